This design comes from an exercise in tuning for small area, a short achievable clock period and few clock cycles per item on the open sky130 flow, not from production work. RTL that was checked went through simulation tests only; none was proved equivalent to the original. Order is by start time. A run may have started before the one above it ended, and the first run may already hold edits. Not every run is shown, and edits may drop behaviour that the tests do not exercise. No functional check of the RTL was part of runs 2, 3, 6, 12 and 13. No activity file was given, so power comes from the tool's default toggle rates.

### flow/config.mk
export PLATFORM = sky130hd
export DESIGN_NAME = conv_core
export DESIGN_NICKNAME = conv_core
export VERILOG_FILES = /design/flow/design.v
export SDC_FILE = /design/flow/constraint.sdc
export NUM_CORES = 4
export LEC_CHECK = 0
export CAP_MARGIN = 20
export CORE_MARGIN = 2
export CORE_UTILIZATION = 40
export SLEW_MARGIN = 20
### flow/constraint.sdc
create_clock -name core_clock -period 11.0 [get_ports {clk}]
set_input_delay 2.2000 -clock core_clock [delete_from_list [all_inputs] [get_ports {clk}]]
set_output_delay 2.2000 -clock core_clock [all_outputs]
set_load 0.01 [all_outputs]
### flow/design.v
package conv_pkg;
	typedef logic signed [8-1:0] dat_t;
	typedef logic [8*8-1:0] dat_vec_t;
	typedef logic signed [24-1:0] acc_t;
	typedef logic [5-1:0] shift_t;
	typedef logic [2-1:0] csr_addr_t;
	typedef logic [32-1:0] csr_data_t;
endpackage
module conv_csr
(
	input  logic      clk,
	input  logic      rst,
	input  logic      csr_wr,
	input  logic      csr_rd,
	input  conv_pkg::csr_addr_t csr_addr,
	input  conv_pkg::csr_data_t csr_wdata,
	output logic      csr_rd_vld,
	output conv_pkg::csr_data_t csr_rdata,
	output logic      relu_en,
	output logic      res_en,
	output conv_pkg::shift_t    out_shift
);
	conv_pkg::csr_data_t rd_word;
	always_ff @(posedge clk) begin
		if (rst) begin
			relu_en   <= 1'b0;
			res_en    <= 1'b0;
			out_shift <= '0;
		end else if (csr_wr) begin
			case (csr_addr)
				0: begin
					relu_en <= csr_wdata[0];
					res_en  <= csr_wdata[1];
				end
				1: begin
					out_shift <= csr_wdata[5-1:0];
				end
				default: begin
				end
			endcase
		end
	end
	always_comb begin
		rd_word = '0;
		case (csr_addr)
			0: begin
				rd_word[0] = relu_en;
				rd_word[1] = res_en;
			end
			1: begin
				rd_word[5-1:0] = out_shift;
			end
			2: begin
				rd_word = 32'h434f_4e56;
			end
			default: begin
				rd_word = '0;
			end
		endcase
	end
	always_ff @(posedge clk) begin
		if (rst) begin
			csr_rd_vld <= 1'b0;
		end else begin
			csr_rd_vld <= csr_rd;
		end
	end
	always_ff @(posedge clk) begin
		if (csr_rd) begin
			csr_rdata <= rd_word;
		end
	end
endmodule
module conv_mac
(
	input  logic     clk,
	input  logic     rst,
	input  logic     dat_vld,
	input  conv_pkg::dat_vec_t dat,
	input  conv_pkg::dat_vec_t wt,
	input  logic     last,
	input  conv_pkg::dat_t     res,
	output logic     acc_vld,
	output conv_pkg::acc_t     acc,
	output conv_pkg::dat_t     acc_res
);
	localparam int TIN = 8;
	localparam int DAT_DW = 8;
	localparam int PROD_DW = 2 * DAT_DW;
	localparam int TREE_DW = PROD_DW + $clog2(TIN);
	logic signed [PROD_DW-1:0] prod_q [TIN];
	logic                      s1_vld;
	logic                      s1_last;
	conv_pkg::dat_t                      s1_res;
	logic signed [TREE_DW-1:0] tree [1:2*TIN-1];
	logic                      s2_vld;
	logic                      s2_last;
	conv_pkg::acc_t                      s2_sum;
	conv_pkg::dat_t                      s2_res;
	logic                      grp_open;
	always_ff @(posedge clk) begin
		if (rst) begin
			s1_vld <= 1'b0;
		end else begin
			s1_vld <= dat_vld;
		end
	end
	always_ff @(posedge clk) begin
		for (int i = 0; i < TIN; i++) begin
			prod_q[i] <= $signed(dat[i*DAT_DW +: DAT_DW])
				* $signed(wt[i*DAT_DW +: DAT_DW]);
		end
		s1_last <= last;
		s1_res  <= res;
	end
	always_comb begin
		for (int i = 0; i < TIN; i++) begin
			tree[TIN+i] = prod_q[i];
		end
		for (int n = TIN - 1; n >= 1; n--) begin
			tree[n] = tree[2*n] + tree[2*n+1];
		end
	end
	always_ff @(posedge clk) begin
		if (rst) begin
			s2_vld <= 1'b0;
		end else begin
			s2_vld <= s1_vld;
		end
	end
	always_ff @(posedge clk) begin
		s2_sum  <= tree[1];
		s2_last <= s1_last;
		s2_res  <= s1_res;
	end
	always_ff @(posedge clk) begin
		if (rst) begin
			grp_open <= 1'b0;
			acc_vld  <= 1'b0;
		end else begin
			acc_vld <= s2_vld & s2_last;
			if (s2_vld) begin
				grp_open <= ~s2_last;
			end
		end
	end
	always_ff @(posedge clk) begin
		if (s2_vld) begin
			if (grp_open) begin
				acc <= acc + s2_sum;
			end else begin
				acc <= s2_sum;
			end
		end
		if (s2_vld && s2_last) begin
			acc_res <= s2_res;
		end
	end
endmodule
module conv_requant
(
	input  logic   clk,
	input  logic   rst,
	input  logic   acc_vld,
	input  conv_pkg::acc_t   acc,
	input  conv_pkg::dat_t   acc_res,
	input  logic   relu_en,
	input  logic   res_en,
	input  conv_pkg::shift_t out_shift,
	output logic   out_vld,
	output conv_pkg::dat_t   out_dat
);
	localparam int WIDE_DW = (1 << 5) + 2;
	localparam logic signed [WIDE_DW-1:0] SAT_MAX = (1 <<< (8 - 1)) - 1;
	localparam logic signed [WIDE_DW-1:0] SAT_MIN = -(1 <<< (8 - 1));
	logic signed [WIDE_DW-1:0] acc_wide;
	logic signed [WIDE_DW-1:0] bias;
	logic signed [WIDE_DW-1:0] shifted;
	logic signed [WIDE_DW-1:0] with_res;
	logic signed [WIDE_DW-1:0] relu_val;
	conv_pkg::dat_t                      sat_val;
	always_comb begin
		acc_wide = acc;
		bias = '0;
		if (out_shift != '0) begin
			bias[out_shift - 1'b1] = 1'b1;
		end
		shifted = (acc_wide + bias) >>> out_shift;
		if (res_en) begin
			with_res = shifted + acc_res;
		end else begin
			with_res = shifted;
		end
		if (relu_en && with_res < 0) begin
			relu_val = '0;
		end else begin
			relu_val = with_res;
		end
		if (relu_val > SAT_MAX) begin
			sat_val = SAT_MAX[8-1:0];
		end else if (relu_val < SAT_MIN) begin
			sat_val = SAT_MIN[8-1:0];
		end else begin
			sat_val = relu_val[8-1:0];
		end
	end
	always_ff @(posedge clk) begin
		if (rst) begin
			out_vld <= 1'b0;
		end else begin
			out_vld <= acc_vld;
		end
	end
	always_ff @(posedge clk) begin
		if (acc_vld) begin
			out_dat <= sat_val;
		end
	end
endmodule
module conv_core
(
	input  logic      clk,
	input  logic      rst,
	input  logic      csr_wr,
	input  logic      csr_rd,
	input  conv_pkg::csr_addr_t csr_addr,
	input  conv_pkg::csr_data_t csr_wdata,
	output logic      csr_rd_vld,
	output conv_pkg::csr_data_t csr_rdata,
	input  logic      dat_vld,
	input  conv_pkg::dat_vec_t  dat,
	input  conv_pkg::dat_vec_t  wt,
	input  logic      last,
	input  conv_pkg::dat_t      res,
	output logic      out_vld,
	output conv_pkg::dat_t      out_dat
);
	logic   relu_en;
	logic   res_en;
	conv_pkg::shift_t out_shift;
	logic   acc_vld;
	conv_pkg::acc_t   acc;
	conv_pkg::dat_t   acc_res;
	conv_csr u_csr (
		.clk        (clk),
		.rst        (rst),
		.csr_wr     (csr_wr),
		.csr_rd     (csr_rd),
		.csr_addr   (csr_addr),
		.csr_wdata  (csr_wdata),
		.csr_rd_vld (csr_rd_vld),
		.csr_rdata  (csr_rdata),
		.relu_en    (relu_en),
		.res_en     (res_en),
		.out_shift  (out_shift)
	);
	conv_mac u_mac (
		.clk     (clk),
		.rst     (rst),
		.dat_vld (dat_vld),
		.dat     (dat),
		.wt      (wt),
		.last    (last),
		.res     (res),
		.acc_vld (acc_vld),
		.acc     (acc),
		.acc_res (acc_res)
	);
	conv_requant u_requant (
		.clk       (clk),
		.rst       (rst),
		.acc_vld   (acc_vld),
		.acc       (acc),
		.acc_res   (acc_res),
		.relu_en   (relu_en),
		.res_en    (res_en),
		.out_shift (out_shift),
		.out_vld   (out_vld),
		.out_dat   (out_dat)
	);
endmodule
### flow/run.sh
#!/bin/bash
# synth_recipe.tcl (not shown) runs the flow's synth.tcl, then flattens the netlist and writes it again
# the make line also repeats each setting of config.mk as NAME=value (left out here)
make -C /OpenROAD-flow-scripts/flow DESIGN_CONFIG=/design/flow/config.mk WORK_HOME=/design/flow/orfs CLKGATE_MAP_FILE= SYNTH_SCRIPT=/design/flow/synth_recipe.tcl finish
==> run notes, run 1 <==
* Period Utilization, post-route at a little over nine tenths
* Result of the run: timing/DRC/antenna clean
* Row Count at 111
* Number of enable flip-flop cells after synthesis at between 40 and 50
* Final wirelength at 85370 um
* Initial DRC count at 1516
* Post-Layout Cell Count at 5467
* Die Y-Extent at 307.9 um
* Clock Pin Slew Worst Setup and Hold Paths at 0.06 ns
* Number of hold-slack violations in the final timing report at 0
* Flop and latch count out of synthesis at 224
* Fraction of final layout cells with drive strength greater than 1 at 3.691%
* Residual DRC at 0
* Total clock buffers created by CTS at 27
* Complex-gate fraction of the synthesized area at 14.59%
* Combinational family with the most area after synthesis: adder cells
* Crit path largest cell delay at 0.64 ns
* Deepest level of the CTS H-tree at 1
* Total Negative Setup Slacks at 0 ns
* Crit Path Category: flop to flop
* Total gr overflow at 0
* Max-cap viol count at 0
* Average size of a mapped cell at 8.959 um^2
* Fraction of registers with async set or reset after synthesis at 0%
* Setup repair after global routing missed its margin: no
* Crit path max-delay cell type: sky130_fd_sc_hd__a2111oi_2
* Basic-gate share of the synthesized area counting and, or, nand and nor cells at 14.98%
* Final Max Slew Viols at 0
* Area overhead of the layout relative to synthesis at 10.66%
* Most frequent cell on the critical path: sky130_fd_sc_hd__a21oi_1
* Post-CTS Setup Bufs at 0
* Clock tree from TritonCTS: built
* Post-synthesis xor/xnor area fraction at 6.497%
* Starting density of the core at 40.36%
* Share of synthesized area occupied by flip-flops and latches at 13.39%
* Most frequently used cell type in the post-synthesis netlist: sky130_fd_sc_hd__inv_1
* Highest Clock Rate at 96.70 MHz
* Detailed-route via count at 27780
* # diodes at 0
* Number of buffers and inverters on the critical path at 3
* Detail Route Antenna Nets at 0
* Post-DR vias/cell at 5.082
* Most common flop cell mapped by yosys: sky130_fd_sc_hd__dfxtp_1
* Root cell of the clock tree: sky130_fd_sc_hd__clkbuf_16
* Area leader, netlist: sky130_fd_sc_hd__fa_1
* Count of yosys warnings during synthesis at 5
* Number of top-level design ports at 218
* Setup Skew at 0.01989 ns
* Routed WL per cell at 15.61 um
* Endpoint class of the critical path: flop
* Proportion of netlist area held by the largest area contributor at about a quarter
* Type of element launching the critical path: flop
* Die X-Extent at roughly 310 um
* Commonest cells post-synth: sky130_fd_sc_hd__inv_1 (673), sky130_fd_sc_hd__fa_1 (482), sky130_fd_sc_hd__ha_1 (412)
* Critical path required time at 11.26 ns
* Post-synthesis cell area at 36940 um^2
* Maximum net fanout on the critical path at 10
* Number of distinct standard cells referenced by the synthesized netlist at 103
* Count of endpoints failing setup in the final report at 0
* Antenna violations before repair at 0
* Clock latency reported for the late side of the worst-skew pair at roughly 0.55 ns
* Final Core Density at 44.66%
* Die outline area at approximately 95000 um^2
* Wire length of the first global-routing pass at 144400 um
* Number of iterations in the first detailed-routing pass at 11
* Inst Count DP at between 5000 and 6000
* Buffer depth of the longest clock path at 3
* Post-Synthesis Cells at 4123
* Global-route usage over all layers at 18.42%
* Multiplexer area fraction after synthesis at 2.178%
* Detail Placement HPWL at 72010 um
* Arrival time reported for the critical path endpoint at 10.60 ns
* Clock net sink count at 224
* Class of the worst hold path: flop to flop
* Largest net degree at the start of global routing at 62
* Final net count at 5332
* Ranking of synthesized cells by area: sky130_fd_sc_hd__fa_1 (26%), sky130_fd_sc_hd__ha_1 (14%), sky130_fd_sc_hd__dfxtp_1 (9.6%)
* Worst Tran Pin Value at between 0.9 and 1 ns
* Cell type group with the largest total delay on the critical path: compound AO/OA/AOI/OAI gates
* Final GP Congestion at approximately 0.91
* Tmin final at 10.34 ns
* Adder-cell share of the synthesized area at 40.08%
* Via count of the first global-routing pass at 28400
* Core outline area at 91520 um^2
* Worst slew slack as a fraction of its limit at around two fifths
* Number of buffers added on ports at 176
metrics by stage:
step / hold WS [ns] / worst slack [ns] / instance area (um^2)
2_1_floorplan: 0.3096 / 0.9170 / 36990
3_3_place_gp: 0.3136 / 0.5029 / 39920
3_5_place_dp: 0.3121 / 0.3624 / 39920
4_1_cts: 0.3270 / 0.3333 / 40840
5_1_grt: 0.3330 / 0.01207 / 40880
6_report: 0.3274 / 0.6588 / 40880
final cells by class:
class / instances / area, um^2
repair buffers: 204 / 1972
well taps: 1186 / 1484
clock inverters: 15 / 192.7
fillers: 8962 / 50650
clock buffers: 33 / 729.5
flip-flops and latches: 224 / 4947
inverters: 674 / 2530
multi-input cells: 3131 / 29020
routing by layer:
metal	track usage, %	up-vias	wire, um
met5	0	-	0
met4	4.050	0	1839
met3	1.443	96	2882
met2	32.90	474	42520
met1	24.22	13330	38120
li1	-	13880	-
cells by family (layout without fill, tap and decap cells):
family / after synthesis / in the layout
simple gates: 1083 / 1083
fa+ha+maj: 894 / 894
compound gates: 801 / 801
buf+inv: 781 / 926
xor+xnor: 274 / 274
flops: 224 / 224
mux: 65 / 65
other cells: 1 / 14
registers in the layout, indices dropped and copies added (netlist names), 5 cells and up:
| register | flops |
|---|---|
| u_csr.csr_rdata | 6 |
| u_csr.out_shift | 5 |
| u_mac.acc | 24 |
| u_mac.acc_res | 8 |
| u_mac.prod_q | 128 |
| u_mac.s1_res | 8 |
| u_mac.s2_res | 8 |
| u_mac.s2_sum | 19 |
| u_requant.out_dat | 8 |
worst paths after layout:
| kind | from | endpoint | slack [ns] | cells past startpoint |
|---|---|---|---|---|
| worst max-delay path | u_csr.out_shift[0]$_SDFFE_PP0P_ | u_requant.out_dat[4]$_SDFFCE_PN1P_ | 0.66 | 37 |
| worst min register to register | u_mac.s1_res[1]$_DFF_P_ | u_mac.s2_res[1]$_DFF_P_ | 0.33 | 0 |
| worst min-delay path | u_mac.s1_res[1]$_DFF_P_ | u_mac.s2_res[1]$_DFF_P_ | 0.33 | 0 |
| worst max register to register | u_csr.out_shift[0]$_SDFFE_PP0P_ | u_requant.out_dat[4]$_SDFFCE_PN1P_ | 0.66 | 37 |
cell usage in the layout, fill, tap and decap left out, drive strengths merged, types with 15 or more instances in the layout:
cell type,count
o21a,19
edfxtp,46
clkbuf,33
inv,682
and2,317
a31oi,22
nor2b,26
nor3,40
xnor2,207
xor2,67
a21o,63
mux2,23
nand2b,68
nor2,184
a21boi,15
buf,28
o31ai,21
a211oi,26
dfxtp,178
a21oi,243
ha,412
o21ai,122
mux2i,32
o21bai,102
nand2,311
fa,482
clkdlybuf4s50,176
o211ai,38
nand3,48
o311ai,17
nand4,17
timing repair:
action	4_1_cts	5_1_grt
hold buffers	0	0
endpoints found under the setup margin	0	7
resized for setup	0	6
Testbench counts, summed over its fixed seeds: cycles 16,693, beats 16,661.
Power of run 1 is not shown: the default activity estimate is doubtful for this run.
==> inputs of run 2 (changes only) <==
==> flow/design.v (replaced) <==
package conv_pkg;
	typedef logic signed [8-1:0] dat_t;
	typedef logic [8*8-1:0] dat_vec_t;
	typedef logic signed [24-1:0] acc_t;
	typedef logic [5-1:0] shift_t;
	typedef logic [2-1:0] csr_addr_t;
	typedef logic [32-1:0] csr_data_t;
endpackage
module conv_csr
(
	input  logic        clk,
	input  logic        rst,
	input  logic        csr_wr,
	input  logic        csr_rd,
	input  logic [1:0]  csr_addr,
	input  logic [31:0] csr_wdata,
	output logic        csr_rd_vld,
	output logic [31:0] csr_rdata,
	output logic        relu_en,
	output logic        res_en,
	output logic [4:0]  out_shift
);
	localparam logic [31:0] ID = 32'h434f_4e56;
	logic [4:0] rd_lo;
	logic       rd_id;
	always_ff @(posedge clk) begin
		if (rst) begin
			relu_en   <= 1'b0;
			res_en    <= 1'b0;
			out_shift <= '0;
		end else if (csr_wr) begin
			if (csr_addr == 2'd0) begin
				relu_en <= csr_wdata[0];
				res_en  <= csr_wdata[1];
			end
			if (csr_addr == 2'd1) begin
				out_shift <= csr_wdata[4:0];
			end
		end
	end
	always_ff @(posedge clk) begin
		if (rst) begin
			csr_rd_vld <= 1'b0;
		end else begin
			csr_rd_vld <= csr_rd;
		end
	end
	always_ff @(posedge clk) begin
		case (csr_addr)
			2'd0:  rd_lo <= {3'b000, res_en, relu_en};
			2'd1: rd_lo <= out_shift;
			2'd2:    rd_lo <= ID[4:0];
			default:            rd_lo <= 5'd0;
		endcase
		rd_id <= (csr_addr == 2'd2);
	end
	assign csr_rdata = {ID[31:5] & {27{rd_id}}, rd_lo};
endmodule
module conv_mac
(
	input  logic        clk,
	input  logic        rst,
	input  logic        dat_vld,
	input  logic [63:0] dat,
	input  logic [63:0] wt,
	input  logic        last,
	input  logic [7:0]  res,
	output logic        acc_vld,
	output logic [23:0] acc_a,
	output logic [23:0] acc_b,
	output logic [7:0]  acc_res
);
	logic [31:0] one, two, neg;
	logic        v0, l0;
	logic [7:0]  res0;
	logic [63:0] d0;
	logic [31:0] one0, two0, neg0;
	logic        v1, l1;
	logic [7:0]  res1;
	logic [77:0] r1;
	logic        open;
	logic [23:0] ga, gb;
	logic [23:0] row_a, row_b;
	logic m1, m2, m3, m4, m5, m6, m7, m8, m9, m10, m11, m12, m13, m14, m15, m16;
	logic m17, m18, m19, m20, m21, m22, m23, m24, m25, m26, m27, m28, m29, m30, m31, m32;
	logic m33, m34, m35, m36, m37, m38, m39, m40, m41, m42, m43, m44, m45, m46, m47, m48;
	logic m49, m50, m51, m52, m53, m54, m55, m56, m57, m58, m59, m60, m61, m62, m63, m64;
	logic m65, m66, m67, m68, m69, m70, m71, m72, m73, m74, m75, m76, m77, m78, m79, m80;
	logic m81, m82, m83, m84, m85, m86, m87, m88, m89, m90, m91, m92, m93, m94, m95, m96;
	logic m97, m98, m99, m100, m101, m102, m103, m104, m105, m106, m107, m108, m109, m110, m111, m112;
	logic m113, m114, m115, m116, m117, m118, m119, m120, m121, m122, m123, m124, m125, m126, m127, m128;
	logic m129, m130, m131, m132, m133, m134, m135, m136, m137, m138, m139, m140, m141, m142, m143, m144;
	logic m145, m146, m147, m148, m149, m150, m151, m152, m153, m154, m155, m156, m157, m158, m159, m160;
	logic m161, m162, m163, m164, m165, m166, m167, m168, m169, m170, m171, m172, m173, m174, m175, m176;
	logic m177, m178, m179, m180, m181, m182, m183, m184, m185, m186, m187, m188, m189, m190, m191, m192;
	logic m193, m194, m195, m196, m197, m198, m199, m200, m201, m202, m203, m204, m205, m206, m207, m208;
	logic m209, m210, m211, m212, m213, m214, m215, m216, m217, m218, m219, m220, m221, m222, m223, m224;
	logic m225, m226, m227, m228, m229, m230, m231, m232, m233, m234, m235, m236, m237, m238, m239, m240;
	logic m241, m242, m243, m244, m245, m246, m247, m248, m249, m250, m251, m252, m253, m254, m255, m256;
	logic m257, m258, m259, m260, m261, m262, m263, m264, m265, m266, m267, m268, m269, m270, m271, m272;
	logic m273, m274, m275, m276, m277, m278, m279, m280, m281, m282, m283, m284, m285, m286, m287, m288;
	logic s289, c290, s291, c292, s293, c294, s295, c296, s297, c298, s299, c300, s301, c302, s303, c304;
	logic s305, c306, s307, c308, s309, c310, s311, c312, s313, c314, s315, c316, s317, c318, s319, c320;
	logic s321, c322, s323, c324, s325, c326, s327, c328, s329, c330, s331, c332, s333, c334, s335, c336;
	logic s337, c338, s339, c340, s341, c342, s343, c344, s345, c346, s347, c348, s349, c350, s351, c352;
	logic s353, c354, s355, c356, s357, c358, s359, c360, s361, c362, s363, c364, s365, c366, s367, c368;
	logic s369, c370, s371, c372, s373, c374, s375, c376, s377, c378, s379, c380, s381, c382, s383, c384;
	logic s385, c386, s387, c388, s389, c390, s391, c392, s393, c394, s395, c396, s397, c398, s399, c400;
	logic s401, c402, s403, c404, s405, c406, s407, c408, s409, c410, s411, c412, s413, c414, s415, c416;
	logic s417, c418, s419, c420, s421, c422, s423, c424, s425, c426, s427, c428, s429, c430, s431, c432;
	logic s433, c434, s435, c436, s437, c438, s439, c440, s441, c442, s443, c444, s445, c446, s447, c448;
	logic s449, c450, s451, c452, s453, c454, s455, c456, s457, c458, s459, c460, s461, c462, s463, c464;
	logic s465, c466, s467, c468, s469, c470, s471, c472, s473, c474, s475, c476, s477, c478, s479, c480;
	logic s481, c482, s483, c484, s485, c486, s487, c488, s489, c490, s491, c492, s493, c494, s495, c496;
	logic s497, c498, s499, c500, s501, c502, s503, c504, s505, c506, s507, c508, s509, c510, s511, c512;
	logic s513, c514, s515, c516, s517, c518, s519, c520, s521, c522, s523, c524, s525, c526, s527, c528;
	logic s529, c530, s531, c532, s533, c534, s535, c536, s537, c538, s539, c540, s541, c542, s543, c544;
	logic s545, c546, s547, c548, s549, c550, s551, c552, s553, c554, s555, c556, s557, c558, s559, c560;
	logic s561, c562, s563, c564, s565, c566, s567, c568, s569, c570, s571, c572, s573, c574, s575, c576;
	logic s577, c578, s579, c580, s581, c582, s583, c584, s585, c586, s587, c588, s589, c590, s591, c592;
	logic s593, c594, s595, c596, s597, c598, s599, c600, s601, c602, s603, c604, s605, c606, s607, c608;
	logic s609, c610, s611, c612, s613, c614, s615, c616, s617, c618, s619, c620, s621, c622, s623, c624;
	logic s625, c626, s627, c628, s629, c630, s631, c632, s633, c634, s635, c636, s637, c638, s639, c640;
	logic s641, c642, s643, c644, s645, c646, s647, c648, s649, c650, s651, c652, s653, c654, s655, c656;
	logic s657, c658, s659, c660, s661, c662, s663, c664, s665, c666, s667, c668, s669, c670, s671, c672;
	logic s673, c674, s675, c676, s677, c678, s679, c680, s681, c682, s683, c684, s685, c686, s687, c688;
	logic s689, c690, s691, c692, s693, c694, s695, c696, s697, c698, s699, c700, s701, c702, s703, c704;
	logic s705, c706, s707, c708, s709, c710, s711, c712, s713, c714, s715, c716, s717, c718, s719, c720;
	logic s721, c722, s723, c724, s725, c726, s727, c728, s729, c730, s731, c732, s733, c734, s735, c736;
	logic s737, c738, s739, c740, s741, c742, s743, c744, s745, c746, s747, c748, s749, c750, s751, c752;
	logic s753, c754, s755, c756, s757, c758, s759, c760, s761, c762, s763, c764, s765, c766, s767, c768;
	logic s769, c770, s771, c772, s773, c774, s775, c776, s777, c778, s779, c780, s781, c782, s783, c784;
	logic s785, c786, s787, c788, s789, c790, s791, c792, s793, c794, s795, c796, s797, c798, s799, c800;
	logic s801, c802, s803, c804, s805, c806, s807, c808, s809, c810, s811, c812, s813, c814, s815, c816;
	logic s817, c818, s819, c820, s821, c822, s823, s824, c825, s826, c827, s828, c829, s830, c831, s832;
	logic c833, s834, c835, s836, c837, s838, c839, s840, c841, s842, c843, s844, c845, s846, c847, s848;
	logic c849, s850, c851, s852, c853, s854, c855, s856, c857, s858, c859, s860, c861, s862, c863, s864;
	logic c865, s866, c867, s868, c869, s870, c871, s872, c873, s874, c875, s876, c877, s878, c879, s880;
	logic c881, s882, c883, s884, c885, s886, c887, s888, s889, c890, s891, c892, s893, c894, s895, c896;
	logic s897, c898, s899, c900, s901, c902, s903, c904, s905, c906, s907, c908, s909, c910, s911, c912;
	logic s913, c914, s915, c916, s917, c918, s919, c920, s921, c922, s923, c924, s925, c926, s927, c928;
	logic s929, c930, s931, c932, s933, c934, s935, c936, s937, c938, s939, c940, s941, c942, s943, c944;
	logic s945, c946, s947, c948, s949, c950, s951, c952, s953, c954, s955, c956, s957, c958, s959, c960;
	logic s961, c962, s963, c964, s965, c966, s967, c968, s969, c970, s971, c972, s973, c974, s975, c976;
	logic s977, c978, s979, c980, s981, c982, s983, c984;
	always_comb begin
		for (int l = 0; l < 8; l++) begin
			for (int k = 0; k < 4; k++) begin
				logic y2, y1, y0;
				y2 = wt[8*l + 2*k + 1];
				y1 = wt[8*l + 2*k];
				y0 = (k == 0) ? 1'b0 : wt[8*l + 2*k - 1];
				one[4*l + k] = dat_vld & (y1 ^ y0);
				two[4*l + k] = dat_vld & ((y2 & ~y1 & ~y0) | (~y2 & y1 & y0));
				neg[4*l + k] = y2;
			end
		end
	end
	always_ff @(posedge clk) begin
		if (rst) begin
			v0 <= 1'b0;
			v1 <= 1'b0;
			acc_vld <= 1'b0;
			open <= 1'b0;
		end else begin
			v0 <= dat_vld;
			v1 <= v0;
			acc_vld <= v1 & l1;
			if (v1) open <= ~l1;
		end
	end
	always_ff @(posedge clk) begin
		d0 <= dat;
		one0 <= one;
		two0 <= two;
		neg0 <= neg;
		l0 <= last;
		res0 <= res;
		l1 <= l0;
		res1 <= res0;
		acc_res <= res1;
	end
	assign m1 = (d0[0] & one0[0]) ^ neg0[0];
	assign m2 = ((d0[1] & one0[0]) | (d0[0] & two0[0])) ^ neg0[0];
	assign m3 = ((d0[2] & one0[0]) | (d0[1] & two0[0])) ^ neg0[0];
	assign m4 = ((d0[3] & one0[0]) | (d0[2] & two0[0])) ^ neg0[0];
	assign m5 = ((d0[4] & one0[0]) | (d0[3] & two0[0])) ^ neg0[0];
	assign m6 = ((d0[5] & one0[0]) | (d0[4] & two0[0])) ^ neg0[0];
	assign m7 = ((d0[6] & one0[0]) | (d0[5] & two0[0])) ^ neg0[0];
	assign m8 = ((d0[7] & one0[0]) | (d0[6] & two0[0])) ^ neg0[0];
	assign m9 = ~((d0[7] & (one0[0] | two0[0])) ^ neg0[0]);
	assign m10 = (d0[0] & one0[1]) ^ neg0[1];
	assign m11 = ((d0[1] & one0[1]) | (d0[0] & two0[1])) ^ neg0[1];
	assign m12 = ((d0[2] & one0[1]) | (d0[1] & two0[1])) ^ neg0[1];
	assign m13 = ((d0[3] & one0[1]) | (d0[2] & two0[1])) ^ neg0[1];
	assign m14 = ((d0[4] & one0[1]) | (d0[3] & two0[1])) ^ neg0[1];
	assign m15 = ((d0[5] & one0[1]) | (d0[4] & two0[1])) ^ neg0[1];
	assign m16 = ((d0[6] & one0[1]) | (d0[5] & two0[1])) ^ neg0[1];
	assign m17 = ((d0[7] & one0[1]) | (d0[6] & two0[1])) ^ neg0[1];
	assign m18 = ~((d0[7] & (one0[1] | two0[1])) ^ neg0[1]);
	assign m19 = (d0[0] & one0[2]) ^ neg0[2];
	assign m20 = ((d0[1] & one0[2]) | (d0[0] & two0[2])) ^ neg0[2];
	assign m21 = ((d0[2] & one0[2]) | (d0[1] & two0[2])) ^ neg0[2];
	assign m22 = ((d0[3] & one0[2]) | (d0[2] & two0[2])) ^ neg0[2];
	assign m23 = ((d0[4] & one0[2]) | (d0[3] & two0[2])) ^ neg0[2];
	assign m24 = ((d0[5] & one0[2]) | (d0[4] & two0[2])) ^ neg0[2];
	assign m25 = ((d0[6] & one0[2]) | (d0[5] & two0[2])) ^ neg0[2];
	assign m26 = ((d0[7] & one0[2]) | (d0[6] & two0[2])) ^ neg0[2];
	assign m27 = ~((d0[7] & (one0[2] | two0[2])) ^ neg0[2]);
	assign m28 = (d0[0] & one0[3]) ^ neg0[3];
	assign m29 = ((d0[1] & one0[3]) | (d0[0] & two0[3])) ^ neg0[3];
	assign m30 = ((d0[2] & one0[3]) | (d0[1] & two0[3])) ^ neg0[3];
	assign m31 = ((d0[3] & one0[3]) | (d0[2] & two0[3])) ^ neg0[3];
	assign m32 = ((d0[4] & one0[3]) | (d0[3] & two0[3])) ^ neg0[3];
	assign m33 = ((d0[5] & one0[3]) | (d0[4] & two0[3])) ^ neg0[3];
	assign m34 = ((d0[6] & one0[3]) | (d0[5] & two0[3])) ^ neg0[3];
	assign m35 = ((d0[7] & one0[3]) | (d0[6] & two0[3])) ^ neg0[3];
	assign m36 = ~((d0[7] & (one0[3] | two0[3])) ^ neg0[3]);
	assign m37 = (d0[8] & one0[4]) ^ neg0[4];
	assign m38 = ((d0[9] & one0[4]) | (d0[8] & two0[4])) ^ neg0[4];
	assign m39 = ((d0[10] & one0[4]) | (d0[9] & two0[4])) ^ neg0[4];
	assign m40 = ((d0[11] & one0[4]) | (d0[10] & two0[4])) ^ neg0[4];
	assign m41 = ((d0[12] & one0[4]) | (d0[11] & two0[4])) ^ neg0[4];
	assign m42 = ((d0[13] & one0[4]) | (d0[12] & two0[4])) ^ neg0[4];
	assign m43 = ((d0[14] & one0[4]) | (d0[13] & two0[4])) ^ neg0[4];
	assign m44 = ((d0[15] & one0[4]) | (d0[14] & two0[4])) ^ neg0[4];
	assign m45 = ~((d0[15] & (one0[4] | two0[4])) ^ neg0[4]);
	assign m46 = (d0[8] & one0[5]) ^ neg0[5];
	assign m47 = ((d0[9] & one0[5]) | (d0[8] & two0[5])) ^ neg0[5];
	assign m48 = ((d0[10] & one0[5]) | (d0[9] & two0[5])) ^ neg0[5];
	assign m49 = ((d0[11] & one0[5]) | (d0[10] & two0[5])) ^ neg0[5];
	assign m50 = ((d0[12] & one0[5]) | (d0[11] & two0[5])) ^ neg0[5];
	assign m51 = ((d0[13] & one0[5]) | (d0[12] & two0[5])) ^ neg0[5];
	assign m52 = ((d0[14] & one0[5]) | (d0[13] & two0[5])) ^ neg0[5];
	assign m53 = ((d0[15] & one0[5]) | (d0[14] & two0[5])) ^ neg0[5];
	assign m54 = ~((d0[15] & (one0[5] | two0[5])) ^ neg0[5]);
	assign m55 = (d0[8] & one0[6]) ^ neg0[6];
	assign m56 = ((d0[9] & one0[6]) | (d0[8] & two0[6])) ^ neg0[6];
	assign m57 = ((d0[10] & one0[6]) | (d0[9] & two0[6])) ^ neg0[6];
	assign m58 = ((d0[11] & one0[6]) | (d0[10] & two0[6])) ^ neg0[6];
	assign m59 = ((d0[12] & one0[6]) | (d0[11] & two0[6])) ^ neg0[6];
	assign m60 = ((d0[13] & one0[6]) | (d0[12] & two0[6])) ^ neg0[6];
	assign m61 = ((d0[14] & one0[6]) | (d0[13] & two0[6])) ^ neg0[6];
	assign m62 = ((d0[15] & one0[6]) | (d0[14] & two0[6])) ^ neg0[6];
	assign m63 = ~((d0[15] & (one0[6] | two0[6])) ^ neg0[6]);
	assign m64 = (d0[8] & one0[7]) ^ neg0[7];
	assign m65 = ((d0[9] & one0[7]) | (d0[8] & two0[7])) ^ neg0[7];
	assign m66 = ((d0[10] & one0[7]) | (d0[9] & two0[7])) ^ neg0[7];
	assign m67 = ((d0[11] & one0[7]) | (d0[10] & two0[7])) ^ neg0[7];
	assign m68 = ((d0[12] & one0[7]) | (d0[11] & two0[7])) ^ neg0[7];
	assign m69 = ((d0[13] & one0[7]) | (d0[12] & two0[7])) ^ neg0[7];
	assign m70 = ((d0[14] & one0[7]) | (d0[13] & two0[7])) ^ neg0[7];
	assign m71 = ((d0[15] & one0[7]) | (d0[14] & two0[7])) ^ neg0[7];
	assign m72 = ~((d0[15] & (one0[7] | two0[7])) ^ neg0[7]);
	assign m73 = (d0[16] & one0[8]) ^ neg0[8];
	assign m74 = ((d0[17] & one0[8]) | (d0[16] & two0[8])) ^ neg0[8];
	assign m75 = ((d0[18] & one0[8]) | (d0[17] & two0[8])) ^ neg0[8];
	assign m76 = ((d0[19] & one0[8]) | (d0[18] & two0[8])) ^ neg0[8];
	assign m77 = ((d0[20] & one0[8]) | (d0[19] & two0[8])) ^ neg0[8];
	assign m78 = ((d0[21] & one0[8]) | (d0[20] & two0[8])) ^ neg0[8];
	assign m79 = ((d0[22] & one0[8]) | (d0[21] & two0[8])) ^ neg0[8];
	assign m80 = ((d0[23] & one0[8]) | (d0[22] & two0[8])) ^ neg0[8];
	assign m81 = ~((d0[23] & (one0[8] | two0[8])) ^ neg0[8]);
	assign m82 = (d0[16] & one0[9]) ^ neg0[9];
	assign m83 = ((d0[17] & one0[9]) | (d0[16] & two0[9])) ^ neg0[9];
	assign m84 = ((d0[18] & one0[9]) | (d0[17] & two0[9])) ^ neg0[9];
	assign m85 = ((d0[19] & one0[9]) | (d0[18] & two0[9])) ^ neg0[9];
	assign m86 = ((d0[20] & one0[9]) | (d0[19] & two0[9])) ^ neg0[9];
	assign m87 = ((d0[21] & one0[9]) | (d0[20] & two0[9])) ^ neg0[9];
	assign m88 = ((d0[22] & one0[9]) | (d0[21] & two0[9])) ^ neg0[9];
	assign m89 = ((d0[23] & one0[9]) | (d0[22] & two0[9])) ^ neg0[9];
	assign m90 = ~((d0[23] & (one0[9] | two0[9])) ^ neg0[9]);
	assign m91 = (d0[16] & one0[10]) ^ neg0[10];
	assign m92 = ((d0[17] & one0[10]) | (d0[16] & two0[10])) ^ neg0[10];
	assign m93 = ((d0[18] & one0[10]) | (d0[17] & two0[10])) ^ neg0[10];
	assign m94 = ((d0[19] & one0[10]) | (d0[18] & two0[10])) ^ neg0[10];
	assign m95 = ((d0[20] & one0[10]) | (d0[19] & two0[10])) ^ neg0[10];
	assign m96 = ((d0[21] & one0[10]) | (d0[20] & two0[10])) ^ neg0[10];
	assign m97 = ((d0[22] & one0[10]) | (d0[21] & two0[10])) ^ neg0[10];
	assign m98 = ((d0[23] & one0[10]) | (d0[22] & two0[10])) ^ neg0[10];
	assign m99 = ~((d0[23] & (one0[10] | two0[10])) ^ neg0[10]);
	assign m100 = (d0[16] & one0[11]) ^ neg0[11];
	assign m101 = ((d0[17] & one0[11]) | (d0[16] & two0[11])) ^ neg0[11];
	assign m102 = ((d0[18] & one0[11]) | (d0[17] & two0[11])) ^ neg0[11];
	assign m103 = ((d0[19] & one0[11]) | (d0[18] & two0[11])) ^ neg0[11];
	assign m104 = ((d0[20] & one0[11]) | (d0[19] & two0[11])) ^ neg0[11];
	assign m105 = ((d0[21] & one0[11]) | (d0[20] & two0[11])) ^ neg0[11];
	assign m106 = ((d0[22] & one0[11]) | (d0[21] & two0[11])) ^ neg0[11];
	assign m107 = ((d0[23] & one0[11]) | (d0[22] & two0[11])) ^ neg0[11];
	assign m108 = ~((d0[23] & (one0[11] | two0[11])) ^ neg0[11]);
	assign m109 = (d0[24] & one0[12]) ^ neg0[12];
	assign m110 = ((d0[25] & one0[12]) | (d0[24] & two0[12])) ^ neg0[12];
	assign m111 = ((d0[26] & one0[12]) | (d0[25] & two0[12])) ^ neg0[12];
	assign m112 = ((d0[27] & one0[12]) | (d0[26] & two0[12])) ^ neg0[12];
	assign m113 = ((d0[28] & one0[12]) | (d0[27] & two0[12])) ^ neg0[12];
	assign m114 = ((d0[29] & one0[12]) | (d0[28] & two0[12])) ^ neg0[12];
	assign m115 = ((d0[30] & one0[12]) | (d0[29] & two0[12])) ^ neg0[12];
	assign m116 = ((d0[31] & one0[12]) | (d0[30] & two0[12])) ^ neg0[12];
	assign m117 = ~((d0[31] & (one0[12] | two0[12])) ^ neg0[12]);
	assign m118 = (d0[24] & one0[13]) ^ neg0[13];
	assign m119 = ((d0[25] & one0[13]) | (d0[24] & two0[13])) ^ neg0[13];
	assign m120 = ((d0[26] & one0[13]) | (d0[25] & two0[13])) ^ neg0[13];
	assign m121 = ((d0[27] & one0[13]) | (d0[26] & two0[13])) ^ neg0[13];
	assign m122 = ((d0[28] & one0[13]) | (d0[27] & two0[13])) ^ neg0[13];
	assign m123 = ((d0[29] & one0[13]) | (d0[28] & two0[13])) ^ neg0[13];
	assign m124 = ((d0[30] & one0[13]) | (d0[29] & two0[13])) ^ neg0[13];
	assign m125 = ((d0[31] & one0[13]) | (d0[30] & two0[13])) ^ neg0[13];
	assign m126 = ~((d0[31] & (one0[13] | two0[13])) ^ neg0[13]);
	assign m127 = (d0[24] & one0[14]) ^ neg0[14];
	assign m128 = ((d0[25] & one0[14]) | (d0[24] & two0[14])) ^ neg0[14];
	assign m129 = ((d0[26] & one0[14]) | (d0[25] & two0[14])) ^ neg0[14];
	assign m130 = ((d0[27] & one0[14]) | (d0[26] & two0[14])) ^ neg0[14];
	assign m131 = ((d0[28] & one0[14]) | (d0[27] & two0[14])) ^ neg0[14];
	assign m132 = ((d0[29] & one0[14]) | (d0[28] & two0[14])) ^ neg0[14];
	assign m133 = ((d0[30] & one0[14]) | (d0[29] & two0[14])) ^ neg0[14];
	assign m134 = ((d0[31] & one0[14]) | (d0[30] & two0[14])) ^ neg0[14];
	assign m135 = ~((d0[31] & (one0[14] | two0[14])) ^ neg0[14]);
	assign m136 = (d0[24] & one0[15]) ^ neg0[15];
	assign m137 = ((d0[25] & one0[15]) | (d0[24] & two0[15])) ^ neg0[15];
	assign m138 = ((d0[26] & one0[15]) | (d0[25] & two0[15])) ^ neg0[15];
	assign m139 = ((d0[27] & one0[15]) | (d0[26] & two0[15])) ^ neg0[15];
	assign m140 = ((d0[28] & one0[15]) | (d0[27] & two0[15])) ^ neg0[15];
	assign m141 = ((d0[29] & one0[15]) | (d0[28] & two0[15])) ^ neg0[15];
	assign m142 = ((d0[30] & one0[15]) | (d0[29] & two0[15])) ^ neg0[15];
	assign m143 = ((d0[31] & one0[15]) | (d0[30] & two0[15])) ^ neg0[15];
	assign m144 = ~((d0[31] & (one0[15] | two0[15])) ^ neg0[15]);
	assign m145 = (d0[32] & one0[16]) ^ neg0[16];
	assign m146 = ((d0[33] & one0[16]) | (d0[32] & two0[16])) ^ neg0[16];
	assign m147 = ((d0[34] & one0[16]) | (d0[33] & two0[16])) ^ neg0[16];
	assign m148 = ((d0[35] & one0[16]) | (d0[34] & two0[16])) ^ neg0[16];
	assign m149 = ((d0[36] & one0[16]) | (d0[35] & two0[16])) ^ neg0[16];
	assign m150 = ((d0[37] & one0[16]) | (d0[36] & two0[16])) ^ neg0[16];
	assign m151 = ((d0[38] & one0[16]) | (d0[37] & two0[16])) ^ neg0[16];
	assign m152 = ((d0[39] & one0[16]) | (d0[38] & two0[16])) ^ neg0[16];
	assign m153 = ~((d0[39] & (one0[16] | two0[16])) ^ neg0[16]);
	assign m154 = (d0[32] & one0[17]) ^ neg0[17];
	assign m155 = ((d0[33] & one0[17]) | (d0[32] & two0[17])) ^ neg0[17];
	assign m156 = ((d0[34] & one0[17]) | (d0[33] & two0[17])) ^ neg0[17];
	assign m157 = ((d0[35] & one0[17]) | (d0[34] & two0[17])) ^ neg0[17];
	assign m158 = ((d0[36] & one0[17]) | (d0[35] & two0[17])) ^ neg0[17];
	assign m159 = ((d0[37] & one0[17]) | (d0[36] & two0[17])) ^ neg0[17];
	assign m160 = ((d0[38] & one0[17]) | (d0[37] & two0[17])) ^ neg0[17];
	assign m161 = ((d0[39] & one0[17]) | (d0[38] & two0[17])) ^ neg0[17];
	assign m162 = ~((d0[39] & (one0[17] | two0[17])) ^ neg0[17]);
	assign m163 = (d0[32] & one0[18]) ^ neg0[18];
	assign m164 = ((d0[33] & one0[18]) | (d0[32] & two0[18])) ^ neg0[18];
	assign m165 = ((d0[34] & one0[18]) | (d0[33] & two0[18])) ^ neg0[18];
	assign m166 = ((d0[35] & one0[18]) | (d0[34] & two0[18])) ^ neg0[18];
	assign m167 = ((d0[36] & one0[18]) | (d0[35] & two0[18])) ^ neg0[18];
	assign m168 = ((d0[37] & one0[18]) | (d0[36] & two0[18])) ^ neg0[18];
	assign m169 = ((d0[38] & one0[18]) | (d0[37] & two0[18])) ^ neg0[18];
	assign m170 = ((d0[39] & one0[18]) | (d0[38] & two0[18])) ^ neg0[18];
	assign m171 = ~((d0[39] & (one0[18] | two0[18])) ^ neg0[18]);
	assign m172 = (d0[32] & one0[19]) ^ neg0[19];
	assign m173 = ((d0[33] & one0[19]) | (d0[32] & two0[19])) ^ neg0[19];
	assign m174 = ((d0[34] & one0[19]) | (d0[33] & two0[19])) ^ neg0[19];
	assign m175 = ((d0[35] & one0[19]) | (d0[34] & two0[19])) ^ neg0[19];
	assign m176 = ((d0[36] & one0[19]) | (d0[35] & two0[19])) ^ neg0[19];
	assign m177 = ((d0[37] & one0[19]) | (d0[36] & two0[19])) ^ neg0[19];
	assign m178 = ((d0[38] & one0[19]) | (d0[37] & two0[19])) ^ neg0[19];
	assign m179 = ((d0[39] & one0[19]) | (d0[38] & two0[19])) ^ neg0[19];
	assign m180 = ~((d0[39] & (one0[19] | two0[19])) ^ neg0[19]);
	assign m181 = (d0[40] & one0[20]) ^ neg0[20];
	assign m182 = ((d0[41] & one0[20]) | (d0[40] & two0[20])) ^ neg0[20];
	assign m183 = ((d0[42] & one0[20]) | (d0[41] & two0[20])) ^ neg0[20];
	assign m184 = ((d0[43] & one0[20]) | (d0[42] & two0[20])) ^ neg0[20];
	assign m185 = ((d0[44] & one0[20]) | (d0[43] & two0[20])) ^ neg0[20];
	assign m186 = ((d0[45] & one0[20]) | (d0[44] & two0[20])) ^ neg0[20];
	assign m187 = ((d0[46] & one0[20]) | (d0[45] & two0[20])) ^ neg0[20];
	assign m188 = ((d0[47] & one0[20]) | (d0[46] & two0[20])) ^ neg0[20];
	assign m189 = ~((d0[47] & (one0[20] | two0[20])) ^ neg0[20]);
	assign m190 = (d0[40] & one0[21]) ^ neg0[21];
	assign m191 = ((d0[41] & one0[21]) | (d0[40] & two0[21])) ^ neg0[21];
	assign m192 = ((d0[42] & one0[21]) | (d0[41] & two0[21])) ^ neg0[21];
	assign m193 = ((d0[43] & one0[21]) | (d0[42] & two0[21])) ^ neg0[21];
	assign m194 = ((d0[44] & one0[21]) | (d0[43] & two0[21])) ^ neg0[21];
	assign m195 = ((d0[45] & one0[21]) | (d0[44] & two0[21])) ^ neg0[21];
	assign m196 = ((d0[46] & one0[21]) | (d0[45] & two0[21])) ^ neg0[21];
	assign m197 = ((d0[47] & one0[21]) | (d0[46] & two0[21])) ^ neg0[21];
	assign m198 = ~((d0[47] & (one0[21] | two0[21])) ^ neg0[21]);
	assign m199 = (d0[40] & one0[22]) ^ neg0[22];
	assign m200 = ((d0[41] & one0[22]) | (d0[40] & two0[22])) ^ neg0[22];
	assign m201 = ((d0[42] & one0[22]) | (d0[41] & two0[22])) ^ neg0[22];
	assign m202 = ((d0[43] & one0[22]) | (d0[42] & two0[22])) ^ neg0[22];
	assign m203 = ((d0[44] & one0[22]) | (d0[43] & two0[22])) ^ neg0[22];
	assign m204 = ((d0[45] & one0[22]) | (d0[44] & two0[22])) ^ neg0[22];
	assign m205 = ((d0[46] & one0[22]) | (d0[45] & two0[22])) ^ neg0[22];
	assign m206 = ((d0[47] & one0[22]) | (d0[46] & two0[22])) ^ neg0[22];
	assign m207 = ~((d0[47] & (one0[22] | two0[22])) ^ neg0[22]);
	assign m208 = (d0[40] & one0[23]) ^ neg0[23];
	assign m209 = ((d0[41] & one0[23]) | (d0[40] & two0[23])) ^ neg0[23];
	assign m210 = ((d0[42] & one0[23]) | (d0[41] & two0[23])) ^ neg0[23];
	assign m211 = ((d0[43] & one0[23]) | (d0[42] & two0[23])) ^ neg0[23];
	assign m212 = ((d0[44] & one0[23]) | (d0[43] & two0[23])) ^ neg0[23];
	assign m213 = ((d0[45] & one0[23]) | (d0[44] & two0[23])) ^ neg0[23];
	assign m214 = ((d0[46] & one0[23]) | (d0[45] & two0[23])) ^ neg0[23];
	assign m215 = ((d0[47] & one0[23]) | (d0[46] & two0[23])) ^ neg0[23];
	assign m216 = ~((d0[47] & (one0[23] | two0[23])) ^ neg0[23]);
	assign m217 = (d0[48] & one0[24]) ^ neg0[24];
	assign m218 = ((d0[49] & one0[24]) | (d0[48] & two0[24])) ^ neg0[24];
	assign m219 = ((d0[50] & one0[24]) | (d0[49] & two0[24])) ^ neg0[24];
	assign m220 = ((d0[51] & one0[24]) | (d0[50] & two0[24])) ^ neg0[24];
	assign m221 = ((d0[52] & one0[24]) | (d0[51] & two0[24])) ^ neg0[24];
	assign m222 = ((d0[53] & one0[24]) | (d0[52] & two0[24])) ^ neg0[24];
	assign m223 = ((d0[54] & one0[24]) | (d0[53] & two0[24])) ^ neg0[24];
	assign m224 = ((d0[55] & one0[24]) | (d0[54] & two0[24])) ^ neg0[24];
	assign m225 = ~((d0[55] & (one0[24] | two0[24])) ^ neg0[24]);
	assign m226 = (d0[48] & one0[25]) ^ neg0[25];
	assign m227 = ((d0[49] & one0[25]) | (d0[48] & two0[25])) ^ neg0[25];
	assign m228 = ((d0[50] & one0[25]) | (d0[49] & two0[25])) ^ neg0[25];
	assign m229 = ((d0[51] & one0[25]) | (d0[50] & two0[25])) ^ neg0[25];
	assign m230 = ((d0[52] & one0[25]) | (d0[51] & two0[25])) ^ neg0[25];
	assign m231 = ((d0[53] & one0[25]) | (d0[52] & two0[25])) ^ neg0[25];
	assign m232 = ((d0[54] & one0[25]) | (d0[53] & two0[25])) ^ neg0[25];
	assign m233 = ((d0[55] & one0[25]) | (d0[54] & two0[25])) ^ neg0[25];
	assign m234 = ~((d0[55] & (one0[25] | two0[25])) ^ neg0[25]);
	assign m235 = (d0[48] & one0[26]) ^ neg0[26];
	assign m236 = ((d0[49] & one0[26]) | (d0[48] & two0[26])) ^ neg0[26];
	assign m237 = ((d0[50] & one0[26]) | (d0[49] & two0[26])) ^ neg0[26];
	assign m238 = ((d0[51] & one0[26]) | (d0[50] & two0[26])) ^ neg0[26];
	assign m239 = ((d0[52] & one0[26]) | (d0[51] & two0[26])) ^ neg0[26];
	assign m240 = ((d0[53] & one0[26]) | (d0[52] & two0[26])) ^ neg0[26];
	assign m241 = ((d0[54] & one0[26]) | (d0[53] & two0[26])) ^ neg0[26];
	assign m242 = ((d0[55] & one0[26]) | (d0[54] & two0[26])) ^ neg0[26];
	assign m243 = ~((d0[55] & (one0[26] | two0[26])) ^ neg0[26]);
	assign m244 = (d0[48] & one0[27]) ^ neg0[27];
	assign m245 = ((d0[49] & one0[27]) | (d0[48] & two0[27])) ^ neg0[27];
	assign m246 = ((d0[50] & one0[27]) | (d0[49] & two0[27])) ^ neg0[27];
	assign m247 = ((d0[51] & one0[27]) | (d0[50] & two0[27])) ^ neg0[27];
	assign m248 = ((d0[52] & one0[27]) | (d0[51] & two0[27])) ^ neg0[27];
	assign m249 = ((d0[53] & one0[27]) | (d0[52] & two0[27])) ^ neg0[27];
	assign m250 = ((d0[54] & one0[27]) | (d0[53] & two0[27])) ^ neg0[27];
	assign m251 = ((d0[55] & one0[27]) | (d0[54] & two0[27])) ^ neg0[27];
	assign m252 = ~((d0[55] & (one0[27] | two0[27])) ^ neg0[27]);
	assign m253 = (d0[56] & one0[28]) ^ neg0[28];
	assign m254 = ((d0[57] & one0[28]) | (d0[56] & two0[28])) ^ neg0[28];
	assign m255 = ((d0[58] & one0[28]) | (d0[57] & two0[28])) ^ neg0[28];
	assign m256 = ((d0[59] & one0[28]) | (d0[58] & two0[28])) ^ neg0[28];
	assign m257 = ((d0[60] & one0[28]) | (d0[59] & two0[28])) ^ neg0[28];
	assign m258 = ((d0[61] & one0[28]) | (d0[60] & two0[28])) ^ neg0[28];
	assign m259 = ((d0[62] & one0[28]) | (d0[61] & two0[28])) ^ neg0[28];
	assign m260 = ((d0[63] & one0[28]) | (d0[62] & two0[28])) ^ neg0[28];
	assign m261 = ~((d0[63] & (one0[28] | two0[28])) ^ neg0[28]);
	assign m262 = (d0[56] & one0[29]) ^ neg0[29];
	assign m263 = ((d0[57] & one0[29]) | (d0[56] & two0[29])) ^ neg0[29];
	assign m264 = ((d0[58] & one0[29]) | (d0[57] & two0[29])) ^ neg0[29];
	assign m265 = ((d0[59] & one0[29]) | (d0[58] & two0[29])) ^ neg0[29];
	assign m266 = ((d0[60] & one0[29]) | (d0[59] & two0[29])) ^ neg0[29];
	assign m267 = ((d0[61] & one0[29]) | (d0[60] & two0[29])) ^ neg0[29];
	assign m268 = ((d0[62] & one0[29]) | (d0[61] & two0[29])) ^ neg0[29];
	assign m269 = ((d0[63] & one0[29]) | (d0[62] & two0[29])) ^ neg0[29];
	assign m270 = ~((d0[63] & (one0[29] | two0[29])) ^ neg0[29]);
	assign m271 = (d0[56] & one0[30]) ^ neg0[30];
	assign m272 = ((d0[57] & one0[30]) | (d0[56] & two0[30])) ^ neg0[30];
	assign m273 = ((d0[58] & one0[30]) | (d0[57] & two0[30])) ^ neg0[30];
	assign m274 = ((d0[59] & one0[30]) | (d0[58] & two0[30])) ^ neg0[30];
	assign m275 = ((d0[60] & one0[30]) | (d0[59] & two0[30])) ^ neg0[30];
	assign m276 = ((d0[61] & one0[30]) | (d0[60] & two0[30])) ^ neg0[30];
	assign m277 = ((d0[62] & one0[30]) | (d0[61] & two0[30])) ^ neg0[30];
	assign m278 = ((d0[63] & one0[30]) | (d0[62] & two0[30])) ^ neg0[30];
	assign m279 = ~((d0[63] & (one0[30] | two0[30])) ^ neg0[30]);
	assign m280 = (d0[56] & one0[31]) ^ neg0[31];
	assign m281 = ((d0[57] & one0[31]) | (d0[56] & two0[31])) ^ neg0[31];
	assign m282 = ((d0[58] & one0[31]) | (d0[57] & two0[31])) ^ neg0[31];
	assign m283 = ((d0[59] & one0[31]) | (d0[58] & two0[31])) ^ neg0[31];
	assign m284 = ((d0[60] & one0[31]) | (d0[59] & two0[31])) ^ neg0[31];
	assign m285 = ((d0[61] & one0[31]) | (d0[60] & two0[31])) ^ neg0[31];
	assign m286 = ((d0[62] & one0[31]) | (d0[61] & two0[31])) ^ neg0[31];
	assign m287 = ((d0[63] & one0[31]) | (d0[62] & two0[31])) ^ neg0[31];
	assign m288 = ~((d0[63] & (one0[31] | two0[31])) ^ neg0[31]);
	conv_fa u_fa1 (.a(m1), .b(neg0[0]), .c(m37), .s(s289), .co(c290));
	conv_fa u_fa2 (.a(neg0[4]), .b(m73), .c(neg0[8]), .s(s291), .co(c292));
	conv_fa u_fa3 (.a(m109), .b(neg0[12]), .c(m145), .s(s293), .co(c294));
	conv_fa u_fa4 (.a(neg0[16]), .b(m181), .c(neg0[20]), .s(s295), .co(c296));
	conv_fa u_fa5 (.a(m217), .b(neg0[24]), .c(m253), .s(s297), .co(c298));
	conv_fa u_fa6 (.a(m2), .b(m38), .c(m74), .s(s299), .co(c300));
	conv_fa u_fa7 (.a(m110), .b(m146), .c(m182), .s(s301), .co(c302));
	conv_fa u_fa8 (.a(m3), .b(m10), .c(neg0[1]), .s(s303), .co(c304));
	conv_fa u_fa9 (.a(m39), .b(m46), .c(neg0[5]), .s(s305), .co(c306));
	conv_fa u_fa10 (.a(m75), .b(m82), .c(neg0[9]), .s(s307), .co(c308));
	conv_fa u_fa11 (.a(m111), .b(m118), .c(neg0[13]), .s(s309), .co(c310));
	conv_fa u_fa12 (.a(m147), .b(m154), .c(neg0[17]), .s(s311), .co(c312));
	conv_fa u_fa13 (.a(m183), .b(m190), .c(neg0[21]), .s(s313), .co(c314));
	conv_fa u_fa14 (.a(m219), .b(m226), .c(neg0[25]), .s(s315), .co(c316));
	conv_fa u_fa15 (.a(m255), .b(m262), .c(neg0[29]), .s(s317), .co(c318));
	conv_fa u_fa16 (.a(m4), .b(m11), .c(m40), .s(s319), .co(c320));
	conv_fa u_fa17 (.a(m47), .b(m76), .c(m83), .s(s321), .co(c322));
	conv_fa u_fa18 (.a(m112), .b(m119), .c(m148), .s(s323), .co(c324));
	conv_fa u_fa19 (.a(m155), .b(m184), .c(m191), .s(s325), .co(c326));
	conv_fa u_fa20 (.a(m220), .b(m227), .c(m256), .s(s327), .co(c328));
	conv_fa u_fa21 (.a(m5), .b(m12), .c(m19), .s(s329), .co(c330));
	conv_fa u_fa22 (.a(neg0[2]), .b(m41), .c(m48), .s(s331), .co(c332));
	conv_fa u_fa23 (.a(m55), .b(neg0[6]), .c(m77), .s(s333), .co(c334));
	conv_fa u_fa24 (.a(m84), .b(m91), .c(neg0[10]), .s(s335), .co(c336));
	conv_fa u_fa25 (.a(m113), .b(m120), .c(m127), .s(s337), .co(c338));
	conv_fa u_fa26 (.a(neg0[14]), .b(m149), .c(m156), .s(s339), .co(c340));
	conv_fa u_fa27 (.a(m163), .b(neg0[18]), .c(m185), .s(s341), .co(c342));
	conv_fa u_fa28 (.a(m192), .b(m199), .c(neg0[22]), .s(s343), .co(c344));
	conv_fa u_fa29 (.a(m221), .b(m228), .c(m235), .s(s345), .co(c346));
	conv_fa u_fa30 (.a(neg0[26]), .b(m257), .c(m264), .s(s347), .co(c348));
	conv_fa u_fa31 (.a(m6), .b(m13), .c(m20), .s(s349), .co(c350));
	conv_fa u_fa32 (.a(m42), .b(m49), .c(m56), .s(s351), .co(c352));
	conv_fa u_fa33 (.a(m78), .b(m85), .c(m92), .s(s353), .co(c354));
	conv_fa u_fa34 (.a(m114), .b(m121), .c(m128), .s(s355), .co(c356));
	conv_fa u_fa35 (.a(m150), .b(m157), .c(m164), .s(s357), .co(c358));
	conv_fa u_fa36 (.a(m186), .b(m193), .c(m200), .s(s359), .co(c360));
	conv_fa u_fa37 (.a(m222), .b(m229), .c(m236), .s(s361), .co(c362));
	conv_fa u_fa38 (.a(m258), .b(m265), .c(m272), .s(s363), .co(c364));
	conv_fa u_fa39 (.a(m7), .b(m14), .c(m21), .s(s365), .co(c366));
	conv_fa u_fa40 (.a(m28), .b(neg0[3]), .c(m43), .s(s367), .co(c368));
	conv_fa u_fa41 (.a(m50), .b(m57), .c(m64), .s(s369), .co(c370));
	conv_fa u_fa42 (.a(neg0[7]), .b(m79), .c(m86), .s(s371), .co(c372));
	conv_fa u_fa43 (.a(m93), .b(m100), .c(neg0[11]), .s(s373), .co(c374));
	conv_fa u_fa44 (.a(m115), .b(m122), .c(m129), .s(s375), .co(c376));
	conv_fa u_fa45 (.a(m136), .b(neg0[15]), .c(m151), .s(s377), .co(c378));
	conv_fa u_fa46 (.a(m158), .b(m165), .c(m172), .s(s379), .co(c380));
	conv_fa u_fa47 (.a(neg0[19]), .b(m187), .c(m194), .s(s381), .co(c382));
	conv_fa u_fa48 (.a(m201), .b(m208), .c(neg0[23]), .s(s383), .co(c384));
	conv_fa u_fa49 (.a(m223), .b(m230), .c(m237), .s(s385), .co(c386));
	conv_fa u_fa50 (.a(m244), .b(neg0[27]), .c(m259), .s(s387), .co(c388));
	conv_fa u_fa51 (.a(m266), .b(m273), .c(m280), .s(s389), .co(c390));
	conv_fa u_fa52 (.a(m8), .b(m15), .c(m22), .s(s391), .co(c392));
	conv_fa u_fa53 (.a(m29), .b(m44), .c(m51), .s(s393), .co(c394));
	conv_fa u_fa54 (.a(m58), .b(m65), .c(m80), .s(s395), .co(c396));
	conv_fa u_fa55 (.a(m87), .b(m94), .c(m101), .s(s397), .co(c398));
	conv_fa u_fa56 (.a(m116), .b(m123), .c(m130), .s(s399), .co(c400));
	conv_fa u_fa57 (.a(m137), .b(m152), .c(m159), .s(s401), .co(c402));
	conv_fa u_fa58 (.a(m166), .b(m173), .c(m188), .s(s403), .co(c404));
	conv_fa u_fa59 (.a(m195), .b(m202), .c(m209), .s(s405), .co(c406));
	conv_fa u_fa60 (.a(m224), .b(m231), .c(m238), .s(s407), .co(c408));
	conv_fa u_fa61 (.a(m245), .b(m260), .c(m267), .s(s409), .co(c410));
	conv_fa u_fa62 (.a(m9), .b(m16), .c(m23), .s(s411), .co(c412));
	conv_fa u_fa63 (.a(m30), .b(m45), .c(m52), .s(s413), .co(c414));
	conv_fa u_fa64 (.a(m59), .b(m66), .c(m81), .s(s415), .co(c416));
	conv_fa u_fa65 (.a(m88), .b(m95), .c(m102), .s(s417), .co(c418));
	conv_fa u_fa66 (.a(m117), .b(m124), .c(m131), .s(s419), .co(c420));
	conv_fa u_fa67 (.a(m138), .b(m153), .c(m160), .s(s421), .co(c422));
	conv_fa u_fa68 (.a(m167), .b(m174), .c(m189), .s(s423), .co(c424));
	conv_fa u_fa69 (.a(m196), .b(m203), .c(m210), .s(s425), .co(c426));
	conv_fa u_fa70 (.a(m225), .b(m232), .c(m239), .s(s427), .co(c428));
	conv_fa u_fa71 (.a(m246), .b(m261), .c(m268), .s(s429), .co(c430));
	conv_fa u_fa72 (.a(m17), .b(m24), .c(m31), .s(s431), .co(c432));
	conv_fa u_fa73 (.a(m53), .b(m60), .c(m67), .s(s433), .co(c434));
	conv_fa u_fa74 (.a(m89), .b(m96), .c(m103), .s(s435), .co(c436));
	conv_fa u_fa75 (.a(m125), .b(m132), .c(m139), .s(s437), .co(c438));
	conv_fa u_fa76 (.a(m161), .b(m168), .c(m175), .s(s439), .co(c440));
	conv_fa u_fa77 (.a(m197), .b(m204), .c(m211), .s(s441), .co(c442));
	conv_fa u_fa78 (.a(m233), .b(m240), .c(m247), .s(s443), .co(c444));
	conv_fa u_fa79 (.a(m269), .b(m276), .c(m283), .s(s445), .co(c446));
	conv_fa u_fa80 (.a(m18), .b(m25), .c(m32), .s(s447), .co(c448));
	conv_fa u_fa81 (.a(m54), .b(m61), .c(m68), .s(s449), .co(c450));
	conv_fa u_fa82 (.a(m90), .b(m97), .c(m104), .s(s451), .co(c452));
	conv_fa u_fa83 (.a(m126), .b(m133), .c(m140), .s(s453), .co(c454));
	conv_fa u_fa84 (.a(m162), .b(m169), .c(m176), .s(s455), .co(c456));
	conv_fa u_fa85 (.a(m198), .b(m205), .c(m212), .s(s457), .co(c458));
	conv_fa u_fa86 (.a(m234), .b(m241), .c(m248), .s(s459), .co(c460));
	conv_fa u_fa87 (.a(m270), .b(m277), .c(m284), .s(s461), .co(c462));
	conv_fa u_fa88 (.a(m26), .b(m33), .c(m62), .s(s463), .co(c464));
	conv_fa u_fa89 (.a(m69), .b(m98), .c(m105), .s(s465), .co(c466));
	conv_fa u_fa90 (.a(m134), .b(m141), .c(m170), .s(s467), .co(c468));
	conv_fa u_fa91 (.a(m177), .b(m206), .c(m213), .s(s469), .co(c470));
	conv_fa u_fa92 (.a(m242), .b(m249), .c(m278), .s(s471), .co(c472));
	conv_fa u_fa93 (.a(m27), .b(m34), .c(m63), .s(s473), .co(c474));
	conv_fa u_fa94 (.a(m70), .b(m99), .c(m106), .s(s475), .co(c476));
	conv_fa u_fa95 (.a(m135), .b(m142), .c(m171), .s(s477), .co(c478));
	conv_fa u_fa96 (.a(m178), .b(m207), .c(m214), .s(s479), .co(c480));
	conv_fa u_fa97 (.a(m243), .b(m250), .c(m279), .s(s481), .co(c482));
	conv_fa u_fa98 (.a(m35), .b(m71), .c(m107), .s(s483), .co(c484));
	conv_fa u_fa99 (.a(m143), .b(m179), .c(m215), .s(s485), .co(c486));
	conv_fa u_fa100 (.a(m36), .b(m72), .c(m108), .s(s487), .co(c488));
	conv_fa u_fa101 (.a(m144), .b(m180), .c(m216), .s(s489), .co(c490));
	conv_fa u_fa102 (.a(s289), .b(s291), .c(s293), .s(s491), .co(c492));
	conv_fa u_fa103 (.a(s295), .b(s297), .c(neg0[28]), .s(s493), .co(c494));
	conv_fa u_fa104 (.a(c290), .b(c292), .c(c294), .s(s495), .co(c496));
	conv_fa u_fa105 (.a(c296), .b(c298), .c(s299), .s(s497), .co(c498));
	conv_fa u_fa106 (.a(s301), .b(m218), .c(m254), .s(s499), .co(c500));
	conv_fa u_fa107 (.a(c300), .b(c302), .c(s303), .s(s501), .co(c502));
	conv_fa u_fa108 (.a(s305), .b(s307), .c(s309), .s(s503), .co(c504));
	conv_fa u_fa109 (.a(s311), .b(s313), .c(s315), .s(s505), .co(c506));
	conv_fa u_fa110 (.a(c304), .b(c306), .c(c308), .s(s507), .co(c508));
	conv_fa u_fa111 (.a(c310), .b(c312), .c(c314), .s(s509), .co(c510));
	conv_fa u_fa112 (.a(c316), .b(c318), .c(s319), .s(s511), .co(c512));
	conv_fa u_fa113 (.a(s321), .b(s323), .c(s325), .s(s513), .co(c514));
	conv_fa u_fa114 (.a(c320), .b(c322), .c(c324), .s(s515), .co(c516));
	conv_fa u_fa115 (.a(c326), .b(c328), .c(s329), .s(s517), .co(c518));
	conv_fa u_fa116 (.a(s331), .b(s333), .c(s335), .s(s519), .co(c520));
	conv_fa u_fa117 (.a(s337), .b(s339), .c(s341), .s(s521), .co(c522));
	conv_fa u_fa118 (.a(s343), .b(s345), .c(s347), .s(s523), .co(c524));
	conv_fa u_fa119 (.a(c330), .b(c332), .c(c334), .s(s525), .co(c526));
	conv_fa u_fa120 (.a(c336), .b(c338), .c(c340), .s(s527), .co(c528));
	conv_fa u_fa121 (.a(c342), .b(c344), .c(c346), .s(s529), .co(c530));
	conv_fa u_fa122 (.a(c348), .b(s349), .c(s351), .s(s531), .co(c532));
	conv_fa u_fa123 (.a(s353), .b(s355), .c(s357), .s(s533), .co(c534));
	conv_fa u_fa124 (.a(s359), .b(s361), .c(s363), .s(s535), .co(c536));
	conv_fa u_fa125 (.a(c350), .b(c352), .c(c354), .s(s537), .co(c538));
	conv_fa u_fa126 (.a(c356), .b(c358), .c(c360), .s(s539), .co(c540));
	conv_fa u_fa127 (.a(c362), .b(c364), .c(s365), .s(s541), .co(c542));
	conv_fa u_fa128 (.a(s367), .b(s369), .c(s371), .s(s543), .co(c544));
	conv_fa u_fa129 (.a(s373), .b(s375), .c(s377), .s(s545), .co(c546));
	conv_fa u_fa130 (.a(s379), .b(s381), .c(s383), .s(s547), .co(c548));
	conv_fa u_fa131 (.a(s385), .b(s387), .c(s389), .s(s549), .co(c550));
	conv_fa u_fa132 (.a(c366), .b(c368), .c(c370), .s(s551), .co(c552));
	conv_fa u_fa133 (.a(c372), .b(c374), .c(c376), .s(s553), .co(c554));
	conv_fa u_fa134 (.a(c378), .b(c380), .c(c382), .s(s555), .co(c556));
	conv_fa u_fa135 (.a(c384), .b(c386), .c(c388), .s(s557), .co(c558));
	conv_fa u_fa136 (.a(c390), .b(s391), .c(s393), .s(s559), .co(c560));
	conv_fa u_fa137 (.a(s395), .b(s397), .c(s399), .s(s561), .co(c562));
	conv_fa u_fa138 (.a(s401), .b(s403), .c(s405), .s(s563), .co(c564));
	conv_fa u_fa139 (.a(s407), .b(s409), .c(m274), .s(s565), .co(c566));
	conv_fa u_fa140 (.a(c392), .b(c394), .c(c396), .s(s567), .co(c568));
	conv_fa u_fa141 (.a(c398), .b(c400), .c(c402), .s(s569), .co(c570));
	conv_fa u_fa142 (.a(c404), .b(c406), .c(c408), .s(s571), .co(c572));
	conv_fa u_fa143 (.a(c410), .b(s411), .c(s413), .s(s573), .co(c574));
	conv_fa u_fa144 (.a(s415), .b(s417), .c(s419), .s(s575), .co(c576));
	conv_fa u_fa145 (.a(s421), .b(s423), .c(s425), .s(s577), .co(c578));
	conv_fa u_fa146 (.a(s427), .b(s429), .c(m275), .s(s579), .co(c580));
	conv_fa u_fa147 (.a(c412), .b(c414), .c(c416), .s(s581), .co(c582));
	conv_fa u_fa148 (.a(c418), .b(c420), .c(c422), .s(s583), .co(c584));
	conv_fa u_fa149 (.a(c424), .b(c426), .c(c428), .s(s585), .co(c586));
	conv_fa u_fa150 (.a(c430), .b(s431), .c(s433), .s(s587), .co(c588));
	conv_fa u_fa151 (.a(s435), .b(s437), .c(s439), .s(s589), .co(c590));
	conv_fa u_fa152 (.a(s441), .b(s443), .c(s445), .s(s591), .co(c592));
	conv_fa u_fa153 (.a(c432), .b(c434), .c(c436), .s(s593), .co(c594));
	conv_fa u_fa154 (.a(c438), .b(c440), .c(c442), .s(s595), .co(c596));
	conv_fa u_fa155 (.a(c444), .b(c446), .c(s447), .s(s597), .co(c598));
	conv_fa u_fa156 (.a(s449), .b(s451), .c(s453), .s(s599), .co(c600));
	conv_fa u_fa157 (.a(s455), .b(s457), .c(s459), .s(s601), .co(c602));
	conv_fa u_fa158 (.a(c448), .b(c450), .c(c452), .s(s603), .co(c604));
	conv_fa u_fa159 (.a(c454), .b(c456), .c(c458), .s(s605), .co(c606));
	conv_fa u_fa160 (.a(c460), .b(c462), .c(s463), .s(s607), .co(c608));
	conv_fa u_fa161 (.a(s465), .b(s467), .c(s469), .s(s609), .co(c610));
	conv_fa u_fa162 (.a(c464), .b(c466), .c(c468), .s(s611), .co(c612));
	conv_fa u_fa163 (.a(c470), .b(c472), .c(s473), .s(s613), .co(c614));
	conv_fa u_fa164 (.a(s475), .b(s477), .c(s479), .s(s615), .co(c616));
	conv_fa u_fa165 (.a(c474), .b(c476), .c(c478), .s(s617), .co(c618));
	conv_fa u_fa166 (.a(c480), .b(c482), .c(s483), .s(s619), .co(c620));
	conv_fa u_fa167 (.a(s485), .b(m251), .c(m287), .s(s621), .co(c622));
	conv_fa u_fa168 (.a(c484), .b(c486), .c(s487), .s(s623), .co(c624));
	conv_fa u_fa169 (.a(s489), .b(m252), .c(m288), .s(s625), .co(c626));
	conv_fa u_fa170 (.a(c492), .b(c494), .c(s495), .s(s627), .co(c628));
	conv_fa u_fa171 (.a(c496), .b(c498), .c(c500), .s(s629), .co(c630));
	conv_fa u_fa172 (.a(s501), .b(s503), .c(s505), .s(s631), .co(c632));
	conv_fa u_fa173 (.a(c502), .b(c504), .c(c506), .s(s633), .co(c634));
	conv_fa u_fa174 (.a(s507), .b(s509), .c(s511), .s(s635), .co(c636));
	conv_fa u_fa175 (.a(s513), .b(s327), .c(m263), .s(s637), .co(c638));
	conv_fa u_fa176 (.a(c508), .b(c510), .c(c512), .s(s639), .co(c640));
	conv_fa u_fa177 (.a(c514), .b(s515), .c(s517), .s(s641), .co(c642));
	conv_fa u_fa178 (.a(s519), .b(s521), .c(s523), .s(s643), .co(c644));
	conv_fa u_fa179 (.a(c516), .b(c518), .c(c520), .s(s645), .co(c646));
	conv_fa u_fa180 (.a(c522), .b(c524), .c(s525), .s(s647), .co(c648));
	conv_fa u_fa181 (.a(s527), .b(s529), .c(s531), .s(s649), .co(c650));
	conv_fa u_fa182 (.a(c526), .b(c528), .c(c530), .s(s651), .co(c652));
	conv_fa u_fa183 (.a(c532), .b(c534), .c(c536), .s(s653), .co(c654));
	conv_fa u_fa184 (.a(s537), .b(s539), .c(s541), .s(s655), .co(c656));
	conv_fa u_fa185 (.a(s543), .b(s545), .c(s547), .s(s657), .co(c658));
	conv_fa u_fa186 (.a(c538), .b(c540), .c(c542), .s(s659), .co(c660));
	conv_fa u_fa187 (.a(c544), .b(c546), .c(c548), .s(s661), .co(c662));
	conv_fa u_fa188 (.a(c550), .b(s551), .c(s553), .s(s663), .co(c664));
	conv_fa u_fa189 (.a(s555), .b(s557), .c(s559), .s(s665), .co(c666));
	conv_fa u_fa190 (.a(s561), .b(s563), .c(s565), .s(s667), .co(c668));
	conv_fa u_fa191 (.a(c552), .b(c554), .c(c556), .s(s669), .co(c670));
	conv_fa u_fa192 (.a(c558), .b(c560), .c(c562), .s(s671), .co(c672));
	conv_fa u_fa193 (.a(c564), .b(c566), .c(s567), .s(s673), .co(c674));
	conv_fa u_fa194 (.a(s569), .b(s571), .c(s573), .s(s675), .co(c676));
	conv_fa u_fa195 (.a(s575), .b(s577), .c(s579), .s(s677), .co(c678));
	conv_fa u_fa196 (.a(c568), .b(c570), .c(c572), .s(s679), .co(c680));
	conv_fa u_fa197 (.a(c574), .b(c576), .c(c578), .s(s681), .co(c682));
	conv_fa u_fa198 (.a(c580), .b(s581), .c(s583), .s(s683), .co(c684));
	conv_fa u_fa199 (.a(s585), .b(s587), .c(s589), .s(s685), .co(c686));
	conv_fa u_fa200 (.a(c582), .b(c584), .c(c586), .s(s687), .co(c688));
	conv_fa u_fa201 (.a(c588), .b(c590), .c(c592), .s(s689), .co(c690));
	conv_fa u_fa202 (.a(s593), .b(s595), .c(s597), .s(s691), .co(c692));
	conv_fa u_fa203 (.a(s599), .b(s601), .c(s461), .s(s693), .co(c694));
	conv_fa u_fa204 (.a(c594), .b(c596), .c(c598), .s(s695), .co(c696));
	conv_fa u_fa205 (.a(c600), .b(c602), .c(s603), .s(s697), .co(c698));
	conv_fa u_fa206 (.a(s605), .b(s607), .c(s609), .s(s699), .co(c700));
	conv_fa u_fa207 (.a(c604), .b(c606), .c(c608), .s(s701), .co(c702));
	conv_fa u_fa208 (.a(c610), .b(s611), .c(s613), .s(s703), .co(c704));
	conv_fa u_fa209 (.a(s615), .b(s481), .c(m286), .s(s705), .co(c706));
	conv_fa u_fa210 (.a(c612), .b(c614), .c(c616), .s(s707), .co(c708));
	conv_fa u_fa211 (.a(s617), .b(s619), .c(s621), .s(s709), .co(c710));
	conv_fa u_fa212 (.a(c618), .b(c620), .c(c622), .s(s711), .co(c712));
	conv_fa u_fa213 (.a(c624), .b(c626), .c(c488), .s(s713), .co(c714));
	conv_fa u_fa214 (.a(s627), .b(s497), .c(s499), .s(s715), .co(c716));
	conv_fa u_fa215 (.a(c628), .b(s629), .c(s631), .s(s717), .co(c718));
	conv_fa u_fa216 (.a(c630), .b(c632), .c(s633), .s(s719), .co(c720));
	conv_fa u_fa217 (.a(c634), .b(c636), .c(c638), .s(s721), .co(c722));
	conv_fa u_fa218 (.a(s639), .b(s641), .c(s643), .s(s723), .co(c724));
	conv_fa u_fa219 (.a(c640), .b(c642), .c(c644), .s(s725), .co(c726));
	conv_fa u_fa220 (.a(s645), .b(s647), .c(s649), .s(s727), .co(c728));
	conv_fa u_fa221 (.a(c646), .b(c648), .c(c650), .s(s729), .co(c730));
	conv_fa u_fa222 (.a(s651), .b(s653), .c(s655), .s(s731), .co(c732));
	conv_fa u_fa223 (.a(s657), .b(s549), .c(neg0[31]), .s(s733), .co(c734));
	conv_fa u_fa224 (.a(c652), .b(c654), .c(c656), .s(s735), .co(c736));
	conv_fa u_fa225 (.a(c658), .b(s659), .c(s661), .s(s737), .co(c738));
	conv_fa u_fa226 (.a(s663), .b(s665), .c(s667), .s(s739), .co(c740));
	conv_fa u_fa227 (.a(c660), .b(c662), .c(c664), .s(s741), .co(c742));
	conv_fa u_fa228 (.a(c666), .b(c668), .c(s669), .s(s743), .co(c744));
	conv_fa u_fa229 (.a(s671), .b(s673), .c(s675), .s(s745), .co(c746));
	conv_fa u_fa230 (.a(c670), .b(c672), .c(c674), .s(s747), .co(c748));
	conv_fa u_fa231 (.a(c676), .b(c678), .c(s679), .s(s749), .co(c750));
	conv_fa u_fa232 (.a(s681), .b(s683), .c(s685), .s(s751), .co(c752));
	conv_fa u_fa233 (.a(c680), .b(c682), .c(c684), .s(s753), .co(c754));
	conv_fa u_fa234 (.a(c686), .b(s687), .c(s689), .s(s755), .co(c756));
	conv_fa u_fa235 (.a(c688), .b(c690), .c(c692), .s(s757), .co(c758));
	conv_fa u_fa236 (.a(c694), .b(s695), .c(s697), .s(s759), .co(c760));
	conv_fa u_fa237 (.a(s699), .b(s471), .c(m285), .s(s761), .co(c762));
	conv_fa u_fa238 (.a(c696), .b(c698), .c(c700), .s(s763), .co(c764));
	conv_fa u_fa239 (.a(s701), .b(s703), .c(s705), .s(s765), .co(c766));
	conv_fa u_fa240 (.a(c702), .b(c704), .c(c706), .s(s767), .co(c768));
	conv_fa u_fa241 (.a(c708), .b(c710), .c(s711), .s(s769), .co(c770));
	conv_fa u_fa242 (.a(c712), .b(s713), .c(c490), .s(s771), .co(c772));
	always_ff @(posedge clk) begin
		r1[0] <= s491;
		r1[1] <= s493;
		r1[2] <= s715;
		r1[3] <= c716;
		r1[4] <= s717;
		r1[5] <= s317;
		r1[6] <= c718;
		r1[7] <= s719;
		r1[8] <= s635;
		r1[9] <= s637;
		r1[10] <= c720;
		r1[11] <= s721;
		r1[12] <= s723;
		r1[13] <= m271;
		r1[14] <= neg0[30];
		r1[15] <= c722;
		r1[16] <= c724;
		r1[17] <= s725;
		r1[18] <= s727;
		r1[19] <= s533;
		r1[20] <= s535;
		r1[21] <= c726;
		r1[22] <= c728;
		r1[23] <= s729;
		r1[24] <= s731;
		r1[25] <= s733;
		r1[26] <= c730;
		r1[27] <= c732;
		r1[28] <= c734;
		r1[29] <= s735;
		r1[30] <= s737;
		r1[31] <= s739;
		r1[32] <= m281;
		r1[33] <= c736;
		r1[34] <= c738;
		r1[35] <= c740;
		r1[36] <= s741;
		r1[37] <= s743;
		r1[38] <= s745;
		r1[39] <= s677;
		r1[40] <= m282;
		r1[41] <= c742;
		r1[42] <= c744;
		r1[43] <= c746;
		r1[44] <= s747;
		r1[45] <= s749;
		r1[46] <= s751;
		r1[47] <= s591;
		r1[48] <= c748;
		r1[49] <= c750;
		r1[50] <= c752;
		r1[51] <= s753;
		r1[52] <= s755;
		r1[53] <= s691;
		r1[54] <= s693;
		r1[55] <= c754;
		r1[56] <= c756;
		r1[57] <= s757;
		r1[58] <= s759;
		r1[59] <= s761;
		r1[60] <= c758;
		r1[61] <= c760;
		r1[62] <= c762;
		r1[63] <= s763;
		r1[64] <= s765;
		r1[65] <= c764;
		r1[66] <= c766;
		r1[67] <= s767;
		r1[68] <= s707;
		r1[69] <= s709;
		r1[70] <= c768;
		r1[71] <= s769;
		r1[72] <= s623;
		r1[73] <= s625;
		r1[74] <= c770;
		r1[75] <= s771;
		r1[76] <= c772;
		r1[77] <= c714;
	end
	assign ga = acc_a & {24{open}};
	assign gb = acc_b & {24{open}};
	conv_ha u_ha1 (.a(r1[33]), .b(r1[34]), .s(s773), .co(c774));
	conv_ha u_ha2 (.a(r1[41]), .b(r1[42]), .s(s775), .co(c776));
	conv_ha u_ha3 (.a(r1[48]), .b(r1[49]), .s(s777), .co(c778));
	conv_ha u_ha4 (.a(r1[10]), .b(r1[11]), .s(s779), .co(c780));
	conv_fa u_fa243 (.a(r1[15]), .b(r1[16]), .c(r1[17]), .s(s781), .co(c782));
	conv_ha u_ha5 (.a(r1[18]), .b(r1[19]), .s(s783), .co(c784));
	conv_fa u_fa244 (.a(r1[21]), .b(r1[22]), .c(r1[23]), .s(s785), .co(c786));
	conv_ha u_ha6 (.a(r1[24]), .b(r1[25]), .s(s787), .co(c788));
	conv_fa u_fa245 (.a(r1[26]), .b(r1[27]), .c(r1[28]), .s(s789), .co(c790));
	conv_fa u_fa246 (.a(r1[29]), .b(r1[30]), .c(r1[31]), .s(s791), .co(c792));
	conv_ha u_ha7 (.a(r1[32]), .b(ga[7]), .s(s793), .co(c794));
	conv_fa u_fa247 (.a(s773), .b(r1[35]), .c(r1[36]), .s(s795), .co(c796));
	conv_fa u_fa248 (.a(r1[37]), .b(r1[38]), .c(r1[39]), .s(s797), .co(c798));
	conv_fa u_fa249 (.a(r1[40]), .b(ga[8]), .c(gb[8]), .s(s799), .co(c800));
	conv_fa u_fa250 (.a(c774), .b(s775), .c(r1[43]), .s(s801), .co(c802));
	conv_fa u_fa251 (.a(r1[44]), .b(r1[45]), .c(r1[46]), .s(s803), .co(c804));
	conv_fa u_fa252 (.a(r1[47]), .b(ga[9]), .c(gb[9]), .s(s805), .co(c806));
	conv_fa u_fa253 (.a(c776), .b(s777), .c(r1[50]), .s(s807), .co(c808));
	conv_fa u_fa254 (.a(r1[51]), .b(r1[52]), .c(r1[53]), .s(s809), .co(c810));
	conv_fa u_fa255 (.a(r1[54]), .b(ga[10]), .c(gb[10]), .s(s811), .co(c812));
	conv_fa u_fa256 (.a(c778), .b(r1[55]), .c(r1[56]), .s(s813), .co(c814));
	conv_fa u_fa257 (.a(r1[57]), .b(r1[58]), .c(r1[59]), .s(s815), .co(c816));
	assign s817 = ~(ga[11] ^ gb[11]);
	assign c818 = ga[11] | gb[11];
	conv_fa u_fa258 (.a(r1[60]), .b(r1[61]), .c(r1[62]), .s(s819), .co(c820));
	conv_fa u_fa259 (.a(r1[63]), .b(r1[64]), .c(ga[12]), .s(s821), .co(c822));
	assign s823 = ~gb[12];
	conv_fa u_fa260 (.a(r1[65]), .b(r1[66]), .c(r1[67]), .s(s824), .co(c825));
	conv_fa u_fa261 (.a(r1[68]), .b(r1[69]), .c(ga[13]), .s(s826), .co(c827));
	conv_fa u_fa262 (.a(r1[70]), .b(r1[71]), .c(r1[72]), .s(s828), .co(c829));
	conv_ha u_ha8 (.a(r1[73]), .b(ga[14]), .s(s830), .co(c831));
	conv_ha u_ha9 (.a(r1[3]), .b(r1[4]), .s(s832), .co(c833));
	conv_fa u_fa263 (.a(r1[6]), .b(r1[7]), .c(r1[8]), .s(s834), .co(c835));
	conv_ha u_ha10 (.a(r1[9]), .b(ga[3]), .s(s836), .co(c837));
	conv_fa u_fa264 (.a(s779), .b(r1[12]), .c(r1[13]), .s(s838), .co(c839));
	conv_fa u_fa265 (.a(r1[14]), .b(ga[4]), .c(gb[4]), .s(s840), .co(c841));
	conv_fa u_fa266 (.a(c780), .b(s781), .c(s783), .s(s842), .co(c843));
	conv_fa u_fa267 (.a(r1[20]), .b(ga[5]), .c(gb[5]), .s(s844), .co(c845));
	conv_fa u_fa268 (.a(c782), .b(c784), .c(s785), .s(s846), .co(c847));
	conv_fa u_fa269 (.a(s787), .b(ga[6]), .c(gb[6]), .s(s848), .co(c849));
	conv_fa u_fa270 (.a(c786), .b(c788), .c(s789), .s(s850), .co(c851));
	conv_fa u_fa271 (.a(s791), .b(s793), .c(gb[7]), .s(s852), .co(c853));
	conv_fa u_fa272 (.a(c790), .b(c792), .c(c794), .s(s854), .co(c855));
	conv_fa u_fa273 (.a(s795), .b(s797), .c(s799), .s(s856), .co(c857));
	conv_fa u_fa274 (.a(c796), .b(c798), .c(c800), .s(s858), .co(c859));
	conv_fa u_fa275 (.a(s801), .b(s803), .c(s805), .s(s860), .co(c861));
	conv_fa u_fa276 (.a(c802), .b(c804), .c(c806), .s(s862), .co(c863));
	conv_fa u_fa277 (.a(s807), .b(s809), .c(s811), .s(s864), .co(c865));
	conv_fa u_fa278 (.a(c808), .b(c810), .c(c812), .s(s866), .co(c867));
	conv_fa u_fa279 (.a(s813), .b(s815), .c(s817), .s(s868), .co(c869));
	conv_fa u_fa280 (.a(c814), .b(c816), .c(c818), .s(s870), .co(c871));
	conv_fa u_fa281 (.a(s819), .b(s821), .c(s823), .s(s872), .co(c873));
	conv_fa u_fa282 (.a(c820), .b(c822), .c(gb[12]), .s(s874), .co(c875));
	conv_fa u_fa283 (.a(s824), .b(s826), .c(gb[13]), .s(s876), .co(c877));
	conv_fa u_fa284 (.a(c825), .b(c827), .c(s828), .s(s878), .co(c879));
	assign s880 = ~(s830 ^ gb[14]);
	assign c881 = s830 | gb[14];
	conv_fa u_fa285 (.a(c829), .b(c831), .c(r1[74]), .s(s882), .co(c883));
	conv_fa u_fa286 (.a(r1[75]), .b(ga[15]), .c(gb[15]), .s(s884), .co(c885));
	conv_fa u_fa287 (.a(r1[76]), .b(r1[77]), .c(ga[16]), .s(s886), .co(c887));
	assign s888 = ~gb[16];
	conv_ha u_ha11 (.a(r1[0]), .b(r1[1]), .s(s889), .co(c890));
	conv_ha u_ha12 (.a(r1[2]), .b(ga[1]), .s(s891), .co(c892));
	conv_fa u_fa288 (.a(s832), .b(r1[5]), .c(ga[2]), .s(s893), .co(c894));
	conv_fa u_fa289 (.a(c833), .b(s834), .c(s836), .s(s895), .co(c896));
	conv_fa u_fa290 (.a(c835), .b(c837), .c(s838), .s(s897), .co(c898));
	conv_fa u_fa291 (.a(c839), .b(c841), .c(s842), .s(s899), .co(c900));
	conv_fa u_fa292 (.a(c843), .b(c845), .c(s846), .s(s901), .co(c902));
	conv_fa u_fa293 (.a(c847), .b(c849), .c(s850), .s(s903), .co(c904));
	conv_fa u_fa294 (.a(c851), .b(c853), .c(s854), .s(s905), .co(c906));
	conv_fa u_fa295 (.a(c855), .b(c857), .c(s858), .s(s907), .co(c908));
	conv_fa u_fa296 (.a(c859), .b(c861), .c(s862), .s(s909), .co(c910));
	conv_fa u_fa297 (.a(c863), .b(c865), .c(s866), .s(s911), .co(c912));
	conv_fa u_fa298 (.a(c867), .b(c869), .c(s870), .s(s913), .co(c914));
	conv_fa u_fa299 (.a(c871), .b(c873), .c(s874), .s(s915), .co(c916));
	conv_fa u_fa300 (.a(c875), .b(c877), .c(s878), .s(s917), .co(c918));
	conv_fa u_fa301 (.a(c879), .b(c881), .c(s882), .s(s919), .co(c920));
	conv_fa u_fa302 (.a(c883), .b(c885), .c(s886), .s(s921), .co(c922));
	conv_fa u_fa303 (.a(c887), .b(gb[16]), .c(ga[17]), .s(s923), .co(c924));
	conv_ha u_ha13 (.a(ga[18]), .b(gb[18]), .s(s925), .co(c926));
	conv_ha u_ha14 (.a(ga[19]), .b(gb[19]), .s(s927), .co(c928));
	conv_ha u_ha15 (.a(ga[20]), .b(gb[20]), .s(s929), .co(c930));
	conv_ha u_ha16 (.a(ga[21]), .b(gb[21]), .s(s931), .co(c932));
	conv_ha u_ha17 (.a(ga[22]), .b(gb[22]), .s(s933), .co(c934));
	conv_ha u_ha18 (.a(ga[23]), .b(gb[23]), .s(s935), .co(c936));
	conv_ha u_ha19 (.a(s889), .b(ga[0]), .s(s937), .co(c938));
	conv_fa u_fa304 (.a(c890), .b(s891), .c(gb[1]), .s(s939), .co(c940));
	conv_fa u_fa305 (.a(c892), .b(s893), .c(gb[2]), .s(s941), .co(c942));
	conv_fa u_fa306 (.a(c894), .b(s895), .c(gb[3]), .s(s943), .co(c944));
	conv_fa u_fa307 (.a(c896), .b(s897), .c(s840), .s(s945), .co(c946));
	conv_fa u_fa308 (.a(c898), .b(s899), .c(s844), .s(s947), .co(c948));
	conv_fa u_fa309 (.a(c900), .b(s901), .c(s848), .s(s949), .co(c950));
	conv_fa u_fa310 (.a(c902), .b(s903), .c(s852), .s(s951), .co(c952));
	conv_fa u_fa311 (.a(c904), .b(s905), .c(s856), .s(s953), .co(c954));
	conv_fa u_fa312 (.a(c906), .b(s907), .c(s860), .s(s955), .co(c956));
	conv_fa u_fa313 (.a(c908), .b(s909), .c(s864), .s(s957), .co(c958));
	conv_fa u_fa314 (.a(c910), .b(s911), .c(s868), .s(s959), .co(c960));
	conv_fa u_fa315 (.a(c912), .b(s913), .c(s872), .s(s961), .co(c962));
	conv_fa u_fa316 (.a(c914), .b(s915), .c(s876), .s(s963), .co(c964));
	conv_fa u_fa317 (.a(c916), .b(s917), .c(s880), .s(s965), .co(c966));
	conv_fa u_fa318 (.a(c918), .b(s919), .c(s884), .s(s967), .co(c968));
	conv_fa u_fa319 (.a(c920), .b(s921), .c(s888), .s(s969), .co(c970));
	conv_fa u_fa320 (.a(c922), .b(s923), .c(gb[17]), .s(s971), .co(c972));
	assign s973 = ~(c924 ^ s925);
	assign c974 = c924 | s925;
	assign s975 = ~(c926 ^ s927);
	assign c976 = c926 | s927;
	assign s977 = ~(c928 ^ s929);
	assign c978 = c928 | s929;
	assign s979 = ~(c930 ^ s931);
	assign c980 = c930 | s931;
	assign s981 = ~(c932 ^ s933);
	assign c982 = c932 | s933;
	assign s983 = ~(c934 ^ s935);
	assign c984 = c934 | s935;
	assign row_a = {c982, c980, c978, c976, c974, c972, c970, c968, c966, c964, c962, c960, c958, c956, c954, c952, c950, c948, c946, c944, c942, c940, c938, s937};
	assign row_b = {s983, s981, s979, s977, s975, s973, s971, s969, s967, s965, s963, s961, s959, s957, s955, s953, s951, s949, s947, s945, s943, s941, s939, gb[0]};
	always_ff @(posedge clk) begin
		acc_a <= row_a;
		acc_b <= row_b;
	end
endmodule
module conv_fa (input logic a, input logic b, input logic c, output logic s, output logic co);
	assign s = a ^ b ^ c;
	assign co = (a & b) | (a & c) | (b & c);
endmodule
module conv_ha (input logic a, input logic b, output logic s, output logic co);
	assign s = a ^ b;
	assign co = a & b;
endmodule
module conv_requant
(
	input  logic        clk,
	input  logic        rst,
	input  logic        acc_vld,
	input  logic [23:0] acc_a,
	input  logic [23:0] acc_b,
	input  logic [7:0]  acc_res,
	input  logic        relu_en,
	input  logic        res_en,
	input  logic [4:0]  out_shift,
	output logic        out_vld,
	output logic [7:0]  out_dat
);
	logic [23:0] sum;
	logic [24:0] ext;
	logic [14:0] mask;
	logic        q_vld;
	logic [9:0]  q_win;
	logic        q_ovf;
	logic        q_neg;
	logic [7:0]  q_res;
	logic [9:0]  rsum;
	logic [7:0]  sat;
	always_comb begin
		sum  = acc_a + acc_b;
		ext  = $signed({sum, 1'b0}) >>> out_shift;
		for (int j = 0; j < 15; j++) begin
			mask[j] = ({1'b0, out_shift} <= 6'(j));
		end
	end
	always_ff @(posedge clk) begin
		if (rst) begin
			q_vld   <= 1'b0;
			out_vld <= 1'b0;
		end else begin
			q_vld   <= acc_vld;
			out_vld <= q_vld;
		end
	end
	always_ff @(posedge clk) begin
		q_win <= ext[9:0];
		q_ovf <= |((sum[22:8] ^ {15{sum[23]}}) & mask);
		q_neg <= sum[23];
		q_res <= acc_res;
	end
	always_comb begin
		rsum = {q_win[9], q_win[9:1]} + {9'd0, q_win[0]}
			+ (res_en ? {{2{q_res[7]}}, q_res} : 10'd0);
		if (q_ovf) begin
			sat = q_neg ? (relu_en ? 8'h00 : 8'h80) : 8'h7f;
		end else if (rsum[9] && relu_en) begin
			sat = 8'h00;
		end else if (!rsum[9] && rsum[8:7] != 2'b00) begin
			sat = 8'h7f;
		end else if (rsum[9] && rsum[8:7] != 2'b11) begin
			sat = 8'h80;
		end else begin
			sat = rsum[7:0];
		end
	end
	always_ff @(posedge clk) begin
		out_dat <= sat;
	end
endmodule
module conv_core
(
	input  logic      clk,
	input  logic      rst,
	input  logic      csr_wr,
	input  logic      csr_rd,
	input  conv_pkg::csr_addr_t csr_addr,
	input  conv_pkg::csr_data_t csr_wdata,
	output logic      csr_rd_vld,
	output conv_pkg::csr_data_t csr_rdata,
	input  logic      dat_vld,
	input  conv_pkg::dat_vec_t  dat,
	input  conv_pkg::dat_vec_t  wt,
	input  logic      last,
	input  conv_pkg::dat_t      res,
	output logic      out_vld,
	output conv_pkg::dat_t      out_dat
);
	logic        relu_en;
	logic        res_en;
	logic [4:0]  out_shift;
	logic        acc_vld;
	logic [23:0] acc_a;
	logic [23:0] acc_b;
	logic [7:0]  acc_res;
	conv_csr u_csr (
		.clk        (clk),
		.rst        (rst),
		.csr_wr     (csr_wr),
		.csr_rd     (csr_rd),
		.csr_addr   (csr_addr),
		.csr_wdata  (csr_wdata),
		.csr_rd_vld (csr_rd_vld),
		.csr_rdata  (csr_rdata),
		.relu_en    (relu_en),
		.res_en     (res_en),
		.out_shift  (out_shift)
	);
	conv_mac u_mac (
		.clk     (clk),
		.rst     (rst),
		.dat_vld (dat_vld),
		.dat     (dat),
		.wt      (wt),
		.last    (last),
		.res     (res),
		.acc_vld (acc_vld),
		.acc_a   (acc_a),
		.acc_b   (acc_b),
		.acc_res (acc_res)
	);
	conv_requant u_requant (
		.clk       (clk),
		.rst       (rst),
		.acc_vld   (acc_vld),
		.acc_a     (acc_a),
		.acc_b     (acc_b),
		.acc_res   (acc_res),
		.relu_en   (relu_en),
		.res_en    (res_en),
		.out_shift (out_shift),
		.out_vld   (out_vld),
		.out_dat   (out_dat)
	);
endmodule
==> flow/flow/run.sh (new file) <==
#!/bin/bash
# The standard layout, with small port buffers in place of the default delay cells.
set -euo pipefail
bash standard.sh "BUFFER_PORTS_ARGS=-buffer_cell sky130_fd_sc_hd__buf_1" finish > standard.log 2>&1
==> flow/standard.sh (new file) <==
#!/bin/bash
# synth_recipe.tcl (not shown) runs the flow's synth.tcl, then flattens the netlist and writes it again
# the make line also repeats each setting of config.mk as NAME=value (left out here)
make -C /OpenROAD-flow-scripts/flow DESIGN_CONFIG=/design/flow/config.mk WORK_HOME=/design/flow/orfs CLKGATE_MAP_FILE= SYNTH_SCRIPT=/design/flow/synth_recipe.tcl "${@:-finish}"
--- a/flow/config.mk
+++ b/flow/config.mk
@@ -10,2 +10,3 @@
 export CORE_UTILIZATION = 40
 export SLEW_MARGIN = 20
+export SYNTH_HIERARCHICAL = 1
removed: flow/run.sh
==> run 2 against run 1 <==
Compared with the run above: maximum frequency rose to 2.8 times the previous value; critical path depth is 25 lower; worst setup slack improved by 6.7 ns; wire length shrank 29%; highest routed layer unchanged.
==> run notes, run 2 <==
* Clock tree from TritonCTS: built (unchanged)
* Die outline area at 63240 um^2 (was 94790 um^2)
* Detail Placement HPWL at 49610 um (was 72010 um)
* Largest net degree at the start of global routing at 66 (was 62)
* Tmin final at 3.657 ns (was 10.34 ns)
* Max-cap viol count at 0 (unchanged)
* Share of synthesized area occupied by flip-flops and latches at 29.42% (was 13.39%)
* Buffer depth of the longest clock path at 3 (unchanged)
* Core outline area at 60470 um^2 (was 91520 um^2)
* Arrival time reported for the critical path endpoint at 4.06 ns (was 10.60 ns)
* Clock Pin Slew Worst Setup and Hold Paths at 0.06 ns (about the same)
* Post-synthesis xor/xnor area fraction at 12.35% (was 6.497%)
* Number of flip-flops in the largest register at 78 (was 128)
* Type of element launching the critical path: flop (unchanged)
* Final net count at 2776 (was 5332)
* Total gr overflow at 0 (unchanged)
* Total Negative Setup Slacks at 0 ns (unchanged)
* Area leader, netlist: sky130_fd_sc_hd__dfxtp_1 (was sky130_fd_sc_hd__fa_1)
* Hold-fix buffers at CTS at 0 (unchanged)
* Adder-cell share of the synthesized area at 29.31% (was 40.08%)
* Multiplexer area fraction after synthesis at 1.670% (was 2.178%)
* Commonest cells post-synth: sky130_fd_sc_hd__dfxtp_1 (360), sky130_fd_sc_hd__fa_1 (323), sky130_fd_sc_hd__xnor2_1 (279) (was sky130_fd_sc_hd__inv_1 (673), sky130_fd_sc_hd__fa_1 (482), sky130_fd_sc_hd__ha_1 (412))
* # diodes at 0 (unchanged)
* Highest Clock Rate at 273.5 MHz (was 96.70 MHz)
* Class of the worst hold path: flop to flop (unchanged)
* Deepest level of the CTS H-tree at 2 (was 1)
* Worst slew slack as a fraction of its limit at 38.57% (was 38.33%)
* Most common cell after layout, fill and taps aside: sky130_fd_sc_hd__dfxtp_1 (was sky130_fd_sc_hd__inv_1)
* Peak supply drop at 0.0001471 V
* Highest-count cells in the layout ignoring fill and taps: sky130_fd_sc_hd__dfxtp_1 (359), sky130_fd_sc_hd__fa_1 (323), sky130_fd_sc_hd__xnor2_1 (279), sky130_fd_sc_hd__a22oi_1 (224), sky130_fd_sc_hd__buf_1 (175) (was sky130_fd_sc_hd__inv_1 (673), sky130_fd_sc_hd__fa_1 (482), sky130_fd_sc_hd__ha_1 (412), sky130_fd_sc_hd__and2_1 (316), sky130_fd_sc_hd__nand2_1 (309))
* Die Y-Extent at 251.5 um (was 307.9 um)
* Total clock buffers created by CTS at 42 (was 27)
* Starting density of the core at 40.51% (was 40.36%)
* Number of hold-slack violations in the final timing report at 0 (unchanged)
* Most common flop cell mapped by yosys: sky130_fd_sc_hd__dfxtp_1 (unchanged)
* Proportion of netlist area held by the largest area contributor at 29.42% (was 26.12%)
* Die X-Extent at 251.5 um (was 307.9 um)
* Complex-gate fraction of the synthesized area at 13.46% (was 14.59%)
* Routed WL per cell at 20.08 um (was 15.61 um)
* Final wirelength at 60950 um (was 85370 um)
* Worst Tran Pin Value at 0.9099 ns (was 0.9017 ns)
* Average size of a mapped cell at 11.11 um^2 (was 8.959 um^2)
* Antenna violations before repair at 1 (was 0)
* Final GP Congestion at 0.9378 (was 0.9135)
* Post-DR vias/cell at 5.235 (was 5.082)
* Result of the run: timing/DRC/antenna clean (unchanged)
* Clock latency reported for the late side of the worst-skew pair at 0.58 ns (was 0.55 ns)
* Clock net sink count at 360 (was 224)
* Global-route usage over all layers at 19.37% (was 18.42%)
* Area overhead of the layout relative to synthesis at 8.279% (was 10.66%)
* Via count of the first global-routing pass at 16500 (was 28400)
* Post-Synthesis Cells at 2205 (was 4123)
* Detailed-route via count at 15890 (was 27780)
* Flop and latch count out of synthesis at 360 (was 224)
* Crit Path Category: flop to flop (unchanged)
* Endpoint class of the critical path: flop (unchanged)
* Final Max Slew Viols at 0 (unchanged)
* Number of buffers added on ports at 176 (unchanged)
* Setup repair after global routing missed its margin: no (unchanged)
* Basic-gate share of the synthesized area counting and, or, nand and nor cells at 8.401% (was 14.98%)
* Residual DRC at 0 (unchanged)
* Fraction of registers with async set or reset after synthesis at 0% (unchanged)
* Period Utilization, post-route at 33.24% (was 94.01%)
* Wire length of the first global-routing pass at 94960 um (was 144400 um)
* Setup Skew at 0.02747 ns (was 0.01989 ns)
* Critical path required time at 11.40 ns (was 11.26 ns)
* Detail Route Antenna Nets at 0 (unchanged)
* P_leak at between 0.009 and 0.01 uW
* Inst Count DP at 2958 (was 5419)
* Row Count at 90 (was 111)
* Largest regs: u_mac.r1 (78), u_mac.d0 (64) (was u_mac.prod_q (128), u_mac.acc (24), u_mac.s2_sum (19))
* Post-synthesis cell area at 24500 um^2 (was 36940 um^2)
* Power per cell area at 304.7 nW/um^2
* Count of endpoints failing setup in the final report at 0 (unchanged)
* Initial DRC count at 1118 (was 1516)
* Post-CTS Setup Bufs at 0 (unchanged)
* Number of distinct standard cells referenced by the synthesized netlist at 88 (was 103)
* Post-cts repair resize count at 0 (unchanged)
* Largest reg by FF count: u_mac.r1 (was u_mac.prod_q)
* Most frequently used cell type in the post-synthesis netlist: sky130_fd_sc_hd__dfxtp_1 (was sky130_fd_sc_hd__inv_1)
* Root cell of the clock tree: sky130_fd_sc_hd__clkbuf_16 (unchanged)
* Combinational family with the most area after synthesis: adder cells (unchanged)
* Maximum net fanout on the critical path at 6 (was 10)
* Count of yosys warnings during synthesis at 9 (was 5)
* Post-Layout Cell Count at 3035 (was 5467)
* Number of enable flip-flop cells after synthesis at 0 (was 46)
* Number of top-level design ports at 218 (unchanged)
* Number of iterations in the first detailed-routing pass at 6 (was 11)
* Fraction of final layout cells with drive strength greater than 1 at 4.882% (was 3.691%)
* Ranking of synthesized cells by area: sky130_fd_sc_hd__dfxtp_1 (29%), sky130_fd_sc_hd__fa_1 (26%), sky130_fd_sc_hd__xnor2_1 (10%) (was sky130_fd_sc_hd__fa_1 (26%), sky130_fd_sc_hd__ha_1 (14%), sky130_fd_sc_hd__dfxtp_1 (9.6%))
run 2: changes by cell type after synthesis, moves of 48 or more:
cell | before | now
sky130_fd_sc_hd__nand2_1 | 309 | 85
sky130_fd_sc_hd__buf_2 | 7 | 122
sky130_fd_sc_hd__ha_1 | 412 | 57
sky130_fd_sc_hd__nand2b_1 | 68 | 18
sky130_fd_sc_hd__a21oi_1 | 241 | 47
sky130_fd_sc_hd__nor2_1 | 181 | 48
sky130_fd_sc_hd__a22oi_1 | 5 | 224
sky130_fd_sc_hd__dfxtp_1 | 178 | 360
sky130_fd_sc_hd__inv_1 | 673 | 38
sky130_fd_sc_hd__o21bai_1 | 102 | 3
sky130_fd_sc_hd__fa_1 | 482 | 323
sky130_fd_sc_hd__and2_1 | 316 | 90
sky130_fd_sc_hd__xnor2_1 | 207 | 279
sky130_fd_sc_hd__o21ai_0 | 107 | 59
run 2: kinds of logic after synthesis:
family,count (synthesis)
fa+ha+maj,380
buf+inv,260
mux,36
compound gates,462
xor+xnor,343
flops,360
other cells,1
simple gates,363
run 2: modules after synthesis, one instance, submodules excluded, a selection:
module | cells inside | flops+latches
conv_ha | 1 | 0
conv_fa | 1 | 0
conv_csr | 75 | 14
conv_mac | 1282 | 316
conv_requant | 509 | 30
run 2: critical path, stage by stage (launching register included):
cell	delay (ns)
sky130_fd_sc_hd__dfxtp_1	0.33
sky130_fd_sc_hd__ha_1	0.21
sky130_fd_sc_hd__inv_1	0.07
sky130_fd_sc_hd__fa_1	0.39
sky130_fd_sc_hd__and2b_1	0.25
sky130_fd_sc_hd__o2111ai_2	0.20
sky130_fd_sc_hd__a21oi_1	0.27
sky130_fd_sc_hd__o21ai_1	0.12
sky130_fd_sc_hd__a211oi_1	0.63
sky130_fd_sc_hd__mux2i_1	0.23
sky130_fd_sc_hd__mux2i_1	0.23
sky130_fd_sc_hd__a21oi_1	0.10
sky130_fd_sc_hd__a221oi_1	0.47
run 2: power by group:
group,switching (uW),internal (uW)
Sequential,225,1710
Combinational,2590,2080
Clock,573,900
run 2: final timing paths:
path / slack (ns) / depth (start not counted) / endpoint / from
worst min-delay path: 0.32 / 0 / u_requant.q_res[3]$_DFF_P_ / u_mac.acc_res[3]$_DFF_P_
worst max register to register: 7.34 / 12 / u_requant.q_win[4]$_DFF_P_ / u_mac.acc_a[0]$_DFF_P_
worst max-delay path: 7.34 / 12 / u_requant.q_win[4]$_DFF_P_ / u_mac.acc_a[0]$_DFF_P_
worst min register to register: 0.32 / 0 / u_requant.q_res[3]$_DFF_P_ / u_mac.acc_res[3]$_DFF_P_
run 2: layer usage:
layer	vias up	track usage, %	part of all wire, %
met3	94	2.455	4.3
met4	0	6.616	3.2
met2	468	34.79	51
li1	7432	-	-
met1	7893	23.95	42
met5	-	0	0
run 2: cell type report:
class / instances / area, um^2
fillers: 5640 / 33940
multi-input cells: 1598 / 16020
flip-flops and latches: 360 / 7208
clock buffers: 52 / 1160
well taps: 782 / 978.4
repair buffers: 179 / 684.4
clock inverters: 25 / 325.3
inverters: 39 / 146.4
run 2: metrics by stage:
step	utilization [%]	power (uW)	setup slack (ns)	hold WS [ns]	area (um^2)
after global placement	41.41	6531	7.317	0.3127	25040
after global routing	43.87	8824	7.065	0.3289	26530
final	43.87	8083	7.343	0.3242	26530
after CTS	43.87	8180	7.323	0.3257	26530
after detailed placement	41.41	6689	7.332	0.3121	25040
after floorplan	-	5211	7.795	0.3096	24550
==> inputs of run 3 (changes only) <==
==> flow/flow/run.sh (replaced) <==
#!/bin/bash
# The standard layout, with small port buffers in place of the default delay cells.
set -euo pipefail
bash standard.sh "BUFFER_PORTS_ARGS=-buffer_cell sky130_fd_sc_hd__buf_1" SETUP_SLACK_MARGIN=7.8 finish > standard.log 2>&1
==> run 3 against run 2 <==
Compared with the run above: flip-flop and latch count did not move; critical path type is now flop to output pin; still clean on timing, DRC and antenna; highest routed layer unchanged; largest power group unchanged; clock power barely moved; final area rose by 2.2%; synthesized area did not move; count of clock-buffer cells in the layout rose by 1.
==> run notes, run 3 <==
* Result of the run: timing/DRC/antenna clean (unchanged)
* Number of distinct standard cells referenced by the synthesized netlist at 88 (unchanged)
* Switching pwr at 3466 uW (was 3389 uW)
* Total gr overflow at 0 (unchanged)
* Endpoint class of the critical path: output pin (was flop)
* Tmin final at 3.380 ns (was 3.657 ns)
* Worst slew slack as a fraction of its limit at 35.63% (was 38.57%)
* Register area at 7360 um^2 (was 7208 um^2)
* Most frequently used cell type in the post-synthesis netlist: sky130_fd_sc_hd__dfxtp_1 (unchanged)
* Cell depth of the worst min-delay path at 0 (unchanged)
* Post-Synthesis Cells at 2205 (unchanged)
* Clock net sink count at 360 (unchanged)
* Largest reg by FF count: u_mac.r1 (unchanged)
* Highest-count cells in the layout ignoring fill and taps: sky130_fd_sc_hd__fa_1 (320), sky130_fd_sc_hd__xnor2_1 (273), sky130_fd_sc_hd__dfxtp_1 (240), sky130_fd_sc_hd__a22oi_1 (224), sky130_fd_sc_hd__buf_1 (147) (was sky130_fd_sc_hd__dfxtp_1 (359), sky130_fd_sc_hd__fa_1 (323), sky130_fd_sc_hd__xnor2_1 (279), sky130_fd_sc_hd__a22oi_1 (224), sky130_fd_sc_hd__buf_1 (175))
* Die outline area at 63240 um^2 (unchanged)
* Final Core Density at 44.82% (was 43.87%)
* Number of top-level design ports at 218 (unchanged)
* Depth of the most critical reg-to-reg path at 12 (unchanged)
* Comb pwr share at 58.7% (was 57.8%)
* Power per cell area at 305.2 nW/um^2 (was 304.7 nW/um^2)
* Inst Count DP at 2958 (unchanged)
* Arrival time reported for the critical path endpoint at 1.18 ns (was 4.06 ns)
* Filler instances at 5610 (was 5640)
* Fraction of final layout cells with drive strength greater than 1 at 13.44% (was 4.882%)
* Period Utilization, post-route at 30.72% (was 33.24%)
* Most common cell after layout, fill and taps aside: sky130_fd_sc_hd__fa_1 (was sky130_fd_sc_hd__dfxtp_1)
* Most common flop cell mapped by yosys: sky130_fd_sc_hd__dfxtp_1 (unchanged)
* Final GP Congestion at 0.9512 (was 0.9378)
* Buffer depth of the longest clock path at 3 (unchanged)
* Total Negative Setup Slacks at 0 ns (unchanged)
* Flop and latch count out of synthesis at 360 (unchanged)
* Number of buffers added on ports at 176 (unchanged)
* Row Count at 90 (unchanged)
* Global-route usage over all layers at 19.60% (was 19.37%)
* Via count of the first global-routing pass at 16610 (was 16500)
* Final cell area excluding filler cells at 27100 um^2 (was 26530 um^2)
* Setup Skew at 0.02944 ns (was 0.02747 ns)
* Maximum net fanout on the critical path at 6 (unchanged)
* Proportion of netlist area held by the largest area contributor at 29.42% (unchanged)
* Total design power at 8273 uW (was 8083 uW)
* Critical path required time at 8.80 ns (was 11.40 ns)
* Detailed-route via count at 16000 (was 15890)
* Average size of a mapped cell at 11.11 um^2 (unchanged)
* Fraction of registers with async set or reset after synthesis at 0% (unchanged)
* Fraction of power consumed by sequential logic at 23.5% (was 24.0%)
* Clock tree from TritonCTS: built (unchanged)
* Antenna violations before repair at 0 (was 1)
* Ranking of synthesized cells by area: sky130_fd_sc_hd__dfxtp_1 (29%), sky130_fd_sc_hd__fa_1 (26%), sky130_fd_sc_hd__xnor2_1 (10%) (unchanged)
* Post-DR vias/cell at 5.255 (was 5.235)
* Highest Clock Rate at 295.9 MHz (was 273.5 MHz)
* Post-Layout Cell Count at 3044 (was 3035)
* Root cell of the clock tree: sky130_fd_sc_hd__clkbuf_16 (unchanged)
* Area leader, netlist: sky130_fd_sc_hd__dfxtp_1 (unchanged)
* Share of synthesized area occupied by flip-flops and latches at 29.42% (unchanged)
* Final wirelength at 61800 um (was 60950 um)
* Clock latency reported for the late side of the worst-skew pair at 0.58 ns (about the same)
* Deepest level of the CTS H-tree at 2 (unchanged)
* Total clock buffers created by CTS at 41 (was 42)
* Count of endpoints failing setup in the final report at 0 (unchanged)
* Detail Placement HPWL at 49530 um (was 49610 um)
* Worst Tran Pin Value at 0.9642 ns (was 0.9099 ns)
* Wire length of the first global-routing pass at 95690 um (was 94960 um)
* Routed WL per cell at 20.30 um (was 20.08 um)
* Placed instance area at 25040 um^2 (unchanged)
* Reg2Reg Setup Slack at 7.70 ns (was 7.34 ns)
* P_leak at 0.01017 uW (was 0.009942 uW)
* Starting density of the core at 40.51% (unchanged)
* Number of flip-flops in the largest register at 78 (unchanged)
* Clock Pin Slew Worst Setup and Hold Paths at 0.06 ns (about the same)
* # diodes at 0 (unchanged)
* Commonest cells post-synth: sky130_fd_sc_hd__dfxtp_1 (360), sky130_fd_sc_hd__fa_1 (323), sky130_fd_sc_hd__xnor2_1 (279) (unchanged)
* Type of element launching the critical path: flop (unchanged)
* Class of the worst hold path: flop to flop (unchanged)
* Crit Path Category: flop to output pin (was flop to flop)
* Largest regs: u_mac.r1 (78), u_mac.d0 (64) (unchanged)
* Number of hold-slack violations in the final timing report at 0 (unchanged)
* Initial DRC count at 1205 (was 1118)
* Internal power at 4807 uW (was 4694 uW)
* Setup repair after global routing missed its margin: yes (was no)
* Die X-Extent at 251.5 um (unchanged)
* Final Max Slew Viols at 0 (unchanged)
* Die Y-Extent at 251.5 um (unchanged)
* Number of iterations in the first detailed-routing pass at 8 (was 6)
* Switching power as a share of total power at 41.90% (was 41.93%)
* Post-synthesis cell area at 24500 um^2 (unchanged)
* Detail Route Antenna Nets at 0 (unchanged)
* Residual DRC at 0 (unchanged)
* Max-cap viol count at 0 (unchanged)
* Count of yosys warnings during synthesis at 9 (unchanged)
* Multi-input gate area at 16290 um^2 (was 16020 um^2)
* Proportion of power drawn by the clock network at 17.8% (was 18.2%)
* Number of enable flip-flop cells after synthesis at 0 (unchanged)
* Core outline area at 60470 um^2 (unchanged)
* Final net count at 2787 (was 2776)
* Peak supply drop at 0.0001516 V (was 0.0001471 V)
* Largest net degree at the start of global routing at 66 (unchanged)
* Area overhead of the layout relative to synthesis at 10.63% (was 8.279%)
run 3: cell counts after synthesis:
Identical to the previous run, type by type.
run 3: final timing paths:
kind | start | end
setup reg to reg | u_mac.acc_a[0]$_DFF_P_ | u_requant.q_win[0]$_DFF_P_
hold reg to reg | u_mac.res0[6]$_DFF_P_ | u_mac.res1[6]$_DFF_P_
hold / removal | u_mac.res0[6]$_DFF_P_ | u_mac.res1[6]$_DFF_P_
setup / recovery | u_csr.rd_id$_DFF_P_ | csr_rdata[6]
run 3: cell type report:
type / count / share of cell area (%)
Multi-Input combinational cell: 1598 / 60.12
Sequential cell: 360 / 27.15
Clock buffer: 53 / 4.173
Tap cell: 782 / 3.610
Timing Repair Buffer: 191 / 3.195
Clock inverter: 21 / 1.200
Inverter: 39 / 0.5493
run 3: timing repair:
action / in CTS / in global routing
setup buffers: 5 / 7
cloned: 0 / 0
setup endpoints to repair: 51 / 69
pin swaps: 7 / 13
hold buffers: 0 / 0
resized for setup: 78 / 138
run 3: power groups by stage:
stage                     sequential [uW]  clock, uW  combinational, uW
after floorplan                      1850          0               3360
after global placement               1960          0               4580
after detailed placement             1970          0               4700
after CTS                            1940       1510               4800
after global routing                 1990       1560               5460
final                                1950       1470               4860
run 3: logic make-up after synthesis:
kind of cell / share of synthesized area, %
xor+xnor: 12.35
compound gates: 13.46
fa+ha+maj: 29.31
mux: 1.670
flops: 29.42
buf+inv: 5.373
other cells: 0.01531
simple gates: 8.401
run 3: stage by stage:
| step | hold slack [ns] | setup WS, ns |
|---|---|---|
| after CTS | 0.3256 | 7.638 |
| after global placement | 0.3136 | 7.325 |
| after detailed placement | 0.3121 | 7.325 |
| after floorplan | 0.3096 | 7.828 |
| final | 0.3244 | 7.620 |
| after global routing | 0.3327 | 7.568 |
run 3: Yosys stat by module (local to each module, per instance), a selection:
module	times used	flip-flops and latches	cells inside	cell area (um^2)
conv_requant	1	30	509	3925
conv_csr	1	14	75	735.7
conv_ha	19	0	1	12.51
conv_mac	1	316	1282	13190
conv_fa	320	0	1	20.02
run 3: metal layers:
| metal | vias to the layer above | wire length [um] | track usage (%) |
|---|---|---|---|
| met2 | 462 | 30470 | 33.76 |
| met5 | - | 0 | 0 |
| li1 | 7478 | - | - |
| met1 | 7937 | 25180 | 23.76 |
| met4 | 0 | 3133 | 9.983 |
| met3 | 119 | 3020 | 3.074 |
run 3: worst max-delay path, stage by stage, from the launching register on:
cell                      delay [ns]
sky130_fd_sc_hd__dfxtp_4        0.34
sky130_fd_sc_hd__buf_4          0.15
sky130_fd_sc_hd__buf_2          0.14
==> inputs of run 4 (changes only) <==
--- a/flow/design.v
+++ b/flow/design.v
@@ -23,5 +23,5 @@
 	localparam logic [31:0] ID = 32'h434f_4e56;
 	logic [4:0] rd_lo;
-	logic       rd_id;
+	logic [2:0] rd_id;
 	always_ff @(posedge clk) begin
 		if (rst) begin
@@ -53,7 +53,14 @@
 			default:            rd_lo <= 5'd0;
 		endcase
-		rd_id <= (csr_addr == 2'd2);
+		rd_id[0] <= (csr_addr == 2'd2);
+		rd_id[1] <= (csr_addr == 2'd2) & csr_rd;
+		rd_id[2] <= (csr_addr == 2'd2) & ~rst;
+	end
+	always_comb begin
+		csr_rdata = {27'd0, rd_lo};
+		for (int k = 5; k < 32; k++) begin
+			csr_rdata[k] = ID[k] & rd_id[k % 3];
+		end
 	end
-	assign csr_rdata = {ID[31:5] & {27{rd_id}}, rd_lo};
 endmodule
 module conv_mac
--- a/flow/config.mk
+++ b/flow/config.mk
@@ -9,4 +9,6 @@
 export CORE_MARGIN = 2
 export CORE_UTILIZATION = 40
+export CTS_CLUSTER_DIAMETER = 80
+export CTS_CLUSTER_SIZE = 24
 export SLEW_MARGIN = 20
 export SYNTH_HIERARCHICAL = 1
==> run 4 against run 3 <==
Compared with the run above: critical endpoint is now u_requant.q_win[0]$_DFF_P_; flip-flop and latch count is 2 higher; global-route usage is 0.16 points lower; synthesized area is 0.12% higher; count of clock-buffer cells in the layout is 25 lower.
==> run notes, run 4 <==
* Number of top-level design ports at 218 (unchanged)
* Commonest cells post-synth: sky130_fd_sc_hd__dfxtp_1 (362), sky130_fd_sc_hd__fa_1 (323), sky130_fd_sc_hd__xnor2_1 (279) (was sky130_fd_sc_hd__dfxtp_1 (360), sky130_fd_sc_hd__fa_1 (323), sky130_fd_sc_hd__xnor2_1 (279))
* Row Count at 90 (unchanged)
* Post-DR vias/cell at 5.280 (was 5.255)
* Worst setup slack after layout at 7.646 ns (was 7.620 ns)
* Deepest level of the CTS H-tree at 1 (was 2)
* Die outline area at 63320 um^2 (was 63240 um^2)
* Clock tree from TritonCTS: built (unchanged)
* Worst setup timing slack at the placement stage at 7.377 ns (was 7.325 ns)
* Result of the run: timing/DRC/antenna clean (unchanged)
* Fraction of registers with async set or reset after synthesis at 0% (unchanged)
* Count of yosys warnings during synthesis at 9 (unchanged)
* Final GP Congestion at 0.9386 (was 0.9512)
* Residual DRC at 0 (unchanged)
* Number of flip-flops in the largest register at 78 (unchanged)
* Setup repair after global routing missed its margin: yes (unchanged)
* Detail Placement HPWL at 50380 um (was 49530 um)
* Total Negative Setup Slacks at 0 ns (unchanged)
* Fraction of final layout cells with drive strength greater than 1 at 12.66% (was 13.44%)
* Final wirelength at 61760 um (was 61800 um)
* Starting density of the core at 40.56% (was 40.51%)
* Share of synthesized area occupied by flip-flops and latches at 29.55% (was 29.42%)
* Core outline area at 60470 um^2 (unchanged)
* Number of distinct standard cells referenced by the synthesized netlist at 87 (was 88)
* Antenna violations before repair at 0 (unchanged)
* # diodes at 0 (unchanged)
* Filler instances at 5616 (was 5610)
* Total gr overflow at 0 (unchanged)
* Highest-count cells in the layout ignoring fill and taps: sky130_fd_sc_hd__fa_1 (321), sky130_fd_sc_hd__xnor2_1 (273), sky130_fd_sc_hd__dfxtp_1 (237), sky130_fd_sc_hd__a22oi_1 (223), sky130_fd_sc_hd__buf_1 (147) (was sky130_fd_sc_hd__fa_1 (320), sky130_fd_sc_hd__xnor2_1 (273), sky130_fd_sc_hd__dfxtp_1 (240), sky130_fd_sc_hd__a22oi_1 (224), sky130_fd_sc_hd__buf_1 (147))
* Die X-Extent at 251.6 um (was 251.5 um)
* Tmin final at 3.354 ns (was 3.380 ns)
* Max-cap viol count at 0 (unchanged)
* Highest Clock Rate at 298.1 MHz (was 295.9 MHz)
* Via count of the first global-routing pass at 16430 (was 16610)
* Clock Pin Slew Worst Setup and Hold Paths at 0.09 ns (was 0.06 ns)
* Register area at 7408 um^2 (was 7360 um^2)
* Largest reg by FF count: u_mac.r1 (unchanged)
* Root cell of the clock tree: sky130_fd_sc_hd__clkbuf_16 (unchanged)
* Wire length of the first global-routing pass at 95440 um (was 95690 um)
* Endpoint class of the critical path: flop (was output pin)
* Initial DRC count at 1024 (was 1205)
* Post-Synthesis Cells at 2206 (was 2205)
* Largest net degree at the start of global routing at 66 (unchanged)
* Post-synthesis cell area at 24530 um^2 (was 24500 um^2)
* Routed WL per cell at 20.46 um (was 20.30 um)
* P_leak at 0.009885 uW (was 0.01017 uW)
* Number of buffers added on ports at 176 (unchanged)
* Hold-fix buffers at CTS at 0 (unchanged)
* Class of the worst hold path: flop to flop (unchanged)
* Number of hold-slack violations in the final timing report at 0 (unchanged)
* Crit Path Category: flop to flop (was flop to output pin)
* Arrival time reported for the critical path endpoint at 3.82 ns (was 1.18 ns)
* Final net count at 2775 (was 2787)
* Count of endpoints failing setup in the final report at 0 (unchanged)
* Most common flop cell mapped by yosys: sky130_fd_sc_hd__dfxtp_1 (unchanged)
* Most common cell after layout, fill and taps aside: sky130_fd_sc_hd__fa_1 (unchanged)
* Buffer depth of the longest clock path at 3 (unchanged)
* Worst slew slack as a fraction of its limit at 31.66% (was 35.63%)
* Number of enable flip-flop cells after synthesis at 0 (unchanged)
* Total clock buffers created by CTS at 25 (was 41)
* Flop and latch count out of synthesis at 362 (was 360)
* Power per cell area at 295.8 nW/um^2 (was 305.2 nW/um^2)
* Period Utilization, post-route at 30.49% (was 30.72%)
* Detail Route Antenna Nets at 0 (unchanged)
* Ranking of synthesized cells by area: sky130_fd_sc_hd__dfxtp_1 (30%), sky130_fd_sc_hd__fa_1 (26%), sky130_fd_sc_hd__xnor2_1 (10%) (was sky130_fd_sc_hd__dfxtp_1 (29%), sky130_fd_sc_hd__fa_1 (26%), sky130_fd_sc_hd__xnor2_1 (10%))
* Proportion of netlist area held by the largest area contributor at 29.55% (was 29.42%)
* Multi-input gate area at 16310 um^2 (was 16290 um^2)
* Number of iterations in the first detailed-routing pass at 7 (was 8)
* Clock latency reported for the late side of the worst-skew pair at 0.59 ns (was 0.58 ns)
* Maximum net fanout on the critical path at 6 (unchanged)
* Worst Tran Pin Value at 1.024 ns (was 0.9642 ns)
* Global-route usage over all layers at 19.43% (was 19.60%)
* Peak supply drop at 0.0001549 V (was 0.0001516 V)
* Area leader, netlist: sky130_fd_sc_hd__dfxtp_1 (unchanged)
* Area overhead of the layout relative to synthesis at 8.529% (was 10.63%)
* Most frequently used cell type in the post-synthesis netlist: sky130_fd_sc_hd__dfxtp_1 (unchanged)
* Detailed-route via count at 15930 (was 16000)
* Die Y-Extent at 251.6 um (was 251.5 um)
* Critical path required time at 11.47 ns (was 8.80 ns)
* Average size of a mapped cell at 11.12 um^2 (was 11.11 um^2)
* Setup Skew at 0.01732 ns (was 0.02944 ns)
* Type of element launching the critical path: flop (unchanged)
* Largest regs: u_mac.r1 (78), u_mac.d0 (64) (unchanged)
* Final Max Slew Viols at 0 (unchanged)
* Clock net sink count at 362 (was 360)
-- run 4: cell count changes after synthesis, sizes merged --
cell	change
and2	+1
and2b	+1
buf	-3
dfxtp	+2
nor3b	+1
or3b	-1
-- run 4: power breakdown --
group | leakage (uW) | switching, uW | internal [uW]
clock | 0.000408 | 528 | 458
combinational | 0.00643 | 2700 | 2240
sequential | 0.00305 | 229 | 1720
total | 0.00989 | 3450 | 4420
-- run 4: path summary, 6_finish.rpt --
| check | from | end | slack [ns] | depth (start not counted) |
|---|---|---|---|---|
| worst min-delay path | u_mac.res1[4]$_DFF_P_ | u_mac.acc_res[4]$_DFF_P_ | 0.32 | 0 |
| worst max-delay path | u_mac.acc_b[0]$_DFF_P_ | u_requant.q_win[0]$_DFF_P_ | 7.65 | 13 |
| worst min register to register | u_mac.res1[4]$_DFF_P_ | u_mac.acc_res[4]$_DFF_P_ | 0.32 | 0 |
| worst max register to register | u_mac.acc_b[0]$_DFF_P_ | u_requant.q_win[0]$_DFF_P_ | 7.65 | 13 |
-- run 4: cell type report --
class	count	area share, %
Inverter	39	0.5593
Multi-Input combinational cell	1600	61.26
Clock buffer	28	2.430
Clock inverter	16	0.7803
Timing Repair Buffer	191	3.464
Tap cell	782	3.676
Sequential cell	362	27.83
-- run 4: kinds of logic (layout without fill, tap and decap cells) --
group                      after synthesis  after routing  share of synthesized area [%]
AOI/OAI and AO/OA                      462            462                          13.45
adders and majority gates              380            380                          29.27
and+or+nand+nor                        365            365                          8.437
DFF                                    362            362                          29.55
xor gates and xnor gates               343            343                          12.34
buffers and inverters                  257            274                          5.275
muxes                                   36             36                          1.668
other                                    1             14                        0.01529
-- run 4: through the flow --
stage | hold slack (ns) | instances | power, uW | instance area (um^2) | util [%]
finish | 0.3247 | 3018 | 7873 | 26620 | 44.02
global route | 0.3308 | 3018 | 8608 | 26620 | 44.02
CTS | 0.3315 | 3010 | 7808 | 26280 | 43.46
detailed placement | 0.3121 | 2962 | 6721 | 25090 | 41.49
global placement | 0.3132 | 2962 | 6566 | 25090 | 41.49
floorplan | 0.3096 | 2219 | 5218 | 24580 | -
-- run 4: per-layer routing --
layer	wire (um)	global-route usage (%)	share of wire [%]
met4	1777	5.017	2.9
met3	2216	1.836	3.6
met2	31820	35.71	52
met5	0	0	0
met1	25950	24.37	42
-- run 4: modules after synthesis (local to each module, per instance), excerpt --
module	area [um^2]	flip-flops and latches	times used
conv_csr	764.5	16	1
conv_fa	20.02	0	320
conv_ha	12.51	0	19
conv_mac	13190	316	1
conv_requant	3925	30	1
-- run 4: worst max-delay path: stages, from the launching register on --
cell                        delay (ns)
sky130_fd_sc_hd__dfxtp_2          0.35
sky130_fd_sc_hd__ha_4             0.14
sky130_fd_sc_hd__inv_2            0.03
sky130_fd_sc_hd__fa_2             0.33
sky130_fd_sc_hd__and2b_2          0.25
sky130_fd_sc_hd__o2111ai_4        0.17
sky130_fd_sc_hd__a211o_1          0.37
sky130_fd_sc_hd__a211oi_2         0.23
sky130_fd_sc_hd__a211oi_2         0.06
sky130_fd_sc_hd__buf_4            0.18
sky130_fd_sc_hd__mux2i_2          0.21
sky130_fd_sc_hd__mux2i_1          0.13
sky130_fd_sc_hd__mux2_4           0.30
sky130_fd_sc_hd__mux4_2           0.48
-- run 4: timing repair --
action,in CTS,in global routing
resized for setup,108,121
setup buffers,4,8
endpoints found under the setup margin,56,65
pin swaps,8,19
endpoints found under the hold margin,0,0
Testbench counts for the RTL of run 4, summed over its fixed seeds: cycles 16,701, beats 16,661.
==> inputs of run 5 (changes only) <==
--- a/flow/config.mk
+++ b/flow/config.mk
@@ -9,6 +9,6 @@
 export CORE_MARGIN = 2
 export CORE_UTILIZATION = 40
-export CTS_CLUSTER_DIAMETER = 80
-export CTS_CLUSTER_SIZE = 24
+export CTS_CLUSTER_DIAMETER = 100
+export CTS_CLUSTER_SIZE = 30
 export SLEW_MARGIN = 20
 export SYNTH_HIERARCHICAL = 1
==> run 5 against run 4 <==
Compared with the run above: critical path type unchanged; largest power group unchanged; sequential power hardly changed; non-clock buffer count fell by 2; core utilization fell by 0.25 points; worst hold slack better by 0.011 ns; die area is the same; clock power is 6.3% lower; combinational power fell by 1%; maximum frequency rose by 1.2%; flip-flop and latch count unchanged.
==> run notes, run 5 <==
* Clock Pin Slew Worst Setup and Hold Paths at 0.11 ns (was 0.09 ns)
* Crit path max-delay cell type: sky130_fd_sc_hd__mux4_2 (unchanged)
* Starting density of the core at 40.56% (unchanged)
* Worst slew slack as a fraction of its limit at 33.13% (was 31.66%)
* Result of the run: timing/DRC/antenna clean (unchanged)
* Setup Skew at 0.02222 ns (was 0.01732 ns)
* Post-DR vias/cell at 5.286 (was 5.280)
* Cell depth of the worst min-delay path at 0 (unchanged)
* Deepest level of the CTS H-tree at 1 (unchanged)
* Final GP Congestion at 0.9386 (unchanged)
* Number of buffers added on ports at 176 (unchanged)
* Total clock buffers created by CTS at 21 (was 25)
* Post-synthesis cell area at 24530 um^2 (unchanged)
* Hold-fix buffers at CTS at 0 (unchanged)
* Highest Clock Rate at 301.7 MHz (was 298.1 MHz)
* Filler instances at 5634 (was 5616)
* Max-cap viol count at 0 (unchanged)
* Cell type group with the largest total delay on the critical path: compound AO/OA/AOI/OAI gates (was multiplexers)
* # diodes at 0 (unchanged)
* End point of the most critical hold path: u_mac.acc_res[4]$_DFF_P_ (unchanged)
* Row Count at 90 (unchanged)
* Worst slack on hold paths at 0.3359 ns (was 0.3247 ns)
* R2r endpoint: u_requant.q_win[0]$_DFF_P_ (unchanged)
* Crit path largest cell delay at 0.48 ns (about the same)
* Area leader, netlist: sky130_fd_sc_hd__dfxtp_1 (unchanged)
* Post-Layout Cell Count at 3009 (was 3018)
* Number of iterations in the first detailed-routing pass at 6 (was 7)
* Detail Route Antenna Nets at 0 (unchanged)
* Number of enable flip-flop cells after synthesis at 0 (unchanged)
* Die outline area at 63320 um^2 (unchanged)
* Via count of the first global-routing pass at 16440 (was 16430)
* Routed WL per cell at 20.57 um (was 20.46 um)
* Most common cell after layout, fill and taps aside: sky130_fd_sc_hd__fa_1 (unchanged)
* Clock tree from TritonCTS: built (unchanged)
* Setup repair after global routing missed its margin: yes (unchanged)
* Most frequently used cell type in the post-synthesis netlist: sky130_fd_sc_hd__dfxtp_1 (unchanged)
* Register area at 7417 um^2 (was 7408 um^2)
* Total design power at 7746 uW (was 7873 uW)
* Reg2Reg Setup Slack at 7.69 ns (was 7.65 ns)
* Crit Path Category: flop to flop (unchanged)
* Multi-input gate area at 16260 um^2 (was 16310 um^2)
* Endpoint class of the critical path: flop (unchanged)
* Fraction of registers with async set or reset after synthesis at 0% (unchanged)
* Root cell of the clock tree: sky130_fd_sc_hd__clkbuf_16 (unchanged)
* Largest reg by FF count: u_mac.r1 (unchanged)
* Total Negative Setup Slacks at 0 ns (unchanged)
* Initial DRC count at 1015 (was 1024)
* Antenna violations before repair at 0 (unchanged)
* Share of synthesized area occupied by flip-flops and latches at 29.55% (unchanged)
* Number of flip-flops in the largest register at 78 (unchanged)
* Worst setup slack after layout at 7.686 ns (was 7.646 ns)
* Area overhead of the layout relative to synthesis at 7.917% (was 8.529%)
* Period Utilization, post-route at 30.13% (was 30.49%)
* Die Y-Extent at 251.6 um (unchanged)
* Most common flop cell mapped by yosys: sky130_fd_sc_hd__dfxtp_1 (unchanged)
* Series of cell instances along the critical path: ha_4 -> inv_2 -> fa_2 -> and2b_2 -> o2111ai_4 -> a211o_1 -> a31oi_2 -> a311oi_2 -> and2_1 -> o21ba_4 -> a21oi_4 -> mux2_4 -> mux4_2 (was ha_4 -> inv_2 -> fa_2 -> and2b_2 -> o2111ai_4 -> a211o_1 -> a211oi_2 -> a211oi_2 -> buf_4 -> mux2i_2 -> mux2i_1 -> mux2_4 -> mux4_2)
* Detail Placement HPWL at 50380 um (unchanged)
* Ranking of synthesized cells by area: sky130_fd_sc_hd__dfxtp_1 (30%), sky130_fd_sc_hd__fa_1 (26%), sky130_fd_sc_hd__xnor2_1 (10%) (unchanged)
* Number of buffers and inverters on the critical path at 1 (was 2)
* Global-route usage over all layers at 19.51% (was 19.43%)
* Worst reg2reg path startpoint: u_mac.acc_b[0]$_DFF_P_ (unchanged)
* Launch instance of the worst min-delay path: u_mac.res1[4]$_DFF_P_ (unchanged)
* Maximum net fanout on the critical path at 6 (unchanged)
* Die X-Extent at 251.6 um (unchanged)
* Worst Tran Pin Value at 1.002 ns (was 1.024 ns)
* Detailed-route via count at 15910 (was 15930)
* Final net count at 2769 (was 2775)
* Final wirelength at 61900 um (was 61760 um)
* Core outline area at 60470 um^2 (unchanged)
* Worst setup timing slack at the placement stage at 7.377 ns (unchanged)
* Clock net sink count at 362 (unchanged)
* Highest-count cells in the layout ignoring fill and taps: sky130_fd_sc_hd__fa_1 (321), sky130_fd_sc_hd__xnor2_1 (276), sky130_fd_sc_hd__dfxtp_1 (232), sky130_fd_sc_hd__a22oi_1 (223), sky130_fd_sc_hd__buf_1 (147) (was sky130_fd_sc_hd__fa_1 (321), sky130_fd_sc_hd__xnor2_1 (273), sky130_fd_sc_hd__dfxtp_1 (237), sky130_fd_sc_hd__a22oi_1 (223), sky130_fd_sc_hd__buf_1 (147))
* Fraction of final layout cells with drive strength greater than 1 at 12.39% (was 12.66%)
* Count of yosys warnings during synthesis at 9 (unchanged)
* Flop and latch count out of synthesis at 362 (unchanged)
* Average size of a mapped cell at 11.12 um^2 (unchanged)
* Power per cell area at 292.7 nW/um^2 (was 295.8 nW/um^2)
* Number of hold-slack violations in the final timing report at 0 (unchanged)
* Proportion of netlist area held by the largest area contributor at 29.55% (unchanged)
* Critical path required time at 11.46 ns (was 11.47 ns)
* Peak supply drop at 0.0001449 V (was 0.0001549 V)
* P_leak at 0.009819 uW (was 0.009885 uW)
* Largest regs: u_mac.r1 (78), u_mac.d0 (64) (unchanged)
* Count of endpoints failing setup in the final report at 0 (unchanged)
* Buffer depth of the longest clock path at 3 (unchanged)
* Tmin final at 3.314 ns (was 3.354 ns)
* Largest net degree at the start of global routing at 66 (unchanged)
* Clock latency reported for the late side of the worst-skew pair at 0.58 ns (was 0.59 ns)
* Post-Synthesis Cells at 2206 (unchanged)
* Final Max Slew Viols at 0 (unchanged)
* Commonest cells post-synth: sky130_fd_sc_hd__dfxtp_1 (362), sky130_fd_sc_hd__fa_1 (323), sky130_fd_sc_hd__xnor2_1 (279) (unchanged)
* Arrival time reported for the critical path endpoint at 3.77 ns (was 3.82 ns)
* Wire length of the first global-routing pass at 95730 um (was 95440 um)
* Type of element launching the critical path: flop (unchanged)
* Depth of the most critical reg-to-reg path at 13 (unchanged)
* Residual DRC at 0 (unchanged)
* Number of top-level design ports at 218 (unchanged)
* Inst Count DP at 2962 (unchanged)
* Class of the worst hold path: flop to flop (unchanged)
* Total gr overflow at 0 (unchanged)
* Number of distinct standard cells referenced by the synthesized netlist at 87 (unchanged)
-- run 5: cell types whose count changed in the layout (fill, tap and decap cells not counted), sizes merged --
| cell | previous run | this run |
|---|---|---|
| inv | 49 | 45 |
| clkinv | 4 | 6 |
| clkbuf | 29 | 24 |
| buf | 190 | 188 |
-- run 5: final cells by class --
cell class | count | area share [%]
multi-input combinational | 1600 | 61.44
timing repair buffer | 189 | 3.380
clock inverter | 14 | 0.8083
clock buffer | 23 | 2.089
inverter | 39 | 0.5625
tap | 782 | 3.697
sequential | 362 | 28.02
-- run 5: worst max-delay path by stage --
stage / from / endpoint / cells after the start
4_1_cts: u_mac.acc_b[0]$_DFF_P_ / u_requant.q_win[0]$_DFF_P_ / 13
3_5_place_dp: u_mac.acc_b[0]$_DFF_P_ / u_requant.q_win[4]$_DFF_P_ / 12
2_1_floorplan: u_mac.acc_a[0]$_DFF_P_ / u_requant.q_win[0]$_DFF_P_ / 13
3_3_place_gp: u_mac.acc_a[0]$_DFF_P_ / u_requant.q_win[4]$_DFF_P_ / 12
6_report: u_mac.acc_b[0]$_DFF_P_ / u_requant.q_win[0]$_DFF_P_ / 13
5_1_grt: u_mac.acc_a[0]$_DFF_P_ / u_requant.q_win[0]$_DFF_P_ / 13
-- run 5: worst register-to-register path, stage by stage (launching register included) --
cell	delay, ns
sky130_fd_sc_hd__dfxtp_2	0.36
sky130_fd_sc_hd__ha_4	0.14
sky130_fd_sc_hd__inv_2	0.03
sky130_fd_sc_hd__fa_2	0.33
sky130_fd_sc_hd__and2b_2	0.25
sky130_fd_sc_hd__o2111ai_4	0.16
sky130_fd_sc_hd__a211o_1	0.37
sky130_fd_sc_hd__a31oi_2	0.22
sky130_fd_sc_hd__a311oi_2	0.08
sky130_fd_sc_hd__and2_1	0.20
sky130_fd_sc_hd__o21ba_4	0.24
sky130_fd_sc_hd__a21oi_4	0.06
sky130_fd_sc_hd__mux2_4	0.29
sky130_fd_sc_hd__mux4_2	0.48
-- run 5: per-stage QoR --
| step | cell area [um^2] | util [%] |
|---|---|---|
| floorplan | 24580 | - |
| global placement | 25090 | 41.49 |
| detailed placement | 25090 | 41.49 |
| CTS | 26210 | 43.34 |
| global route | 26470 | 43.77 |
| finish | 26470 | 43.77 |
-- run 5: repair_timing --
action                     CTS  global route
setup endpoints to repair   59            65
resized for setup          117           110
setup buffers                4             6
pin swaps                   10            13
-- run 5: routing by layer --
metal	wire, um	global-route usage (%)	share of wire [%]	up-vias
li1	-	-	-	7421
met1	26170	24.49	42	8030
met2	31970	35.98	52	398
met3	2122	1.682	3.4	56
met4	1640	4.966	2.6	0
met5	0	0	0	-
-- run 5: modules after synthesis (local to each module, per instance), excerpt --
module / flops+latches / cells inside / cell area [um^2]
conv_csr: 16 / 76 / 764.5
conv_ha: 0 / 1 / 12.51
conv_fa: 0 / 1 / 20.02
conv_mac: 316 / 1282 / 13190
conv_requant: 30 / 509 / 3925
-- run 5: kinds of logic (layout without fill, tap and decap cells) --
kind of cell               after synthesis  after routing  synth area share (%)
buffers and inverters                  257            265                 5.275
AOI/OAI and AO/OA                      462            462                 13.45
adders and majority gates              380            380                 29.27
xor gates and xnor gates               343            343                 12.34
DFF                                    362            362                 29.55
and+or+nand+nor                        365            365                 8.437
muxes                                   36             36                 1.668
other                                    1             14               0.01529
-- run 5: power by group --
group | total, uW | internal [uW] | switching (uW)
Clock | 924 | 402 | 522
Sequential | 1950 | 1720 | 229
Combinational | 4870 | 2190 | 2680
==> inputs of run 6 (changes only) <==
--- a/flow/design.v
+++ b/flow/design.v
@@ -974,9 +974,8 @@
 		q_ovf <= |((sum[22:8] ^ {15{sum[23]}}) & mask);
 		q_neg <= sum[23];
-		q_res <= acc_res;
+		q_res <= acc_res & {8{res_en}};
 	end
 	always_comb begin
-		rsum = {q_win[9], q_win[9:1]} + {9'd0, q_win[0]}
-			+ (res_en ? {{2{q_res[7]}}, q_res} : 10'd0);
+		rsum = 10'(({q_win[9], q_win[9:1], 1'b1} + {{2{q_res[7]}}, q_res, q_win[0]}) >> 1);
 		if (q_ovf) begin
 			sat = q_neg ? (relu_en ? 8'h00 : 8'h80) : 8'h7f;
==> flow/flow/run.sh (replaced) <==
#!/bin/bash
# The standard layout with three changes to how it is made: small port
# buffers in place of the default delay cells, clock-tree synthesis with
# larger sink clusters and no dummy loads, and timing repair that aims for
# 7.8 ns of setup slack on the 11 ns clock.
set -euo pipefail
bash standard.sh \
	"BUFFER_PORTS_ARGS=-buffer_cell sky130_fd_sc_hd__buf_1" \
	"CTS_ARGS=-sink_clustering_enable -repair_clock_nets -dont_use_dummy_load -sink_clustering_size 30 -sink_clustering_max_diameter 100" \
	SETUP_SLACK_MARGIN=7.8 \
	finish > standard.log 2>&1
--- a/flow/config.mk
+++ b/flow/config.mk
@@ -9,6 +9,4 @@
 export CORE_MARGIN = 2
 export CORE_UTILIZATION = 40
-export CTS_CLUSTER_DIAMETER = 100
-export CTS_CLUSTER_SIZE = 30
 export SLEW_MARGIN = 20
 export SYNTH_HIERARCHICAL = 1
==> run 6 against run 5 <==
Compared with the run above: still clean on timing, DRC and antenna; worst setup slack improved by 0.069 ns; worst hold slack got worse by 0.0013 ns; combinational power rose by 7.4%; sequential share of layout area fell by 0.54 points; non-clock buffer count rose by 19; count of clock-buffer cells in the layout fell by 1; maximum frequency rose by 2.1%; global-route usage rose by 0.31 points; register-to-register slack improved by 0.13 ns; largest power group unchanged.
==> run notes, run 6 <==
* Ranking of synthesized cells by area: sky130_fd_sc_hd__dfxtp_1 (29%), sky130_fd_sc_hd__fa_1 (26%), sky130_fd_sc_hd__xnor2_1 (9.9%) (was sky130_fd_sc_hd__dfxtp_1 (30%), sky130_fd_sc_hd__fa_1 (26%), sky130_fd_sc_hd__xnor2_1 (10%))
* Peak supply drop at 0.0001799 V (was 0.0001449 V)
* Highest Clock Rate at 308.1 MHz (was 301.7 MHz)
* Most frequently used cell type in the post-synthesis netlist: sky130_fd_sc_hd__dfxtp_1 (unchanged)
* Post-DR vias/cell at 5.339 (was 5.286)
* Number of distinct standard cells referenced by the synthesized netlist at 81 (was 87)
* Residual DRC at 0 (unchanged)
* Max-cap viol count at 0 (unchanged)
* Most common flop cell mapped by yosys: sky130_fd_sc_hd__dfxtp_1 (unchanged)
* Area overhead of the layout relative to synthesis at 8.430% (was 7.917%)
* Setup Skew at 0.05682 ns (was 0.02222 ns)
* Total design power at 7972 uW (was 7746 uW)
* Cell type group with the largest total delay on the critical path: flip-flops (was compound AO/OA/AOI/OAI gates)
* Final GP Congestion at 0.9258 (was 0.9386)
* End point of the most critical hold path: u_mac.res1[5]$_DFF_P_ (was u_mac.acc_res[4]$_DFF_P_)
* Number of enable flip-flop cells after synthesis at 0 (unchanged)
* Maximum net fanout on the critical path at 5 (was 6)
* Starting density of the core at 40.29% (was 40.56%)
* Endpoint class of the critical path: output pin (was flop)
* Count of yosys warnings during synthesis at 9 (unchanged)
* Largest reg by FF count: u_mac.r1 (unchanged)
* Die Y-Extent at 252.9 um (was 251.6 um)
* Wire length of the first global-routing pass at 98210 um (was 95730 um)
* Period Utilization, post-route at 29.50% (was 30.13%)
* Number of flip-flops in the largest register at 78 (unchanged)
* R2r endpoint: u_mac.r1[4]$_DFF_P_ (was u_requant.q_win[0]$_DFF_P_)
* Largest regs: u_mac.r1 (78), u_mac.d0 (64) (unchanged)
* Clock net sink count at 362 (unchanged)
* Antenna violations before repair at 1 (was 0)
* # diodes at 0 (unchanged)
* Type of element launching the critical path: flop (unchanged)
* Number of top-level design ports at 218 (unchanged)
* Result of the run: timing/DRC/antenna clean (unchanged)
* Tmin final at 3.245 ns (was 3.314 ns)
* Highest-count cells in the layout ignoring fill and taps: sky130_fd_sc_hd__fa_1 (320), sky130_fd_sc_hd__xnor2_1 (274), sky130_fd_sc_hd__dfxtp_1 (259), sky130_fd_sc_hd__a22oi_1 (225), sky130_fd_sc_hd__buf_1 (147) (was sky130_fd_sc_hd__fa_1 (321), sky130_fd_sc_hd__xnor2_1 (276), sky130_fd_sc_hd__dfxtp_1 (232), sky130_fd_sc_hd__a22oi_1 (223), sky130_fd_sc_hd__buf_1 (147))
* Average size of a mapped cell at 11.11 um^2 (was 11.12 um^2)
* Area leader, netlist: sky130_fd_sc_hd__dfxtp_1 (unchanged)
* Clock tree from TritonCTS: built (unchanged)
* Fraction of registers with async set or reset after synthesis at 0% (unchanged)
* Detailed-routed wire length on met2 at 32730 um (was 31970 um)
* Most common cell after layout, fill and taps aside: sky130_fd_sc_hd__fa_1 (unchanged)
* Root cell of the clock tree: sky130_fd_sc_hd__clkbuf_16 (unchanged)
* Buffer depth of the longest clock path at 3 (unchanged)
* Clock Pin Slew Worst Setup and Hold Paths at 0.09 ns (was 0.11 ns)
* Total clock buffers created by CTS at 22 (was 21)
* Number of buffers and inverters on the critical path at 1 (unchanged)
* Worst slack on hold paths at 0.3346 ns (was 0.3359 ns)
* Critical path required time at 8.80 ns (was 11.46 ns)
* Detail Placement HPWL at 51460 um (was 50380 um)
* Final Core Density at 43.69% (was 43.77%)
* Routed WL per cell at 20.82 um (was 20.57 um)
* Core outline area at 61480 um^2 (was 60470 um^2)
* P_leak at 0.009895 uW (was 0.009819 uW)
* Final Max Slew Viols at 0 (unchanged)
* Proportion of netlist area held by the largest area contributor at 29.26% (was 29.55%)
* Post-synthesis cell area at 24770 um^2 (was 24530 um^2)
* Deepest level of the CTS H-tree at 1 (unchanged)
* Die outline area at 63940 um^2 (was 63320 um^2)
* Clock latency reported for the late side of the worst-skew pair at 0.57 ns (was 0.58 ns)
* Met3 routed WL at 2003 um (was 2122 um)
* Cell depth of the worst min-delay path at 0 (unchanged)
* Post-Synthesis Cells at 2229 (was 2206)
* Via count of the first global-routing pass at 16860 (was 16440)
* Setup repair after global routing missed its margin: yes (unchanged)
* Wire length the detailed router placed on met1 at 26140 um (was 26170 um)
* Reg2Reg Setup Slack at 7.82 ns (was 7.69 ns)
* Number of hold-slack violations in the final timing report at 0 (unchanged)
* Worst slew slack as a fraction of its limit at 34.89% (was 33.13%)
* Crit path max-delay cell type: sky130_fd_sc_hd__dfxtp_4 (was sky130_fd_sc_hd__mux4_2)
* Die X-Extent at 252.9 um (was 251.6 um)
* Filler instances at 5765 (was 5634)
* Power per cell area at 296.8 nW/um^2 (was 292.7 nW/um^2)
* Depth of the most critical reg-to-reg path at 6 (was 13)
* Total Negative Setup Slacks at 0 ns (unchanged)
* Arrival time reported for the critical path endpoint at 1.05 ns (was 3.77 ns)
* Commonest cells post-synth: sky130_fd_sc_hd__dfxtp_1 (362), sky130_fd_sc_hd__fa_1 (322), sky130_fd_sc_hd__xnor2_1 (281) (was sky130_fd_sc_hd__dfxtp_1 (362), sky130_fd_sc_hd__fa_1 (323), sky130_fd_sc_hd__xnor2_1 (279))
* Fraction of final layout cells with drive strength greater than 1 at 13.29% (was 12.39%)
* Total gr overflow at 0 (unchanged)
* Launch instance of the worst min-delay path: u_mac.res0[5]$_DFF_P_ (was u_mac.res1[4]$_DFF_P_)
* Row Count at 91 (was 90)
* Number of buffers added on ports at 176 (unchanged)
* Detail Route Antenna Nets at 0 (unchanged)
* Largest net degree at the start of global routing at 66 (unchanged)
* Flop and latch count out of synthesis at 362 (unchanged)
* Highest metal used: met4 (unchanged)
* Number of iterations in the first detailed-routing pass at 6 (unchanged)
* Detailed-route via count at 16230 (was 15910)
* Series of cell instances along the critical path: buf_2 (was ha_4 -> inv_2 -> fa_2 -> and2b_2 -> o2111ai_4 -> a211o_1 -> a31oi_2 -> a311oi_2 -> and2_1 -> o21ba_4 -> a21oi_4 -> mux2_4 -> mux4_2)
* Initial DRC count at 1104 (was 1015)
* Worst reg2reg path startpoint: u_mac.two0[20]$_DFF_P_ (was u_mac.acc_b[0]$_DFF_P_)
* Final wirelength at 63260 um (was 61900 um)
* Share of synthesized area occupied by flip-flops and latches at 29.26% (was 29.55%)
* Count of endpoints failing setup in the final report at 0 (unchanged)
* Final net count at 2807 (was 2769)
* Class of the worst hold path: flop to flop (unchanged)
* Global-route usage over all layers at 19.81% (was 19.51%)
* Crit Path Category: flop to output pin (was flop to flop)
* Worst Tran Pin Value at 0.9753 ns (was 1.002 ns)
* Crit path largest cell delay at 0.37 ns (was 0.48 ns)
[run 6: power breakdown]
part	internal, uW	leakage (uW)	switching [uW]
logic	2460	0.00658	2760
clock network	354	0.000271	424
registers	1720	0.00304	242
[run 6: logic make-up after synthesis]
logic type      count (synthesis)  share of synthesized area, %
flops                         362                         29.26
compound gates                451                         12.89
buf+inv                       270                         5.374
other cells                     1                       0.01514
xor+xnor                      351                         12.44
fa+ha+maj                     380                         28.95
simple gates                  373                         8.718
mux                            41                         2.359
[run 6: what timing repair did]
item | in CTS | in global routing
hold buffers | 0 | 0
setup endpoints to repair | 45 | 71
gates resized for setup | 104 | 143
pin swaps | 14 | 20
setup buffers | 16 | 11
[run 6: per-stage QoR]
| step | setup WS [ns] | area (um^2) | cells |
|---|---|---|---|
| global route | 7.705 | 26860 | 3039 |
| CTS | 7.743 | 26360 | 3028 |
| finish | 7.755 | 26860 | 3039 |
| detailed placement | 7.192 | 25350 | 2990 |
| global placement | 7.254 | 25350 | 2990 |
| floorplan | 7.917 | 24820 | 2242 |
[run 6: worst max path at each step]
stage	start	endpoint	slack, ns	cells past startpoint
2_1_floorplan	u_mac.acc_a[0]$_DFF_P_	u_requant.q_win[5]$_DFF_P_	7.92	12
3_3_place_gp	u_mac.acc_a[0]$_DFF_P_	u_requant.q_win[1]$_DFF_P_	7.25	12
3_5_place_dp	u_mac.acc_a[0]$_DFF_P_	u_requant.q_win[1]$_DFF_P_	7.19	12
4_1_cts	u_csr.rd_id[0]$_DFF_P_	csr_rdata[30]	7.74	1
5_1_grt	u_csr.rd_id[1]$_DFF_P_	csr_rdata[25]	7.70	1
6_report	u_csr.rd_id[1]$_DFF_P_	csr_rdata[25]	7.75	1
[run 6: worst register-to-register path: cells and delay by family, from the launching register on]
kind | cells | cell delay [ns]
AO/OA/AOI/OAI | 1 | 0.15
XOR/XNOR | 1 | 0.18
flip-flops | 1 | 0.49
adder cells (fa/ha/maj) | 4 | 2.24
[run 6: cell type report]
class	count	area, um^2	share of cell area (%)
Timing Repair Buffer	208	987.2	3.675
Inverter	47	178.9	0.6661
Multi-Input combinational cell	1610	16770	62.45
Tap cell	790	988.4	3.680
Clock buffer	22	550.5	2.050
Sequential cell	362	7381	27.48
[run 6: per-layer routing]
| metal | GRT usage (%) | vias to the layer above |
|---|---|---|
| li1 | - | 7543 |
| met1 | 24.44 | 8177 |
| met2 | 36.20 | 420 |
| met3 | 1.871 | 85 |
| met4 | 6.543 | 0 |
| met5 | 0 | - |
[run 6: per-module statistics from Yosys, one instance, submodules excluded, excerpt]
module | copies in the design | cells inside | flops+latches
conv_mac | 1 | 1282 | 316
conv_fa | 320 | 1 | 0
conv_ha | 19 | 1 | 0
conv_requant | 1 | 532 | 30
conv_csr | 1 | 76 | 16
==> inputs of run 7 (changes only) <==
--- a/flow/design.v
+++ b/flow/design.v
@@ -945,19 +945,21 @@
 );
 	logic [23:0] sum;
-	logic [24:0] ext;
-	logic [14:0] mask;
+	logic [40:0] ext;
+	logic [40:0] sh;
+	logic [10:0] part;
 	logic        q_vld;
-	logic [9:0]  q_win;
+	logic [10:0] q_part;
 	logic        q_ovf;
 	logic        q_neg;
 	logic [7:0]  q_res;
+	logic [9:0]  win;
+	logic        ovf;
 	logic [9:0]  rsum;
 	logic [7:0]  sat;
 	always_comb begin
 		sum  = acc_a + acc_b;
-		ext  = $signed({sum, 1'b0}) >>> out_shift;
-		for (int j = 0; j < 15; j++) begin
-			mask[j] = ({1'b0, out_shift} <= 6'(j));
-		end
+		ext  = {{16{sum[23]}}, sum, 1'b0};
+		sh   = $signed(ext) >>> {out_shift[4:1], 1'b0};
+		part = sh[10:0];
 	end
 	always_ff @(posedge clk) begin
@@ -971,12 +973,14 @@
 	end
 	always_ff @(posedge clk) begin
-		q_win <= ext[9:0];
-		q_ovf <= |((sum[22:8] ^ {15{sum[23]}}) & mask);
-		q_neg <= sum[23];
-		q_res <= acc_res & {8{res_en}};
+		q_part <= part;
+		q_ovf  <= |(sh[32:11] ^ {22{sum[23]}});
+		q_neg  <= sum[23];
+		q_res  <= acc_res & {8{res_en}};
 	end
 	always_comb begin
-		rsum = 10'(({q_win[9], q_win[9:1], 1'b1} + {{2{q_res[7]}}, q_res, q_win[0]}) >> 1);
-		if (q_ovf) begin
+		win = out_shift[0] ? q_part[10:1] : q_part[9:0];
+		ovf = q_ovf || (q_part[10] != q_neg) || (!out_shift[0] && q_part[9] != q_neg);
+		rsum = 10'(({win[9], win[9:1], 1'b1} + {{2{q_res[7]}}, q_res, win[0]}) >> 1);
+		if (ovf) begin
 			sat = q_neg ? (relu_en ? 8'h00 : 8'h80) : 8'h7f;
 		end else if (rsum[9] && relu_en) begin
==> flow/flow/run.sh (replaced) <==
#!/bin/bash
# The standard layout with three changes to how it is made: small port
# buffers in place of the default delay cells, clock-tree synthesis with
# larger sink clusters and no dummy loads, and timing repair that aims for
# 8.0 ns of setup slack on the 11 ns clock.
set -euo pipefail
bash standard.sh \
	"BUFFER_PORTS_ARGS=-buffer_cell sky130_fd_sc_hd__buf_1" \
	"CTS_ARGS=-sink_clustering_enable -repair_clock_nets -dont_use_dummy_load -sink_clustering_size 30 -sink_clustering_max_diameter 100" \
	SETUP_SLACK_MARGIN=8.0 \
	finish > standard.log 2>&1
==> run 7 against run 6 <==
Compared with the run above: global-route usage is 0.27 points higher; first-iteration DRC count is 11% lower; synthesized cell count is 0.36% lower; die area is 0.39% lower; core utilization is 1.2 points higher; flip-flop and latch count is 1 higher; wire length is 1.4% higher; highest routed layer unchanged; combinational power is 3.8% lower; critical path depth stayed put.
==> run notes, run 7 <==
* Result of the run: timing/DRC/antenna clean (unchanged)
* Clock net sink count at 363 (was 362)
* Worst slack on hold paths at 0.3350 ns (was 0.3346 ns)
* Number of buffers added on ports at 176 (unchanged)
* Most common flop cell mapped by yosys: sky130_fd_sc_hd__dfxtp_1 (unchanged)
* Core outline area at 61370 um^2 (was 61480 um^2)
* Number of distinct standard cells referenced by the synthesized netlist at 83 (was 81)
* Series of cell instances along the critical path: buf_6 (was buf_2)
* Proportion of power drawn by the clock network at 9.8% (about the same)
* Most frequently used cell type in the post-synthesis netlist: sky130_fd_sc_hd__dfxtp_1 (unchanged)
* Number of buffers and inverters on the critical path at 1 (unchanged)
* Number of top-level design ports at 218 (unchanged)
* Starting density of the core at 40.20% (was 40.29%)
* Peak supply drop at 0.0001573 V (was 0.0001799 V)
* Wire length of the first global-routing pass at 99100 um (was 98210 um)
* Basic-gate share of the synthesized area counting and, or, nand and nor cells at 8.301% (was 8.718%)
* Highest Clock Rate at 309.2 MHz (was 308.1 MHz)
* Total gr overflow at 0 (unchanged)
* Buffer depth of the longest clock path at 3 (unchanged)
* Adder-cell share of the synthesized area at 29.07% (was 28.95%)
* Die Y-Extent at 252.4 um (was 252.9 um)
* Endpoint class of the critical path: output pin (unchanged)
* Clock latency reported for the late side of the worst-skew pair at 0.57 ns (about the same)
* Switching pwr at 3411 uW (was 3431 uW)
* Routed WL per cell at 21.19 um (was 20.82 um)
* Period Utilization, post-route at 29.41% (was 29.50%)
* Comb pwr share at 64.8% (was 65.6%)
* Arrival time reported for the critical path endpoint at 1.03 ns (was 1.05 ns)
* Deepest level of the CTS H-tree at 1 (unchanged)
* P_leak at 0.009917 uW (was 0.009895 uW)
* Clock tree from TritonCTS: built (unchanged)
* Critical path required time at 8.80 ns (about the same)
* Initial DRC count at 983 (was 1104)
* Worst slew slack as a fraction of its limit at 41.19% (was 34.89%)
* Flop and latch count out of synthesis at 363 (was 362)
* Post-Synthesis Cells at 2221 (was 2229)
* Crit Path Category: flop to output pin (unchanged)
* Highest-count cells in the layout ignoring fill and taps: sky130_fd_sc_hd__fa_1 (266), sky130_fd_sc_hd__xnor2_1 (251), sky130_fd_sc_hd__dfxtp_1 (196), sky130_fd_sc_hd__a22oi_1 (156), sky130_fd_sc_hd__buf_1 (147) (was sky130_fd_sc_hd__fa_1 (320), sky130_fd_sc_hd__xnor2_1 (274), sky130_fd_sc_hd__dfxtp_1 (259), sky130_fd_sc_hd__a22oi_1 (225), sky130_fd_sc_hd__buf_1 (147))
* Power per cell area at 282.0 nW/um^2 (was 296.8 nW/um^2)
* Die outline area at 63690 um^2 (was 63940 um^2)
* Final Max Slew Viols at 0 (unchanged)
* Post-synthesis cell area at 24670 um^2 (was 24770 um^2)
* Share of synthesized area occupied by flip-flops and latches at 29.45% (was 29.26%)
* Fraction of final layout cells with drive strength greater than 1 at 21.83% (was 13.29%)
* Setup repair after global routing missed its margin: yes (unchanged)
* Detailed-route via count at 16080 (was 16230)
* Total clock buffers created by CTS at 21 (was 22)
* Number of hold-slack violations in the final timing report at 0 (unchanged)
* Worst Tran Pin Value at 0.8811 ns (was 0.9753 ns)
* Number of flip-flops in the largest register at 78 (unchanged)
* Proportion of netlist area held by the largest area contributor at 29.45% (was 29.26%)
* Max-cap viol count at 0 (unchanged)
* Combinational family with the most area after synthesis: adder cells (unchanged)
* Final net count at 2793 (was 2807)
* Detail Placement HPWL at 51450 um (was 51460 um)
* Count of endpoints failing setup in the final report at 0 (unchanged)
* Setup Skew at 0.05076 ns (was 0.05682 ns)
* Die X-Extent at 252.4 um (was 252.9 um)
* Number of iterations in the first detailed-routing pass at 5 (was 6)
* Class of the worst hold path: flop to flop (unchanged)
* Multiplexer area fraction after synthesis at 1.744% (was 2.359%)
* Total Negative Setup Slacks at 0 ns (unchanged)
* Fraction of registers with async set or reset after synthesis at 0% (unchanged)
* Average size of a mapped cell at 11.11 um^2 (about the same)
* Maximum net fanout on the critical path at 5 (unchanged)
* Row Count at 91 (unchanged)
* Crit path largest cell delay at 0.39 ns (was 0.37 ns)
* Post-synthesis xor/xnor area fraction at 12.10% (was 12.44%)
* Residual DRC at 0 (unchanged)
* Switching power as a share of total power at 43.93% (was 43.04%)
* Tmin final at 3.235 ns (was 3.245 ns)
* Detail Route Antenna Nets at 0 (unchanged)
* Root cell of the clock tree: sky130_fd_sc_hd__clkbuf_16 (unchanged)
* Largest net degree at the start of global routing at 66 (unchanged)
* Crit path max-delay cell type: sky130_fd_sc_hd__dfxtp_4 (unchanged)
* Clock Pin Slew Worst Setup and Hold Paths at 0.10 ns (was 0.09 ns)
* Area overhead of the layout relative to synthesis at 11.60% (was 8.430%)
* Largest reg by FF count: u_mac.r1 (unchanged)
* Type of element launching the critical path: flop (unchanged)
* Post-DR vias/cell at 5.314 (was 5.339)
* Number of enable flip-flop cells after synthesis at 0 (unchanged)
* Internal power at 4355 uW (was 4541 uW)
* # diodes at 0 (unchanged)
* Ranking of synthesized cells by area: sky130_fd_sc_hd__dfxtp_1 (29%), sky130_fd_sc_hd__fa_1 (26%), sky130_fd_sc_hd__xnor2_1 (9.8%) (was sky130_fd_sc_hd__dfxtp_1 (29%), sky130_fd_sc_hd__fa_1 (26%), sky130_fd_sc_hd__xnor2_1 (9.9%))
* Final wirelength at 64110 um (was 63260 um)
* Complex-gate fraction of the synthesized area at 13.95% (was 12.89%)
* Most common cell after layout, fill and taps aside: sky130_fd_sc_hd__fa_1 (unchanged)
* Area leader, netlist: sky130_fd_sc_hd__dfxtp_1 (unchanged)
* Commonest cells post-synth: sky130_fd_sc_hd__dfxtp_1 (363), sky130_fd_sc_hd__fa_1 (322), sky130_fd_sc_hd__xnor2_1 (275) (was sky130_fd_sc_hd__dfxtp_1 (362), sky130_fd_sc_hd__fa_1 (322), sky130_fd_sc_hd__xnor2_1 (281))
* Hold-fix buffers at CTS at 0 (unchanged)
* Final GP Congestion at 0.9343 (was 0.9258)
* Via count of the first global-routing pass at 16870 (was 16860)
* Cell type group with the largest total delay on the critical path: flip-flops (unchanged)
* Count of yosys warnings during synthesis at 9 (unchanged)
* Global-route usage over all layers at 20.09% (was 19.81%)
* Largest regs: u_mac.r1 (78), u_mac.d0 (64) (unchanged)
* Fraction of power consumed by sequential logic at 25.4% (was 24.7%)
* Antenna violations before repair at 0 (was 1)
run 7: path summary, 6_finish.rpt:
check / start / end / slack [ns] / cells after the start
hold / removal: u_mac.res1[7]$_DFF_P_ / u_mac.acc_res[7]$_DFF_P_ / 0.33 / 0
setup / recovery: u_csr.rd_id[0]$_DFF_P_ / csr_rdata[30] / 7.77 / 1
setup reg to reg: u_mac.acc_b[0]$_DFF_P_ / u_requant.q_ovf$_DFF_P_ / 7.80 / 13
hold reg to reg: u_mac.res1[7]$_DFF_P_ / u_mac.acc_res[7]$_DFF_P_ / 0.33 / 0
run 7: timing repair:
action                                  in CTS  in global routing
endpoints found under the setup margin     105                 84
pin swaps                                   33                103
setup buffers                                7                 14
gates resized for setup                    286                252
run 7: cells by family after synthesis:
group,Yosys count
mux,34
compound gates,478
fa+ha+maj,380
xor+xnor,341
other cells,1
simple gates,358
flops,363
buf+inv,266
run 7: final cells by class:
| type | count | area [um^2] |
|---|---|---|
| clock buffers | 21 | 525.5 |
| fillers | 5693 | 33840 |
| inverters | 44 | 165.2 |
| multi-input cells | 1605 | 17170 |
| flip-flops and latches | 363 | 7701 |
| well taps | 790 | 988.4 |
| repair buffers | 202 | 989.7 |
run 7: power by group through the flow:
stage | clock (uW) | combinational [uW] | sequential (uW)
2_1_floorplan | 0 | 3320 | 1860
3_3_place_gp | 0 | 4590 | 1970
3_5_place_dp | 0 | 4720 | 1980
4_1_cts | 799 | 4880 | 1960
5_1_grt | 835 | 5660 | 2010
6_report | 762 | 5030 | 1970
run 7: stage by stage:
stage | utilization, % | cells | setup slack, ns | area, um^2 | total power, uW
finish | 44.87 | 3025 | 7.765 | 27540 | 7766
global route | 44.87 | 3025 | 7.672 | 27540 | 8502
CTS | 43.14 | 3011 | 7.743 | 26480 | 7638
detailed placement | 41.19 | 2983 | 7.524 | 25280 | 6704
global placement | 41.19 | 2983 | 7.476 | 25280 | 6560
floorplan | - | 2234 | 8.005 | 24750 | 5187
run 7: routing by layer:
metal	share of wire, %	wire length [um]	global-route usage (%)
met1	42	26660	24.89
met4	3.3	2107	5.224
met2	52	33070	36.97
met5	0	0	0
met3	3.5	2270	2.266
run 7: modules after synthesis (local to each module, per instance), a selection:
module / cells / flip-flops and latches / times used / area, um^2
conv_fa: 1 / 0 / 320 / 20.02
conv_ha: 1 / 0 / 19 / 12.51
conv_mac: 1282 / 316 / 1 / 13190
conv_csr: 76 / 16 / 1 / 764.5
conv_requant: 524 / 31 / 1 / 4071
Testbench counts for the RTL of run 7, summed over its fixed seeds: cycles 16,701, beats 16,661.
==> inputs of run 8 (changes only) <==
==> flow/flow/run.sh (replaced) <==
#!/bin/bash
# The standard layout with three changes to how it is made: small port
# buffers in place of the default delay cells, clock-tree synthesis with
# larger sink clusters and no dummy loads, and timing repair that aims for
# 7.6 ns of setup slack on the 11 ns clock.
set -euo pipefail
bash standard.sh \
	"BUFFER_PORTS_ARGS=-buffer_cell sky130_fd_sc_hd__buf_1" \
	"CTS_ARGS=-sink_clustering_enable -repair_clock_nets -dont_use_dummy_load -sink_clustering_size 30 -sink_clustering_max_diameter 100" \
	SETUP_SLACK_MARGIN=7.6 \
	finish > standard.log 2>&1
==> run 8 against run 7 <==
Compared with the run above: synthesized cell count unchanged; final cell count decreased by 0.43%; combinational power decreased by 5.8%; clock skew increased by 0.0074 ns; largest cell class unchanged.
==> run notes, run 8 <==
* Internal power at 4165 uW (was 4355 uW)
* Largest regs: u_mac.r1 (78), u_mac.d0 (64) (unchanged)
* Detailed-route via count at 16050 (was 16080)
* Worst Tran Pin Value at 0.8543 ns (was 0.8811 ns)
* Share of synthesized area occupied by flip-flops and latches at 29.45% (unchanged)
* Adder-cell share of the synthesized area at 29.07% (unchanged)
* Cell type group with the largest total delay on the critical path: flip-flops (unchanged)
* Setup repair after global routing missed its margin: no (was yes)
* Final net count at 2780 (was 2793)
* Comb pwr share at 63.6% (was 64.8%)
* Detail Route Antenna Nets at 0 (unchanged)
* Commonest cells post-synth: sky130_fd_sc_hd__dfxtp_1 (363), sky130_fd_sc_hd__fa_1 (322), sky130_fd_sc_hd__xnor2_1 (275) (unchanged)
* Post-synthesis cell area at 24670 um^2 (unchanged)
* Worst setup slack after layout at 7.691 ns (was 7.765 ns)
* Die outline area at 63690 um^2 (unchanged)
* Worst setup timing slack at the placement stage at 7.423 ns (was 7.524 ns)
* Largest net degree at the start of global routing at 66 (unchanged)
* Number of hold-slack violations in the final timing report at 0 (unchanged)
* Ranking of synthesized cells by area: sky130_fd_sc_hd__dfxtp_1 (29%), sky130_fd_sc_hd__fa_1 (26%), sky130_fd_sc_hd__xnor2_1 (9.8%) (unchanged)
* Power per cell area at 286.8 nW/um^2 (was 282.0 nW/um^2)
* Clock tree from TritonCTS: built (unchanged)
* Number of distinct standard cells referenced by the synthesized netlist at 83 (unchanged)
* Total clock buffers created by CTS at 21 (unchanged)
* Via count of the first global-routing pass at 16730 (was 16870)
* Basic-gate share of the synthesized area counting and, or, nand and nor cells at 8.301% (unchanged)
* Fraction of power consumed by sequential logic at 26.2% (was 25.4%)
* Die X-Extent at 252.4 um (unchanged)
* Maximum net fanout on the critical path at 5 (unchanged)
* Number of flip-flops in the largest register at 78 (unchanged)
* Result of the run: timing/DRC/antenna clean (unchanged)
* Clock latency reported for the late side of the worst-skew pair at 0.58 ns (was 0.57 ns)
* Proportion of netlist area held by the largest area contributor at 29.45% (unchanged)
* Wire length of the first global-routing pass at 97980 um (was 99100 um)
* Final Max Slew Viols at 0 (unchanged)
* Count of endpoints failing setup in the final report at 0 (unchanged)
* Post-Layout Cell Count at 3012 (was 3025)
* Cell depth of the worst min-delay path at 0 (unchanged)
* Residual DRC at 0 (unchanged)
* Count of yosys warnings during synthesis at 9 (unchanged)
* Crit path largest cell delay at 0.38 ns (was 0.39 ns)
* Area overhead of the layout relative to synthesis at 5.233% (was 11.60%)
* Clock net sink count at 363 (unchanged)
* Most common cell after layout, fill and taps aside: sky130_fd_sc_hd__dfxtp_1 (was sky130_fd_sc_hd__fa_1)
* Depth of the most critical reg-to-reg path at 5 (was 13)
* Total stage count of the critical path at 1 (unchanged)
* Starting density of the core at 40.20% (unchanged)
* Fraction of registers with async set or reset after synthesis at 0% (unchanged)
* Number of iterations in the first detailed-routing pass at 5 (unchanged)
* Period Utilization, post-route at 30.08% (was 29.41%)
* Critical path required time at 8.80 ns (about the same)
* Proportion of power drawn by the clock network at 10.2% (was 9.8%)
* Tmin final at 3.309 ns (was 3.235 ns)
* Final GP Congestion at 0.9388 (was 0.9343)
* Series of cell instances along the critical path: buf_1 (was buf_6)
* Number of buffers added on ports at 176 (unchanged)
* Global-route usage over all layers at 19.86% (was 20.09%)
* Hold-fix buffers at CTS at 0 (unchanged)
* P_leak at 0.009539 uW (was 0.009917 uW)
* Clock Pin Slew Worst Setup and Hold Paths at 0.10 ns (about the same)
* Capture point of the worst path: csr_rdata[19] (was csr_rdata[30])
* Most common flop cell mapped by yosys: sky130_fd_sc_hd__dfxtp_1 (unchanged)
* Class of the worst hold path: flop to flop (unchanged)
* Antenna violations before repair at 1 (was 0)
* Setup Skew at 0.05821 ns (was 0.05076 ns)
* Initial DRC count at 1318 (was 983)
* Inst Count DP at 2982 (was 2983)
* # diodes at 0 (unchanged)
* Final cell area excluding filler cells at 25960 um^2 (was 27540 um^2)
* Worst reg2reg path startpoint: u_mac.neg0[24]$_DFF_P_ (was u_mac.acc_b[0]$_DFF_P_)
* Worst slew slack as a fraction of its limit at 42.99% (was 41.19%)
* Switching power as a share of total power at 44.06% (was 43.93%)
* Flop and latch count out of synthesis at 363 (unchanged)
* Max-cap viol count at 0 (unchanged)
* Core outline area at 61370 um^2 (unchanged)
* Most frequently used cell type in the post-synthesis netlist: sky130_fd_sc_hd__dfxtp_1 (unchanged)
* Placed instance area at 25240 um^2 (was 25280 um^2)
* R2r endpoint: u_mac.r1[31]$_DFF_P_ (was u_requant.q_ovf$_DFF_P_)
* Post-Synthesis Cells at 2221 (unchanged)
* Total gr overflow at 0 (unchanged)
* Peak supply drop at 0.0001540 V (was 0.0001573 V)
* Largest reg by FF count: u_mac.r1 (unchanged)
* Worst slack on hold paths at 0.3376 ns (was 0.3350 ns)
* Switching pwr at 3281 uW (was 3411 uW)
* Number of enable flip-flop cells after synthesis at 0 (unchanged)
* Post-DR vias/cell at 5.329 (was 5.314)
* Area leader, netlist: sky130_fd_sc_hd__dfxtp_1 (unchanged)
* Row Count at 91 (unchanged)
* Complex-gate fraction of the synthesized area at 13.95% (unchanged)
* Final wirelength at 62910 um (was 64110 um)
* Detail Placement HPWL at 51540 um (was 51450 um)
* Buffer depth of the longest clock path at 3 (unchanged)
* Die Y-Extent at 252.4 um (unchanged)
* Reg2Reg Setup Slack at 7.70 ns (was 7.80 ns)
* Fraction of final layout cells with drive strength greater than 1 at 4.410% (was 21.83%)
* Highest-count cells in the layout ignoring fill and taps: sky130_fd_sc_hd__dfxtp_1 (360), sky130_fd_sc_hd__fa_1 (321), sky130_fd_sc_hd__xnor2_1 (274), sky130_fd_sc_hd__a22oi_1 (226), sky130_fd_sc_hd__buf_1 (175) (was sky130_fd_sc_hd__fa_1 (266), sky130_fd_sc_hd__xnor2_1 (251), sky130_fd_sc_hd__dfxtp_1 (196), sky130_fd_sc_hd__a22oi_1 (156), sky130_fd_sc_hd__buf_1 (147))
* Routed WL per cell at 20.89 um (was 21.19 um)
* Launch point of the critical path: u_csr.rd_id[1]$_DFF_P_ (was u_csr.rd_id[0]$_DFF_P_)
* Deepest level of the CTS H-tree at 1 (unchanged)
* Highest Clock Rate at 302.2 MHz (was 309.2 MHz)
* Crit Path Category: flop to output pin (unchanged)
* Total Negative Setup Slacks at 0 ns (unchanged)
* Average size of a mapped cell at 11.11 um^2 (unchanged)
* Arrival time reported for the critical path endpoint at 1.11 ns (was 1.03 ns)
* Multiplexer area fraction after synthesis at 1.744% (unchanged)
* Number of buffers and inverters on the critical path at 1 (unchanged)
* Combinational family with the most area after synthesis: adder cells (unchanged)
* Root cell of the clock tree: sky130_fd_sc_hd__clkbuf_16 (unchanged)
* Post-synthesis xor/xnor area fraction at 12.10% (unchanged)
* Crit path max-delay cell type: sky130_fd_sc_hd__dfxtp_1 (was sky130_fd_sc_hd__dfxtp_4)
* Number of top-level design ports at 218 (unchanged)
* Endpoint class of the critical path: output pin (unchanged)
* Type of element launching the critical path: flop (unchanged)
==> run 8: cell types whose count changed in the layout (fill, tap and decap cells not counted), moves of 15 or more <==
cell / change
sky130_fd_sc_hd__a22oi_1: +70
sky130_fd_sc_hd__fa_1: +55
sky130_fd_sc_hd__o21ai_0: +18
sky130_fd_sc_hd__fa_2: -55
sky130_fd_sc_hd__xnor2_1: +23
sky130_fd_sc_hd__dfxtp_2: -74
sky130_fd_sc_hd__dfxtp_1: +164
sky130_fd_sc_hd__dfxtp_4: -90
sky130_fd_sc_hd__buf_2: -15
sky130_fd_sc_hd__buf_1: +28
sky130_fd_sc_hd__xnor2_2: -23
sky130_fd_sc_hd__a22oi_2: -70
==> run 8: power groups by stage <==
| stage | combinational [uW] | clock [uW] | sequential, uW |
|---|---|---|---|
| CTS | 4730 | 791 | 1950 |
| detailed placement | 4660 | 0 | 1980 |
| floorplan | 3310 | 0 | 1860 |
| global placement | 4590 | 0 | 1970 |
| global route | 5370 | 831 | 1990 |
| finish | 4740 | 756 | 1950 |
==> run 8: timing repair <==
action | 4_1_cts | 5_1_grt
pin swaps | 3 | 11
gates resized for setup | 8 | 20
setup endpoints to repair | 2 | 13
setup buffers | 4 | 5
==> run 8: modules after synthesis (local to each module, per instance), excerpt <==
module        flops+latches  cells inside  copies in the design
conv_fa                   0             1                   320
conv_ha                   0             1                    19
conv_csr                 16            76                     1
conv_mac                316          1282                     1
conv_requant             31           524                     1
==> run 8: cells by family (layout without fill, tap and decap cells) <==
kind of cell	Yosys count	count (layout)
adder cells (fa/ha/maj)	380	380
XOR/XNOR	341	341
other	1	14
AND/OR/NAND/NOR	358	358
AO/OA/AOI/OAI	478	478
flip-flops	363	363
multiplexers	34	34
buffers and inverters	266	254
==> run 8: layout make-up <==
type | count | area, um^2
clock buffer | 21 | 525.5
fill | 5833 | 35410
inverter | 44 | 165.2
multi-input combinational | 1605 | 16240
sequential | 363 | 7271
tap | 790 | 988.4
timing repair buffer | 189 | 772.0
==> run 8: how the worst min path moves through the flow <==
| stage | startpoint | end | slack, ns |
|---|---|---|---|
| floorplan | u_mac.res1[0]$_DFF_P_ | u_mac.acc_res[0]$_DFF_P_ | 0.31 |
| global placement | u_mac.res1[2]$_DFF_P_ | u_mac.acc_res[2]$_DFF_P_ | 0.31 |
| detailed placement | u_mac.res1[7]$_DFF_P_ | u_mac.acc_res[7]$_DFF_P_ | 0.31 |
| CTS | u_mac.res1[7]$_DFF_P_ | u_mac.acc_res[7]$_DFF_P_ | 0.34 |
| global route | u_mac.res1[7]$_DFF_P_ | u_mac.acc_res[7]$_DFF_P_ | 0.34 |
| finish | u_mac.res1[7]$_DFF_P_ | u_mac.acc_res[7]$_DFF_P_ | 0.34 |
==> run 8: layer usage <==
metal  global-route usage [%]  routed length (um)
met2                    36.10               32030
met3                    1.710                2153
met1                    25.26               26800
met4                    5.393                1923
met5                        0                   0
==> run 8: stage by stage <==
| step | utilization [%] | total power [uW] |
|---|---|---|
| 3_3_place_gp | 41.13 | 6558 |
| 5_1_grt | 42.31 | 8196 |
| 6_report | 42.31 | 7446 |
| 4_1_cts | 42.12 | 7471 |
| 2_1_floorplan | - | 5178 |
| 3_5_place_dp | 41.13 | 6644 |
==> inputs of run 9 (changes only) <==
==> flow/flow/run.sh (replaced) <==
#!/bin/bash
# The standard layout with three changes to how it is made: small port
# buffers in place of the default delay cells, clock-tree synthesis with
# larger sink clusters and no dummy loads, and timing repair that aims for
# 7.8 ns of setup slack on the 11 ns clock.
set -euo pipefail
bash standard.sh \
	"BUFFER_PORTS_ARGS=-buffer_cell sky130_fd_sc_hd__buf_1" \
	"CTS_ARGS=-sink_clustering_enable -repair_clock_nets -dont_use_dummy_load -sink_clustering_size 30 -sink_clustering_max_diameter 100" \
	SETUP_SLACK_MARGIN=7.8 \
	finish > standard.log 2>&1
--- a/flow/config.mk
+++ b/flow/config.mk
@@ -8,5 +8,5 @@
 export CAP_MARGIN = 20
 export CORE_MARGIN = 2
-export CORE_UTILIZATION = 40
+export CORE_UTILIZATION = 55
 export SLEW_MARGIN = 20
 export SYNTH_HIERARCHICAL = 1
==> run 9 against run 8 <==
Compared with the run above: first-iteration DRC count grew 1.1%; die area shrank 27%; sequential power is essentially flat; clock skew shrank 0.0091 ns; final cell count shrank 6.5%; still clean; count of clock-buffer cells in the layout shrank 4; non-clock buffer count grew 5; sequential share of layout area grew 0.34 points; flip-flop and latch count is the same; critical path depth grew 11; synthesized area is the same; maximum frequency grew 1.4%.
==> run notes, run 9 <==
* Hold-fix buffers at CTS at 0 (unchanged)
* Worst setup timing slack at the placement stage at 7.368 ns (was 7.423 ns)
* Count of yosys warnings during synthesis at 9 (unchanged)
* Total gr overflow at 0 (unchanged)
* Clock latency reported for the late side of the worst-skew pair at 0.55 ns (was 0.58 ns)
* Worst setup slack after layout at 7.738 ns (was 7.691 ns)
* Starting density of the core at 55.80% (was 40.20%)
* Die Y-Extent at 215.8 um (was 252.4 um)
* Critical path required time at 11.37 ns (was 8.80 ns)
* Total clock buffers created by CTS at 17 (was 21)
* Flop and latch count out of synthesis at 363 (unchanged)
* Most common cell after layout, fill and taps aside: sky130_fd_sc_hd__fa_1 (was sky130_fd_sc_hd__dfxtp_1)
* Type of element launching the critical path: flop (unchanged)
* Most frequently used cell type in the post-synthesis netlist: sky130_fd_sc_hd__dfxtp_1 (unchanged)
* Via count of the first global-routing pass at 16580 (was 16730)
* Inst Count DP at 2783 (was 2982)
* Row Count at 77 (was 91)
* Post-DR vias/cell at 5.800 (was 5.329)
* Final wirelength at 62960 um (was 62910 um)
* Crit path max-delay cell type: sky130_fd_sc_hd__or3_1 (was sky130_fd_sc_hd__dfxtp_1)
* Proportion of netlist area held by the largest area contributor at 29.45% (unchanged)
* Class of the worst hold path: flop to flop (unchanged)
* Number of distinct standard cells referenced by the synthesized netlist at 83 (unchanged)
* Detail Placement HPWL at 51050 um (was 51540 um)
* Largest reg by FF count: u_mac.r1 (unchanged)
* Ranking of synthesized cells by area: sky130_fd_sc_hd__dfxtp_1 (29%), sky130_fd_sc_hd__fa_1 (26%), sky130_fd_sc_hd__xnor2_1 (9.8%) (unchanged)
* Max-cap viol count at 0 (unchanged)
* Setup repair after global routing missed its margin: yes (was no)
* Post-synthesis cell area at 24670 um^2 (unchanged)
* Post-Layout Cell Count at 2815 (was 3012)
* Post-Synthesis Cells at 2221 (unchanged)
* Antenna violations before repair at 1 (unchanged)
* Wire length of the first global-routing pass at 96880 um (was 97980 um)
* Buffer depth of the longest clock path at 3 (unchanged)
* Peak supply drop at 0.0001797 V (was 0.0001540 V)
* Number of hold-slack violations in the final timing report at 0 (unchanged)
* Number of enable flip-flop cells after synthesis at 0 (unchanged)
* Number of iterations in the first detailed-routing pass at 6 (was 5)
* # diodes at 0 (unchanged)
* Area overhead of the layout relative to synthesis at 5.548% (was 5.233%)
* Final net count at 2781 (was 2780)
* Crit Path Category: flop to flop (was flop to output pin)
* Maximum net fanout on the critical path at 4 (was 5)
* Most common flop cell mapped by yosys: sky130_fd_sc_hd__dfxtp_1 (unchanged)
* Global-route usage over all layers at 27.03% (was 19.86%)
* Initial DRC count at 1333 (was 1318)
* Number of flip-flops in the largest register at 78 (unchanged)
* Comb pwr share at 65.0% (was 63.6%)
* Highest Clock Rate at 306.5 MHz (was 302.2 MHz)
* Highest-count cells in the layout ignoring fill and taps: sky130_fd_sc_hd__fa_1 (321), sky130_fd_sc_hd__dfxtp_1 (278), sky130_fd_sc_hd__xnor2_1 (271), sky130_fd_sc_hd__a22oi_1 (226), sky130_fd_sc_hd__buf_1 (147) (was sky130_fd_sc_hd__dfxtp_1 (360), sky130_fd_sc_hd__fa_1 (321), sky130_fd_sc_hd__xnor2_1 (274), sky130_fd_sc_hd__a22oi_1 (226), sky130_fd_sc_hd__buf_1 (175))
* Largest net degree at the start of global routing at 66 (unchanged)
* Worst Tran Pin Value at 0.9020 ns (was 0.8543 ns)
* Detailed-route via count at 16330 (was 16050)
* Power per cell area at 290.4 nW/um^2 (was 286.8 nW/um^2)
* Endpoint class of the critical path: flop (was output pin)
* Count of endpoints failing setup in the final report at 0 (unchanged)
* Die X-Extent at 215.8 um (was 252.4 um)
* Proportion of power drawn by the clock network at 9.1% (was 10.2%)
* Deepest level of the CTS H-tree at 1 (unchanged)
* Series of cell instances along the critical path: ha_2 -> fa_2 -> a211oi_4 -> o21ai_4 -> a21oi_4 -> nor3_1 -> or3_1 -> a32oi_2 -> o2111ai_2 -> o41ai_1 -> and4_1 -> a311oi_2 (was buf_1)
* Number of buffers added on ports at 176 (unchanged)
* Number of top-level design ports at 218 (unchanged)
* Core outline area at 44220 um^2 (was 61370 um^2)
* Fraction of registers with async set or reset after synthesis at 0% (unchanged)
* Clock Pin Slew Worst Setup and Hold Paths at 0.11 ns (was 0.10 ns)
* Total Negative Setup Slacks at 0 ns (unchanged)
* Root cell of the clock tree: sky130_fd_sc_hd__clkbuf_16 (unchanged)
* Internal power at 4185 uW (was 4165 uW)
* Largest regs: u_mac.r1 (78), u_mac.d0 (64) (unchanged)
* Worst slew slack as a fraction of its limit at 39.80% (was 42.99%)
* Period Utilization, post-route at 29.66% (was 30.08%)
* Number of buffers and inverters on the critical path at 0 (was 1)
* Final Max Slew Viols at 0 (unchanged)
* Clock tree from TritonCTS: built (unchanged)
* Fraction of power consumed by sequential logic at 26.0% (was 26.2%)
* Area leader, netlist: sky130_fd_sc_hd__dfxtp_1 (unchanged)
* Result of the run: timing/DRC/antenna clean (unchanged)
* Residual DRC at 0 (unchanged)
* Detail Route Antenna Nets at 0 (unchanged)
* Final GP Congestion at 0.9298 (was 0.9388)
* Average size of a mapped cell at 11.11 um^2 (unchanged)
* Share of synthesized area occupied by flip-flops and latches at 29.45% (unchanged)
* Routed WL per cell at 22.37 um (was 20.89 um)
* Tmin final at 3.262 ns (was 3.309 ns)
* Arrival time reported for the critical path endpoint at 3.63 ns (was 1.11 ns)
* Switching power as a share of total power at 44.66% (was 44.06%)
* Die outline area at 46570 um^2 (was 63690 um^2)
* Setup Skew at 0.04908 ns (was 0.05821 ns)
* Clock net sink count at 363 (unchanged)
* Switching pwr at 3377 uW (was 3281 uW)
* Cell type group with the largest total delay on the critical path: compound AO/OA/AOI/OAI gates (was flip-flops)
* Commonest cells post-synth: sky130_fd_sc_hd__dfxtp_1 (363), sky130_fd_sc_hd__fa_1 (322), sky130_fd_sc_hd__xnor2_1 (275) (unchanged)
* P_leak at 0.009672 uW (was 0.009539 uW)
* Crit path largest cell delay at 0.38 ns (about the same)
* Fraction of final layout cells with drive strength greater than 1 at 10.62% (was 4.410%)
run 9: cells by family after synthesis:
logic type	after synthesis	synth area share (%)
compound gates	478	13.95
other cells	1	0.01520
simple gates	358	8.301
fa+ha+maj	380	29.07
xor+xnor	341	12.10
flops	363	29.45
mux	34	1.744
buf+inv	266	5.365
run 9: Yosys stat by module (local to each module, per instance), excerpt:
module	cells	area (um^2)	times used	flops+latches
conv_mac	1282	13190	1	316
conv_requant	524	4071	1	31
conv_csr	76	764.5	1	16
conv_fa	1	20.02	320	0
conv_ha	1	12.51	19	0
run 9: stage by stage:
step	hold WS (ns)	cell area (um^2)	util (%)	total power (uW)
6_report	0.3263	26040	58.89	7562
5_1_grt	0.3355	26040	58.89	8225
4_1_cts	0.3302	25660	58.02	7448
3_5_place_dp	0.3121	24990	56.51	6654
3_3_place_gp	0.3095	24990	56.51	6545
2_1_floorplan	0.3096	24720	-	5178
run 9: path summary, 6_finish.rpt:
kind                                        startpoint                        to  slack, ns  cells after the start
worst min register to register   u_mac.res1[5]$_DFF_P_  u_mac.acc_res[5]$_DFF_P_       0.33                      0
worst max register to register  u_mac.acc_a[0]$_DFF_P_   u_requant.q_ovf$_DFF_P_       7.74                     12
worst max-delay path            u_mac.acc_a[0]$_DFF_P_   u_requant.q_ovf$_DFF_P_       7.74                     12
worst min-delay path             u_mac.res1[5]$_DFF_P_  u_mac.acc_res[5]$_DFF_P_       0.33                      0
run 9: cell type report:
type | instances | area [um^2]
sequential | 363 | 7381
clock buffer | 17 | 425.4
fill | 3771 | 18180
multi-input combinational | 1605 | 16390
tap | 592 | 740.7
timing repair buffer | 194 | 938.4
inverter | 44 | 165.2
run 9: power by group through the flow:
stage               clock network (uW)  registers, uW  logic (uW)
CTS                                711           1960        4780
detailed placement                   0           1990        4670
floorplan                            0           1860        3310
global placement                     0           1980        4570
finish                             687           1960        4910
global route                       756           2000        5470
run 9: timing repair:
action | CTS | global route
setup buffers | 8 | 6
endpoints found under the setup margin | 50 | 73
pin swaps | 13 | 18
gates resized for setup | 67 | 122
run 9: metal layers:
layer / track usage, % / vias to the layer above / routed length (um)
li1: - / 7487 / -
met1: 35.56 / 8263 / 25960
met2: 48.15 / 505 / 32350
met3: 2.100 / 73 / 2845
met4: 7.264 / 0 / 1797
met5: 0 / - / 0
run 9: worst reg2reg max path: stages (launching register included):
cell	delay (ns)
sky130_fd_sc_hd__dfxtp_2	0.34
sky130_fd_sc_hd__ha_2	0.19
sky130_fd_sc_hd__fa_2	0.37
sky130_fd_sc_hd__a211oi_4	0.31
sky130_fd_sc_hd__o21ai_4	0.14
sky130_fd_sc_hd__a21oi_4	0.22
sky130_fd_sc_hd__nor3_1	0.11
sky130_fd_sc_hd__or3_1	0.38
sky130_fd_sc_hd__a32oi_2	0.31
sky130_fd_sc_hd__o2111ai_2	0.15
sky130_fd_sc_hd__o41ai_1	0.26
sky130_fd_sc_hd__and4_1	0.25
sky130_fd_sc_hd__a311oi_2	0.05
==> inputs of run 10 (changes only) <==
--- a/flow/config.mk
+++ b/flow/config.mk
@@ -8,5 +8,5 @@
 export CAP_MARGIN = 20
 export CORE_MARGIN = 2
-export CORE_UTILIZATION = 55
+export CORE_UTILIZATION = 70
 export SLEW_MARGIN = 20
 export SYNTH_HIERARCHICAL = 1
==> run 10 against run 9 <==
Compared with the run above: maximum frequency up 0.24%; highest routed layer is now met5; register-to-register slack about the same; combinational power is 4% higher; critical endpoint unchanged; sequential power barely moved; core utilization up 16 points.
==> run notes, run 10 <==
* Largest reg by FF count: u_mac.r1 (unchanged)
* Number of buffers added on ports at 176 (unchanged)
* Die outline area at 36770 um^2 (was 46570 um^2)
* Crit Path Category: flop to flop (unchanged)
* Final GP Congestion at 0.9875 (was 0.9298)
* Worst Tran Pin Value at 0.9923 ns (was 0.9020 ns)
* Total clock buffers created by CTS at 16 (was 17)
* Filler instances at 2376 (was 3771)
* R2r endpoint: u_requant.q_ovf$_DFF_P_ (unchanged)
* Average size of a mapped cell at 11.11 um^2 (unchanged)
* Reg2Reg Setup Slack at 7.75 ns (was 7.74 ns)
* Crit path max-delay cell type: sky130_fd_sc_hd__fa_2 (was sky130_fd_sc_hd__or3_1)
* Total stage count of the critical path at 12 (unchanged)
* Number of hold-slack violations in the final timing report at 0 (unchanged)
* Adder-cell share of the synthesized area at 29.07% (unchanged)
* Final net count at 2780 (was 2781)
* Inst Count DP at 2646 (was 2783)
* Post-synthesis xor/xnor area fraction at 12.10% (unchanged)
* Highest-count cells in the layout ignoring fill and taps: sky130_fd_sc_hd__fa_1 (318), sky130_fd_sc_hd__xnor2_1 (274), sky130_fd_sc_hd__dfxtp_1 (227), sky130_fd_sc_hd__a22oi_1 (226), sky130_fd_sc_hd__buf_1 (147) (was sky130_fd_sc_hd__fa_1 (321), sky130_fd_sc_hd__dfxtp_1 (278), sky130_fd_sc_hd__xnor2_1 (271), sky130_fd_sc_hd__a22oi_1 (226), sky130_fd_sc_hd__buf_1 (147))
* Period Utilization, post-route at 29.59% (was 29.66%)
* Largest net degree at the start of global routing at 66 (unchanged)
* Proportion of netlist area held by the largest area contributor at 29.45% (unchanged)
* Crit path largest cell delay at 0.39 ns (was 0.38 ns)
* Multi-input gate area at 16430 um^2 (was 16390 um^2)
* Area overhead of the layout relative to synthesis at 5.228% (was 5.548%)
* Area leader, netlist: sky130_fd_sc_hd__dfxtp_1 (unchanged)
* Number of buffers and inverters on the critical path at 0 (unchanged)
* Buffer depth of the longest clock path at 3 (unchanged)
* Post-Layout Cell Count at 2677 (was 2815)
* Routed WL per cell at 22.84 um (was 22.37 um)
* Total design power at 7704 uW (was 7562 uW)
* End point of the most critical hold path: u_mac.acc_res[7]$_DFF_P_ (was u_mac.acc_res[5]$_DFF_P_)
* Cell depth of the worst min-delay path at 0 (unchanged)
* Endpoint class of the critical path: flop (unchanged)
* Die Y-Extent at 191.7 um (was 215.8 um)
* Most frequently used cell type in the post-synthesis netlist: sky130_fd_sc_hd__dfxtp_1 (unchanged)
* Critical path required time at 11.38 ns (was 11.37 ns)
* Peak supply drop at 0.0002386 V (was 0.0001797 V)
* Power per cell area at 296.7 nW/um^2 (was 290.4 nW/um^2)
* Worst reg2reg path startpoint: u_mac.acc_b[0]$_DFF_P_ (was u_mac.acc_a[0]$_DFF_P_)
* Most common flop cell mapped by yosys: sky130_fd_sc_hd__dfxtp_1 (unchanged)
* Via count of the first global-routing pass at 16750 (was 16580)
* Detail Placement HPWL at 48510 um (was 51050 um)
* Basic-gate share of the synthesized area counting and, or, nand and nor cells at 8.301% (unchanged)
* Clock latency reported for the late side of the worst-skew pair at 0.53 ns (was 0.55 ns)
* P_leak at 0.009664 uW (was 0.009672 uW)
* # diodes at 0 (unchanged)
* Residual DRC at 0 (unchanged)
* Detail Route Antenna Nets at 0 (unchanged)
* Register area at 7447 um^2 (was 7381 um^2)
* Initial DRC count at 1312 (was 1333)
* Setup repair after global routing missed its margin: yes (unchanged)
* Commonest cells post-synth: sky130_fd_sc_hd__dfxtp_1 (363), sky130_fd_sc_hd__fa_1 (322), sky130_fd_sc_hd__xnor2_1 (275) (unchanged)
* Max-cap viol count at 0 (unchanged)
* Ranking of synthesized cells by area: sky130_fd_sc_hd__dfxtp_1 (29%), sky130_fd_sc_hd__fa_1 (26%), sky130_fd_sc_hd__xnor2_1 (9.8%) (unchanged)
* Flop and latch count out of synthesis at 363 (unchanged)
* Final cell area excluding filler cells at 25960 um^2 (was 26040 um^2)
* Cell type group with the largest total delay on the critical path: compound AO/OA/AOI/OAI gates (unchanged)
* Highest Clock Rate at 307.3 MHz (was 306.5 MHz)
* Worst slew slack as a fraction of its limit at 33.85% (was 39.80%)
* Number of top-level design ports at 218 (unchanged)
* Fraction of final layout cells with drive strength greater than 1 at 13.05% (was 10.62%)
* Global-route usage over all layers at 33.60% (was 27.03%)
* Placed instance area at 24820 um^2 (was 24990 um^2)
* Post-synthesis cell area at 24670 um^2 (unchanged)
* Largest regs: u_mac.r1 (78), u_mac.d0 (64) (unchanged)
* Row Count at 68 (was 77)
* Detailed-route via count at 16710 (was 16330)
* Number of iterations in the first detailed-routing pass at 6 (unchanged)
* Most common cell after layout, fill and taps aside: sky130_fd_sc_hd__fa_1 (unchanged)
* Result of the run: timing/DRC/antenna clean (unchanged)
* Final wirelength at 61150 um (was 62960 um)
* Core outline area at 34630 um^2 (was 44220 um^2)
* Setup Skew at 0.02662 ns (was 0.04908 ns)
* Die X-Extent at 191.7 um (was 215.8 um)
* Series of cell instances along the critical path: ha_4 -> fa_2 -> a211oi_4 -> o21ai_4 -> a21oi_4 -> nor3_2 -> or3_1 -> a32oi_2 -> o2111ai_2 -> o41ai_1 -> and4_1 -> a311oi_2 (was ha_2 -> fa_2 -> a211oi_4 -> o21ai_4 -> a21oi_4 -> nor3_1 -> or3_1 -> a32oi_2 -> o2111ai_2 -> o41ai_1 -> and4_1 -> a311oi_2)
* Final Max Slew Viols at 0 (unchanged)
* Class of the worst hold path: flop to flop (unchanged)
* Depth of the most critical reg-to-reg path at 12 (unchanged)
* Total gr overflow at 0 (unchanged)
* Multiplexer area fraction after synthesis at 1.744% (unchanged)
* Maximum net fanout on the critical path at 6 (was 4)
* Number of flip-flops in the largest register at 78 (unchanged)
* Type of element launching the critical path: flop (unchanged)
* Clock tree from TritonCTS: built (unchanged)
* Arrival time reported for the critical path endpoint at 3.64 ns (was 3.63 ns)
* Fraction of registers with async set or reset after synthesis at 0% (unchanged)
* Clock net sink count at 363 (unchanged)
* Deepest level of the CTS H-tree at 1 (unchanged)
* Post-DR vias/cell at 6.240 (was 5.800)
* Count of yosys warnings during synthesis at 9 (unchanged)
* Worst slack on hold paths at 0.3357 ns (was 0.3263 ns)
* Complex-gate fraction of the synthesized area at 13.95% (unchanged)
* Share of synthesized area occupied by flip-flops and latches at 29.45% (unchanged)
* Antenna violations before repair at 1 (unchanged)
* Wire length of the first global-routing pass at 93660 um (was 96880 um)
* Launch instance of the worst min-delay path: u_mac.res1[7]$_DFF_P_ (was u_mac.res1[5]$_DFF_P_)
* Number of distinct standard cells referenced by the synthesized netlist at 83 (unchanged)
* Combinational family with the most area after synthesis: adder cells (unchanged)
* Tmin final at 3.255 ns (was 3.262 ns)
* Root cell of the clock tree: sky130_fd_sc_hd__clkbuf_16 (unchanged)
* Number of enable flip-flop cells after synthesis at 0 (unchanged)
* Starting density of the core at 71.25% (was 55.80%)
* Clock Pin Slew Worst Setup and Hold Paths at 0.11 ns (about the same)
* Post-Synthesis Cells at 2221 (unchanged)
* Total Negative Setup Slacks at 0 ns (unchanged)
* Count of endpoints failing setup in the final report at 0 (unchanged)
## run 10: cell types whose count changed in the layout (fill, tap and decap cells not counted), moves of 4 or more
cell	previous run	this run
sky130_fd_sc_hd__dfxtp_1	278	227
sky130_fd_sc_hd__dfxtp_2	82	132
sky130_fd_sc_hd__buf_6	15	19
sky130_fd_sc_hd__ha_4	0	4
## run 10: worst max path at each step
| stage | from | endpoint | slack [ns] |
|---|---|---|---|
| after floorplan | u_csr.out_shift[0]$_SDFFE_PP0P_ | u_requant.out_dat[0]$_DFF_P_ | 7.89 |
| after global placement | u_mac.acc_a[12]$_DFF_P_ | u_requant.q_ovf$_DFF_P_ | 7.47 |
| after detailed placement | u_mac.acc_a[12]$_DFF_P_ | u_requant.q_ovf$_DFF_P_ | 7.42 |
| after CTS | u_mac.acc_a[14]$_DFF_P_ | u_requant.q_ovf$_DFF_P_ | 7.68 |
| after global routing | u_mac.acc_b[0]$_DFF_P_ | u_requant.q_ovf$_DFF_P_ | 7.64 |
| final | u_mac.acc_b[0]$_DFF_P_ | u_requant.q_ovf$_DFF_P_ | 7.75 |
## run 10: metal layers
layer	share of wire [%]	routed length, um	track usage (%)	vias to the layer above
met3	6.1	3703	3.965	158
met1	38	23060	41.49	8327
li1	-	-	-	7478
met2	50	30750	58.21	740
met5	0.021	13	0	-
met4	5.9	3622	17.37	2
## run 10: where the power goes
group	switching, uW	internal (uW)	total (uW)
combinational	2830	2260	5090
clock	386	264	650
sequential	239	1730	1970
total	3450	4250	7700
## run 10: cell families (layout without fill, tap and decap cells)
logic type,count (synthesis),in the layout
other,1,14
XOR/XNOR,341,341
adder cells (fa/ha/maj),380,380
AO/OA/AOI/OAI,478,478
flip-flops,363,363
multiplexers,34,34
buffers and inverters,266,254
AND/OR/NAND/NOR,358,358
## run 10: per-module statistics from Yosys (local to each module, per instance), a selection
| module | times used | cell area, um^2 | cells |
|---|---|---|---|
| conv_requant | 1 | 4071 | 524 |
| conv_ha | 19 | 12.51 | 1 |
| conv_fa | 320 | 20.02 | 1 |
| conv_mac | 1 | 13190 | 1282 |
| conv_csr | 1 | 764.5 | 76 |
## run 10: repair_timing
action	CTS	global route
gates resized for setup	97	154
setup buffers	4	11
hold buffers	0	0
pin swaps	5	23
setup endpoints to repair	52	58
## run 10: final cells by class
cell class | instances | share of cell area, %
clock buffers | 16 | 1.542
inverters | 44 | 0.6361
multi-input cells | 1605 | 63.29
flip-flops and latches | 363 | 28.68
well taps | 455 | 2.193
repair buffers | 194 | 3.653
## run 10: metrics by stage
step | setup slack [ns] | utilization [%]
floorplan | 7.888 | -
global placement | 7.465 | 71.67
detailed placement | 7.418 | 71.67
CTS | 7.683 | 73.55
global route | 7.639 | 74.98
finish | 7.745 | 74.98
## run 10: worst register-to-register path: cells and delay by family, from the launching register on
family | cells | cell delay (ns)
AO/OA/AOI/OAI | 7 | 1.51
AND/OR/NAND/NOR | 3 | 0.72
adder cells (fa/ha/maj) | 2 | 0.56
flip-flops | 1 | 0.35
==> inputs of run 11 (changes only) <==
--- a/flow/config.mk
+++ b/flow/config.mk
@@ -8,5 +8,5 @@
 export CAP_MARGIN = 20
 export CORE_MARGIN = 2
-export CORE_UTILIZATION = 70
+export CORE_UTILIZATION = 40
 export SLEW_MARGIN = 20
 export SYNTH_HIERARCHICAL = 1
==> run 11 against run 10 <==
Compared with the run above: still clean on timing, DRC and antenna; die area rose by 73%; flip-flop and latch count unchanged; register-to-register slack gained 0.05 ns; final cell count is 13% higher; critical path depth is 11 lower; count of clock-buffer cells in the layout rose by 5; synthesized cell count is the same; critical path type is now flop to output pin; critical endpoint is now csr_rdata[9]; largest cell class unchanged; largest power group unchanged; highest routed layer is now met4.
==> run notes, run 11 <==
* Setup Skew at 0.05930 ns (was 0.02662 ns)
* Post-DR vias/cell at 5.315 (was 6.240)
* Final Max Slew Viols at 0 (unchanged)
* Count of yosys warnings during synthesis at 9 (unchanged)
* Series of cell instances along the critical path: buf_6 (was ha_4 -> fa_2 -> a211oi_4 -> o21ai_4 -> a21oi_4 -> nor3_2 -> or3_1 -> a32oi_2 -> o2111ai_2 -> o41ai_1 -> and4_1 -> a311oi_2)
* Buffer depth of the longest clock path at 3 (unchanged)
* Detail Route Antenna Nets at 0 (unchanged)
* Type of element launching the critical path: flop (unchanged)
* Flop and latch count out of synthesis at 363 (unchanged)
* Met3 usage at 1.710% (was 3.965%)
* Wire length of the first global-routing pass at 98170 um (was 93660 um)
* Worst slack on hold paths at 0.3374 ns (was 0.3357 ns)
* Core outline area at 61370 um^2 (was 34630 um^2)
* Period Utilization, post-route at 29.69% (was 29.59%)
* Busiest grt layer: met2 (unchanged)
* Tmin final at 3.266 ns (was 3.255 ns)
* Number of iterations in the first detailed-routing pass at 5 (was 6)
* Total Negative Setup Slacks at 0 ns (unchanged)
* Number of hold-slack violations in the final timing report at 0 (unchanged)
* Count of endpoints failing setup in the final report at 0 (unchanged)
* Post-synthesis cell area at 24670 um^2 (unchanged)
* Most frequently used cell type in the post-synthesis netlist: sky130_fd_sc_hd__dfxtp_1 (unchanged)
* Die outline area at 63690 um^2 (was 36770 um^2)
* Worst Tran Pin Value at 0.8619 ns (was 0.9923 ns)
* Class of the worst hold path: flop to flop (unchanged)
* Proportion of netlist area held by the largest area contributor at 29.45% (unchanged)
* Met1 GRT Util at 25.25% (was 41.49%)
* Most common cell after layout, fill and taps aside: sky130_fd_sc_hd__fa_1 (unchanged)
* Critical path required time at 8.80 ns (was 11.38 ns)
* Maximum net fanout on the critical path at 5 (was 6)
* Final GP Congestion at 0.9388 (was 0.9875)
* Die X-Extent at 252.4 um (was 191.7 um)
* Fraction of final layout cells with drive strength greater than 1 at 12.02% (was 13.05%)
* Final Core Density at 43.00% (was 74.98%)
* Residual DRC at 0 (unchanged)
* Largest net degree at the start of global routing at 66 (unchanged)
* Deepest level of the CTS H-tree at 1 (unchanged)
* Global-route usage over all layers at 19.91% (was 33.60%)
* # diodes at 0 (unchanged)
* Final net count at 2780 (unchanged)
* Average size of a mapped cell at 11.11 um^2 (unchanged)
* Hold-fix buffers at CTS at 0 (unchanged)
* Cell type group with the largest total delay on the critical path: flip-flops (was compound AO/OA/AOI/OAI gates)
* Final wirelength at 63110 um (was 61150 um)
* Ranking of synthesized cells by area: sky130_fd_sc_hd__dfxtp_1 (29%), sky130_fd_sc_hd__fa_1 (26%), sky130_fd_sc_hd__xnor2_1 (9.8%) (unchanged)
* Fraction of registers with async set or reset after synthesis at 0% (unchanged)
* Filler instances at 5798 (was 2376)
* Crit path max-delay cell type: sky130_fd_sc_hd__dfxtp_4 (was sky130_fd_sc_hd__fa_2)
* Die Y-Extent at 252.4 um (was 191.7 um)
* Share of synthesized area occupied by flip-flops and latches at 29.45% (unchanged)
* Number of flip-flops in the largest register at 78 (unchanged)
* Starting density of the core at 40.20% (was 71.25%)
* Most common flop cell mapped by yosys: sky130_fd_sc_hd__dfxtp_1 (unchanged)
* Commonest cells post-synth: sky130_fd_sc_hd__dfxtp_1 (363), sky130_fd_sc_hd__fa_1 (322), sky130_fd_sc_hd__xnor2_1 (275) (unchanged)
* Total gr overflow at 0 (unchanged)
* Number of buffers added on ports at 176 (unchanged)
* Clock net sink count at 363 (unchanged)
* Number of distinct standard cells referenced by the synthesized netlist at 83 (unchanged)
* Via count of the first global-routing pass at 16770 (was 16750)
* Max-cap viol count at 0 (unchanged)
* Antenna violations before repair at 1 (unchanged)
* Root cell of the clock tree: sky130_fd_sc_hd__clkbuf_16 (unchanged)
* Routed WL per cell at 20.95 um (was 22.84 um)
* Number of top-level design ports at 218 (unchanged)
* Number of enable flip-flop cells after synthesis at 0 (unchanged)
* P_leak at 0.009702 uW (was 0.009664 uW)
* Area leader, netlist: sky130_fd_sc_hd__dfxtp_1 (unchanged)
* Crit Path Category: flop to output pin (was flop to flop)
* Largest reg by FF count: u_mac.r1 (unchanged)
* Register area at 7426 um^2 (was 7447 um^2)
* Largest regs: u_mac.r1 (78), u_mac.d0 (64) (unchanged)
* Endpoint class of the critical path: output pin (was flop)
* Highest-count cells in the layout ignoring fill and taps: sky130_fd_sc_hd__fa_1 (320), sky130_fd_sc_hd__xnor2_1 (270), sky130_fd_sc_hd__dfxtp_1 (246), sky130_fd_sc_hd__a22oi_1 (226), sky130_fd_sc_hd__buf_1 (148) (was sky130_fd_sc_hd__fa_1 (318), sky130_fd_sc_hd__xnor2_1 (274), sky130_fd_sc_hd__dfxtp_1 (227), sky130_fd_sc_hd__a22oi_1 (226), sky130_fd_sc_hd__buf_1 (147))
* Initial DRC count at 1193 (was 1312)
* Arrival time reported for the critical path endpoint at 1.07 ns (was 3.64 ns)
* Total clock buffers created by CTS at 21 (was 16)
* Clock latency reported for the late side of the worst-skew pair at 0.58 ns (was 0.53 ns)
* Crit path largest cell delay at 0.40 ns (was 0.39 ns)
* Clock tree from TritonCTS: built (unchanged)
* Row Count at 91 (was 68)
* Setup repair after global routing missed its margin: yes (unchanged)
* Multi-input gate area at 16400 um^2 (was 16430 um^2)
* Result of the run: timing/DRC/antenna clean (unchanged)
* Worst slew slack as a fraction of its limit at 42.47% (was 33.85%)
* Power per cell area at 286.6 nW/um^2 (was 296.7 nW/um^2)
* Highest Clock Rate at 306.2 MHz (was 307.3 MHz)
* Area overhead of the layout relative to synthesis at 6.952% (was 5.228%)
* Peak supply drop at 0.0001563 V (was 0.0002386 V)
* Clock Pin Slew Worst Setup and Hold Paths at 0.10 ns (was 0.11 ns)
* Global routing usage on met2 at 36.25% (was 58.21%)
* Detail Placement HPWL at 51540 um (was 48510 um)
* Number of buffers and inverters on the critical path at 1 (was 0)
* Detailed-route via count at 16010 (was 16710)
* Post-Synthesis Cells at 2221 (unchanged)
run 11: changes by cell type in the layout (fill, tap and decap cells not counted), sizes merged:
cell    previous run  this run
clkbuf            16        22
buf              194       188
run 11: path summary, 6_finish.rpt:
path	end	depth (start not counted)	startpoint	slack [ns]
worst max-delay path	csr_rdata[9]	1	u_csr.rd_id[0]$_DFF_P_	7.73
worst min-delay path	u_mac.acc_res[7]$_DFF_P_	0	u_mac.res1[7]$_DFF_P_	0.34
worst max register to register	u_requant.q_part[5]$_DFF_P_	10	u_mac.acc_b[0]$_DFF_P_	7.80
worst min register to register	u_mac.acc_res[7]$_DFF_P_	0	u_mac.res1[7]$_DFF_P_	0.34
run 11: metrics by stage:
stage	instances	setup slack [ns]	area [um^2]	power (uW)
2_1_floorplan	2234	7.888	24720	5178
3_3_place_gp	2982	7.462	25240	6558
3_5_place_dp	2982	7.423	25240	6644
4_1_cts	3008	7.643	26030	7486
5_1_grt	3012	7.693	26390	8302
6_report	3012	7.734	26390	7564
run 11: power by group:
| part | internal, uW | total (uW) | switching (uW) | leakage (uW) |
|---|---|---|---|---|
| clock | 339 | 757 | 418 | 0.000259 |
| combinational | 2170 | 4850 | 2680 | 0.00639 |
| sequential | 1730 | 1960 | 233 | 0.00305 |
| total | 4230 | 7560 | 3330 | 0.00970 |
run 11: what timing repair did:
item / CTS / global route
resized for setup: 87 / 135
setup buffers: 5 / 4
setup endpoints to repair: 51 / 69
pin swaps: 4 / 17
run 11: worst register-to-register path, delay by kind of cell (launching register included):
kind / cells / cell delay [ns]
DFF: 1 / 0.34
and+or+nand+nor: 2 / 0.69
AOI/OAI and AO/OA: 6 / 1.51
adders and majority gates: 2 / 0.55
run 11: cells by family after synthesis:
group	after synthesis	share of synthesized area [%]
compound gates	478	13.95
fa+ha+maj	380	29.07
flops	363	29.45
simple gates	358	8.301
xor+xnor	341	12.10
buf+inv	266	5.365
mux	34	1.744
other cells	1	0.01520
run 11: routing by layer:
layer	up-vias	share of wire, %	routed length, um
met5	-	0	0
met4	0	2.8	1794
met3	68	3.4	2168
met2	393	51	32340
met1	8063	42	26810
li1	7484	-	-
run 11: cell type report:
type | count | share of cell area, %
Multi-Input combinational cell | 1605 | 62.14
Clock buffer | 21 | 1.991
Sequential cell | 363 | 28.14
Timing Repair Buffer | 189 | 3.362
Inverter | 44 | 0.6259
Tap cell | 790 | 3.746
run 11: Yosys stat by module, one instance, submodules excluded, a selection:
module,copies in the design,flops+latches,area [um^2]
conv_mac,1,316,13190
conv_requant,1,31,4071
conv_csr,1,16,764.5
conv_fa,320,0,20.02
conv_ha,19,0,12.51
==> inputs of run 12 (changes only) <==
--- a/flow/design.v
+++ b/flow/design.v
@@ -160,5 +160,5 @@
 				one[4*l + k] = dat_vld & (y1 ^ y0);
 				two[4*l + k] = dat_vld & ((y2 & ~y1 & ~y0) | (~y2 & y1 & y0));
-				neg[4*l + k] = y2;
+				neg[4*l + k] = dat_vld & y2 & ~(y1 & y0);
 			end
 		end
@@ -196,5 +196,5 @@
 	assign m7 = ((d0[6] & one0[0]) | (d0[5] & two0[0])) ^ neg0[0];
 	assign m8 = ((d0[7] & one0[0]) | (d0[6] & two0[0])) ^ neg0[0];
-	assign m9 = ~((d0[7] & (one0[0] | two0[0])) ^ neg0[0]);
+	assign m9 = ~((one0[0] | two0[0]) & (d0[7] ^ neg0[0]));
 	assign m10 = (d0[0] & one0[1]) ^ neg0[1];
 	assign m11 = ((d0[1] & one0[1]) | (d0[0] & two0[1])) ^ neg0[1];
@@ -205,5 +205,5 @@
 	assign m16 = ((d0[6] & one0[1]) | (d0[5] & two0[1])) ^ neg0[1];
 	assign m17 = ((d0[7] & one0[1]) | (d0[6] & two0[1])) ^ neg0[1];
-	assign m18 = ~((d0[7] & (one0[1] | two0[1])) ^ neg0[1]);
+	assign m18 = ~((one0[1] | two0[1]) & (d0[7] ^ neg0[1]));
 	assign m19 = (d0[0] & one0[2]) ^ neg0[2];
 	assign m20 = ((d0[1] & one0[2]) | (d0[0] & two0[2])) ^ neg0[2];
@@ -214,5 +214,5 @@
 	assign m25 = ((d0[6] & one0[2]) | (d0[5] & two0[2])) ^ neg0[2];
 	assign m26 = ((d0[7] & one0[2]) | (d0[6] & two0[2])) ^ neg0[2];
-	assign m27 = ~((d0[7] & (one0[2] | two0[2])) ^ neg0[2]);
+	assign m27 = ~((one0[2] | two0[2]) & (d0[7] ^ neg0[2]));
 	assign m28 = (d0[0] & one0[3]) ^ neg0[3];
 	assign m29 = ((d0[1] & one0[3]) | (d0[0] & two0[3])) ^ neg0[3];
@@ -223,5 +223,5 @@
 	assign m34 = ((d0[6] & one0[3]) | (d0[5] & two0[3])) ^ neg0[3];
 	assign m35 = ((d0[7] & one0[3]) | (d0[6] & two0[3])) ^ neg0[3];
-	assign m36 = ~((d0[7] & (one0[3] | two0[3])) ^ neg0[3]);
+	assign m36 = ~((one0[3] | two0[3]) & (d0[7] ^ neg0[3]));
 	assign m37 = (d0[8] & one0[4]) ^ neg0[4];
 	assign m38 = ((d0[9] & one0[4]) | (d0[8] & two0[4])) ^ neg0[4];
@@ -232,5 +232,5 @@
 	assign m43 = ((d0[14] & one0[4]) | (d0[13] & two0[4])) ^ neg0[4];
 	assign m44 = ((d0[15] & one0[4]) | (d0[14] & two0[4])) ^ neg0[4];
-	assign m45 = ~((d0[15] & (one0[4] | two0[4])) ^ neg0[4]);
+	assign m45 = ~((one0[4] | two0[4]) & (d0[15] ^ neg0[4]));
 	assign m46 = (d0[8] & one0[5]) ^ neg0[5];
 	assign m47 = ((d0[9] & one0[5]) | (d0[8] & two0[5])) ^ neg0[5];
@@ -241,5 +241,5 @@
 	assign m52 = ((d0[14] & one0[5]) | (d0[13] & two0[5])) ^ neg0[5];
 	assign m53 = ((d0[15] & one0[5]) | (d0[14] & two0[5])) ^ neg0[5];
-	assign m54 = ~((d0[15] & (one0[5] | two0[5])) ^ neg0[5]);
+	assign m54 = ~((one0[5] | two0[5]) & (d0[15] ^ neg0[5]));
 	assign m55 = (d0[8] & one0[6]) ^ neg0[6];
 	assign m56 = ((d0[9] & one0[6]) | (d0[8] & two0[6])) ^ neg0[6];
@@ -250,5 +250,5 @@
 	assign m61 = ((d0[14] & one0[6]) | (d0[13] & two0[6])) ^ neg0[6];
 	assign m62 = ((d0[15] & one0[6]) | (d0[14] & two0[6])) ^ neg0[6];
-	assign m63 = ~((d0[15] & (one0[6] | two0[6])) ^ neg0[6]);
+	assign m63 = ~((one0[6] | two0[6]) & (d0[15] ^ neg0[6]));
 	assign m64 = (d0[8] & one0[7]) ^ neg0[7];
 	assign m65 = ((d0[9] & one0[7]) | (d0[8] & two0[7])) ^ neg0[7];
@@ -259,5 +259,5 @@
 	assign m70 = ((d0[14] & one0[7]) | (d0[13] & two0[7])) ^ neg0[7];
 	assign m71 = ((d0[15] & one0[7]) | (d0[14] & two0[7])) ^ neg0[7];
-	assign m72 = ~((d0[15] & (one0[7] | two0[7])) ^ neg0[7]);
+	assign m72 = ~((one0[7] | two0[7]) & (d0[15] ^ neg0[7]));
 	assign m73 = (d0[16] & one0[8]) ^ neg0[8];
 	assign m74 = ((d0[17] & one0[8]) | (d0[16] & two0[8])) ^ neg0[8];
@@ -268,5 +268,5 @@
 	assign m79 = ((d0[22] & one0[8]) | (d0[21] & two0[8])) ^ neg0[8];
 	assign m80 = ((d0[23] & one0[8]) | (d0[22] & two0[8])) ^ neg0[8];
-	assign m81 = ~((d0[23] & (one0[8] | two0[8])) ^ neg0[8]);
+	assign m81 = ~((one0[8] | two0[8]) & (d0[23] ^ neg0[8]));
 	assign m82 = (d0[16] & one0[9]) ^ neg0[9];
 	assign m83 = ((d0[17] & one0[9]) | (d0[16] & two0[9])) ^ neg0[9];
@@ -277,5 +277,5 @@
 	assign m88 = ((d0[22] & one0[9]) | (d0[21] & two0[9])) ^ neg0[9];
 	assign m89 = ((d0[23] & one0[9]) | (d0[22] & two0[9])) ^ neg0[9];
-	assign m90 = ~((d0[23] & (one0[9] | two0[9])) ^ neg0[9]);
+	assign m90 = ~((one0[9] | two0[9]) & (d0[23] ^ neg0[9]));
 	assign m91 = (d0[16] & one0[10]) ^ neg0[10];
 	assign m92 = ((d0[17] & one0[10]) | (d0[16] & two0[10])) ^ neg0[10];
@@ -286,5 +286,5 @@
 	assign m97 = ((d0[22] & one0[10]) | (d0[21] & two0[10])) ^ neg0[10];
 	assign m98 = ((d0[23] & one0[10]) | (d0[22] & two0[10])) ^ neg0[10];
-	assign m99 = ~((d0[23] & (one0[10] | two0[10])) ^ neg0[10]);
+	assign m99 = ~((one0[10] | two0[10]) & (d0[23] ^ neg0[10]));
 	assign m100 = (d0[16] & one0[11]) ^ neg0[11];
 	assign m101 = ((d0[17] & one0[11]) | (d0[16] & two0[11])) ^ neg0[11];
@@ -295,5 +295,5 @@
 	assign m106 = ((d0[22] & one0[11]) | (d0[21] & two0[11])) ^ neg0[11];
 	assign m107 = ((d0[23] & one0[11]) | (d0[22] & two0[11])) ^ neg0[11];
-	assign m108 = ~((d0[23] & (one0[11] | two0[11])) ^ neg0[11]);
+	assign m108 = ~((one0[11] | two0[11]) & (d0[23] ^ neg0[11]));
 	assign m109 = (d0[24] & one0[12]) ^ neg0[12];
 	assign m110 = ((d0[25] & one0[12]) | (d0[24] & two0[12])) ^ neg0[12];
@@ -304,5 +304,5 @@
 	assign m115 = ((d0[30] & one0[12]) | (d0[29] & two0[12])) ^ neg0[12];
 	assign m116 = ((d0[31] & one0[12]) | (d0[30] & two0[12])) ^ neg0[12];
-	assign m117 = ~((d0[31] & (one0[12] | two0[12])) ^ neg0[12]);
+	assign m117 = ~((one0[12] | two0[12]) & (d0[31] ^ neg0[12]));
 	assign m118 = (d0[24] & one0[13]) ^ neg0[13];
 	assign m119 = ((d0[25] & one0[13]) | (d0[24] & two0[13])) ^ neg0[13];
@@ -313,5 +313,5 @@
 	assign m124 = ((d0[30] & one0[13]) | (d0[29] & two0[13])) ^ neg0[13];
 	assign m125 = ((d0[31] & one0[13]) | (d0[30] & two0[13])) ^ neg0[13];
-	assign m126 = ~((d0[31] & (one0[13] | two0[13])) ^ neg0[13]);
+	assign m126 = ~((one0[13] | two0[13]) & (d0[31] ^ neg0[13]));
 	assign m127 = (d0[24] & one0[14]) ^ neg0[14];
 	assign m128 = ((d0[25] & one0[14]) | (d0[24] & two0[14])) ^ neg0[14];
@@ -322,5 +322,5 @@
 	assign m133 = ((d0[30] & one0[14]) | (d0[29] & two0[14])) ^ neg0[14];
 	assign m134 = ((d0[31] & one0[14]) | (d0[30] & two0[14])) ^ neg0[14];
-	assign m135 = ~((d0[31] & (one0[14] | two0[14])) ^ neg0[14]);
+	assign m135 = ~((one0[14] | two0[14]) & (d0[31] ^ neg0[14]));
 	assign m136 = (d0[24] & one0[15]) ^ neg0[15];
 	assign m137 = ((d0[25] & one0[15]) | (d0[24] & two0[15])) ^ neg0[15];
@@ -331,5 +331,5 @@
 	assign m142 = ((d0[30] & one0[15]) | (d0[29] & two0[15])) ^ neg0[15];
 	assign m143 = ((d0[31] & one0[15]) | (d0[30] & two0[15])) ^ neg0[15];
-	assign m144 = ~((d0[31] & (one0[15] | two0[15])) ^ neg0[15]);
+	assign m144 = ~((one0[15] | two0[15]) & (d0[31] ^ neg0[15]));
 	assign m145 = (d0[32] & one0[16]) ^ neg0[16];
 	assign m146 = ((d0[33] & one0[16]) | (d0[32] & two0[16])) ^ neg0[16];
@@ -340,5 +340,5 @@
 	assign m151 = ((d0[38] & one0[16]) | (d0[37] & two0[16])) ^ neg0[16];
 	assign m152 = ((d0[39] & one0[16]) | (d0[38] & two0[16])) ^ neg0[16];
-	assign m153 = ~((d0[39] & (one0[16] | two0[16])) ^ neg0[16]);
+	assign m153 = ~((one0[16] | two0[16]) & (d0[39] ^ neg0[16]));
 	assign m154 = (d0[32] & one0[17]) ^ neg0[17];
 	assign m155 = ((d0[33] & one0[17]) | (d0[32] & two0[17])) ^ neg0[17];
@@ -349,5 +349,5 @@
 	assign m160 = ((d0[38] & one0[17]) | (d0[37] & two0[17])) ^ neg0[17];
 	assign m161 = ((d0[39] & one0[17]) | (d0[38] & two0[17])) ^ neg0[17];
-	assign m162 = ~((d0[39] & (one0[17] | two0[17])) ^ neg0[17]);
+	assign m162 = ~((one0[17] | two0[17]) & (d0[39] ^ neg0[17]));
 	assign m163 = (d0[32] & one0[18]) ^ neg0[18];
 	assign m164 = ((d0[33] & one0[18]) | (d0[32] & two0[18])) ^ neg0[18];
@@ -358,5 +358,5 @@
 	assign m169 = ((d0[38] & one0[18]) | (d0[37] & two0[18])) ^ neg0[18];
 	assign m170 = ((d0[39] & one0[18]) | (d0[38] & two0[18])) ^ neg0[18];
-	assign m171 = ~((d0[39] & (one0[18] | two0[18])) ^ neg0[18]);
+	assign m171 = ~((one0[18] | two0[18]) & (d0[39] ^ neg0[18]));
 	assign m172 = (d0[32] & one0[19]) ^ neg0[19];
 	assign m173 = ((d0[33] & one0[19]) | (d0[32] & two0[19])) ^ neg0[19];
@@ -367,5 +367,5 @@
 	assign m178 = ((d0[38] & one0[19]) | (d0[37] & two0[19])) ^ neg0[19];
 	assign m179 = ((d0[39] & one0[19]) | (d0[38] & two0[19])) ^ neg0[19];
-	assign m180 = ~((d0[39] & (one0[19] | two0[19])) ^ neg0[19]);
+	assign m180 = ~((one0[19] | two0[19]) & (d0[39] ^ neg0[19]));
 	assign m181 = (d0[40] & one0[20]) ^ neg0[20];
 	assign m182 = ((d0[41] & one0[20]) | (d0[40] & two0[20])) ^ neg0[20];
@@ -376,5 +376,5 @@
 	assign m187 = ((d0[46] & one0[20]) | (d0[45] & two0[20])) ^ neg0[20];
 	assign m188 = ((d0[47] & one0[20]) | (d0[46] & two0[20])) ^ neg0[20];
-	assign m189 = ~((d0[47] & (one0[20] | two0[20])) ^ neg0[20]);
+	assign m189 = ~((one0[20] | two0[20]) & (d0[47] ^ neg0[20]));
 	assign m190 = (d0[40] & one0[21]) ^ neg0[21];
 	assign m191 = ((d0[41] & one0[21]) | (d0[40] & two0[21])) ^ neg0[21];
@@ -385,5 +385,5 @@
 	assign m196 = ((d0[46] & one0[21]) | (d0[45] & two0[21])) ^ neg0[21];
 	assign m197 = ((d0[47] & one0[21]) | (d0[46] & two0[21])) ^ neg0[21];
-	assign m198 = ~((d0[47] & (one0[21] | two0[21])) ^ neg0[21]);
+	assign m198 = ~((one0[21] | two0[21]) & (d0[47] ^ neg0[21]));
 	assign m199 = (d0[40] & one0[22]) ^ neg0[22];
 	assign m200 = ((d0[41] & one0[22]) | (d0[40] & two0[22])) ^ neg0[22];
@@ -394,5 +394,5 @@
 	assign m205 = ((d0[46] & one0[22]) | (d0[45] & two0[22])) ^ neg0[22];
 	assign m206 = ((d0[47] & one0[22]) | (d0[46] & two0[22])) ^ neg0[22];
-	assign m207 = ~((d0[47] & (one0[22] | two0[22])) ^ neg0[22]);
+	assign m207 = ~((one0[22] | two0[22]) & (d0[47] ^ neg0[22]));
 	assign m208 = (d0[40] & one0[23]) ^ neg0[23];
 	assign m209 = ((d0[41] & one0[23]) | (d0[40] & two0[23])) ^ neg0[23];
@@ -403,5 +403,5 @@
 	assign m214 = ((d0[46] & one0[23]) | (d0[45] & two0[23])) ^ neg0[23];
 	assign m215 = ((d0[47] & one0[23]) | (d0[46] & two0[23])) ^ neg0[23];
-	assign m216 = ~((d0[47] & (one0[23] | two0[23])) ^ neg0[23]);
+	assign m216 = ~((one0[23] | two0[23]) & (d0[47] ^ neg0[23]));
 	assign m217 = (d0[48] & one0[24]) ^ neg0[24];
 	assign m218 = ((d0[49] & one0[24]) | (d0[48] & two0[24])) ^ neg0[24];
@@ -412,5 +412,5 @@
 	assign m223 = ((d0[54] & one0[24]) | (d0[53] & two0[24])) ^ neg0[24];
 	assign m224 = ((d0[55] & one0[24]) | (d0[54] & two0[24])) ^ neg0[24];
-	assign m225 = ~((d0[55] & (one0[24] | two0[24])) ^ neg0[24]);
+	assign m225 = ~((one0[24] | two0[24]) & (d0[55] ^ neg0[24]));
 	assign m226 = (d0[48] & one0[25]) ^ neg0[25];
 	assign m227 = ((d0[49] & one0[25]) | (d0[48] & two0[25])) ^ neg0[25];
@@ -421,5 +421,5 @@
 	assign m232 = ((d0[54] & one0[25]) | (d0[53] & two0[25])) ^ neg0[25];
 	assign m233 = ((d0[55] & one0[25]) | (d0[54] & two0[25])) ^ neg0[25];
-	assign m234 = ~((d0[55] & (one0[25] | two0[25])) ^ neg0[25]);
+	assign m234 = ~((one0[25] | two0[25]) & (d0[55] ^ neg0[25]));
 	assign m235 = (d0[48] & one0[26]) ^ neg0[26];
 	assign m236 = ((d0[49] & one0[26]) | (d0[48] & two0[26])) ^ neg0[26];
@@ -430,5 +430,5 @@
 	assign m241 = ((d0[54] & one0[26]) | (d0[53] & two0[26])) ^ neg0[26];
 	assign m242 = ((d0[55] & one0[26]) | (d0[54] & two0[26])) ^ neg0[26];
-	assign m243 = ~((d0[55] & (one0[26] | two0[26])) ^ neg0[26]);
+	assign m243 = ~((one0[26] | two0[26]) & (d0[55] ^ neg0[26]));
 	assign m244 = (d0[48] & one0[27]) ^ neg0[27];
 	assign m245 = ((d0[49] & one0[27]) | (d0[48] & two0[27])) ^ neg0[27];
@@ -439,5 +439,5 @@
 	assign m250 = ((d0[54] & one0[27]) | (d0[53] & two0[27])) ^ neg0[27];
 	assign m251 = ((d0[55] & one0[27]) | (d0[54] & two0[27])) ^ neg0[27];
-	assign m252 = ~((d0[55] & (one0[27] | two0[27])) ^ neg0[27]);
+	assign m252 = ~((one0[27] | two0[27]) & (d0[55] ^ neg0[27]));
 	assign m253 = (d0[56] & one0[28]) ^ neg0[28];
 	assign m254 = ((d0[57] & one0[28]) | (d0[56] & two0[28])) ^ neg0[28];
@@ -448,5 +448,5 @@
 	assign m259 = ((d0[62] & one0[28]) | (d0[61] & two0[28])) ^ neg0[28];
 	assign m260 = ((d0[63] & one0[28]) | (d0[62] & two0[28])) ^ neg0[28];
-	assign m261 = ~((d0[63] & (one0[28] | two0[28])) ^ neg0[28]);
+	assign m261 = ~((one0[28] | two0[28]) & (d0[63] ^ neg0[28]));
 	assign m262 = (d0[56] & one0[29]) ^ neg0[29];
 	assign m263 = ((d0[57] & one0[29]) | (d0[56] & two0[29])) ^ neg0[29];
@@ -457,5 +457,5 @@
 	assign m268 = ((d0[62] & one0[29]) | (d0[61] & two0[29])) ^ neg0[29];
 	assign m269 = ((d0[63] & one0[29]) | (d0[62] & two0[29])) ^ neg0[29];
-	assign m270 = ~((d0[63] & (one0[29] | two0[29])) ^ neg0[29]);
+	assign m270 = ~((one0[29] | two0[29]) & (d0[63] ^ neg0[29]));
 	assign m271 = (d0[56] & one0[30]) ^ neg0[30];
 	assign m272 = ((d0[57] & one0[30]) | (d0[56] & two0[30])) ^ neg0[30];
@@ -466,5 +466,5 @@
 	assign m277 = ((d0[62] & one0[30]) | (d0[61] & two0[30])) ^ neg0[30];
 	assign m278 = ((d0[63] & one0[30]) | (d0[62] & two0[30])) ^ neg0[30];
-	assign m279 = ~((d0[63] & (one0[30] | two0[30])) ^ neg0[30]);
+	assign m279 = ~((one0[30] | two0[30]) & (d0[63] ^ neg0[30]));
 	assign m280 = (d0[56] & one0[31]) ^ neg0[31];
 	assign m281 = ((d0[57] & one0[31]) | (d0[56] & two0[31])) ^ neg0[31];
@@ -475,5 +475,5 @@
 	assign m286 = ((d0[62] & one0[31]) | (d0[61] & two0[31])) ^ neg0[31];
 	assign m287 = ((d0[63] & one0[31]) | (d0[62] & two0[31])) ^ neg0[31];
-	assign m288 = ~((d0[63] & (one0[31] | two0[31])) ^ neg0[31]);
+	assign m288 = ~((one0[31] | two0[31]) & (d0[63] ^ neg0[31]));
 	conv_fa u_fa1 (.a(m1), .b(neg0[0]), .c(m37), .s(s289), .co(c290));
 	conv_fa u_fa2 (.a(neg0[4]), .b(m73), .c(neg0[8]), .s(s291), .co(c292));
==> run 12 against run 11 <==
Compared with the run above: still clean; core utilization increased by 0.35 points; synthesized area increased by 1.7%; worst setup slack got worse by 0.0068 ns; clock power decreased by 2%; maximum frequency decreased by 0.21%; combinational power decreased by 5.6%; sequential power about the same; sequential share of layout area decreased by 0.51 points; critical path depth unchanged; largest power group unchanged.
==> run notes, run 12 <==
* Proportion of netlist area held by the largest area contributor at 28.95% (was 29.45%)
* Largest net degree at the start of global routing at 90 (was 66)
* Area leader, netlist: sky130_fd_sc_hd__dfxtp_1 (unchanged)
* Detail Route Antenna Nets at 0 (unchanged)
* Crit path largest cell delay at 0.40 ns (about the same)
* Count of yosys warnings during synthesis at 9 (unchanged)
* Tmin final at 3.273 ns (was 3.266 ns)
* Final net count at 2871 (was 2780)
* Area overhead of the layout relative to synthesis at 6.795% (was 6.952%)
* Power per cell area at 270.6 nW/um^2 (was 286.6 nW/um^2)
* Worst setup timing slack at the placement stage at 7.460 ns (was 7.423 ns)
* Series of cell instances along the critical path: buf_6 (unchanged)
* Type of element launching the critical path: flop (unchanged)
* Setup repair after global routing missed its margin: yes (unchanged)
* Filler instances at 5799 (was 5798)
* Post-Layout Cell Count at 3126 (was 3012)
* Clock tree from TritonCTS: built (unchanged)
* Final Max Slew Viols at 0 (unchanged)
* Die X-Extent at 254.5 um (was 252.4 um)
* Reg2Reg Setup Slack at 7.80 ns (about the same)
* Starting density of the core at 40.59% (was 40.20%)
* Global-route usage over all layers at 20.00% (was 19.91%)
* Flop and latch count out of synthesis at 363 (unchanged)
* Number of buffers added on ports at 176 (unchanged)
* Fraction of registers with async set or reset after synthesis at 0% (unchanged)
* Depth of the most critical reg-to-reg path at 12 (was 10)
* Cell depth of the worst min-delay path at 0 (unchanged)
* Critical path required time at 8.80 ns (about the same)
* Max-cap viol count at 0 (unchanged)
* Inst Count DP at 3086 (was 2982)
* Result of the run: timing/DRC/antenna clean (unchanged)
* Launch instance of the worst min-delay path: u_mac.res1[7]$_DFF_P_ (unchanged)
* Endpoint class of the critical path: output pin (unchanged)
* Die outline area at 64770 um^2 (was 63690 um^2)
* Worst slew slack as a fraction of its limit at 41.50% (was 42.47%)
* Wire length of the first global-routing pass at 100000 um (was 98170 um)
* Worst slack on hold paths at 0.3360 ns (was 0.3374 ns)
* Detailed-route via count at 16400 (was 16010)
* Total Negative Setup Slacks at 0 ns (unchanged)
* Number of top-level design ports at 218 (unchanged)
* Number of flip-flops in the largest register at 78 (unchanged)
* Count of endpoints failing setup in the final report at 0 (unchanged)
* Total gr overflow at 0 (unchanged)
* Antenna violations before repair at 0 (was 1)
* Worst setup slack after layout at 7.727 ns (was 7.734 ns)
* Number of enable flip-flop cells after synthesis at 0 (unchanged)
* Initial DRC count at 1156 (was 1193)
* Average size of a mapped cell at 10.98 um^2 (was 11.11 um^2)
* # diodes at 0 (unchanged)
* Routed WL per cell at 20.58 um (was 20.95 um)
* Class of the worst hold path: flop to flop (unchanged)
* Cell type group with the largest total delay on the critical path: flip-flops (unchanged)
* Worst Tran Pin Value at 0.8765 ns (was 0.8619 ns)
* Core outline area at 61830 um^2 (was 61370 um^2)
* Number of hold-slack violations in the final timing report at 0 (unchanged)
* Peak supply drop at 0.0001420 V (was 0.0001563 V)
* Setup Skew at 0.04495 ns (was 0.05930 ns)
* Crit Path Category: flop to output pin (unchanged)
* Number of buffers and inverters on the critical path at 1 (unchanged)
* Clock Pin Slew Worst Setup and Hold Paths at 0.10 ns (about the same)
* Arrival time reported for the critical path endpoint at 1.07 ns (about the same)
* P_leak at 0.01025 uW (was 0.009702 uW)
* Post-DR vias/cell at 5.245 (was 5.315)
* Largest reg by FF count: u_mac.r1 (unchanged)
* Most frequently used cell type in the post-synthesis netlist: sky130_fd_sc_hd__dfxtp_1 (unchanged)
* Die Y-Extent at 254.5 um (was 252.4 um)
* Most common flop cell mapped by yosys: sky130_fd_sc_hd__dfxtp_1 (unchanged)
* R2r endpoint: u_requant.q_ovf$_DFF_P_ (was u_requant.q_part[5]$_DFF_P_)
* Maximum net fanout on the critical path at 5 (unchanged)
* Via count of the first global-routing pass at 17030 (was 16770)
* Final wirelength at 64330 um (was 63110 um)
* Deepest level of the CTS H-tree at 1 (unchanged)
* Detail Placement HPWL at 52720 um (was 51540 um)
* Row Count at 91 (unchanged)
* Commonest cells post-synth: sky130_fd_sc_hd__dfxtp_1 (363), sky130_fd_sc_hd__fa_1 (322), sky130_fd_sc_hd__xnor2_1 (275) (unchanged)
* Root cell of the clock tree: sky130_fd_sc_hd__clkbuf_16 (unchanged)
* Final GP Congestion at 0.9309 (was 0.9388)
* Worst reg2reg path startpoint: u_mac.acc_b[0]$_DFF_P_ (unchanged)
* Highest-count cells in the layout ignoring fill and taps: sky130_fd_sc_hd__fa_1 (321), sky130_fd_sc_hd__xnor2_1 (270), sky130_fd_sc_hd__dfxtp_1 (265), sky130_fd_sc_hd__a22oi_1 (226), sky130_fd_sc_hd__buf_1 (147) (was sky130_fd_sc_hd__fa_1 (320), sky130_fd_sc_hd__xnor2_1 (270), sky130_fd_sc_hd__dfxtp_1 (246), sky130_fd_sc_hd__a22oi_1 (226), sky130_fd_sc_hd__buf_1 (148))
* Post-Synthesis Cells at 2286 (was 2221)
* End point of the most critical hold path: u_mac.acc_res[7]$_DFF_P_ (unchanged)
* Buffer depth of the longest clock path at 3 (unchanged)
* Number of iterations in the first detailed-routing pass at 5 (unchanged)
* Share of synthesized area occupied by flip-flops and latches at 28.95% (was 29.45%)
* Number of distinct standard cells referenced by the synthesized netlist at 86 (was 83)
* Highest Clock Rate at 305.6 MHz (was 306.2 MHz)
* Fraction of final layout cells with drive strength greater than 1 at 11.75% (was 12.02%)
* Period Utilization, post-route at 29.75% (was 29.69%)
* Crit path max-delay cell type: sky130_fd_sc_hd__dfxtp_4 (unchanged)
* Largest regs: u_mac.r1 (78), u_mac.d0 (64) (unchanged)
* Total clock buffers created by CTS at 20 (was 21)
* Post-synthesis cell area at 25100 um^2 (was 24670 um^2)
* Clock latency reported for the late side of the worst-skew pair at 0.56 ns (was 0.58 ns)
* Clock net sink count at 363 (unchanged)
* Most common cell after layout, fill and taps aside: sky130_fd_sc_hd__fa_1 (unchanged)
* Ranking of synthesized cells by area: sky130_fd_sc_hd__dfxtp_1 (29%), sky130_fd_sc_hd__fa_1 (26%), sky130_fd_sc_hd__xnor2_1 (9.6%) (was sky130_fd_sc_hd__dfxtp_1 (29%), sky130_fd_sc_hd__fa_1 (26%), sky130_fd_sc_hd__xnor2_1 (9.8%))
* Residual DRC at 0 (unchanged)
==> run 12: worst max path at each step <==
| stage | startpoint | endpoint | depth (start not counted) |
|---|---|---|---|
| 2_1_floorplan | u_csr.out_shift[0]$_SDFFE_PP0P_ | u_requant.out_dat[0]$_DFF_P_ | 12 |
| 3_3_place_gp | u_mac.acc_a[0]$_DFF_P_ | u_requant.q_ovf$_DFF_P_ | 12 |
| 3_5_place_dp | u_mac.acc_a[0]$_DFF_P_ | u_requant.q_ovf$_DFF_P_ | 12 |
| 4_1_cts | u_csr.rd_id[0]$_DFF_P_ | csr_rdata[30] | 1 |
| 5_1_grt | u_csr.rd_id[1]$_DFF_P_ | csr_rdata[25] | 1 |
| 6_report | u_csr.rd_id[1]$_DFF_P_ | csr_rdata[25] | 1 |
==> run 12: kinds of logic after synthesis <==
logic type / Yosys count / share of synthesized area, %
and+or+nand+nor: 413 / 9.108
AOI/OAI and AO/OA: 478 / 13.71
xor gates and xnor gates: 317 / 11.06
other: 1 / 0.01494
adders and majority gates: 404 / 29.77
muxes: 34 / 1.715
buffers and inverters: 276 / 5.658
DFF: 363 / 28.95
==> run 12: report_power, final <==
group	switching (uW)	internal, uW	total [uW]
Sequential	228	1700	1930
Clock	417	324	742
Combinational	2520	2060	4580
Total	3170	4080	7250
==> run 12: routing by layer <==
layer	GRT usage [%]	vias up	wire (um)
met1	25.41	8232	27090
met5	0	-	0
met3	1.674	77	2057
met4	5.395	0	1786
li1	-	7684	-
met2	36.40	402	33400
==> run 12: per-module statistics from Yosys (local to each module, per instance), a selection <==
module        flops+latches  cells inside
conv_requant             31           524
conv_fa                   0             1
conv_csr                 16            76
conv_mac                316          1347
conv_ha                   0             1
==> run 12: per-stage QoR <==
stage	instance area, um^2	util, %	total power, uW
after global placement	25650	41.48	6178
after global routing	26800	43.35	7889
after floorplan	25150	-	4918
after detailed placement	25650	41.48	6321
after CTS	26370	42.65	7145
final	26800	43.35	7253
==> run 12: layout make-up <==
| class | instances | area (um^2) | area share (%) |
|---|---|---|---|
| repair buffers | 202 | 948.4 | 3.538 |
| well taps | 837 | 1047 | 3.907 |
| multi-input cells | 1660 | 16740 | 62.45 |
| inverters | 44 | 165.2 | 0.6162 |
| flip-flops and latches | 363 | 7405 | 27.63 |
| clock buffers | 20 | 500.5 | 1.867 |
==> run 12: repair_timing <==
action | CTS | global route
setup endpoints to repair | 70 | 73
pin swaps | 9 | 16
resized for setup | 84 | 115
hold buffers | 0 | 0
setup buffers | 5 | 15
==> inputs of run 13 (changes only) <==
--- a/flow/design.v
+++ b/flow/design.v
@@ -23,5 +23,5 @@
 	localparam logic [31:0] ID = 32'h434f_4e56;
 	logic [4:0] rd_lo;
-	logic [2:0] rd_id;
+	logic [3:0] rd_id;
 	always_ff @(posedge clk) begin
 		if (rst) begin
@@ -56,9 +56,15 @@
 		rd_id[1] <= (csr_addr == 2'd2) & csr_rd;
 		rd_id[2] <= (csr_addr == 2'd2) & ~rst;
+		rd_id[3] <= (csr_addr == 2'd2) & csr_rd & ~rst;
 	end
 	always_comb begin
+		int n;
 		csr_rdata = {27'd0, rd_lo};
+		n = 0;
 		for (int k = 5; k < 32; k++) begin
-			csr_rdata[k] = ID[k] & rd_id[k % 3];
+			if (ID[k]) begin
+				csr_rdata[k] = rd_id[n % 4];
+				n++;
+			end
 		end
 	end
@@ -160,5 +166,5 @@
 				one[4*l + k] = dat_vld & (y1 ^ y0);
 				two[4*l + k] = dat_vld & ((y2 & ~y1 & ~y0) | (~y2 & y1 & y0));
-				neg[4*l + k] = dat_vld & y2 & ~(y1 & y0);
+				neg[4*l + k] = y2;
 			end
 		end
@@ -196,5 +202,5 @@
 	assign m7 = ((d0[6] & one0[0]) | (d0[5] & two0[0])) ^ neg0[0];
 	assign m8 = ((d0[7] & one0[0]) | (d0[6] & two0[0])) ^ neg0[0];
-	assign m9 = ~((one0[0] | two0[0]) & (d0[7] ^ neg0[0]));
+	assign m9 = ~((d0[7] & (one0[0] | two0[0])) ^ neg0[0]);
 	assign m10 = (d0[0] & one0[1]) ^ neg0[1];
 	assign m11 = ((d0[1] & one0[1]) | (d0[0] & two0[1])) ^ neg0[1];
@@ -205,5 +211,5 @@
 	assign m16 = ((d0[6] & one0[1]) | (d0[5] & two0[1])) ^ neg0[1];
 	assign m17 = ((d0[7] & one0[1]) | (d0[6] & two0[1])) ^ neg0[1];
-	assign m18 = ~((one0[1] | two0[1]) & (d0[7] ^ neg0[1]));
+	assign m18 = ~((d0[7] & (one0[1] | two0[1])) ^ neg0[1]);
 	assign m19 = (d0[0] & one0[2]) ^ neg0[2];
 	assign m20 = ((d0[1] & one0[2]) | (d0[0] & two0[2])) ^ neg0[2];
@@ -214,5 +220,5 @@
 	assign m25 = ((d0[6] & one0[2]) | (d0[5] & two0[2])) ^ neg0[2];
 	assign m26 = ((d0[7] & one0[2]) | (d0[6] & two0[2])) ^ neg0[2];
-	assign m27 = ~((one0[2] | two0[2]) & (d0[7] ^ neg0[2]));
+	assign m27 = ~((d0[7] & (one0[2] | two0[2])) ^ neg0[2]);
 	assign m28 = (d0[0] & one0[3]) ^ neg0[3];
 	assign m29 = ((d0[1] & one0[3]) | (d0[0] & two0[3])) ^ neg0[3];
@@ -223,5 +229,5 @@
 	assign m34 = ((d0[6] & one0[3]) | (d0[5] & two0[3])) ^ neg0[3];
 	assign m35 = ((d0[7] & one0[3]) | (d0[6] & two0[3])) ^ neg0[3];
-	assign m36 = ~((one0[3] | two0[3]) & (d0[7] ^ neg0[3]));
+	assign m36 = ~((d0[7] & (one0[3] | two0[3])) ^ neg0[3]);
 	assign m37 = (d0[8] & one0[4]) ^ neg0[4];
 	assign m38 = ((d0[9] & one0[4]) | (d0[8] & two0[4])) ^ neg0[4];
@@ -232,5 +238,5 @@
 	assign m43 = ((d0[14] & one0[4]) | (d0[13] & two0[4])) ^ neg0[4];
 	assign m44 = ((d0[15] & one0[4]) | (d0[14] & two0[4])) ^ neg0[4];
-	assign m45 = ~((one0[4] | two0[4]) & (d0[15] ^ neg0[4]));
+	assign m45 = ~((d0[15] & (one0[4] | two0[4])) ^ neg0[4]);
 	assign m46 = (d0[8] & one0[5]) ^ neg0[5];
 	assign m47 = ((d0[9] & one0[5]) | (d0[8] & two0[5])) ^ neg0[5];
@@ -241,5 +247,5 @@
 	assign m52 = ((d0[14] & one0[5]) | (d0[13] & two0[5])) ^ neg0[5];
 	assign m53 = ((d0[15] & one0[5]) | (d0[14] & two0[5])) ^ neg0[5];
-	assign m54 = ~((one0[5] | two0[5]) & (d0[15] ^ neg0[5]));
+	assign m54 = ~((d0[15] & (one0[5] | two0[5])) ^ neg0[5]);
 	assign m55 = (d0[8] & one0[6]) ^ neg0[6];
 	assign m56 = ((d0[9] & one0[6]) | (d0[8] & two0[6])) ^ neg0[6];
@@ -250,5 +256,5 @@
 	assign m61 = ((d0[14] & one0[6]) | (d0[13] & two0[6])) ^ neg0[6];
 	assign m62 = ((d0[15] & one0[6]) | (d0[14] & two0[6])) ^ neg0[6];
-	assign m63 = ~((one0[6] | two0[6]) & (d0[15] ^ neg0[6]));
+	assign m63 = ~((d0[15] & (one0[6] | two0[6])) ^ neg0[6]);
 	assign m64 = (d0[8] & one0[7]) ^ neg0[7];
 	assign m65 = ((d0[9] & one0[7]) | (d0[8] & two0[7])) ^ neg0[7];
@@ -259,5 +265,5 @@
 	assign m70 = ((d0[14] & one0[7]) | (d0[13] & two0[7])) ^ neg0[7];
 	assign m71 = ((d0[15] & one0[7]) | (d0[14] & two0[7])) ^ neg0[7];
-	assign m72 = ~((one0[7] | two0[7]) & (d0[15] ^ neg0[7]));
+	assign m72 = ~((d0[15] & (one0[7] | two0[7])) ^ neg0[7]);
 	assign m73 = (d0[16] & one0[8]) ^ neg0[8];
 	assign m74 = ((d0[17] & one0[8]) | (d0[16] & two0[8])) ^ neg0[8];
@@ -268,5 +274,5 @@
 	assign m79 = ((d0[22] & one0[8]) | (d0[21] & two0[8])) ^ neg0[8];
 	assign m80 = ((d0[23] & one0[8]) | (d0[22] & two0[8])) ^ neg0[8];
-	assign m81 = ~((one0[8] | two0[8]) & (d0[23] ^ neg0[8]));
+	assign m81 = ~((d0[23] & (one0[8] | two0[8])) ^ neg0[8]);
 	assign m82 = (d0[16] & one0[9]) ^ neg0[9];
 	assign m83 = ((d0[17] & one0[9]) | (d0[16] & two0[9])) ^ neg0[9];
@@ -277,5 +283,5 @@
 	assign m88 = ((d0[22] & one0[9]) | (d0[21] & two0[9])) ^ neg0[9];
 	assign m89 = ((d0[23] & one0[9]) | (d0[22] & two0[9])) ^ neg0[9];
-	assign m90 = ~((one0[9] | two0[9]) & (d0[23] ^ neg0[9]));
+	assign m90 = ~((d0[23] & (one0[9] | two0[9])) ^ neg0[9]);
 	assign m91 = (d0[16] & one0[10]) ^ neg0[10];
 	assign m92 = ((d0[17] & one0[10]) | (d0[16] & two0[10])) ^ neg0[10];
@@ -286,5 +292,5 @@
 	assign m97 = ((d0[22] & one0[10]) | (d0[21] & two0[10])) ^ neg0[10];
 	assign m98 = ((d0[23] & one0[10]) | (d0[22] & two0[10])) ^ neg0[10];
-	assign m99 = ~((one0[10] | two0[10]) & (d0[23] ^ neg0[10]));
+	assign m99 = ~((d0[23] & (one0[10] | two0[10])) ^ neg0[10]);
 	assign m100 = (d0[16] & one0[11]) ^ neg0[11];
 	assign m101 = ((d0[17] & one0[11]) | (d0[16] & two0[11])) ^ neg0[11];
@@ -295,5 +301,5 @@
 	assign m106 = ((d0[22] & one0[11]) | (d0[21] & two0[11])) ^ neg0[11];
 	assign m107 = ((d0[23] & one0[11]) | (d0[22] & two0[11])) ^ neg0[11];
-	assign m108 = ~((one0[11] | two0[11]) & (d0[23] ^ neg0[11]));
+	assign m108 = ~((d0[23] & (one0[11] | two0[11])) ^ neg0[11]);
 	assign m109 = (d0[24] & one0[12]) ^ neg0[12];
 	assign m110 = ((d0[25] & one0[12]) | (d0[24] & two0[12])) ^ neg0[12];
@@ -304,5 +310,5 @@
 	assign m115 = ((d0[30] & one0[12]) | (d0[29] & two0[12])) ^ neg0[12];
 	assign m116 = ((d0[31] & one0[12]) | (d0[30] & two0[12])) ^ neg0[12];
-	assign m117 = ~((one0[12] | two0[12]) & (d0[31] ^ neg0[12]));
+	assign m117 = ~((d0[31] & (one0[12] | two0[12])) ^ neg0[12]);
 	assign m118 = (d0[24] & one0[13]) ^ neg0[13];
 	assign m119 = ((d0[25] & one0[13]) | (d0[24] & two0[13])) ^ neg0[13];
@@ -313,5 +319,5 @@
 	assign m124 = ((d0[30] & one0[13]) | (d0[29] & two0[13])) ^ neg0[13];
 	assign m125 = ((d0[31] & one0[13]) | (d0[30] & two0[13])) ^ neg0[13];
-	assign m126 = ~((one0[13] | two0[13]) & (d0[31] ^ neg0[13]));
+	assign m126 = ~((d0[31] & (one0[13] | two0[13])) ^ neg0[13]);
 	assign m127 = (d0[24] & one0[14]) ^ neg0[14];
 	assign m128 = ((d0[25] & one0[14]) | (d0[24] & two0[14])) ^ neg0[14];
@@ -322,5 +328,5 @@
 	assign m133 = ((d0[30] & one0[14]) | (d0[29] & two0[14])) ^ neg0[14];
 	assign m134 = ((d0[31] & one0[14]) | (d0[30] & two0[14])) ^ neg0[14];
-	assign m135 = ~((one0[14] | two0[14]) & (d0[31] ^ neg0[14]));
+	assign m135 = ~((d0[31] & (one0[14] | two0[14])) ^ neg0[14]);
 	assign m136 = (d0[24] & one0[15]) ^ neg0[15];
 	assign m137 = ((d0[25] & one0[15]) | (d0[24] & two0[15])) ^ neg0[15];
@@ -331,5 +337,5 @@
 	assign m142 = ((d0[30] & one0[15]) | (d0[29] & two0[15])) ^ neg0[15];
 	assign m143 = ((d0[31] & one0[15]) | (d0[30] & two0[15])) ^ neg0[15];
-	assign m144 = ~((one0[15] | two0[15]) & (d0[31] ^ neg0[15]));
+	assign m144 = ~((d0[31] & (one0[15] | two0[15])) ^ neg0[15]);
 	assign m145 = (d0[32] & one0[16]) ^ neg0[16];
 	assign m146 = ((d0[33] & one0[16]) | (d0[32] & two0[16])) ^ neg0[16];
@@ -340,5 +346,5 @@
 	assign m151 = ((d0[38] & one0[16]) | (d0[37] & two0[16])) ^ neg0[16];
 	assign m152 = ((d0[39] & one0[16]) | (d0[38] & two0[16])) ^ neg0[16];
-	assign m153 = ~((one0[16] | two0[16]) & (d0[39] ^ neg0[16]));
+	assign m153 = ~((d0[39] & (one0[16] | two0[16])) ^ neg0[16]);
 	assign m154 = (d0[32] & one0[17]) ^ neg0[17];
 	assign m155 = ((d0[33] & one0[17]) | (d0[32] & two0[17])) ^ neg0[17];
@@ -349,5 +355,5 @@
 	assign m160 = ((d0[38] & one0[17]) | (d0[37] & two0[17])) ^ neg0[17];
 	assign m161 = ((d0[39] & one0[17]) | (d0[38] & two0[17])) ^ neg0[17];
-	assign m162 = ~((one0[17] | two0[17]) & (d0[39] ^ neg0[17]));
+	assign m162 = ~((d0[39] & (one0[17] | two0[17])) ^ neg0[17]);
 	assign m163 = (d0[32] & one0[18]) ^ neg0[18];
 	assign m164 = ((d0[33] & one0[18]) | (d0[32] & two0[18])) ^ neg0[18];
@@ -358,5 +364,5 @@
 	assign m169 = ((d0[38] & one0[18]) | (d0[37] & two0[18])) ^ neg0[18];
 	assign m170 = ((d0[39] & one0[18]) | (d0[38] & two0[18])) ^ neg0[18];
-	assign m171 = ~((one0[18] | two0[18]) & (d0[39] ^ neg0[18]));
+	assign m171 = ~((d0[39] & (one0[18] | two0[18])) ^ neg0[18]);
 	assign m172 = (d0[32] & one0[19]) ^ neg0[19];
 	assign m173 = ((d0[33] & one0[19]) | (d0[32] & two0[19])) ^ neg0[19];
@@ -367,5 +373,5 @@
 	assign m178 = ((d0[38] & one0[19]) | (d0[37] & two0[19])) ^ neg0[19];
 	assign m179 = ((d0[39] & one0[19]) | (d0[38] & two0[19])) ^ neg0[19];
-	assign m180 = ~((one0[19] | two0[19]) & (d0[39] ^ neg0[19]));
+	assign m180 = ~((d0[39] & (one0[19] | two0[19])) ^ neg0[19]);
 	assign m181 = (d0[40] & one0[20]) ^ neg0[20];
 	assign m182 = ((d0[41] & one0[20]) | (d0[40] & two0[20])) ^ neg0[20];
@@ -376,5 +382,5 @@
 	assign m187 = ((d0[46] & one0[20]) | (d0[45] & two0[20])) ^ neg0[20];
 	assign m188 = ((d0[47] & one0[20]) | (d0[46] & two0[20])) ^ neg0[20];
-	assign m189 = ~((one0[20] | two0[20]) & (d0[47] ^ neg0[20]));
+	assign m189 = ~((d0[47] & (one0[20] | two0[20])) ^ neg0[20]);
 	assign m190 = (d0[40] & one0[21]) ^ neg0[21];
 	assign m191 = ((d0[41] & one0[21]) | (d0[40] & two0[21])) ^ neg0[21];
@@ -385,5 +391,5 @@
 	assign m196 = ((d0[46] & one0[21]) | (d0[45] & two0[21])) ^ neg0[21];
 	assign m197 = ((d0[47] & one0[21]) | (d0[46] & two0[21])) ^ neg0[21];
-	assign m198 = ~((one0[21] | two0[21]) & (d0[47] ^ neg0[21]));
+	assign m198 = ~((d0[47] & (one0[21] | two0[21])) ^ neg0[21]);
 	assign m199 = (d0[40] & one0[22]) ^ neg0[22];
 	assign m200 = ((d0[41] & one0[22]) | (d0[40] & two0[22])) ^ neg0[22];
@@ -394,5 +400,5 @@
 	assign m205 = ((d0[46] & one0[22]) | (d0[45] & two0[22])) ^ neg0[22];
 	assign m206 = ((d0[47] & one0[22]) | (d0[46] & two0[22])) ^ neg0[22];
-	assign m207 = ~((one0[22] | two0[22]) & (d0[47] ^ neg0[22]));
+	assign m207 = ~((d0[47] & (one0[22] | two0[22])) ^ neg0[22]);
 	assign m208 = (d0[40] & one0[23]) ^ neg0[23];
 	assign m209 = ((d0[41] & one0[23]) | (d0[40] & two0[23])) ^ neg0[23];
@@ -403,5 +409,5 @@
 	assign m214 = ((d0[46] & one0[23]) | (d0[45] & two0[23])) ^ neg0[23];
 	assign m215 = ((d0[47] & one0[23]) | (d0[46] & two0[23])) ^ neg0[23];
-	assign m216 = ~((one0[23] | two0[23]) & (d0[47] ^ neg0[23]));
+	assign m216 = ~((d0[47] & (one0[23] | two0[23])) ^ neg0[23]);
 	assign m217 = (d0[48] & one0[24]) ^ neg0[24];
 	assign m218 = ((d0[49] & one0[24]) | (d0[48] & two0[24])) ^ neg0[24];
@@ -412,5 +418,5 @@
 	assign m223 = ((d0[54] & one0[24]) | (d0[53] & two0[24])) ^ neg0[24];
 	assign m224 = ((d0[55] & one0[24]) | (d0[54] & two0[24])) ^ neg0[24];
-	assign m225 = ~((one0[24] | two0[24]) & (d0[55] ^ neg0[24]));
+	assign m225 = ~((d0[55] & (one0[24] | two0[24])) ^ neg0[24]);
 	assign m226 = (d0[48] & one0[25]) ^ neg0[25];
 	assign m227 = ((d0[49] & one0[25]) | (d0[48] & two0[25])) ^ neg0[25];
@@ -421,5 +427,5 @@
 	assign m232 = ((d0[54] & one0[25]) | (d0[53] & two0[25])) ^ neg0[25];
 	assign m233 = ((d0[55] & one0[25]) | (d0[54] & two0[25])) ^ neg0[25];
-	assign m234 = ~((one0[25] | two0[25]) & (d0[55] ^ neg0[25]));
+	assign m234 = ~((d0[55] & (one0[25] | two0[25])) ^ neg0[25]);
 	assign m235 = (d0[48] & one0[26]) ^ neg0[26];
 	assign m236 = ((d0[49] & one0[26]) | (d0[48] & two0[26])) ^ neg0[26];
@@ -430,5 +436,5 @@
 	assign m241 = ((d0[54] & one0[26]) | (d0[53] & two0[26])) ^ neg0[26];
 	assign m242 = ((d0[55] & one0[26]) | (d0[54] & two0[26])) ^ neg0[26];
-	assign m243 = ~((one0[26] | two0[26]) & (d0[55] ^ neg0[26]));
+	assign m243 = ~((d0[55] & (one0[26] | two0[26])) ^ neg0[26]);
 	assign m244 = (d0[48] & one0[27]) ^ neg0[27];
 	assign m245 = ((d0[49] & one0[27]) | (d0[48] & two0[27])) ^ neg0[27];
@@ -439,5 +445,5 @@
 	assign m250 = ((d0[54] & one0[27]) | (d0[53] & two0[27])) ^ neg0[27];
 	assign m251 = ((d0[55] & one0[27]) | (d0[54] & two0[27])) ^ neg0[27];
-	assign m252 = ~((one0[27] | two0[27]) & (d0[55] ^ neg0[27]));
+	assign m252 = ~((d0[55] & (one0[27] | two0[27])) ^ neg0[27]);
 	assign m253 = (d0[56] & one0[28]) ^ neg0[28];
 	assign m254 = ((d0[57] & one0[28]) | (d0[56] & two0[28])) ^ neg0[28];
@@ -448,5 +454,5 @@
 	assign m259 = ((d0[62] & one0[28]) | (d0[61] & two0[28])) ^ neg0[28];
 	assign m260 = ((d0[63] & one0[28]) | (d0[62] & two0[28])) ^ neg0[28];
-	assign m261 = ~((one0[28] | two0[28]) & (d0[63] ^ neg0[28]));
+	assign m261 = ~((d0[63] & (one0[28] | two0[28])) ^ neg0[28]);
 	assign m262 = (d0[56] & one0[29]) ^ neg0[29];
 	assign m263 = ((d0[57] & one0[29]) | (d0[56] & two0[29])) ^ neg0[29];
@@ -457,5 +463,5 @@
 	assign m268 = ((d0[62] & one0[29]) | (d0[61] & two0[29])) ^ neg0[29];
 	assign m269 = ((d0[63] & one0[29]) | (d0[62] & two0[29])) ^ neg0[29];
-	assign m270 = ~((one0[29] | two0[29]) & (d0[63] ^ neg0[29]));
+	assign m270 = ~((d0[63] & (one0[29] | two0[29])) ^ neg0[29]);
 	assign m271 = (d0[56] & one0[30]) ^ neg0[30];
 	assign m272 = ((d0[57] & one0[30]) | (d0[56] & two0[30])) ^ neg0[30];
@@ -466,5 +472,5 @@
 	assign m277 = ((d0[62] & one0[30]) | (d0[61] & two0[30])) ^ neg0[30];
 	assign m278 = ((d0[63] & one0[30]) | (d0[62] & two0[30])) ^ neg0[30];
-	assign m279 = ~((one0[30] | two0[30]) & (d0[63] ^ neg0[30]));
+	assign m279 = ~((d0[63] & (one0[30] | two0[30])) ^ neg0[30]);
 	assign m280 = (d0[56] & one0[31]) ^ neg0[31];
 	assign m281 = ((d0[57] & one0[31]) | (d0[56] & two0[31])) ^ neg0[31];
@@ -475,5 +481,5 @@
 	assign m286 = ((d0[62] & one0[31]) | (d0[61] & two0[31])) ^ neg0[31];
 	assign m287 = ((d0[63] & one0[31]) | (d0[62] & two0[31])) ^ neg0[31];
-	assign m288 = ~((one0[31] | two0[31]) & (d0[63] ^ neg0[31]));
+	assign m288 = ~((d0[63] & (one0[31] | two0[31])) ^ neg0[31]);
 	conv_fa u_fa1 (.a(m1), .b(neg0[0]), .c(m37), .s(s289), .co(c290));
 	conv_fa u_fa2 (.a(neg0[4]), .b(m73), .c(neg0[8]), .s(s291), .co(c292));
@@ -950,5 +956,5 @@
 	logic        q_vld;
 	logic [10:0] q_part;
-	logic        q_ovf;
+	logic [1:0]  q_ovf;
 	logic        q_neg;
 	logic [7:0]  q_res;
@@ -974,5 +980,6 @@
 	always_ff @(posedge clk) begin
 		q_part <= part;
-		q_ovf  <= |(sh[32:11] ^ {22{sum[23]}});
+		q_ovf[0] <= |(sh[21:11] ^ {11{sum[23]}});
+		q_ovf[1] <= |(sh[32:22] ^ {11{sum[23]}});
 		q_neg  <= sum[23];
 		q_res  <= acc_res & {8{res_en}};
@@ -980,5 +987,5 @@
 	always_comb begin
 		win = out_shift[0] ? q_part[10:1] : q_part[9:0];
-		ovf = q_ovf || (q_part[10] != q_neg) || (!out_shift[0] && q_part[9] != q_neg);
+		ovf = (|q_ovf) || (q_part[10] != q_neg) || (!out_shift[0] && q_part[9] != q_neg);
 		rsum = 10'(({win[9], win[9:1], 1'b1} + {{2{q_res[7]}}, q_res, win[0]}) >> 1);
 		if (ovf) begin
==> run 13 against run 12 <==
Compared with the run above: first-iteration DRC count rose by 4.2%; synthesized cell count fell by 4.3%; final cell count decreased by 4.2%; worst setup slack improved by 0.0095 ns; maximum frequency increased by 0.29%; power grew 4.7%; die area decreased by 2.1%; sequential share of layout area increased by 0.47 points; register-to-register slack about the same; non-clock buffer count rose by 3; count of clock-buffer cells in the layout up 1; largest power group unchanged; highest routed layer unchanged.
==> run notes, run 13 <==
* Fraction of final layout cells with drive strength greater than 1 at 11.12% (was 11.75%)
* Filler instances at 5749 (was 5799)
* Crit path largest cell delay at 0.37 ns (was 0.40 ns)
* Clock net sink count at 365 (was 363)
* Post-synthesis cell area at 24570 um^2 (was 25100 um^2)
* Period Utilization, post-route at 29.67% (was 29.75%)
* Number of buffers and inverters on the critical path at 1 (unchanged)
* Ranking of synthesized cells by area: sky130_fd_sc_hd__dfxtp_1 (30%), sky130_fd_sc_hd__fa_1 (26%), sky130_fd_sc_hd__xnor2_1 (9.8%) (was sky130_fd_sc_hd__dfxtp_1 (29%), sky130_fd_sc_hd__fa_1 (26%), sky130_fd_sc_hd__xnor2_1 (9.6%))
* Final net count at 2770 (was 2871)
* Worst reg2reg path startpoint: u_mac.acc_b[0]$_DFF_P_ (unchanged)
* Count of endpoints failing setup in the final report at 0 (unchanged)
* Worst slew slack as a fraction of its limit at 43.55% (was 41.50%)
* R2r endpoint: u_requant.q_part[3]$_DFF_P_ (was u_requant.q_ovf$_DFF_P_)
* Total Negative Setup Slacks at 0 ns (unchanged)
* Row Count at 90 (was 91)
* Peak supply drop at 0.0001495 V (was 0.0001420 V)
* Residual DRC at 0 (unchanged)
* Post-DR vias/cell at 5.312 (was 5.245)
* Most frequently used cell type in the post-synthesis netlist: sky130_fd_sc_hd__dfxtp_1 (unchanged)
* Deepest level of the CTS H-tree at 1 (unchanged)
* Internal power at 4276 uW (was 4083 uW)
* Inst Count DP at 2948 (was 3086)
* Buffer depth of the longest clock path at 3 (unchanged)
* Cell depth of the worst min-delay path at 0 (unchanged)
* Number of distinct standard cells referenced by the synthesized netlist at 80 (was 86)
* Number of enable flip-flop cells after synthesis at 0 (unchanged)
* Switching power as a share of total power at 43.71% (about the same)
* Initial DRC count at 1205 (was 1156)
* Number of top-level design ports at 218 (unchanged)
* Starting density of the core at 40.56% (was 40.59%)
* Detail Route Antenna Nets at 0 (unchanged)
* Most common cell after layout, fill and taps aside: sky130_fd_sc_hd__fa_1 (unchanged)
* Core outline area at 60580 um^2 (was 61830 um^2)
* Total clock buffers created by CTS at 21 (was 20)
* Via count of the first global-routing pass at 16460 (was 17030)
* Highest-count cells in the layout ignoring fill and taps: sky130_fd_sc_hd__fa_1 (320), sky130_fd_sc_hd__dfxtp_1 (288), sky130_fd_sc_hd__xnor2_1 (272), sky130_fd_sc_hd__a22oi_1 (226), sky130_fd_sc_hd__buf_1 (147) (was sky130_fd_sc_hd__fa_1 (321), sky130_fd_sc_hd__xnor2_1 (270), sky130_fd_sc_hd__dfxtp_1 (265), sky130_fd_sc_hd__a22oi_1 (226), sky130_fd_sc_hd__buf_1 (147))
* Final Max Slew Viols at 0 (unchanged)
* Crit Path Category: flop to output pin (unchanged)
* Fraction of registers with async set or reset after synthesis at 0% (unchanged)
* Critical path required time at 8.80 ns (about the same)
* Power per cell area at 288.1 nW/um^2 (was 270.6 nW/um^2)
* Max-cap viol count at 0 (unchanged)
* Area leader, netlist: sky130_fd_sc_hd__dfxtp_1 (unchanged)
* Arrival time reported for the critical path endpoint at 1.06 ns (was 1.07 ns)
* Die Y-Extent at 251.8 um (was 254.5 um)
* Hold-fix buffers at CTS at 0 (unchanged)
* Setup repair after global routing missed its margin: yes (unchanged)
* Antenna violations before repair at 0 (unchanged)
* Commonest cells post-synth: sky130_fd_sc_hd__dfxtp_1 (365), sky130_fd_sc_hd__fa_1 (322), sky130_fd_sc_hd__xnor2_1 (274) (was sky130_fd_sc_hd__dfxtp_1 (363), sky130_fd_sc_hd__fa_1 (322), sky130_fd_sc_hd__xnor2_1 (275))
* Number of hold-slack violations in the final timing report at 0 (unchanged)
* Final GP Congestion at 0.9256 (was 0.9309)
* Type of element launching the critical path: flop (unchanged)
* Die outline area at 63430 um^2 (was 64770 um^2)
* Most common flop cell mapped by yosys: sky130_fd_sc_hd__dfxtp_1 (unchanged)
* Cell type group with the largest total delay on the critical path: flip-flops (unchanged)
* Detailed-route via count at 15900 (was 16400)
* Series of cell instances along the critical path: buf_6 (unchanged)
* Setup Skew at 0.06325 ns (was 0.04495 ns)
* Result of the run: timing/DRC/antenna clean (unchanged)
* Comb pwr share at 64.0% (was 63.2%)
* Count of yosys warnings during synthesis at 9 (unchanged)
* Fraction of power consumed by sequential logic at 25.9% (was 26.6%)
* Switching pwr at 3321 uW (was 3170 uW)
* Wire length of the first global-routing pass at 96060 um (was 100000 um)
* Depth of the most critical reg-to-reg path at 14 (was 12)
* Total gr overflow at 0 (unchanged)
* Detail Placement HPWL at 50800 um (was 52720 um)
* Routed WL per cell at 20.89 um (was 20.58 um)
* P_leak at 0.009726 uW (was 0.01025 uW)
* Share of synthesized area occupied by flip-flops and latches at 29.74% (was 28.95%)
* Average size of a mapped cell at 11.23 um^2 (was 10.98 um^2)
* Clock latency reported for the late side of the worst-skew pair at 0.58 ns (was 0.56 ns)
* Number of iterations in the first detailed-routing pass at 6 (was 5)
* Die X-Extent at 251.8 um (was 254.5 um)
* Proportion of power drawn by the clock network at 10.1% (was 10.2%)
* Register area at 7411 um^2 (was 7405 um^2)
* End point of the most critical hold path: u_mac.res1[3]$_DFF_P_ (was u_mac.acc_res[7]$_DFF_P_)
* Highest Clock Rate at 306.5 MHz (was 305.6 MHz)
* Area overhead of the layout relative to synthesis at 7.333% (was 6.795%)
* Number of flip-flops in the largest register at 78 (unchanged)
* Root cell of the clock tree: sky130_fd_sc_hd__clkbuf_16 (unchanged)
* Reg2Reg Setup Slack at 7.79 ns (was 7.80 ns)
* # diodes at 0 (unchanged)
* Largest net degree at the start of global routing at 66 (was 90)
* Final wirelength at 62530 um (was 64330 um)
* Largest reg by FF count: u_mac.r1 (unchanged)
* Endpoint class of the critical path: output pin (unchanged)
* Clock tree from TritonCTS: built (unchanged)
* Post-Layout Cell Count at 2994 (was 3126)
* Class of the worst hold path: flop to flop (unchanged)
* Crit path max-delay cell type: sky130_fd_sc_hd__dfxtp_4 (unchanged)
* Global-route usage over all layers at 19.58% (was 20.00%)
* Proportion of netlist area held by the largest area contributor at 29.74% (was 28.95%)
* Flop and latch count out of synthesis at 365 (was 363)
* Clock Pin Slew Worst Setup and Hold Paths at 0.10 ns (about the same)
* Tmin final at 3.263 ns (was 3.273 ns)
* Multi-input gate area at 16280 um^2 (was 16740 um^2)
* Largest regs: u_mac.r1 (78), u_mac.d0 (64) (unchanged)
* Maximum net fanout on the critical path at 3 (was 5)
* Post-Synthesis Cells at 2188 (was 2286)
* Number of buffers added on ports at 176 (unchanged)
* Worst Tran Pin Value at 0.8361 ns (was 0.8765 ns)
* Launch instance of the worst min-delay path: u_mac.res0[3]$_DFF_P_ (was u_mac.res1[7]$_DFF_P_)
[run 13: repair_timing]
| item | CTS | global route |
|---|---|---|
| pin swaps | 13 | 20 |
| gates resized for setup | 64 | 117 |
| setup buffers | 9 | 16 |
| endpoints found under the setup margin | 45 | 65 |
[run 13: kinds of logic (layout without fill, tap and decap cells)]
kind of cell	after synthesis	count (layout)	share of synthesized area [%]
other cells	1	14	0.01526
compound gates	458	458	13.42
buf+inv	261	272	5.311
simple gates	344	344	8.035
mux	39	39	2.144
fa+ha+maj	380	380	29.19
flops	365	365	29.74
xor+xnor	340	340	12.15
[run 13: per-stage QoR]
step                area (um^2)  utilization [%]  total power, uW  setup WS, ns  hold WS (ns)
finish                    26370            43.53             7597         7.737        0.3354
CTS                       25900            42.76             7482         7.706        0.3387
detailed placement        25160            41.53             6620         7.431        0.3128
global placement          25160            41.53             6493         7.398        0.3138
floorplan                 24620                -             5140         7.832        0.3096
global route              26370            43.53             8259         7.647        0.3431
[run 13: layer usage]
| metal | track usage, % | wire length, um |
|---|---|---|
| met5 | 0 | 0 |
| met4 | 4.345 | 1489 |
| met3 | 1.816 | 2218 |
| met2 | 36.13 | 32410 |
| met1 | 24.77 | 26410 |
[run 13: per-module statistics from Yosys (local to each module, per instance), a selection]
module | cells | flops+latches
conv_ha | 1 | 0
conv_fa | 1 | 0
conv_csr | 77 | 17
conv_mac | 1282 | 316
conv_requant | 490 | 32
[run 13: area by class of cell]
class / instances / share of cell area, %
Timing Repair Buffer: 205 / 3.800
Sequential cell: 365 / 28.10
Tap cell: 782 / 3.710
Multi-Input combinational cell: 1575 / 61.73
Inverter: 46 / 0.6642
Clock buffer: 21 / 1.993
[run 13: how the worst max path moves through the flow]
stage | slack [ns] | end | cells past startpoint | startpoint
global placement | 7.40 | u_requant.q_part[2]$_DFF_P_ | 10 | u_mac.acc_a[4]$_DFF_P_
detailed placement | 7.43 | u_requant.out_dat[0]$_DFF_P_ | 12 | u_csr.out_shift[0]$_SDFFE_PP0P_
floorplan | 7.83 | u_requant.out_dat[1]$_DFF_P_ | 13 | u_csr.out_shift[0]$_SDFFE_PP0P_
finish | 7.74 | csr_rdata[22] | 1 | u_csr.rd_id[1]$_DFF_P_
global route | 7.65 | u_requant.q_part[3]$_DFF_P_ | 14 | u_mac.acc_b[0]$_DFF_P_
CTS | 7.71 | csr_rdata[19] | 1 | u_csr.rd_id[0]$_DFF_P_
[run 13: power by group through the flow]
| stage | Clock, uW | Combinational, uW | Sequential [uW] |
|---|---|---|---|
| after floorplan | 0 | 3260 | 1880 |
| after global placement | 0 | 4510 | 1980 |
| after detailed placement | 0 | 4630 | 1990 |
| after CTS | 797 | 4720 | 1960 |
| after global routing | 839 | 5410 | 2010 |
| final | 765 | 4860 | 1970 |
==> inputs of run 14 (changes only) <==
--- a/flow/design.v
+++ b/flow/design.v
@@ -23,5 +23,5 @@
 	localparam logic [31:0] ID = 32'h434f_4e56;
 	logic [4:0] rd_lo;
-	logic [3:0] rd_id;
+	logic [2:0] rd_id;
 	always_ff @(posedge clk) begin
 		if (rst) begin
@@ -56,15 +56,9 @@
 		rd_id[1] <= (csr_addr == 2'd2) & csr_rd;
 		rd_id[2] <= (csr_addr == 2'd2) & ~rst;
-		rd_id[3] <= (csr_addr == 2'd2) & csr_rd & ~rst;
 	end
 	always_comb begin
-		int n;
 		csr_rdata = {27'd0, rd_lo};
-		n = 0;
 		for (int k = 5; k < 32; k++) begin
-			if (ID[k]) begin
-				csr_rdata[k] = rd_id[n % 4];
-				n++;
-			end
+			csr_rdata[k] = ID[k] & rd_id[k % 3];
 		end
 	end
@@ -956,5 +950,5 @@
 	logic        q_vld;
 	logic [10:0] q_part;
-	logic [1:0]  q_ovf;
+	logic        q_ovf;
 	logic        q_neg;
 	logic [7:0]  q_res;
@@ -980,6 +974,5 @@
 	always_ff @(posedge clk) begin
 		q_part <= part;
-		q_ovf[0] <= |(sh[21:11] ^ {11{sum[23]}});
-		q_ovf[1] <= |(sh[32:22] ^ {11{sum[23]}});
+		q_ovf  <= |(sh[32:11] ^ {22{sum[23]}});
 		q_neg  <= sum[23];
 		q_res  <= acc_res & {8{res_en}};
@@ -987,5 +980,5 @@
 	always_comb begin
 		win = out_shift[0] ? q_part[10:1] : q_part[9:0];
-		ovf = (|q_ovf) || (q_part[10] != q_neg) || (!out_shift[0] && q_part[9] != q_neg);
+		ovf = q_ovf || (q_part[10] != q_neg) || (!out_shift[0] && q_part[9] != q_neg);
 		rsum = 10'(({win[9], win[9:1], 1'b1} + {{2{q_res[7]}}, q_res, win[0]}) >> 1);
 		if (ovf) begin
==> flow/flow/run.sh (replaced) <==
#!/bin/bash
# The standard layout with three changes to how it is made: small port
# buffers in place of the default delay cells, clock-tree synthesis with
# larger sink clusters and no dummy loads, and timing repair that aims for
# 7.7 ns of setup slack on the 11 ns clock.
set -euo pipefail
bash standard.sh \
	"BUFFER_PORTS_ARGS=-buffer_cell sky130_fd_sc_hd__buf_1" \
	"CTS_ARGS=-sink_clustering_enable -repair_clock_nets -dont_use_dummy_load -sink_clustering_size 30 -sink_clustering_max_diameter 100" \
	SETUP_SLACK_MARGIN=7.7 \
	finish > standard.log 2>&1
==> run 14 against run 13 <==
Compared with the run above: flip-flop and latch count is 2 lower; final cell count grew 0.57%; via count increased by 0.71%; power is 1.4% lower; largest cell class unchanged.
==> run notes, run 14 <==
* Result of the run: timing/DRC/antenna clean (unchanged)
* Class of the worst hold path: flop to flop (unchanged)
* Total gr overflow at 0 (unchanged)
* Multi-input gate area at 16280 um^2 (about the same)
* Tmin final at 3.255 ns (was 3.263 ns)
* Residual DRC at 0 (unchanged)
* Final Core Density at 42.43% (was 43.53%)
* Routed WL per cell at 20.92 um (was 20.89 um)
* Maximum net fanout on the critical path at 9 (was 3)
* Crit Path Category: flop to flop (was flop to output pin)
* R2r endpoint: u_mac.r1[31]$_DFF_P_ (was u_requant.q_part[3]$_DFF_P_)
* Number of buffers added on ports at 176 (unchanged)
* Root cell of the clock tree: sky130_fd_sc_hd__clkbuf_16 (unchanged)
* Die Y-Extent at 252.4 um (was 251.8 um)
* Clock net sink count at 363 (was 365)
* Most frequently used cell type in the post-synthesis netlist: sky130_fd_sc_hd__dfxtp_1 (unchanged)
* Ranking of synthesized cells by area: sky130_fd_sc_hd__dfxtp_1 (29%), sky130_fd_sc_hd__fa_1 (26%), sky130_fd_sc_hd__xnor2_1 (9.8%) (was sky130_fd_sc_hd__dfxtp_1 (30%), sky130_fd_sc_hd__fa_1 (26%), sky130_fd_sc_hd__xnor2_1 (9.8%))
* Highest-count cells in the layout ignoring fill and taps: sky130_fd_sc_hd__dfxtp_1 (336), sky130_fd_sc_hd__fa_1 (321), sky130_fd_sc_hd__xnor2_1 (274), sky130_fd_sc_hd__a22oi_1 (226), sky130_fd_sc_hd__buf_1 (156) (was sky130_fd_sc_hd__fa_1 (320), sky130_fd_sc_hd__dfxtp_1 (288), sky130_fd_sc_hd__xnor2_1 (272), sky130_fd_sc_hd__a22oi_1 (226), sky130_fd_sc_hd__buf_1 (147))
* Placed instance area at 25240 um^2 (was 25160 um^2)
* Number of enable flip-flop cells after synthesis at 0 (unchanged)
* Number of hold-slack violations in the final timing report at 0 (unchanged)
* Power per cell area at 287.7 nW/um^2 (was 288.1 nW/um^2)
* Series of cell instances along the critical path: a22oi_1 -> xnor2_1 -> fa_1 -> fa_1 -> fa_1 -> fa_1 (was buf_6)
* Number of flip-flops in the largest register at 78 (unchanged)
* Clock latency reported for the late side of the worst-skew pair at 0.58 ns (about the same)
* Largest net degree at the start of global routing at 66 (unchanged)
* Depth of the most critical reg-to-reg path at 6 (was 14)
* Period Utilization, post-route at 29.59% (was 29.67%)
* # diodes at 0 (unchanged)
* Share of synthesized area occupied by flip-flops and latches at 29.45% (was 29.74%)
* Number of top-level design ports at 218 (unchanged)
* Worst Tran Pin Value at 0.8676 ns (was 0.8361 ns)
* Count of yosys warnings during synthesis at 9 (unchanged)
* Die X-Extent at 252.4 um (was 251.8 um)
* Highest Clock Rate at 307.2 MHz (was 306.5 MHz)
* Final Max Slew Viols at 0 (unchanged)
* Cell type group with the largest total delay on the critical path: adder cells (was flip-flops)
* Commonest cells post-synth: sky130_fd_sc_hd__dfxtp_1 (363), sky130_fd_sc_hd__fa_1 (322), sky130_fd_sc_hd__xnor2_1 (275) (was sky130_fd_sc_hd__dfxtp_1 (365), sky130_fd_sc_hd__fa_1 (322), sky130_fd_sc_hd__xnor2_1 (274))
* Via count of the first global-routing pass at 16740 (was 16460)
* Detail Placement HPWL at 51540 um (was 50800 um)
* Post-Synthesis Cells at 2221 (was 2188)
* Crit path max-delay cell type: sky130_fd_sc_hd__fa_1 (was sky130_fd_sc_hd__dfxtp_4)
* Launch instance of the worst min-delay path: u_mac.res1[7]$_DFF_P_ (was u_mac.res0[3]$_DFF_P_)
* Global-route usage over all layers at 19.88% (was 19.58%)
* Final net count at 2779 (was 2770)
* Crit path largest cell delay at 0.60 ns (was 0.37 ns)
* Setup repair after global routing missed its margin: yes (unchanged)
* Total Negative Setup Slacks at 0 ns (unchanged)
* Most common cell after layout, fill and taps aside: sky130_fd_sc_hd__dfxtp_1 (was sky130_fd_sc_hd__fa_1)
* Reg2Reg Setup Slack at 7.74 ns (was 7.79 ns)
* Buffer depth of the longest clock path at 3 (unchanged)
* Largest regs: u_mac.r1 (78), u_mac.d0 (64) (unchanged)
* Area leader, netlist: sky130_fd_sc_hd__dfxtp_1 (unchanged)
* Filler instances at 5835 (was 5749)
* Total clock buffers created by CTS at 21 (unchanged)
* Cell depth of the worst min-delay path at 0 (unchanged)
* Setup Skew at 0.05861 ns (was 0.06325 ns)
* Detail Route Antenna Nets at 0 (unchanged)
* Area overhead of the layout relative to synthesis at 5.542% (was 7.333%)
* Final cell area excluding filler cells at 26040 um^2 (was 26370 um^2)
* Type of element launching the critical path: flop (unchanged)
* Antenna violations before repair at 1 (was 0)
* Flop and latch count out of synthesis at 363 (was 365)
* Peak supply drop at 0.0001530 V (was 0.0001495 V)
* Arrival time reported for the critical path endpoint at 3.65 ns (was 1.06 ns)
* Clock tree from TritonCTS: built (unchanged)
* P_leak at 0.009605 uW (was 0.009726 uW)
* Post-synthesis cell area at 24670 um^2 (was 24570 um^2)
* Most common flop cell mapped by yosys: sky130_fd_sc_hd__dfxtp_1 (unchanged)
* Worst slack on hold paths at 0.3376 ns (was 0.3354 ns)
* Worst reg2reg path startpoint: u_mac.one0[26]$_DFF_P_ (was u_mac.acc_b[0]$_DFF_P_)
* Fraction of final layout cells with drive strength greater than 1 at 6.754% (was 11.12%)
* Number of distinct standard cells referenced by the synthesized netlist at 83 (was 80)
* Count of endpoints failing setup in the final report at 0 (unchanged)
* Critical path required time at 11.40 ns (was 8.80 ns)
* Final wirelength at 63000 um (was 62530 um)
* Core outline area at 61370 um^2 (was 60580 um^2)
* Row Count at 91 (was 90)
* Most frequent cell on the critical path: sky130_fd_sc_hd__fa_1
* Endpoint class of the critical path: flop (was output pin)
* Fraction of registers with async set or reset after synthesis at 0% (unchanged)
* End point of the most critical hold path: u_mac.acc_res[7]$_DFF_P_ (was u_mac.res1[3]$_DFF_P_)
* Starting density of the core at 40.20% (was 40.56%)
* Register area at 7303 um^2 (was 7411 um^2)
* Final GP Congestion at 0.9388 (was 0.9256)
* Worst slew slack as a fraction of its limit at 42.10% (was 43.55%)
* Number of iterations in the first detailed-routing pass at 8 (was 6)
* Largest reg by FF count: u_mac.r1 (unchanged)
* Max-cap viol count at 0 (unchanged)
* Initial DRC count at 1304 (was 1205)
* Proportion of netlist area held by the largest area contributor at 29.45% (was 29.74%)
* Detailed-route via count at 16020 (was 15900)
* Number of buffers and inverters on the critical path at 0 (was 1)
* Deepest level of the CTS H-tree at 1 (unchanged)
* Clock Pin Slew Worst Setup and Hold Paths at 0.10 ns (about the same)
* Die outline area at 63690 um^2 (was 63430 um^2)
* Average size of a mapped cell at 11.11 um^2 (was 11.23 um^2)
* Post-DR vias/cell at 5.319 (was 5.312)
* Wire length of the first global-routing pass at 98040 um (was 96060 um)
## run 14: modules after synthesis, one instance, submodules excluded, a selection
module,cells inside,copies in the design,area [um^2],flip-flops and latches
conv_requant,524,1,4071,31
conv_fa,1,320,20.02,0
conv_ha,1,19,12.51,0
conv_mac,1282,1,13190,316
conv_csr,76,1,764.5,16
## run 14: cells by family after synthesis
group / Yosys count / share of synthesized area [%]
muxes: 34 / 1.744
adders and majority gates: 380 / 29.07
and+or+nand+nor: 358 / 8.301
AOI/OAI and AO/OA: 478 / 13.95
other: 1 / 0.01520
DFF: 363 / 29.45
buffers and inverters: 266 / 5.365
xor gates and xnor gates: 341 / 12.10
## run 14: routing by layer
metal | share of wire, % | vias up | track usage [%] | wire length, um
met1 | 42 | 8089 | 25.26 | 26770
met4 | 2.9 | 0 | 5.393 | 1802
met2 | 51 | 392 | 36.14 | 32270
met3 | 3.4 | 64 | 1.710 | 2154
li1 | - | 7472 | - | -
met5 | 0 | - | 0 | 0
## run 14: worst register-to-register path, delay by kind of cell (launching register included)
family                     cells  cell delay (ns)
AOI/OAI and AO/OA              1             0.14
xor gates and xnor gates       1             0.23
adders and majority gates      4             2.18
DFF                            1             0.55
## run 14: what timing repair did
action	4_1_cts	5_1_grt
gates resized for setup	20	64
pin swaps	4	11
endpoints found under the setup margin	22	33
setup buffers	5	3
hold buffers	0	0
## run 14: layout make-up
cell class	instances	area share (%)
Inverter	44	0.6342
Clock buffer	21	2.018
Sequential cell	363	28.04
Timing Repair Buffer	188	2.979
Multi-Input combinational cell	1605	62.53
Tap cell	790	3.796
## run 14: how the worst max path moves through the flow
stage	start	to	slack (ns)	cells past startpoint
global route	u_mac.acc_a[0]$_DFF_P_	u_requant.q_ovf$_DFF_P_	7.65	12
CTS	u_mac.acc_a[0]$_DFF_P_	u_requant.q_ovf$_DFF_P_	7.64	12
global placement	u_mac.acc_a[0]$_DFF_P_	u_requant.q_ovf$_DFF_P_	7.46	12
floorplan	u_csr.out_shift[0]$_SDFFE_PP0P_	u_requant.out_dat[0]$_DFF_P_	7.89	12
finish	u_mac.one0[26]$_DFF_P_	u_mac.r1[31]$_DFF_P_	7.74	6
detailed placement	u_mac.acc_a[0]$_DFF_P_	u_requant.q_ovf$_DFF_P_	7.42	12
## run 14: power breakdown
group          leakage, uW  internal [uW]  switching, uW
logic              0.00630           2120           2660
registers          0.00304           1720            230
clock network     0.000259            339            417
total              0.00961           4180           3310
## run 14: stage by stage
step / cells / setup WS (ns) / total power, uW
after floorplan: 2234 / 7.888 / 5178
after global placement: 2982 / 7.462 / 6558
after detailed placement: 2982 / 7.423 / 6644
after CTS: 3008 / 7.643 / 7472
after global routing: 3011 / 7.650 / 8224
final: 3011 / 7.745 / 7491
Testbench counts for the RTL of run 14, summed over its fixed seeds: cycles 16,701, beats 16,661.
==> inputs of run 15 (changes only) <==
==> flow/flow/run.sh (replaced) <==
#!/bin/bash
# The standard layout with three changes to how it is made: small port
# buffers in place of the default delay cells, clock-tree synthesis with
# larger sink clusters and no dummy loads, and timing repair that aims for
# 7.8 ns of setup slack on the 11 ns clock.
set -euo pipefail
bash standard.sh \
	"BUFFER_PORTS_ARGS=-buffer_cell sky130_fd_sc_hd__buf_1" \
	"CTS_ARGS=-sink_clustering_enable -repair_clock_nets -dont_use_dummy_load -sink_clustering_size 30 -sink_clustering_max_diameter 100" \
	SETUP_SLACK_MARGIN=7.8 \
	finish > standard.log 2>&1
--- a/flow/config.mk
+++ b/flow/config.mk
@@ -9,4 +9,5 @@
 export CORE_MARGIN = 2
 export CORE_UTILIZATION = 40
+export PLACE_DENSITY = 0.8
 export SLEW_MARGIN = 20
 export SYNTH_HIERARCHICAL = 1
==> run 15 against run 14 <==
Compared with the run above: first-iteration DRC count increased by 1.7%; sequential share of layout area about the same; wire length decreased by 4.8%; maximum frequency decreased by 0.86%; critical endpoint is now u_requant.q_ovf$_DFF_P_; highest routed layer unchanged.
==> run notes, run 15 <==
* Result of the run: timing/DRC/antenna clean (unchanged)
* Most common cell after layout, fill and taps aside: sky130_fd_sc_hd__fa_1 (was sky130_fd_sc_hd__dfxtp_1)
* Fraction of final layout cells with drive strength greater than 1 at 9.829% (was 6.754%)
* Setup Skew at 0.05917 ns (was 0.05861 ns)
* # diodes at 0 (unchanged)
* Max-cap viol count at 0 (unchanged)
* Number of enable flip-flop cells after synthesis at 0 (unchanged)
* Largest net degree at the start of global routing at 66 (unchanged)
* Buffer depth of the longest clock path at 3 (unchanged)
* Commonest cells post-synth: sky130_fd_sc_hd__dfxtp_1 (363), sky130_fd_sc_hd__fa_1 (322), sky130_fd_sc_hd__xnor2_1 (275) (unchanged)
* Share of synthesized area occupied by flip-flops and latches at 29.45% (unchanged)
* Largest reg by FF count: u_mac.r1 (unchanged)
* Final GP Congestion at 0.9972 (was 0.9388)
* Worst slack on hold paths at 0.2910 ns (was 0.3376 ns)
* Internal power at 4257 uW (was 4183 uW)
* Endpoint class of the critical path: flop (unchanged)
* Average size of a mapped cell at 11.11 um^2 (unchanged)
* Inst Count DP at 2981 (was 2982)
* Final wirelength at 60000 um (was 63000 um)
* Ranking of synthesized cells by area: sky130_fd_sc_hd__dfxtp_1 (29%), sky130_fd_sc_hd__fa_1 (26%), sky130_fd_sc_hd__xnor2_1 (9.8%) (unchanged)
* Deepest level of the CTS H-tree at 1 (unchanged)
* Filler instances at 5639 (was 5835)
* Number of hold-slack violations in the final timing report at 0 (unchanged)
* Switching power as a share of total power at 43.92% (was 44.16%)
* Die outline area at 63690 um^2 (unchanged)
* Hold-fix buffers at CTS at 0 (unchanged)
* Power per cell area at 289.0 nW/um^2 (was 287.7 nW/um^2)
* P_leak at 0.009680 uW (was 0.009605 uW)
* Number of buffers added on ports at 176 (unchanged)
* Initial DRC count at 1326 (was 1304)
* Most frequently used cell type in the post-synthesis netlist: sky130_fd_sc_hd__dfxtp_1 (unchanged)
* Antenna violations before repair at 0 (was 1)
* Post-DR vias/cell at 5.441 (was 5.319)
* Setup repair after global routing missed its margin: yes (unchanged)
* Routed WL per cell at 19.88 um (was 20.92 um)
* Proportion of power drawn by the clock network at 9.8% (was 10.1%)
* Comb pwr share at 64.3% (was 63.8%)
* Detail Route Antenna Nets at 0 (unchanged)
* Proportion of netlist area held by the largest area contributor at 29.45% (unchanged)
* Maximum net fanout on the critical path at 5 (was 9)
* Total Negative Setup Slacks at 0 ns (unchanged)
* Type of element launching the critical path: flop (unchanged)
* Flop and latch count out of synthesis at 363 (unchanged)
* Detail Placement HPWL at 47800 um (was 51540 um)
* Area leader, netlist: sky130_fd_sc_hd__dfxtp_1 (unchanged)
* Residual DRC at 0 (unchanged)
* Final Max Slew Viols at 0 (unchanged)
* Fraction of power consumed by sequential logic at 25.9% (was 26.1%)
* Number of top-level design ports at 218 (unchanged)
* Root cell of the clock tree: sky130_fd_sc_hd__clkbuf_16 (unchanged)
* Core outline area at 61370 um^2 (unchanged)
* Global-route usage over all layers at 18.65% (was 19.88%)
* Arrival time reported for the critical path endpoint at 3.72 ns (was 3.65 ns)
* Clock net sink count at 363 (unchanged)
* Switching pwr at 3335 uW (was 3308 uW)
* Crit Path Category: flop to flop (unchanged)
* Period Utilization, post-route at 29.85% (was 29.59%)
* Row Count at 91 (unchanged)
* Die X-Extent at 252.4 um (unchanged)
* Peak supply drop at 0.0001891 V (was 0.0001530 V)
* Worst slew slack as a fraction of its limit at 31.98% (was 42.10%)
* Count of yosys warnings during synthesis at 9 (unchanged)
* Clock Pin Slew Worst Setup and Hold Paths at 0.11 ns (was 0.10 ns)
* Count of endpoints failing setup in the final report at 0 (unchanged)
* Fraction of registers with async set or reset after synthesis at 0% (unchanged)
* Worst setup slack after layout at 7.717 ns (was 7.745 ns)
* Largest regs: u_mac.r1 (78), u_mac.d0 (64) (unchanged)
* Total gr overflow at 0 (unchanged)
* Highest-count cells in the layout ignoring fill and taps: sky130_fd_sc_hd__fa_1 (320), sky130_fd_sc_hd__dfxtp_1 (293), sky130_fd_sc_hd__xnor2_1 (274), sky130_fd_sc_hd__a22oi_1 (226), sky130_fd_sc_hd__buf_1 (147) (was sky130_fd_sc_hd__dfxtp_1 (336), sky130_fd_sc_hd__fa_1 (321), sky130_fd_sc_hd__xnor2_1 (274), sky130_fd_sc_hd__a22oi_1 (226), sky130_fd_sc_hd__buf_1 (156))
* Highest Clock Rate at 304.6 MHz (was 307.2 MHz)
* Via count of the first global-routing pass at 16520 (was 16740)
* Clock latency reported for the late side of the worst-skew pair at 0.57 ns (was 0.58 ns)
* Tmin final at 3.283 ns (was 3.255 ns)
* Die Y-Extent at 252.4 um (unchanged)
* Worst setup timing slack at the placement stage at 7.513 ns (was 7.423 ns)
* Wire length of the first global-routing pass at 92910 um (was 98040 um)
* Starting density of the core at 40.20% (unchanged)
* Area overhead of the layout relative to synthesis at 6.471% (was 5.542%)
* Critical path required time at 11.44 ns (was 11.40 ns)
* Post-Layout Cell Count at 3018 (was 3011)
* Class of the worst hold path: flop to flop (unchanged)
* Post-Synthesis Cells at 2221 (unchanged)
* Detailed-route via count at 16420 (was 16020)
* Clock tree from TritonCTS: built (unchanged)
* Number of distinct standard cells referenced by the synthesized netlist at 83 (unchanged)
* Total clock buffers created by CTS at 20 (was 21)
* Worst Tran Pin Value at 1.020 ns (was 0.8676 ns)
* Number of iterations in the first detailed-routing pass at 6 (was 8)
* Most common flop cell mapped by yosys: sky130_fd_sc_hd__dfxtp_1 (unchanged)
* Post-synthesis cell area at 24670 um^2 (unchanged)
* Number of flip-flops in the largest register at 78 (unchanged)
* Final net count at 2786 (was 2779)
run 15: cell types whose count changed in the layout (fill, tap and decap cells not counted), sizes merged:
cell,before,now
buf,175,196
clkbuf,34,20
run 15: worst paths after layout:
path	startpoint	end	cells past startpoint	slack (ns)
max	u_mac.acc_a[0]$_DFF_P_	u_requant.q_ovf$_DFF_P_	12	7.72
min	u_mac.res1[0]$_DFF_P_	u_mac.acc_res[0]$_DFF_P_	0	0.29
max reg2reg	u_mac.acc_a[0]$_DFF_P_	u_requant.q_ovf$_DFF_P_	12	7.72
min reg2reg	u_mac.res1[0]$_DFF_P_	u_mac.acc_res[0]$_DFF_P_	0	0.29
run 15: logic make-up after synthesis:
family | Yosys count | share of synthesized area, %
AO/OA/AOI/OAI | 478 | 13.95
XOR/XNOR | 341 | 12.10
adder cells (fa/ha/maj) | 380 | 29.07
buffers and inverters | 266 | 5.365
flip-flops | 363 | 29.45
multiplexers | 34 | 1.744
other | 1 | 0.01520
AND/OR/NAND/NOR | 358 | 8.301
run 15: per-module statistics from Yosys (local to each module, per instance), a selection:
module | flops+latches | area (um^2)
conv_csr | 16 | 764.5
conv_fa | 0 | 20.02
conv_ha | 0 | 12.51
conv_mac | 316 | 13190
conv_requant | 31 | 4071
run 15: per-layer routing:
metal / share of wire [%] / vias to the layer above / track usage (%)
li1: - / 7499 / -
met1: 38 / 8095 / 22.36
met2: 50 / 667 / 32.84
met3: 6.0 / 160 / 2.348
met4: 5.9 / 0 / 9.569
met5: 0 / - / 0
run 15: critical path, stage by stage (launching register included):
cell and delay [ns]:
sky130_fd_sc_hd__dfxtp_1 0.33, sky130_fd_sc_hd__ha_4 0.17, sky130_fd_sc_hd__fa_2 0.42, sky130_fd_sc_hd__a211oi_4 0.32, sky130_fd_sc_hd__o21ai_4 0.15, sky130_fd_sc_hd__a21oi_4 0.21
sky130_fd_sc_hd__nor4b_4 0.31, sky130_fd_sc_hd__nor4_2 0.09, sky130_fd_sc_hd__mux4_2 0.53, sky130_fd_sc_hd__o2111ai_2 0.12, sky130_fd_sc_hd__o41ai_2 0.09, sky130_fd_sc_hd__and4_1 0.23
sky130_fd_sc_hd__a311oi_2 0.22
run 15: stage by stage:
stage | utilization (%) | area (um^2) | total power, uW
floorplan | - | 24720 | 5178
global placement | 41.12 | 25240 | 6317
detailed placement | 41.12 | 25240 | 6588
CTS | 42.18 | 25890 | 7395
global route | 42.81 | 26270 | 8208
finish | 42.81 | 26270 | 7592
run 15: final cells by class:
type	instances	area, um^2	area share [%]
Multi-Input combinational cell	1605	16350	62.24
Sequential cell	363	7362	28.02
Tap cell	790	988.4	3.763
Timing Repair Buffer	196	903.4	3.439
Clock buffer	20	500.5	1.905
Inverter	44	165.2	0.6287
run 15: power groups by stage:
stage	Combinational, uW	Clock, uW	Sequential, uW
after CTS	4660	771	1960
after global routing	5390	812	2000
after detailed placement	4600	0	1990
after floorplan	3310	0	1860
after global placement	4350	0	1970
final	4880	745	1970
run 15: what timing repair did:
| action | CTS | global route |
|---|---|---|
| resized for setup | 48 | 111 |
| setup endpoints to repair | 42 | 61 |
| setup buffers | 5 | 12 |
| pin swaps | 4 | 19 |
==> inputs of run 16 (changes only) <==
--- a/flow/config.mk
+++ b/flow/config.mk
@@ -9,5 +9,5 @@
 export CORE_MARGIN = 2
 export CORE_UTILIZATION = 40
-export PLACE_DENSITY = 0.8
 export SLEW_MARGIN = 20
 export SYNTH_HIERARCHICAL = 1
+export TNS_END_PERCENT = 40
==> run 16 against run 15 <==
Compared with the run above: sequential share of layout area up 0.092 points; clock power increased by 1%; core utilization grew 0.17 points; final area increased by 0.39%; synthesized area unchanged; non-clock buffer count fell by 6; critical endpoint is now csr_rdata[30]; count of clock-buffer cells in the layout grew 1.
==> run notes, run 16 <==
* Detail Route Antenna Nets at 0 (unchanged)
* Highest Clock Rate at 306.9 MHz (was 304.6 MHz)
* Fraction of final layout cells with drive strength greater than 1 at 11.20% (was 9.829%)
* Average size of a mapped cell at 11.11 um^2 (unchanged)
* Post-DR vias/cell at 5.307 (was 5.441)
* Total gr overflow at 0 (unchanged)
* Wire length of the first global-routing pass at 98170 um (was 92910 um)
* Detailed-route via count at 15990 (was 16420)
* Clock Pin Slew Worst Setup and Hold Paths at 0.10 ns (was 0.11 ns)
* Filler instances at 5802 (was 5639)
* Most frequently used cell type in the post-synthesis netlist: sky130_fd_sc_hd__dfxtp_1 (unchanged)
* Row Count at 91 (unchanged)
* Final Max Slew Viols at 0 (unchanged)
* Count of yosys warnings during synthesis at 9 (unchanged)
* Post-synthesis cell area at 24670 um^2 (unchanged)
* Worst slew slack as a fraction of its limit at 42.32% (was 31.98%)
* Clock latency reported for the late side of the worst-skew pair at 0.58 ns (was 0.57 ns)
* Starting density of the core at 40.20% (unchanged)
* Number of hold-slack violations in the final timing report at 0 (unchanged)
* Die outline area at 63690 um^2 (unchanged)
* Die Y-Extent at 252.4 um (unchanged)
* Buffer depth of the longest clock path at 3 (unchanged)
* Detail Placement HPWL at 51540 um (was 47800 um)
* Number of top-level design ports at 218 (unchanged)
* Die X-Extent at 252.4 um (unchanged)
* Power per cell area at 286.8 nW/um^2 (was 289.0 nW/um^2)
* Crit path max-delay cell type: sky130_fd_sc_hd__dfxtp_4 (was sky130_fd_sc_hd__mux4_2)
* Multi-input gate area at 16370 um^2 (was 16350 um^2)
* Maximum net fanout on the critical path at 5 (unchanged)
* Number of buffers added on ports at 176 (unchanged)
* Fraction of power consumed by sequential logic at 25.9% (about the same)
* Final wirelength at 63110 um (was 60000 um)
* Switching pwr at 3333 uW (was 3335 uW)
* Type of element launching the critical path: flop (unchanged)
* Worst Tran Pin Value at 0.8643 ns (was 1.020 ns)
* Deepest level of the CTS H-tree at 1 (unchanged)
* Post-Synthesis Cells at 2221 (unchanged)
* Area overhead of the layout relative to synthesis at 6.881% (was 6.471%)
* Core outline area at 61370 um^2 (unchanged)
* Commonest cells post-synth: sky130_fd_sc_hd__dfxtp_1 (363), sky130_fd_sc_hd__fa_1 (322), sky130_fd_sc_hd__xnor2_1 (275) (unchanged)
* Switching power as a share of total power at 44.06% (was 43.92%)
* Crit path largest cell delay at 0.39 ns (was 0.53 ns)
* # diodes at 0 (unchanged)
* Result of the run: timing/DRC/antenna clean (unchanged)
* Residual DRC at 0 (unchanged)
* P_leak at 0.009665 uW (was 0.009680 uW)
* Register area at 7415 um^2 (was 7362 um^2)
* Total Negative Setup Slacks at 0 ns (unchanged)
* Tmin final at 3.258 ns (was 3.283 ns)
* Max-cap viol count at 0 (unchanged)
* Most common flop cell mapped by yosys: sky130_fd_sc_hd__dfxtp_1 (unchanged)
* Global-route usage over all layers at 19.90% (was 18.65%)
* Largest net degree at the start of global routing at 66 (unchanged)
* Initial DRC count at 1243 (was 1326)
* Number of iterations in the first detailed-routing pass at 5 (was 6)
* Class of the worst hold path: flop to flop (unchanged)
* Fraction of registers with async set or reset after synthesis at 0% (unchanged)
* Most common cell after layout, fill and taps aside: sky130_fd_sc_hd__fa_1 (unchanged)
* Number of buffers and inverters on the critical path at 1 (was 0)
* Internal power at 4231 uW (was 4257 uW)
* Clock net sink count at 363 (unchanged)
* Count of endpoints failing setup in the final report at 0 (unchanged)
* Worst slack on hold paths at 0.3376 ns (was 0.2910 ns)
* Arrival time reported for the critical path endpoint at 1.06 ns (was 3.72 ns)
* Comb pwr share at 64.1% (was 64.3%)
* Number of distinct standard cells referenced by the synthesized netlist at 83 (unchanged)
* Highest-count cells in the layout ignoring fill and taps: sky130_fd_sc_hd__fa_1 (320), sky130_fd_sc_hd__xnor2_1 (273), sky130_fd_sc_hd__dfxtp_1 (255), sky130_fd_sc_hd__a22oi_1 (226), sky130_fd_sc_hd__buf_1 (155) (was sky130_fd_sc_hd__fa_1 (320), sky130_fd_sc_hd__dfxtp_1 (293), sky130_fd_sc_hd__xnor2_1 (274), sky130_fd_sc_hd__a22oi_1 (226), sky130_fd_sc_hd__buf_1 (147))
* Largest reg by FF count: u_mac.r1 (unchanged)
* Proportion of netlist area held by the largest area contributor at 29.45% (unchanged)
* Placed instance area at 25240 um^2 (about the same)
* Proportion of power drawn by the clock network at 10.0% (was 9.8%)
* Crit Path Category: flop to output pin (was flop to flop)
* Peak supply drop at 0.0001588 V (was 0.0001891 V)
* Flop and latch count out of synthesis at 363 (unchanged)
* Root cell of the clock tree: sky130_fd_sc_hd__clkbuf_16 (unchanged)
* Largest regs: u_mac.r1 (78), u_mac.d0 (64) (unchanged)
* Area leader, netlist: sky130_fd_sc_hd__dfxtp_1 (unchanged)
* Ranking of synthesized cells by area: sky130_fd_sc_hd__dfxtp_1 (29%), sky130_fd_sc_hd__fa_1 (26%), sky130_fd_sc_hd__xnor2_1 (9.8%) (unchanged)
* Share of synthesized area occupied by flip-flops and latches at 29.45% (unchanged)
* Series of cell instances along the critical path: buf_6 (was ha_4 -> fa_2 -> a211oi_4 -> o21ai_4 -> a21oi_4 -> nor4b_4 -> nor4_2 -> mux4_2 -> o2111ai_2 -> o41ai_2 -> and4_1 -> a311oi_2)
* Clock tree from TritonCTS: built (unchanged)
* Number of flip-flops in the largest register at 78 (unchanged)
* Antenna violations before repair at 1 (was 0)
* Total clock buffers created by CTS at 21 (was 20)
* Final GP Congestion at 0.9388 (was 0.9972)
* Final cell area excluding filler cells at 26370 um^2 (was 26270 um^2)
* Final net count at 2781 (was 2786)
* Period Utilization, post-route at 29.62% (was 29.85%)
* Via count of the first global-routing pass at 16770 (was 16520)
* Routed WL per cell at 20.95 um (was 19.88 um)
* Number of enable flip-flop cells after synthesis at 0 (unchanged)
* Endpoint class of the critical path: output pin (was flop)
* Critical path required time at 8.80 ns (was 11.44 ns)
* Cell type group with the largest total delay on the critical path: flip-flops (was compound AO/OA/AOI/OAI gates)
* Setup repair after global routing missed its margin: yes (unchanged)
* Setup Skew at 0.05916 ns (was 0.05917 ns)
[run 16: metal layers]
layer | share of wire (%) | track usage [%]
met3 | 3.3 | 1.710
met2 | 51 | 36.22
met4 | 2.8 | 5.393
met1 | 43 | 25.27
met5 | 0 | 0
[run 16: Yosys stat by module (local to each module, per instance), a selection]
| module | cells | flops+latches |
|---|---|---|
| conv_requant | 524 | 31 |
| conv_fa | 1 | 0 |
| conv_ha | 1 | 0 |
| conv_mac | 1282 | 316 |
| conv_csr | 76 | 16 |
[run 16: logic make-up after synthesis]
| group | count (synthesis) | share of synthesized area, % |
|---|---|---|
| and+or+nand+nor | 358 | 8.301 |
| muxes | 34 | 1.744 |
| xor gates and xnor gates | 341 | 12.10 |
| adders and majority gates | 380 | 29.07 |
| other | 1 | 0.01520 |
| AOI/OAI and AO/OA | 478 | 13.95 |
| DFF | 363 | 29.45 |
| buffers and inverters | 266 | 5.365 |
[run 16: what timing repair did]
item | CTS | global route
hold buffers | 0 | 0
endpoints found under the setup margin | 51 | 86
pin swaps | 3 | 17
gates resized for setup | 34 | 180
setup buffers | 4 | 6
endpoints found under the hold margin | 0 | 0
[run 16: worst paths after layout]
path / from / slack, ns / end / depth (start not counted)
max: u_csr.rd_id[0]$_DFF_P_ / 7.74 / csr_rdata[30] / 1
max reg2reg: u_mac.d0[13]$_DFF_P_ / 7.79 / u_mac.r1[64]$_DFF_P_ / 6
min reg2reg: u_mac.res1[7]$_DFF_P_ / 0.34 / u_mac.acc_res[7]$_DFF_P_ / 0
min: u_mac.res1[7]$_DFF_P_ / 0.34 / u_mac.acc_res[7]$_DFF_P_ / 0
[run 16: cell type report]
cell class	instances	area share, %
timing repair buffer	190	3.430
tap	790	3.748
multi-input combinational	1605	62.09
inverter	44	0.6263
clock buffer	21	1.993
sequential	363	28.12
[run 16: power by group through the flow]
stage,Clock (uW),Sequential (uW),Combinational (uW)
global placement,0,1970,4590
detailed placement,0,1980,4660
finish,756,1960,4850
CTS,791,1950,4730
floorplan,0,1860,3310
global route,832,2000,5470
[run 16: through the flow]
step / instances / worst slack (ns) / utilization [%] / total power [uW]
final: 3013 / 7.742 / 42.97 / 7564
after global routing: 3013 / 7.701 / 42.97 / 8299
after CTS: 3007 / 7.643 / 42.27 / 7479
after detailed placement: 2982 / 7.423 / 41.13 / 6644
after global placement: 2982 / 7.462 / 41.13 / 6558
after floorplan: 2234 / 7.888 / - / 5178
==> inputs of run 17 (changes only) <==
--- a/flow/config.mk
+++ b/flow/config.mk
@@ -11,3 +11,3 @@
 export SLEW_MARGIN = 20
 export SYNTH_HIERARCHICAL = 1
-export TNS_END_PERCENT = 40
+export TNS_END_PERCENT = 10
==> run 17 against run 16 <==
Compared with the run above: still clean; sequential share of layout area hardly changed; maximum frequency hardly changed; synthesized area stayed put; first-iteration DRC count is 4.4% higher; die area stayed put; final area is 0.37% lower; critical path depth stayed put; largest power group unchanged.
==> run notes, run 17 <==
* Highest metal used: met4 (unchanged)
* Highest-count cells in the layout ignoring fill and taps: sky130_fd_sc_hd__fa_1 (320), sky130_fd_sc_hd__xnor2_1 (273), sky130_fd_sc_hd__dfxtp_1 (273), sky130_fd_sc_hd__a22oi_1 (226), sky130_fd_sc_hd__buf_1 (154) (was sky130_fd_sc_hd__fa_1 (320), sky130_fd_sc_hd__xnor2_1 (273), sky130_fd_sc_hd__dfxtp_1 (255), sky130_fd_sc_hd__a22oi_1 (226), sky130_fd_sc_hd__buf_1 (155))
* Detailed-route via count at 15970 (was 15990)
* Worst slew slack as a fraction of its limit at 42.99% (was 42.32%)
* Power per cell area at 287.4 nW/um^2 (was 286.8 nW/um^2)
* Number of hold-slack violations in the final timing report at 0 (unchanged)
* Residual DRC at 0 (unchanged)
* Average size of a mapped cell at 11.11 um^2 (unchanged)
* Setup repair after global routing missed its margin: yes (unchanged)
* Fraction of power consumed by sequential logic at 25.9% (about the same)
* Number of buffers and inverters on the critical path at 1 (unchanged)
* Deepest level of the CTS H-tree at 1 (unchanged)
* Number of flip-flops in the largest register at 78 (unchanged)
* Number of buffers added on ports at 176 (unchanged)
* Cell type group with the largest total delay on the critical path: flip-flops (unchanged)
* Number of iterations in the first detailed-routing pass at 8 (was 5)
* Number of enable flip-flop cells after synthesis at 0 (unchanged)
* Highest Clock Rate at 307.2 MHz (was 306.9 MHz)
* Complex-gate fraction of the synthesized area at 13.95% (unchanged)
* Fraction of final layout cells with drive strength greater than 1 at 10.39% (was 11.20%)
* Ranking of synthesized cells by area: sky130_fd_sc_hd__dfxtp_1 (29%), sky130_fd_sc_hd__fa_1 (26%), sky130_fd_sc_hd__xnor2_1 (9.8%) (unchanged)
* Basic-gate share of the synthesized area counting and, or, nand and nor cells at 8.301% (unchanged)
* Comb pwr share at 64.0% (was 64.1%)
* Wire length of the first global-routing pass at 98040 um (was 98170 um)
* Series of cell instances along the critical path: buf_6 (unchanged)
* Largest net degree at the start of global routing at 66 (unchanged)
* Root cell of the clock tree: sky130_fd_sc_hd__clkbuf_16 (unchanged)
* Flop and latch count out of synthesis at 363 (unchanged)
* Final wirelength at 62980 um (was 63110 um)
* Number of distinct standard cells referenced by the synthesized netlist at 83 (unchanged)
* Antenna violations before repair at 1 (unchanged)
* Combinational family with the most area after synthesis: adder cells (unchanged)
* Number of top-level design ports at 218 (unchanged)
* Final GP Congestion at 0.9388 (unchanged)
* Detailed-routed wire length on met2 at 32250 um (was 32370 um)
* Total Negative Setup Slacks at 0 ns (unchanged)
* Worst slack on hold paths at 0.3376 ns (about the same)
* Class of the worst hold path: flop to flop (unchanged)
* Buffer depth of the longest clock path at 3 (unchanged)
* Clock net sink count at 363 (unchanged)
* Internal power at 4223 uW (was 4231 uW)
* Result of the run: timing/DRC/antenna clean (unchanged)
* Crit path max-delay cell type: sky130_fd_sc_hd__dfxtp_4 (unchanged)
* Worst setup slack after layout at 7.745 ns (was 7.742 ns)
* Clock Pin Slew Worst Setup and Hold Paths at 0.10 ns (about the same)
* Initial DRC count at 1298 (was 1243)
* Detail Placement HPWL at 51540 um (unchanged)
* Crit Path Category: flop to output pin (unchanged)
* Total gr overflow at 0 (unchanged)
* Crit path largest cell delay at 0.39 ns (about the same)
* Largest reg by FF count: u_mac.r1 (unchanged)
* Endpoint class of the critical path: output pin (unchanged)
* Clock latency reported for the late side of the worst-skew pair at 0.58 ns (about the same)
* Share of synthesized area occupied by flip-flops and latches at 29.45% (unchanged)
* Most common flop cell mapped by yosys: sky130_fd_sc_hd__dfxtp_1 (unchanged)
* Area overhead of the layout relative to synthesis at 6.486% (was 6.881%)
* Max-cap viol count at 0 (unchanged)
* Die Y-Extent at 252.4 um (unchanged)
* Count of endpoints failing setup in the final report at 0 (unchanged)
* # diodes at 0 (unchanged)
* Detail Route Antenna Nets at 0 (unchanged)
* Tmin final at 3.255 ns (was 3.258 ns)
* Proportion of netlist area held by the largest area contributor at 29.45% (unchanged)
* Die outline area at 63690 um^2 (unchanged)
* Switching power as a share of total power at 44.07% (was 44.06%)
* Post-synthesis xor/xnor area fraction at 12.10% (unchanged)
* Final Max Slew Viols at 0 (unchanged)
* P_leak at 0.009646 uW (was 0.009665 uW)
* Switching pwr at 3327 uW (was 3333 uW)
* Area leader, netlist: sky130_fd_sc_hd__dfxtp_1 (unchanged)
* Post-DR vias/cell at 5.301 (was 5.307)
* Arrival time reported for the critical path endpoint at 1.06 ns (about the same)
* Final net count at 2781 (unchanged)
* Worst Tran Pin Value at 0.8542 ns (was 0.8643 ns)
* Wire length the detailed router placed on met1 at 26990 um (was 26890 um)
* Fraction of registers with async set or reset after synthesis at 0% (unchanged)
* Peak supply drop at 0.0001581 V (was 0.0001588 V)
* Count of yosys warnings during synthesis at 9 (unchanged)
* Row Count at 91 (unchanged)
* Clock tree from TritonCTS: built (unchanged)
* Period Utilization, post-route at 29.59% (was 29.62%)
* Setup Skew at 0.05917 ns (was 0.05916 ns)
* Type of element launching the critical path: flop (unchanged)
* Adder-cell share of the synthesized area at 29.07% (unchanged)
* Commonest cells post-synth: sky130_fd_sc_hd__dfxtp_1 (363), sky130_fd_sc_hd__fa_1 (322), sky130_fd_sc_hd__xnor2_1 (275) (unchanged)
* Maximum net fanout on the critical path at 5 (unchanged)
* Post-Synthesis Cells at 2221 (unchanged)
* Largest regs: u_mac.r1 (78), u_mac.d0 (64) (unchanged)
* Post-synthesis cell area at 24670 um^2 (unchanged)
* Filler instances at 5819 (was 5802)
* Total clock buffers created by CTS at 21 (unchanged)
* Core outline area at 61370 um^2 (unchanged)
* Most common cell after layout, fill and taps aside: sky130_fd_sc_hd__fa_1 (unchanged)
* Most frequently used cell type in the post-synthesis netlist: sky130_fd_sc_hd__dfxtp_1 (unchanged)
* Via count of the first global-routing pass at 16740 (was 16770)
* Worst setup timing slack at the placement stage at 7.423 ns (unchanged)
* Multiplexer area fraction after synthesis at 1.744% (unchanged)
* Critical path required time at 8.80 ns (about the same)
* Proportion of power drawn by the clock network at 10.0% (about the same)
* Die X-Extent at 252.4 um (unchanged)
* Global-route usage over all layers at 19.88% (was 19.90%)
* Met3 routed WL at 1954 um (was 2060 um)
* Hold-fix buffers at CTS at 0 (unchanged)
* Starting density of the core at 40.20% (unchanged)
* Routed WL per cell at 20.90 um (was 20.95 um)
[run 17: cell count changes in the layout (fill, tap and decap cells not counted)]
cell,before,now
sky130_fd_sc_hd__o31ai_2,1,0
sky130_fd_sc_hd__clkbuf_2,1,13
sky130_fd_sc_hd__dfxtp_4,5,4
sky130_fd_sc_hd__o31ai_1,5,6
sky130_fd_sc_hd__dfxtp_1,255,273
sky130_fd_sc_hd__dfxtp_2,103,86
sky130_fd_sc_hd__buf_1,155,154
sky130_fd_sc_hd__buf_6,16,5
[run 17: cell type report]
class / count / area [um^2] / area share, %
clock buffer: 21 / 525.5 / 2.000
inverter: 44 / 165.2 / 0.6286
multi-input combinational: 1605 / 16370 / 62.30
sequential: 363 / 7390 / 28.13
tap: 790 / 988.4 / 3.762
timing repair buffer: 190 / 837.1 / 3.186
[run 17: cells by family after synthesis]
group                    after synthesis
AND/OR/NAND/NOR                      358
multiplexers                          34
other                                  1
flip-flops                           363
buffers and inverters                266
AO/OA/AOI/OAI                        478
adder cells (fa/ha/maj)              380
XOR/XNOR                             341
[run 17: worst paths after layout]
kind | slack, ns | cells past startpoint | end | from
worst max-delay path | 7.74 | 1 | csr_rdata[19] | u_csr.rd_id[1]$_DFF_P_
worst min-delay path | 0.34 | 0 | u_mac.acc_res[7]$_DFF_P_ | u_mac.res1[7]$_DFF_P_
worst max register to register | 7.82 | 6 | u_mac.r1[46]$_DFF_P_ | u_mac.one0[1]$_DFF_P_
worst min register to register | 0.34 | 0 | u_mac.acc_res[7]$_DFF_P_ | u_mac.res1[7]$_DFF_P_
[run 17: Yosys stat by module, one instance, submodules excluded, a selection]
module	cell area, um^2	flip-flops and latches	cells inside
conv_requant	4071	31	524
conv_mac	13190	316	1282
conv_csr	764.5	16	76
conv_ha	12.51	0	1
conv_fa	20.02	0	1
[run 17: per-stage QoR]
stage / util (%) / power, uW / std cells / area (um^2)
CTS: 42.13 / 7477 / 3007 / 25860
global placement: 41.13 / 6558 / 2982 / 25240
global route: 42.81 / 8290 / 3013 / 26270
finish: 42.81 / 7550 / 3013 / 26270
detailed placement: 41.13 / 6644 / 2982 / 25240
floorplan: - / 5178 / 2234 / 24720
[run 17: what timing repair did]
action,CTS,global route
setup buffers,4,6
endpoints found under the hold margin,0,0
pin swaps,3,17
gates resized for setup,10,173
endpoints found under the setup margin,51,86
[run 17: power groups by stage]
| stage | sequential (uW) | combinational (uW) | clock (uW) |
|---|---|---|---|
| finish | 1960 | 4830 | 756 |
| floorplan | 1860 | 3310 | 0 |
| CTS | 1950 | 4730 | 791 |
| global route | 2000 | 5460 | 832 |
| detailed placement | 1980 | 4660 | 0 |
| global placement | 1970 | 4590 | 0 |
[run 17: layer usage]
layer	track usage, %	up-vias
li1	-	7474
met1	25.26	8071
met2	36.14	363
met3	1.710	64
met4	5.393	0
met5	0	-
==> inputs of run 18 (changes only) <==
--- a/flow/config.mk
+++ b/flow/config.mk
@@ -11,3 +11,3 @@
 export SLEW_MARGIN = 20
 export SYNTH_HIERARCHICAL = 1
-export TNS_END_PERCENT = 10
+export TNS_END_PERCENT = 5
==> run 18 against run 17 <==
Compared with the run above: still clean; critical path depth unchanged; sequential share of layout area decreased by 0.20 points; core utilization decreased by 0.15 points; largest cell class unchanged.
==> run notes, run 18 <==
* Fraction of registers with async set or reset after synthesis at 0% (unchanged)
* Class of the worst hold path: flop to flop (unchanged)
* Highest Clock Rate at 307.3 MHz (was 307.2 MHz)
* Internal power at 4217 uW (was 4223 uW)
* Cell type group with the largest total delay on the critical path: flip-flops (unchanged)
* Worst slew slack as a fraction of its limit at 43.14% (was 42.99%)
* Number of buffers added on ports at 176 (unchanged)
* Core outline area at 61370 um^2 (unchanged)
* Number of top-level design ports at 218 (unchanged)
* Switching power as a share of total power at 44.08% (was 44.07%)
* Root cell of the clock tree: sky130_fd_sc_hd__clkbuf_16 (unchanged)
* Count of yosys warnings during synthesis at 9 (unchanged)
* P_leak at 0.009634 uW (was 0.009646 uW)
* Post-synthesis cell area at 24670 um^2 (unchanged)
* Most common flop cell mapped by yosys: sky130_fd_sc_hd__dfxtp_1 (unchanged)
* Clock Pin Slew Worst Setup and Hold Paths at 0.10 ns (about the same)
* Total design power at 7542 uW (was 7550 uW)
* Proportion of power drawn by the clock network at 10.0% (about the same)
* Worst setup timing slack at the placement stage at 7.423 ns (unchanged)
* Type of element launching the critical path: flop (unchanged)
* Detail Route Antenna Nets at 0 (unchanged)
* Final Max Slew Viols at 0 (unchanged)
* Buffer depth of the longest clock path at 3 (unchanged)
* Number of enable flip-flop cells after synthesis at 0 (unchanged)
* Inst Count DP at 2982 (unchanged)
* Count of endpoints failing setup in the final report at 0 (unchanged)
* Setup Skew at 0.05889 ns (was 0.05917 ns)
* Share of synthesized area occupied by flip-flops and latches at 29.45% (unchanged)
* Wire length of the first global-routing pass at 98040 um (unchanged)
* Worst setup slack after layout at 7.746 ns (was 7.745 ns)
* Worst Tran Pin Value at 0.8519 ns (was 0.8542 ns)
* Final net count at 2781 (unchanged)
* Number of hold-slack violations in the final timing report at 0 (unchanged)
* Ranking of synthesized cells by area: sky130_fd_sc_hd__dfxtp_1 (29%), sky130_fd_sc_hd__fa_1 (26%), sky130_fd_sc_hd__xnor2_1 (9.8%) (unchanged)
* Post-DR vias/cell at 5.308 (was 5.301)
* Crit path max-delay cell type: sky130_fd_sc_hd__dfxtp_4 (unchanged)
* Endpoint class of the critical path: output pin (unchanged)
* Highest-count cells in the layout ignoring fill and taps: sky130_fd_sc_hd__dfxtp_1 (332), sky130_fd_sc_hd__fa_1 (321), sky130_fd_sc_hd__xnor2_1 (274), sky130_fd_sc_hd__a22oi_1 (226), sky130_fd_sc_hd__buf_1 (154) (was sky130_fd_sc_hd__fa_1 (320), sky130_fd_sc_hd__xnor2_1 (273), sky130_fd_sc_hd__dfxtp_1 (273), sky130_fd_sc_hd__a22oi_1 (226), sky130_fd_sc_hd__buf_1 (154))
* Average size of a mapped cell at 11.11 um^2 (unchanged)
* Die outline area at 63690 um^2 (unchanged)
* Number of buffers and inverters on the critical path at 1 (unchanged)
* Area leader, netlist: sky130_fd_sc_hd__dfxtp_1 (unchanged)
* Setup repair after global routing missed its margin: yes (unchanged)
* Final GP Congestion at 0.9388 (unchanged)
* Largest regs: u_mac.r1 (78), u_mac.d0 (64) (unchanged)
* Number of iterations in the first detailed-routing pass at 7 (was 8)
* Commonest cells post-synth: sky130_fd_sc_hd__dfxtp_1 (363), sky130_fd_sc_hd__fa_1 (322), sky130_fd_sc_hd__xnor2_1 (275) (unchanged)
* Crit Path Category: flop to output pin (unchanged)
* Die Y-Extent at 252.4 um (unchanged)
* Most frequently used cell type in the post-synthesis netlist: sky130_fd_sc_hd__dfxtp_1 (unchanged)
* Switching pwr at 3325 uW (was 3327 uW)
* Series of cell instances along the critical path: buf_6 (unchanged)
* Total clock buffers created by CTS at 21 (unchanged)
* Result of the run: timing/DRC/antenna clean (unchanged)
* Global-route usage over all layers at 19.88% (unchanged)
* Largest net degree at the start of global routing at 66 (unchanged)
* Total Negative Setup Slacks at 0 ns (unchanged)
* Peak supply drop at 0.0001587 V (was 0.0001581 V)
* Deepest level of the CTS H-tree at 1 (unchanged)
* Number of distinct standard cells referenced by the synthesized netlist at 83 (unchanged)
* Initial DRC count at 1299 (was 1298)
* Residual DRC at 0 (unchanged)
* Detailed-route via count at 15990 (was 15970)
* Hold-fix buffers at CTS at 0 (unchanged)
* # diodes at 0 (unchanged)
* Post-Layout Cell Count at 3013 (unchanged)
* Arrival time reported for the critical path endpoint at 1.05 ns (was 1.06 ns)
* Routed WL per cell at 20.91 um (was 20.90 um)
* Fraction of final layout cells with drive strength greater than 1 at 7.602% (was 10.39%)
* Detail Placement HPWL at 51540 um (unchanged)
* Total gr overflow at 0 (unchanged)
* Proportion of netlist area held by the largest area contributor at 29.45% (unchanged)
* Largest reg by FF count: u_mac.r1 (unchanged)
* Critical path required time at 8.80 ns (about the same)
* Flop and latch count out of synthesis at 363 (unchanged)
* Number of flip-flops in the largest register at 78 (unchanged)
* Crit path largest cell delay at 0.39 ns (about the same)
* Clock net sink count at 363 (unchanged)
* Max-cap viol count at 0 (unchanged)
* Starting density of the core at 40.20% (unchanged)
* Period Utilization, post-route at 29.58% (was 29.59%)
* Antenna violations before repair at 1 (unchanged)
* Final wirelength at 62990 um (was 62980 um)
* Clock latency reported for the late side of the worst-skew pair at 0.58 ns (about the same)
* Area overhead of the layout relative to synthesis at 6.111% (was 6.486%)
* Power per cell area at 288.1 nW/um^2 (was 287.4 nW/um^2)
* Comb pwr share at 64.0% (about the same)
* Tmin final at 3.254 ns (was 3.255 ns)
* Row Count at 91 (unchanged)
* Via count of the first global-routing pass at 16740 (unchanged)
* Die X-Extent at 252.4 um (unchanged)
* Maximum net fanout on the critical path at 5 (unchanged)
* Post-Synthesis Cells at 2221 (unchanged)
* Fraction of power consumed by sequential logic at 25.9% (about the same)
* Most common cell after layout, fill and taps aside: sky130_fd_sc_hd__dfxtp_1 (was sky130_fd_sc_hd__fa_1)
* Clock tree from TritonCTS: built (unchanged)
## run 18: cell counts after synthesis
Identical to the previous run, type by type.
## run 18: timing repair
action                     CTS  global route
setup endpoints to repair   51            86
pin swaps                    3            16
gates resized for setup     10           109
setup buffers                4             6
gates cloned                 0             0
## run 18: logic make-up after synthesis
logic type | synth area share (%)
fa+ha+maj | 29.07
xor+xnor | 12.10
other cells | 0.01520
mux | 1.744
simple gates | 8.301
compound gates | 13.95
flops | 29.45
buf+inv | 5.365
## run 18: layout make-up
type	instances	area (um^2)
Multi-Input combinational cell	1605	16350
Tap cell	790	988.4
Inverter	44	165.2
Timing Repair Buffer	190	837.1
Sequential cell	363	7311
Fill cell	5817	35190
Clock buffer	21	525.5
## run 18: power by group through the flow
stage                     logic, uW  registers (uW)  clock network [uW]
final                          4830            1960                 756
after detailed placement       4660            1980                   0
after CTS                      4730            1950                 791
after floorplan                3310            1860                   0
after global routing           5450            2000                 831
after global placement         4590            1970                   0
## run 18: worst paths after layout
kind | startpoint | endpoint | slack (ns) | depth (start not counted)
max | u_csr.rd_id[1]$_DFF_P_ | csr_rdata[19] | 7.75 | 1
min | u_mac.res1[7]$_DFF_P_ | u_mac.acc_res[7]$_DFF_P_ | 0.34 | 0
max reg2reg | u_mac.one0[26]$_DFF_P_ | u_mac.r1[31]$_DFF_P_ | 7.76 | 6
min reg2reg | u_mac.res1[7]$_DFF_P_ | u_mac.acc_res[7]$_DFF_P_ | 0.34 | 0
## run 18: layer usage
metal	vias up	part of all wire, %	track usage [%]
met5	-	0	0
met4	0	2.9	5.393
met3	68	3.6	1.710
met2	422	51	36.14
met1	8028	42	25.26
li1	7474	-	-
## run 18: per-module statistics from Yosys, one instance, submodules excluded, a selection
module	times used	cell area [um^2]
conv_requant	1	4071
conv_ha	19	12.51
conv_mac	1	13190
conv_csr	1	764.5
conv_fa	320	20.02
## run 18: stage by stage
stage / utilization [%] / cell area, um^2 / hold slack (ns)
2_1_floorplan: - / 24720 / 0.3096
3_3_place_gp: 41.13 / 25240 / 0.3144
3_5_place_dp: 41.13 / 25240 / 0.3128
4_1_cts: 42.13 / 25860 / 0.3386
5_1_grt: 42.66 / 26180 / 0.3445
6_report: 42.66 / 26180 / 0.3375
==> inputs of run 19 (changes only) <==
==> flow/flow/run.sh (replaced) <==
#!/bin/bash
# The standard layout with three changes to how it is made: small port
# buffers in place of the default delay cells, clock-tree synthesis with
# larger sink clusters and no dummy loads, and timing repair that aims for
# 7.9 ns of setup slack on the 11 ns clock.
set -euo pipefail
bash standard.sh \
	"BUFFER_PORTS_ARGS=-buffer_cell sky130_fd_sc_hd__buf_1" \
	"CTS_ARGS=-sink_clustering_enable -repair_clock_nets -dont_use_dummy_load -sink_clustering_size 30 -sink_clustering_max_diameter 100" \
	SETUP_SLACK_MARGIN=7.9 \
	finish > standard.log 2>&1
--- a/flow/config.mk
+++ b/flow/config.mk
@@ -11,3 +11,3 @@
 export SLEW_MARGIN = 20
 export SYNTH_HIERARCHICAL = 1
-export TNS_END_PERCENT = 5
+export TNS_END_PERCENT = 10
==> run 19 against run 18 <==
Compared with the run above: combinational power is essentially flat; final cell count rose by 0.20%; worst hold slack lost 0.0025 ns; non-clock buffer count increased by 6; final area is 0.57% higher; critical endpoint is now csr_rdata[25]; power up 0.33%; synthesized cell count stayed put; synthesized area stayed put; via count grew 0.26%; still clean; die area stayed put; first-iteration DRC count is 13% lower; register-to-register slack gained 0.02 ns.
==> run notes, run 19 <==
* Clock net sink count at 363 (unchanged)
* Tmin final at 3.229 ns (was 3.254 ns)
* Peak supply drop at 0.0001499 V (was 0.0001587 V)
* P_leak at 0.009675 uW (was 0.009634 uW)
* Basic-gate share of the synthesized area counting and, or, nand and nor cells at 8.301% (unchanged)
* Most frequently used cell type in the post-synthesis netlist: sky130_fd_sc_hd__dfxtp_1 (unchanged)
* Count of yosys warnings during synthesis at 9 (unchanged)
* # diodes at 0 (unchanged)
* Initial DRC count at 1131 (was 1299)
* Critical path required time at 8.80 ns (about the same)
* Number of enable flip-flop cells after synthesis at 0 (unchanged)
* Routed WL per cell at 20.71 um (was 20.91 um)
* Die outline area at 63690 um^2 (unchanged)
* Period Utilization, post-route at 29.35% (was 29.58%)
* Worst slew slack as a fraction of its limit at 41.57% (was 43.14%)
* Final wirelength at 62540 um (was 62990 um)
* Maximum net fanout on the critical path at 5 (unchanged)
* Total Negative Setup Slacks at 0 ns (unchanged)
* Hold-fix buffers at CTS at 0 (unchanged)
* Endpoint class of the critical path: output pin (unchanged)
* Capture point of the worst path: csr_rdata[25] (was csr_rdata[19])
* Depth of the most critical reg-to-reg path at 11 (was 6)
* Highest-count cells in the layout ignoring fill and taps: sky130_fd_sc_hd__fa_1 (317), sky130_fd_sc_hd__xnor2_1 (273), sky130_fd_sc_hd__a22oi_1 (225), sky130_fd_sc_hd__dfxtp_1 (216), sky130_fd_sc_hd__buf_1 (154) (was sky130_fd_sc_hd__dfxtp_1 (332), sky130_fd_sc_hd__fa_1 (321), sky130_fd_sc_hd__xnor2_1 (274), sky130_fd_sc_hd__a22oi_1 (226), sky130_fd_sc_hd__buf_1 (154))
* Multiplexer area fraction after synthesis at 1.744% (unchanged)
* Reg2Reg Setup Slack at 7.78 ns (was 7.76 ns)
* Residual DRC at 0 (unchanged)
* Class of the worst hold path: flop to flop (unchanged)
* R2r endpoint: u_requant.q_ovf$_DFF_P_ (was u_mac.r1[31]$_DFF_P_)
* Total clock buffers created by CTS at 21 (unchanged)
* Type of element launching the critical path: flop (unchanged)
* Largest regs: u_mac.r1 (78), u_mac.d0 (64) (unchanged)
* Detailed-route via count at 16030 (was 15990)
* Detail Route Antenna Nets at 0 (unchanged)
* Result of the run: timing/DRC/antenna clean (unchanged)
* Complex-gate fraction of the synthesized area at 13.95% (unchanged)
* Launch point of the critical path: u_csr.rd_id[1]$_DFF_P_ (unchanged)
* Crit Path Category: flop to output pin (unchanged)
* Crit path max-delay cell type: sky130_fd_sc_hd__dfxtp_2 (was sky130_fd_sc_hd__dfxtp_4)
* Number of flip-flops in the largest register at 78 (unchanged)
* Power per cell area at 287.4 nW/um^2 (was 288.1 nW/um^2)
* Via count of the first global-routing pass at 16650 (was 16740)
* Most common cell after layout, fill and taps aside: sky130_fd_sc_hd__fa_1 (was sky130_fd_sc_hd__dfxtp_1)
* Setup repair after global routing missed its margin: yes (unchanged)
* Post-synthesis xor/xnor area fraction at 12.10% (unchanged)
* Number of distinct standard cells referenced by the synthesized netlist at 83 (unchanged)
* Total stage count of the critical path at 1 (unchanged)
* Highest Clock Rate at 309.7 MHz (was 307.3 MHz)
* Clock Pin Slew Worst Setup and Hold Paths at 0.10 ns (about the same)
* Fraction of final layout cells with drive strength greater than 1 at 13.06% (was 7.602%)
* Post-synthesis cell area at 24670 um^2 (unchanged)
* Number of iterations in the first detailed-routing pass at 6 (was 7)
* Detail Placement HPWL at 51190 um (was 51540 um)
* Series of cell instances along the critical path: buf_2 (was buf_6)
* Deepest level of the CTS H-tree at 1 (unchanged)
* Antenna violations before repair at 1 (unchanged)
* Count of endpoints failing setup in the final report at 0 (unchanged)
* Clock tree from TritonCTS: built (unchanged)
* Number of buffers and inverters on the critical path at 1 (unchanged)
* Flop and latch count out of synthesis at 363 (unchanged)
* Area leader, netlist: sky130_fd_sc_hd__dfxtp_1 (unchanged)
* Setup Skew at 0.07369 ns (was 0.05889 ns)
* Commonest cells post-synth: sky130_fd_sc_hd__dfxtp_1 (363), sky130_fd_sc_hd__fa_1 (322), sky130_fd_sc_hd__xnor2_1 (275) (unchanged)
* Core outline area at 61370 um^2 (unchanged)
* Max-cap viol count at 0 (unchanged)
* Fraction of registers with async set or reset after synthesis at 0% (unchanged)
* Root cell of the clock tree: sky130_fd_sc_hd__clkbuf_16 (unchanged)
* Largest net degree at the start of global routing at 66 (unchanged)
* Number of buffers added on ports at 176 (unchanged)
* Crit path largest cell delay at 0.35 ns (was 0.39 ns)
* Cell type group with the largest total delay on the critical path: flip-flops (unchanged)
* Number of hold-slack violations in the final timing report at 0 (unchanged)
* Worst reg2reg path startpoint: u_mac.acc_a[0]$_DFF_P_ (was u_mac.one0[26]$_DFF_P_)
* Arrival time reported for the critical path endpoint at 1.03 ns (was 1.05 ns)
* Starting density of the core at 40.20% (unchanged)
* Global-route usage over all layers at 19.86% (was 19.88%)
* Wire length of the first global-routing pass at 98060 um (was 98040 um)
* Final GP Congestion at 0.9259 (was 0.9388)
* Filler instances at 5865 (was 5817)
* Total gr overflow at 0 (unchanged)
* Final Max Slew Viols at 0 (unchanged)
* Worst Tran Pin Value at 0.8755 ns (was 0.8519 ns)
* Largest reg by FF count: u_mac.r1 (unchanged)
* Buffer depth of the longest clock path at 3 (unchanged)
* Row Count at 91 (unchanged)
* Post-Synthesis Cells at 2221 (unchanged)
* Final net count at 2787 (was 2781)
* Number of top-level design ports at 218 (unchanged)
* Share of synthesized area occupied by flip-flops and latches at 29.45% (unchanged)
* Post-DR vias/cell at 5.311 (was 5.308)
* Combinational family with the most area after synthesis: adder cells (unchanged)
* Die Y-Extent at 252.4 um (unchanged)
* Area overhead of the layout relative to synthesis at 6.714% (was 6.111%)
* Die X-Extent at 252.4 um (unchanged)
* Final Core Density at 42.90% (was 42.66%)
* Adder-cell share of the synthesized area at 29.07% (unchanged)
* Average size of a mapped cell at 11.11 um^2 (unchanged)
* Clock latency reported for the late side of the worst-skew pair at 0.58 ns (about the same)
* Proportion of netlist area held by the largest area contributor at 29.45% (unchanged)
* Most common flop cell mapped by yosys: sky130_fd_sc_hd__dfxtp_1 (unchanged)
* Ranking of synthesized cells by area: sky130_fd_sc_hd__dfxtp_1 (29%), sky130_fd_sc_hd__fa_1 (26%), sky130_fd_sc_hd__xnor2_1 (9.8%) (unchanged)
==> run 19: cell count changes in the layout (fill, tap and decap cells not counted), moves of 5 or more <==
cell | previous run | this run
sky130_fd_sc_hd__buf_4 | 13 | 19
sky130_fd_sc_hd__buf_6 | 5 | 0
sky130_fd_sc_hd__clkbuf_2 | 13 | 1
sky130_fd_sc_hd__dfxtp_2 | 29 | 141
sky130_fd_sc_hd__dfxtp_1 | 332 | 216
sky130_fd_sc_hd__buf_2 | 4 | 21
==> run 19: Yosys stat by module, one instance, submodules excluded, excerpt <==
| module | cell area (um^2) | cells | flops+latches | times used |
|---|---|---|---|---|
| conv_mac | 13190 | 1282 | 316 | 1 |
| conv_requant | 4071 | 524 | 31 | 1 |
| conv_csr | 764.5 | 76 | 16 | 1 |
| conv_fa | 20.02 | 1 | 0 | 320 |
| conv_ha | 12.51 | 1 | 0 | 19 |
==> run 19: report_power, final <==
group,internal (uW),switching [uW],total (uW)
combinational,2180,2680,4860
clock,339,417,756
sequential,1730,226,1950
total,4240,3320,7570
==> run 19: through the flow <==
stage                     power [uW]  hold WS, ns  area (um^2)  worst slack (ns)  instances
after CTS                       7508       0.3388        25950             7.729       3013
after floorplan                 5178       0.3096        24720             7.942       2234
after global placement          6556       0.3140        25250             7.455       2983
after detailed placement        6659       0.3132        25250             7.449       2983
after global routing            8288       0.3482        26330             7.640       3019
final                           7567       0.3350        26330             7.771       3019
==> run 19: how the worst min path moves through the flow <==
stage	depth (start not counted)	to	from
floorplan	0	u_mac.acc_res[0]$_DFF_P_	u_mac.res1[0]$_DFF_P_
global placement	0	u_mac.acc_res[2]$_DFF_P_	u_mac.res1[2]$_DFF_P_
detailed placement	0	u_mac.res1[2]$_DFF_P_	u_mac.res0[2]$_DFF_P_
CTS	0	u_mac.res1[2]$_DFF_P_	u_mac.res0[2]$_DFF_P_
global route	0	u_mac.acc_res[4]$_DFF_P_	u_mac.res1[4]$_DFF_P_
finish	0	u_mac.res1[2]$_DFF_P_	u_mac.res0[2]$_DFF_P_
==> run 19: logic make-up (layout without fill, tap and decap cells) <==
group / count (synthesis) / in the layout
fa+ha+maj: 380 / 380
simple gates: 358 / 358
compound gates: 478 / 478
other cells: 1 / 14
flops: 363 / 363
buf+inv: 266 / 261
mux: 34 / 34
xor+xnor: 341 / 341
==> run 19: repair_timing <==
action,4_1_cts,5_1_grt
resized for setup,35,187
setup buffers,9,6
pin swaps,9,17
setup endpoints to repair,83,104
==> run 19: metal layers <==
metal  global-route usage, %  vias up  share of wire, %
met5                       0        -                 0
met4                   6.154        0               3.4
met3                   1.854       74               3.4
met2                   35.64      394                51
li1                        -     7488                 -
met1                   25.26     8077                42
==> run 19: final cells by class <==
type | instances | area [um^2] | share of cell area [%]
well taps | 790 | 988.4 | 3.754
inverters | 44 | 165.2 | 0.6273
repair buffers | 196 | 850.8 | 3.231
flip-flops and latches | 363 | 7466 | 28.35
clock buffers | 21 | 525.5 | 1.996
multi-input cells | 1605 | 16330 | 62.04
==> inputs of run 20 (changes only) <==
==> flow/flow/run.sh (replaced) <==
#!/bin/bash
# The standard layout with three changes to how it is made: small port
# buffers in place of the default delay cells, clock-tree synthesis with
# larger sink clusters and no dummy loads, and timing repair that aims for
# 7.8 ns of setup slack on the 11 ns clock.
set -euo pipefail
bash standard.sh \
	"BUFFER_PORTS_ARGS=-buffer_cell sky130_fd_sc_hd__buf_1" \
	"CTS_ARGS=-sink_clustering_enable -repair_clock_nets -dont_use_dummy_load -sink_clustering_size 24 -sink_clustering_max_diameter 80" \
	SETUP_SLACK_MARGIN=7.8 \
	finish > standard.log 2>&1
==> run 20 against run 19 <==
Compared with the run above: synthesized area is the same; synthesized cell count unchanged; clock power up 12%; clock skew decreased by 0.021 ns; still clean; flip-flop and latch count is the same; final cell count about the same; die area unchanged; worst setup slack lost 0.051 ns; non-clock buffer count down 8; critical endpoint is now csr_rdata[19]; worst hold slack got worse by 0.0032 ns.
==> run notes, run 20 <==
* Clock latency reported for the late side of the worst-skew pair at 0.59 ns (was 0.58 ns)
* Number of distinct standard cells referenced by the synthesized netlist at 83 (unchanged)
* Deepest level of the CTS H-tree at 1 (unchanged)
* Buffer depth of the longest clock path at 3 (unchanged)
* Count of endpoints failing setup in the final report at 0 (unchanged)
* Most common flop cell mapped by yosys: sky130_fd_sc_hd__dfxtp_1 (unchanged)
* Setup Skew at 0.05297 ns (was 0.07369 ns)
* Wire length of the first global-routing pass at 98320 um (was 98060 um)
* Clock Pin Slew Worst Setup and Hold Paths at 0.08 ns (was 0.10 ns)
* Area overhead of the layout relative to synthesis at 6.597% (was 6.714%)
* Post-DR vias/cell at 5.313 (was 5.311)
* Arrival time reported for the critical path endpoint at 1.08 ns (was 1.03 ns)
* Type of element launching the critical path: flop (unchanged)
* Fraction of power consumed by sequential logic at 25.6% (was 25.8%)
* Worst slack on hold paths at 0.3318 ns (was 0.3350 ns)
* Critical path required time at 8.80 ns (about the same)
* Register area at 7355 um^2 (was 7466 um^2)
* Root cell of the clock tree: sky130_fd_sc_hd__clkbuf_16 (unchanged)
* Period Utilization, post-route at 29.82% (was 29.35%)
* Starting density of the core at 40.20% (unchanged)
* Final Max Slew Viols at 0 (unchanged)
* Number of top-level design ports at 218 (unchanged)
* Die outline area at 63690 um^2 (unchanged)
* Ranking of synthesized cells by area: sky130_fd_sc_hd__dfxtp_1 (29%), sky130_fd_sc_hd__fa_1 (26%), sky130_fd_sc_hd__xnor2_1 (9.8%) (unchanged)
* Switching pwr at 3341 uW (was 3325 uW)
* Fraction of registers with async set or reset after synthesis at 0% (unchanged)
* Result of the run: timing/DRC/antenna clean (unchanged)
* Detail Route Antenna Nets at 0 (unchanged)
* Largest net degree at the start of global routing at 66 (unchanged)
* Tmin final at 3.280 ns (was 3.229 ns)
* Detailed-routed wire length on met2 at 32200 um (was 31810 um)
* Most frequently used cell type in the post-synthesis netlist: sky130_fd_sc_hd__dfxtp_1 (unchanged)
* Internal power at 4292 uW (was 4243 uW)
* Post-synthesis cell area at 24670 um^2 (unchanged)
* Switching power as a share of total power at 43.77% (was 43.93%)
* Most common cell after layout, fill and taps aside: sky130_fd_sc_hd__fa_1 (unchanged)
* Setup repair after global routing missed its margin: yes (unchanged)
* Clock net sink count at 363 (unchanged)
* Proportion of power drawn by the clock network at 11.1% (was 10.0%)
* Depth of the most critical reg-to-reg path at 11 (unchanged)
* Worst slew slack as a fraction of its limit at 42.34% (was 41.57%)
* # diodes at 0 (unchanged)
* Crit Path Category: flop to output pin (unchanged)
* Largest regs: u_mac.r1 (78), u_mac.d0 (64) (unchanged)
* Via count of the first global-routing pass at 16810 (was 16650)
* Post-Synthesis Cells at 2221 (unchanged)
* Class of the worst hold path: flop to flop (unchanged)
* Met3 routed WL at 2234 um (was 2095 um)
* Largest reg by FF count: u_mac.r1 (unchanged)
* Number of flip-flops in the largest register at 78 (unchanged)
* Commonest cells post-synth: sky130_fd_sc_hd__dfxtp_1 (363), sky130_fd_sc_hd__fa_1 (322), sky130_fd_sc_hd__xnor2_1 (275) (unchanged)
* Share of synthesized area occupied by flip-flops and latches at 29.45% (unchanged)
* Series of cell instances along the critical path: buf_2 (unchanged)
* P_leak at 0.009662 uW (was 0.009675 uW)
* Detail Placement HPWL at 51540 um (was 51190 um)
* Initial DRC count at 1267 (was 1131)
* Crit path largest cell delay at 0.37 ns (was 0.35 ns)
* Crit path max-delay cell type: sky130_fd_sc_hd__dfxtp_4 (was sky130_fd_sc_hd__dfxtp_2)
* Proportion of netlist area held by the largest area contributor at 29.45% (unchanged)
* Worst Tran Pin Value at 0.8639 ns (was 0.8755 ns)
* Launch point of the critical path: u_csr.rd_id[1]$_DFF_P_ (unchanged)
* Area leader, netlist: sky130_fd_sc_hd__dfxtp_1 (unchanged)
* Core outline area at 61370 um^2 (unchanged)
* Final cell area excluding filler cells at 26300 um^2 (was 26330 um^2)
* Count of yosys warnings during synthesis at 9 (unchanged)
* Total gr overflow at 0 (unchanged)
* Maximum net fanout on the critical path at 5 (unchanged)
* Residual DRC at 0 (unchanged)
* Highest-count cells in the layout ignoring fill and taps: sky130_fd_sc_hd__fa_1 (320), sky130_fd_sc_hd__dfxtp_1 (301), sky130_fd_sc_hd__xnor2_1 (273), sky130_fd_sc_hd__a22oi_1 (226), sky130_fd_sc_hd__buf_1 (162) (was sky130_fd_sc_hd__fa_1 (317), sky130_fd_sc_hd__xnor2_1 (273), sky130_fd_sc_hd__a22oi_1 (225), sky130_fd_sc_hd__dfxtp_1 (216), sky130_fd_sc_hd__buf_1 (154))
* Fraction of final layout cells with drive strength greater than 1 at 8.715% (was 13.06%)
* Final GP Congestion at 0.9388 (was 0.9259)
* Number of iterations in the first detailed-routing pass at 6 (unchanged)
* Average size of a mapped cell at 11.11 um^2 (unchanged)
* Die X-Extent at 252.4 um (unchanged)
* Hold-fix buffers at CTS at 0 (unchanged)
* Cell type group with the largest total delay on the critical path: flip-flops (unchanged)
* Wire length the detailed router placed on met1 at 26740 um (was 26490 um)
* Placed instance area at 25240 um^2 (was 25250 um^2)
* Number of hold-slack violations in the final timing report at 0 (unchanged)
* Number of enable flip-flop cells after synthesis at 0 (unchanged)
* Total stage count of the critical path at 1 (unchanged)
* Highest metal used: met4 (unchanged)
* Number of buffers and inverters on the critical path at 1 (unchanged)
* Power per cell area at 290.2 nW/um^2 (was 287.4 nW/um^2)
* Die Y-Extent at 252.4 um (unchanged)
* Global-route usage over all layers at 19.91% (was 19.86%)
* Capture point of the worst path: csr_rdata[19] (was csr_rdata[25])
* Number of buffers added on ports at 176 (unchanged)
* Max-cap viol count at 0 (unchanged)
* Reg2Reg Setup Slack at 7.76 ns (was 7.78 ns)
* Worst reg2reg path startpoint: u_mac.acc_b[0]$_DFF_P_ (was u_mac.acc_a[0]$_DFF_P_)
* R2r endpoint: u_requant.q_ovf$_DFF_P_ (unchanged)
* Routed WL per cell at 20.92 um (was 20.71 um)
* Total clock buffers created by CTS at 26 (was 21)
* Flop and latch count out of synthesis at 363 (unchanged)
* Endpoint class of the critical path: output pin (unchanged)
* Clock tree from TritonCTS: built (unchanged)
* Row Count at 91 (unchanged)
* Total Negative Setup Slacks at 0 ns (unchanged)
* Multi-input gate area at 16370 um^2 (was 16330 um^2)
* Final wirelength at 63080 um (was 62540 um)
* Filler instances at 5805 (was 5865)
* Peak supply drop at 0.0001478 V (was 0.0001499 V)
* Highest Clock Rate at 304.8 MHz (was 309.7 MHz)
* Detailed-route via count at 16020 (was 16030)
* Antenna violations before repair at 1 (unchanged)
* Final net count at 2784 (was 2787)
* Comb pwr share at 63.2% (was 64.2%)
-- run 20: power groups by stage --
| stage | clock network [uW] | logic [uW] | registers (uW) |
|---|---|---|---|
| 4_1_cts | 886 | 4720 | 1950 |
| 3_3_place_gp | 0 | 4590 | 1970 |
| 5_1_grt | 926 | 5450 | 2000 |
| 3_5_place_dp | 0 | 4660 | 1980 |
| 2_1_floorplan | 0 | 3310 | 1860 |
| 6_report | 848 | 4830 | 1960 |
-- run 20: kinds of logic after synthesis --
kind of cell / Yosys count / synth area share (%)
xor gates and xnor gates: 341 / 12.10
muxes: 34 / 1.744
AOI/OAI and AO/OA: 478 / 13.95
adders and majority gates: 380 / 29.07
and+or+nand+nor: 358 / 8.301
buffers and inverters: 266 / 5.365
DFF: 363 / 29.45
other: 1 / 0.01520
-- run 20: per-stage QoR --
stage / total power [uW] / instances / worst slack (ns) / utilization (%)
final: 7633 / 3016 / 7.720 / 42.86
after global routing: 8372 / 3016 / 7.665 / 42.86
after CTS: 7563 / 3013 / 7.623 / 42.35
after detailed placement: 6644 / 2982 / 7.423 / 41.13
after global placement: 6558 / 2982 / 7.462 / 41.13
after floorplan: 5178 / 2234 / 7.888 / -
-- run 20: what timing repair did --
action                     CTS  global route
setup endpoints to repair   50            81
gates cloned                 0             0
gates resized for setup     10           123
pin swaps                    4            16
setup buffers                5             3
-- run 20: worst min path at each step --
| stage | startpoint | end | slack (ns) | cells past startpoint |
|---|---|---|---|---|
| CTS | u_mac.res1[7]$_DFF_P_ | u_mac.acc_res[7]$_DFF_P_ | 0.33 | 0 |
| floorplan | u_mac.res1[0]$_DFF_P_ | u_mac.acc_res[0]$_DFF_P_ | 0.31 | 0 |
| global placement | u_mac.res1[2]$_DFF_P_ | u_mac.acc_res[2]$_DFF_P_ | 0.31 | 0 |
| detailed placement | u_mac.res1[7]$_DFF_P_ | u_mac.acc_res[7]$_DFF_P_ | 0.31 | 0 |
| global route | u_mac.res1[7]$_DFF_P_ | u_mac.acc_res[7]$_DFF_P_ | 0.34 | 0 |
| finish | u_mac.res1[5]$_DFF_P_ | u_mac.acc_res[5]$_DFF_P_ | 0.33 | 0 |
-- run 20: Yosys stat by module (local to each module, per instance), excerpt --
module / times used / flops+latches / cells / area [um^2]
conv_mac: 1 / 316 / 1282 / 13190
conv_requant: 1 / 31 / 524 / 4071
conv_csr: 1 / 16 / 76 / 764.5
conv_fa: 320 / 0 / 1 / 20.02
conv_ha: 19 / 0 / 1 / 12.51
-- run 20: metal layers --
metal	GRT usage, %	vias to the layer above
li1	-	7483
met1	25.34	8078
met2	36.03	388
met3	1.720	74
met4	5.664	0
met5	0	-
-- run 20: area by class of cell --
class / instances / share of cell area, %
Sequential cell: 363 / 27.96
Timing Repair Buffer: 188 / 2.945
Multi-Input combinational cell: 1605 / 62.23
Tap cell: 790 / 3.758
Clock buffer: 26 / 2.474
Inverter: 44 / 0.6279

## what the ideal ports hide
Ports are ideal in the flow. The routed layouts listed here were re-timed in OpenROAD. Step 1 assumes that a clkbuf_16 drives the clock port and a buf_2 every other input. Step 2 moves the port delays by t, midway between the first and last clock arrival at a register: inputs arrive t later, outputs are due t later. That takes back most of the time a late clock gives input paths. Three values: no drivers, after step 1, after step 2; two values: the first two.
run | shift t [ns] | slack for setup (ns) | worst register clock-pin slew, ns | worst data-port slew with drivers (ns) | pins driven straight from the clock port
run 1 | 0.601 | 0.659 / 0.659 / 0.659 | 0.07 / 0.07 | 0.07 | 1
run 2 | 0.620 | 7.343 / 7.343 / 7.343 | 0.06 / 0.06 | 0.05 | 1
run 3 | 0.627 | 7.620 / 7.559 / 7.704 | 0.07 / 0.07 | 0.06 | 1
run 4 | 0.636 | 7.646 / 7.646 / 7.646 | 0.09 / 0.09 | 0.05 | 1
run 5 | 0.631 | 7.686 / 7.665 / 7.686 | 0.11 / 0.11 | 0.05 | 1
run 6 | 0.607 | 7.755 / 7.695 / 7.810 | 0.11 / 0.11 | 0.05 | 1
run 7 | 0.607 | 7.765 / 7.703 / 7.801 | 0.10 / 0.10 | 0.05 | 1
run 8 | 0.611 | 7.691 / 7.631 / 7.698 | 0.10 / 0.10 | 0.05 | 1
run 9 | 0.589 | 7.738 / 7.682 / 7.671 | 0.11 / 0.11 | 0.04 | 1
run 10 | 0.568 | 7.745 / 7.694 / 7.621 | 0.11 / 0.11 | 0.05 | 1
run 11 | 0.610 | 7.734 / 7.673 / 7.781 | 0.10 / 0.10 | 0.05 | 1
run 12 | 0.602 | 7.727 / 7.667 / 7.598 | 0.11 / 0.11 | 0.05 | 1
run 13 | 0.611 | 7.737 / 7.675 / 7.787 | 0.11 / 0.11 | 0.05 | 1
run 14 | 0.609 | 7.745 / 7.686 / 7.745 | 0.10 / 0.10 | 0.05 | 1
run 15 | 0.600 | 7.717 / 7.695 / 7.646 | 0.11 / 0.11 | 0.06 | 1
run 16 | 0.609 | 7.742 / 7.682 / 7.786 | 0.10 / 0.10 | 0.05 | 1
run 17 | 0.610 | 7.745 / 7.685 / 7.793 | 0.10 / 0.10 | 0.05 | 1
run 18 | 0.609 | 7.746 / 7.686 / 7.758 | 0.10 / 0.10 | 0.05 | 1
run 19 | 0.603 | 7.771 / 7.712 / 7.780 | 0.11 / 0.11 | 0.05 | 1
run 20 | 0.625 | 7.720 / 7.660 / 7.761 | 0.09 / 0.09 | 0.05 | 1
After both steps every run listed still meets setup and hold. The setup slack of run 12, which loses most, moves by -0.060 ns with the drivers and by -0.129 ns with both steps.
